What follows belongs to an exercise in optimizing a design on an open flow for small area, a short achievable clock period and few clock cycles per item; a production flow would make more cautious choices.
Where RTL was checked, it was by simulation tests only, not by an equivalence proof against the original.
Order is by start time. A run may have started before the one above it ended, and the first run may already hold edits.
Not every run is shown, and edits may drop behaviour that the tests do not exercise.
The RTL of runs 9, 11, 12, 14, 30, 32, 37 and 42 was laid out without a check of its function.
In runs 30 to 42 the design's own scripts or RTL, not TritonCTS, make the clock network.
No driver is modelled on the clock port, so clock power and skew are understated where the tree is cut down; a real chip needs a root buffer or a tree.

[config.mk]
export PLATFORM = sky130hd
export DESIGN_NAME = top_payload_generator
export DESIGN_NICKNAME = top_payload_generator
export VERILOG_FILES = /design/flow/design.v
export SDC_FILE = /design/flow/constraint.sdc
export NUM_CORES = 4
export LEC_CHECK = 0
export CAP_MARGIN = 20
export CORE_MARGIN = 2
export CORE_UTILIZATION = 40
export SLEW_MARGIN = 20
[constraint.sdc]
create_clock -name core_clock -period 5.0 [get_ports {clk}]
set_input_delay 1.0000 -clock core_clock [delete_from_list [all_inputs] [get_ports {clk}]]
set_output_delay 1.0000 -clock core_clock [all_outputs]
set_load 0.01 [all_outputs]
[design.v]
`timescale 1ns/1ns
package order_pkg;
    typedef enum logic [7:0] {
        NEW     = 8'h30,
        CANCEL  = 8'h34,
        REPLACE = 8'h35
    } exec_type_e;
    typedef enum logic [7:0] {
        BUY  = 8'h31,
        SELL = 8'h32
    } side_e;
    typedef enum logic [7:0] {
        MARKET = 8'h31,
        LIMIT  = 8'h32
    } ord_type_e;
    typedef enum logic [7:0] {
        DAY = 8'h30,
        IOC = 8'h33,
        FOK = 8'h34
    } tif_e;
    typedef logic [31:0]       price_t;
    typedef logic [15:0]       qty_t;
    typedef logic [64-1:0] symbol_t;
    typedef struct packed {
        exec_type_e exec_type;
        side_e      side;
        ord_type_e  ord_type;
        tif_e       tif;
        price_t     price;
        qty_t       qty;
        symbol_t    symbol;
    } order_t;
    typedef logic [5-1:0][7:0] order_no_t;
endpackage
`timescale 1ns/1ns
package stream_pkg;
    typedef logic [64-1:0] beat_t;
    typedef logic [$clog2(4)-1:0] pe_idx_t;
    typedef enum logic [2:0] {
        IDLE,
        HDR,
        BODY,
        SYM,
        TAIL
    } builder_state_e;
    typedef logic [15:0] session_id_t;
    typedef logic [31:0] seq_num_t;
endpackage
`timescale 1ns/1ns
module order_slots (
    input  logic                          clk,
    input  logic                          resetn,
    input  logic [4-1:0]            pe_valid_i,
    input  logic [4*(32 + 32 + 16 + 64)-1:0]   pe_order_i,
    output logic [4-1:0]            pe_ready_o,
    output logic [4-1:0]            req_o,
    output logic [4*(32 + 32 + 16 + 64)-1:0]   order_o,
    input  logic                          grant_valid_i,
    input  stream_pkg::pe_idx_t           grant_idx_i
);
    logic [4-1:0]          full_q;
    logic [4*(32 + 32 + 16 + 64)-1:0] slot_q;
    assign pe_ready_o = ~full_q;
    assign req_o      = full_q;
    assign order_o    = slot_q;
    always_ff @(posedge clk) begin
        if (!resetn) begin
            full_q <= '0;
        end else begin
            for (int i = 0; i < 4; i++) begin
                if (grant_valid_i && grant_idx_i == stream_pkg::pe_idx_t'(i)) begin
                    full_q[i] <= 1'b0;
                end else if (pe_valid_i[i] && !full_q[i]) begin
                    full_q[i] <= 1'b1;
                end
            end
        end
    end
    always_ff @(posedge clk) begin
        for (int i = 0; i < 4; i++) begin
            if (pe_valid_i[i] && !full_q[i]) begin
                slot_q[i*(32 + 32 + 16 + 64) +: (32 + 32 + 16 + 64)] <= pe_order_i[i*(32 + 32 + 16 + 64) +: (32 + 32 + 16 + 64)];
            end
        end
    end
endmodule
`timescale 1ns/1ns
module payload_arbiter (
    input  logic                clk,
    input  logic                resetn,
    input  logic [4-1:0]  req_i,
    input  logic                busy_i,
    output logic                grant_valid_o,
    output stream_pkg::pe_idx_t grant_idx_o
);
    stream_pkg::pe_idx_t ptr_q;
    stream_pkg::pe_idx_t pick;
    stream_pkg::pe_idx_t idx;
    logic    found;
    always_comb begin
        found = 1'b0;
        pick  = ptr_q;
        idx   = ptr_q;
        for (int k = 0; k < 4; k++) begin
            idx = stream_pkg::pe_idx_t'((32'(ptr_q) + k) % 4);
            if (!found && req_i[idx]) begin
                found = 1'b1;
                pick  = idx;
            end
        end
    end
    always_ff @(posedge clk) begin
        if (!resetn) begin
            grant_valid_o <= 1'b0;
            grant_idx_o   <= '0;
            ptr_q         <= '0;
        end else begin
            grant_valid_o <= 1'b0;
            if (!busy_i && !grant_valid_o && found) begin
                grant_valid_o <= 1'b1;
                grant_idx_o   <= pick;
                ptr_q         <= stream_pkg::pe_idx_t'((32'(pick) + 1) % 4);
            end
        end
    end
endmodule
`timescale 1ns/1ns
module order_no_counter (
    input  logic                 clk,
    input  logic                 resetn,
    input  logic                 advance_i,
    output order_pkg::order_no_t order_no_o
);
    logic [8*5-1:0] digits_q;
    logic [5-1:0]   carry;
    always_comb begin
        logic c;
        c = advance_i;
        carry[0] = c;
        for (int d = 1; d < 5; d++) begin
            c = c && (digits_q[8*(d-1) +: 8] == "9");
            carry[d] = c;
        end
    end
    always_ff @(posedge clk) begin
        if (!resetn) begin
            for (int d = 0; d < 5; d++) begin
                digits_q[8*d +: 8] <= "0";
            end
        end else begin
            for (int d = 0; d < 5; d++) begin
                if (carry[d]) begin
                    digits_q[8*d +: 8] <= (digits_q[8*d +: 8] == "9") ? "0" : digits_q[8*d +: 8] + 8'd1;
                end
            end
        end
    end
    assign order_no_o = digits_q;
endmodule
`timescale 1ns/1ns
module payload_builder (
    input  logic                          clk,
    input  logic                          resetn,
    input  logic [4*(32 + 32 + 16 + 64)-1:0]   order_i,
    input  logic                          grant_valid_i,
    input  stream_pkg::pe_idx_t           grant_idx_i,
    output logic                          busy_o,
    input  stream_pkg::session_id_t       session_id_i,
    input  stream_pkg::seq_num_t          msg_seq_num_i,
    input  order_pkg::order_no_t          order_no_i,
    input  logic                          tready_i,
    output logic                          tvalid_o,
    output logic                          tlast_o,
    output stream_pkg::beat_t             tdata_o
);
    stream_pkg::builder_state_e state_q;
    order_pkg::order_t          ord_q;
    stream_pkg::session_id_t    session_q;
    stream_pkg::seq_num_t       seq_q;
    order_pkg::order_no_t       order_no_q;
    order_pkg::order_t          sel_order;
    stream_pkg::beat_t          beat0, beat1, beat2, beat3;
    assign sel_order = order_i[grant_idx_i*(32 + 32 + 16 + 64) +: (32 + 32 + 16 + 64)];
    always_ff @(posedge clk) begin
        if (!resetn) begin
            state_q <= stream_pkg::IDLE;
        end else begin
            case (state_q)
                stream_pkg::IDLE: if (grant_valid_i) state_q <= stream_pkg::HDR;
                stream_pkg::HDR:  if (tready_i) state_q <= stream_pkg::BODY;
                stream_pkg::BODY: if (tready_i) state_q <= stream_pkg::SYM;
                stream_pkg::SYM:  if (tready_i) state_q <= stream_pkg::TAIL;
                stream_pkg::TAIL: if (tready_i) state_q <= stream_pkg::IDLE;
                default: state_q <= stream_pkg::IDLE;
            endcase
        end
    end
    always_ff @(posedge clk) begin
        if (state_q == stream_pkg::IDLE && grant_valid_i) begin
            ord_q      <= sel_order;
            session_q  <= session_id_i;
            seq_q      <= msg_seq_num_i;
            order_no_q <= order_no_i;
        end
    end
    always_comb begin
        beat0 = {session_q, ord_q.exec_type, ord_q.side, seq_q};
        beat1 = {ord_q.price, ord_q.qty, ord_q.ord_type, ord_q.tif};
        beat2 = ord_q.symbol;
        beat3 = {order_no_q, 24'd0};
    end
    always_comb begin
        case (state_q)
            stream_pkg::HDR:     tdata_o = beat0;
            stream_pkg::BODY:    tdata_o = beat1;
            stream_pkg::SYM:     tdata_o = beat2;
            stream_pkg::TAIL:    tdata_o = beat3;
            default: tdata_o = '0;
        endcase
    end
    assign tvalid_o = (state_q != stream_pkg::IDLE);
    assign tlast_o  = (state_q == stream_pkg::TAIL);
    assign busy_o   = (state_q != stream_pkg::IDLE);
endmodule
`timescale 1ns/1ns
module top_payload_generator (
    input  logic                          clk,
    input  logic                          resetn,
    input  logic [15:0]                   session_id_i,
    input  logic [31:0]                   msg_seq_num_i,
    input  logic [4-1:0]            pe_valid_i,
    input  logic [4*(32 + 32 + 16 + 64)-1:0]   pe_order_i,
    output logic [4-1:0]            pe_ready_o,
    input  logic                          tready_i,
    output logic                          tvalid_o,
    output logic                          tlast_o,
    output logic [64-1:0]            tdata_o
);
    order_pkg::order_no_t        order_no;
    logic [4-1:0]          req;
    logic [4*(32 + 32 + 16 + 64)-1:0] order;
    logic                        grant_valid;
    stream_pkg::pe_idx_t         grant_idx;
    logic                        busy;
    order_slots u_slots (
        .clk           (clk),
        .resetn        (resetn),
        .pe_valid_i    (pe_valid_i),
        .pe_order_i    (pe_order_i),
        .pe_ready_o    (pe_ready_o),
        .req_o         (req),
        .order_o       (order),
        .grant_valid_i (grant_valid),
        .grant_idx_i   (grant_idx)
    );
    payload_arbiter u_arbiter (
        .clk           (clk),
        .resetn        (resetn),
        .req_i         (req),
        .busy_i        (busy),
        .grant_valid_o (grant_valid),
        .grant_idx_o   (grant_idx)
    );
    order_no_counter u_order_no (
        .clk        (clk),
        .resetn     (resetn),
        .advance_i  (grant_valid),
        .order_no_o (order_no)
    );
    payload_builder u_builder (
        .clk           (clk),
        .resetn        (resetn),
        .order_i       (order),
        .grant_valid_i (grant_valid),
        .grant_idx_i   (grant_idx),
        .busy_o        (busy),
        .session_id_i  (session_id_i),
        .msg_seq_num_i (msg_seq_num_i),
        .order_no_i    (order_no),
        .tready_i      (tready_i),
        .tvalid_o      (tvalid_o),
        .tlast_o       (tlast_o),
        .tdata_o       (tdata_o)
    );
endmodule
[run.sh]
#!/bin/bash
# synth_recipe.tcl (not shown) runs the flow's synth.tcl, then flattens the netlist and writes it again
# the make line also repeats each setting of config.mk as NAME=value (left out here)
make -C /OpenROAD-flow-scripts/flow DESIGN_CONFIG=/design/flow/config.mk WORK_HOME=/design/flow/orfs CLKGATE_MAP_FILE= SYNTH_SCRIPT=/design/flow/synth_recipe.tcl finish
==> impl_metrics.py, run 1 <==
metrics = {
    "detailed_routing": {
        "drc": 0,
        "detail_route.vias_per_cell": 5.28,
        "drt_first_iter_violations": 1389,
        "drt_first_pass_iters": 6,
        "drt-wirelength-per-cell_um": 28.2,
        "routed_wl_um": 95700,
        "dr_total_vias": 17900,
        "ant_nets": 0,
    },
    "synth": {
        "async_flop_share_pct": 0,
        "yosys.cell_types.count": 48,
        "synthMuxAreaShare_pct": 11.2,
        "ys_seq_area_share_pct": 80.1,
        "synth_edf_count": 808,
        "ys.flop_type": "edfxtp_1",
        "synth-xor-area-share_pct": 0.832,
        "synth_nets": 2128,
        "syn_inst": 1487,
        "yosys_warnings": 4,
        "syn-cell-area_mm2": 0.0316,
        "yosys.area_share.simple_pct": 2.94,
        "synth_fa_ha_area_share_pct": 0.396,
        "synth_area_per_cell_um2": 21.2,
        "ys_seq_elements": 860,
        "synth_comb_area_leader": "multiplexers",
        "synth-compound-area-share_pct": 3.35,
    },
    "timing": {
        "slew_violations": 0,
        "final-hold-violation-count": 0,
        "max_freq_mhz": 221,
        "period_share_pct": 90.6,
        "relSlewSlack_pct": 33.8,
        "finalSetupViolCount": 0,
        "finalSetupTns_ps": 0,
        "fin_skew_ps": 26.5,
        "rsz0062_at_grt": "false",
        "tightestPinTransition_ps": 990,
        "period_minus_slack_ps": 4530,
    },
    "clocking": {
        "path_clk_slew_ps": 60,
        "cts_made_buffers": 93,
        "cts_resized": 0,
        "insertion_delay_ps": 650,
        "clock_path_buffers": 3,
        "cts_tree": "built",
        "postCtsHoldBufs": 0,
        "root_buffer": "clkbuf_16",
        "cts_sinks": 860,
        "h-tree-depth": 3,
        "cts_setup_buffers": 0,
    },
    "run": {
        "max-cap-violations": 0,
    },
    "critical_path": {
        "cpPeakStageDelay_ps": 610,
        "worst_setup_path_start_kind": "flip-flop",
        "crit_required_ps": 4000,
        "path_max_fanout": 31,
        "setup.worst_path.class": "flip-flop to output pin",
        "crit_chain": "nor2b_4 > buf_4 > nor2b_4 > buf_4 > a221o_1 > clkdlybuf4s50_1",
        "end_kind": "output pin",
        "cp_data_arrival_time_ps": 3530,
        "crit_slowest_cell": "clkdlybuf4s50_1",
    },
    "finish": {
        "final_cell_mix": "edfxtp_1 (808), clkdlybuf4s50_1 (700), mux4_2 (144), clkbuf_16 (95), a22oi_1 (76)",
        "fin_area_mm2": 0.0434,
        "layout_commonest_cell": "edfxtp_1",
        "nets": 2894,
        "finish.utilization_pct": 55.2,
        "drive_gt1_share_pct": 15.4,
        "synthToLayoutAreaGrowth_pct": 37.3,
    },
    "die": {
        "fp-row-count": 103,
        "die_area_mm2": 0.0812,
        "die_w_um": 285,
        "die_h_um": 285,
        "start_util_pct": 40.2,
        "design.core.area_mm2": 0.0786,
        "io_pins": 701,
    },
    "grt": {
        "antenna_found_initial": 29,
        "grt_pass1_vias": 19000,
        "grt_pass1_wl_um": 135000,
        "overflow": 0,
        "grt_use_total_pct": 23.3,
        "grt_max_degree": 79,
    },
    "placed_design": {
        "place_area_mm2": 0.0402,
        "port_buffers": 700,
        "gp_congestion": 0.858,
        "dp_hpwl_um": 67800,
    },
    "worst_hold_path": {
        "hp-class": "flip-flop to flip-flop",
    },
    "outcome": {
        "status": "finished clean",
    },
}
-- layout make-up --
cell class | instances | area, um2
timing repair buffer | 741 | 7550
fill | 6100 | 35300
antenna | 10 | 25.0
inverter | 17 | 63.8
sequential | 860 | 25300
multi-input combinational | 540 | 5980
clock buffer | 125 | 2560
clock inverter | 43 | 547
tap | 1050 | 1310
-- metrics by stage --
stage / cells / hold WS [ps] / setup slack [ps]
5_1_grt: 3383 / 497 / 285
4_1_cts: 3376 / 478 / 366
3_3_place_gp: 3207 / 464 / 1120
3_5_place_dp: 3208 / 466 / 1070
2_1_floorplan: 1487 / 436 / 152
6_report: 3386 / 476 / 470
-- per-layer routing --
metal | up-vias | part of all wire [%] | global-route usage (%)
met4 | 34 | 1.9 | 5.27
met5 | - | 0.24 | 0
met3 | 150 | 8.0 | 6.40
met2 | 790 | 52 | 41.2
li1 | 7686 | - | -
met1 | 9204 | 38 | 28.7
-- worst max-delay path, delay by kind of cell (launching register included) --
kind | cells | cell delay (ps)
buffers and inverters | 3 | 1420
flip-flops | 1 | 550
AND/OR/NAND/NOR | 2 | 620
AO/OA/AOI/OAI | 1 | 250
-- synthesized netlist by cell type (5+ instances only) --
| cell type | count | share of area [%] |
|---|---|---|
| xor2_1 | 15 | 0.42 |
| nor2_1 | 55 | 0.65 |
| a21oi_1 | 12 | 0.19 |
| buf_2 | 17 | 0.27 |
| or3_1 | 8 | 0.16 |
| nor4_1 | 7 | 0.14 |
| a22o_1 | 14 | 0.39 |
| buf_1 | 11 | 0.13 |
| a22oi_1 | 76 | 1.8 |
| nand4_1 | 12 | 0.24 |
| edfxtp_1 | 808 | 77 |
| a221o_1 | 14 | 0.44 |
| mux2_2 | 24 | 0.86 |
| nor2b_1 | 8 | 0.16 |
| nand2_1 | 48 | 0.57 |
| ha_1 | 10 | 0.40 |
| mux4_2 | 144 | 10 |
| nand2b_1 | 5 | 0.099 |
| nand3_1 | 18 | 0.29 |
| clkbuf_1 | 41 | 0.49 |
| dfxtp_1 | 52 | 3.3 |
| nor3_1 | 6 | 0.095 |
| inv_1 | 16 | 0.19 |
| o21ai_0 | 12 | 0.19 |
| xnor2_1 | 15 | 0.42 |
-- worst paths after layout --
check,slack (ps),cells past startpoint,start,end
worst min-delay path,480,0,u_order_no.digits_q[21],u_builder.order_no_q[21]
worst max-delay path,470,6,u_builder.state_q[0],tdata_o[39]
worst min register to register,480,0,u_order_no.digits_q[21],u_builder.order_no_q[21]
worst max register to register,2310,5,u_arbiter.grant_valid_o,u_order_no.digits_q[37]
-- registers in the layout, summed over array words and instances (netlist names), 2 cells and up --
signal                 cells
u_arbiter.grant_idx_o      2
u_arbiter.ptr_q            2
u_builder.ord_q          144
u_builder.order_no_q      40
u_builder.seq_q           32
u_builder.session_q       16
u_builder.state_q          3
u_order_no.digits_q       40
u_slots.full_q             4
u_slots.slot_q           576
-- kinds of logic (layout without fill, tap and decap cells) --
logic type                 Yosys count  after routing
AOI/OAI and AO/OA                  142            142
xor gates and xnor gates            30             30
adders and majority gates           10             10
buffers and inverters               87            926
DFF                                860            860
muxes                              171            171
other                                0             10
and+or+nand+nor                    187            187
Testbench counts, summed over its fixed seeds: cycles 57,608, items 9,600.
Power of run 1 is not shown: the default activity estimate is doubtful for this run.
==> run 2, diff against run 1 <==
==> design.v (replaced) <==
`timescale 1ns/1ns
package order_pkg;
    typedef enum logic [7:0] {
        NEW     = 8'h30,
        CANCEL  = 8'h34,
        REPLACE = 8'h35
    } exec_type_e;
    typedef enum logic [7:0] {
        BUY  = 8'h31,
        SELL = 8'h32
    } side_e;
    typedef enum logic [7:0] {
        MARKET = 8'h31,
        LIMIT  = 8'h32
    } ord_type_e;
    typedef enum logic [7:0] {
        DAY = 8'h30,
        IOC = 8'h33,
        FOK = 8'h34
    } tif_e;
    typedef logic [31:0]       price_t;
    typedef logic [15:0]       qty_t;
    typedef logic [64-1:0] symbol_t;
    typedef struct packed {
        exec_type_e exec_type;
        side_e      side;
        ord_type_e  ord_type;
        tif_e       tif;
        price_t     price;
        qty_t       qty;
        symbol_t    symbol;
    } order_t;
    typedef logic [5-1:0][7:0] order_no_t;
endpackage
`timescale 1ns/1ns
package stream_pkg;
    typedef logic [64-1:0] beat_t;
    typedef logic [$clog2(4)-1:0] pe_idx_t;
    typedef enum logic [2:0] {
        IDLE,
        HDR,
        BODY,
        SYM,
        TAIL
    } builder_state_e;
    typedef logic [15:0] session_id_t;
    typedef logic [31:0] seq_num_t;
endpackage
`timescale 1ns/1ns
module order_no_counter (
    input  logic                 clk,
    input  logic                 resetn,
    input  logic                 advance_i,
    output order_pkg::order_no_t order_no_o
);
    logic [4*5-1:0] bcd_q;
    logic [5-1:0]   carry;
    always_comb begin
        logic c;
        c = advance_i;
        carry[0] = c;
        for (int d = 1; d < 5; d++) begin
            c = c && (bcd_q[4*(d-1) +: 4] == 4'd9);
            carry[d] = c;
        end
    end
    always_ff @(posedge clk) begin
        if (!resetn) begin
            bcd_q <= '0;
        end else begin
            for (int d = 0; d < 5; d++) begin
                if (carry[d]) begin
                    bcd_q[4*d +: 4] <= (bcd_q[4*d +: 4] == 4'd9) ? 4'd0 : bcd_q[4*d +: 4] + 4'd1;
                end
            end
        end
    end
    logic [8*5-1:0] ascii;
    always_comb begin
        for (int d = 0; d < 5; d++) begin
            ascii[8*d +: 8] = {4'h3, bcd_q[4*d +: 4]};
        end
    end
    assign order_no_o = ascii;
endmodule
`timescale 1ns/1ns
module top_payload_generator (
    input  logic                          clk,
    input  logic                          resetn,
    input  logic [15:0]                   session_id_i,
    input  logic [31:0]                   msg_seq_num_i,
    input  logic [4-1:0]            pe_valid_i,
    input  logic [4*(32 + 32 + 16 + 64)-1:0]   pe_order_i,
    output logic [4-1:0]            pe_ready_o,
    input  logic                          tready_i,
    output logic                          tvalid_o,
    output logic                          tlast_o,
    output logic [64-1:0]            tdata_o
);
    logic                 tvalid_q;
    logic [1:0]           beat_q;      
    stream_pkg::pe_idx_t  eng_q;       
    logic                 have_q;      
    logic [4-1:0]   rdy_q;
    stream_pkg::beat_t    tdata_q;
    order_pkg::order_no_t order_no;
    order_pkg::order_t    ord;
    logic                 ld;
    logic                 adv;         
    logic                 mid;         
    logic [1:0]           nbeat;
    logic                 start;
    logic [4-1:0]   cand;
    stream_pkg::pe_idx_t  pick;
    logic                 found;
    assign ld    = !tvalid_q || tready_i;
    assign mid   = tvalid_q && (beat_q == 2'd0 || beat_q == 2'd1);
    assign start = (!tvalid_q || beat_q == 2'd3) && have_q;
    assign nbeat = (tvalid_q && beat_q != 2'd3) ? beat_q + 2'd1 : 2'd0;
    assign adv   = ld && tvalid_q && beat_q == 2'd2;
    assign ord   = pe_order_i[eng_q*(32 + 32 + 16 + 64) +: (32 + 32 + 16 + 64)];
    assign cand = pe_valid_i & ~rdy_q;
    always_comb begin
        found = 1'b0;
        pick  = eng_q;
        for (int k = 1; k <= 4; k++) begin
            if (!found && cand[stream_pkg::pe_idx_t'(eng_q + k)]) begin
                found = 1'b1;
                pick  = stream_pkg::pe_idx_t'(eng_q + k);
            end
        end
    end
    always_ff @(posedge clk) begin
        if (!resetn) begin
            tvalid_q <= 1'b0;
            beat_q   <= 2'd0;
            eng_q    <= '0;
            have_q   <= 1'b0;
            rdy_q    <= '0;
        end else begin
            rdy_q <= '0;
            if (ld) begin
                if (mid || (tvalid_q && beat_q == 2'd2)) begin
                    beat_q <= nbeat;
                end else if (start) begin
                    tvalid_q <= 1'b1;
                    beat_q   <= 2'd0;
                    have_q   <= 1'b0;
                end else begin
                    tvalid_q <= 1'b0;
                end
                if (tvalid_q && beat_q == 2'd1) begin
                    rdy_q[eng_q] <= 1'b1;
                end
            end
            if (!have_q && !mid) begin
                have_q <= found;
                eng_q  <= pick;
            end
        end
    end
    always_ff @(posedge clk) begin
        if (ld) begin
            case (nbeat)
                2'd0:    tdata_q <= {session_id_i, ord.exec_type, ord.side, msg_seq_num_i};
                2'd1:    tdata_q <= {ord.price, ord.qty, ord.ord_type, ord.tif};
                2'd2:    tdata_q <= ord.symbol;
                default: tdata_q <= {order_no, 24'd0};
            endcase
        end
    end
    order_no_counter u_order_no (
        .clk        (clk),
        .resetn     (resetn),
        .advance_i  (adv),
        .order_no_o (order_no)
    );
    assign tvalid_o   = tvalid_q;
    assign tlast_o    = tvalid_q && beat_q == 2'd3;
    assign tdata_o    = tdata_q;
    assign pe_ready_o = rdy_q;
endmodule
==> run 2 against run 1 <==
  * The flow now stops in I/O pin placement (3_2_place_iop)
  * Area after synthesis down 74%
  * Synthesized cell count down 54%
==> impl_metrics.py, run 2 <==
metrics = {
    "outcome": {
        "status": "did not finish",
        "error": "[ERROR PPL-0024] Number of IO pins (701) exceeds maximum number of available positions (528). Increase the die perimeter from 593.46um to 953.36um.",
        "stop_stage": "I/O pin placement (3_2_place_iop)",
    },
    "synth": {
        "synth_most_common_cell": "mux4_2",
        "yosys_warnings": 2,
        "ys_seq_elements": 94,
        "async_flop_share_pct": 0,
        "synth.top_cell.area_share_pct": 39.2,
        "synth_area_per_cell_um2": 12.3,
        "synthTopCellsByArea": "mux4_2 (39%), edfxtp_1 (23%), dfxtp_1 (7.2%)",
        "syn_inst": 677,
        "ys.flop_type": "edfxtp_1",
        "yosys.cell_types.count": 51,
        "synth_edf_count": 64,
        "synth_top_cell_by_area": "mux4_2",
        "syn-cell-area_mm2": 0.00834,
        "synth_nets": 1316,
        "ys_seq_area_share_pct": 30.3,
        "synthTopCellsByCount": "mux4_2 (145), nand2_1 (96), a22oi_1 (69), edfxtp_1 (64), o21ai_0 (43)",
    },
    "die": {
        "die_w_um": 148,
        "die_h_um": 148,
        "fp-row-count": 52,
        "start_util_pct": 40.9,
    },
}
[run 2: cell count changes after synthesis, sizes merged, moves of 15 or more]
cell,previous run,this run
nor2,55,26
o21ai,12,45
xor2,15,0
edfxtp,808,64
nand2,48,96
clkbuf,41,24
mux2,24,2
dfxtp,52,30
[run 2: logic make-up after synthesis]
| group | after synthesis | share of synthesized area (%) |
|---|---|---|
| fa+ha+maj | 9 | 1.32 |
| xor+xnor | 7 | 0.735 |
| mux | 150 | 39.8 |
| simple gates | 184 | 10.5 |
| compound gates | 160 | 12.4 |
| flops | 94 | 30.3 |
| buf+inv | 73 | 4.91 |
Testbench counts for the RTL of run 2, summed over its fixed seeds: cycles 38,416, items 9,600.
==> run 3, diff against run 2 <==
--- a/design.v
+++ b/design.v
@@ -100,32 +100,31 @@
     logic                 tvalid_q;
     logic [1:0]           beat_q;      
-    stream_pkg::pe_idx_t  eng_q;       
-    logic                 have_q;      
+    stream_pkg::pe_idx_t  cur_q;       
+    stream_pkg::pe_idx_t  nxt_q;       
+    logic                 have_q;
     logic [4-1:0]   rdy_q;
-    stream_pkg::beat_t    tdata_q;
     order_pkg::order_no_t order_no;
     order_pkg::order_t    ord;
-    logic                 ld;
-    logic                 adv;         
-    logic                 mid;         
-    logic [1:0]           nbeat;
+    logic                 take;
     logic                 start;
+    logic [4-1:0]   busy;
     logic [4-1:0]   cand;
     stream_pkg::pe_idx_t  pick;
     logic                 found;
-    assign ld    = !tvalid_q || tready_i;
-    assign mid   = tvalid_q && (beat_q == 2'd0 || beat_q == 2'd1);
-    assign start = (!tvalid_q || beat_q == 2'd3) && have_q;
-    assign nbeat = (tvalid_q && beat_q != 2'd3) ? beat_q + 2'd1 : 2'd0;
-    assign adv   = ld && tvalid_q && beat_q == 2'd2;
-    assign ord   = pe_order_i[eng_q*(32 + 32 + 16 + 64) +: (32 + 32 + 16 + 64)];
-    assign cand = pe_valid_i & ~rdy_q;
+    assign take  = tvalid_q && tready_i;
+    assign start = have_q && (!tvalid_q || (beat_q == 2'd3 && tready_i));
+    assign ord   = pe_order_i[cur_q*(32 + 32 + 16 + 64) +: (32 + 32 + 16 + 64)];
+    always_comb begin
+        busy = rdy_q;
+        if (tvalid_q && beat_q != 2'd3) busy[cur_q] = 1'b1;
+    end
+    assign cand = pe_valid_i & ~busy;
     always_comb begin
         found = 1'b0;
-        pick  = eng_q;
+        pick  = cur_q;
         for (int k = 1; k <= 4; k++) begin
-            if (!found && cand[stream_pkg::pe_idx_t'(eng_q + k)]) begin
+            if (!found && cand[stream_pkg::pe_idx_t'(cur_q + k)]) begin
                 found = 1'b1;
-                pick  = stream_pkg::pe_idx_t'(eng_q + k);
+                pick  = stream_pkg::pe_idx_t'(cur_q + k);
             end
         end
@@ -135,48 +134,44 @@
             tvalid_q <= 1'b0;
             beat_q   <= 2'd0;
-            eng_q    <= '0;
+            cur_q    <= '0;
+            nxt_q    <= '0;
             have_q   <= 1'b0;
             rdy_q    <= '0;
         end else begin
             rdy_q <= '0;
-            if (ld) begin
-                if (mid || (tvalid_q && beat_q == 2'd2)) begin
-                    beat_q <= nbeat;
-                end else if (start) begin
-                    tvalid_q <= 1'b1;
-                    beat_q   <= 2'd0;
-                    have_q   <= 1'b0;
-                end else begin
-                    tvalid_q <= 1'b0;
+            if (take && beat_q == 2'd2) rdy_q[cur_q] <= 1'b1;
+            if (start) begin
+                tvalid_q <= 1'b1;
+                beat_q   <= 2'd0;
+                cur_q    <= nxt_q;
+                have_q   <= 1'b0;
+            end else begin
+                if (take) begin
+                    beat_q <= beat_q + 2'd1;
+                    if (beat_q == 2'd3) tvalid_q <= 1'b0;
                 end
-                if (tvalid_q && beat_q == 2'd1) begin
-                    rdy_q[eng_q] <= 1'b1;
+                if (!have_q) begin
+                    have_q <= found;
+                    nxt_q  <= pick;
                 end
-            end
-            if (!have_q && !mid) begin
-                have_q <= found;
-                eng_q  <= pick;
             end
         end
     end
-    always_ff @(posedge clk) begin
-        if (ld) begin
-            case (nbeat)
-                2'd0:    tdata_q <= {session_id_i, ord.exec_type, ord.side, msg_seq_num_i};
-                2'd1:    tdata_q <= {ord.price, ord.qty, ord.ord_type, ord.tif};
-                2'd2:    tdata_q <= ord.symbol;
-                default: tdata_q <= {order_no, 24'd0};
-            endcase
-        end
+    always_comb begin
+        case (beat_q)
+            2'd0:    tdata_o = {session_id_i, ord.exec_type, ord.side, msg_seq_num_i};
+            2'd1:    tdata_o = {ord.price, ord.qty, ord.ord_type, ord.tif};
+            2'd2:    tdata_o = ord.symbol;
+            default: tdata_o = {order_no, 24'd0};
+        endcase
     end
     order_no_counter u_order_no (
         .clk        (clk),
         .resetn     (resetn),
-        .advance_i  (adv),
+        .advance_i  (take && beat_q == 2'd3),
         .order_no_o (order_no)
     );
     assign tvalid_o   = tvalid_q;
     assign tlast_o    = tvalid_q && beat_q == 2'd3;
-    assign tdata_o    = tdata_q;
     assign pe_ready_o = rdy_q;
 endmodule
==> run 3 against run 2 <==
  * The run again fails in I/O pin placement (3_2_place_iop)
  * Area after synthesis decreased by 25%
  * Synthesized cell count decreased by 15%
==> impl_metrics.py, run 3 <==
metrics = {
    "outcome": {
        "status": "did not finish",
        "stop_stage": "I/O pin placement (3_2_place_iop)",
        "error": "[ERROR PPL-0024] Number of IO pins (701) exceeds maximum number of available positions (458). Increase the die perimeter from 516.08um to 953.36um.",
    },
    "synth": {
        "ys_seq_elements": 32,
        "synth_top_cell_by_area": "mux4_2",
        "yosys.cell_types.count": 44,
        "synth.top_cell.area_share_pct": 52.6,
        "ys.flop_type": "dfxtp_1",
        "synthTopCellsByCount": "mux4_2 (146), nand2_1 (51), a222oi_1 (50), nor2_1 (50), clkbuf_1 (45)",
        "synth_nets": 1216,
        "synth_area_per_cell_um2": 10.8,
        "syn-cell-area_mm2": 0.00625,
        "ys_seq_area_share_pct": 10.2,
        "synthTopCellsByArea": "mux4_2 (53%), dfxtp_1 (10%), a222oi_1 (8.0%)",
        "async_flop_share_pct": 0,
        "syn_inst": 577,
        "synth_most_common_cell": "mux4_2",
        "yosys_warnings": 2,
        "synth_edf_count": 0,
    },
    "die": {
        "die_w_um": 129,
        "fp-row-count": 45,
        "die_h_um": 129,
        "start_util_pct": 41.0,
    },
}
==> run 3: logic make-up after synthesis <==
group                      count (synthesis)  synth area share (%)
and+or+nand+nor                          154                  11.7
DFF                                       32                  10.2
buffers and inverters                     84                  5.48
muxes                                    150                  53.2
AOI/OAI and AO/OA                        140                  16.5
xor gates and xnor gates                   9                  1.26
adders and majority gates                  8                  1.60
Testbench counts for the RTL of run 3, summed over its fixed seeds: cycles 38,416, items 9,600.
==> run 4, diff against run 3 <==
--- a/config.mk
+++ b/config.mk
@@ -7,5 +7,5 @@
 export LEC_CHECK = 0
 export CAP_MARGIN = 20
-export CORE_MARGIN = 2
-export CORE_UTILIZATION = 40
+export CORE_AREA = 2.5 2.5 242.5 242.5
+export DIE_AREA = 0 0 245 245
 export SLEW_MARGIN = 20
==> run 4 against run 3 <==
  * The run now finishes clean
  * Area after synthesis unchanged
  * Synthesized cell count unchanged
==> impl_metrics.py, run 4 <==
metrics = {
    "outcome": {
        "status": "finished clean",
    },
    "detailed_routing": {
        "dr_total_vias": 8960,
        "detail_route.vias_per_cell": 4.45,
        "drt_first_pass_iters": 9,
        "routed_wl_um": 55600,
        "ant_nets": 0,
        "drt-wirelength-per-cell_um": 27.6,
        "drt_first_iter_violations": 962,
        "drc": 0,
    },
    "synth": {
        "synth_most_common_cell": "mux4_2",
        "ys_seq_elements": 32,
        "synth.top_cell.area_share_pct": 52.6,
        "synthTopCellsByArea": "mux4_2 (53%), dfxtp_1 (10%), a222oi_1 (8.0%)",
        "async_flop_share_pct": 0,
        "yosys.cell_types.count": 44,
        "synth_area_per_cell_um2": 10.8,
        "synth_edf_count": 0,
        "synthTopCellsByCount": "mux4_2 (146), nand2_1 (51), a222oi_1 (50), nor2_1 (50), clkbuf_1 (45)",
        "synth_top_cell_by_area": "mux4_2",
        "yosys_warnings": 2,
        "ys_seq_area_share_pct": 10.2,
        "syn-cell-area_mm2": 0.00625,
        "synth_nets": 1216,
        "syn_inst": 577,
        "ys.flop_type": "dfxtp_1",
    },
    "critical_path": {
        "cp_common_cell": "clkdlybuf4s50_1",
        "crit_slowest_cell": "clkdlybuf4s50_1",
        "crit_chain": "clkdlybuf4s50_1 > mux4_2 > a222oi_1 > buf_4 > o21ai_0 > clkdlybuf4s50_1",
        "critPathBufInv": 3,
        "setup.worst_path.class": "primary input to output pin",
        "path_max_fanout": 1,
        "cp_data_arrival_time_ps": 3320,
        "end_kind": "output pin",
        "cpLargestDelayFamily": "buffers and inverters",
        "worst_setup_path_start_kind": "primary input",
        "cpPeakStageDelay_ps": 560,
        "crit_required_ps": 4000,
    },
    "finish": {
        "drive_gt1_share_pct": 15.4,
        "layout_commonest_cell": "clkdlybuf4s50_1",
        "final_cell_mix": "clkdlybuf4s50_1 (700), mux4_2 (146), nand2_1 (51), a222oi_1 (50), nor2_1 (50)",
        "largestRegisters": "u_order_no.bcd_q (20), rdy_q (4)",
        "synthToLayoutAreaGrowth_pct": 131,
        "largest_reg_flops": 20,
        "top_register": "u_order_no.bcd_q",
        "nets": 1880,
    },
    "clocking": {
        "cts_tree": "built",
        "insertion_delay_ps": 280,
        "cts_sinks": 32,
        "postCtsHoldBufs": 0,
        "cts_setup_buffers": 0,
        "h-tree-depth": 2,
        "cts_resized": 0,
        "cts_made_buffers": 5,
        "clock_path_buffers": 2,
        "path_clk_slew_ps": 50,
        "root_buffer": "clkbuf_16",
    },
    "timing": {
        "relSlewSlack_pct": 42.7,
        "finalSetupViolCount": 0,
        "period_share_pct": 86.4,
        "final-hold-violation-count": 0,
        "finalSetupTns_ps": 0,
        "setup_slack_ps": 678,
        "period_minus_slack_ps": 4320,
        "rsz0062_at_grt": "false",
        "slew_violations": 0,
        "fin_skew_ps": 4.19,
        "max_freq_mhz": 231,
        "tightestPinTransition_ps": 859,
    },
    "placed_design": {
        "gp_congestion": 0.911,
        "port_buffers": 700,
        "pre_cts_ws_ps": 618,
        "dp_hpwl_um": 48600,
    },
    "grt": {
        "grt_use_met1_pct": 23.7,
        "met3_usage_pct": 7.36,
        "grt_max_degree": 65,
        "antenna_found_initial": 36,
        "grt_pass1_vias": 9140,
        "overflow": 0,
        "grt_util_met2_pct": 26.1,
        "busiest_layer": "met2",
        "grt_use_total_pct": 17.6,
        "grt_pass1_wl_um": 73400,
    },
    "die": {
        "start_util_pct": 10.9,
        "io_pins": 701,
        "fp-row-count": 88,
        "design.core.area_mm2": 0.0574,
        "die_w_um": 245,
        "die_area_mm2": 0.0600,
        "die_h_um": 245,
    },
    "run": {
        "max-cap-violations": 0,
    },
    "worst_hold_path": {
        "hp-class": "flip-flop to flip-flop",
    },
}
## run 4: cell counts after synthesis
No cell type changed its count.
## run 4: routing by layer
| layer | up-vias | share of wire [%] |
|---|---|---|
| met1 | 4484 | 42 |
| met4 | 26 | 2.1 |
| met2 | 583 | 44 |
| met5 | - | 0.28 |
| met3 | 70 | 12 |
| li1 | 3797 | - |
## run 4: through the flow
step           std cells  utilization [%]  area [um2]  hold slack, ps
2_1_floorplan        577                -        6250             454
5_1_grt             2011             25.1       14400             527
3_3_place_gp        1998             24.8       14200             473
3_5_place_dp        1999             24.8       14300             485
4_1_cts             2006             25.1       14400             498
6_report            2015             25.2       14400             495
## run 4: worst paths after layout
| kind | end | from | cells past startpoint | slack [ps] |
|---|---|---|---|---|
| worst min register to register | u_order_no.bcd_q[17] | u_order_no.bcd_q[17] | 2 | 490 |
| worst max register to register | u_order_no.bcd_q[9] | beat_q[1] | 6 | 2160 |
| worst max-delay path | tdata_o[33] | pe_order_i[417] | 6 | 680 |
| worst min-delay path | u_order_no.bcd_q[17] | u_order_no.bcd_q[17] | 2 | 490 |
## run 4: layout make-up
cell class,instances,area [um2]
repair buffers,728,7280
flip-flops and latches,32,648
diodes,9,22.5
fillers,6084,42900
inverters,13,48.8
clock buffers,7,153
well taps,765,957
multi-input cells,461,5320
## run 4: logic make-up (layout without fill, tap and decap cells)
family / after synthesis / count (layout) / synth area share, %
compound gates: 140 / 140 / 16.5
xor+xnor: 9 / 9 / 1.26
fa+ha+maj: 8 / 8 / 1.60
buf+inv: 84 / 748 / 5.48
flops: 32 / 32 / 10.2
mux: 150 / 150 / 53.2
other cells: 0 / 9 / 0
simple gates: 154 / 154 / 11.7
## run 4: tightest hold or removal path, stage by stage, from the launching register on
cell	delay, ps
dfxtp_1	330
nand2_1	60
a21oi_1	50
Power of run 4 is not shown: the default activity estimate is doubtful for this run.
==> run 5, diff against run 4 <==
==> design.v: back to that of run 2 <==
==> run 5 against run 4 <==
  * Maximum frequency increased by 44%
  * Sequential cell count is 62 higher
  * Utilization up 3.5 points
  * Global-route usage is 1.1 points lower
  * Synthesized cell count is 17% higher
  * Final cell count rose by 4.9%
  * Clock-buffer cell count grew 2
  * Area after synthesis increased by 33%
  * Die area is the same
  * Wire length fell by 6.4%
  * Clock skew grew 8.1 ps
  * First-iteration DRC count decreased by 38%
==> impl_metrics.py, run 5 <==
metrics = {
    "clocking": {
        "postCtsHoldBufs": 0,
        "path_clk_slew_ps": 80,
        "clock_path_buffers": 2,
        "cts_setup_buffers": 0,
        "cts_tree": "built",
        "cts_made_buffers": 9,
        "cts_sinks": 94,
        "root_buffer": "clkbuf_16",
        "h-tree-depth": 3,
        "insertion_delay_ps": 390,
        "cts_resized": 0,
    },
    "die": {
        "die_area_mm2": 0.0600,
        "io_pins": 701,
        "start_util_pct": 14.5,
        "die_w_um": 245,
        "design.core.area_mm2": 0.0574,
        "die_h_um": 245,
        "fp-row-count": 88,
    },
    "timing": {
        "setup_slack_ps": 2000,
        "fin_skew_ps": 12.3,
        "slew_violations": 0,
        "period_share_pct": 60.0,
        "relSlewSlack_pct": 32.1,
        "finalSetupViolCount": 0,
        "tightestPinTransition_ps": 1020,
        "finalSetupTns_ps": 0,
        "whs_ps": 500,
        "period_minus_slack_ps": 3000,
        "final-hold-violation-count": 0,
        "max_freq_mhz": 333,
        "rsz0062_at_grt": "false",
    },
    "finish": {
        "layout_commonest_cell": "clkdlybuf4s50_1",
        "synthToLayoutAreaGrowth_pct": 97.4,
        "nFillCells": 5876,
        "largest_reg_flops": 64,
        "top_register": "tdata_q",
        "largestRegisters": "tdata_q (64), u_order_no.bcd_q (20), rdy_q (4)",
        "multiInputGateArea_mm2": 0.00543,
        "final_cell_mix": "clkdlybuf4s50_1 (700), mux4_2 (145), nand2_1 (96), a22oi_1 (69), edfxtp_1 (64)",
        "nets": 1977,
        "regArea_mm2": 0.00253,
        "drive_gt1_share_pct": 14.1,
    },
    "detailed_routing": {
        "drt_first_iter_violations": 594,
        "drt-wirelength-per-cell_um": 24.6,
        "ant_nets": 0,
        "drt_first_pass_iters": 5,
        "routed_wl_um": 52000,
        "drc": 0,
        "dr_total_vias": 9327,
        "detail_route.vias_per_cell": 4.41,
    },
    "synth": {
        "synthTopCellsByArea": "mux4_2 (39%), edfxtp_1 (23%), dfxtp_1 (7.2%)",
        "ys.flop_type": "edfxtp_1",
        "ys_seq_area_share_pct": 30.3,
        "yosys.cell_types.count": 51,
        "synth_nets": 1316,
        "synth_most_common_cell": "mux4_2",
        "synth_edf_count": 64,
        "synth_top_cell_by_area": "mux4_2",
        "ys_seq_elements": 94,
        "syn-cell-area_mm2": 0.00834,
        "synth.top_cell.area_share_pct": 39.2,
        "synth_area_per_cell_um2": 12.3,
        "yosys_warnings": 2,
        "async_flop_share_pct": 0,
        "syn_inst": 677,
        "synthTopCellsByCount": "mux4_2 (145), nand2_1 (96), a22oi_1 (69), edfxtp_1 (64), o21ai_0 (43)",
    },
    "grt": {
        "grt_use_total_pct": 16.5,
        "antenna_found_initial": 8,
        "grt_pass1_vias": 9664,
        "grt_pass1_wl_um": 70400,
        "grt_max_degree": 80,
        "overflow": 0,
    },
    "critical_path": {
        "startpoint": "beat_q[0]",
        "crit_required_ps": 5230,
        "end_kind": "flip-flop",
        "reg2reg_from": "beat_q[0]",
        "cp_data_arrival_time_ps": 3240,
        "path_max_fanout": 64,
        "worst_setup_path_start_kind": "flip-flop",
        "setup.worst_path.class": "flip-flop to flip-flop",
    },
    "placed_design": {
        "gp_congestion": 0.838,
        "port_buffers": 700,
        "pre_cts_ws_ps": 1910,
        "dp_hpwl_um": 43400,
    },
    "worst_hold_path": {
        "min_from": "u_order_no.bcd_q[8]",
        "hp-class": "flip-flop to flip-flop",
    },
    "run": {
        "max-cap-violations": 0,
    },
    "outcome": {
        "status": "finished clean",
    },
}
[run 5: path summary, 6_finish.rpt]
kind / slack [ps] / cells after the start / end
worst max-delay path: 2000 / 6 / tdata_q[41]
worst min-delay path: 500 / 2 / u_order_no.bcd_q[8]
worst max register to register: 2000 / 6 / tdata_q[41]
worst min register to register: 500 / 2 / u_order_no.bcd_q[8]
[run 5: per-stage QoR]
| step | cell area, um2 | std cells | util (%) |
|---|---|---|---|
| 2_1_floorplan | 8340 | 677 | - |
| 3_3_place_gp | 16100 | 2091 | 28.1 |
| 3_5_place_dp | 16100 | 2092 | 28.1 |
| 4_1_cts | 16400 | 2108 | 28.7 |
| 5_1_grt | 16500 | 2111 | 28.7 |
| 6_report | 16500 | 2113 | 28.7 |
[run 5: cell type report]
type,count,area share (%)
well taps,765,5.81
diodes,5,0.0760
clock buffers,9,1.37
flip-flops and latches,94,15.4
inverters,10,0.243
multi-input cells,510,33.0
repair buffers,713,43.7
clock inverters,7,0.494
[run 5: per-layer routing]
metal  wire length [um]  global-route usage [%]  up-vias  share of wire [%]
li1                   -                       -     4095                  -
met2              26100                    28.5      483                 50
met4                639                    3.79        8                1.2
met5                 57                       0        -               0.11
met3               4870                    5.43       27                9.4
met1              20400                    19.8     4714                 39
[run 5: critical path: stages (launching register included)]
cell and delay, ps:
dfxtp_1 380, inv_2 620, ha_1 420, nor4b_2 230
buf_4 720, a22oi_1 250, a21oi_1 180
[run 5: logic make-up (layout without fill, tap and decap cells)]
family	after synthesis	after routing	share of synthesized area (%)
AND/OR/NAND/NOR	184	184	10.5
buffers and inverters	73	739	4.91
adder cells (fa/ha/maj)	9	9	1.32
multiplexers	150	150	39.8
AO/OA/AOI/OAI	160	160	12.4
other	0	5	0
XOR/XNOR	7	7	0.735
flip-flops	94	94	30.3
Testbench counts for the RTL of run 5, summed over its fixed seeds: cycles 38,416, items 9,600.
Power of run 5 is not shown: the default activity estimate is doubtful for this run.
==> run 6, diff against run 5 <==
--- a/design.v
+++ b/design.v
@@ -100,32 +100,65 @@
     logic                 tvalid_q;
     logic [1:0]           beat_q;      
-    stream_pkg::pe_idx_t  eng_q;       
-    logic                 have_q;      
+    stream_pkg::pe_idx_t  cur_q;       
+    stream_pkg::pe_idx_t  nxt_q;       
+    logic                 have_q;
     logic [4-1:0]   rdy_q;
-    stream_pkg::beat_t    tdata_q;
+    logic [3:0]           bsel_q;                
+    logic [2:0][4-1:0] esel_q;             
+    logic                 tvalid_d;
+    logic [1:0]           beat_d;
+    stream_pkg::pe_idx_t  cur_d;
     order_pkg::order_no_t order_no;
-    order_pkg::order_t    ord;
-    logic                 ld;
-    logic                 adv;         
-    logic                 mid;         
-    logic [1:0]           nbeat;
+    logic                 take;
     logic                 start;
+    logic [4-1:0]   busy;
     logic [4-1:0]   cand;
     stream_pkg::pe_idx_t  pick;
     logic                 found;
-    assign ld    = !tvalid_q || tready_i;
-    assign mid   = tvalid_q && (beat_q == 2'd0 || beat_q == 2'd1);
-    assign start = (!tvalid_q || beat_q == 2'd3) && have_q;
-    assign nbeat = (tvalid_q && beat_q != 2'd3) ? beat_q + 2'd1 : 2'd0;
-    assign adv   = ld && tvalid_q && beat_q == 2'd2;
-    assign ord   = pe_order_i[eng_q*(32 + 32 + 16 + 64) +: (32 + 32 + 16 + 64)];
-    assign cand = pe_valid_i & ~rdy_q;
+    assign take  = tvalid_q && tready_i;
+    assign start = have_q && (!tvalid_q || (beat_q == 2'd3 && tready_i));
+    always_comb begin
+        busy = rdy_q;
+        if (tvalid_q && beat_q != 2'd3) busy[cur_q] = 1'b1;
+    end
+    assign cand = pe_valid_i & ~busy;
     always_comb begin
         found = 1'b0;
-        pick  = eng_q;
+        pick  = cur_q;
         for (int k = 1; k <= 4; k++) begin
-            if (!found && cand[stream_pkg::pe_idx_t'(eng_q + k)]) begin
+            if (!found && cand[stream_pkg::pe_idx_t'(cur_q + k)]) begin
                 found = 1'b1;
-                pick  = stream_pkg::pe_idx_t'(eng_q + k);
+                pick  = stream_pkg::pe_idx_t'(cur_q + k);
+            end
+        end
+    end
+    always_comb begin
+        tvalid_d = tvalid_q;
+        beat_d   = beat_q;
+        cur_d    = cur_q;
+        if (start) begin
+            tvalid_d = 1'b1;
+            beat_d   = 2'd0;
+            cur_d    = nxt_q;
+        end else if (take) begin
+            beat_d = beat_q + 2'd1;
+            if (beat_q == 2'd3) tvalid_d = 1'b0;
+        end
+        if (!resetn) begin
+            tvalid_d = 1'b0;
+            beat_d   = 2'd0;
+            cur_d    = '0;
+        end
+    end
+    always_ff @(posedge clk) begin
+        tvalid_q <= tvalid_d;
+        beat_q   <= beat_d;
+        cur_q    <= cur_d;
+        for (int b = 0; b < 4; b++) begin
+            bsel_q[b] <= tvalid_d && beat_d == 2'(b);
+        end
+        for (int b = 0; b < 3; b++) begin
+            for (int e = 0; e < 4; e++) begin
+                esel_q[b][e] <= tvalid_d && beat_d == 2'(b) && cur_d == stream_pkg::pe_idx_t'(e);
             end
         end
@@ -133,50 +166,43 @@
     always_ff @(posedge clk) begin
         if (!resetn) begin
-            tvalid_q <= 1'b0;
-            beat_q   <= 2'd0;
-            eng_q    <= '0;
-            have_q   <= 1'b0;
-            rdy_q    <= '0;
+            nxt_q  <= '0;
+            have_q <= 1'b0;
+            rdy_q  <= '0;
         end else begin
             rdy_q <= '0;
-            if (ld) begin
-                if (mid || (tvalid_q && beat_q == 2'd2)) begin
-                    beat_q <= nbeat;
-                end else if (start) begin
-                    tvalid_q <= 1'b1;
-                    beat_q   <= 2'd0;
-                    have_q   <= 1'b0;
-                end else begin
-                    tvalid_q <= 1'b0;
-                end
-                if (tvalid_q && beat_q == 2'd1) begin
-                    rdy_q[eng_q] <= 1'b1;
-                end
-            end
-            if (!have_q && !mid) begin
+            if (take && beat_q == 2'd2) rdy_q[cur_q] <= 1'b1;
+            if (start) begin
+                have_q <= 1'b0;
+            end else if (!have_q) begin
                 have_q <= found;
-                eng_q  <= pick;
-            end
-        end
-    end
-    always_ff @(posedge clk) begin
-        if (ld) begin
-            case (nbeat)
-                2'd0:    tdata_q <= {session_id_i, ord.exec_type, ord.side, msg_seq_num_i};
-                2'd1:    tdata_q <= {ord.price, ord.qty, ord.ord_type, ord.tif};
-                2'd2:    tdata_q <= ord.symbol;
-                default: tdata_q <= {order_no, 24'd0};
-            endcase
-        end
-    end
+                nxt_q  <= pick;
+            end
+        end
+    end
+    logic [4-1:0][64-1:0] eterm;
+    for (genvar e = 0; e < 4; e++) begin : g_eng
+        logic [(32 + 32 + 16 + 64)-1:0] o;
+        assign o = pe_order_i[e*(32 + 32 + 16 + 64) +: (32 + 32 + 16 + 64)];
+        assign eterm[e] = ({64{esel_q[0][e]}} & {16'h0,
+                                                 5'b0, o[138], 1'b0, o[136],
+                                                 6'b0, ~o[128], o[128],
+                                                 32'h0})
+                        | ({64{esel_q[1][e]}} & {o[111:80], o[79:64],
+                                                 6'b0, ~o[120], o[120],
+                                                 5'b0, o[114], o[112], o[112]})
+                        | ({64{esel_q[2][e]}} & o[63:0]);
+    end
+    assign tdata_o = ({64{bsel_q[0]}} & {session_id_i, 8'h30, 8'h30, msg_seq_num_i})
+                   | ({64{bsel_q[1]}} & {32'h0, 16'h0, 8'h30, 8'h30})
+                   | ({64{bsel_q[3]}} & {order_no, 24'd0})
+                   | eterm[0] | eterm[1] | eterm[2] | eterm[3];
     order_no_counter u_order_no (
         .clk        (clk),
         .resetn     (resetn),
-        .advance_i  (adv),
+        .advance_i  (take && beat_q == 2'd3),
         .order_no_o (order_no)
     );
     assign tvalid_o   = tvalid_q;
-    assign tlast_o    = tvalid_q && beat_q == 2'd3;
-    assign tdata_o    = tdata_q;
+    assign tlast_o    = bsel_q[3];
     assign pe_ready_o = rdy_q;
 endmodule
--- a/config.mk
+++ b/config.mk
@@ -9,3 +9,4 @@
 export CORE_AREA = 2.5 2.5 242.5 242.5
 export DIE_AREA = 0 0 245 245
+export SETUP_SLACK_MARGIN = 2.2
 export SLEW_MARGIN = 20
==> run 6 against run 5 <==
  * Final cell count decreased by 4.8%
  * Clock skew down 8.9 ps
  * Die area stayed put
  * Sequential share of layout area down 7.6 points
  * First-iteration DRC count increased by 27%
  * Clock-buffer cell count shrank 4
  * Non-clock buffer count is 72 lower
  * Via count is 1.2% lower
  * Cell area down 24%
  * Hold slack worse by 41 ps
  * Global-route usage is 4.7 points higher
  * Utilization is 6.8 points lower
  * Critical path type is now primary input to output pin
  * Largest cell class unchanged
==> impl_metrics.py, run 6 <==
metrics = {
    "outcome": {
        "status": "finished clean",
    },
    "detailed_routing": {
        "drc": 0,
        "routed_wl_um": 67800,
        "ant_nets": 0,
        "dr_total_vias": 9219,
        "drt_first_iter_violations": 754,
        "drt_first_pass_iters": 5,
        "detail_route.vias_per_cell": 4.58,
        "drt-wirelength-per-cell_um": 33.7,
    },
    "timing": {
        "slew_violations": 0,
        "finalSetupTns_ps": 0,
        "setup_slack_ps": 1870,
        "fin_skew_ps": 3.46,
        "whs_ps": 459,
        "relSlewSlack_pct": 47.4,
        "period_share_pct": 62.7,
        "finalSetupViolCount": 0,
        "period_minus_slack_ps": 3130,
        "tightestPinTransition_ps": 789,
        "max_freq_mhz": 319,
        "rsz0062_at_grt": "true",
        "final-hold-violation-count": 0,
    },
    "placed_design": {
        "port_buffers": 596,
        "dp_hpwl_um": 52900,
        "gp_congestion": 0.903,
        "pre_cts_ws_ps": 896,
    },
    "finish": {
        "nets": 1872,
        "synthToLayoutAreaGrowth_pct": 153,
        "largestRegisters": "u_order_no.bcd_q (20), esel_q (12), rdy_q (4)",
        "final_cell_mix": "dlygate4sd2_1 (255), buf_2 (97), buf_6 (96), clkdlybuf4s15_1 (72), a22oi_2 (58)",
        "largest_reg_flops": 20,
        "drive_gt1_share_pct": 34.5,
        "layout_commonest_cell": "dlygate4sd2_1",
        "top_register": "u_order_no.bcd_q",
    },
    "synth": {
        "synth_most_common_cell": "a22oi_1",
        "yosys.cell_types.count": 54,
        "async_flop_share_pct": 0,
        "synth.top_cell.area_share_pct": 19.0,
        "ys_seq_area_share_pct": 19.0,
        "syn_inst": 654,
        "yosys_warnings": 2,
        "synth_nets": 1291,
        "ys_seq_elements": 47,
        "synthTopCellsByCount": "a22oi_1 (115), a221oi_1 (53), clkbuf_1 (50), dfxtp_1 (47), a22o_1 (45)",
        "ys.flop_type": "dfxtp_1",
        "synth_area_per_cell_um2": 7.59,
        "syn-cell-area_mm2": 0.00496,
        "synth_top_cell_by_area": "dfxtp_1",
        "synth_edf_count": 0,
        "synthTopCellsByArea": "dfxtp_1 (19%), a22oi_1 (17%), a221oi_1 (9.3%)",
    },
    "die": {
        "die_w_um": 245,
        "die_area_mm2": 0.0600,
        "design.core.area_mm2": 0.0574,
        "io_pins": 701,
        "fp-row-count": 88,
        "die_h_um": 245,
        "start_util_pct": 8.65,
    },
    "clocking": {
        "root_buffer": "clkbuf_16",
        "insertion_delay_ps": 300,
        "h-tree-depth": 2,
        "postCtsHoldBufs": 0,
        "cts_tree": "built",
        "clock_path_buffers": 2,
        "path_clk_slew_ps": 80,
        "cts_made_buffers": 5,
        "cts_sinks": 47,
    },
    "critical_path": {
        "crit_chain": "buf_6 > a222oi_1 > nand4_1 > a221o_1 > buf_6",
        "reg2reg_depth": 8,
        "crit_required_ps": 4000,
        "cp_data_arrival_time_ps": 2130,
        "worst_setup_path_start_kind": "primary input",
        "reg2reg_from": "cur_q[0]",
        "r2r_slack_ps": 2480,
        "setup.worst_path.class": "primary input to output pin",
        "cp_common_cell": "buf_6",
        "r2r-end": "nxt_q[0]",
        "cpPeakStageDelay_ps": 410,
        "end_kind": "output pin",
        "crit_slowest_cell": "a222oi_1",
        "path_max_fanout": 1,
    },
    "grt": {
        "overflow": 0,
        "grt_max_degree": 33,
        "grt_use_total_pct": 21.2,
        "antenna_found_initial": 32,
        "grt_pass1_vias": 9198,
        "grt_pass1_wl_um": 84200,
    },
    "run": {
        "max-cap-violations": 0,
    },
    "worst_hold_path": {
        "min_from": "nxt_q[1]",
        "hp-class": "flip-flop to flip-flop",
        "whs_endpoint": "nxt_q[1]",
        "hold_depth": 2,
    },
}
==> run 6: cell types whose count changed in the layout (fill, tap and decap cells not counted), moves of 35 or more <==
cell,previous run,this run
clkdlybuf4s50_1,700,33
dlygate4sd2_1,0,255
mux4_2,145,0
buf_2,0,97
buf_6,0,96
clkdlybuf4s15_1,0,72
edfxtp_1,64,0
nand2_1,96,35
a22oi_2,0,58
a221oi_2,0,46
a22o_1,0,39
a222oi_1,0,35
==> run 6: worst max-delay path by stage <==
stage	startpoint	endpoint	slack, ps	depth (start not counted)
6_report	pe_order_i[45]	tdata_o[45]	1870	5
5_1_grt	pe_order_i[45]	tdata_o[45]	1860	5
4_1_cts	pe_order_i[45]	tdata_o[45]	1880	5
3_5_place_dp	pe_order_i[380]	tdata_o[44]	900	5
3_3_place_gp	pe_order_i[380]	tdata_o[44]	940	5
2_1_floorplan	pe_order_i[45]	tdata_o[45]	2290	3
==> run 6: layout make-up <==
class / count / area (um2)
timing repair buffer: 641 / 5870
tap: 765 / 957
multi-input combinational: 519 / 4470
fill: 6430 / 44800
inverter: 21 / 80.1
clock inverter: 3 / 27.5
sequential: 47 / 978
clock buffer: 5 / 125
antenna: 11 / 27.5
==> run 6: kinds of logic after synthesis <==
logic type | Yosys count | synth area share, %
flops | 47 | 19.0
simple gates | 183 | 18.9
mux | 6 | 1.23
xor+xnor | 11 | 1.94
buf+inv | 88 | 7.01
compound gates | 313 | 50.5
fa+ha+maj | 6 | 1.51
==> run 6: repair_timing <==
item | in CTS | in global routing
gates resized for setup | 1469 | 97
pin swaps | 306 | 97
setup buffers | 27 | 3
endpoints found under the setup margin | 73 | 68
==> run 6: stage by stage <==
stage                     area (um2)  util, %  cells
after floorplan                 4960        -    654
after global placement         11800     20.5   1963
after detailed placement       11800     20.5   1963
after CTS                      12300     21.5   1998
after global routing           12500     21.8   2006
final                          12500     21.9   2012
==> run 6: critical path, delay by kind of cell <==
kind / cells / cell delay, ps
compound gates: 2 / 730
buf+inv: 2 / 250
simple gates: 1 / 160
==> run 6: layer usage <==
metal,up-vias,share of wire (%),global-route usage [%]
met5,-,0.31,0
met4,32,2.8,4.68
met3,124,15,12.8
met2,707,41,31.1
met1,4444,41,26.4
li1,3912,-,-
Testbench counts for the RTL of run 6, summed over its fixed seeds: cycles 38,416, items 9,600.
Power of run 6 is not shown: the default activity estimate is doubtful for this run.
==> run 7, diff against run 6 <==
==> design.v (replaced) <==
`timescale 1ns/1ns
package order_pkg;
    typedef enum logic [7:0] {
        NEW     = 8'h30,
        CANCEL  = 8'h34,
        REPLACE = 8'h35
    } exec_type_e;
    typedef enum logic [7:0] {
        BUY  = 8'h31,
        SELL = 8'h32
    } side_e;
    typedef enum logic [7:0] {
        MARKET = 8'h31,
        LIMIT  = 8'h32
    } ord_type_e;
    typedef enum logic [7:0] {
        DAY = 8'h30,
        IOC = 8'h33,
        FOK = 8'h34
    } tif_e;
    typedef logic [31:0]       price_t;
    typedef logic [15:0]       qty_t;
    typedef logic [64-1:0] symbol_t;
    typedef struct packed {
        exec_type_e exec_type;
        side_e      side;
        ord_type_e  ord_type;
        tif_e       tif;
        price_t     price;
        qty_t       qty;
        symbol_t    symbol;
    } order_t;
    typedef logic [5-1:0][7:0] order_no_t;
endpackage
`timescale 1ns/1ns
package stream_pkg;
    typedef logic [64-1:0] beat_t;
    typedef logic [$clog2(4)-1:0] pe_idx_t;
    typedef enum logic [2:0] {
        IDLE,
        HDR,
        BODY,
        SYM,
        TAIL
    } builder_state_e;
    typedef logic [15:0] session_id_t;
    typedef logic [31:0] seq_num_t;
endpackage
`timescale 1ns/1ns
module order_no_counter (
    input  logic                 clk,
    input  logic                 resetn,
    input  logic                 advance_i,
    output order_pkg::order_no_t order_no_o
);
    logic [4*5-1:0] bcd_q;
    logic [5-1:0]   carry;
    always_comb begin
        logic c;
        c = advance_i;
        carry[0] = c;
        for (int d = 1; d < 5; d++) begin
            c = c && (bcd_q[4*(d-1) +: 4] == 4'd9);
            carry[d] = c;
        end
    end
    always_ff @(posedge clk) begin
        if (!resetn) begin
            bcd_q <= '0;
        end else begin
            for (int d = 0; d < 5; d++) begin
                if (carry[d]) begin
                    bcd_q[4*d +: 4] <= (bcd_q[4*d +: 4] == 4'd9) ? 4'd0 : bcd_q[4*d +: 4] + 4'd1;
                end
            end
        end
    end
    logic [8*5-1:0] ascii;
    always_comb begin
        for (int d = 0; d < 5; d++) begin
            ascii[8*d +: 8] = {4'h3, bcd_q[4*d +: 4]};
        end
    end
    assign order_no_o = ascii;
endmodule
`timescale 1ns/1ns
module top_payload_generator (
    input  logic                          clk,
    input  logic                          resetn,
    input  logic [15:0]                   session_id_i,
    input  logic [31:0]                   msg_seq_num_i,
    input  logic [4-1:0]            pe_valid_i,
    input  logic [4*(32 + 32 + 16 + 64)-1:0]   pe_order_i,
    output logic [4-1:0]            pe_ready_o,
    input  logic                          tready_i,
    output logic                          tvalid_o,
    output logic                          tlast_o,
    output logic [64-1:0]            tdata_o
);
    logic                 tvalid_q;
    logic [1:0]           beat_q;      
    stream_pkg::pe_idx_t  eng_q;       
    logic                 have_q;      
    logic [4-1:0]   rdy_q;
    stream_pkg::beat_t    tdata_q;
    order_pkg::order_no_t order_no;
    order_pkg::order_t    ord;
    logic                 ld;
    logic                 adv;         
    logic                 mid;         
    logic [1:0]           nbeat;
    logic                 start;
    logic [4-1:0]   cand;
    stream_pkg::pe_idx_t  pick;
    logic                 found;
    assign ld    = !tvalid_q || tready_i;
    assign mid   = tvalid_q && (beat_q == 2'd0 || beat_q == 2'd1);
    assign start = (!tvalid_q || beat_q == 2'd3) && have_q;
    assign nbeat = (tvalid_q && beat_q != 2'd3) ? beat_q + 2'd1 : 2'd0;
    assign adv   = ld && tvalid_q && beat_q == 2'd2;
    order_pkg::order_t    lane;
    assign lane = pe_order_i[eng_q*(32 + 32 + 16 + 64) +: (32 + 32 + 16 + 64)];
    always_comb begin
        ord           = lane;
        ord.exec_type = order_pkg::exec_type_e'({4'h3, 1'b0, lane.exec_type[2], 1'b0, lane.exec_type[0]});
        ord.side      = order_pkg::side_e'({4'h3, 2'b00, ~lane.side[0], lane.side[0]});
        ord.ord_type  = order_pkg::ord_type_e'({4'h3, 2'b00, ~lane.ord_type[0], lane.ord_type[0]});
        ord.tif       = order_pkg::tif_e'({4'h3, 1'b0, lane.tif[2], lane.tif[0], lane.tif[0]});
    end
    assign cand = pe_valid_i & ~rdy_q;
    always_comb begin
        found = 1'b0;
        pick  = eng_q;
        for (int k = 1; k <= 4; k++) begin
            if (!found && cand[stream_pkg::pe_idx_t'(eng_q + k)]) begin
                found = 1'b1;
                pick  = stream_pkg::pe_idx_t'(eng_q + k);
            end
        end
    end
    always_ff @(posedge clk) begin
        if (!resetn) begin
            tvalid_q <= 1'b0;
            beat_q   <= 2'd0;
            eng_q    <= '0;
            have_q   <= 1'b0;
            rdy_q    <= '0;
        end else begin
            rdy_q <= '0;
            if (ld) begin
                if (mid || (tvalid_q && beat_q == 2'd2)) begin
                    beat_q <= nbeat;
                end else if (start) begin
                    tvalid_q <= 1'b1;
                    beat_q   <= 2'd0;
                    have_q   <= 1'b0;
                end else begin
                    tvalid_q <= 1'b0;
                end
                if (tvalid_q && beat_q == 2'd1) begin
                    rdy_q[eng_q] <= 1'b1;
                end
            end
            if (!have_q && !mid) begin
                have_q <= found;
                eng_q  <= pick;
            end
        end
    end
    always_ff @(posedge clk) begin
        if (ld) begin
            case (nbeat)
                2'd0:    tdata_q <= {session_id_i, ord.exec_type, ord.side, msg_seq_num_i};
                2'd1:    tdata_q <= {ord.price, ord.qty, ord.ord_type, ord.tif};
                2'd2:    tdata_q <= ord.symbol;
                default: tdata_q <= {order_no, 24'd0};
            endcase
        end
    end
    order_no_counter u_order_no (
        .clk        (clk),
        .resetn     (resetn),
        .advance_i  (adv),
        .order_no_o (order_no)
    );
    assign tvalid_o   = tvalid_q;
    assign tlast_o    = tvalid_q && beat_q == 2'd3;
    assign tdata_o    = tdata_q;
    assign pe_ready_o = rdy_q;
endmodule
--- a/config.mk
+++ b/config.mk
@@ -9,4 +9,4 @@
 export CORE_AREA = 2.5 2.5 242.5 242.5
 export DIE_AREA = 0 0 245 245
-export SETUP_SLACK_MARGIN = 2.2
+export SETUP_SLACK_MARGIN = 3.0
 export SLEW_MARGIN = 20
==> run 7 against run 6 <==
  * Sequential share of layout area up 7.0 points
  * Sequential cell count up 47
  * Via count up 4.2%
  * Still clean on timing, DRC and antenna
  * Die area unchanged
  * First-iteration DRC count down 24%
  * Register-to-register slack better by 350 ps
  * Critical path depth down 2
  * Wire length down 21%
  * Setup slack better by 950 ps
  * Critical path type is now flip-flop to output pin
  * Non-clock buffer count up 74
  * Clock skew up 7.7 ps
  * Utilization up 8.1 points
  * Largest cell class unchanged
==> impl_metrics.py, run 7 <==
metrics = {
    "outcome": {
        "status": "finished clean",
    },
    "grt": {
        "overflow": 0,
        "grt_pass1_vias": 9937,
        "grt_max_degree": 40,
        "antenna_found_initial": 7,
        "grt_pass1_wl_um": 70200,
        "grt_use_total_pct": 16.6,
    },
    "detailed_routing": {
        "detail_route.vias_per_cell": 4.45,
        "drc": 0,
        "drt-wirelength-per-cell_um": 24.9,
        "dr_total_vias": 9603,
        "drt_first_iter_violations": 573,
        "drt_first_pass_iters": 5,
        "ant_nets": 0,
        "routed_wl_um": 53800,
    },
    "die": {
        "io_pins": 701,
        "design.core.area_mm2": 0.0574,
        "die_w_um": 245,
        "fp-row-count": 88,
        "start_util_pct": 14.3,
        "die_area_mm2": 0.0600,
        "die_h_um": 245,
    },
    "placed_design": {
        "port_buffers": 596,
        "dp.cells": 2036,
        "place_area_mm2": 0.0150,
        "dp_hpwl_um": 36900,
        "gp_congestion": 0.799,
    },
    "timing": {
        "period_share_pct": 43.7,
        "relSlewSlack_pct": 36.6,
        "finalSetupTns_ps": 0,
        "slew_violations": 0,
        "finalSetupViolCount": 0,
        "tightestPinTransition_ps": 946,
        "rsz0062_at_grt": "true",
        "fin_skew_ps": 11.2,
        "max_freq_mhz": 457,
        "final-hold-violation-count": 0,
        "period_minus_slack_ps": 2190,
    },
    "finish": {
        "fin_area_mm2": 0.0172,
        "top_register": "tdata_q",
        "synthToLayoutAreaGrowth_pct": 109,
        "stdcell_count": 2160,
        "finish.utilization_pct": 30.0,
        "largestRegisters": "tdata_q (64), u_order_no.bcd_q (20), rdy_q (4)",
        "final_cell_mix": "clkdlybuf4s50_1 (300), dlygate4sd2_1 (151), mux4_2 (119), buf_2 (68), edfxtp_1 (64)",
        "drive_gt1_share_pct": 37.0,
        "nets": 2027,
        "largest_reg_flops": 64,
        "layout_commonest_cell": "clkdlybuf4s50_1",
    },
    "clocking": {
        "insertion_delay_ps": 400,
        "cts_sinks": 94,
        "h-tree-depth": 3,
        "root_buffer": "clkbuf_16",
        "clock_path_buffers": 2,
        "cts_made_buffers": 9,
        "postCtsHoldBufs": 0,
        "cts_tree": "built",
        "path_clk_slew_ps": 90,
    },
    "synth": {
        "yosys_warnings": 2,
        "ys.flop_type": "edfxtp_1",
        "synth_top_cell_by_area": "mux4_2",
        "ys_seq_area_share_pct": 30.7,
        "synth.top_cell.area_share_pct": 31.8,
        "synth_nets": 1367,
        "syn_inst": 728,
        "synth_most_common_cell": "mux4_2",
        "synth_area_per_cell_um2": 11.3,
        "yosys.cell_types.count": 52,
        "synthTopCellsByArea": "mux4_2 (32%), edfxtp_1 (23%), dfxtp_1 (7.3%)",
        "synth_edf_count": 64,
        "synthTopCellsByCount": "mux4_2 (116), a21oi_1 (86), edfxtp_1 (64), nand2_1 (50), o21ai_0 (50)",
        "ys_seq_elements": 94,
        "async_flop_share_pct": 0,
        "syn-cell-area_mm2": 0.00822,
    },
    "critical_path": {
        "critPathBufInv": 1,
        "cp_data_arrival_time_ps": 1190,
        "end_kind": "output pin",
        "crit_required_ps": 4000,
        "cpLargestDelayFamily": "flip-flops",
        "path_max_fanout": 4,
        "setup.worst_path.class": "flip-flop to output pin",
        "crit_slowest_cell": "dfxtp_2",
        "worst_setup_path_start_kind": "flip-flop",
        "crit_chain": "ha_4 > and2_4 > buf_6",
        "cpPeakStageDelay_ps": 360,
    },
    "run": {
        "max-cap-violations": 0,
    },
    "worst_hold_path": {
        "hp-class": "flip-flop to flip-flop",
    },
}
## run 7: cell types whose count changed after synthesis, sizes merged, moves of 35 or more
cell    delta
mux4     +119
a22oi    -110
edfxtp    +64
a21oi     +58
a221oi    -53
a22o      -45
o22ai     +36
a222oi    -35
o21ai     +35
## run 7: worst register-to-register path: stages, from the launching register on
cell	delay, ps
dfxtp_4	360
buf_4	140
buf_12	130
inv_12	50
buf_4	100
buf_12	90
ha_2	200
and4_4	310
and4_4	320
nand3_2	120
a21oi_2	130
o22ai_1	100
## run 7: what timing repair did
item	in CTS	in global routing
pin swaps	60	45
endpoints found under the setup margin	228	76
cloned	15	9
setup buffers	55	27
resized for setup	688	160
## run 7: cell type report
cell class | instances | area [um2]
clock inverter | 6 | 77.6
fill | 5953 | 40200
clock buffer | 10 | 239
antenna | 2 | 5.00
timing repair inverter | 1 | 7.51
multi-input combinational | 556 | 6120
tap | 765 | 957
sequential | 94 | 2550
inverter | 11 | 61.3
timing repair buffer | 715 | 7170
## run 7: per-stage QoR
| stage | setup slack, ps | hold WS (ps) |
|---|---|---|
| after floorplan | 2540 | 472 |
| after global placement | 1790 | 494 |
| after detailed placement | 1730 | 488 |
| after CTS | 2760 | 515 |
| after global routing | 2770 | 558 |
| final | 2810 | 517 |
## run 7: per-layer routing
layer	routed length [um]	track usage (%)
met5	0	0
met1	22500	20.6
met3	4040	4.22
met4	748	3.44
met2	26500	28.9
## run 7: cells by family (layout without fill, tap and decap cells)
logic type	after synthesis	count (layout)	synth area share (%)
other	0	2	0
DFF	94	94	30.7
buffers and inverters	81	743	5.41
adders and majority gates	9	9	1.36
and+or+nand+nor	197	200	12.6
AOI/OAI and AO/OA	197	197	13.4
muxes	140	140	35.5
xor gates and xnor gates	10	10	1.07
## run 7: path summary, 6_finish.rpt
kind	from	end	slack, ps	cells after the start
max	beat_q[1]	tlast_o	2810	3
min reg2reg	u_order_no.bcd_q[13]	u_order_no.bcd_q[15]	520	2
max reg2reg	beat_q[0]	u_order_no.bcd_q[19]	2830	11
min	u_order_no.bcd_q[13]	u_order_no.bcd_q[15]	520	2
Testbench counts for the RTL of run 7, summed over its fixed seeds: cycles 38,416, items 9,600.
Power of run 7 is not shown: the default activity estimate is doubtful for this run.
==> run 8, diff against run 7 <==
==> design.v: back to that of run 6 <==
==> flow/run.sh (new file) <==
#!/bin/bash
# The standard flow, with the port buffers made from the smallest buffer cell.
cp standard.sh standard_copy.sh.txt 2>/dev/null
export BUFFER_PORTS_ARGS="-buffer_cell sky130_fd_sc_hd__buf_1"
bash standard.sh > standard.log 2>&1
==> standard.sh (new file) <==
#!/bin/bash
# synth_recipe.tcl (not shown) runs the flow's synth.tcl, then flattens the netlist and writes it again
# the make line also repeats each setting of config.mk as NAME=value (left out here)
make -C /OpenROAD-flow-scripts/flow DESIGN_CONFIG=/design/flow/config.mk WORK_HOME=/design/flow/orfs CLKGATE_MAP_FILE= SYNTH_SCRIPT=/design/flow/synth_recipe.tcl "${@:-finish}"
--- a/config.mk
+++ b/config.mk
@@ -9,4 +9,4 @@
 export CORE_AREA = 2.5 2.5 242.5 242.5
 export DIE_AREA = 0 0 245 245
-export SETUP_SLACK_MARGIN = 3.0
+export SETUP_SLACK_MARGIN = 2.2
 export SLEW_MARGIN = 20
removed: run.sh
==> run 8 against run 7 <==
  * Still clean
  * Non-clock buffer count fell by 75
  * Sequential cell count decreased by 47
  * Synthesized cell count is 10% lower
  * First-iteration DRC count increased by 72%
  * Clock-buffer cell count decreased by 5
  * Die area unchanged
  * Register-to-register slack got worse by 440 ps
  * Final cell count fell by 6.8%
  * Clock skew is 2.7 ps lower
  * Utilization fell by 14 points
  * Critical path depth is 1 higher
  * Critical path type is now primary input to output pin
==> impl_metrics.py, run 8 <==
metrics = {
    "outcome": {
        "status": "finished clean",
    },
    "critical_path": {
        "cpLargestDelayFamily": "compound AO/OA/AOI/OAI gates",
        "worst_setup_path_start_kind": "primary input",
        "crit_chain": "buf_1 > a222oi_1 > nand3_1 > buf_1",
        "r2r_slack_ps": 2390,
        "reg2reg_depth": 8,
        "cp_data_arrival_time_ps": 2130,
        "cp_common_cell": "buf_1",
        "crit_slowest_cell": "a222oi_1",
        "end_kind": "output pin",
        "reg2reg_from": "cur_q[1]",
        "setup.worst_path.class": "primary input to output pin",
        "cpPeakStageDelay_ps": 750,
        "r2r-end": "nxt_q[0]",
        "crit_required_ps": 4000,
        "critPathBufInv": 2,
        "path_max_fanout": 1,
    },
    "synth": {
        "ys_seq_elements": 47,
        "yosys_warnings": 2,
        "synthTopCellsByArea": "dfxtp_1 (19%), a22oi_1 (17%), a221oi_1 (9.3%)",
        "yosys.cell_types.count": 54,
        "synth-compound-area-share_pct": 50.5,
        "synth-xor-area-share_pct": 1.94,
        "synthTopCellsByCount": "a22oi_1 (115), a221oi_1 (53), clkbuf_1 (50), dfxtp_1 (47), a22o_1 (45)",
        "ys_seq_area_share_pct": 19.0,
        "synth_comb_area_leader": "compound AO/OA/AOI/OAI gates",
        "syn_inst": 654,
        "async_flop_share_pct": 0,
        "synth_edf_count": 0,
        "yosys.area_share.simple_pct": 18.9,
        "syn-cell-area_mm2": 0.00496,
        "synthMuxAreaShare_pct": 1.23,
        "synth_top_cell_by_area": "dfxtp_1",
        "synth_area_per_cell_um2": 7.59,
        "synth_fa_ha_area_share_pct": 1.51,
        "synth.top_cell.area_share_pct": 19.0,
        "synth_most_common_cell": "a22oi_1",
        "ys.flop_type": "dfxtp_1",
        "synth_nets": 1291,
    },
    "grt": {
        "antenna_found_initial": 44,
        "grt_pass1_wl_um": 79600,
        "grt_use_total_pct": 20.3,
        "overflow": 0,
        "grt_pass1_vias": 8361,
        "grt_max_degree": 33,
    },
    "clocking": {
        "clock_path_buffers": 2,
        "path_clk_slew_ps": 80,
        "postCtsHoldBufs": 0,
        "cts_sinks": 47,
        "cts_tree": "built",
        "cts_made_buffers": 5,
        "h-tree-depth": 2,
        "insertion_delay_ps": 300,
        "root_buffer": "clkbuf_16",
    },
    "finish": {
        "nets": 1871,
        "multiInputGateArea_mm2": 0.00404,
        "largest_reg_flops": 20,
        "regArea_um2": 983,
        "final_cell_mix": "buf_1 (523), a22oi_1 (105), buf_6 (45), a22o_1 (42), a221oi_2 (41)",
        "synthToLayoutAreaGrowth_pct": 90.0,
        "drive_gt1_share_pct": 16.9,
        "layout_commonest_cell": "buf_1",
        "largestRegisters": "u_order_no.bcd_q (20), esel_q (12), rdy_q (4)",
        "top_register": "u_order_no.bcd_q",
        "nFillCells": 6651,
    },
    "run": {
        "max-cap-violations": 0,
    },
    "timing": {
        "slew_violations": 0,
        "period_share_pct": 62.7,
        "final-hold-violation-count": 0,
        "relSlewSlack_pct": 39.5,
        "rsz0062_at_grt": "true",
        "tightestPinTransition_ps": 907,
        "period_minus_slack_ps": 3130,
        "fin_skew_ps": 8.49,
        "finalSetupViolCount": 0,
        "max_freq_mhz": 319,
        "finalSetupTns_ps": 0,
        "whs_ps": 472,
    },
    "detailed_routing": {
        "drc": 0,
        "detail_route.vias_per_cell": 4.66,
        "top_layer_used": "met5",
        "drt_first_iter_violations": 987,
        "routed_wl_um": 64800,
        "drt-wirelength-per-cell_um": 32.2,
        "drt_first_pass_iters": 6,
        "m1WireLength_um": 24700,
        "route.met3.wl_um": 12300,
        "dr_total_vias": 9376,
        "wl_met2_um": 23900,
        "ant_nets": 0,
    },
    "placed_design": {
        "port_buffers": 596,
        "gp_congestion": 0.915,
        "dp_hpwl_um": 50800,
    },
    "die": {
        "die_h_um": 245,
        "start_util_pct": 8.65,
        "io_pins": 701,
        "die_w_um": 245,
        "fp-row-count": 88,
        "design.core.area_mm2": 0.0574,
        "die_area_mm2": 0.0600,
    },
    "worst_hold_path": {
        "hold_depth": 2,
        "whs_endpoint": "nxt_q[1]",
        "hp-class": "flip-flop to flip-flop",
        "min_from": "nxt_q[1]",
    },
}
run 8: layout make-up:
cell class | count | share of cell area [%]
multi-input cells | 519 | 42.8
clock buffers | 5 | 1.33
inverters | 21 | 0.849
well taps | 765 | 10.1
clock inverters | 3 | 0.239
diodes | 14 | 0.371
flip-flops and latches | 47 | 10.4
repair buffers | 640 | 33.8
run 8: worst max path at each step:
stage | startpoint | endpoint | slack [ps] | depth (start not counted)
floorplan | pe_order_i[45] | tdata_o[45] | 2290 | 3
global placement | pe_order_i[380] | tdata_o[44] | 1640 | 5
detailed placement | pe_order_i[380] | tdata_o[44] | 1650 | 5
CTS | pe_order_i[225] | tdata_o[33] | 1920 | 4
global route | pe_order_i[88] | tdata_o[40] | 1870 | 7
finish | pe_order_i[225] | tdata_o[33] | 1870 | 4
run 8: kinds of logic (layout without fill, tap and decap cells):
kind of cell    after synthesis  in the layout
buf+inv                      88            669
simple gates                183            183
other cells                   0             14
flops                        47             47
mux                           6              6
compound gates              313            313
fa+ha+maj                     6              6
xor+xnor                     11             11
run 8: per-layer routing:
metal,up-vias,track usage (%)
li1,3914,-
met1,4341,24.5
met2,875,26.9
met3,200,14.6
met4,46,9.00
met5,-,0
run 8: worst reg2reg max path, cell delays in order, from the launching register on:
cell and delay (ps):
dfxtp_2 470, inv_1 180, ha_1 410, inv_1 150
a2111oi_0 80, a311o_1 410, o211a_1 270, or4b_1 510
nand3_1 80
run 8: through the flow:
step / setup slack (ps) / cells / cell area (um2) / util, %
4_1_cts: 1920 / 1989 / 9130 / 15.9
3_5_place_dp: 1650 / 1960 / 8000 / 14.0
2_1_floorplan: 2290 / 654 / 4960 / -
3_3_place_gp: 1640 / 1960 / 8000 / 14.0
6_report: 1870 / 2014 / 9430 / 16.4
5_1_grt: 1870 / 2012 / 9430 / 16.4
run 8: repair_timing:
item	4_1_cts	5_1_grt
setup buffers	21	11
pin swaps	55	53
gates resized for setup	203	54
endpoints found under the setup margin	65	59
Testbench counts for the RTL of run 8, summed over its fixed seeds: cycles 38,416, items 9,600.
Power of run 8 is not shown: the default activity estimate is doubtful for this run.
==> run 9, diff against run 8 <==
--- a/design.v
+++ b/design.v
@@ -98,36 +98,33 @@
     output logic [64-1:0]            tdata_o
 );
-    logic                 tvalid_q;
-    logic [1:0]           beat_q;      
-    stream_pkg::pe_idx_t  cur_q;       
-    stream_pkg::pe_idx_t  nxt_q;       
-    logic                 have_q;
-    logic [4-1:0]   rdy_q;
-    logic [3:0]           bsel_q;                
-    logic [2:0][4-1:0] esel_q;             
-    logic                 tvalid_d;
-    logic [1:0]           beat_d;
-    stream_pkg::pe_idx_t  cur_d;
+    logic                 tvalid_q, tvalid_d;
+    logic [1:0]           beat_q, beat_d;      
+    stream_pkg::pe_idx_t  eng_q, eng_d;        
+    logic                 have_q, have_d;      
+    logic [4-1:0]   rdy_q, rdy_d;
+    stream_pkg::beat_t    tdata_q, tdata_d;
+    logic [3:0]           bsel_q;              
+    logic [2:0][4-1:0] esel_q;           
     order_pkg::order_no_t order_no;
-    logic                 take;
+    logic                 ld;
+    logic                 adv;         
+    logic                 mid;         
     logic                 start;
-    logic [4-1:0]   busy;
+    logic [1:0]           nbeat_d;
     logic [4-1:0]   cand;
     stream_pkg::pe_idx_t  pick;
     logic                 found;
-    assign take  = tvalid_q && tready_i;
-    assign start = have_q && (!tvalid_q || (beat_q == 2'd3 && tready_i));
-    always_comb begin
-        busy = rdy_q;
-        if (tvalid_q && beat_q != 2'd3) busy[cur_q] = 1'b1;
-    end
-    assign cand = pe_valid_i & ~busy;
+    assign ld    = !tvalid_q || tready_i;
+    assign mid   = tvalid_q && (beat_q == 2'd0 || beat_q == 2'd1);
+    assign start = (!tvalid_q || beat_q == 2'd3) && have_q;
+    assign adv   = ld && tvalid_q && beat_q == 2'd2;
+    assign cand = pe_valid_i & ~rdy_q;
     always_comb begin
         found = 1'b0;
-        pick  = cur_q;
+        pick  = eng_q;
         for (int k = 1; k <= 4; k++) begin
-            if (!found && cand[stream_pkg::pe_idx_t'(cur_q + k)]) begin
+            if (!found && cand[stream_pkg::pe_idx_t'(eng_q + k)]) begin
                 found = 1'b1;
-                pick  = stream_pkg::pe_idx_t'(cur_q + k);
+                pick  = stream_pkg::pe_idx_t'(eng_q + k);
             end
         end
@@ -136,45 +133,46 @@
         tvalid_d = tvalid_q;
         beat_d   = beat_q;
-        cur_d    = cur_q;
-        if (start) begin
-            tvalid_d = 1'b1;
-            beat_d   = 2'd0;
-            cur_d    = nxt_q;
-        end else if (take) begin
-            beat_d = beat_q + 2'd1;
-            if (beat_q == 2'd3) tvalid_d = 1'b0;
+        eng_d    = eng_q;
+        have_d   = have_q;
+        rdy_d    = '0;
+        if (ld) begin
+            if (mid || (tvalid_q && beat_q == 2'd2)) begin
+                beat_d = beat_q + 2'd1;
+            end else if (start) begin
+                tvalid_d = 1'b1;
+                beat_d   = 2'd0;
+                have_d   = 1'b0;
+            end else begin
+                tvalid_d = 1'b0;
+            end
+            if (tvalid_q && beat_q == 2'd1) begin
+                rdy_d[eng_q] = 1'b1;
+            end
+        end
+        if (!have_q && !mid) begin
+            have_d = found;
+            eng_d  = pick;
         end
         if (!resetn) begin
             tvalid_d = 1'b0;
             beat_d   = 2'd0;
-            cur_d    = '0;
-        end
+            eng_d    = '0;
+            have_d   = 1'b0;
+            rdy_d    = '0;
+        end
+        nbeat_d = (tvalid_d && beat_d != 2'd3) ? beat_d + 2'd1 : 2'd0;
     end
     always_ff @(posedge clk) begin
         tvalid_q <= tvalid_d;
         beat_q   <= beat_d;
-        cur_q    <= cur_d;
+        eng_q    <= eng_d;
+        have_q   <= have_d;
+        rdy_q    <= rdy_d;
         for (int b = 0; b < 4; b++) begin
-            bsel_q[b] <= tvalid_d && beat_d == 2'(b);
+            bsel_q[b] <= nbeat_d == 2'(b);
         end
         for (int b = 0; b < 3; b++) begin
             for (int e = 0; e < 4; e++) begin
-                esel_q[b][e] <= tvalid_d && beat_d == 2'(b) && cur_d == stream_pkg::pe_idx_t'(e);
-            end
-        end
-    end
-    always_ff @(posedge clk) begin
-        if (!resetn) begin
-            nxt_q  <= '0;
-            have_q <= 1'b0;
-            rdy_q  <= '0;
-        end else begin
-            rdy_q <= '0;
-            if (take && beat_q == 2'd2) rdy_q[cur_q] <= 1'b1;
-            if (start) begin
-                have_q <= 1'b0;
-            end else if (!have_q) begin
-                have_q <= found;
-                nxt_q  <= pick;
+                esel_q[b][e] <= nbeat_d == 2'(b) && eng_d == stream_pkg::pe_idx_t'(e);
             end
         end
@@ -193,16 +191,20 @@
                         | ({64{esel_q[2][e]}} & o[63:0]);
     end
-    assign tdata_o = ({64{bsel_q[0]}} & {session_id_i, 8'h30, 8'h30, msg_seq_num_i})
+    assign tdata_d = ({64{bsel_q[0]}} & {session_id_i, 8'h30, 8'h30, msg_seq_num_i})
                    | ({64{bsel_q[1]}} & {32'h0, 16'h0, 8'h30, 8'h30})
                    | ({64{bsel_q[3]}} & {order_no, 24'd0})
                    | eterm[0] | eterm[1] | eterm[2] | eterm[3];
+    always_ff @(posedge clk) begin
+        if (ld) tdata_q <= tdata_d;
+    end
     order_no_counter u_order_no (
         .clk        (clk),
         .resetn     (resetn),
-        .advance_i  (take && beat_q == 2'd3),
+        .advance_i  (adv),
         .order_no_o (order_no)
     );
     assign tvalid_o   = tvalid_q;
-    assign tlast_o    = bsel_q[3];
+    assign tlast_o    = tvalid_q && beat_q == 2'd3;
+    assign tdata_o    = tdata_q;
     assign pe_ready_o = rdy_q;
 endmodule
==> flow/run.sh (replaced) <==
#!/bin/bash
# The standard flow, with two changes: the port buffers are the smallest
# buffer cell, and the pins are placed in regions (flow/io.tcl, made by
# gen/io_gen.py) that keep each tdata_o bit next to the input bits feeding it.
export BUFFER_PORTS_ARGS="-buffer_cell sky130_fd_sc_hd__buf_1"
export IO_CONSTRAINTS="$PWD/flow/io.tcl"
bash standard.sh > standard.log 2>&1
==> flow/io.tcl (new file) <==
set_io_pin_constraint -pin_names {clk resetn tready_i tvalid_o tlast_o pe_valid_i[0] pe_valid_i[1] pe_valid_i[2] pe_valid_i[3] pe_ready_o[0] pe_ready_o[1] pe_ready_o[2] pe_ready_o[3]} -region bottom:4.00-17.40
set_io_pin_constraint -pin_names {tdata_o[0] msg_seq_num_i[0] pe_order_i[112] pe_order_i[256] pe_order_i[400] pe_order_i[544] pe_order_i[0] pe_order_i[144] pe_order_i[288] pe_order_i[432]} -region bottom:17.40-27.70
set_io_pin_constraint -pin_names {tdata_o[1] msg_seq_num_i[1] pe_order_i[1] pe_order_i[145] pe_order_i[289] pe_order_i[433]} -region bottom:27.70-33.88
set_io_pin_constraint -pin_names {tdata_o[2] msg_seq_num_i[2] pe_order_i[114] pe_order_i[258] pe_order_i[402] pe_order_i[546] pe_order_i[2] pe_order_i[146] pe_order_i[290] pe_order_i[434]} -region bottom:33.88-44.19
set_io_pin_constraint -pin_names {tdata_o[3] msg_seq_num_i[3] pe_order_i[3] pe_order_i[147] pe_order_i[291] pe_order_i[435]} -region bottom:44.19-50.37
set_io_pin_constraint -pin_names {tdata_o[4] msg_seq_num_i[4] pe_order_i[4] pe_order_i[148] pe_order_i[292] pe_order_i[436]} -region bottom:50.37-56.55
set_io_pin_constraint -pin_names {tdata_o[5] msg_seq_num_i[5] pe_order_i[5] pe_order_i[149] pe_order_i[293] pe_order_i[437]} -region bottom:56.55-62.73
set_io_pin_constraint -pin_names {tdata_o[6] msg_seq_num_i[6] pe_order_i[6] pe_order_i[150] pe_order_i[294] pe_order_i[438]} -region bottom:62.73-68.92
set_io_pin_constraint -pin_names {tdata_o[7] msg_seq_num_i[7] pe_order_i[7] pe_order_i[151] pe_order_i[295] pe_order_i[439]} -region bottom:68.92-75.10
set_io_pin_constraint -pin_names {tdata_o[8] msg_seq_num_i[8] pe_order_i[120] pe_order_i[264] pe_order_i[408] pe_order_i[552] pe_order_i[8] pe_order_i[152] pe_order_i[296] pe_order_i[440]} -region bottom:75.10-85.40
set_io_pin_constraint -pin_names {tdata_o[9] msg_seq_num_i[9] pe_order_i[9] pe_order_i[153] pe_order_i[297] pe_order_i[441]} -region bottom:85.40-91.58
set_io_pin_constraint -pin_names {tdata_o[10] msg_seq_num_i[10] pe_order_i[10] pe_order_i[154] pe_order_i[298] pe_order_i[442]} -region bottom:91.58-97.77
set_io_pin_constraint -pin_names {tdata_o[11] msg_seq_num_i[11] pe_order_i[11] pe_order_i[155] pe_order_i[299] pe_order_i[443]} -region bottom:97.77-103.95
set_io_pin_constraint -pin_names {tdata_o[12] msg_seq_num_i[12] pe_order_i[12] pe_order_i[156] pe_order_i[300] pe_order_i[444]} -region bottom:103.95-110.13
set_io_pin_constraint -pin_names {tdata_o[13] msg_seq_num_i[13] pe_order_i[13] pe_order_i[157] pe_order_i[301] pe_order_i[445]} -region bottom:110.13-116.31
set_io_pin_constraint -pin_names {tdata_o[14] msg_seq_num_i[14] pe_order_i[14] pe_order_i[158] pe_order_i[302] pe_order_i[446]} -region bottom:116.31-122.50
set_io_pin_constraint -pin_names {tdata_o[15] msg_seq_num_i[15] pe_order_i[15] pe_order_i[159] pe_order_i[303] pe_order_i[447]} -region bottom:122.50-128.68
set_io_pin_constraint -pin_names {tdata_o[16] msg_seq_num_i[16] pe_order_i[64] pe_order_i[208] pe_order_i[352] pe_order_i[496] pe_order_i[16] pe_order_i[160] pe_order_i[304] pe_order_i[448]} -region bottom:128.68-138.98
set_io_pin_constraint -pin_names {tdata_o[17] msg_seq_num_i[17] pe_order_i[65] pe_order_i[209] pe_order_i[353] pe_order_i[497] pe_order_i[17] pe_order_i[161] pe_order_i[305] pe_order_i[449]} -region bottom:138.98-149.29
set_io_pin_constraint -pin_names {tdata_o[18] msg_seq_num_i[18] pe_order_i[66] pe_order_i[210] pe_order_i[354] pe_order_i[498] pe_order_i[18] pe_order_i[162] pe_order_i[306] pe_order_i[450]} -region bottom:149.29-159.59
set_io_pin_constraint -pin_names {tdata_o[19] msg_seq_num_i[19] pe_order_i[67] pe_order_i[211] pe_order_i[355] pe_order_i[499] pe_order_i[19] pe_order_i[163] pe_order_i[307] pe_order_i[451]} -region bottom:159.59-169.89
set_io_pin_constraint -pin_names {tdata_o[20] msg_seq_num_i[20] pe_order_i[68] pe_order_i[212] pe_order_i[356] pe_order_i[500] pe_order_i[20] pe_order_i[164] pe_order_i[308] pe_order_i[452]} -region bottom:169.89-180.20
set_io_pin_constraint -pin_names {tdata_o[21] msg_seq_num_i[21] pe_order_i[69] pe_order_i[213] pe_order_i[357] pe_order_i[501] pe_order_i[21] pe_order_i[165] pe_order_i[309] pe_order_i[453]} -region bottom:180.20-190.50
set_io_pin_constraint -pin_names {tdata_o[22] msg_seq_num_i[22] pe_order_i[70] pe_order_i[214] pe_order_i[358] pe_order_i[502] pe_order_i[22] pe_order_i[166] pe_order_i[310] pe_order_i[454]} -region bottom:190.50-200.81
set_io_pin_constraint -pin_names {tdata_o[23] msg_seq_num_i[23] pe_order_i[71] pe_order_i[215] pe_order_i[359] pe_order_i[503] pe_order_i[23] pe_order_i[167] pe_order_i[311] pe_order_i[455]} -region bottom:200.81-211.11
set_io_pin_constraint -pin_names {tdata_o[24] msg_seq_num_i[24] pe_order_i[72] pe_order_i[216] pe_order_i[360] pe_order_i[504] pe_order_i[24] pe_order_i[168] pe_order_i[312] pe_order_i[456]} -region bottom:211.11-221.41
set_io_pin_constraint -pin_names {tdata_o[25] msg_seq_num_i[25] pe_order_i[73] pe_order_i[217] pe_order_i[361] pe_order_i[505] pe_order_i[25] pe_order_i[169] pe_order_i[313] pe_order_i[457]} -region bottom:221.41-231.72
set_io_pin_constraint -pin_names {tdata_o[26] msg_seq_num_i[26] pe_order_i[74] pe_order_i[218] pe_order_i[362] pe_order_i[506] pe_order_i[26] pe_order_i[170] pe_order_i[314] pe_order_i[458]} -region bottom:231.72-242.02
set_io_pin_constraint -pin_names {tdata_o[27] msg_seq_num_i[27] pe_order_i[75]} -region bottom:242.02-245.11
set_io_pin_constraint -pin_names {pe_order_i[219] pe_order_i[363] pe_order_i[507] pe_order_i[27] pe_order_i[171] pe_order_i[315] pe_order_i[459]} -region right:4.00-14.66
set_io_pin_constraint -pin_names {tdata_o[28] msg_seq_num_i[28] pe_order_i[76] pe_order_i[220] pe_order_i[364] pe_order_i[508] pe_order_i[28] pe_order_i[172] pe_order_i[316] pe_order_i[460]} -region right:14.66-29.89
set_io_pin_constraint -pin_names {tdata_o[29] msg_seq_num_i[29] pe_order_i[77] pe_order_i[221] pe_order_i[365] pe_order_i[509] pe_order_i[29] pe_order_i[173] pe_order_i[317] pe_order_i[461]} -region right:29.89-45.13
set_io_pin_constraint -pin_names {tdata_o[30] msg_seq_num_i[30] pe_order_i[78] pe_order_i[222] pe_order_i[366] pe_order_i[510] pe_order_i[30] pe_order_i[174] pe_order_i[318] pe_order_i[462]} -region right:45.13-60.36
set_io_pin_constraint -pin_names {tdata_o[31] msg_seq_num_i[31] pe_order_i[79] pe_order_i[223] pe_order_i[367] pe_order_i[511] pe_order_i[31] pe_order_i[175] pe_order_i[319] pe_order_i[463]} -region right:60.36-75.59
set_io_pin_constraint -pin_names {tdata_o[32] pe_order_i[128] pe_order_i[272] pe_order_i[416] pe_order_i[560] pe_order_i[80] pe_order_i[224] pe_order_i[368] pe_order_i[512] pe_order_i[32] pe_order_i[176] pe_order_i[320] pe_order_i[464]} -region right:75.59-95.39
set_io_pin_constraint -pin_names {tdata_o[33] pe_order_i[81] pe_order_i[225] pe_order_i[369] pe_order_i[513] pe_order_i[33] pe_order_i[177] pe_order_i[321] pe_order_i[465]} -region right:95.39-109.10
set_io_pin_constraint -pin_names {tdata_o[34] pe_order_i[82] pe_order_i[226] pe_order_i[370] pe_order_i[514] pe_order_i[34] pe_order_i[178] pe_order_i[322] pe_order_i[466]} -region right:109.10-122.81
set_io_pin_constraint -pin_names {tdata_o[35] pe_order_i[83] pe_order_i[227] pe_order_i[371] pe_order_i[515] pe_order_i[35] pe_order_i[179] pe_order_i[323] pe_order_i[467]} -region right:122.81-136.52
set_io_pin_constraint -pin_names {tdata_o[36] pe_order_i[84] pe_order_i[228] pe_order_i[372] pe_order_i[516] pe_order_i[36] pe_order_i[180] pe_order_i[324] pe_order_i[468]} -region right:136.52-150.23
set_io_pin_constraint -pin_names {tdata_o[37] pe_order_i[85] pe_order_i[229] pe_order_i[373] pe_order_i[517] pe_order_i[37] pe_order_i[181] pe_order_i[325] pe_order_i[469]} -region right:150.23-163.94
set_io_pin_constraint -pin_names {tdata_o[38] pe_order_i[86] pe_order_i[230] pe_order_i[374] pe_order_i[518] pe_order_i[38] pe_order_i[182] pe_order_i[326] pe_order_i[470]} -region right:163.94-177.64
set_io_pin_constraint -pin_names {tdata_o[39] pe_order_i[87] pe_order_i[231] pe_order_i[375] pe_order_i[519] pe_order_i[39] pe_order_i[183] pe_order_i[327] pe_order_i[471]} -region right:177.64-191.35
set_io_pin_constraint -pin_names {tdata_o[40] pe_order_i[136] pe_order_i[280] pe_order_i[424] pe_order_i[568] pe_order_i[88] pe_order_i[232] pe_order_i[376] pe_order_i[520] pe_order_i[40] pe_order_i[184] pe_order_i[328] pe_order_i[472]} -region right:191.35-211.16
set_io_pin_constraint -pin_names {tdata_o[41] pe_order_i[89] pe_order_i[233] pe_order_i[377] pe_order_i[521] pe_order_i[41] pe_order_i[185] pe_order_i[329] pe_order_i[473]} -region right:211.16-224.86
set_io_pin_constraint -pin_names {tdata_o[42] pe_order_i[138] pe_order_i[282] pe_order_i[426] pe_order_i[570] pe_order_i[90] pe_order_i[234] pe_order_i[378] pe_order_i[522] pe_order_i[42] pe_order_i[186] pe_order_i[330] pe_order_i[474]} -region right:224.86-244.67
set_io_pin_constraint -pin_names {tdata_o[43] pe_order_i[91] pe_order_i[235] pe_order_i[379] pe_order_i[523] pe_order_i[43] pe_order_i[187] pe_order_i[331] pe_order_i[475]} -region top:236.73-246.00
set_io_pin_constraint -pin_names {tdata_o[44] pe_order_i[92] pe_order_i[236] pe_order_i[380] pe_order_i[524] pe_order_i[44] pe_order_i[188] pe_order_i[332] pe_order_i[476]} -region top:227.45-236.73
set_io_pin_constraint -pin_names {tdata_o[45] pe_order_i[93] pe_order_i[237] pe_order_i[381] pe_order_i[525] pe_order_i[45] pe_order_i[189] pe_order_i[333] pe_order_i[477]} -region top:218.18-227.45
set_io_pin_constraint -pin_names {tdata_o[46] pe_order_i[94] pe_order_i[238] pe_order_i[382] pe_order_i[526] pe_order_i[46] pe_order_i[190] pe_order_i[334] pe_order_i[478]} -region top:208.91-218.18
set_io_pin_constraint -pin_names {tdata_o[47] pe_order_i[95] pe_order_i[239] pe_order_i[383] pe_order_i[527] pe_order_i[47] pe_order_i[191] pe_order_i[335] pe_order_i[479]} -region top:199.63-208.91
set_io_pin_constraint -pin_names {tdata_o[48] session_id_i[0] pe_order_i[96] pe_order_i[240] pe_order_i[384] pe_order_i[528] pe_order_i[48] pe_order_i[192] pe_order_i[336] pe_order_i[480]} -region top:189.33-199.63
set_io_pin_constraint -pin_names {tdata_o[49] session_id_i[1] pe_order_i[97] pe_order_i[241] pe_order_i[385] pe_order_i[529] pe_order_i[49] pe_order_i[193] pe_order_i[337] pe_order_i[481]} -region top:179.02-189.33
set_io_pin_constraint -pin_names {tdata_o[50] session_id_i[2] pe_order_i[98] pe_order_i[242] pe_order_i[386] pe_order_i[530] pe_order_i[50] pe_order_i[194] pe_order_i[338] pe_order_i[482]} -region top:168.72-179.02
set_io_pin_constraint -pin_names {tdata_o[51] session_id_i[3] pe_order_i[99] pe_order_i[243] pe_order_i[387] pe_order_i[531] pe_order_i[51] pe_order_i[195] pe_order_i[339] pe_order_i[483]} -region top:158.42-168.72
set_io_pin_constraint -pin_names {tdata_o[52] session_id_i[4] pe_order_i[100] pe_order_i[244] pe_order_i[388] pe_order_i[532] pe_order_i[52] pe_order_i[196] pe_order_i[340] pe_order_i[484]} -region top:148.11-158.42
set_io_pin_constraint -pin_names {tdata_o[53] session_id_i[5] pe_order_i[101] pe_order_i[245] pe_order_i[389] pe_order_i[533] pe_order_i[53] pe_order_i[197] pe_order_i[341] pe_order_i[485]} -region top:137.81-148.11
set_io_pin_constraint -pin_names {tdata_o[54] session_id_i[6] pe_order_i[102] pe_order_i[246] pe_order_i[390] pe_order_i[534] pe_order_i[54] pe_order_i[198] pe_order_i[342] pe_order_i[486]} -region top:127.50-137.81
set_io_pin_constraint -pin_names {tdata_o[55] session_id_i[7] pe_order_i[103] pe_order_i[247] pe_order_i[391] pe_order_i[535] pe_order_i[55] pe_order_i[199] pe_order_i[343] pe_order_i[487]} -region top:117.20-127.50
set_io_pin_constraint -pin_names {tdata_o[56] session_id_i[8] pe_order_i[104] pe_order_i[248] pe_order_i[392] pe_order_i[536] pe_order_i[56] pe_order_i[200] pe_order_i[344] pe_order_i[488]} -region top:106.90-117.20
set_io_pin_constraint -pin_names {tdata_o[57] session_id_i[9] pe_order_i[105] pe_order_i[249] pe_order_i[393] pe_order_i[537] pe_order_i[57] pe_order_i[201] pe_order_i[345] pe_order_i[489]} -region top:96.59-106.90
set_io_pin_constraint -pin_names {tdata_o[58] session_id_i[10] pe_order_i[106] pe_order_i[250] pe_order_i[394] pe_order_i[538] pe_order_i[58] pe_order_i[202] pe_order_i[346] pe_order_i[490]} -region top:86.29-96.59
set_io_pin_constraint -pin_names {tdata_o[59] session_id_i[11] pe_order_i[107] pe_order_i[251] pe_order_i[395] pe_order_i[539] pe_order_i[59] pe_order_i[203] pe_order_i[347] pe_order_i[491]} -region top:75.98-86.29
set_io_pin_constraint -pin_names {tdata_o[60] session_id_i[12] pe_order_i[108] pe_order_i[252] pe_order_i[396] pe_order_i[540] pe_order_i[60] pe_order_i[204] pe_order_i[348] pe_order_i[492]} -region top:65.68-75.98
set_io_pin_constraint -pin_names {tdata_o[61] session_id_i[13] pe_order_i[109] pe_order_i[253] pe_order_i[397] pe_order_i[541] pe_order_i[61] pe_order_i[205] pe_order_i[349] pe_order_i[493]} -region top:55.38-65.68
set_io_pin_constraint -pin_names {tdata_o[62] session_id_i[14] pe_order_i[110] pe_order_i[254] pe_order_i[398] pe_order_i[542] pe_order_i[62] pe_order_i[206] pe_order_i[350] pe_order_i[494]} -region top:45.07-55.38
set_io_pin_constraint -pin_names {tdata_o[63] session_id_i[15] pe_order_i[111] pe_order_i[255] pe_order_i[399] pe_order_i[543] pe_order_i[63] pe_order_i[207] pe_order_i[351] pe_order_i[495]} -region top:34.77-45.07
set_io_pin_constraint -pin_names {pe_order_i[113] pe_order_i[115] pe_order_i[116] pe_order_i[117] pe_order_i[118] pe_order_i[119] pe_order_i[121] pe_order_i[122] pe_order_i[123] pe_order_i[124] pe_order_i[125] pe_order_i[126] pe_order_i[127] pe_order_i[129] pe_order_i[130] pe_order_i[131] pe_order_i[132] pe_order_i[133] pe_order_i[134] pe_order_i[135] pe_order_i[137] pe_order_i[139] pe_order_i[140] pe_order_i[141] pe_order_i[142] pe_order_i[143] pe_order_i[257] pe_order_i[259] pe_order_i[260]} -region top:4.89-34.77
set_io_pin_constraint -pin_names {pe_order_i[261] pe_order_i[262] pe_order_i[263] pe_order_i[265] pe_order_i[266] pe_order_i[267] pe_order_i[268] pe_order_i[269] pe_order_i[270] pe_order_i[271] pe_order_i[273] pe_order_i[274] pe_order_i[275] pe_order_i[276] pe_order_i[277] pe_order_i[278] pe_order_i[279] pe_order_i[281] pe_order_i[283] pe_order_i[284] pe_order_i[285] pe_order_i[286] pe_order_i[287] pe_order_i[401] pe_order_i[403] pe_order_i[404] pe_order_i[405] pe_order_i[406] pe_order_i[407] pe_order_i[409] pe_order_i[410] pe_order_i[411] pe_order_i[412] pe_order_i[413] pe_order_i[414] pe_order_i[415] pe_order_i[417] pe_order_i[418] pe_order_i[419] pe_order_i[420] pe_order_i[421] pe_order_i[422] pe_order_i[423] pe_order_i[425] pe_order_i[427] pe_order_i[428] pe_order_i[429] pe_order_i[430] pe_order_i[431] pe_order_i[545] pe_order_i[547] pe_order_i[548] pe_order_i[549] pe_order_i[550] pe_order_i[551] pe_order_i[553] pe_order_i[554] pe_order_i[555] pe_order_i[556] pe_order_i[557] pe_order_i[558] pe_order_i[559] pe_order_i[561] pe_order_i[562] pe_order_i[563] pe_order_i[564] pe_order_i[565] pe_order_i[566] pe_order_i[567] pe_order_i[569] pe_order_i[571] pe_order_i[572] pe_order_i[573] pe_order_i[574] pe_order_i[575]} -region left:131.76-246.00
--- a/config.mk
+++ b/config.mk
@@ -7,6 +7,6 @@
 export LEC_CHECK = 0
 export CAP_MARGIN = 20
-export CORE_AREA = 2.5 2.5 242.5 242.5
-export DIE_AREA = 0 0 245 245
-export SETUP_SLACK_MARGIN = 2.2
+export CORE_AREA = 2.5 2.5 247.5 247.5
+export DIE_AREA = 0 0 250 250
+export SETUP_SLACK_MARGIN = 3.2
 export SLEW_MARGIN = 20
==> run 9 against run 8 <==
  * Sequential share of layout area up 14 points
  * Final cell count grew 4.2%
  * Highest routed layer is now met4
  * Die area increased by 4.1%
  * Critical path depth is 3 higher
  * Utilization rose by 3.0 points
  * Still clean
==> impl_metrics.py, run 9 <==
metrics = {
    "outcome": {
        "status": "finished clean",
    },
    "die": {
        "start_util_pct": 11.6,
        "io_pins": 701,
        "design.core.area_mm2": 0.0592,
        "die_w_um": 250,
        "fp-row-count": 89,
        "die_h_um": 250,
        "die_area_mm2": 0.0625,
    },
    "synth": {
        "synth_top_cell_by_area": "edfxtp_1",
        "syn-cell-area_mm2": 0.00686,
        "synth_most_common_cell": "a22oi_1",
        "syn_inst": 708,
        "ys.flop_type": "edfxtp_1",
        "synthTopCellsByArea": "edfxtp_1 (28%), dfxtp_1 (13%), a22oi_1 (13%)",
        "synth_area_per_cell_um2": 9.69,
        "ys_seq_elements": 109,
        "synth_edf_count": 64,
        "yosys.cell_types.count": 52,
        "synth.top_cell.area_share_pct": 28.0,
        "async_flop_share_pct": 0,
        "synth_nets": 1348,
        "yosys_warnings": 2,
        "synthTopCellsByCount": "a22oi_1 (117), edfxtp_1 (64), a221oi_1 (52), clkbuf_1 (51)",
        "ys_seq_area_share_pct": 41.2,
    },
    "timing": {
        "slew_violations": 0,
        "final-hold-violation-count": 0,
        "relSlewSlack_pct": 57.8,
        "fin_skew_ps": 14.9,
        "period_share_pct": 48.2,
        "finalSetupViolCount": 0,
        "rsz0062_at_grt": "true",
        "tightestPinTransition_ps": 634,
        "period_minus_slack_ps": 2410,
        "finalSetupTns_ps": 0,
        "max_freq_mhz": 415,
    },
    "critical_path": {
        "cp_data_arrival_time_ps": 2720,
        "worst_setup_path_start_kind": "primary input",
        "crit_required_ps": 5320,
        "setup.worst_path.class": "primary input to flip-flop",
        "path_max_fanout": 3,
        "end_kind": "flip-flop",
    },
    "run": {
        "max-cap-violations": 0,
    },
    "grt": {
        "grt_pass1_vias": 8689,
        "grt_pass1_wl_um": 48500,
        "overflow": 0,
        "antenna_found_initial": 0,
        "grt_use_total_pct": 10.1,
        "grt_max_degree": 65,
    },
    "detailed_routing": {
        "detail_route.vias_per_cell": 4.25,
        "ant_nets": 0,
        "drt_first_iter_violations": 750,
        "dr_total_vias": 8925,
        "drt-wirelength-per-cell_um": 16.3,
        "routed_wl_um": 34200,
        "drc": 0,
        "drt_first_pass_iters": 9,
    },
    "placed_design": {
        "dp_hpwl_um": 25100,
        "port_buffers": 596,
        "gp_congestion": 0.766,
    },
    "finish": {
        "num_antenna_cells": 0,
        "drive_gt1_share_pct": 19.0,
        "synthToLayoutAreaGrowth_pct": 68.0,
        "top_register": "tdata_q",
        "largest_reg_flops": 64,
        "nets": 1961,
        "layout_commonest_cell": "buf_1",
        "largestRegisters": "tdata_q (64), u_order_no.bcd_q (20), esel_q (12)",
        "final_cell_mix": "buf_1 (524), a22oi_1 (116), edfxtp_1 (64), a221oi_1 (50), clkbuf_2 (46)",
    },
    "clocking": {
        "clock_path_buffers": 2,
        "cts_tree": "built",
        "insertion_delay_ps": 390,
        "path_clk_slew_ps": 90,
        "cts_made_buffers": 9,
        "postCtsHoldBufs": 0,
        "h-tree-depth": 3,
        "cts_sinks": 109,
        "root_buffer": "clkbuf_16",
    },
    "worst_hold_path": {
        "hp-class": "flip-flop to flip-flop",
    },
}
run 9: cell families (layout without fill, tap and decap cells):
logic type | count (synthesis) | count (layout) | share of synthesized area, %
mux | 8 | 8 | 1.35
fa+ha+maj | 9 | 9 | 1.64
xor+xnor | 9 | 9 | 1.15
compound gates | 304 | 304 | 35.5
buf+inv | 89 | 707 | 4.87
flops | 109 | 109 | 41.2
simple gates | 180 | 180 | 14.3
run 9: area by class of cell:
cell class	instances	area, um2
Clock buffer	10	229
Fill cell	6656	47700
Tap cell	773	967
Inverter	24	95.1
Sequential cell	109	2860
Multi-Input combinational cell	510	4200
Clock inverter	6	62.6
Timing Repair Buffer	667	3100
run 9: worst paths after layout:
path	startpoint	end	slack (ps)	cells past startpoint
max	pe_valid_i[3]	esel_q[10]	2590	7
min	u_order_no.bcd_q[12]	u_order_no.bcd_q[12]	550	2
max reg2reg	beat_q[1]	esel_q[8]	2640	13
min reg2reg	u_order_no.bcd_q[12]	u_order_no.bcd_q[12]	550	2
run 9: what timing repair did:
item                       4_1_cts  5_1_grt
gates cloned                     0        1
pin swaps                       17       36
resized for setup               96      105
setup buffers                   39       15
setup endpoints to repair      168      160
run 9: stage by stage:
| stage | cell area (um2) | util, % | hold WS (ps) | std cells | setup slack, ps |
|---|---|---|---|---|---|
| floorplan | 6990 | - | 495 | 708 | 2080 |
| global placement | 10100 | 17.1 | 542 | 2028 | 1590 |
| detailed placement | 10100 | 17.1 | 534 | 2028 | 1570 |
| CTS | 11000 | 18.6 | 565 | 2083 | 2600 |
| global route | 11500 | 19.4 | 591 | 2099 | 2520 |
| finish | 11500 | 19.4 | 555 | 2099 | 2590 |
run 9: layer usage:
metal | global-route usage [%] | vias up | share of wire, %
met4 | 3.43 | 0 | 1.4
met5 | 0 | - | 0
met1 | 11.0 | 4340 | 38
li1 | - | 4202 | -
met2 | 19.6 | 355 | 55
met3 | 1.84 | 28 | 5.8
run 9: worst max-delay path: stages:
cell,delay [ps]
buf_6,90
nand2b_4,50
mux4_2,480
o311a_1,380
a211oi_4,260
nor4b_4,300
and2_1,170
Power of run 9 is not shown: the default activity estimate is doubtful for this run.
==> run 10, diff against run 9 <==
==> design.v: back to that of run 6 <==
--- a/config.mk
+++ b/config.mk
@@ -9,4 +9,4 @@
 export CORE_AREA = 2.5 2.5 247.5 247.5
 export DIE_AREA = 0 0 250 250
-export SETUP_SLACK_MARGIN = 3.2
+export SETUP_SLACK_MARGIN = 2.5
 export SLEW_MARGIN = 20
==> run 10 against run 9 <==
  * Maximum frequency down 17%
  * Critical path depth unchanged
  * Final cell count fell by 3.1%
  * Synthesized cell count down 7.6%
  * Wire length grew 1.8%
  * Critical endpoint is now tdata_o[33]
  * Clock skew is 10 ps higher
  * Still clean on timing, DRC and antenna
==> impl_metrics.py, run 10 <==
metrics = {
    "synth": {
        "yosys.cell_types.count": 54,
        "async_flop_share_pct": 0,
        "ys.flop_type": "dfxtp_1",
        "syn-cell-area_mm2": 0.00496,
        "synthTopCellsByCount": "a22oi_1 (115), a221oi_1 (53), clkbuf_1 (50), dfxtp_1 (47), a22o_1 (45)",
        "yosys_warnings": 2,
        "synth_most_common_cell": "a22oi_1",
        "synth_area_per_cell_um2": 7.59,
        "synth_nets": 1291,
        "ys_seq_elements": 47,
        "synth_edf_count": 0,
        "syn_inst": 654,
        "synthTopCellsByArea": "dfxtp_1 (19%), a22oi_1 (17%), a221oi_1 (9.3%)",
        "synth_top_cell_by_area": "dfxtp_1",
        "ys_seq_area_share_pct": 19.0,
        "synth.top_cell.area_share_pct": 19.0,
    },
    "placed_design": {
        "port_buffers": 596,
        "gp_congestion": 0.766,
        "dp_hpwl_um": 22900,
    },
    "clocking": {
        "h-tree-depth": 2,
        "clock_path_buffers": 2,
        "path_clk_slew_ps": 90,
        "root_buffer": "clkbuf_16",
        "postCtsHoldBufs": 0,
        "cts_tree": "built",
        "cts_made_buffers": 5,
        "cts_sinks": 47,
        "insertion_delay_ps": 340,
    },
    "detailed_routing": {
        "drt-wirelength-per-cell_um": 17.1,
        "drc": 0,
        "ant_nets": 0,
        "drt_first_pass_iters": 7,
        "dr_total_vias": 8287,
        "routed_wl_um": 34800,
        "detail_route.vias_per_cell": 4.08,
        "drt_first_iter_violations": 727,
    },
    "critical_path": {
        "cp_data_arrival_time_ps": 1890,
        "path_max_fanout": 1,
        "setup.worst_path.class": "primary input to output pin",
        "crit_required_ps": 4000,
        "worst_setup_path_start_kind": "primary input",
        "startpoint": "pe_order_i[33]",
        "end_kind": "output pin",
        "reg2reg_from": "cur_q[0]",
    },
    "timing": {
        "rsz0062_at_grt": "true",
        "period_minus_slack_ps": 2890,
        "final-hold-violation-count": 0,
        "finalSetupTns_ps": 0,
        "finalSetupViolCount": 0,
        "fin_skew_ps": 25.2,
        "relSlewSlack_pct": 62.4,
        "period_share_pct": 57.8,
        "tightestPinTransition_ps": 563,
        "max_freq_mhz": 346,
        "slew_violations": 0,
    },
    "finish": {
        "synthToLayoutAreaGrowth_pct": 92.0,
        "nFillCells": 6795,
        "layout_commonest_cell": "buf_1",
        "top_register": "u_order_no.bcd_q",
        "drive_gt1_share_pct": 18.6,
        "largestRegisters": "u_order_no.bcd_q (20), esel_q (12), rdy_q (4)",
        "final_cell_mix": "buf_1 (535), a22oi_1 (100), a221oi_2 (47), a22o_1 (45), nand3_1 (38)",
        "largest_reg_flops": 20,
        "nets": 1891,
        "regArea_um2": 986,
        "multiInputGateArea_mm2": 0.00414,
    },
    "grt": {
        "grt_pass1_vias": 7745,
        "grt_pass1_wl_um": 47300,
        "grt_max_degree": 47,
        "grt_use_total_pct": 10.2,
        "antenna_found_initial": 0,
        "overflow": 0,
    },
    "die": {
        "start_util_pct": 8.38,
        "die_area_mm2": 0.0625,
        "fp-row-count": 89,
        "design.core.area_mm2": 0.0592,
        "die_w_um": 250,
        "die_h_um": 250,
        "io_pins": 701,
    },
    "worst_hold_path": {
        "hp-class": "flip-flop to flip-flop",
        "min_from": "nxt_q[1]",
    },
    "outcome": {
        "status": "finished clean",
    },
    "run": {
        "max-cap-violations": 0,
    },
}
## run 10: cells by family after synthesis
family / Yosys count / share of synthesized area [%]
AOI/OAI and AO/OA: 313 / 50.5
and+or+nand+nor: 183 / 18.9
buffers and inverters: 88 / 7.01
muxes: 6 / 1.23
adders and majority gates: 6 / 1.51
xor gates and xnor gates: 11 / 1.94
DFF: 47 / 19.0
## run 10: final timing paths
check | to | slack, ps | depth (start not counted)
worst min register to register | nxt_q[1] | 450 | 2
worst max register to register | nxt_q[0] | 2640 | 8
worst min-delay path | nxt_q[1] | 450 | 2
worst max-delay path | tdata_o[33] | 2110 | 7
## run 10: timing repair
action,CTS,global route
resized for setup,67,70
setup endpoints to repair,73,67
pin swaps,27,39
cloned,1,2
setup buffers,36,7
## run 10: metrics by stage
stage | hold slack [ps] | setup slack, ps | area (um2) | utilization (%) | instances
after floorplan | 431 | 2300 | 5310 | - | 654
after global placement | 445 | 1800 | 8420 | 14.2 | 1974
after detailed placement | 445 | 1770 | 8420 | 14.2 | 1974
after CTS | 458 | 2110 | 9280 | 15.7 | 2019
after global routing | 497 | 2020 | 9520 | 16.1 | 2028
final | 454 | 2110 | 9530 | 16.1 | 2033
## run 10: worst max-delay path, stage by stage
cell	delay [ps]
buf_8	100
nand2_4	50
o21ai_2	50
a221o_1	280
a221oi_2	170
nand3_1	90
buf_2	150
## run 10: area by class of cell
| type | count | share of cell area, % |
|---|---|---|
| multi-input cells | 520 | 43.5 |
| repair buffers | 659 | 33.3 |
| flip-flops and latches | 47 | 10.3 |
| well taps | 773 | 10.1 |
| clock buffers | 5 | 1.31 |
| inverters | 21 | 0.893 |
| clock inverters | 3 | 0.459 |
| diodes | 5 | 0.131 |
## run 10: metal layers
| metal | global-route usage, % | part of all wire (%) |
|---|---|---|
| met1 | 11.8 | 39 |
| met2 | 18.7 | 51 |
| met3 | 2.26 | 7.7 |
| met4 | 3.25 | 2.4 |
| met5 | 0 | 0 |
Testbench counts for the RTL of run 10, summed over its fixed seeds: cycles 38,416, items 9,600.
Power of run 10 is not shown: the default activity estimate is doubtful for this run.
==> run 11, diff against run 10 <==
--- a/design.v
+++ b/design.v
@@ -99,26 +99,24 @@
 );
     logic                 tvalid_q;
+    logic                 tlast_q;
     logic [1:0]           beat_q;      
     stream_pkg::pe_idx_t  cur_q;       
     stream_pkg::pe_idx_t  nxt_q;       
     logic                 have_q;
+    logic                 arm_q;       
     logic [4-1:0]   rdy_q;
-    logic [3:0]           bsel_q;                
-    logic [2:0][4-1:0] esel_q;             
-    logic                 tvalid_d;
-    logic [1:0]           beat_d;
-    stream_pkg::pe_idx_t  cur_d;
+    stream_pkg::beat_t    tdata_q, tdata_d;
+    logic [3:0]           bsel_q;              
+    logic [2:0][4-1:0] esel_q;           
     order_pkg::order_no_t order_no;
-    logic                 take;
-    logic                 start;
+    logic                 ld;
     logic [4-1:0]   busy;
     logic [4-1:0]   cand;
     stream_pkg::pe_idx_t  pick;
     logic                 found;
-    assign take  = tvalid_q && tready_i;
-    assign start = have_q && (!tvalid_q || (beat_q == 2'd3 && tready_i));
+    assign ld = !tvalid_q || tready_i;
     always_comb begin
         busy = rdy_q;
-        if (tvalid_q && beat_q != 2'd3) busy[cur_q] = 1'b1;
+        if (tvalid_q && !beat_q[1]) busy[cur_q] = 1'b1;
     end
     assign cand = pe_valid_i & ~busy;
@@ -133,49 +131,70 @@
         end
     end
-    always_comb begin
-        tvalid_d = tvalid_q;
-        beat_d   = beat_q;
-        cur_d    = cur_q;
-        if (start) begin
-            tvalid_d = 1'b1;
-            beat_d   = 2'd0;
-            cur_d    = nxt_q;
-        end else if (take) begin
-            beat_d = beat_q + 2'd1;
-            if (beat_q == 2'd3) tvalid_d = 1'b0;
-        end
-        if (!resetn) begin
-            tvalid_d = 1'b0;
-            beat_d   = 2'd0;
-            cur_d    = '0;
-        end
-    end
-    always_ff @(posedge clk) begin
-        tvalid_q <= tvalid_d;
-        beat_q   <= beat_d;
-        cur_q    <= cur_d;
-        for (int b = 0; b < 4; b++) begin
-            bsel_q[b] <= tvalid_d && beat_d == 2'(b);
-        end
-        for (int b = 0; b < 3; b++) begin
-            for (int e = 0; e < 4; e++) begin
-                esel_q[b][e] <= tvalid_d && beat_d == 2'(b) && cur_d == stream_pkg::pe_idx_t'(e);
+    localparam int CTL_W = 31;
+    function automatic logic [CTL_W-1:0] next_ctl(input logic l,
+                                                  input logic tvalid_i, input logic [1:0] beat_i,
+                                                  input logic [1:0] cur_i, input logic [1:0] nxt_i,
+                                                  input logic have_i, input logic arm_i,
+                                                  input logic found_i, input logic [1:0] pick_i);
+        logic        tvalid, tlast, have, arm, start, adv;
+        logic [1:0]  beat, cur, nxt, nb;
+        logic [3:0]  rdy, bsel;
+        logic [11:0] esel;
+        tvalid = tvalid_i;
+        beat   = beat_i;
+        cur    = cur_i;
+        nxt    = nxt_i;
+        have   = have_i;
+        rdy    = 4'b0;
+        adv    = 1'b0;
+        start  = 1'b0;
+        if (l) begin
+            if (tvalid_i && beat_i != 2'd3) begin
+                beat = beat_i + 2'd1;
+                if (beat_i == 2'd1) rdy = 4'b1 << cur_i;
+                if (beat_i == 2'd2) adv = 1'b1;
+            end else if (arm_i) begin
+                start  = 1'b1;
+                tvalid = 1'b1;
+                beat   = 2'd0;
+                cur    = nxt_i;
+                have   = 1'b0;
+            end else begin
+                tvalid = 1'b0;
             end
         end
-    end
+        if (!have_i) begin
+            have = found_i;
+            nxt  = pick_i;
+        end
+        arm   = have_i && !start;
+        tlast = tvalid && beat == 2'd3;
+        nb    = (tvalid && beat != 2'd3) ? beat + 2'd1 : 2'd0;
+        for (int b = 0; b < 4; b++) bsel[b] = nb == 2'(b);
+        for (int e = 0; e < 4; e++) begin
+            esel[e]     = nb == 2'd0 && arm && nxt_i == 2'(e);
+            esel[4 + e] = nb == 2'd1 && cur == 2'(e);
+            esel[8 + e] = nb == 2'd2 && cur == 2'(e);
+        end
+        next_ctl = {adv, esel, bsel, rdy, arm, have, nxt, cur, beat, tlast, tvalid};
+    endfunction
+    logic [CTL_W-1:0] ctl_ld, ctl_st, ctl_d;
+    assign ctl_ld = next_ctl(1'b1, tvalid_q, beat_q, cur_q, nxt_q, have_q, arm_q, found, pick);
+    assign ctl_st = next_ctl(1'b0, tvalid_q, beat_q, cur_q, nxt_q, have_q, arm_q, found, pick);
+    assign ctl_d  = ld ? ctl_ld : ctl_st;
     always_ff @(posedge clk) begin
         if (!resetn) begin
-            nxt_q  <= '0;
-            have_q <= 1'b0;
-            rdy_q  <= '0;
+            tvalid_q <= 1'b0;
+            tlast_q  <= 1'b0;
+            beat_q   <= 2'd0;
+            cur_q    <= '0;
+            nxt_q    <= '0;
+            have_q   <= 1'b0;
+            arm_q    <= 1'b0;
+            rdy_q    <= '0;
+            bsel_q   <= 4'b0001;
+            esel_q   <= '0;
         end else begin
-            rdy_q <= '0;
-            if (take && beat_q == 2'd2) rdy_q[cur_q] <= 1'b1;
-            if (start) begin
-                have_q <= 1'b0;
-            end else if (!have_q) begin
-                have_q <= found;
-                nxt_q  <= pick;
-            end
+            {esel_q, bsel_q, rdy_q, arm_q, have_q, nxt_q, cur_q, beat_q, tlast_q, tvalid_q} <= ctl_d[CTL_W-2:0];
         end
     end
@@ -193,16 +212,20 @@
                         | ({64{esel_q[2][e]}} & o[63:0]);
     end
-    assign tdata_o = ({64{bsel_q[0]}} & {session_id_i, 8'h30, 8'h30, msg_seq_num_i})
+    assign tdata_d = ({64{bsel_q[0]}} & {session_id_i, 8'h30, 8'h30, msg_seq_num_i})
                    | ({64{bsel_q[1]}} & {32'h0, 16'h0, 8'h30, 8'h30})
                    | ({64{bsel_q[3]}} & {order_no, 24'd0})
                    | eterm[0] | eterm[1] | eterm[2] | eterm[3];
+    always_ff @(posedge clk) begin
+        if (ld) tdata_q <= tdata_d;
+    end
     order_no_counter u_order_no (
         .clk        (clk),
         .resetn     (resetn),
-        .advance_i  (take && beat_q == 2'd3),
+        .advance_i  (ld && ctl_ld[CTL_W-1]),
         .order_no_o (order_no)
     );
     assign tvalid_o   = tvalid_q;
-    assign tlast_o    = bsel_q[3];
+    assign tlast_o    = tlast_q;
+    assign tdata_o    = tdata_q;
     assign pe_ready_o = rdy_q;
 endmodule
--- a/config.mk
+++ b/config.mk
@@ -9,4 +9,4 @@
 export CORE_AREA = 2.5 2.5 247.5 247.5
 export DIE_AREA = 0 0 250 250
-export SETUP_SLACK_MARGIN = 2.5
+export SETUP_SLACK_MARGIN = 3.2
 export SLEW_MARGIN = 20
==> run 11 against run 10 <==
  * Non-clock buffer count is 16 lower
  * Maximum frequency is 29% higher
  * Final cell count is 5.4% higher
  * Area after synthesis is 46% higher
  * Global-route usage is 0.65 points higher
  * Register-to-register slack better by 130 ps
  * Critical path type is now flip-flop to flip-flop
  * Critical endpoint is now esel_q[7]
==> impl_metrics.py, run 11 <==
metrics = {
    "finish": {
        "largest_reg_flops": 64,
        "layout_commonest_cell": "buf_1",
        "synthToLayoutAreaGrowth_pct": 62.2,
        "final_cell_mix": "buf_1 (527), a22oi_1 (117), edfxtp_1 (64), a221oi_1 (50), clkbuf_2 (48)",
        "drive_gt1_share_pct": 16.5,
        "largestRegisters": "tdata_q (64), u_order_no.bcd_q (20), esel_q (12)",
        "nets": 1995,
        "stdcell_count": 2143,
        "top_register": "tdata_q",
    },
    "timing": {
        "tightestPinTransition_ps": 633,
        "max_freq_mhz": 448,
        "rsz0062_at_grt": "true",
        "relSlewSlack_pct": 57.8,
        "fin_skew_ps": 15.1,
        "period_minus_slack_ps": 2230,
        "finalSetupViolCount": 0,
        "slew_violations": 0,
        "final-hold-violation-count": 0,
        "period_share_pct": 44.6,
        "finalSetupTns_ps": 0,
    },
    "critical_path": {
        "crit_required_ps": 5390,
        "reg2reg_from": "beat_q[1]",
        "cp_data_arrival_time_ps": 2620,
        "setup.worst_path.class": "flip-flop to flip-flop",
        "end_kind": "flip-flop",
        "startpoint": "beat_q[1]",
        "path_max_fanout": 5,
        "worst_setup_path_start_kind": "flip-flop",
    },
    "synth": {
        "syn_inst": 765,
        "syn-cell-area_mm2": 0.00724,
        "synth_nets": 1404,
        "ys_seq_area_share_pct": 40.1,
        "synth_edf_count": 64,
        "synth.top_cell.area_share_pct": 26.6,
        "synthTopCellsByCount": "a22oi_1 (117), edfxtp_1 (64), a221oi_1 (52), clkbuf_1 (52), dfxtp_1 (49)",
        "synth_area_per_cell_um2": 9.46,
        "synth_most_common_cell": "a22oi_1",
        "ys_seq_elements": 113,
        "async_flop_share_pct": 0,
        "yosys_warnings": 2,
        "synth_top_cell_by_area": "edfxtp_1",
        "ys.flop_type": "edfxtp_1",
        "yosys.cell_types.count": 58,
        "synthTopCellsByArea": "edfxtp_1 (27%), dfxtp_1 (14%), a22oi_1 (12%)",
    },
    "clocking": {
        "h-tree-depth": 4,
        "insertion_delay_ps": 460,
        "root_buffer": "clkbuf_16",
        "cts_tree": "built",
        "cts_made_buffers": 17,
        "clock_path_buffers": 2,
        "path_clk_slew_ps": 60,
        "cts_sinks": 113,
        "postCtsHoldBufs": 0,
    },
    "grt": {
        "grt_use_total_pct": 10.9,
        "overflow": 0,
        "grt_pass1_vias": 8919,
        "grt_pass1_wl_um": 51300,
        "grt_max_degree": 61,
        "antenna_found_initial": 1,
    },
    "worst_hold_path": {
        "hp-class": "flip-flop to flip-flop",
        "min_from": "u_order_no.bcd_q[7]",
    },
    "die": {
        "fp-row-count": 89,
        "io_pins": 701,
        "design.core.area_mm2": 0.0592,
        "die_w_um": 250,
        "start_util_pct": 12.2,
        "die_area_mm2": 0.0625,
        "die_h_um": 250,
    },
    "detailed_routing": {
        "drc": 0,
        "drt-wirelength-per-cell_um": 16.8,
        "ant_nets": 0,
        "detail_route.vias_per_cell": 4.29,
        "dr_total_vias": 9193,
        "drt_first_iter_violations": 971,
        "drt_first_pass_iters": 7,
        "routed_wl_um": 36100,
    },
    "outcome": {
        "status": "finished clean",
    },
    "placed_design": {
        "dp_hpwl_um": 26200,
        "port_buffers": 596,
        "dp.cells": 2082,
        "gp_congestion": 0.773,
    },
    "run": {
        "max-cap-violations": 0,
    },
}
run 11: cells by family (layout without fill, tap and decap cells):
family / Yosys count / after routing / share of synthesized area, %
and+or+nand+nor: 206 / 206 / 15.3
AOI/OAI and AO/OA: 324 / 324 / 35.3
DFF: 113 / 113 / 40.1
buffers and inverters: 92 / 696 / 5.07
other: 0 / 1 / 0
muxes: 12 / 12 / 1.71
adders and majority gates: 8 / 8 / 1.38
xor gates and xnor gates: 10 / 10 / 1.21
run 11: path summary, 6_finish.rpt:
check        slack [ps]  cells past startpoint                   to
max                2770                      9            esel_q[7]
min                 550                      2  u_order_no.bcd_q[7]
max reg2reg        2770                      9            esel_q[7]
min reg2reg         550                      2  u_order_no.bcd_q[7]
run 11: per-layer routing:
metal | part of all wire (%) | vias to the layer above | wire [um] | track usage, %
met5 | 0 | - | 0 | 0
met3 | 5.8 | 30 | 2110 | 2.80
met4 | 1.2 | 0 | 443 | 3.14
li1 | - | 4379 | - | -
met2 | 53 | 362 | 19200 | 20.3
met1 | 40 | 4422 | 14300 | 12.1
run 11: worst max-delay path, stage by stage (launching register included):
cell and delay (ps):
dfxtp_4 360, ha_4 140, and2b_2 240, or3_4 350, o21ai_4 80, ha_4 220, buf_4 140, a2111oi_4 340
a32oi_1 190, nor2_1 100
run 11: what timing repair did:
| item | 4_1_cts | 5_1_grt |
|---|---|---|
| gates resized for setup | 71 | 70 |
| cloned | 1 | 0 |
| pin swaps | 23 | 11 |
| setup buffers | 20 | 7 |
| endpoints found under the setup margin | 211 | 178 |
run 11: per-stage QoR:
| step | hold WS (ps) | setup slack, ps | util (%) | cell area [um2] |
|---|---|---|---|---|
| 2_1_floorplan | 466 | 2700 | - | 7450 |
| 3_3_place_gp | 516 | 1910 | 17.8 | 10500 |
| 3_5_place_dp | 516 | 1880 | 17.8 | 10500 |
| 4_1_cts | 541 | 2800 | 19.5 | 11500 |
| 5_1_grt | 581 | 2680 | 19.8 | 11700 |
| 6_report | 545 | 2770 | 19.8 | 11700 |
run 11: layout make-up:
class	count	area [um2]
clock inverters	9	90.1
fillers	6699	47500
clock buffers	23	532
repair inverters	1	16.3
flip-flops and latches	113	2950
diodes	1	2.50
repair buffers	643	2820
multi-input cells	560	4260
well taps	773	967
inverters	20	106
Power of run 11 is not shown: the default activity estimate is doubtful for this run.
==> run 12, diff against run 11 <==
--- a/design.v
+++ b/design.v
@@ -100,24 +100,23 @@
     logic                 tvalid_q;
     logic                 tlast_q;
-    logic [1:0]           beat_q;      
+    logic [3:0]           bsel_q;
+    logic [2:0][4-1:0] esel_q;
     stream_pkg::pe_idx_t  cur_q;       
     stream_pkg::pe_idx_t  nxt_q;       
     logic                 have_q;
-    logic                 arm_q;       
     logic [4-1:0]   rdy_q;
     stream_pkg::beat_t    tdata_q, tdata_d;
-    logic [3:0]           bsel_q;              
-    logic [2:0][4-1:0] esel_q;           
     order_pkg::order_no_t order_no;
     logic                 ld;
+    logic                 start;
+    logic                 next0;       
     logic [4-1:0]   busy;
     logic [4-1:0]   cand;
     stream_pkg::pe_idx_t  pick;
     logic                 found;
-    assign ld = !tvalid_q || tready_i;
-    always_comb begin
-        busy = rdy_q;
-        if (tvalid_q && !beat_q[1]) busy[cur_q] = 1'b1;
-    end
+    assign ld    = !tvalid_q || tready_i;
+    assign start = ld && bsel_q[0] && (|esel_q[0]);
+    assign next0 = ld ? (bsel_q[3] || (bsel_q[0] && !(|esel_q[0]))) : bsel_q[0];
+    assign busy = esel_q[1] | esel_q[2] | rdy_q;
     assign cand = pe_valid_i & ~busy;
     always_comb begin
@@ -131,70 +130,38 @@
         end
     end
-    localparam int CTL_W = 31;
-    function automatic logic [CTL_W-1:0] next_ctl(input logic l,
-                                                  input logic tvalid_i, input logic [1:0] beat_i,
-                                                  input logic [1:0] cur_i, input logic [1:0] nxt_i,
-                                                  input logic have_i, input logic arm_i,
-                                                  input logic found_i, input logic [1:0] pick_i);
-        logic        tvalid, tlast, have, arm, start, adv;
-        logic [1:0]  beat, cur, nxt, nb;
-        logic [3:0]  rdy, bsel;
-        logic [11:0] esel;
-        tvalid = tvalid_i;
-        beat   = beat_i;
-        cur    = cur_i;
-        nxt    = nxt_i;
-        have   = have_i;
-        rdy    = 4'b0;
-        adv    = 1'b0;
-        start  = 1'b0;
-        if (l) begin
-            if (tvalid_i && beat_i != 2'd3) begin
-                beat = beat_i + 2'd1;
-                if (beat_i == 2'd1) rdy = 4'b1 << cur_i;
-                if (beat_i == 2'd2) adv = 1'b1;
-            end else if (arm_i) begin
-                start  = 1'b1;
-                tvalid = 1'b1;
-                beat   = 2'd0;
-                cur    = nxt_i;
-                have   = 1'b0;
-            end else begin
-                tvalid = 1'b0;
-            end
-        end
-        if (!have_i) begin
-            have = found_i;
-            nxt  = pick_i;
-        end
-        arm   = have_i && !start;
-        tlast = tvalid && beat == 2'd3;
-        nb    = (tvalid && beat != 2'd3) ? beat + 2'd1 : 2'd0;
-        for (int b = 0; b < 4; b++) bsel[b] = nb == 2'(b);
-        for (int e = 0; e < 4; e++) begin
-            esel[e]     = nb == 2'd0 && arm && nxt_i == 2'(e);
-            esel[4 + e] = nb == 2'd1 && cur == 2'(e);
-            esel[8 + e] = nb == 2'd2 && cur == 2'(e);
-        end
-        next_ctl = {adv, esel, bsel, rdy, arm, have, nxt, cur, beat, tlast, tvalid};
-    endfunction
-    logic [CTL_W-1:0] ctl_ld, ctl_st, ctl_d;
-    assign ctl_ld = next_ctl(1'b1, tvalid_q, beat_q, cur_q, nxt_q, have_q, arm_q, found, pick);
-    assign ctl_st = next_ctl(1'b0, tvalid_q, beat_q, cur_q, nxt_q, have_q, arm_q, found, pick);
-    assign ctl_d  = ld ? ctl_ld : ctl_st;
     always_ff @(posedge clk) begin
         if (!resetn) begin
             tvalid_q <= 1'b0;
             tlast_q  <= 1'b0;
-            beat_q   <= 2'd0;
+            bsel_q   <= 4'b0001;
+            esel_q   <= '0;
             cur_q    <= '0;
             nxt_q    <= '0;
             have_q   <= 1'b0;
-            arm_q    <= 1'b0;
             rdy_q    <= '0;
-            bsel_q   <= 4'b0001;
-            esel_q   <= '0;
         end else begin
-            {esel_q, bsel_q, rdy_q, arm_q, have_q, nxt_q, cur_q, beat_q, tlast_q, tvalid_q} <= ctl_d[CTL_W-2:0];
+            if (ld) begin
+                tvalid_q  <= !bsel_q[0] || (|esel_q[0]);
+                tlast_q   <= bsel_q[3];
+                bsel_q[1] <= start;
+                bsel_q[2] <= bsel_q[1];
+                bsel_q[3] <= bsel_q[2];
+                bsel_q[0] <= next0;
+                esel_q[1] <= start ? esel_q[0] : '0;
+                esel_q[2] <= esel_q[1];
+                rdy_q     <= esel_q[2];
+            end else begin
+                rdy_q     <= '0;
+            end
+            for (int e = 0; e < 4; e++) begin
+                esel_q[0][e] <= next0 && have_q && !start && nxt_q == stream_pkg::pe_idx_t'(e);
+            end
+            if (start) begin
+                cur_q  <= nxt_q;
+                have_q <= 1'b0;
+            end else if (!have_q) begin
+                have_q <= found;
+                nxt_q  <= pick;
+            end
         end
     end
@@ -222,5 +189,5 @@
         .clk        (clk),
         .resetn     (resetn),
-        .advance_i  (ld && ctl_ld[CTL_W-1]),
+        .advance_i  (ld && bsel_q[3]),
         .order_no_o (order_no)
     );
==> run 12 against run 11 <==
  * Still clean on timing, DRC and antenna
  * Cell area fell by 2.0%
  * Via count fell by 2.9%
  * Maximum frequency up 15%
  * Sequential cell count is 2 lower
  * Final cell count decreased by 2.2%
  * Register-to-register slack improved by 390 ps
  * Non-clock buffer count up 28
  * Setup slack improved by 290 ps
  * Critical path depth is the same
==> impl_metrics.py, run 12 <==
metrics = {
    "die": {
        "fp-row-count": 89,
        "design.core.area_mm2": 0.0592,
        "die_h_um": 250,
        "io_pins": 701,
        "die_w_um": 250,
        "die_area_mm2": 0.0625,
        "start_util_pct": 11.5,
    },
    "grt": {
        "grt_max_degree": 57,
        "grt_use_total_pct": 10.8,
        "grt_pass1_wl_um": 51000,
        "grt_pass1_vias": 8553,
        "antenna_found_initial": 0,
        "overflow": 0,
    },
    "outcome": {
        "status": "finished clean",
    },
    "timing": {
        "tightestPinTransition_ps": 760,
        "max_freq_mhz": 515,
        "finalSetupTns_ps": 0,
        "whs_ps": 466,
        "period_minus_slack_ps": 1940,
        "finalSetupViolCount": 0,
        "fin_skew_ps": 16.2,
        "relSlewSlack_pct": 49.3,
        "final-hold-violation-count": 0,
        "rsz0062_at_grt": "true",
        "period_share_pct": 38.9,
        "slew_violations": 0,
    },
    "detailed_routing": {
        "route.met3.wl_um": 2520,
        "drt_first_pass_iters": 6,
        "ant_nets": 0,
        "drt-wirelength-per-cell_um": 17.2,
        "drc": 0,
        "m1WireLength_um": 14300,
        "detail_route.vias_per_cell": 4.26,
        "routed_wl_um": 36100,
        "top_layer_used": "met4",
        "drt_first_iter_violations": 1001,
        "dr_total_vias": 8923,
        "wl_met2_um": 18700,
    },
    "synth": {
        "yosys.cell_types.count": 55,
        "synth_nets": 1337,
        "async_flop_share_pct": 0,
        "synth_edf_count": 64,
        "synth_area_per_cell_um2": 9.67,
        "syn-cell-area_mm2": 0.00683,
        "synthTopCellsByArea": "edfxtp_1 (28%), dfxtp_1 (14%), a22oi_1 (13%)",
        "yosys_warnings": 2,
        "synth_most_common_cell": "a22oi_1",
        "synth_top_cell_by_area": "edfxtp_1",
        "ys_seq_area_share_pct": 41.9,
        "synthTopCellsByCount": "a22oi_1 (115), edfxtp_1 (64), a221oi_1 (51), clkbuf_1 (51), dfxtp_1 (47)",
        "ys_seq_elements": 111,
        "synth.top_cell.area_share_pct": 28.2,
        "ys.flop_type": "edfxtp_1",
        "syn_inst": 706,
    },
    "run": {
        "max-cap-violations": 0,
    },
    "clocking": {
        "root_buffer": "clkbuf_16",
        "cts_made_buffers": 9,
        "path_clk_slew_ps": 90,
        "insertion_delay_ps": 390,
        "cts_tree": "built",
        "h-tree-depth": 3,
        "clock_path_buffers": 2,
        "cts_sinks": 111,
        "postCtsHoldBufs": 0,
    },
    "critical_path": {
        "end_kind": "flip-flop",
        "crit_slowest_cell": "nor2b_4",
        "crit_chain": "buf_6 > nor2b_4 > inv_8 > buf_8 > buf_16 > and3_4 > and3_4 > xnor2_2 > nor2_1",
        "cp_common_cell": "and3_4",
        "r2r_slack_ps": 3160,
        "critPathBufInv": 4,
        "crit_required_ps": 5260,
        "path_depth": 9,
        "startpoint": "tready_i",
        "cpPeakStageDelay_ps": 190,
        "r2r-end": "u_order_no.bcd_q[16]",
        "cp_data_arrival_time_ps": 2200,
        "reg2reg_from": "u_order_no.bcd_q[1]",
        "cpLargestDelayFamily": "simple AND/OR/NAND/NOR gates",
        "worst_setup_path_start_kind": "primary input",
        "critical_path.endpoint": "u_order_no.bcd_q[6]",
        "reg2reg_depth": 8,
        "setup.worst_path.class": "primary input to flip-flop",
        "path_max_fanout": 4,
    },
    "finish": {
        "largest_reg_flops": 64,
        "nets": 1949,
        "largestRegisters": "tdata_q (64), u_order_no.bcd_q (20), esel_q (12)",
        "layout_commonest_cell": "buf_1",
        "drive_gt1_share_pct": 18.5,
        "synthToLayoutAreaGrowth_pct": 68.6,
        "top_register": "tdata_q",
        "finish.utilization_pct": 19.4,
        "num_antenna_cells": 0,
        "final_cell_mix": "buf_1 (525), a22oi_1 (115), edfxtp_1 (64), a221oi_1 (49), clkbuf_2 (47)",
    },
    "worst_hold_path": {
        "min_from": "bsel_q[2]",
        "hp-class": "flip-flop to flip-flop",
    },
    "placed_design": {
        "port_buffers": 596,
        "gp_congestion": 0.737,
        "dp_hpwl_um": 24500,
    },
}
==> run 12: changes by cell type after synthesis, sizes merged, moves of 6 or more <==
cell   before  now
nor2       42   24
and2        9    0
a32oi       8    0
ha          8    0
o21ai      16    9
a21oi      30   36
and3        1    7
mux2i       9    3
nor3        4   10
==> run 12: routing by layer <==
metal / GRT usage [%] / vias to the layer above
li1: - / 4191
met5: 0 / -
met4: 2.98 / 0
met1: 12.5 / 4323
met2: 19.7 / 373
met3: 2.78 / 36
==> run 12: kinds of logic after synthesis <==
kind of cell    after synthesis  synth area share [%]
simple gates                188                  15.7
xor+xnor                     10                  1.28
mux                           4                 0.770
buf+inv                      87                  5.06
flops                       111                  41.9
compound gates              306                  35.2
==> run 12: worst min-delay path by stage <==
stage / endpoint / slack [ps] / cells past startpoint
4_1_cts: bsel_q[3] / 460 / 2
2_1_floorplan: esel_q[2] / 440 / 1
5_1_grt: bsel_q[3] / 480 / 2
3_3_place_gp: tlast_q / 450 / 2
3_5_place_dp: tlast_q / 450 / 2
6_report: bsel_q[3] / 470 / 2
==> run 12: what timing repair did <==
action / in CTS / in global routing
pin swaps: 7 / 15
cloned: 4 / 2
resized for setup: 72 / 101
setup buffers: 29 / 22
endpoints found under the setup margin: 177 / 129
==> run 12: layout make-up <==
cell class,count,area [um2]
inverters,16,67.6
repair inverters,1,6.26
clock buffers,9,225
clock inverters,7,91.3
multi-input cells,508,3960
flip-flops and latches,111,2910
fillers,6717,47700
well taps,773,967
repair buffers,671,3280
==> run 12: stage by stage <==
step	std cells	setup slack, ps	area (um2)
3_5_place_dp	2023	1820	10100
4_1_cts	2072	3030	11000
3_3_place_gp	2023	1870	10100
2_1_floorplan	706	2980	6990
5_1_grt	2096	3010	11500
6_report	2096	3060	11500
==> run 12: worst register-to-register path: cells and delay by family (launching register included) <==
family	cells	cell delay [ps]
simple gates	4	700
flops	1	390
buf+inv	3	460
xor+xnor	1	150
Power of run 12 is not shown: the default activity estimate is doubtful for this run.
==> run 13, diff against run 12 <==
--- a/design.v
+++ b/design.v
@@ -55,21 +55,28 @@
 );
     logic [4*5-1:0] bcd_q;
-    logic [5-1:0]   carry;
+    logic [5-1:0]   nine_q;     
+    logic [5-1:0]   step_q;     
+    logic [5-1:0]   nine;
+    logic [5-1:0]   step;
     always_comb begin
         logic c;
-        c = advance_i;
-        carry[0] = c;
-        for (int d = 1; d < 5; d++) begin
-            c = c && (bcd_q[4*(d-1) +: 4] == 4'd9);
-            carry[d] = c;
+        c = 1'b1;
+        for (int d = 0; d < 5; d++) begin
+            nine[d] = bcd_q[4*d +: 4] == 4'd9;
+            step[d] = c;
+            c = c && nine[d];
         end
     end
     always_ff @(posedge clk) begin
         if (!resetn) begin
-            bcd_q <= '0;
+            bcd_q  <= '0;
+            nine_q <= '0;
+            step_q <= 'b1;
         end else begin
+            nine_q <= nine;
+            step_q <= step;
             for (int d = 0; d < 5; d++) begin
-                if (carry[d]) begin
-                    bcd_q[4*d +: 4] <= (bcd_q[4*d +: 4] == 4'd9) ? 4'd0 : bcd_q[4*d +: 4] + 4'd1;
+                if (advance_i && step_q[d]) begin
+                    bcd_q[4*d +: 4] <= nine_q[d] ? 4'd0 : bcd_q[4*d +: 4] + 4'd1;
                 end
             end
==> run 13 against run 12 <==
  * Cell area increased by 0.15%
  * Synthesized cell count increased by 5.0%
  * Global-route usage about the same
  * Via count increased by 3.1%
  * Critical path depth decreased by 8
  * Area after synthesis increased by 3.7%
  * Clock skew decreased by 6.3 ps
  * Die area unchanged
  * Hold slack improved by 0.68 ps
  * Non-clock buffer count decreased by 33
  * Sequential cell count increased by 8
  * Utilization about the same
==> impl_metrics.py, run 13 <==
metrics = {
    "timing": {
        "final-hold-violation-count": 0,
        "fin_skew_ps": 9.91,
        "finalSetupViolCount": 0,
        "tightestPinTransition_ps": 573,
        "slew_violations": 0,
        "relSlewSlack_pct": 61.8,
        "period_minus_slack_ps": 1970,
        "rsz0062_at_grt": "true",
        "period_share_pct": 39.5,
        "finalSetupTns_ps": 0,
        "max_freq_mhz": 506,
    },
    "finish": {
        "final_cell_mix": "buf_1 (528), a22oi_1 (115), edfxtp_1 (64), a221oi_1 (50), clkbuf_2 (50)",
        "top_register": "tdata_q",
        "regArea_mm2": 0.00307,
        "nFillCells": 6659,
        "synthToLayoutAreaGrowth_pct": 62.8,
        "largest_reg_flops": 64,
        "nets": 1968,
        "largestRegisters": "tdata_q (64), u_order_no.bcd_q (20), esel_q (12)",
        "layout_commonest_cell": "buf_1",
        "multiInputGateArea_mm2": 0.00389,
        "drive_gt1_share_pct": 14.7,
    },
    "grt": {
        "grt_pass1_wl_um": 50600,
        "grt_pass1_vias": 8699,
        "overflow": 0,
        "grt_max_degree": 59,
        "antenna_found_initial": 3,
        "grt_use_total_pct": 10.8,
    },
    "detailed_routing": {
        "drt_first_pass_iters": 7,
        "drt_first_iter_violations": 970,
        "routed_wl_um": 37200,
        "ant_nets": 0,
        "drc": 0,
        "drt-wirelength-per-cell_um": 17.6,
        "dr_total_vias": 9197,
        "detail_route.vias_per_cell": 4.35,
    },
    "synth": {
        "synthTopCellsByCount": "a22oi_1 (116), edfxtp_1 (64), clkbuf_1 (55), dfxtp_1 (55), a221oi_1 (51)",
        "yosys_warnings": 2,
        "yosys.cell_types.count": 48,
        "syn_inst": 741,
        "synth_edf_count": 64,
        "synth.top_cell.area_share_pct": 27.1,
        "ys_seq_area_share_pct": 42.7,
        "synth_most_common_cell": "a22oi_1",
        "ys_seq_elements": 119,
        "async_flop_share_pct": 0,
        "synth_nets": 1382,
        "synthTopCellsByArea": "edfxtp_1 (27%), dfxtp_1 (16%), a22oi_1 (12%)",
        "syn-cell-area_mm2": 0.00708,
        "synth_top_cell_by_area": "edfxtp_1",
        "synth_area_per_cell_um2": 9.55,
        "ys.flop_type": "edfxtp_1",
    },
    "placed_design": {
        "gp_congestion": 0.732,
        "port_buffers": 596,
        "dp_hpwl_um": 24600,
    },
    "clocking": {
        "h-tree-depth": 4,
        "cts_made_buffers": 17,
        "cts_sinks": 119,
        "clock_path_buffers": 2,
        "insertion_delay_ps": 460,
        "path_clk_slew_ps": 60,
        "root_buffer": "clkbuf_16",
        "postCtsHoldBufs": 0,
        "cts_tree": "built",
    },
    "critical_path": {
        "setup.worst_path.class": "flip-flop to output pin",
        "r2r_slack_ps": 3240,
        "crit_chain": "clkbuf_2",
        "path_max_fanout": 1,
        "r2r-end": "have_q",
        "cp_data_arrival_time_ps": 970,
        "cpPeakStageDelay_ps": 370,
        "reg2reg_from": "esel_q[7]",
        "crit_slowest_cell": "edfxtp_1",
        "crit_required_ps": 4000,
        "reg2reg_depth": 5,
        "worst_setup_path_start_kind": "flip-flop",
        "end_kind": "output pin",
        "cpLargestDelayFamily": "flip-flops",
        "critPathBufInv": 1,
    },
    "run": {
        "max-cap-violations": 0,
    },
    "worst_hold_path": {
        "hp-class": "flip-flop to flip-flop",
        "hold_depth": 2,
        "min_from": "bsel_q[2]",
        "whs_endpoint": "bsel_q[3]",
    },
    "die": {
        "die_h_um": 250,
        "io_pins": 701,
        "design.core.area_mm2": 0.0592,
        "fp-row-count": 89,
        "die_w_um": 250,
        "die_area_mm2": 0.0625,
        "start_util_pct": 11.9,
    },
    "outcome": {
        "status": "finished clean",
    },
}
run 13: changes by cell type after synthesis, sizes merged, moves of 4 or more:
cell    delta
dfxtp      +8
xnor2      -7
ha        +10
a21oi     +11
nand2      +4
or4b       +4
or4        +6
clkbuf     +4
nand3      +7
nor2b      -7
run 13: how the worst max path moves through the flow:
| stage | depth (start not counted) | slack (ps) | start | endpoint |
|---|---|---|---|---|
| after global placement | 6 | 2120 | tready_i | nxt_q[1] |
| final | 1 | 3030 | tdata_q[6] | tdata_o[6] |
| after CTS | 1 | 2970 | tdata_q[11] | tdata_o[11] |
| after global routing | 1 | 2950 | tdata_q[11] | tdata_o[11] |
| after floorplan | 5 | 2820 | pe_valid_i[2] | nxt_q[0] |
| after detailed placement | 7 | 2120 | tready_i | u_order_no.bcd_q[10] |
run 13: layout make-up:
type | count | share of cell area (%)
Timing Repair inverter | 3 | 0.293
Sequential cell | 119 | 26.7
Clock inverter | 12 | 0.945
Antenna cell | 2 | 0.0434
Inverter | 15 | 0.619
Clock buffer | 20 | 4.16
Timing Repair Buffer | 638 | 25.1
Multi-Input combinational cell | 533 | 33.8
Tap cell | 773 | 8.39
run 13: metal layers:
metal / global-route usage, % / up-vias / wire [um]
li1: - / 4303 / -
met1: 12.1 / 4482 / 14700
met2: 19.8 / 376 / 19100
met3: 2.80 / 36 / 2470
met4: 3.58 / 0 / 904
met5: 0 / - / 0
run 13: timing repair:
action	in CTS	in global routing
setup buffers	13	9
gates cloned	3	3
resized for setup	48	79
setup endpoints to repair	221	106
pin swaps	1	5
run 13: cells by family (layout without fill, tap and decap cells):
logic type | after synthesis | in the layout | synth area share, %
adders and majority gates | 10 | 10 | 1.77
other | 0 | 2 | 0
AOI/OAI and AO/OA | 325 | 325 | 35.6
buffers and inverters | 89 | 688 | 4.86
muxes | 3 | 3 | 0.424
DFF | 119 | 119 | 42.7
and+or+nand+nor | 195 | 195 | 14.7
run 13: through the flow:
step | area, um2 | worst slack, ps | util, % | cells | hold slack [ps]
6_report | 11500 | 3030 | 19.5 | 2115 | 466
5_1_grt | 11500 | 2950 | 19.4 | 2113 | 497
4_1_cts | 11200 | 2970 | 18.9 | 2101 | 466
3_5_place_dp | 10300 | 2120 | 17.4 | 2053 | 454
3_3_place_gp | 10300 | 2120 | 17.4 | 2053 | 449
2_1_floorplan | 7230 | 2820 | - | 741 | 439
Testbench counts for the RTL of run 13, summed over its fixed seeds: cycles 38,424, items 9,600.
Power of run 13 is not shown: the default activity estimate is doubtful for this run.
==> run 14, diff against run 13 <==
--- a/design.v
+++ b/design.v
@@ -173,23 +173,28 @@
         end
     end
+    logic [3:0]              bs;
+    logic [2:0][4-1:0] es;
     logic [4-1:0][64-1:0] eterm;
+    assign bs = bsel_q & {4{ld}};
+    assign es = esel_q & {3*4{ld}};
     for (genvar e = 0; e < 4; e++) begin : g_eng
         logic [(32 + 32 + 16 + 64)-1:0] o;
         assign o = pe_order_i[e*(32 + 32 + 16 + 64) +: (32 + 32 + 16 + 64)];
-        assign eterm[e] = ({64{esel_q[0][e]}} & {16'h0,
-                                                 5'b0, o[138], 1'b0, o[136],
-                                                 6'b0, ~o[128], o[128],
-                                                 32'h0})
-                        | ({64{esel_q[1][e]}} & {o[111:80], o[79:64],
-                                                 6'b0, ~o[120], o[120],
-                                                 5'b0, o[114], o[112], o[112]})
-                        | ({64{esel_q[2][e]}} & o[63:0]);
-    end
-    assign tdata_d = ({64{bsel_q[0]}} & {session_id_i, 8'h30, 8'h30, msg_seq_num_i})
-                   | ({64{bsel_q[1]}} & {32'h0, 16'h0, 8'h30, 8'h30})
-                   | ({64{bsel_q[3]}} & {order_no, 24'd0})
+        assign eterm[e] = ({64{es[0][e]}} & {16'h0,
+                                             5'b0, o[138], 1'b0, o[136],
+                                             6'b0, ~o[128], o[128],
+                                             32'h0})
+                        | ({64{es[1][e]}} & {o[111:80], o[79:64],
+                                             6'b0, ~o[120], o[120],
+                                             5'b0, o[114], o[112], o[112]})
+                        | ({64{es[2][e]}} & o[63:0]);
+    end
+    assign tdata_d = ({64{bs[0]}} & {session_id_i, 8'h30, 8'h30, msg_seq_num_i})
+                   | ({64{bs[1]}} & {32'h0, 16'h0, 8'h30, 8'h30})
+                   | ({64{bs[3]}} & {order_no, 24'd0})
+                   | ({64{!ld}} & tdata_q)
                    | eterm[0] | eterm[1] | eterm[2] | eterm[3];
     always_ff @(posedge clk) begin
-        if (ld) tdata_q <= tdata_d;
+        tdata_q <= tdata_d;
     end
     order_no_counter u_order_no (
==> run 14 against run 13 <==
  * Area after synthesis is 2.7% higher
  * Via count rose by 17%
  * Register-to-register slack worse by 210 ps
  * Hold slack lost 8.4 ps
  * Sequential cell count is the same
==> impl_metrics.py, run 14 <==
metrics = {
    "outcome": {
        "status": "finished clean",
    },
    "critical_path": {
        "worst_setup_path_start_kind": "primary input",
        "setup.worst_path.class": "primary input to flip-flop",
        "cp_data_arrival_time_ps": 2400,
        "reg2reg_depth": 9,
        "end_kind": "flip-flop",
        "path_max_fanout": 7,
        "crit_required_ps": 5330,
    },
    "grt": {
        "grt_max_degree": 34,
        "grt_pass1_wl_um": 72000,
        "grt_use_total_pct": 16.5,
        "grt_pass1_vias": 10300,
        "overflow": 0,
        "antenna_found_initial": 4,
    },
    "die": {
        "die_w_um": 250,
        "io_pins": 701,
        "start_util_pct": 12.3,
        "die_area_mm2": 0.0625,
        "design.core.area_mm2": 0.0592,
        "fp-row-count": 89,
        "die_h_um": 250,
    },
    "placed_design": {
        "dp.cells": 2158,
        "port_buffers": 596,
        "place_area_mm2": 0.0105,
        "pre_cts_ws_ps": 1520,
        "dp_hpwl_um": 30400,
        "gp_congestion": 0.771,
    },
    "worst_hold_path": {
        "hp-class": "flip-flop to flip-flop",
        "hold_depth": 2,
    },
    "clocking": {
        "postCtsHoldBufs": 0,
        "h-tree-depth": 4,
        "cts_made_buffers": 17,
        "path_clk_slew_ps": 60,
        "cts_sinks": 119,
        "insertion_delay_ps": 470,
        "clock_path_buffers": 2,
        "cts_tree": "built",
        "root_buffer": "clkbuf_16",
    },
    "finish": {
        "fin_area_mm2": 0.0138,
        "top_register": "tdata_q",
        "layout_commonest_cell": "buf_1",
        "drive_gt1_share_pct": 30.7,
        "synthToLayoutAreaGrowth_pct": 89.7,
        "nets": 2170,
        "stdcell_count": 2319,
        "largestRegisters": "tdata_q (64), u_order_no.bcd_q (20), esel_q (12)",
        "largest_reg_flops": 64,
        "final_cell_mix": "buf_1 (524), a22oi_1 (101), buf_6 (94), nand3_1 (81), dfxtp_2 (74)",
    },
    "synth": {
        "synthTopCellsByArea": "dfxtp_1 (33%), a22oi_1 (18%), nand3_1 (5.8%)",
        "synth_top_cell_by_area": "dfxtp_1",
        "ys.flop_type": "dfxtp_1",
        "synth_edf_count": 0,
        "yosys.cell_types.count": 57,
        "synth_area_per_cell_um2": 8.56,
        "ys_seq_area_share_pct": 32.8,
        "syn-cell-area_mm2": 0.00727,
        "syn_inst": 849,
        "async_flop_share_pct": 0,
        "synth.top_cell.area_share_pct": 32.8,
        "yosys_warnings": 2,
        "synth_nets": 1490,
        "synthTopCellsByCount": "a22oi_1 (171), dfxtp_1 (119), nand3_1 (84), o21ai_0 (45), nand2_1 (43)",
        "synth_most_common_cell": "a22oi_1",
        "ys_seq_elements": 119,
    },
    "timing": {
        "finalSetupTns_ps": 0,
        "fin_skew_ps": 13.0,
        "rsz0062_at_grt": "true",
        "slew_violations": 0,
        "tightestPinTransition_ps": 803,
        "finalSetupViolCount": 0,
        "period_minus_slack_ps": 2070,
        "relSlewSlack_pct": 46.4,
        "final-hold-violation-count": 0,
        "setup_slack_ps": 2930,
        "period_share_pct": 41.3,
        "max_freq_mhz": 484,
    },
    "detailed_routing": {
        "routed_wl_um": 55200,
        "drt_first_iter_violations": 1201,
        "detail_route.vias_per_cell": 4.64,
        "drt-wirelength-per-cell_um": 23.8,
        "dr_total_vias": 10800,
        "drc": 0,
        "ant_nets": 0,
        "drt_first_pass_iters": 8,
    },
    "run": {
        "max-cap-violations": 0,
    },
}
-- run 14: changes by cell type in the layout (fill, tap and decap cells not counted), moves of 39 or more --
cell | previous run | this run
clkbuf_2 | 50 | 0
a221oi_1 | 50 | 9
edfxtp_1 | 64 | 0
dfxtp_2 | 10 | 74
buf_4 | 26 | 66
nand3_1 | 42 | 81
a22oi_2 | 1 | 70
buf_6 | 11 | 94
-- run 14: cell type report --
cell class	count	area (um2)
multi-input combinational	648	5240
tap	773	967
clock buffer	18	429
antenna	4	10.0
inverter	15	56.3
clock inverter	14	141
sequential	119	2500
fill	6525	45500
timing repair buffer	728	4440
-- run 14: path summary, 6_finish.rpt --
path,from,endpoint,slack [ps]
max,tready_i,tdata_q[51],2930
min reg2reg,bsel_q[1],bsel_q[1],460
max reg2reg,tvalid_q,esel_q[0],3030
min,bsel_q[1],bsel_q[1],460
-- run 14: what timing repair did --
item | in CTS | in global routing
pin swaps | 57 | 30
resized for setup | 332 | 67
setup buffers | 67 | 30
setup endpoints to repair | 176 | 156
gates cloned | 25 | 3
-- run 14: metal layers --
layer  routed length, um  global-route usage (%)  vias to the layer above
met2               27700                    28.8                      581
met4                1730                    6.73                        0
met5                   0                       0                        -
met3                5020                    4.51                       68
met1               20800                    19.0                     5258
li1                    -                       -                     4864
-- run 14: cells by family (layout without fill, tap and decap cells) --
logic type / Yosys count / count (layout) / share of synthesized area (%)
AOI/OAI and AO/OA: 382 / 382 / 39.5
muxes: 2 / 2 / 0.448
DFF: 119 / 119 / 32.8
buffers and inverters: 102 / 775 / 6.77
and+or+nand+nor: 234 / 254 / 18.8
other: 0 / 4 / 0
adders and majority gates: 10 / 10 / 1.72
-- run 14: stage by stage --
| step | util (%) | hold WS (ps) |
|---|---|---|
| floorplan | - | 430 |
| global placement | 17.8 | 441 |
| detailed placement | 17.8 | 449 |
| CTS | 22.3 | 459 |
| global route | 23.3 | 472 |
| finish | 23.3 | 458 |
-- run 14: critical path, stage by stage --
cell	delay (ps)
buf_12	120
nand2b_4	240
buf_6	170
and2_4	200
buf_12	160
a22o_1	210
a221oi_2	170
nand3_1	90
Power of run 14 is not shown: the default activity estimate is doubtful for this run.
## Run 15: large edit since run 14, in outline
changed, not shown: flow/io.tcl
--- a/design.v
+++ b/design.v
@@ -173,28 +173,23 @@
         end
     end
-    logic [3:0]              bs;
-    logic [2:0][4-1:0] es;
     logic [4-1:0][64-1:0] eterm;
-    assign bs = bsel_q & {4{ld}};
-    assign es = esel_q & {3*4{ld}};
     for (genvar e = 0; e < 4; e++) begin : g_eng
         logic [(32 + 32 + 16 + 64)-1:0] o;
         assign o = pe_order_i[e*(32 + 32 + 16 + 64) +: (32 + 32 + 16 + 64)];
-        assign eterm[e] = ({64{es[0][e]}} & {16'h0,
-                                             5'b0, o[138], 1'b0, o[136],
-                                             6'b0, ~o[128], o[128],
-                                             32'h0})
-                        | ({64{es[1][e]}} & {o[111:80], o[79:64],
-                                             6'b0, ~o[120], o[120],
-                                             5'b0, o[114], o[112], o[112]})
-                        | ({64{es[2][e]}} & o[63:0]);
-    end
-    assign tdata_d = ({64{bs[0]}} & {session_id_i, 8'h30, 8'h30, msg_seq_num_i})
-                   | ({64{bs[1]}} & {32'h0, 16'h0, 8'h30, 8'h30})
-                   | ({64{bs[3]}} & {order_no, 24'd0})
-                   | ({64{!ld}} & tdata_q)
+        assign eterm[e] = ({64{esel_q[0][e]}} & {16'h0,
+                                                 5'b0, o[138], 1'b0, o[136],
+                                                 6'b0, ~o[128], o[128],
+                                                 32'h0})
+                        | ({64{esel_q[1][e]}} & {o[111:80], o[79:64],
+                                                 6'b0, ~o[120], o[120],
+                                                 5'b0, o[114], o[112], o[112]})
+                        | ({64{esel_q[2][e]}} & o[63:0]);
+    end
+    assign tdata_d = ({64{bsel_q[0]}} & {session_id_i, 8'h30, 8'h30, msg_seq_num_i})
+                   | ({64{bsel_q[1]}} & {32'h0, 16'h0, 8'h30, 8'h30})
+                   | ({64{bsel_q[3]}} & {order_no, 24'd0})
                    | eterm[0] | eterm[1] | eterm[2] | eterm[3];
     always_ff @(posedge clk) begin
-        tdata_q <= tdata_d;
+        if (ld) tdata_q <= tdata_d;
     end
     order_no_counter u_order_no (
==> flow/run.sh (replaced) <==
#!/bin/bash
# The standard flow, with three changes: the port buffers are the smallest
# buffer cell, the pins may sit on every routing track, and they are placed in
# regions (flow/io.tcl, made by gen/io_gen.py) that keep each tdata_o bit next
# to the input bits feeding it.
export BUFFER_PORTS_ARGS="-buffer_cell sky130_fd_sc_hd__buf_1"
export PLACE_PINS_ARGS="-min_distance 1 -min_distance_in_tracks"
export IO_CONSTRAINTS="$PWD/flow/io.tcl"
bash standard.sh > standard.log 2>&1
--- a/config.mk
+++ b/config.mk
@@ -7,6 +7,6 @@
 export LEC_CHECK = 0
 export CAP_MARGIN = 20
-export CORE_AREA = 2.5 2.5 247.5 247.5
-export DIE_AREA = 0 0 250 250
+export CORE_AREA = 2.5 2.5 147.5 147.5
+export DIE_AREA = 0 0 150 150
 export SETUP_SLACK_MARGIN = 3.2
 export SLEW_MARGIN = 20
==> run 15 against run 14 <==
  * The flow now stops in global routing (5_1_grt)
  * Synthesized cell count fell by 13%
  * Area after synthesis shrank 2.6%
==> impl_metrics.py, run 15 <==
metrics = {
    "outcome": {
        "status": "did not finish",
        "stop_stage": "global routing (5_1_grt)",
        "error": "[ERROR GRT-0116] Global routing finished with congestion. Check the congestion regions in the DRC Viewer.",
    },
    "synth": {
        "synth.top_cell.area_share_pct": 27.1,
        "synthMuxAreaShare_pct": 0.424,
        "yosys.cell_types.count": 48,
        "synth_comb_area_leader": "compound AO/OA/AOI/OAI gates",
        "synth-xor-area-share_pct": 0,
        "synth_most_common_cell": "a22oi_1",
        "synth-compound-area-share_pct": 35.6,
        "yosys_warnings": 2,
        "synth_edf_count": 64,
        "syn-cell-area_mm2": 0.00708,
        "synth_area_per_cell_um2": 9.55,
        "async_flop_share_pct": 0,
        "ys_seq_elements": 119,
        "synthTopCellsByCount": "a22oi_1 (116), edfxtp_1 (64), clkbuf_1 (55), dfxtp_1 (55), a221oi_1 (51)",
        "syn_inst": 741,
        "ys.flop_type": "edfxtp_1",
        "synthTopCellsByArea": "edfxtp_1 (27%), dfxtp_1 (16%), a22oi_1 (12%)",
        "synth_fa_ha_area_share_pct": 1.77,
        "synth_top_cell_by_area": "edfxtp_1",
        "yosys.area_share.simple_pct": 14.7,
        "ys_seq_area_share_pct": 42.7,
        "synth_nets": 1382,
    },
    "die": {
        "die_h_um": 150,
        "fp-row-count": 53,
        "io_pins": 701,
        "start_util_pct": 34.0,
        "die_w_um": 150,
    },
    "clocking": {
        "cts_made_buffers": 17,
        "postCtsHoldBufs": 0,
        "clock_path_buffers": 2,
        "h-tree-depth": 4,
        "cts_sinks": 119,
        "root_buffer": "clkbuf_16",
    },
    "grt": {
        "grt_max_degree": 55,
        "grt_use_total_pct": 33.7,
        "overflow": 2,
        "grt_pass1_vias": 9468,
        "grt_pass1_wl_um": 56500,
    },
    "placed_design": {
        "place_area_mm2": 0.00962,
        "dp.cells": 1553,
        "gp_congestion": 1.01,
        "dp_hpwl_um": 27100,
        "port_buffers": 596,
    },
}
## run 15: metal layers
layer  GRT overflow  GRT usage (%)
met2              2           47.4
met5              0           4.32
met4              0           24.0
met1              0           39.9
met3              0           15.4
## run 15: how the worst min path moves through the flow
| stage | startpoint | end | slack (ps) | depth (start not counted) |
|---|---|---|---|---|
| 2_1_floorplan | nxt_q[1] | esel_q[1] | 440 | 1 |
| 3_3_place_gp | bsel_q[2] | bsel_q[3] | 450 | 2 |
| 3_5_place_dp | bsel_q[2] | bsel_q[3] | 450 | 2 |
| 4_1_cts | bsel_q[2] | bsel_q[3] | 460 | 2 |
## run 15: repair_timing
action                                  4_1_cts
setup buffers                                15
endpoints found under the setup margin      216
pin swaps                                     2
gates cloned                                  3
gates resized for setup                     117
## run 15: per-stage QoR
step                setup slack (ps)  utilization (%)  hold WS (ps)
CTS                             3020             51.1           460
floorplan                       2820                -           439
detailed placement              1800             46.2           455
global placement                1810             46.2           451
## run 15: logic make-up after synthesis
kind of cell    count (synthesis)
buf+inv                        89
flops                         119
mux                             3
simple gates                  195
compound gates                325
fa+ha+maj                      10
Testbench counts for the RTL of run 15, summed over its fixed seeds: cycles 38,424, items 9,600.
==> run 16, diff against run 15 <==
==> flow/run.sh (replaced) <==
#!/bin/bash
# The standard flow, with two changes: the port buffers are the smallest
# buffer cell, and the pins are placed in regions (flow/io.tcl, made by
# gen/io_gen.py) that keep each tdata_o bit next to the input bits feeding it.
export BUFFER_PORTS_ARGS="-buffer_cell sky130_fd_sc_hd__buf_1"
export IO_CONSTRAINTS="$PWD/flow/io.tcl"
bash standard.sh > standard.log 2>&1
==> flow/io.tcl: back to that of run 9 <==
--- a/config.mk
+++ b/config.mk
@@ -7,6 +7,8 @@
 export LEC_CHECK = 0
 export CAP_MARGIN = 20
-export CORE_AREA = 2.5 2.5 147.5 147.5
-export DIE_AREA = 0 0 150 150
+export CORE_AREA = 2.5 2.5 247.5 247.5
+export CTS_CLUSTER_DIAMETER = 150
+export CTS_CLUSTER_SIZE = 40
+export DIE_AREA = 0 0 250 250
 export SETUP_SLACK_MARGIN = 3.2
 export SLEW_MARGIN = 20
==> run 16 against run 15 <==
  * The run now finishes clean
  * Area after synthesis unchanged
  * Synthesized cell count is the same
==> impl_metrics.py, run 16 <==
metrics = {
    "critical_path": {
        "cpPeakStageDelay_ps": 370,
        "crit_chain": "clkbuf_2",
        "path_max_fanout": 1,
        "worst_setup_path_start_kind": "flip-flop",
        "end_kind": "output pin",
        "crit_slowest_cell": "edfxtp_1",
        "cp_data_arrival_time_ps": 970,
        "cpLargestDelayFamily": "flip-flops",
        "critPathBufInv": 1,
        "setup.worst_path.class": "flip-flop to output pin",
        "crit_required_ps": 4000,
    },
    "die": {
        "io_pins": 701,
        "die_h_um": 250,
        "die_area_mm2": 0.0625,
        "start_util_pct": 11.9,
        "fp-row-count": 89,
        "design.core.area_mm2": 0.0592,
        "die_w_um": 250,
    },
    "synth": {
        "synth_nets": 1382,
        "ys_seq_area_share_pct": 42.7,
        "synth-xor-area-share_pct": 0,
        "synth-compound-area-share_pct": 35.6,
        "yosys.area_share.simple_pct": 14.7,
        "synth_most_common_cell": "a22oi_1",
        "ys_seq_elements": 119,
        "synth_edf_count": 64,
        "synth_top_cell_by_area": "edfxtp_1",
        "synth_area_per_cell_um2": 9.55,
        "synthMuxAreaShare_pct": 0.424,
        "synth.top_cell.area_share_pct": 27.1,
        "yosys_warnings": 2,
        "ys.flop_type": "edfxtp_1",
        "async_flop_share_pct": 0,
        "yosys.cell_types.count": 48,
        "syn_inst": 741,
        "synth_fa_ha_area_share_pct": 1.77,
        "synth_comb_area_leader": "compound AO/OA/AOI/OAI gates",
        "synthTopCellsByCount": "a22oi_1 (116), edfxtp_1 (64), clkbuf_1 (55), dfxtp_1 (55), a221oi_1 (51)",
        "synthTopCellsByArea": "edfxtp_1 (27%), dfxtp_1 (16%), a22oi_1 (12%)",
        "syn-cell-area_mm2": 0.00708,
    },
    "finish": {
        "largestRegisters": "tdata_q (64), u_order_no.bcd_q (20), esel_q (12)",
        "synthToLayoutAreaGrowth_pct": 62.8,
        "top_register": "tdata_q",
        "regArea_mm2": 0.00307,
        "final_cell_mix": "buf_1 (528), a22oi_1 (115), edfxtp_1 (64), a221oi_1 (50), clkbuf_2 (50)",
        "multiInputGateArea_mm2": 0.00389,
        "layout_commonest_cell": "buf_1",
        "largest_reg_flops": 64,
        "drive_gt1_share_pct": 14.7,
        "nets": 1968,
        "nFillCells": 6659,
    },
    "clocking": {
        "cts_sinks": 119,
        "insertion_delay_ps": 460,
        "cts_tree": "built",
        "clock_path_buffers": 2,
        "postCtsHoldBufs": 0,
        "cts_made_buffers": 17,
        "h-tree-depth": 4,
        "root_buffer": "clkbuf_16",
        "path_clk_slew_ps": 60,
    },
    "timing": {
        "max_freq_mhz": 506,
        "tightestPinTransition_ps": 573,
        "slew_violations": 0,
        "fin_skew_ps": 9.91,
        "period_share_pct": 39.5,
        "rsz0062_at_grt": "true",
        "whs_ps": 466,
        "finalSetupTns_ps": 0,
        "relSlewSlack_pct": 61.8,
        "finalSetupViolCount": 0,
        "period_minus_slack_ps": 1970,
        "final-hold-violation-count": 0,
    },
    "detailed_routing": {
        "drt-wirelength-per-cell_um": 17.6,
        "drt_first_iter_violations": 970,
        "detail_route.vias_per_cell": 4.35,
        "dr_total_vias": 9197,
        "ant_nets": 0,
        "routed_wl_um": 37200,
        "drt_first_pass_iters": 7,
        "drc": 0,
    },
    "placed_design": {
        "port_buffers": 596,
        "gp_congestion": 0.732,
        "dp_hpwl_um": 24600,
    },
    "run": {
        "max-cap-violations": 0,
    },
    "grt": {
        "overflow": 0,
        "grt_pass1_wl_um": 50600,
        "grt_pass1_vias": 8699,
        "grt_max_degree": 59,
        "antenna_found_initial": 3,
        "grt_use_total_pct": 10.8,
    },
    "outcome": {
        "status": "finished clean",
    },
    "worst_hold_path": {
        "hp-class": "flip-flop to flip-flop",
    },
}
==> run 16: cell counts after synthesis <==
No cell type changed its count.
==> run 16: final cells by class <==
| class | instances | share of cell area [%] |
|---|---|---|
| antenna | 2 | 0.0434 |
| inverter | 15 | 0.619 |
| timing repair inverter | 3 | 0.293 |
| tap | 773 | 8.39 |
| multi-input combinational | 533 | 33.8 |
| clock inverter | 12 | 0.945 |
| clock buffer | 20 | 4.16 |
| timing repair buffer | 638 | 25.1 |
| sequential | 119 | 26.7 |
==> run 16: metrics by stage <==
step / instance area, um2 / instances / worst slack (ps) / utilization [%]
2_1_floorplan: 7230 / 741 / 2820 / -
3_3_place_gp: 10300 / 2053 / 2120 / 17.4
3_5_place_dp: 10300 / 2053 / 2120 / 17.4
4_1_cts: 11200 / 2101 / 2970 / 18.9
5_1_grt: 11500 / 2113 / 2950 / 19.4
6_report: 11500 / 2115 / 3030 / 19.5
==> run 16: final timing paths <==
check                           startpoint    endpoint  slack [ps]  depth (start not counted)
worst max-delay path            tdata_q[6]  tdata_o[6]        3030                          1
worst max register to register   esel_q[7]      have_q        3240                          5
worst min-delay path             bsel_q[2]   bsel_q[3]         470                          2
worst min register to register   bsel_q[2]   bsel_q[3]         470                          2
==> run 16: kinds of logic after synthesis <==
kind of cell | Yosys count
muxes | 3
DFF | 119
and+or+nand+nor | 195
adders and majority gates | 10
buffers and inverters | 89
AOI/OAI and AO/OA | 325
==> run 16: repair_timing <==
item	in CTS	in global routing
gates cloned	3	3
setup buffers	13	9
resized for setup	48	79
setup endpoints to repair	221	106
pin swaps	1	5
==> run 16: routing by layer <==
metal	routed length [um]	track usage [%]	up-vias
met5	0	0	-
met4	904	3.58	0
met3	2470	2.80	36
met2	19100	19.8	376
met1	14700	12.1	4482
li1	-	-	4303
==> run 16: worst register-to-register path, cell delays in order, from the launching register on <==
cell,delay (ps)
dfxtp_4,450
nor4b_2,550
mux2i_1,160
a31o_1,240
a21oi_1,160
o311a_1,150
Power of run 16 is not shown: the default activity estimate is doubtful for this run.
## Run 17: large edit since run 16, in outline
changed, not shown: flow/io.tcl
==> flow/run.sh (replaced) <==
#!/bin/bash
# The standard flow, with three changes: the port buffers are the smallest
# buffer cell, the pins may sit on every routing track, and they are placed in
# regions (flow/io.tcl, made by gen/io_gen.py) that keep each tdata_o bit next
# to the input bits feeding it.
export BUFFER_PORTS_ARGS="-buffer_cell sky130_fd_sc_hd__buf_1"
export PLACE_PINS_ARGS="-min_distance 1 -min_distance_in_tracks"
export IO_CONSTRAINTS="$PWD/flow/io.tcl"
bash standard.sh > standard.log 2>&1
--- a/config.mk
+++ b/config.mk
@@ -7,8 +7,6 @@
 export LEC_CHECK = 0
 export CAP_MARGIN = 20
-export CORE_AREA = 2.5 2.5 247.5 247.5
-export CTS_CLUSTER_DIAMETER = 150
-export CTS_CLUSTER_SIZE = 40
-export DIE_AREA = 0 0 250 250
+export CORE_AREA = 2.5 2.5 162.5 162.5
+export DIE_AREA = 0 0 165 165
 export SETUP_SLACK_MARGIN = 3.2
 export SLEW_MARGIN = 20
==> run 17 against run 16 <==
  * The flow now stops in global routing (5_1_grt)
  * Synthesized cell count did not move
  * Area after synthesis stayed put
==> impl_metrics.py, run 17 <==
metrics = {
    "clocking": {
        "cts_sinks": 119,
        "root_buffer": "clkbuf_16",
        "cts_made_buffers": 17,
        "h-tree-depth": 4,
        "clock_path_buffers": 2,
    },
    "placed_design": {
        "dp_hpwl_um": 26400,
        "port_buffers": 596,
        "gp_congestion": 0.996,
    },
    "grt": {
        "grt_pass1_vias": 9552,
        "grt_max_degree": 55,
        "grt_use_total_pct": 27.8,
        "grt_pass1_wl_um": 56700,
        "overflow": 9,
    },
    "die": {
        "die_w_um": 165,
        "fp-row-count": 58,
        "io_pins": 701,
        "die_h_um": 165,
        "start_util_pct": 28.1,
    },
    "synth": {
        "ys_seq_area_share_pct": 42.7,
        "ys_seq_elements": 119,
        "synthTopCellsByCount": "a22oi_1 (116), edfxtp_1 (64), clkbuf_1 (55), dfxtp_1 (55), a221oi_1 (51)",
        "synthTopCellsByArea": "edfxtp_1 (27%), dfxtp_1 (16%), a22oi_1 (12%)",
        "synth_nets": 1382,
        "synth_edf_count": 64,
        "synth.top_cell.area_share_pct": 27.1,
        "yosys_warnings": 2,
        "async_flop_share_pct": 0,
        "synth_top_cell_by_area": "edfxtp_1",
        "yosys.cell_types.count": 48,
        "ys.flop_type": "edfxtp_1",
        "synth_area_per_cell_um2": 9.55,
        "synth_most_common_cell": "a22oi_1",
        "syn-cell-area_mm2": 0.00708,
        "syn_inst": 741,
    },
    "outcome": {
        "error": "[ERROR GRT-0116] Global routing finished with congestion. Check the congestion regions in the DRC Viewer.",
        "status": "did not finish",
        "stop_stage": "global routing (5_1_grt)",
    },
}
[run 17: cell counts after synthesis]
Identical to the previous run, type by type.
[run 17: kinds of logic after synthesis]
logic type	synth area share, %
adders and majority gates	1.77
DFF	42.7
and+or+nand+nor	14.7
buffers and inverters	4.86
muxes	0.424
AOI/OAI and AO/OA	35.6
[run 17: timing repair]
action | in CTS
gates resized for setup | 107
setup buffers | 7
endpoints found under the setup margin | 216
hold buffers | 0
pin swaps | 2
hold endpoints to repair | 0
cloned | 3
[run 17: worst max-delay path by stage]
stage	start	to	slack, ps
after floorplan	pe_valid_i[2]	nxt_q[0]	2820
after detailed placement	tready_i	nxt_q[1]	1820
after CTS	tdata_q[36]	tdata_o[36]	3030
after global placement	tready_i	nxt_q[1]	1830
[run 17: metal layers]
metal / GRT usage, % / GRT overflow
met3: 12.3 / 0
met4: 21.3 / 1
met2: 38.6 / 8
met1: 33.4 / 0
met5: 1.33 / 0
[run 17: per-stage QoR]
step	setup slack (ps)	cell area [um2]	util, %	cells	hold slack (ps)
after floorplan	2820	7230	-	741	439
after global placement	1830	9670	38.4	1605	446
after detailed placement	1820	9670	38.4	1605	449
after CTS	3030	10700	42.4	1647	454
==> run 18, diff against run 17 <==
==> flow/run.sh (replaced) <==
#!/bin/bash
# The standard flow, with two changes: the port buffers are the smallest
# buffer cell, and the pins are placed in regions (flow/io.tcl, made by
# gen/io_gen.py) that keep each tdata_o bit next to the input bits feeding it.
export BUFFER_PORTS_ARGS="-buffer_cell sky130_fd_sc_hd__buf_1"
export IO_CONSTRAINTS="$PWD/flow/io.tcl"
bash standard.sh > standard.log 2>&1
==> flow/io.tcl: back to that of run 9 <==
--- a/config.mk
+++ b/config.mk
@@ -6,7 +6,8 @@
 export NUM_CORES = 4
 export LEC_CHECK = 0
+export ABC_AREA = 1
 export CAP_MARGIN = 20
-export CORE_AREA = 2.5 2.5 162.5 162.5
-export DIE_AREA = 0 0 165 165
+export CORE_AREA = 2.5 2.5 247.5 247.5
+export DIE_AREA = 0 0 250 250
 export SETUP_SLACK_MARGIN = 3.2
 export SLEW_MARGIN = 20
==> run 18 against run 17 <==
  * Synthesized cell count up 28%
  * The run now finishes clean
  * Area after synthesis up 6.0%
==> impl_metrics.py, run 18 <==
metrics = {
    "critical_path": {
        "cpPeakStageDelay_ps": 380,
        "crit_slowest_cell": "edfxtp_1",
        "setup.worst_path.class": "flip-flop to output pin",
        "cp_data_arrival_time_ps": 980,
        "end_kind": "output pin",
        "worst_setup_path_start_kind": "flip-flop",
        "cpLargestDelayFamily": "flip-flops",
        "critPathBufInv": 1,
        "path_max_fanout": 1,
        "crit_required_ps": 4000,
        "crit_chain": "clkbuf_2",
    },
    "detailed_routing": {
        "drc": 0,
        "ant_nets": 0,
        "drt_first_pass_iters": 5,
        "drt-wirelength-per-cell_um": 16.2,
        "dr_total_vias": 9472,
        "drt_first_iter_violations": 780,
        "routed_wl_um": 37400,
        "detail_route.vias_per_cell": 4.09,
    },
    "clocking": {
        "insertion_delay_ps": 460,
        "h-tree-depth": 4,
        "postCtsHoldBufs": 0,
        "path_clk_slew_ps": 60,
        "cts_made_buffers": 17,
        "root_buffer": "clkbuf_16",
        "cts_sinks": 119,
        "clock_path_buffers": 2,
        "cts_tree": "built",
    },
    "timing": {
        "setup_slack_ps": 3020,
        "relSlewSlack_pct": 65.8,
        "fin_skew_ps": 13.3,
        "final-hold-violation-count": 0,
        "slew_violations": 0,
        "rsz0062_at_grt": "true",
        "period_share_pct": 39.7,
        "finalSetupViolCount": 0,
        "finalSetupTns_ps": 0,
        "tightestPinTransition_ps": 513,
        "max_freq_mhz": 504,
        "period_minus_slack_ps": 1980,
    },
    "synth": {
        "yosys.cell_types.count": 35,
        "yosys_warnings": 2,
        "synth_nets": 1586,
        "synthTopCellsByCount": "nand2_1 (282), a221oi_1 (86), a22o_1 (66), edfxtp_1 (64), nand4_1 (60)",
        "syn_inst": 945,
        "synth_top_cell_by_area": "edfxtp_1",
        "async_flop_share_pct": 0,
        "synth.top_cell.area_share_pct": 25.6,
        "synth_edf_count": 64,
        "ys_seq_area_share_pct": 40.3,
        "synth_area_per_cell_um2": 7.94,
        "synth_most_common_cell": "nand2_1",
        "ys.flop_type": "edfxtp_1",
        "synthTopCellsByArea": "edfxtp_1 (26%), dfxtp_1 (15%), nand2_1 (14%)",
        "syn-cell-area_mm2": 0.00750,
        "ys_seq_elements": 119,
    },
    "grt": {
        "grt_pass1_vias": 8929,
        "grt_pass1_wl_um": 52200,
        "grt_max_degree": 55,
        "grt_use_total_pct": 11.1,
        "antenna_found_initial": 3,
        "overflow": 0,
    },
    "placed_design": {
        "place_area_mm2": 0.0106,
        "gp_congestion": 0.782,
        "pre_cts_ws_ps": 2440,
        "dp_hpwl_um": 26000,
        "port_buffers": 596,
    },
    "finish": {
        "layout_commonest_cell": "buf_1",
        "num_antenna_cells": 0,
        "final_cell_mix": "buf_1 (527), nand2_1 (278), a221oi_1 (85), a22o_1 (66), edfxtp_1 (64)",
        "nFillCells": 6706,
        "largestRegisters": "tdata_q (64), u_order_no.bcd_q (20), esel_q (12)",
        "finish.utilization_pct": 19.8,
        "largest_reg_flops": 64,
        "fin_area_mm2": 0.0117,
        "synthToLayoutAreaGrowth_pct": 56.1,
        "drive_gt1_share_pct": 12.0,
        "top_register": "tdata_q",
        "nets": 2172,
    },
    "die": {
        "die_h_um": 250,
        "design.core.area_mm2": 0.0592,
        "fp-row-count": 89,
        "io_pins": 701,
        "start_util_pct": 12.7,
        "die_area_mm2": 0.0625,
        "die_w_um": 250,
    },
    "outcome": {
        "status": "finished clean",
    },
    "worst_hold_path": {
        "hp-class": "flip-flop to flip-flop",
    },
    "run": {
        "max-cap-violations": 0,
    },
}
-- run 18: cell count changes after synthesis, moves of 7 or more --
cell / previous run / this run
a22o_1: 45 / 66
nand2_1: 46 / 282
a222oi_1: 35 / 0
nand3_1: 47 / 32
buf_2: 2 / 23
clkbuf_1: 55 / 22
a22oi_1: 116 / 3
nor2_1: 23 / 45
inv_1: 14 / 50
a221oi_1: 51 / 86
nand4_1: 26 / 60
a21oi_1: 47 / 54
o21ai_0: 11 / 27
-- run 18: repair_timing --
action | CTS | global route
setup buffers | 9 | 7
gates resized for setup | 58 | 64
gates cloned | 2 | 2
endpoints found under the setup margin | 149 | 150
pin swaps | 3 | 2
-- run 18: cell families after synthesis --
| group | count (synthesis) | share of synthesized area, % |
|---|---|---|
| DFF | 119 | 40.3 |
| AOI/OAI and AO/OA | 243 | 24.1 |
| and+or+nand+nor | 447 | 26.6 |
| adders and majority gates | 10 | 1.67 |
| buffers and inverters | 121 | 6.76 |
| xor gates and xnor gates | 5 | 0.584 |
-- run 18: layer usage --
metal | global-route usage, % | part of all wire (%)
met4 | 3.09 | 1.5
met5 | 0 | 0
met2 | 20.8 | 53
met1 | 12.2 | 39
met3 | 3.11 | 6.8
-- run 18: per-stage QoR --
| stage | hold slack, ps | cells |
|---|---|---|
| 6_report | 477 | 2317 |
| 3_5_place_dp | 461 | 2265 |
| 4_1_cts | 472 | 2308 |
| 2_1_floorplan | 450 | 945 |
| 5_1_grt | 520 | 2317 |
| 3_3_place_gp | 462 | 2265 |
-- run 18: area by class of cell --
cell class              count  area, um2  share of cell area [%]
clock buffers              20        479                    4.09
repair inverters            2       20.0                   0.171
inverters                  54        221                    1.89
multi-input cells         705       4030                    34.4
clock inverters            12        138                    1.18
flip-flops and latches    119       3060                    26.1
repair buffers            632       2790                    23.9
well taps                 773        967                    8.26
-- run 18: final timing paths --
kind               from         end  slack [ps]  depth (start not counted)
min reg2reg     tlast_q     tlast_q         480                          2
min             tlast_q     tlast_q         480                          2
max reg2reg  esel_q[10]  tdata_q[9]        3270                          4
max          tdata_q[1]  tdata_o[1]        3020                          1
Power of run 18 is not shown: the default activity estimate is doubtful for this run.
==> run 19, diff against run 18 <==
==> flow/io.tcl (replaced) <==
set_io_pin_constraint -pin_names {clk resetn tready_i tvalid_o tlast_o pe_valid_i[0] pe_valid_i[1] pe_valid_i[2] pe_valid_i[3] pe_ready_o[0] pe_ready_o[1] pe_ready_o[2] pe_ready_o[3]} -region bottom:3.00-16.40
set_io_pin_constraint -pin_names {tdata_o[0] msg_seq_num_i[0] pe_order_i[112] pe_order_i[256] pe_order_i[400] pe_order_i[544] pe_order_i[0] pe_order_i[144] pe_order_i[288] pe_order_i[432]} -region bottom:16.40-26.70
set_io_pin_constraint -pin_names {tdata_o[1] msg_seq_num_i[1] pe_order_i[1] pe_order_i[145] pe_order_i[289] pe_order_i[433]} -region bottom:26.70-32.88
set_io_pin_constraint -pin_names {tdata_o[2] msg_seq_num_i[2] pe_order_i[114] pe_order_i[258] pe_order_i[402] pe_order_i[546] pe_order_i[2] pe_order_i[146] pe_order_i[290] pe_order_i[434]} -region bottom:32.88-43.19
set_io_pin_constraint -pin_names {tdata_o[3] msg_seq_num_i[3] pe_order_i[3] pe_order_i[147] pe_order_i[291] pe_order_i[435]} -region bottom:43.19-49.37
set_io_pin_constraint -pin_names {tdata_o[4] msg_seq_num_i[4] pe_order_i[4] pe_order_i[148] pe_order_i[292] pe_order_i[436]} -region bottom:49.37-55.55
set_io_pin_constraint -pin_names {tdata_o[5] msg_seq_num_i[5] pe_order_i[5] pe_order_i[149] pe_order_i[293] pe_order_i[437]} -region bottom:55.55-61.73
set_io_pin_constraint -pin_names {tdata_o[6] msg_seq_num_i[6] pe_order_i[6] pe_order_i[150] pe_order_i[294] pe_order_i[438]} -region bottom:61.73-67.92
set_io_pin_constraint -pin_names {tdata_o[7] msg_seq_num_i[7] pe_order_i[7] pe_order_i[151] pe_order_i[295] pe_order_i[439]} -region bottom:67.92-74.10
set_io_pin_constraint -pin_names {tdata_o[8] msg_seq_num_i[8] pe_order_i[120] pe_order_i[264] pe_order_i[408] pe_order_i[552] pe_order_i[8] pe_order_i[152] pe_order_i[296] pe_order_i[440]} -region bottom:74.10-84.40
set_io_pin_constraint -pin_names {tdata_o[9] msg_seq_num_i[9] pe_order_i[9] pe_order_i[153] pe_order_i[297] pe_order_i[441]} -region bottom:84.40-90.58
set_io_pin_constraint -pin_names {tdata_o[10] msg_seq_num_i[10] pe_order_i[10] pe_order_i[154] pe_order_i[298] pe_order_i[442]} -region bottom:90.58-96.77
set_io_pin_constraint -pin_names {tdata_o[11] msg_seq_num_i[11] pe_order_i[11] pe_order_i[155] pe_order_i[299] pe_order_i[443]} -region bottom:96.77-102.95
set_io_pin_constraint -pin_names {tdata_o[12] msg_seq_num_i[12] pe_order_i[12] pe_order_i[156] pe_order_i[300] pe_order_i[444]} -region bottom:102.95-109.13
set_io_pin_constraint -pin_names {tdata_o[13] msg_seq_num_i[13] pe_order_i[13] pe_order_i[157] pe_order_i[301] pe_order_i[445]} -region bottom:109.13-115.31
set_io_pin_constraint -pin_names {tdata_o[14] msg_seq_num_i[14] pe_order_i[14] pe_order_i[158] pe_order_i[302] pe_order_i[446]} -region bottom:115.31-121.50
set_io_pin_constraint -pin_names {tdata_o[15] msg_seq_num_i[15] pe_order_i[15] pe_order_i[159] pe_order_i[303] pe_order_i[447]} -region bottom:121.50-127.68
set_io_pin_constraint -pin_names {tdata_o[16] msg_seq_num_i[16] pe_order_i[64] pe_order_i[208] pe_order_i[352] pe_order_i[496] pe_order_i[16] pe_order_i[160] pe_order_i[304] pe_order_i[448]} -region bottom:127.68-137.98
set_io_pin_constraint -pin_names {tdata_o[17] msg_seq_num_i[17] pe_order_i[65] pe_order_i[209] pe_order_i[353] pe_order_i[497] pe_order_i[17] pe_order_i[161] pe_order_i[305] pe_order_i[449]} -region bottom:137.98-148.29
set_io_pin_constraint -pin_names {tdata_o[18] msg_seq_num_i[18] pe_order_i[66] pe_order_i[210] pe_order_i[354] pe_order_i[498] pe_order_i[18] pe_order_i[162] pe_order_i[306] pe_order_i[450]} -region bottom:148.29-158.59
set_io_pin_constraint -pin_names {tdata_o[19] msg_seq_num_i[19] pe_order_i[67] pe_order_i[211] pe_order_i[355] pe_order_i[499] pe_order_i[19] pe_order_i[163] pe_order_i[307] pe_order_i[451]} -region bottom:158.59-168.89
set_io_pin_constraint -pin_names {tdata_o[20] msg_seq_num_i[20] pe_order_i[68] pe_order_i[212] pe_order_i[356] pe_order_i[500] pe_order_i[20] pe_order_i[164] pe_order_i[308] pe_order_i[452]} -region bottom:168.89-179.20
set_io_pin_constraint -pin_names {tdata_o[21] msg_seq_num_i[21] pe_order_i[69] pe_order_i[213] pe_order_i[357] pe_order_i[501] pe_order_i[21] pe_order_i[165] pe_order_i[309] pe_order_i[453]} -region bottom:179.20-189.50
set_io_pin_constraint -pin_names {tdata_o[22] msg_seq_num_i[22] pe_order_i[70] pe_order_i[214] pe_order_i[358] pe_order_i[502] pe_order_i[22] pe_order_i[166] pe_order_i[310] pe_order_i[454]} -region bottom:189.50-199.81
set_io_pin_constraint -pin_names {tdata_o[23] msg_seq_num_i[23] pe_order_i[71] pe_order_i[215] pe_order_i[359] pe_order_i[503] pe_order_i[23] pe_order_i[167] pe_order_i[311] pe_order_i[455]} -region bottom:199.81-210.11
set_io_pin_constraint -pin_names {tdata_o[24] msg_seq_num_i[24] pe_order_i[72] pe_order_i[216] pe_order_i[360] pe_order_i[504] pe_order_i[24] pe_order_i[168] pe_order_i[312] pe_order_i[456]} -region bottom:210.11-220.41
set_io_pin_constraint -pin_names {tdata_o[25] msg_seq_num_i[25] pe_order_i[73] pe_order_i[217] pe_order_i[361] pe_order_i[505] pe_order_i[25] pe_order_i[169] pe_order_i[313] pe_order_i[457]} -region bottom:220.41-230.72
set_io_pin_constraint -pin_names {tdata_o[26] msg_seq_num_i[26] pe_order_i[74] pe_order_i[218] pe_order_i[362] pe_order_i[506] pe_order_i[26] pe_order_i[170] pe_order_i[314] pe_order_i[458]} -region bottom:230.72-241.02
set_io_pin_constraint -pin_names {tdata_o[27] msg_seq_num_i[27] pe_order_i[75] pe_order_i[219] pe_order_i[363]} -region bottom:241.02-246.17
set_io_pin_constraint -pin_names {pe_order_i[507] pe_order_i[27] pe_order_i[171] pe_order_i[315] pe_order_i[459]} -region right:3.00-10.62
set_io_pin_constraint -pin_names {tdata_o[28] msg_seq_num_i[28] pe_order_i[76] pe_order_i[220] pe_order_i[364] pe_order_i[508] pe_order_i[28] pe_order_i[172] pe_order_i[316] pe_order_i[460]} -region right:10.62-25.85
set_io_pin_constraint -pin_names {tdata_o[29] msg_seq_num_i[29] pe_order_i[77] pe_order_i[221] pe_order_i[365] pe_order_i[509] pe_order_i[29] pe_order_i[173] pe_order_i[317] pe_order_i[461]} -region right:25.85-41.08
set_io_pin_constraint -pin_names {tdata_o[30] msg_seq_num_i[30] pe_order_i[78] pe_order_i[222] pe_order_i[366] pe_order_i[510] pe_order_i[30] pe_order_i[174] pe_order_i[318] pe_order_i[462]} -region right:41.08-56.31
set_io_pin_constraint -pin_names {tdata_o[31] msg_seq_num_i[31] pe_order_i[79] pe_order_i[223] pe_order_i[367] pe_order_i[511] pe_order_i[31] pe_order_i[175] pe_order_i[319] pe_order_i[463]} -region right:56.31-71.54
set_io_pin_constraint -pin_names {tdata_o[32] pe_order_i[128] pe_order_i[272] pe_order_i[416] pe_order_i[560] pe_order_i[80] pe_order_i[224] pe_order_i[368] pe_order_i[512] pe_order_i[32] pe_order_i[176] pe_order_i[320] pe_order_i[464]} -region right:71.54-91.35
set_io_pin_constraint -pin_names {tdata_o[33] pe_order_i[81] pe_order_i[225] pe_order_i[369] pe_order_i[513] pe_order_i[33] pe_order_i[177] pe_order_i[321] pe_order_i[465]} -region right:91.35-105.05
set_io_pin_constraint -pin_names {tdata_o[34] pe_order_i[82] pe_order_i[226] pe_order_i[370] pe_order_i[514] pe_order_i[34] pe_order_i[178] pe_order_i[322] pe_order_i[466]} -region right:105.05-118.76
set_io_pin_constraint -pin_names {tdata_o[35] pe_order_i[83] pe_order_i[227] pe_order_i[371] pe_order_i[515] pe_order_i[35] pe_order_i[179] pe_order_i[323] pe_order_i[467]} -region right:118.76-132.47
set_io_pin_constraint -pin_names {tdata_o[36] pe_order_i[84] pe_order_i[228] pe_order_i[372] pe_order_i[516] pe_order_i[36] pe_order_i[180] pe_order_i[324] pe_order_i[468]} -region right:132.47-146.18
set_io_pin_constraint -pin_names {tdata_o[37] pe_order_i[85] pe_order_i[229] pe_order_i[373] pe_order_i[517] pe_order_i[37] pe_order_i[181] pe_order_i[325] pe_order_i[469]} -region right:146.18-159.89
set_io_pin_constraint -pin_names {tdata_o[38] pe_order_i[86] pe_order_i[230] pe_order_i[374] pe_order_i[518] pe_order_i[38] pe_order_i[182] pe_order_i[326] pe_order_i[470]} -region right:159.89-173.60
set_io_pin_constraint -pin_names {tdata_o[39] pe_order_i[87] pe_order_i[231] pe_order_i[375] pe_order_i[519] pe_order_i[39] pe_order_i[183] pe_order_i[327] pe_order_i[471]} -region right:173.60-187.31
set_io_pin_constraint -pin_names {tdata_o[40] pe_order_i[136] pe_order_i[280] pe_order_i[424] pe_order_i[568] pe_order_i[88] pe_order_i[232] pe_order_i[376] pe_order_i[520] pe_order_i[40] pe_order_i[184] pe_order_i[328] pe_order_i[472]} -region right:187.31-207.11
set_io_pin_constraint -pin_names {tdata_o[41] pe_order_i[89] pe_order_i[233] pe_order_i[377] pe_order_i[521] pe_order_i[41] pe_order_i[185] pe_order_i[329] pe_order_i[473]} -region right:207.11-220.82
set_io_pin_constraint -pin_names {tdata_o[42] pe_order_i[138] pe_order_i[282] pe_order_i[426] pe_order_i[570] pe_order_i[90] pe_order_i[234] pe_order_i[378] pe_order_i[522] pe_order_i[42] pe_order_i[186] pe_order_i[330] pe_order_i[474]} -region right:220.82-240.62
set_io_pin_constraint -pin_names {tdata_o[43] pe_order_i[91] pe_order_i[235] pe_order_i[379]} -region right:240.62-246.71
set_io_pin_constraint -pin_names {pe_order_i[523] pe_order_i[43] pe_order_i[187] pe_order_i[331] pe_order_i[475]} -region top:241.85-247.00
set_io_pin_constraint -pin_names {tdata_o[44] pe_order_i[92] pe_order_i[236] pe_order_i[380] pe_order_i[524] pe_order_i[44] pe_order_i[188] pe_order_i[332] pe_order_i[476]} -region top:232.57-241.85
set_io_pin_constraint -pin_names {tdata_o[45] pe_order_i[93] pe_order_i[237] pe_order_i[381] pe_order_i[525] pe_order_i[45] pe_order_i[189] pe_order_i[333] pe_order_i[477]} -region top:223.30-232.57
set_io_pin_constraint -pin_names {tdata_o[46] pe_order_i[94] pe_order_i[238] pe_order_i[382] pe_order_i[526] pe_order_i[46] pe_order_i[190] pe_order_i[334] pe_order_i[478]} -region top:214.03-223.30
set_io_pin_constraint -pin_names {tdata_o[47] pe_order_i[95] pe_order_i[239] pe_order_i[383] pe_order_i[527] pe_order_i[47] pe_order_i[191] pe_order_i[335] pe_order_i[479]} -region top:204.75-214.03
set_io_pin_constraint -pin_names {tdata_o[48] session_id_i[0] pe_order_i[96] pe_order_i[240] pe_order_i[384] pe_order_i[528] pe_order_i[48] pe_order_i[192] pe_order_i[336] pe_order_i[480]} -region top:194.45-204.75
set_io_pin_constraint -pin_names {tdata_o[49] session_id_i[1] pe_order_i[97] pe_order_i[241] pe_order_i[385] pe_order_i[529] pe_order_i[49] pe_order_i[193] pe_order_i[337] pe_order_i[481]} -region top:184.15-194.45
set_io_pin_constraint -pin_names {tdata_o[50] session_id_i[2] pe_order_i[98] pe_order_i[242] pe_order_i[386] pe_order_i[530] pe_order_i[50] pe_order_i[194] pe_order_i[338] pe_order_i[482]} -region top:173.84-184.15
set_io_pin_constraint -pin_names {tdata_o[51] session_id_i[3] pe_order_i[99] pe_order_i[243] pe_order_i[387] pe_order_i[531] pe_order_i[51] pe_order_i[195] pe_order_i[339] pe_order_i[483]} -region top:163.54-173.84
set_io_pin_constraint -pin_names {tdata_o[52] session_id_i[4] pe_order_i[100] pe_order_i[244] pe_order_i[388] pe_order_i[532] pe_order_i[52] pe_order_i[196] pe_order_i[340] pe_order_i[484]} -region top:153.23-163.54
set_io_pin_constraint -pin_names {tdata_o[53] session_id_i[5] pe_order_i[101] pe_order_i[245] pe_order_i[389] pe_order_i[533] pe_order_i[53] pe_order_i[197] pe_order_i[341] pe_order_i[485]} -region top:142.93-153.23
set_io_pin_constraint -pin_names {tdata_o[54] session_id_i[6] pe_order_i[102] pe_order_i[246] pe_order_i[390] pe_order_i[534] pe_order_i[54] pe_order_i[198] pe_order_i[342] pe_order_i[486]} -region top:132.63-142.93
set_io_pin_constraint -pin_names {tdata_o[55] session_id_i[7] pe_order_i[103] pe_order_i[247] pe_order_i[391] pe_order_i[535] pe_order_i[55] pe_order_i[199] pe_order_i[343] pe_order_i[487]} -region top:122.32-132.63
set_io_pin_constraint -pin_names {tdata_o[56] session_id_i[8] pe_order_i[104] pe_order_i[248] pe_order_i[392] pe_order_i[536] pe_order_i[56] pe_order_i[200] pe_order_i[344] pe_order_i[488]} -region top:112.02-122.32
set_io_pin_constraint -pin_names {tdata_o[57] session_id_i[9] pe_order_i[105] pe_order_i[249] pe_order_i[393] pe_order_i[537] pe_order_i[57] pe_order_i[201] pe_order_i[345] pe_order_i[489]} -region top:101.71-112.02
set_io_pin_constraint -pin_names {tdata_o[58] session_id_i[10] pe_order_i[106] pe_order_i[250] pe_order_i[394] pe_order_i[538] pe_order_i[58] pe_order_i[202] pe_order_i[346] pe_order_i[490]} -region top:91.41-101.71
set_io_pin_constraint -pin_names {tdata_o[59] session_id_i[11] pe_order_i[107] pe_order_i[251] pe_order_i[395] pe_order_i[539] pe_order_i[59] pe_order_i[203] pe_order_i[347] pe_order_i[491]} -region top:81.11-91.41
set_io_pin_constraint -pin_names {tdata_o[60] session_id_i[12] pe_order_i[108] pe_order_i[252] pe_order_i[396] pe_order_i[540] pe_order_i[60] pe_order_i[204] pe_order_i[348] pe_order_i[492]} -region top:70.80-81.11
set_io_pin_constraint -pin_names {tdata_o[61] session_id_i[13] pe_order_i[109] pe_order_i[253] pe_order_i[397] pe_order_i[541] pe_order_i[61] pe_order_i[205] pe_order_i[349] pe_order_i[493]} -region top:60.50-70.80
set_io_pin_constraint -pin_names {tdata_o[62] session_id_i[14] pe_order_i[110] pe_order_i[254] pe_order_i[398] pe_order_i[542] pe_order_i[62] pe_order_i[206] pe_order_i[350] pe_order_i[494]} -region top:50.19-60.50
set_io_pin_constraint -pin_names {tdata_o[63] session_id_i[15] pe_order_i[111] pe_order_i[255] pe_order_i[399] pe_order_i[543] pe_order_i[63] pe_order_i[207] pe_order_i[351] pe_order_i[495]} -region top:39.89-50.19
set_io_pin_constraint -pin_names {pe_order_i[113] pe_order_i[115] pe_order_i[116] pe_order_i[117] pe_order_i[118] pe_order_i[119] pe_order_i[121] pe_order_i[122] pe_order_i[123] pe_order_i[124] pe_order_i[125] pe_order_i[126] pe_order_i[127] pe_order_i[129] pe_order_i[130] pe_order_i[131] pe_order_i[132] pe_order_i[133] pe_order_i[134] pe_order_i[135] pe_order_i[137] pe_order_i[139] pe_order_i[140] pe_order_i[141] pe_order_i[142] pe_order_i[143] pe_order_i[257] pe_order_i[259] pe_order_i[260] pe_order_i[261] pe_order_i[262] pe_order_i[263] pe_order_i[265] pe_order_i[266] pe_order_i[267]} -region top:3.83-39.89
set_io_pin_constraint -pin_names {pe_order_i[268] pe_order_i[269] pe_order_i[270] pe_order_i[271] pe_order_i[273] pe_order_i[274] pe_order_i[275] pe_order_i[276] pe_order_i[277] pe_order_i[278] pe_order_i[279] pe_order_i[281] pe_order_i[283] pe_order_i[284] pe_order_i[285] pe_order_i[286] pe_order_i[287] pe_order_i[401] pe_order_i[403] pe_order_i[404] pe_order_i[405] pe_order_i[406] pe_order_i[407] pe_order_i[409] pe_order_i[410] pe_order_i[411] pe_order_i[412] pe_order_i[413] pe_order_i[414] pe_order_i[415] pe_order_i[417] pe_order_i[418] pe_order_i[419] pe_order_i[420] pe_order_i[421] pe_order_i[422] pe_order_i[423] pe_order_i[425] pe_order_i[427] pe_order_i[428] pe_order_i[429] pe_order_i[430] pe_order_i[431] pe_order_i[545] pe_order_i[547] pe_order_i[548] pe_order_i[549] pe_order_i[550] pe_order_i[551] pe_order_i[553] pe_order_i[554] pe_order_i[555] pe_order_i[556] pe_order_i[557] pe_order_i[558] pe_order_i[559] pe_order_i[561] pe_order_i[562] pe_order_i[563] pe_order_i[564] pe_order_i[565] pe_order_i[566] pe_order_i[567] pe_order_i[569] pe_order_i[571] pe_order_i[572] pe_order_i[573] pe_order_i[574] pe_order_i[575]} -region left:141.90-247.00
--- a/config.mk
+++ b/config.mk
@@ -6,5 +6,4 @@
 export NUM_CORES = 4
 export LEC_CHECK = 0
-export ABC_AREA = 1
 export CAP_MARGIN = 20
 export CORE_AREA = 2.5 2.5 247.5 247.5
==> run 19 against run 18 <==
  * Clock skew is 1.5 ps lower
  * Die area stayed put
  * Utilization is 0.27 points lower
  * Hold slack worse by 18 ps
  * Critical endpoint is now tdata_o[28]
  * Cell area is 1.4% lower
  * Still clean
  * Maximum frequency is 0.48% higher
==> impl_metrics.py, run 19 <==
metrics = {
    "critical_path": {
        "r2r-end": "tdata_q[45]",
        "r2r_slack_ps": 3260,
        "reg2reg_from": "esel_q[8]",
        "crit_slowest_cell": "edfxtp_1",
        "setup.worst_path.class": "flip-flop to output pin",
        "reg2reg_depth": 4,
        "path_max_fanout": 1,
        "cpLargestDelayFamily": "flip-flops",
        "critPathBufInv": 1,
        "end_kind": "output pin",
        "cp_data_arrival_time_ps": 970,
        "worst_setup_path_start_kind": "flip-flop",
        "crit_chain": "clkbuf_2",
        "cpPeakStageDelay_ps": 380,
        "crit_required_ps": 4000,
    },
    "clocking": {
        "path_clk_slew_ps": 60,
        "postCtsHoldBufs": 0,
        "insertion_delay_ps": 460,
        "cts_sinks": 119,
        "cts_made_buffers": 17,
        "clock_path_buffers": 2,
        "root_buffer": "clkbuf_16",
        "h-tree-depth": 4,
        "cts_tree": "built",
    },
    "timing": {
        "period_share_pct": 39.5,
        "finalSetupViolCount": 0,
        "final-hold-violation-count": 0,
        "slew_violations": 0,
        "relSlewSlack_pct": 53.4,
        "finalSetupTns_ps": 0,
        "tightestPinTransition_ps": 700,
        "period_minus_slack_ps": 1970,
        "max_freq_mhz": 507,
        "rsz0062_at_grt": "true",
        "fin_skew_ps": 11.8,
    },
    "synth": {
        "ys_seq_area_share_pct": 42.7,
        "synth_most_common_cell": "a22oi_1",
        "ys_seq_elements": 119,
        "synth_top_cell_by_area": "edfxtp_1",
        "synth_area_per_cell_um2": 9.55,
        "synthTopCellsByCount": "a22oi_1 (116), edfxtp_1 (64), clkbuf_1 (55), dfxtp_1 (55), a221oi_1 (51)",
        "async_flop_share_pct": 0,
        "syn-cell-area_mm2": 0.00708,
        "synth_edf_count": 64,
        "yosys_warnings": 2,
        "synthTopCellsByArea": "edfxtp_1 (27%), dfxtp_1 (16%), a22oi_1 (12%)",
        "synth_nets": 1382,
        "yosys.cell_types.count": 48,
        "ys.flop_type": "edfxtp_1",
        "synth.top_cell.area_share_pct": 27.1,
        "syn_inst": 741,
    },
    "finish": {
        "synthToLayoutAreaGrowth_pct": 63.1,
        "nFillCells": 6721,
        "top_register": "tdata_q",
        "nets": 1970,
        "fin_area_mm2": 0.0115,
        "layout_commonest_cell": "buf_1",
        "largest_reg_flops": 64,
        "final_cell_mix": "buf_1 (525), a22oi_1 (115), edfxtp_1 (64), clkbuf_2 (51), a221oi_1 (50)",
        "drive_gt1_share_pct": 14.9,
        "stdcell_count": 2116,
        "largestRegisters": "tdata_q (64), u_order_no.bcd_q (20), esel_q (12)",
        "multiInputGateArea_mm2": 0.00389,
        "regArea_mm2": 0.00307,
    },
    "detailed_routing": {
        "dr_total_vias": 9134,
        "drc": 0,
        "drt_first_pass_iters": 8,
        "routed_wl_um": 36100,
        "drt_first_iter_violations": 1032,
        "ant_nets": 0,
        "detail_route.vias_per_cell": 4.32,
        "drt-wirelength-per-cell_um": 17.1,
    },
    "grt": {
        "met3_usage_pct": 2.72,
        "grt_pass1_vias": 8458,
        "grt_util_met2_pct": 18.1,
        "busiest_layer": "met2",
        "grt_pass1_wl_um": 48900,
        "overflow": 0,
        "grt_max_degree": 68,
        "grt_use_total_pct": 10.3,
        "antenna_found_initial": 3,
        "grt_use_met1_pct": 11.8,
    },
    "placed_design": {
        "dp.cells": 2058,
        "dp_hpwl_um": 24600,
        "place_area_mm2": 0.0103,
        "port_buffers": 596,
        "gp_congestion": 0.734,
    },
    "die": {
        "design.core.area_mm2": 0.0592,
        "die_w_um": 250,
        "die_area_mm2": 0.0625,
        "fp-row-count": 89,
        "io_pins": 701,
        "start_util_pct": 11.9,
        "die_h_um": 250,
    },
    "outcome": {
        "status": "finished clean",
    },
    "worst_hold_path": {
        "hp-class": "flip-flop to flip-flop",
        "min_from": "bsel_q[2]",
        "hold_depth": 2,
        "whs_endpoint": "bsel_q[3]",
    },
    "run": {
        "max-cap-violations": 0,
    },
}
-- run 19: changes by cell type after synthesis, sizes merged, moves of 21 or more --
cell	before	now
a22oi	3	116
nand4	60	26
nor2	50	23
clkbuf	23	55
a22o	66	45
nand2	288	46
a221oi	86	51
a222oi	0	35
inv	53	14
buf	44	19
-- run 19: cell families after synthesis --
family	synth area share, %
AOI/OAI and AO/OA	35.6
and+or+nand+nor	14.7
DFF	42.7
buffers and inverters	4.86
adders and majority gates	1.77
muxes	0.424
-- run 19: worst max-delay path by stage --
stage	start	cells after the start	slack (ps)	to
floorplan	pe_valid_i[2]	5	2820	nxt_q[0]
detailed placement	tready_i	7	2030	esel_q[0]
finish	tdata_q[28]	1	3030	tdata_o[28]
global route	tdata_q[18]	1	2960	tdata_o[18]
CTS	tdata_q[18]	1	2970	tdata_o[18]
global placement	tready_i	7	2040	esel_q[0]
-- run 19: cell type report --
type,instances,share of cell area (%)
Tap cell,773,8.37
Multi-Input combinational cell,533,33.7
Antenna cell,1,0.0217
Clock inverter,12,1.42
Timing Repair inverter,1,0.0758
Clock buffer,20,4.15
Timing Repair Buffer,642,25.1
Inverter,15,0.617
Sequential cell,119,26.6
-- run 19: through the flow --
stage,hold WS [ps],util (%),setup slack (ps)
after floorplan,439,-,2820
after global placement,446,17.4,2040
after detailed placement,454,17.4,2030
after CTS,462,18.9,2970
after global routing,466,19.5,2960
final,459,19.5,3030
-- run 19: metal layers --
layer	wire [um]	up-vias	share of wire [%]
met1	14100	4369	39
met2	18200	419	51
met4	1090	0	3.0
met5	0	-	0
met3	2680	48	7.4
li1	-	4298	-
-- run 19: what timing repair did --
| item | in CTS | in global routing |
|---|---|---|
| endpoints found under the setup margin | 207 | 115 |
| pin swaps | 0 | 7 |
| gates cloned | 1 | 4 |
| gates resized for setup | 53 | 80 |
| setup buffers | 10 | 10 |
Power of run 19 is not shown: the default activity estimate is doubtful for this run.
==> run 20, diff against run 19 <==
--- a/config.mk
+++ b/config.mk
@@ -9,4 +9,4 @@
 export CORE_AREA = 2.5 2.5 247.5 247.5
 export DIE_AREA = 0 0 250 250
-export SETUP_SLACK_MARGIN = 3.2
+export SETUP_SLACK_MARGIN = 2.9
 export SLEW_MARGIN = 20
==> run 20 against run 19 <==
  * Still clean on timing, DRC and antenna
  * Cell area fell by 6.0%
  * Non-clock buffer count down 27
  * Synthesized cell count unchanged
  * Maximum frequency decreased by 4.3%
  * Wire length decreased by 6.1%
  * Register-to-register slack got worse by 230 ps
  * Hold slack got worse by 9.2 ps
  * Area after synthesis did not move
  * Critical path depth is 5 higher
  * Utilization is 1.2 points lower
==> impl_metrics.py, run 20 <==
metrics = {
    "timing": {
        "period_share_pct": 41.2,
        "rsz0062_at_grt": "true",
        "whs_ps": 450,
        "finalSetupTns_ps": 0,
        "finalSetupViolCount": 0,
        "fin_skew_ps": 10.0,
        "period_minus_slack_ps": 2060,
        "max_freq_mhz": 485,
        "tightestPinTransition_ps": 917,
        "final-hold-violation-count": 0,
        "relSlewSlack_pct": 38.9,
        "slew_violations": 0,
    },
    "run": {
        "max-cap-violations": 0,
    },
    "synth": {
        "synth_top_cell_by_area": "edfxtp_1",
        "syn-cell-area_mm2": 0.00708,
        "synthTopCellsByCount": "a22oi_1 (116), edfxtp_1 (64), clkbuf_1 (55), dfxtp_1 (55), a221oi_1 (51)",
        "async_flop_share_pct": 0,
        "synth_most_common_cell": "a22oi_1",
        "syn_inst": 741,
        "synth_edf_count": 64,
        "ys_seq_elements": 119,
        "ys.flop_type": "edfxtp_1",
        "synth_nets": 1382,
        "synthTopCellsByArea": "edfxtp_1 (27%), dfxtp_1 (16%), a22oi_1 (12%)",
        "yosys_warnings": 2,
        "synth.top_cell.area_share_pct": 27.1,
        "ys_seq_area_share_pct": 42.7,
        "yosys.cell_types.count": 48,
        "synth_area_per_cell_um2": 9.55,
    },
    "clocking": {
        "root_buffer": "clkbuf_16",
        "postCtsHoldBufs": 0,
        "cts_tree": "built",
        "path_clk_slew_ps": 60,
        "cts_sinks": 119,
        "insertion_delay_ps": 460,
        "clock_path_buffers": 2,
        "cts_made_buffers": 17,
        "h-tree-depth": 4,
    },
    "finish": {
        "largestRegisters": "tdata_q (64), u_order_no.bcd_q (20), esel_q (12)",
        "num_antenna_cells": 0,
        "layout_commonest_cell": "buf_1",
        "top_register": "tdata_q",
        "drive_gt1_share_pct": 5.78,
        "synthToLayoutAreaGrowth_pct": 53.3,
        "final_cell_mix": "buf_1 (595), a22oi_1 (116), edfxtp_1 (64), a221oi_1 (51), a21oi_1 (47)",
        "finish.utilization_pct": 18.3,
        "nFillCells": 6736,
        "fin_area_mm2": 0.0109,
        "largest_reg_flops": 64,
        "nets": 1943,
    },
    "critical_path": {
        "end_kind": "flip-flop",
        "setup.worst_path.class": "primary input to flip-flop",
        "path_max_fanout": 18,
        "r2r_slack_ps": 3030,
        "cp_data_arrival_time_ps": 2450,
        "reg2reg_from": "bsel_q[3]",
        "crit_required_ps": 5380,
        "startpoint": "tready_i",
        "worst_setup_path_start_kind": "primary input",
        "reg2reg_depth": 4,
        "r2r-end": "u_order_no.bcd_q[15]",
        "critical_path.endpoint": "u_order_no.bcd_q[2]",
    },
    "placed_design": {
        "dp_hpwl_um": 25300,
        "port_buffers": 596,
        "place_area_mm2": 0.0102,
        "gp_congestion": 0.730,
    },
    "worst_hold_path": {
        "min_from": "bsel_q[2]",
        "hold_depth": 2,
        "hp-class": "flip-flop to flip-flop",
    },
    "grt": {
        "grt_pass1_wl_um": 48400,
        "antenna_found_initial": 4,
        "overflow": 0,
        "grt_use_total_pct": 10.2,
        "grt_max_degree": 64,
        "grt_pass1_vias": 8537,
    },
    "die": {
        "design.core.area_mm2": 0.0592,
        "start_util_pct": 11.9,
        "io_pins": 701,
        "fp-row-count": 89,
        "die_h_um": 250,
        "die_w_um": 250,
        "die_area_mm2": 0.0625,
    },
    "detailed_routing": {
        "detail_route.vias_per_cell": 4.28,
        "drt_first_pass_iters": 7,
        "ant_nets": 0,
        "dr_total_vias": 8932,
        "drt_first_iter_violations": 811,
        "drc": 0,
        "drt-wirelength-per-cell_um": 16.2,
        "routed_wl_um": 33900,
    },
    "outcome": {
        "status": "finished clean",
    },
}
==> run 20: cell counts after synthesis <==
Identical to the previous run, type by type.
==> run 20: how the worst min path moves through the flow <==
stage / end / slack, ps
floorplan: bsel_q[2] / 430
global placement: bsel_q[3] / 440
detailed placement: bsel_q[3] / 440
CTS: bsel_q[3] / 450
global route: bsel_q[2] / 490
finish: bsel_q[3] / 450
==> run 20: cell families after synthesis <==
group	after synthesis	synth area share, %
and+or+nand+nor	195	14.7
AOI/OAI and AO/OA	325	35.6
muxes	3	0.424
adders and majority gates	10	1.77
DFF	119	42.7
buffers and inverters	89	4.86
==> run 20: final cells by class <==
class	count	area [um2]	share of cell area (%)
clock inverter	10	80.1	0.738
timing repair inverter	1	8.76	0.0807
multi-input combinational	533	3750	34.6
sequential	119	3040	28.0
timing repair buffer	615	2420	22.3
clock buffer	22	518	4.77
inverter	15	68.8	0.634
tap	773	967	8.91
==> run 20: timing repair <==
| action | in CTS | in global routing |
|---|---|---|
| setup buffers | 0 | 1 |
| gates resized for setup | 6 | 4 |
| setup endpoints to repair | 88 | 26 |
| pin swaps | 0 | 0 |
| cloned | 0 | 1 |
==> run 20: layer usage <==
metal | up-vias | GRT usage, % | wire length [um]
li1 | 4232 | - | -
met1 | 4308 | 11.3 | 13300
met2 | 362 | 18.9 | 17900
met3 | 30 | 2.46 | 2120
met4 | 0 | 3.67 | 535
met5 | - | 0 | 0
==> run 20: through the flow <==
step,worst slack [ps],cells
6_report,2940,2088
5_1_grt,2880,2088
4_1_cts,2800,2086
3_5_place_dp,1920,2054
3_3_place_gp,1930,2054
2_1_floorplan,2820,741
==> run 20: worst max-delay path, cell delays in order <==
cell     delay [ps]
buf_1           150
nor2b_4         100
inv_12          150
nand2_2         200
or4b_2          680
a21oi_1         150
Power of run 20 is not shown: the default activity estimate is doubtful for this run.
==> run 21: too many edits to list; what changed since run 20 <==
changed, not shown: flow/io.tcl
==> flow/run.sh (replaced) <==
#!/bin/bash
# The standard flow, with three changes: the port buffers are the smallest
# buffer cell, the pins may sit on every routing track, and they are placed in
# regions (flow/io.tcl, made by gen/io_gen.py) that keep each tdata_o bit next
# to the input bits feeding it.
export BUFFER_PORTS_ARGS="-buffer_cell sky130_fd_sc_hd__buf_1"
export PLACE_PINS_ARGS="-min_distance 1 -min_distance_in_tracks"
export IO_CONSTRAINTS="$PWD/flow/io.tcl"
bash standard.sh > standard.log 2>&1
--- a/config.mk
+++ b/config.mk
@@ -7,6 +7,6 @@
 export LEC_CHECK = 0
 export CAP_MARGIN = 20
-export CORE_AREA = 2.5 2.5 247.5 247.5
-export DIE_AREA = 0 0 250 250
-export SETUP_SLACK_MARGIN = 2.9
+export CORE_AREA = 2.5 2.5 197.5 197.5
+export DIE_AREA = 0 0 200 200
+export SETUP_SLACK_MARGIN = 3.2
 export SLEW_MARGIN = 20
==> run 21 against run 20 <==
  * Critical path depth shrank 5
  * Via count increased by 7.0%
  * Still clean on timing, DRC and antenna
  * Sequential share of layout area decreased by 0.19 points
  * Sequential cell count did not move
  * Clock skew is 7.1 ps higher
  * Maximum frequency is 5.9% higher
  * Hold slack better by 11 ps
  * Die area decreased by 36%
  * Largest cell class unchanged
  * Final cell count down 12%
  * Wire length shrank 0.38%
  * First-iteration DRC count shrank 13%
==> impl_metrics.py, run 21 <==
metrics = {
    "critical_path": {
        "path_depth": 1,
        "reg2reg_depth": 4,
        "cpPeakStageDelay_ps": 380,
        "setup.worst_path.class": "flip-flop to output pin",
        "worst_setup_path_start_kind": "flip-flop",
        "crit_required_ps": 4000,
        "crit_chain": "clkbuf_2",
        "r2r_slack_ps": 3240,
        "critPathBufInv": 1,
        "cpLargestDelayFamily": "flip-flops",
        "cp_data_arrival_time_ps": 950,
        "critical_path.endpoint": "tdata_o[47]",
        "r2r-end": "tdata_q[45]",
        "startpoint": "tdata_q[47]",
        "crit_slowest_cell": "edfxtp_1",
        "end_kind": "output pin",
        "reg2reg_from": "esel_q[9]",
        "path_max_fanout": 1,
    },
    "die": {
        "start_util_pct": 18.8,
        "die_h_um": 200,
        "fp-row-count": 71,
        "die_area_mm2": 0.0400,
        "die_w_um": 200,
        "io_pins": 701,
        "design.core.area_mm2": 0.0376,
    },
    "grt": {
        "grt_use_total_pct": 14.8,
        "grt_max_degree": 64,
        "grt_pass1_vias": 8697,
        "overflow": 0,
        "antenna_found_initial": 0,
        "grt_pass1_wl_um": 45700,
    },
    "finish": {
        "final_cell_mix": "buf_1 (525), a22oi_1 (115), edfxtp_1 (64), a221oi_1 (50)",
        "synthToLayoutAreaGrowth_pct": 55.2,
        "num_antenna_cells": 0,
        "drive_gt1_share_pct": 13.8,
        "largest_reg_flops": 64,
        "nFillCells": 4061,
        "top_register": "tdata_q",
        "layout_commonest_cell": "buf_1",
        "nets": 1953,
        "largestRegisters": "tdata_q (64), u_order_no.bcd_q (20), esel_q (12)",
    },
    "clocking": {
        "insertion_delay_ps": 430,
        "clock_path_buffers": 2,
        "cts_tree": "built",
        "postCtsHoldBufs": 0,
        "root_buffer": "clkbuf_16",
        "cts_sinks": 119,
        "cts_made_buffers": 17,
        "h-tree-depth": 4,
        "path_clk_slew_ps": 70,
    },
    "synth": {
        "ys_seq_elements": 119,
        "syn_inst": 741,
        "synth_edf_count": 64,
        "synth_most_common_cell": "a22oi_1",
        "yosys_warnings": 2,
        "synth_top_cell_by_area": "edfxtp_1",
        "yosys.cell_types.count": 48,
        "synthTopCellsByArea": "edfxtp_1 (27%), dfxtp_1 (16%), a22oi_1 (12%)",
        "syn-cell-area_mm2": 0.00708,
        "synth_nets": 1382,
        "synthTopCellsByCount": "a22oi_1 (116), edfxtp_1 (64), clkbuf_1 (55), dfxtp_1 (55), a221oi_1 (51)",
        "ys.flop_type": "edfxtp_1",
        "synth.top_cell.area_share_pct": 27.1,
        "ys_seq_area_share_pct": 42.7,
        "async_flop_share_pct": 0,
        "synth_area_per_cell_um2": 9.55,
    },
    "placed_design": {
        "gp_congestion": 0.837,
        "port_buffers": 596,
        "dp_hpwl_um": 23500,
    },
    "timing": {
        "relSlewSlack_pct": 56.3,
        "final-hold-violation-count": 0,
        "finalSetupTns_ps": 0,
        "fin_skew_ps": 17.1,
        "tightestPinTransition_ps": 655,
        "slew_violations": 0,
        "max_freq_mhz": 514,
        "rsz0062_at_grt": "true",
        "period_minus_slack_ps": 1950,
        "finalSetupViolCount": 0,
        "period_share_pct": 38.9,
    },
    "detailed_routing": {
        "route.met3.wl_um": 2460,
        "drt_first_iter_violations": 702,
        "drc": 0,
        "detail_route.vias_per_cell": 5.20,
        "drt_first_pass_iters": 24,
        "dr_total_vias": 9554,
        "wl_met2_um": 17400,
        "ant_nets": 0,
        "top_layer_used": "met4",
        "drt-wirelength-per-cell_um": 18.4,
        "routed_wl_um": 33800,
        "m1WireLength_um": 12700,
    },
    "run": {
        "max-cap-violations": 0,
    },
    "worst_hold_path": {
        "hp-class": "flip-flop to flip-flop",
    },
    "outcome": {
        "status": "finished clean",
    },
}
[run 21: cell counts after synthesis]
Identical to the previous run, type by type.
[run 21: cells by family (layout without fill, tap and decap cells)]
family | Yosys count | in the layout | share of synthesized area, %
compound gates | 325 | 325 | 35.6
simple gates | 195 | 195 | 14.7
flops | 119 | 119 | 42.7
buf+inv | 89 | 673 | 4.86
fa+ha+maj | 10 | 10 | 1.77
mux | 3 | 3 | 0.424
[run 21: worst min path at each step]
stage | startpoint | depth (start not counted) | slack, ps | to
2_1_floorplan | nxt_q[1] | 1 | 440 | esel_q[1]
3_3_place_gp | bsel_q[2] | 2 | 450 | bsel_q[3]
3_5_place_dp | bsel_q[2] | 2 | 460 | bsel_q[3]
4_1_cts | bsel_q[2] | 2 | 470 | bsel_q[3]
5_1_grt | tlast_q | 2 | 480 | tlast_q
6_report | bsel_q[2] | 2 | 460 | bsel_q[3]
[run 21: final cells by class]
cell class	count	area, um2	share of cell area, %
Tap cell	511	639	5.82
Sequential cell	119	3060	27.8
Multi-Input combinational cell	533	3890	35.4
Timing Repair Buffer	624	2680	24.4
Clock buffer	17	425	3.87
Timing Repair inverter	2	32.5	0.296
Inverter	15	86.3	0.786
Clock inverter	15	181	1.65
[run 21: timing repair]
item / in CTS / in global routing
setup buffers: 7 / 7
setup endpoints to repair: 205 / 105
resized for setup: 69 / 57
cloned: 2 / 0
pin swaps: 1 / 4
[run 21: through the flow]
step	instances	setup slack, ps	area [um2]	utilization [%]	hold slack [ps]
after floorplan	741	2820	7230	-	439
after global placement	1788	1990	9910	26.4	448
after detailed placement	1788	1970	9910	26.4	459
after CTS	1829	3030	10800	28.7	467
after global routing	1836	3000	11000	29.2	475
final	1836	3050	11000	29.2	461
[run 21: per-layer routing]
| layer | track usage, % | vias to the layer above |
|---|---|---|
| met5 | 0 | - |
| met1 | 15.5 | 4648 |
| met2 | 28.1 | 521 |
| met3 | 3.56 | 123 |
| met4 | 6.47 | 0 |
| li1 | - | 4262 |
Power of run 21 is not shown: the default activity estimate is doubtful for this run.
==> run 22, diff against run 21 <==
--- a/config.mk
+++ b/config.mk
@@ -9,4 +9,5 @@
 export CORE_AREA = 2.5 2.5 197.5 197.5
 export DIE_AREA = 0 0 200 200
+export PLACE_DENSITY = 0.8
 export SETUP_SLACK_MARGIN = 3.2
 export SLEW_MARGIN = 20
==> run 22 against run 21 <==
  * Critical endpoint is now tdata_o[30]
  * Cell area up 1.1%
  * First-iteration DRC count is 13% higher
  * Synthesized cell count is the same
  * Die area unchanged
  * Critical path depth did not move
  * Clock skew decreased by 3.9 ps
==> impl_metrics.py, run 22 <==
metrics = {
    "detailed_routing": {
        "ant_nets": 0,
        "routed_wl_um": 31900,
        "drc": 0,
        "drt_first_pass_iters": 15,
        "detail_route.vias_per_cell": 5.29,
        "dr_total_vias": 9774,
        "drt-wirelength-per-cell_um": 17.2,
        "drt_first_iter_violations": 795,
    },
    "timing": {
        "finalSetupViolCount": 0,
        "rsz0062_at_grt": "true",
        "whs_ps": 457,
        "finalSetupTns_ps": 0,
        "period_minus_slack_ps": 1960,
        "slew_violations": 0,
        "final-hold-violation-count": 0,
        "fin_skew_ps": 13.2,
        "tightestPinTransition_ps": 779,
        "max_freq_mhz": 510,
        "period_share_pct": 39.2,
        "relSlewSlack_pct": 48.1,
    },
    "critical_path": {
        "crit_slowest_cell": "edfxtp_1",
        "reg2reg_depth": 4,
        "reg2reg_from": "esel_q[8]",
        "cpPeakStageDelay_ps": 370,
        "cpLargestDelayFamily": "flip-flops",
        "setup.worst_path.class": "flip-flop to output pin",
        "critPathBufInv": 1,
        "r2r_slack_ps": 3240,
        "worst_setup_path_start_kind": "flip-flop",
        "crit_chain": "buf_2",
        "cp_data_arrival_time_ps": 960,
        "crit_required_ps": 4000,
        "r2r-end": "tdata_q[45]",
        "path_max_fanout": 1,
        "startpoint": "tdata_q[30]",
        "end_kind": "output pin",
    },
    "synth": {
        "ys_seq_area_share_pct": 42.7,
        "synth_fa_ha_area_share_pct": 1.77,
        "synth_area_per_cell_um2": 9.55,
        "synth_comb_area_leader": "compound AO/OA/AOI/OAI gates",
        "synth-xor-area-share_pct": 0,
        "synthMuxAreaShare_pct": 0.424,
        "synthTopCellsByCount": "a22oi_1 (116), edfxtp_1 (64), clkbuf_1 (55), dfxtp_1 (55), a221oi_1 (51)",
        "synthTopCellsByArea": "edfxtp_1 (27%), dfxtp_1 (16%), a22oi_1 (12%)",
        "synth_edf_count": 64,
        "synth_most_common_cell": "a22oi_1",
        "synth-compound-area-share_pct": 35.6,
        "syn-cell-area_mm2": 0.00708,
        "yosys.area_share.simple_pct": 14.7,
        "yosys.cell_types.count": 48,
        "synth_top_cell_by_area": "edfxtp_1",
        "syn_inst": 741,
        "synth.top_cell.area_share_pct": 27.1,
        "yosys_warnings": 2,
        "async_flop_share_pct": 0,
        "ys.flop_type": "edfxtp_1",
        "ys_seq_elements": 119,
        "synth_nets": 1382,
    },
    "grt": {
        "grt_max_degree": 57,
        "grt_use_total_pct": 13.8,
        "overflow": 0,
        "grt_pass1_vias": 9101,
        "antenna_found_initial": 1,
        "grt_pass1_wl_um": 43600,
    },
    "placed_design": {
        "dp_hpwl_um": 21600,
        "gp_congestion": 0.853,
        "port_buffers": 596,
        "place_area_mm2": 0.00991,
    },
    "worst_hold_path": {
        "hold_depth": 2,
        "min_from": "bsel_q[2]",
        "whs_endpoint": "bsel_q[3]",
        "hp-class": "flip-flop to flip-flop",
    },
    "die": {
        "die_w_um": 200,
        "start_util_pct": 18.8,
        "die_h_um": 200,
        "die_area_mm2": 0.0400,
        "io_pins": 701,
        "design.core.area_mm2": 0.0376,
        "fp-row-count": 71,
    },
    "clocking": {
        "path_clk_slew_ps": 60,
        "clock_path_buffers": 2,
        "insertion_delay_ps": 430,
        "postCtsHoldBufs": 0,
        "cts_tree": "built",
        "root_buffer": "clkbuf_16",
        "h-tree-depth": 4,
        "cts_sinks": 119,
        "cts_made_buffers": 17,
    },
    "run": {
        "max-cap-violations": 0,
    },
    "finish": {
        "final_cell_mix": "buf_1 (526), a22oi_1 (115), edfxtp_1 (64), a221oi_1 (49), clkbuf_2 (48)",
        "largest_reg_flops": 64,
        "top_register": "tdata_q",
        "finish.utilization_pct": 29.6,
        "largestRegisters": "tdata_q (64), u_order_no.bcd_q (20), esel_q (12)",
        "drive_gt1_share_pct": 15.0,
        "fin_area_mm2": 0.0111,
        "layout_commonest_cell": "buf_1",
        "nets": 1964,
        "synthToLayoutAreaGrowth_pct": 57.0,
        "num_antenna_cells": 0,
    },
    "outcome": {
        "status": "finished clean",
    },
}
[run 22: changes by cell type in the layout (fill, tap and decap cells not counted), moves of 3 or more]
cell      change
clkinv_4      +3
a21oi_2       +3
buf_4        +14
inv_8         -3
buf_6         -3
a21oi_1       -3
buf_8         -3
buf_2        -14
clkbuf_2     +14
[run 22: cell families (layout without fill, tap and decap cells)]
logic type | count (synthesis) | count (layout)
multiplexers | 3 | 3
AO/OA/AOI/OAI | 325 | 325
AND/OR/NAND/NOR | 195 | 195
flip-flops | 119 | 119
buffers and inverters | 89 | 684
adder cells (fa/ha/maj) | 10 | 10
[run 22: worst max path at each step]
stage	end	slack, ps	cells after the start
after CTS	tdata_o[56]	3000	1
after global routing	tdata_o[50]	2980	1
after floorplan	nxt_q[0]	2820	5
after detailed placement	nxt_q[1]	1990	6
after global placement	nxt_q[1]	2070	6
final	tdata_o[30]	3040	1
[run 22: tightest hold or removal path: stages, from the launching register on]
cell and delay, ps:
dfxtp_1 310, nand2_2 60, a21oi_1 50
[run 22: routing by layer]
layer	global-route usage, %	part of all wire, %	vias up
met2	23.9	51	674
met3	4.86	8.5	152
met5	0	0	-
met4	9.97	4.7	0
met1	13.8	36	4662
li1	-	-	4286
[run 22: layout make-up]
class | count | area, um2
Clock inverter | 15 | 144
Clock buffer | 17 | 425
Timing Repair inverter | 2 | 32.5
Inverter | 15 | 82.6
Tap cell | 511 | 639
Fill cell | 3920 | 26500
Sequential cell | 119 | 3050
Timing Repair Buffer | 635 | 2750
Multi-Input combinational cell | 533 | 3980
[run 22: per-stage QoR]
step / cells / worst slack [ps]
6_report: 1847 / 3040
5_1_grt: 1847 / 2980
4_1_cts: 1831 / 3000
3_5_place_dp: 1788 / 1990
3_3_place_gp: 1788 / 2070
2_1_floorplan: 741 / 2820
[run 22: what timing repair did]
action	CTS	global route
pin swaps	0	9
resized for setup	54	81
endpoints found under the setup margin	201	89
setup buffers	9	16
cloned	2	0
Power of run 22 is not shown: the default activity estimate is doubtful for this run.
==> run 23, diff against run 22 <==
--- a/config.mk
+++ b/config.mk
@@ -8,6 +8,7 @@
 export CAP_MARGIN = 20
 export CORE_AREA = 2.5 2.5 197.5 197.5
+export CTS_CLUSTER_DIAMETER = 50
+export CTS_CLUSTER_SIZE = 30
 export DIE_AREA = 0 0 200 200
-export PLACE_DENSITY = 0.8
 export SETUP_SLACK_MARGIN = 3.2
 export SLEW_MARGIN = 20
==> run 23 against run 22 <==
  * Setup slack improved by 15 ps
  * Utilization fell by 0.33 points
  * Area after synthesis did not move
  * Final cell count fell by 0.60%
  * Critical path type unchanged
  * Maximum frequency rose by 0.76%
  * First-iteration DRC count fell by 12%
==> impl_metrics.py, run 23 <==
metrics = {
    "outcome": {
        "status": "finished clean",
    },
    "finish": {
        "num_antenna_cells": 0,
        "drive_gt1_share_pct": 13.8,
        "largest_reg_flops": 64,
        "layout_commonest_cell": "buf_1",
        "fin_area_mm2": 0.0110,
        "synthToLayoutAreaGrowth_pct": 55.2,
        "nets": 1953,
        "largestRegisters": "tdata_q (64), u_order_no.bcd_q (20), esel_q (12)",
        "final_cell_mix": "buf_1 (525), a22oi_1 (115), edfxtp_1 (64), a221oi_1 (50)",
        "top_register": "tdata_q",
    },
    "critical_path": {
        "cp_data_arrival_time_ps": 950,
        "r2r-end": "tdata_q[45]",
        "crit_required_ps": 4000,
        "end_kind": "output pin",
        "reg2reg_depth": 4,
        "reg2reg_from": "esel_q[9]",
        "cpLargestDelayFamily": "flip-flops",
        "r2r_slack_ps": 3240,
        "critPathBufInv": 1,
        "setup.worst_path.class": "flip-flop to output pin",
        "cpPeakStageDelay_ps": 380,
        "worst_setup_path_start_kind": "flip-flop",
        "crit_slowest_cell": "edfxtp_1",
        "crit_chain": "clkbuf_2",
        "path_max_fanout": 1,
    },
    "timing": {
        "rsz0062_at_grt": "true",
        "period_share_pct": 38.9,
        "final-hold-violation-count": 0,
        "fin_skew_ps": 17.1,
        "relSlewSlack_pct": 56.3,
        "slew_violations": 0,
        "finalSetupTns_ps": 0,
        "tightestPinTransition_ps": 655,
        "setup_slack_ps": 3050,
        "whs_ps": 461,
        "period_minus_slack_ps": 1950,
        "max_freq_mhz": 514,
        "finalSetupViolCount": 0,
    },
    "grt": {
        "grt_max_degree": 64,
        "grt_pass1_vias": 8697,
        "overflow": 0,
        "grt_pass1_wl_um": 45700,
        "antenna_found_initial": 0,
        "grt_use_total_pct": 14.8,
    },
    "placed_design": {
        "dp_hpwl_um": 23500,
        "gp_congestion": 0.837,
        "port_buffers": 596,
        "pre_cts_ws_ps": 1970,
        "place_area_mm2": 0.00991,
    },
    "synth": {
        "synth-xor-area-share_pct": 0,
        "synth_edf_count": 64,
        "syn_inst": 741,
        "synth.top_cell.area_share_pct": 27.1,
        "yosys.cell_types.count": 48,
        "synth_comb_area_leader": "compound AO/OA/AOI/OAI gates",
        "synthTopCellsByCount": "a22oi_1 (116), edfxtp_1 (64), clkbuf_1 (55), dfxtp_1 (55), a221oi_1 (51)",
        "synth-compound-area-share_pct": 35.6,
        "ys_seq_area_share_pct": 42.7,
        "ys.flop_type": "edfxtp_1",
        "ys_seq_elements": 119,
        "synthTopCellsByArea": "edfxtp_1 (27%), dfxtp_1 (16%), a22oi_1 (12%)",
        "yosys.area_share.simple_pct": 14.7,
        "syn-cell-area_mm2": 0.00708,
        "synthMuxAreaShare_pct": 0.424,
        "async_flop_share_pct": 0,
        "synth_nets": 1382,
        "synth_fa_ha_area_share_pct": 1.77,
        "synth_most_common_cell": "a22oi_1",
        "yosys_warnings": 2,
        "synth_area_per_cell_um2": 9.55,
        "synth_top_cell_by_area": "edfxtp_1",
    },
    "clocking": {
        "clock_path_buffers": 2,
        "cts_made_buffers": 17,
        "root_buffer": "clkbuf_16",
        "cts_tree": "built",
        "path_clk_slew_ps": 70,
        "h-tree-depth": 4,
        "insertion_delay_ps": 430,
        "cts_sinks": 119,
    },
    "die": {
        "fp-row-count": 71,
        "io_pins": 701,
        "die_area_mm2": 0.0400,
        "die_h_um": 200,
        "start_util_pct": 18.8,
        "die_w_um": 200,
        "design.core.area_mm2": 0.0376,
    },
    "detailed_routing": {
        "detail_route.vias_per_cell": 5.20,
        "drc": 0,
        "drt-wirelength-per-cell_um": 18.4,
        "ant_nets": 0,
        "drt_first_pass_iters": 24,
        "routed_wl_um": 33800,
        "drt_first_iter_violations": 702,
        "dr_total_vias": 9554,
    },
    "worst_hold_path": {
        "hp-class": "flip-flop to flip-flop",
        "hold_depth": 2,
        "whs_endpoint": "bsel_q[3]",
        "min_from": "bsel_q[2]",
    },
    "run": {
        "max-cap-violations": 0,
    },
}
==> run 23: cell counts after synthesis <==
Identical to the previous run, type by type.
==> run 23: kinds of logic after synthesis <==
| logic type | count (synthesis) |
|---|---|
| flops | 119 |
| compound gates | 325 |
| buf+inv | 89 |
| mux | 3 |
| simple gates | 195 |
| fa+ha+maj | 10 |
==> run 23: tightest hold or removal path, delay by kind of cell (launching register included) <==
kind            cells  cell delay, ps
flops               1             310
simple gates        1              60
compound gates      1              50
==> run 23: routing by layer <==
metal,track usage (%),part of all wire (%)
met5,0,0
met4,6.47,3.6
met3,3.56,7.3
met2,28.1,52
met1,15.5,38
==> run 23: metrics by stage <==
step	cells	util, %
floorplan	741	-
detailed placement	1788	26.4
global placement	1788	26.4
CTS	1829	28.7
global route	1836	29.2
finish	1836	29.2
==> run 23: area by class of cell <==
| type | instances | area (um2) |
|---|---|---|
| Clock inverter | 15 | 181 |
| Inverter | 15 | 86.3 |
| Timing Repair inverter | 2 | 32.5 |
| Multi-Input combinational cell | 533 | 3890 |
| Fill cell | 4061 | 26600 |
| Sequential cell | 119 | 3060 |
| Tap cell | 511 | 639 |
| Timing Repair Buffer | 624 | 2680 |
| Clock buffer | 17 | 425 |
==> run 23: worst max-delay path by stage <==
stage / startpoint / end / slack (ps) / cells after the start
floorplan: pe_valid_i[2] / nxt_q[0] / 2820 / 5
global placement: tready_i / nxt_q[1] / 1990 / 6
detailed placement: tready_i / nxt_q[1] / 1970 / 6
CTS: tdata_q[48] / tdata_o[48] / 3030 / 1
global route: tdata_q[53] / tdata_o[53] / 3000 / 1
finish: tdata_q[47] / tdata_o[47] / 3050 / 1
==> run 23: what timing repair did <==
item / 4_1_cts / 5_1_grt
endpoints found under the setup margin: 205 / 105
resized for setup: 69 / 57
pin swaps: 1 / 4
setup buffers: 7 / 7
hold buffers: 0 / 0
gates cloned: 2 / 0
Power of run 23 is not shown: the default activity estimate is doubtful for this run.
==> run 24, diff against run 23 <==
--- a/flow/run.sh
+++ b/flow/run.sh
@@ -6,4 +6,5 @@
 export BUFFER_PORTS_ARGS="-buffer_cell sky130_fd_sc_hd__buf_1"
 export PLACE_PINS_ARGS="-min_distance 1 -min_distance_in_tracks"
+export CTS_ARGS="-sink_clustering_enable -repair_clock_nets -sink_clustering_size 30 -sink_clustering_max_diameter 60 -buf_list sky130_fd_sc_hd__clkbuf_8"
 export IO_CONSTRAINTS="$PWD/flow/io.tcl"
 bash standard.sh > standard.log 2>&1
--- a/config.mk
+++ b/config.mk
@@ -8,6 +8,4 @@
 export CAP_MARGIN = 20
 export CORE_AREA = 2.5 2.5 197.5 197.5
-export CTS_CLUSTER_DIAMETER = 50
-export CTS_CLUSTER_SIZE = 30
 export DIE_AREA = 0 0 200 200
 export SETUP_SLACK_MARGIN = 3.2
==> run 24 against run 23 <==
  * Wire length barely moved
  * Global-route usage down 0.16 points
  * Critical path depth is the same
  * Utilization down 0.47 points
  * Synthesized cell count stayed put
  * Clock skew grew 4.7 ps
  * Final cell count grew 0.22%
  * Sequential share of layout area grew 0.46 points
  * Critical endpoint unchanged
==> impl_metrics.py, run 24 <==
metrics = {
    "clocking": {
        "postCtsHoldBufs": 0,
        "cts_tree": "built",
        "cts_sinks": 119,
        "h-tree-depth": 4,
        "cts_made_buffers": 17,
        "insertion_delay_ps": 450,
        "root_buffer": "clkbuf_8",
        "path_clk_slew_ps": 90,
        "clock_path_buffers": 2,
    },
    "timing": {
        "period_minus_slack_ps": 1980,
        "tightestPinTransition_ps": 647,
        "fin_skew_ps": 21.8,
        "rsz0062_at_grt": "true",
        "max_freq_mhz": 504,
        "slew_violations": 0,
        "period_share_pct": 39.7,
        "final-hold-violation-count": 0,
        "finalSetupTns_ps": 0,
        "finalSetupViolCount": 0,
        "relSlewSlack_pct": 56.8,
    },
    "finish": {
        "largest_reg_flops": 64,
        "top_register": "tdata_q",
        "layout_commonest_cell": "buf_1",
        "synthToLayoutAreaGrowth_pct": 52.7,
        "final_cell_mix": "buf_1 (524), a22oi_1 (115), edfxtp_1 (64), a221oi_1 (50), a21oi_1 (46)",
        "drive_gt1_share_pct": 14.1,
        "nets": 1957,
        "num_antenna_cells": 0,
        "fin_area_mm2": 0.0108,
        "largestRegisters": "tdata_q (64), u_order_no.bcd_q (20), esel_q (12)",
    },
    "die": {
        "design.core.area_mm2": 0.0376,
        "die_w_um": 200,
        "start_util_pct": 18.8,
        "die_area_mm2": 0.0400,
        "io_pins": 701,
        "die_h_um": 200,
        "fp-row-count": 71,
    },
    "synth": {
        "yosys_warnings": 2,
        "syn_inst": 741,
        "async_flop_share_pct": 0,
        "ys_seq_area_share_pct": 42.7,
        "synthTopCellsByArea": "edfxtp_1 (27%), dfxtp_1 (16%), a22oi_1 (12%)",
        "synth_area_per_cell_um2": 9.55,
        "syn-cell-area_mm2": 0.00708,
        "ys_seq_elements": 119,
        "yosys.cell_types.count": 48,
        "synthTopCellsByCount": "a22oi_1 (116), edfxtp_1 (64), clkbuf_1 (55), dfxtp_1 (55), a221oi_1 (51)",
        "synth.top_cell.area_share_pct": 27.1,
        "synth_top_cell_by_area": "edfxtp_1",
        "synth_edf_count": 64,
        "synth_nets": 1382,
        "ys.flop_type": "edfxtp_1",
        "synth_most_common_cell": "a22oi_1",
    },
    "detailed_routing": {
        "dr_total_vias": 9563,
        "routed_wl_um": 33800,
        "detail_route.vias_per_cell": 5.20,
        "drt_first_pass_iters": 19,
        "drt-wirelength-per-cell_um": 18.4,
        "drt_first_iter_violations": 684,
        "drc": 0,
        "ant_nets": 0,
    },
    "critical_path": {
        "setup.worst_path.class": "flip-flop to output pin",
        "critPathBufInv": 1,
        "crit_required_ps": 4000,
        "cpLargestDelayFamily": "flip-flops",
        "crit_slowest_cell": "edfxtp_1",
        "end_kind": "output pin",
        "path_max_fanout": 1,
        "startpoint": "tdata_q[47]",
        "reg2reg_from": "esel_q[9]",
        "worst_setup_path_start_kind": "flip-flop",
        "r2r_slack_ps": 3230,
        "cp_data_arrival_time_ps": 980,
        "cpPeakStageDelay_ps": 380,
        "crit_chain": "clkbuf_2",
    },
    "grt": {
        "grt_pass1_wl_um": 45500,
        "grt_pass1_vias": 8705,
        "overflow": 0,
        "grt_use_total_pct": 14.7,
        "grt_max_degree": 64,
        "antenna_found_initial": 0,
    },
    "placed_design": {
        "place_area_mm2": 0.00991,
        "dp_hpwl_um": 23500,
        "gp_congestion": 0.837,
        "port_buffers": 596,
    },
    "run": {
        "max-cap-violations": 0,
    },
    "outcome": {
        "status": "finished clean",
    },
    "worst_hold_path": {
        "hp-class": "flip-flop to flip-flop",
        "min_from": "bsel_q[2]",
    },
}
[run 24: cell counts after synthesis]
No cell type changed its count.
[run 24: cell families (layout without fill, tap and decap cells)]
logic type               count (synthesis)  count (layout)  share of synthesized area (%)
adder cells (fa/ha/maj)                 10              10                           1.77
AND/OR/NAND/NOR                        195             195                           14.7
AO/OA/AOI/OAI                          325             325                           35.6
buffers and inverters                   89             677                           4.86
flip-flops                             119             119                           42.7
multiplexers                             3               3                          0.424
[run 24: final timing paths]
kind / endpoint / cells after the start
worst max-delay path: tdata_o[47] / 1
worst min-delay path: bsel_q[3] / 2
worst max register to register: tdata_q[45] / 4
worst min register to register: bsel_q[3] / 2
[run 24: tightest hold or removal path: stages, from the launching register on]
cell	delay, ps
dfxtp_1	320
nand2_2	60
a21oi_1	50
[run 24: timing repair]
action / CTS / global route
setup endpoints to repair: 208 / 96
gates resized for setup: 69 / 60
gates cloned: 2 / 1
pin swaps: 0 / 2
setup buffers: 4 / 13
[run 24: through the flow]
step,instances,worst slack [ps],utilization (%),hold slack [ps]
after global placement,1788,1990,26.4,448
after CTS,1826,2970,28.1,472
after floorplan,741,2820,-,439
final,1840,3020,28.8,470
after global routing,1840,2950,28.8,484
after detailed placement,1788,1970,26.4,459
[run 24: layout make-up]
type	count	area [um2]
fill	4087	26800
tap	511	639
multi-input combinational	533	3900
timing repair buffer	627	2680
clock inverter	15	181
inverter	15	86.3
sequential	119	3060
timing repair inverter	3	37.5
clock buffer	17	234
[run 24: per-layer routing]
layer  vias to the layer above  track usage [%]  wire length, um
li1                       4269                -                -
met3                       115             3.19             2410
met1                      4676             15.4            12700
met5                         -                0                0
met4                         0             6.50             1180
met2                       503             27.9            17500
Power of run 24 is not shown: the default activity estimate is doubtful for this run.
==> run 25, diff against run 24 <==
--- a/flow/run.sh
+++ b/flow/run.sh
@@ -6,5 +6,5 @@
 export BUFFER_PORTS_ARGS="-buffer_cell sky130_fd_sc_hd__buf_1"
 export PLACE_PINS_ARGS="-min_distance 1 -min_distance_in_tracks"
-export CTS_ARGS="-sink_clustering_enable -repair_clock_nets -sink_clustering_size 30 -sink_clustering_max_diameter 60 -buf_list sky130_fd_sc_hd__clkbuf_8"
+export CTS_ARGS="-repair_clock_nets -buf_list sky130_fd_sc_hd__clkbuf_16 -root_buf sky130_fd_sc_hd__clkbuf_16"
 export IO_CONSTRAINTS="$PWD/flow/io.tcl"
 bash standard.sh > standard.log 2>&1
==> run 25 against run 24 <==
  * Utilization is 0.47 points higher
  * Hold slack worse by 8.4 ps
  * Cell area is 1.6% higher
  * Via count hardly changed
  * Wire length hardly changed
  * Synthesized cell count stayed put
  * Register-to-register slack hardly changed
  * First-iteration DRC count is 2.6% higher
  * Largest cell class unchanged
  * Highest routed layer unchanged
==> impl_metrics.py, run 25 <==
metrics = {
    "outcome": {
        "status": "finished clean",
    },
    "timing": {
        "period_share_pct": 38.9,
        "fin_skew_ps": 17.1,
        "slew_violations": 0,
        "relSlewSlack_pct": 56.3,
        "tightestPinTransition_ps": 655,
        "rsz0062_at_grt": "true",
        "final-hold-violation-count": 0,
        "period_minus_slack_ps": 1950,
        "max_freq_mhz": 514,
        "finalSetupTns_ps": 0,
        "finalSetupViolCount": 0,
    },
    "placed_design": {
        "gp_congestion": 0.837,
        "dp_hpwl_um": 23500,
        "port_buffers": 596,
    },
    "synth": {
        "synthMuxAreaShare_pct": 0.424,
        "synth_area_per_cell_um2": 9.55,
        "yosys.area_share.simple_pct": 14.7,
        "ys_seq_elements": 119,
        "synth_edf_count": 64,
        "synth_fa_ha_area_share_pct": 1.77,
        "synth_nets": 1382,
        "synthTopCellsByArea": "edfxtp_1 (27%), dfxtp_1 (16%), a22oi_1 (12%)",
        "synth-xor-area-share_pct": 0,
        "syn_inst": 741,
        "ys_seq_area_share_pct": 42.7,
        "synth_top_cell_by_area": "edfxtp_1",
        "async_flop_share_pct": 0,
        "ys.flop_type": "edfxtp_1",
        "yosys_warnings": 2,
        "synth_comb_area_leader": "compound AO/OA/AOI/OAI gates",
        "synthTopCellsByCount": "a22oi_1 (116), edfxtp_1 (64), clkbuf_1 (55), dfxtp_1 (55), a221oi_1 (51)",
        "yosys.cell_types.count": 48,
        "synth_most_common_cell": "a22oi_1",
        "synth.top_cell.area_share_pct": 27.1,
        "syn-cell-area_mm2": 0.00708,
        "synth-compound-area-share_pct": 35.6,
    },
    "die": {
        "die_w_um": 200,
        "start_util_pct": 18.8,
        "fp-row-count": 71,
        "io_pins": 701,
        "die_area_mm2": 0.0400,
        "design.core.area_mm2": 0.0376,
        "die_h_um": 200,
    },
    "detailed_routing": {
        "dr_total_vias": 9554,
        "drt-wirelength-per-cell_um": 18.4,
        "drt_first_iter_violations": 702,
        "drt_first_pass_iters": 24,
        "drc": 0,
        "routed_wl_um": 33800,
        "ant_nets": 0,
        "detail_route.vias_per_cell": 5.20,
    },
    "finish": {
        "top_register": "tdata_q",
        "nets": 1953,
        "largest_reg_flops": 64,
        "final_cell_mix": "buf_1 (525), a22oi_1 (115), edfxtp_1 (64), a221oi_1 (50)",
        "largestRegisters": "tdata_q (64), u_order_no.bcd_q (20), esel_q (12)",
        "num_antenna_cells": 0,
        "drive_gt1_share_pct": 13.8,
        "synthToLayoutAreaGrowth_pct": 55.2,
        "layout_commonest_cell": "buf_1",
    },
    "grt": {
        "grt_max_degree": 64,
        "overflow": 0,
        "grt_pass1_wl_um": 45700,
        "grt_use_total_pct": 14.8,
        "antenna_found_initial": 0,
        "grt_pass1_vias": 8697,
    },
    "critical_path": {
        "r2r_slack_ps": 3240,
        "r2r-end": "tdata_q[45]",
        "worst_setup_path_start_kind": "flip-flop",
        "path_depth": 1,
        "critical_path.endpoint": "tdata_o[47]",
        "end_kind": "output pin",
        "crit_chain": "clkbuf_2",
        "setup.worst_path.class": "flip-flop to output pin",
        "reg2reg_depth": 4,
        "path_max_fanout": 1,
        "startpoint": "tdata_q[47]",
        "reg2reg_from": "esel_q[9]",
        "cp_data_arrival_time_ps": 950,
        "critPathBufInv": 1,
        "cpPeakStageDelay_ps": 380,
        "crit_required_ps": 4000,
        "cpLargestDelayFamily": "flip-flops",
        "crit_slowest_cell": "edfxtp_1",
    },
    "clocking": {
        "insertion_delay_ps": 430,
        "clock_path_buffers": 2,
        "cts_tree": "built",
        "cts_sinks": 119,
        "postCtsHoldBufs": 0,
        "h-tree-depth": 4,
        "root_buffer": "clkbuf_16",
        "cts_made_buffers": 17,
        "path_clk_slew_ps": 70,
    },
    "run": {
        "max-cap-violations": 0,
    },
    "worst_hold_path": {
        "hp-class": "flip-flop to flip-flop",
    },
}
run 25: changes by cell type in the layout (fill, tap and decap cells not counted), moves of 2 or more:
cell and change:
clkbuf_16 +17, or4b_1 +2, buf_12 +2, buf_4 -5, or4b_4 -2, clkbuf_8 -17
run 25: cells by family (layout without fill, tap and decap cells):
group,after synthesis,count (layout)
adder cells (fa/ha/maj),10,10
buffers and inverters,89,673
AO/OA/AOI/OAI,325,325
multiplexers,3,3
flip-flops,119,119
AND/OR/NAND/NOR,195,195
run 25: final cells by class:
class                   count  area, um2
fillers                  4061      26600
multi-input cells         533       3890
flip-flops and latches    119       3060
repair buffers            624       2680
well taps                 511        639
clock buffers              17        425
clock inverters            15        181
inverters                  15       86.3
repair inverters            2       32.5
run 25: worst min-delay path by stage:
stage / start / end / slack, ps / depth (start not counted)
finish: bsel_q[2] / bsel_q[3] / 460 / 2
global route: tlast_q / tlast_q / 480 / 2
CTS: bsel_q[2] / bsel_q[3] / 470 / 2
detailed placement: bsel_q[2] / bsel_q[3] / 460 / 2
global placement: bsel_q[2] / bsel_q[3] / 450 / 2
floorplan: nxt_q[1] / esel_q[1] / 440 / 1
run 25: worst min-delay path: stages (launching register included):
cell     delay, ps
dfxtp_1        310
nand2_2         60
a21oi_1         50
run 25: timing repair:
item	CTS	global route
pin swaps	1	4
setup buffers	7	7
cloned	2	0
endpoints found under the setup margin	205	105
resized for setup	69	57
run 25: per-stage QoR:
| stage | instance area, um2 | cells | utilization, % | setup WS [ps] | hold WS, ps |
|---|---|---|---|---|---|
| after floorplan | 7230 | 741 | - | 2820 | 439 |
| after global placement | 9910 | 1788 | 26.4 | 1990 | 448 |
| after detailed placement | 9910 | 1788 | 26.4 | 1970 | 459 |
| after global routing | 11000 | 1836 | 29.2 | 3000 | 475 |
| final | 11000 | 1836 | 29.2 | 3050 | 461 |
| after CTS | 10800 | 1829 | 28.7 | 3030 | 467 |
run 25: per-layer routing:
layer  global-route usage (%)  share of wire, %  vias to the layer above
met5                        0                 0                        -
met4                     6.47               3.6                        0
met3                     3.56               7.3                      123
met2                     28.1                52                      521
met1                     15.5                38                     4648
li1                         -                 -                     4262
Power of run 25 is not shown: the default activity estimate is doubtful for this run.
==> run 26, diff against run 25 <==
--- a/flow/run.sh
+++ b/flow/run.sh
@@ -6,5 +6,4 @@
 export BUFFER_PORTS_ARGS="-buffer_cell sky130_fd_sc_hd__buf_1"
 export PLACE_PINS_ARGS="-min_distance 1 -min_distance_in_tracks"
-export CTS_ARGS="-repair_clock_nets -buf_list sky130_fd_sc_hd__clkbuf_16 -root_buf sky130_fd_sc_hd__clkbuf_16"
 export IO_CONSTRAINTS="$PWD/flow/io.tcl"
 bash standard.sh > standard.log 2>&1
--- a/config.mk
+++ b/config.mk
@@ -9,4 +9,4 @@
 export CORE_AREA = 2.5 2.5 197.5 197.5
 export DIE_AREA = 0 0 200 200
-export SETUP_SLACK_MARGIN = 3.2
+export SETUP_SLACK_MARGIN = 3.05
 export SLEW_MARGIN = 20
==> run 26 against run 25 <==
  * Register-to-register slack worse by 100 ps
  * Critical path depth is 5 higher
  * Sequential share of layout area is 0.82 points higher
  * Utilization is 0.89 points lower
==> impl_metrics.py, run 26 <==
metrics = {
    "outcome": {
        "status": "finished clean",
    },
    "timing": {
        "max_freq_mhz": 512,
        "relSlewSlack_pct": 44.0,
        "final-hold-violation-count": 0,
        "finalSetupViolCount": 0,
        "tightestPinTransition_ps": 840,
        "finalSetupTns_ps": 0,
        "rsz0062_at_grt": "true",
        "period_minus_slack_ps": 1950,
        "period_share_pct": 39.1,
        "fin_skew_ps": 13.0,
        "setup_slack_ps": 3050,
        "slew_violations": 0,
        "whs_ps": 459,
    },
    "clocking": {
        "cts_made_buffers": 17,
        "h-tree-depth": 4,
        "path_clk_slew_ps": 60,
        "cts_tree": "built",
        "root_buffer": "clkbuf_16",
        "insertion_delay_ps": 420,
        "cts_sinks": 119,
        "clock_path_buffers": 2,
    },
    "die": {
        "die_area_mm2": 0.0400,
        "die_h_um": 200,
        "fp-row-count": 71,
        "io_pins": 701,
        "design.core.area_mm2": 0.0376,
        "start_util_pct": 18.8,
        "die_w_um": 200,
    },
    "synth": {
        "synth_area_per_cell_um2": 9.55,
        "syn-cell-area_mm2": 0.00708,
        "synth_most_common_cell": "a22oi_1",
        "ys.flop_type": "edfxtp_1",
        "synth_nets": 1382,
        "ys_seq_area_share_pct": 42.7,
        "synthTopCellsByCount": "a22oi_1 (116), edfxtp_1 (64), clkbuf_1 (55), dfxtp_1 (55), a221oi_1 (51)",
        "synth.top_cell.area_share_pct": 27.1,
        "yosys.cell_types.count": 48,
        "synth_edf_count": 64,
        "synthTopCellsByArea": "edfxtp_1 (27%), dfxtp_1 (16%), a22oi_1 (12%)",
        "async_flop_share_pct": 0,
        "yosys_warnings": 2,
        "syn_inst": 741,
        "ys_seq_elements": 119,
        "synth_top_cell_by_area": "edfxtp_1",
    },
    "detailed_routing": {
        "drc": 0,
        "ant_nets": 0,
        "routed_wl_um": 32400,
        "drt_first_iter_violations": 712,
        "drt-wirelength-per-cell_um": 17.7,
        "dr_total_vias": 9350,
        "drt_first_pass_iters": 36,
        "detail_route.vias_per_cell": 5.13,
    },
    "placed_design": {
        "dp.cells": 1788,
        "port_buffers": 596,
        "dp_hpwl_um": 23300,
        "pre_cts_ws_ps": 1940,
        "gp_congestion": 0.855,
    },
    "critical_path": {
        "reg2reg_from": "esel_q[11]",
        "end_kind": "flip-flop",
        "crit_required_ps": 5300,
        "worst_setup_path_start_kind": "primary input",
        "setup.worst_path.class": "primary input to flip-flop",
        "path_max_fanout": 3,
        "startpoint": "pe_valid_i[0]",
        "r2r_slack_ps": 3140,
        "cp_data_arrival_time_ps": 2260,
    },
    "finish": {
        "top_register": "tdata_q",
        "largestRegisters": "tdata_q (64), u_order_no.bcd_q (20), esel_q (12)",
        "final_cell_mix": "buf_1 (531), a22oi_1 (116), edfxtp_1 (64), a221oi_1 (51), a21oi_1 (46)",
        "num_antenna_cells": 0,
        "drive_gt1_share_pct": 11.2,
        "stdcell_count": 1824,
        "nets": 1941,
        "largest_reg_flops": 64,
        "synthToLayoutAreaGrowth_pct": 50.5,
        "layout_commonest_cell": "buf_1",
    },
    "worst_hold_path": {
        "min_from": "bsel_q[2]",
        "hp-class": "flip-flop to flip-flop",
    },
    "grt": {
        "grt_pass1_wl_um": 45700,
        "antenna_found_initial": 0,
        "grt_max_degree": 64,
        "overflow": 0,
        "grt_pass1_vias": 8680,
        "grt_use_total_pct": 14.6,
    },
    "run": {
        "max-cap-violations": 0,
    },
}
==> run 26: cell counts after synthesis <==
No cell type changed its count.
==> run 26: cells by family after synthesis <==
kind of cell,count (synthesis),share of synthesized area [%]
multiplexers,3,0.424
AND/OR/NAND/NOR,195,14.7
flip-flops,119,42.7
buffers and inverters,89,4.86
AO/OA/AOI/OAI,325,35.6
adder cells (fa/ha/maj),10,1.77
==> run 26: metrics by stage <==
stage	util, %	area, um2
4_1_cts	28.0	10500
3_5_place_dp	26.2	9850
5_1_grt	28.3	10700
2_1_floorplan	-	7170
3_3_place_gp	26.2	9850
6_report	28.3	10700
==> run 26: final timing paths <==
path,endpoint,cells after the start
worst max-delay path,nxt_q[0],6
worst min-delay path,bsel_q[3],2
worst max register to register,tdata_q[51],4
worst min register to register,bsel_q[3],2
==> run 26: layout make-up <==
class	instances	area [um2]
inverter	15	72.6
sequential	119	3050
clock buffer	17	425
multi-input combinational	533	3800
fill	4088	26900
timing repair buffer	613	2490
timing repair inverter	1	8.76
clock inverter	15	166
tap	511	639
==> run 26: repair_timing <==
action                                 CTS  global route
endpoints found under the hold margin    0             0
setup endpoints to repair              144            75
gates cloned                             1             0
pin swaps                                0             1
hold buffers                             0             0
resized for setup                       36            56
setup buffers                            3             0
==> run 26: metal layers <==
| metal | GRT usage [%] | vias up | routed length (um) |
|---|---|---|---|
| met1 | 16.0 | 4534 | 12200 |
| met5 | 0 | - | 0 |
| li1 | - | 4235 | - |
| met3 | 3.68 | 100 | 2550 |
| met4 | 7.86 | 0 | 1300 |
| met2 | 26.1 | 481 | 16400 |
==> run 26: worst max-delay path, stage by stage <==
cell and delay [ps]:
buf_1 100, nor4b_1 450, o21ai_0 180, a32oi_1 210, nand2_1 80, a41o_1 240
Power of run 26 is not shown: the default activity estimate is doubtful for this run.
==> run 27, diff against run 26 <==
--- a/flow/run.sh
+++ b/flow/run.sh
@@ -6,4 +6,5 @@
 export BUFFER_PORTS_ARGS="-buffer_cell sky130_fd_sc_hd__buf_1"
 export PLACE_PINS_ARGS="-min_distance 1 -min_distance_in_tracks"
+export CTS_ARGS="-sink_clustering_enable -repair_clock_nets -dont_use_dummy_load"
 export IO_CONSTRAINTS="$PWD/flow/io.tcl"
 bash standard.sh > standard.log 2>&1
--- a/config.mk
+++ b/config.mk
@@ -9,4 +9,4 @@
 export CORE_AREA = 2.5 2.5 197.5 197.5
 export DIE_AREA = 0 0 200 200
-export SETUP_SLACK_MARGIN = 3.05
+export SETUP_SLACK_MARGIN = 3.2
 export SLEW_MARGIN = 20
==> run 27 against run 26 <==
  * Hold slack gained 5.5 ps
  * Critical path type is now flip-flop to output pin
  * Setup slack gained 12 ps
  * Via count grew 3.2%
  * Die area is the same
  * Cell area grew 2.1%
  * Register-to-register slack gained 60 ps
  * Clock skew grew 15 ps
  * Global-route usage grew 0.25 points
  * Maximum frequency grew 0.61%
  * Wire length grew 6.1%
==> impl_metrics.py, run 27 <==
metrics = {
    "timing": {
        "finalSetupViolCount": 0,
        "period_share_pct": 38.8,
        "period_minus_slack_ps": 1940,
        "finalSetupTns_ps": 0,
        "setup_slack_ps": 3060,
        "fin_skew_ps": 28.0,
        "tightestPinTransition_ps": 642,
        "max_freq_mhz": 515,
        "rsz0062_at_grt": "true",
        "relSlewSlack_pct": 57.2,
        "final-hold-violation-count": 0,
        "slew_violations": 0,
    },
    "detailed_routing": {
        "drt_first_pass_iters": 29,
        "drt-wirelength-per-cell_um": 18.8,
        "routed_wl_um": 34300,
        "dr_total_vias": 9651,
        "drc": 0,
        "ant_nets": 0,
        "drt_first_iter_violations": 644,
        "detail_route.vias_per_cell": 5.29,
    },
    "synth": {
        "syn_inst": 741,
        "ys.flop_type": "edfxtp_1",
        "synth_top_cell_by_area": "edfxtp_1",
        "synth.top_cell.area_share_pct": 27.1,
        "ys_seq_area_share_pct": 42.7,
        "synthTopCellsByCount": "a22oi_1 (116), edfxtp_1 (64), clkbuf_1 (55), dfxtp_1 (55), a221oi_1 (51)",
        "synth_edf_count": 64,
        "yosys.cell_types.count": 48,
        "synth_most_common_cell": "a22oi_1",
        "syn-cell-area_mm2": 0.00708,
        "yosys_warnings": 2,
        "async_flop_share_pct": 0,
        "synthTopCellsByArea": "edfxtp_1 (27%), dfxtp_1 (16%), a22oi_1 (12%)",
        "ys_seq_elements": 119,
        "synth_area_per_cell_um2": 9.55,
        "synth_nets": 1382,
    },
    "grt": {
        "grt_max_degree": 64,
        "overflow": 0,
        "antenna_found_initial": 0,
        "grt_pass1_wl_um": 45800,
        "grt_use_total_pct": 14.9,
        "grt_pass1_vias": 8687,
    },
    "critical_path": {
        "crit_slowest_cell": "edfxtp_1",
        "cpLargestDelayFamily": "flip-flops",
        "reg2reg_from": "esel_q[10]",
        "reg2reg_depth": 4,
        "crit_chain": "clkbuf_2",
        "r2r_slack_ps": 3200,
        "cpPeakStageDelay_ps": 370,
        "path_depth": 1,
        "critical_path.endpoint": "tdata_o[47]",
        "critPathBufInv": 1,
        "r2r-end": "nxt_q[0]",
        "startpoint": "tdata_q[47]",
        "end_kind": "output pin",
        "path_max_fanout": 1,
        "crit_required_ps": 4000,
        "worst_setup_path_start_kind": "flip-flop",
        "cp_data_arrival_time_ps": 940,
        "setup.worst_path.class": "flip-flop to output pin",
    },
    "finish": {
        "synthToLayoutAreaGrowth_pct": 53.6,
        "drive_gt1_share_pct": 13.5,
        "final_cell_mix": "buf_1 (525), a22oi_1 (115), edfxtp_1 (64), a221oi_1 (50), a22o_1 (45)",
        "regArea_mm2": 0.00306,
        "top_register": "tdata_q",
        "layout_commonest_cell": "buf_1",
        "nets": 1957,
        "num_antenna_cells": 0,
        "multiInputGateArea_mm2": 0.00392,
        "largestRegisters": "tdata_q (64), u_order_no.bcd_q (20), esel_q (12)",
        "nFillCells": 4070,
        "stdcell_count": 1825,
        "finish.utilization_pct": 28.9,
        "largest_reg_flops": 64,
    },
    "placed_design": {
        "pre_cts_ws_ps": 1970,
        "port_buffers": 596,
        "dp.cells": 1788,
        "gp_congestion": 0.837,
        "dp_hpwl_um": 23500,
    },
    "clocking": {
        "cts_made_buffers": 17,
        "insertion_delay_ps": 420,
        "cts_tree": "built",
        "h-tree-depth": 4,
        "cts_sinks": 119,
        "path_clk_slew_ps": 60,
        "postCtsHoldBufs": 0,
        "root_buffer": "clkbuf_16",
        "clock_path_buffers": 2,
    },
    "die": {
        "io_pins": 701,
        "design.core.area_mm2": 0.0376,
        "start_util_pct": 18.8,
        "fp-row-count": 71,
        "die_h_um": 200,
        "die_w_um": 200,
        "die_area_mm2": 0.0400,
    },
    "run": {
        "max-cap-violations": 0,
    },
    "worst_hold_path": {
        "hp-class": "flip-flop to flip-flop",
        "hold_depth": 2,
    },
    "outcome": {
        "status": "finished clean",
    },
}
-- run 27: cell counts after synthesis --
No cell type changed its count.
-- run 27: how the worst min path moves through the flow --
stage,from,end,slack [ps]
CTS,tlast_q,tlast_q,470
finish,tlast_q,tlast_q,460
detailed placement,bsel_q[2],bsel_q[3],460
floorplan,nxt_q[1],esel_q[1],440
global route,tlast_q,tlast_q,470
global placement,bsel_q[2],bsel_q[3],450
-- run 27: logic make-up (layout without fill, tap and decap cells) --
kind of cell | Yosys count | after routing | share of synthesized area (%)
and+or+nand+nor | 195 | 195 | 14.7
DFF | 119 | 119 | 42.7
AOI/OAI and AO/OA | 325 | 325 | 35.6
adders and majority gates | 10 | 10 | 1.77
buffers and inverters | 89 | 662 | 4.86
muxes | 3 | 3 | 0.424
-- run 27: cell type report --
| class | count | share of cell area [%] |
|---|---|---|
| Timing Repair inverter | 3 | 0.403 |
| Multi-Input combinational cell | 533 | 36.1 |
| Sequential cell | 119 | 28.1 |
| Timing Repair Buffer | 627 | 24.9 |
| Clock buffer | 17 | 3.91 |
| Tap cell | 511 | 5.88 |
| Inverter | 15 | 0.794 |
-- run 27: repair_timing --
item,CTS,global route
setup buffers,6,11
hold endpoints to repair,0,0
gates cloned,2,1
pin swaps,1,10
setup endpoints to repair,204,104
resized for setup,67,69
-- run 27: through the flow --
step | hold WS (ps) | cell area, um2
floorplan | 439 | 7230
global placement | 448 | 9910
detailed placement | 459 | 9910
CTS | 467 | 10600
global route | 473 | 10900
finish | 464 | 10900
-- run 27: layer usage --
| layer | track usage, % | vias to the layer above | part of all wire, % |
|---|---|---|---|
| met5 | 0 | - | 0 |
| met4 | 6.69 | 0 | 3.3 |
| met3 | 3.09 | 119 | 7.3 |
| met2 | 28.2 | 544 | 51 |
| met1 | 15.8 | 4736 | 38 |
| li1 | - | 4252 | - |
Power of run 27 is not shown: the default activity estimate is doubtful for this run.
==> run 28, diff against run 27 <==
--- a/flow/run.sh
+++ b/flow/run.sh
@@ -6,5 +6,5 @@
 export BUFFER_PORTS_ARGS="-buffer_cell sky130_fd_sc_hd__buf_1"
 export PLACE_PINS_ARGS="-min_distance 1 -min_distance_in_tracks"
-export CTS_ARGS="-sink_clustering_enable -repair_clock_nets -dont_use_dummy_load"
+export CTS_ARGS="-sink_clustering_enable -repair_clock_nets -dont_use_dummy_load -sink_clustering_levels 1"
 export IO_CONSTRAINTS="$PWD/flow/io.tcl"
 bash standard.sh > standard.log 2>&1
==> run 28 against run 27 <==
  * Maximum frequency unchanged
  * Sequential cell count unchanged
  * Critical endpoint unchanged
  * Still clean on timing, DRC and antenna
  * Utilization did not move
  * Clock skew did not move
==> impl_metrics.py, run 28 <==
metrics = {
    "synth": {
        "synthTopCellsByArea": "edfxtp_1 (27%), dfxtp_1 (16%), a22oi_1 (12%)",
        "yosys_warnings": 2,
        "ys_seq_area_share_pct": 42.7,
        "synth_area_per_cell_um2": 9.55,
        "syn-cell-area_mm2": 0.00708,
        "async_flop_share_pct": 0,
        "yosys.cell_types.count": 48,
        "synth_most_common_cell": "a22oi_1",
        "syn_inst": 741,
        "ys_seq_elements": 119,
        "synthTopCellsByCount": "a22oi_1 (116), edfxtp_1 (64), clkbuf_1 (55), dfxtp_1 (55), a221oi_1 (51)",
        "synth_nets": 1382,
        "ys.flop_type": "edfxtp_1",
        "synth.top_cell.area_share_pct": 27.1,
        "synth_top_cell_by_area": "edfxtp_1",
        "synth_edf_count": 64,
    },
    "outcome": {
        "status": "finished clean",
    },
    "detailed_routing": {
        "detail_route.vias_per_cell": 5.29,
        "drt_first_pass_iters": 29,
        "drc": 0,
        "routed_wl_um": 34300,
        "drt-wirelength-per-cell_um": 18.8,
        "ant_nets": 0,
        "dr_total_vias": 9651,
        "drt_first_iter_violations": 644,
    },
    "critical_path": {
        "cpPeakStageDelay_ps": 370,
        "setup.worst_path.class": "flip-flop to output pin",
        "crit_required_ps": 4000,
        "crit_slowest_cell": "edfxtp_1",
        "end_kind": "output pin",
        "cpLargestDelayFamily": "flip-flops",
        "critPathBufInv": 1,
        "crit_chain": "clkbuf_2",
        "cp_data_arrival_time_ps": 940,
        "path_max_fanout": 1,
        "worst_setup_path_start_kind": "flip-flop",
    },
    "finish": {
        "num_antenna_cells": 0,
        "stdcell_count": 1825,
        "nets": 1957,
        "final_cell_mix": "buf_1 (525), a22oi_1 (115), edfxtp_1 (64), a221oi_1 (50), a22o_1 (45)",
        "drive_gt1_share_pct": 13.5,
        "synthToLayoutAreaGrowth_pct": 53.6,
        "top_register": "tdata_q",
        "layout_commonest_cell": "buf_1",
        "largestRegisters": "tdata_q (64), u_order_no.bcd_q (20), esel_q (12)",
        "largest_reg_flops": 64,
    },
    "die": {
        "io_pins": 701,
        "die_area_mm2": 0.0400,
        "design.core.area_mm2": 0.0376,
        "start_util_pct": 18.8,
        "die_w_um": 200,
        "fp-row-count": 71,
        "die_h_um": 200,
    },
    "clocking": {
        "postCtsHoldBufs": 0,
        "root_buffer": "clkbuf_16",
        "clock_path_buffers": 2,
        "cts_sinks": 119,
        "path_clk_slew_ps": 60,
        "insertion_delay_ps": 420,
        "cts_made_buffers": 17,
        "cts_tree": "built",
        "h-tree-depth": 4,
    },
    "placed_design": {
        "port_buffers": 596,
        "gp_congestion": 0.837,
        "dp_hpwl_um": 23500,
        "dp.cells": 1788,
    },
    "grt": {
        "grt_pass1_wl_um": 45800,
        "grt_pass1_vias": 8687,
        "grt_use_total_pct": 14.9,
        "grt_max_degree": 64,
        "antenna_found_initial": 0,
        "overflow": 0,
    },
    "timing": {
        "final-hold-violation-count": 0,
        "finalSetupViolCount": 0,
        "tightestPinTransition_ps": 642,
        "period_share_pct": 38.8,
        "max_freq_mhz": 515,
        "fin_skew_ps": 28.0,
        "period_minus_slack_ps": 1940,
        "finalSetupTns_ps": 0,
        "rsz0062_at_grt": "true",
        "slew_violations": 0,
        "relSlewSlack_pct": 57.2,
    },
    "run": {
        "max-cap-violations": 0,
    },
    "worst_hold_path": {
        "hp-class": "flip-flop to flip-flop",
    },
}
[run 28: cell counts after synthesis]
No cell type changed its count.
[run 28: layout make-up]
| class | instances | area, um2 |
|---|---|---|
| Multi-Input combinational cell | 533 | 3920 |
| Clock buffer | 17 | 425 |
| Timing Repair inverter | 3 | 43.8 |
| Timing Repair Buffer | 627 | 2700 |
| Fill cell | 4070 | 26700 |
| Sequential cell | 119 | 3060 |
| Inverter | 15 | 86.3 |
| Tap cell | 511 | 639 |
[run 28: path summary, 6_finish.rpt]
check / from / end / slack (ps) / cells past startpoint
max: tdata_q[47] / tdata_o[47] / 3060 / 1
min: tlast_q / tlast_q / 460 / 2
max reg2reg: esel_q[10] / nxt_q[0] / 3200 / 4
min reg2reg: tlast_q / tlast_q / 460 / 2
[run 28: repair_timing]
action	4_1_cts	5_1_grt
gates cloned	2	1
pin swaps	1	10
gates resized for setup	67	69
setup endpoints to repair	204	104
setup buffers	6	11
[run 28: layer usage]
layer | routed length [um] | up-vias | global-route usage [%]
li1 | - | 4252 | -
met1 | 13100 | 4736 | 15.8
met2 | 17600 | 544 | 28.2
met3 | 2490 | 119 | 3.09
met4 | 1140 | 0 | 6.69
met5 | 0 | - | 0
[run 28: stage by stage]
step	hold slack (ps)	cell area (um2)	util [%]	setup WS [ps]
global route	473	10900	28.9	3000
floorplan	439	7230	-	2820
finish	464	10900	28.9	3060
CTS	467	10600	28.2	3030
detailed placement	459	9910	26.4	1970
global placement	448	9910	26.4	1990
[run 28: cells by family after synthesis]
group | synth area share (%)
AOI/OAI and AO/OA | 35.6
and+or+nand+nor | 14.7
DFF | 42.7
buffers and inverters | 4.86
adders and majority gates | 1.77
muxes | 0.424
Power of run 28 is not shown: the default activity estimate is doubtful for this run.
==> run 29, diff against run 28 <==
==> flow/run.sh (replaced) <==
#!/bin/bash
# The standard flow, with four changes: the port buffers are the smallest
# buffer cell, the pins may sit on every routing track, they are placed in
# regions (flow/io.tcl, made by gen/io_gen.py) that keep each tdata_o bit next
# to the input bits feeding it, and clock tree synthesis adds no dummy loads.
export BUFFER_PORTS_ARGS="-buffer_cell sky130_fd_sc_hd__buf_1"
export PLACE_PINS_ARGS="-min_distance 1 -min_distance_in_tracks"
export CTS_ARGS="-sink_clustering_enable -repair_clock_nets -dont_use_dummy_load"
export IO_CONSTRAINTS="$PWD/flow/io.tcl"
bash standard.sh > standard.log 2>&1
==> run 29 against run 28 <==
  * Hold slack unchanged
  * Wire length is the same
  * Largest cell class unchanged
  * Clock skew unchanged
  * Via count unchanged
  * Sequential cell count unchanged
  * Register-to-register slack hardly changed
==> impl_metrics.py, run 29 <==
metrics = {
    "run": {
        "max-cap-violations": 0,
    },
    "clocking": {
        "root_buffer": "clkbuf_16",
        "h-tree-depth": 4,
        "path_clk_slew_ps": 60,
        "cts_sinks": 119,
        "postCtsHoldBufs": 0,
        "insertion_delay_ps": 420,
        "cts_tree": "built",
        "cts_made_buffers": 17,
        "clock_path_buffers": 2,
    },
    "timing": {
        "tightestPinTransition_ps": 642,
        "fin_skew_ps": 28.0,
        "final-hold-violation-count": 0,
        "finalSetupTns_ps": 0,
        "period_minus_slack_ps": 1940,
        "setup_slack_ps": 3060,
        "whs_ps": 464,
        "relSlewSlack_pct": 57.2,
        "slew_violations": 0,
        "max_freq_mhz": 515,
        "period_share_pct": 38.8,
        "finalSetupViolCount": 0,
        "rsz0062_at_grt": "true",
    },
    "detailed_routing": {
        "dr_total_vias": 9651,
        "routed_wl_um": 34300,
        "drt_first_pass_iters": 29,
        "drt-wirelength-per-cell_um": 18.8,
        "detail_route.vias_per_cell": 5.29,
        "drt_first_iter_violations": 644,
        "ant_nets": 0,
        "drc": 0,
    },
    "critical_path": {
        "crit_required_ps": 4000,
        "critPathBufInv": 1,
        "cpPeakStageDelay_ps": 370,
        "end_kind": "output pin",
        "setup.worst_path.class": "flip-flop to output pin",
        "path_max_fanout": 1,
        "worst_setup_path_start_kind": "flip-flop",
        "cpLargestDelayFamily": "flip-flops",
        "crit_slowest_cell": "edfxtp_1",
        "cp_data_arrival_time_ps": 940,
        "crit_chain": "clkbuf_2",
    },
    "finish": {
        "final_cell_mix": "buf_1 (525), a22oi_1 (115), edfxtp_1 (64), a221oi_1 (50), a22o_1 (45)",
        "synthToLayoutAreaGrowth_pct": 53.6,
        "top_register": "tdata_q",
        "nFillCells": 4070,
        "layout_commonest_cell": "buf_1",
        "largestRegisters": "tdata_q (64), u_order_no.bcd_q (20), esel_q (12)",
        "num_antenna_cells": 0,
        "largest_reg_flops": 64,
        "nets": 1957,
        "drive_gt1_share_pct": 13.5,
    },
    "synth": {
        "synth_nets": 1382,
        "synth_most_common_cell": "a22oi_1",
        "ys_seq_area_share_pct": 42.7,
        "syn_inst": 741,
        "yosys_warnings": 2,
        "syn-cell-area_mm2": 0.00708,
        "synth_top_cell_by_area": "edfxtp_1",
        "ys_seq_elements": 119,
        "synth.top_cell.area_share_pct": 27.1,
        "ys.flop_type": "edfxtp_1",
        "synthTopCellsByArea": "edfxtp_1 (27%), dfxtp_1 (16%), a22oi_1 (12%)",
        "synthTopCellsByCount": "a22oi_1 (116), edfxtp_1 (64), clkbuf_1 (55), dfxtp_1 (55), a221oi_1 (51)",
        "async_flop_share_pct": 0,
        "synth_edf_count": 64,
        "yosys.cell_types.count": 48,
        "synth_area_per_cell_um2": 9.55,
    },
    "grt": {
        "overflow": 0,
        "grt_pass1_vias": 8687,
        "grt_max_degree": 64,
        "grt_use_total_pct": 14.9,
        "grt_pass1_wl_um": 45800,
        "antenna_found_initial": 0,
    },
    "die": {
        "design.core.area_mm2": 0.0376,
        "io_pins": 701,
        "die_w_um": 200,
        "fp-row-count": 71,
        "die_area_mm2": 0.0400,
        "start_util_pct": 18.8,
        "die_h_um": 200,
    },
    "outcome": {
        "status": "finished clean",
    },
    "placed_design": {
        "gp_congestion": 0.837,
        "port_buffers": 596,
        "pre_cts_ws_ps": 1970,
        "dp_hpwl_um": 23500,
    },
    "worst_hold_path": {
        "hp-class": "flip-flop to flip-flop",
    },
}
-- run 29: layout make-up --
| type | count | area [um2] | share of cell area [%] |
|---|---|---|---|
| repair buffers | 627 | 2700 | 24.9 |
| well taps | 511 | 639 | 5.88 |
| repair inverters | 3 | 43.8 | 0.403 |
| clock buffers | 17 | 425 | 3.91 |
| inverters | 15 | 86.3 | 0.794 |
| flip-flops and latches | 119 | 3060 | 28.1 |
| multi-input cells | 533 | 3920 | 36.1 |
-- run 29: repair_timing --
item	CTS	global route
setup buffers	6	11
pin swaps	1	10
gates cloned	2	1
gates resized for setup	67	69
endpoints found under the setup margin	204	104
-- run 29: worst paths after layout --
kind | cells past startpoint | slack [ps] | start | end
worst min register to register | 2 | 460 | tlast_q | tlast_q
worst min-delay path | 2 | 460 | tlast_q | tlast_q
worst max-delay path | 1 | 3060 | tdata_q[47] | tdata_o[47]
worst max register to register | 4 | 3200 | esel_q[10] | nxt_q[0]
-- run 29: worst min-delay path: cells and delay by family, from the launching register on --
kind / cells / cell delay [ps]
simple gates: 1 / 50
compound gates: 1 / 50
flops: 1 / 320
-- run 29: layer usage --
metal / part of all wire, % / global-route usage [%] / vias to the layer above / wire length [um]
met4: 3.3 / 6.69 / 0 / 1140
met1: 38 / 15.8 / 4736 / 13100
met2: 51 / 28.2 / 544 / 17600
li1: - / - / 4252 / -
met5: 0 / 0 / - / 0
met3: 7.3 / 3.09 / 119 / 2490
-- run 29: stage by stage --
step           utilization [%]  area [um2]  cells
5_1_grt                   28.9       10900   1825
4_1_cts                   28.2       10600   1813
2_1_floorplan                -        7230    741
6_report                  28.9       10900   1825
3_3_place_gp              26.4        9910   1788
3_5_place_dp              26.4        9910   1788
-- run 29: kinds of logic after synthesis --
group,Yosys count,share of synthesized area [%]
compound gates,325,35.6
simple gates,195,14.7
flops,119,42.7
buf+inv,89,4.86
fa+ha+maj,10,1.77
mux,3,0.424
Power of run 29 is not shown: the default activity estimate is doubtful for this run.
==> run 30, diff against run 29 <==
--- a/design.v
+++ b/design.v
@@ -113,4 +113,7 @@
     logic                 have_q;
     logic [4-1:0]   rdy_q;
+    logic [4-1:0]   acc_q;       
+    logic [4-1:0]   valid_q;     
+    logic                 adv_q;       
     stream_pkg::beat_t    tdata_q, tdata_d;
     order_pkg::order_no_t order_no;
@@ -125,6 +128,6 @@
     assign start = ld && bsel_q[0] && (|esel_q[0]);
     assign next0 = ld ? (bsel_q[3] || (bsel_q[0] && !(|esel_q[0]))) : bsel_q[0];
-    assign busy = esel_q[1] | esel_q[2] | rdy_q;
-    assign cand = pe_valid_i & ~busy;
+    assign busy = esel_q[1] | esel_q[2] | rdy_q | acc_q;
+    assign cand = valid_q & ~busy;
     always_comb begin
         found = 1'b0;
@@ -147,5 +150,11 @@
             have_q   <= 1'b0;
             rdy_q    <= '0;
+            acc_q    <= '0;
+            valid_q  <= '0;
+            adv_q    <= 1'b0;
         end else begin
+            acc_q    <= rdy_q;
+            valid_q  <= pe_valid_i;
+            adv_q    <= ld && bsel_q[3];
             if (ld) begin
                 tvalid_q  <= !bsel_q[0] || (|esel_q[0]);
@@ -196,5 +205,5 @@
         .clk        (clk),
         .resetn     (resetn),
-        .advance_i  (ld && bsel_q[3]),
+        .advance_i  (adv_q),
         .order_no_o (order_no)
     );
==> flow/run.sh (replaced) <==
#!/bin/bash
# The standard flow, with four changes: the port buffers are the smallest
# buffer cell, the pins may sit on every routing track, they are placed in
# regions (flow/io.tcl, made by gen/io_gen.py) that keep each tdata_o bit next
# to the input bits feeding it, and the clock tree is one level of buffers
# built by flow/cts_hand.tcl in place of clock tree synthesis.
export BUFFER_PORTS_ARGS="-buffer_cell sky130_fd_sc_hd__buf_1"
export PLACE_PINS_ARGS="-min_distance 1 -min_distance_in_tracks"
export IO_CONSTRAINTS="$PWD/flow/io.tcl"
export PRE_CTS_TCL="$PWD/flow/cts_hand.tcl"
bash standard.sh > standard.log 2>&1
==> flow/cts_hand.tcl (new file) <==
# Sourced by ORFS's cts.tcl before clock tree synthesis (PRE_CTS_TCL).
# Builds a one-level clock tree by hand: the clock port drives four
# clkbuf_16 buffers, each driving the flip-flop clock pins of one quarter of
# them (split by angle around their centre), then replaces the
# clock_tree_synthesis command with a no-op so the rest of cts.tcl (timing
# repair and legalisation) runs on this tree.
set nb 4
set block [ord::get_db_block]
set db [ord::get_db]
set clknet [$block findNet clk]
set master [$db findMaster sky130_fd_sc_hd__clkbuf_16]
set sinks [$clknet getITerms]
set pts {}
foreach it $sinks {
  set box [[$it getInst] getBBox]
  lappend pts [list [expr {([$box xMin] + [$box xMax]) / 2.0}] [expr {([$box yMin] + [$box yMax]) / 2.0}]]
}
puts "hand clock tree: [llength $sinks] clock sinks"
# split the sinks into nb clusters of equal size, contiguous in angle
# around the centre of the sinks
set sx 0.0; set sy 0.0
foreach p $pts { set sx [expr {$sx + [lindex $p 0]}]; set sy [expr {$sy + [lindex $p 1]}] }
set cx [expr {$sx / [llength $pts]}]
set cy [expr {$sy / [llength $pts]}]
set keyed {}
set i 0
foreach p $pts {
  lappend keyed [list [expr {atan2([lindex $p 1] - $cy, [lindex $p 0] - $cx)}] $i]
  incr i
}
set keyed [lsort -real -index 0 $keyed]
set n [llength $pts]
set assign [lrepeat $n 0]
set k 0
foreach kv $keyed {
  lset assign [lindex $kv 1] [expr {($k * $nb) / $n}]
  incr k
}
set cents {}
for {set g 0} {$g < $nb} {incr g} {
  set sx 0.0; set sy 0.0; set m 0
  foreach p $pts a $assign {
    if {$a == $g} { set sx [expr {$sx + [lindex $p 0]}]; set sy [expr {$sy + [lindex $p 1]}]; incr m }
  }
  lappend cents [list [expr {$sx / max($m, 1)}] [expr {$sy / max($m, 1)}]]
}
for {set g 0} {$g < $nb} {incr g} {
  set members {}
  foreach it $sinks a $assign { if {$a == $g} { lappend members $it } }
  if {[llength $members] == 0} { continue }
  set inst [odb::dbInst_create $block $master "clkbuf_hand_$g"]
  set net [odb::dbNet_create $block "clknet_hand_$g"]
  $net setSigType CLOCK
  foreach it $members { $it disconnect; $it connect $net }
  [$inst findITerm A] connect $clknet
  [$inst findITerm X] connect $net
  set c [lindex $cents $g]
  $inst setLocation [expr {int([lindex $c 0])}] [expr {int([lindex $c 1])}]
  $inst setPlacementStatus PLACED
  puts "hand clock tree: buffer $g drives [llength $members] sinks from [lindex $c 0] [lindex $c 1]"
}
$clknet setSigType CLOCK
global_connect
detailed_placement
rename clock_tree_synthesis clock_tree_synthesis_unused
proc clock_tree_synthesis {args} { puts "clock tree built by hand (flow/cts_hand.tcl)" }
==> run 30 against run 29 <==
  * Wire length increased by 1.5%
  * Sequential share of layout area hardly changed
  * Sequential cell count increased by 9
  * Die area is the same
  * Register-to-register slack worse by 70 ps
  * Utilization up 1.6 points
  * Via count up 0.98%
  * Synthesized cell count up 1.6%
  * Area after synthesis is 2.9% higher
  * Critical path depth rose by 5
==> impl_metrics.py, run 30 <==
metrics = {
    "synth": {
        "ys_seq_area_share_pct": 44.0,
        "syn_inst": 753,
        "synth_edf_count": 64,
        "synth_area_per_cell_um2": 9.67,
        "yosys_warnings": 2,
        "synthTopCellsByCount": "a22oi_1 (115), dfxtp_1 (64), edfxtp_1 (64), a221oi_1 (51), clkbuf_1 (50)",
        "synth_nets": 1394,
        "synthTopCellsByArea": "edfxtp_1 (26%), dfxtp_1 (18%), a22oi_1 (12%)",
        "synth.top_cell.area_share_pct": 26.4,
        "syn-cell-area_mm2": 0.00728,
        "async_flop_share_pct": 0,
        "ys_seq_elements": 128,
        "synth_most_common_cell": "a22oi_1",
        "ys.flop_type": "edfxtp_1",
        "yosys.cell_types.count": 53,
        "synth_top_cell_by_area": "edfxtp_1",
    },
    "timing": {
        "finalSetupViolCount": 0,
        "max_freq_mhz": 528,
        "final-hold-violation-count": 0,
        "fin_skew_ps": 15.8,
        "period_minus_slack_ps": 1890,
        "finalSetupTns_ps": 0,
        "slew_violations": 0,
        "relSlewSlack_pct": 47.1,
        "tightestPinTransition_ps": 793,
        "rsz0062_at_grt": "true",
        "period_share_pct": 37.9,
    },
    "critical_path": {
        "crit_slowest_cell": "o221a_2",
        "path_depth": 6,
        "setup.worst_path.class": "primary input to flip-flop",
        "worst_setup_path_start_kind": "primary input",
        "critPathBufInv": 2,
        "startpoint": "tready_i",
        "cpPeakStageDelay_ps": 230,
        "end_kind": "flip-flop",
        "cpLargestDelayFamily": "compound AO/OA/AOI/OAI gates",
        "cp_data_arrival_time_ps": 1970,
        "path_max_fanout": 6,
        "critical_path.endpoint": "nxt_q[0]",
        "r2r-end": "tdata_q[45]",
        "crit_chain": "buf_6 > nor2b_4 > clkinv_8 > a31oi_4 > o31ai_1 > o221a_2",
        "r2r_slack_ps": 3130,
        "crit_required_ps": 5080,
        "reg2reg_from": "esel_q[11]",
        "reg2reg_depth": 4,
    },
    "detailed_routing": {
        "detail_route.vias_per_cell": 5.28,
        "drc": 0,
        "ant_nets": 0,
        "dr_total_vias": 9746,
        "drt_first_pass_iters": 10,
        "drt_first_iter_violations": 623,
        "routed_wl_um": 34800,
        "drt-wirelength-per-cell_um": 18.9,
    },
    "finish": {
        "largestRegisters": "tdata_q (64), u_order_no.bcd_q (20), esel_q (12)",
        "synthToLayoutAreaGrowth_pct": 57.7,
        "num_antenna_cells": 0,
        "top_register": "tdata_q",
        "largest_reg_flops": 64,
        "final_cell_mix": "buf_1 (589), a22oi_1 (115), edfxtp_1 (64), dfxtp_1 (53), a221oi_2 (49)",
        "nets": 1977,
        "drive_gt1_share_pct": 14.5,
        "layout_commonest_cell": "buf_1",
        "nFillCells": 4004,
    },
    "worst_hold_path": {
        "hp-class": "flip-flop to flip-flop",
    },
    "grt": {
        "grt_use_total_pct": 14.9,
        "grt_pass1_vias": 9152,
        "antenna_found_initial": 0,
        "grt_pass1_wl_um": 47900,
        "overflow": 0,
        "grt_max_degree": 58,
    },
    "die": {
        "die_w_um": 200,
        "start_util_pct": 19.4,
        "die_h_um": 200,
        "fp-row-count": 71,
        "io_pins": 701,
        "design.core.area_mm2": 0.0376,
        "die_area_mm2": 0.0400,
    },
    "placed_design": {
        "gp_congestion": 0.830,
        "dp_hpwl_um": 23700,
        "port_buffers": 596,
    },
    "outcome": {
        "status": "finished clean",
    },
    "clocking": {
        "insertion_delay_ps": 190,
        "path_clk_slew_ps": 110,
    },
    "run": {
        "max-cap-violations": 0,
    },
}
[run 30: cell types whose count changed after synthesis, sizes merged, moves of 4 or more]
cell / delta
nor3b: -4
a21oi: -5
o21bai: -4
nor2: +6
inv: +4
dfxtp: +9
clkbuf: -5
nand2: -7
buf: +5
nor3: +6
nand4: +4
or4: -5
and2: +10
nand3: -10
[run 30: worst min path at each step]
| stage | depth (start not counted) | endpoint | slack [ps] | from |
|---|---|---|---|---|
| 3_3_place_gp | 1 | esel_q[1] | 440 | nxt_q[1] |
| 5_1_grt | 1 | esel_q[0] | 510 | nxt_q[1] |
| 6_report | 1 | esel_q[0] | 490 | nxt_q[1] |
| 4_1_cts | 2 | bsel_q[2] | 460 | bsel_q[2] |
| 2_1_floorplan | 1 | esel_q[1] | 420 | nxt_q[1] |
| 3_5_place_dp | 1 | esel_q[0] | 450 | nxt_q[1] |
[run 30: per-layer routing]
layer  wire, um  global-route usage [%]
met1      13400                    17.5
met2      17400                    27.2
met3       2400                    2.27
met4       1580                    6.16
met5          0                       0
[run 30: logic make-up (layout without fill, tap and decap cells)]
kind of cell	count (synthesis)	after routing	share of synthesized area (%)
compound gates	325	325	34.7
fa+ha+maj	10	10	1.72
simple gates	195	195	14.0
mux	3	3	0.584
flops	128	128	44.0
buf+inv	92	673	5.00
[run 30: what timing repair did]
item	in CTS	in global routing
gates cloned	10	2
pin swaps	70	20
setup endpoints to repair	164	100
hold buffers	0	0
resized for setup	113	67
setup buffers	22	5
[run 30: final cells by class]
cell class              instances  area, um2  area share, %
repair inverters                5       73.8          0.642
multi-input cells             533       4320           37.6
flip-flops and latches        128       3230           28.1
inverters                      18       91.3          0.795
plain buffers                   4        100          0.871
repair buffers                646       3040           26.5
well taps                     511        639           5.56
[run 30: through the flow]
stage / area (um2) / cells / utilization, % / hold WS (ps) / worst slack, ps
after floorplan: 7380 / 753 / - / 424 / 3100
after global placement: 10100 / 1802 / 26.8 / 440 / 1950
after detailed placement: 10100 / 1802 / 26.8 / 448 / 1890
after CTS: 11100 / 1838 / 29.7 / 464 / 2930
after global routing: 11500 / 1845 / 30.6 / 509 / 3080
final: 11500 / 1845 / 30.6 / 491 / 3110
[run 30: worst register-to-register path: cells and delay by family (launching register included)]
| family | cells | cell delay, ps |
|---|---|---|
| AND/OR/NAND/NOR | 1 | 140 |
| flip-flops | 1 | 420 |
| buffers and inverters | 1 | 330 |
| AO/OA/AOI/OAI | 2 | 750 |
Power of run 30 is not shown: the default activity estimate is doubtful for this run.
==> run 31, diff against run 30 <==
--- a/design.v
+++ b/design.v
@@ -175,9 +175,9 @@
             if (start) begin
                 cur_q  <= nxt_q;
-                have_q <= 1'b0;
-            end else if (!have_q) begin
-                have_q <= found;
+            end
+            if (!have_q) begin
                 nxt_q  <= pick;
             end
+            have_q <= !start && (have_q || found);
         end
     end
--- a/config.mk
+++ b/config.mk
@@ -9,4 +9,4 @@
 export CORE_AREA = 2.5 2.5 197.5 197.5
 export DIE_AREA = 0 0 200 200
-export SETUP_SLACK_MARGIN = 3.2
+export SETUP_SLACK_MARGIN = 3.0
 export SLEW_MARGIN = 20
==> run 31 against run 30 <==
  * Maximum frequency is 1.3% lower
  * Setup slack worse by 25 ps
  * Synthesized cell count is 2.3% lower
  * First-iteration DRC count is 18% higher
  * Register-to-register slack worse by 30 ps
  * Still clean on timing, DRC and antenna
  * Utilization is 2.9 points lower
  * Clock skew is 4.4 ps lower
  * Critical path depth is 1 lower
  * Global-route usage is 1.5 points lower
==> impl_metrics.py, run 31 <==
metrics = {
    "grt": {
        "grt_use_total_pct": 13.5,
        "grt_pass1_vias": 8339,
        "antenna_found_initial": 0,
        "overflow": 0,
        "grt_pass1_wl_um": 43400,
        "grt_max_degree": 59,
    },
    "finish": {
        "largestRegisters": "tdata_q (64), u_order_no.bcd_q (20), esel_q (12)",
        "synthToLayoutAreaGrowth_pct": 44.1,
        "final_cell_mix": "buf_1 (594), a22oi_1 (115), edfxtp_1 (64), dfxtp_1 (55), a221oi_1 (48)",
        "largest_reg_flops": 64,
        "layout_commonest_cell": "buf_1",
        "drive_gt1_share_pct": 6.39,
        "stdcell_count": 1809,
        "fin_area_mm2": 0.0104,
        "nets": 1941,
        "num_antenna_cells": 0,
        "top_register": "tdata_q",
    },
    "clocking": {
        "path_clk_slew_ps": 120,
        "insertion_delay_ps": 180,
    },
    "timing": {
        "finalSetupTns_ps": 0,
        "max_freq_mhz": 521,
        "rsz0062_at_grt": "true",
        "finalSetupViolCount": 0,
        "tightestPinTransition_ps": 847,
        "fin_skew_ps": 11.4,
        "relSlewSlack_pct": 43.5,
        "slew_violations": 0,
        "period_share_pct": 38.4,
        "final-hold-violation-count": 0,
        "period_minus_slack_ps": 1920,
    },
    "synth": {
        "synth_nets": 1377,
        "synth.top_cell.area_share_pct": 26.7,
        "yosys.cell_types.count": 44,
        "syn-cell-area_mm2": 0.00721,
        "synth_area_per_cell_um2": 9.79,
        "synthTopCellsByArea": "edfxtp_1 (27%), dfxtp_1 (18%), a22oi_1 (12%)",
        "yosys_warnings": 2,
        "ys_seq_area_share_pct": 44.4,
        "synth_most_common_cell": "a22oi_1",
        "synthTopCellsByCount": "a22oi_1 (115), dfxtp_1 (64), edfxtp_1 (64), a221oi_1 (51), a22o_1 (45)",
        "synth_edf_count": 64,
        "ys_seq_elements": 128,
        "synth_top_cell_by_area": "edfxtp_1",
        "ys.flop_type": "edfxtp_1",
        "syn_inst": 736,
        "async_flop_share_pct": 0,
    },
    "critical_path": {
        "cp_data_arrival_time_ps": 1840,
        "crit_required_ps": 4920,
        "crit_chain": "buf_6 > and2b_4 > clkinv_8 > buf_4 > buf_6",
        "crit_slowest_cell": "and2b_4",
        "worst_setup_path_start_kind": "primary input",
        "cp_common_cell": "buf_6",
        "cpPeakStageDelay_ps": 320,
        "path_max_fanout": 25,
        "end_kind": "flip-flop",
        "setup.worst_path.class": "primary input to flip-flop",
    },
    "detailed_routing": {
        "detail_route.vias_per_cell": 5.17,
        "drc": 0,
        "drt_first_iter_violations": 735,
        "ant_nets": 0,
        "drt-wirelength-per-cell_um": 17.6,
        "routed_wl_um": 31900,
        "dr_total_vias": 9353,
        "drt_first_pass_iters": 9,
    },
    "run": {
        "max-cap-violations": 0,
    },
    "die": {
        "start_util_pct": 19.2,
        "die_w_um": 200,
        "die_area_mm2": 0.0400,
        "die_h_um": 200,
        "design.core.area_mm2": 0.0376,
        "fp-row-count": 71,
        "io_pins": 701,
    },
    "placed_design": {
        "gp_congestion": 0.838,
        "dp_hpwl_um": 23900,
        "port_buffers": 596,
        "dp.cells": 1790,
        "place_area_mm2": 0.00993,
    },
    "worst_hold_path": {
        "hp-class": "flip-flop to flip-flop",
    },
    "outcome": {
        "status": "finished clean",
    },
}
run 31: cell types whose count changed after synthesis, sizes merged, moves of 3 or more:
cell | before | now
clkbuf | 50 | 28
buf | 24 | 42
nor4 | 3 | 6
nand2 | 39 | 45
inv | 18 | 14
nor3 | 19 | 16
nor2 | 29 | 24
run 31: worst max-delay path, delay by kind of cell:
family,cells,cell delay (ps)
buf+inv,4,490
simple gates,1,320
run 31: path summary, 6_finish.rpt:
path         slack [ps]  depth (start not counted)          end  startpoint
max                3080                          5  tdata_q[39]    tready_i
min                 480                          2    bsel_q[3]   bsel_q[2]
max reg2reg        3100                          4  tdata_q[45]   esel_q[6]
min reg2reg         480                          2    bsel_q[3]   bsel_q[2]
run 31: cell type report:
cell class / instances / area, um2
plain buffers: 4 / 100
well taps: 511 / 639
repair buffers: 625 / 2550
fillers: 4072 / 27200
flip-flops and latches: 128 / 3220
inverters: 15 / 68.8
repair inverters: 3 / 48.8
multi-input cells: 523 / 3760
run 31: cells by family after synthesis:
kind of cell | share of synthesized area, %
adder cells (fa/ha/maj) | 1.74
AND/OR/NAND/NOR | 14.1
multiplexers | 0.417
AO/OA/AOI/OAI | 34.3
flip-flops | 44.4
buffers and inverters | 4.97
run 31: through the flow:
stage                     util [%]  hold WS, ps  setup slack (ps)
after floorplan                  -          432              3070
after global placement        26.4          445              1920
after detailed placement      26.4          456              1870
after CTS                     27.6          456              2880
after global routing          27.6          496              2970
final                         27.6          483              3080
run 31: layer usage:
metal	global-route usage [%]	vias to the layer above	wire, um
met2	26.0	488	16300
met5	0	-	0
met4	5.22	0	1200
li1	-	4197	-
met3	1.55	101	2310
met1	15.0	4567	12100
run 31: what timing repair did:
action	CTS	global route
resized for setup	50	6
cloned	4	0
endpoints found under the setup margin	122	14
pin swaps	13	0
setup buffers	10	1
hold buffers	0	0
Testbench counts for the RTL of run 31, summed over its fixed seeds: cycles 38,432, items 9,600.
Power of run 31 is not shown: the default activity estimate is doubtful for this run.
==> run 32, diff against run 31 <==
--- a/design.v
+++ b/design.v
@@ -55,5 +55,4 @@
 );
     logic [4*5-1:0] bcd_q;
-    logic [5-1:0]   nine_q;     
     logic [5-1:0]   step_q;     
     logic [5-1:0]   nine;
@@ -71,12 +70,10 @@
         if (!resetn) begin
             bcd_q  <= '0;
-            nine_q <= '0;
             step_q <= 'b1;
         end else begin
-            nine_q <= nine;
             step_q <= step;
             for (int d = 0; d < 5; d++) begin
                 if (advance_i && step_q[d]) begin
-                    bcd_q[4*d +: 4] <= nine_q[d] ? 4'd0 : bcd_q[4*d +: 4] + 4'd1;
+                    bcd_q[4*d +: 4] <= nine[d] ? 4'd0 : bcd_q[4*d +: 4] + 4'd1;
                 end
             end
==> run 32 against run 31 <==
  * Hold slack worse by 19 ps
  * Final cell count is 1.3% lower
  * Utilization is 0.84 points lower
  * Sequential cell count is 4 lower
  * Wire length is 3.7% lower
  * Critical path type unchanged
==> impl_metrics.py, run 32 <==
metrics = {
    "timing": {
        "final-hold-violation-count": 0,
        "tightestPinTransition_ps": 882,
        "finalSetupViolCount": 0,
        "slew_violations": 0,
        "max_freq_mhz": 478,
        "period_share_pct": 41.8,
        "rsz0062_at_grt": "true",
        "fin_skew_ps": 14.0,
        "period_minus_slack_ps": 2090,
        "finalSetupTns_ps": 0,
        "relSlewSlack_pct": 41.2,
    },
    "grt": {
        "antenna_found_initial": 0,
        "grt_pass1_wl_um": 41900,
        "grt_use_total_pct": 12.9,
        "grt_max_degree": 59,
        "grt_pass1_vias": 8139,
        "overflow": 0,
    },
    "finish": {
        "top_register": "tdata_q",
        "multiInputGateArea_mm2": 0.00363,
        "nFillCells": 4111,
        "final_cell_mix": "buf_1 (594), a22oi_1 (117), edfxtp_1 (64), dfxtp_1 (51), a221oi_1 (50)",
        "num_antenna_cells": 0,
        "regArea_mm2": 0.00313,
        "drive_gt1_share_pct": 4.24,
        "synthToLayoutAreaGrowth_pct": 43.4,
        "layout_commonest_cell": "buf_1",
        "nets": 1907,
        "largest_reg_flops": 64,
        "largestRegisters": "tdata_q (64), u_order_no.bcd_q (20), esel_q (12)",
    },
    "clocking": {
        "path_clk_slew_ps": 120,
        "postCtsHoldBufs": 0,
        "insertion_delay_ps": 180,
    },
    "die": {
        "die_h_um": 200,
        "io_pins": 701,
        "start_util_pct": 18.7,
        "die_w_um": 200,
        "fp-row-count": 71,
        "design.core.area_mm2": 0.0376,
        "die_area_mm2": 0.0400,
    },
    "critical_path": {
        "cp_data_arrival_time_ps": 2220,
        "end_kind": "flip-flop",
        "r2r_slack_ps": 3090,
        "critical_path.endpoint": "u_order_no.step_q[4]",
        "crit_required_ps": 5130,
        "worst_setup_path_start_kind": "primary input",
        "reg2reg_depth": 4,
        "r2r-end": "tdata_q[48]",
        "setup.worst_path.class": "primary input to flip-flop",
        "path_max_fanout": 4,
        "reg2reg_from": "esel_q[9]",
        "startpoint": "resetn",
    },
    "placed_design": {
        "port_buffers": 596,
        "gp_congestion": 0.831,
        "dp_hpwl_um": 22800,
    },
    "detailed_routing": {
        "detail_route.vias_per_cell": 5.10,
        "dr_total_vias": 9110,
        "routed_wl_um": 30700,
        "ant_nets": 0,
        "drc": 0,
        "drt_first_iter_violations": 622,
        "drt-wirelength-per-cell_um": 17.2,
        "drt_first_pass_iters": 8,
    },
    "outcome": {
        "status": "finished clean",
    },
    "synth": {
        "synthTopCellsByCount": "a22oi_1 (117), edfxtp_1 (64), dfxtp_1 (60), a221oi_1 (52), clkbuf_1 (51)",
        "ys_seq_area_share_pct": 44.5,
        "syn-cell-area_mm2": 0.00702,
        "ys_seq_elements": 124,
        "yosys_warnings": 2,
        "ys.flop_type": "edfxtp_1",
        "synthTopCellsByArea": "edfxtp_1 (27%), dfxtp_1 (17%), a22oi_1 (13%)",
        "synth_most_common_cell": "a22oi_1",
        "synth_top_cell_by_area": "edfxtp_1",
        "synth.top_cell.area_share_pct": 27.4,
        "syn_inst": 721,
        "synth_edf_count": 64,
        "synth_area_per_cell_um2": 9.74,
        "async_flop_share_pct": 0,
        "synth_nets": 1352,
        "yosys.cell_types.count": 45,
    },
    "worst_hold_path": {
        "hp-class": "flip-flop to flip-flop",
    },
    "run": {
        "max-cap-violations": 0,
    },
}
==> run 32: changes by cell type in the layout (fill, tap and decap cells not counted), sizes merged, moves of 6 or more <==
cell,delta
a21oi,-9
ha,-10
nand2,-8
nor2b,+13
nor3,-7
nor3b,+6
xor2,+8
==> run 32: routing by layer <==
layer	share of wire, %	GRT usage [%]	wire, um	vias up
met1	37	14.6	11500	4399
met2	52	24.7	15800	500
met3	7.5	1.43	2310	101
li1	-	-	-	4110
met5	0	0	0	-
met4	3.5	4.66	1070	0
==> run 32: cell type report <==
type / instances / area share, %
flip-flops and latches: 124 / 31.1
plain buffers: 4 / 0.994
inverters: 13 / 0.572
well taps: 511 / 6.35
repair buffers: 620 / 24.9
multi-input cells: 513 / 36.1
==> run 32: critical path: stages <==
cell and delay, ps:
buf_6 70, buf_8 120, nand4b_1 170, nor4b_4 350, and4b_1 280, and4b_1 220
==> run 32: repair_timing <==
item	CTS	global route
setup buffers	6	2
setup endpoints to repair	117	32
cloned	1	0
gates resized for setup	24	7
pin swaps	10	2
==> run 32: kinds of logic after synthesis <==
| family | count (synthesis) | share of synthesized area (%) |
|---|---|---|
| XOR/XNOR | 10 | 1.25 |
| AND/OR/NAND/NOR | 189 | 14.4 |
| buffers and inverters | 84 | 4.76 |
| AO/OA/AOI/OAI | 309 | 34.3 |
| flip-flops | 124 | 44.5 |
| multiplexers | 5 | 0.891 |
==> run 32: metrics by stage <==
stage	utilization (%)	area, um2	setup slack (ps)	cells	hold WS (ps)
after floorplan	-	7050	3020	721	413
after global placement	25.9	9730	2170	1771	426
after detailed placement	26.0	9760	2230	1772	431
after CTS	26.7	10000	2590	1783	445
after global routing	26.8	10100	2880	1785	480
final	26.8	10100	2910	1785	464
==> run 32: worst min-delay path by stage <==
stage | to | from | depth (start not counted) | slack, ps
2_1_floorplan | esel_q[0] | nxt_q[1] | 1 | 410
3_3_place_gp | esel_q[0] | nxt_q[1] | 1 | 430
3_5_place_dp | esel_q[0] | nxt_q[1] | 1 | 430
4_1_cts | esel_q[0] | nxt_q[1] | 1 | 440
5_1_grt | esel_q[0] | nxt_q[1] | 1 | 480
6_report | esel_q[0] | nxt_q[1] | 1 | 460
Power of run 32 is not shown: the default activity estimate is doubtful for this run.
==> run 33, diff against run 32 <==
--- a/design.v
+++ b/design.v
@@ -55,4 +55,5 @@
 );
     logic [4*5-1:0] bcd_q;
+    logic [5-1:0]   nine_q;     
     logic [5-1:0]   step_q;     
     logic [5-1:0]   nine;
@@ -70,10 +71,12 @@
         if (!resetn) begin
             bcd_q  <= '0;
+            nine_q <= '0;
             step_q <= 'b1;
         end else begin
+            nine_q <= nine;
             step_q <= step;
             for (int d = 0; d < 5; d++) begin
                 if (advance_i && step_q[d]) begin
-                    bcd_q[4*d +: 4] <= nine[d] ? 4'd0 : bcd_q[4*d +: 4] + 4'd1;
+                    bcd_q[4*d +: 4] <= nine_q[d] ? 4'd0 : bcd_q[4*d +: 4] + 4'd1;
                 end
             end
--- a/config.mk
+++ b/config.mk
@@ -9,4 +9,4 @@
 export CORE_AREA = 2.5 2.5 197.5 197.5
 export DIE_AREA = 0 0 200 200
-export SETUP_SLACK_MARGIN = 3.0
+export SETUP_SLACK_MARGIN = 2.9
 export SLEW_MARGIN = 20
==> run 33 against run 32 <==
  * Still clean on timing, DRC and antenna
  * Synthesized cell count increased by 2.1%
  * Final cell count rose by 0.90%
  * Utilization is 0.13 points higher
  * Die area is the same
  * Global-route usage rose by 0.70 points
  * Critical endpoint is now tdata_q[35]
==> impl_metrics.py, run 33 <==
metrics = {
    "outcome": {
        "status": "finished clean",
    },
    "timing": {
        "whs_ps": 452,
        "rsz0062_at_grt": "false",
        "fin_skew_ps": 14.1,
        "relSlewSlack_pct": 38.9,
        "finalSetupViolCount": 0,
        "period_share_pct": 39.4,
        "slew_violations": 0,
        "final-hold-violation-count": 0,
        "finalSetupTns_ps": 0,
        "max_freq_mhz": 507,
        "period_minus_slack_ps": 1970,
        "tightestPinTransition_ps": 916,
    },
    "critical_path": {
        "critPathBufInv": 1,
        "worst_setup_path_start_kind": "flip-flop",
        "setup.worst_path.class": "flip-flop to flip-flop",
        "startpoint": "esel_q[10]",
        "r2r_slack_ps": 3030,
        "end_kind": "flip-flop",
        "reg2reg_from": "esel_q[10]",
        "cpLargestDelayFamily": "flip-flops",
        "crit_slowest_cell": "dfxtp_2",
        "cp_data_arrival_time_ps": 2010,
        "cpPeakStageDelay_ps": 940,
        "path_max_fanout": 35,
        "crit_required_ps": 5040,
        "crit_chain": "buf_4 > a22o_1 > a221oi_1 > nand3_1",
    },
    "grt": {
        "grt_max_degree": 65,
        "grt_pass1_vias": 8536,
        "antenna_found_initial": 0,
        "grt_use_total_pct": 13.6,
        "overflow": 0,
        "grt_pass1_wl_um": 43900,
    },
    "finish": {
        "synthToLayoutAreaGrowth_pct": 40.4,
        "drive_gt1_share_pct": 3.88,
        "largest_reg_flops": 64,
        "largestRegisters": "tdata_q (64), u_order_no.bcd_q (20), esel_q (12)",
        "stdcell_count": 1801,
        "layout_commonest_cell": "buf_1",
        "num_antenna_cells": 0,
        "top_register": "tdata_q",
        "nets": 1933,
        "fin_area_mm2": 0.0101,
        "final_cell_mix": "buf_1 (596), a22oi_1 (115), edfxtp_1 (64), dfxtp_1 (55), a221oi_1 (50)",
    },
    "synth": {
        "syn-cell-area_mm2": 0.00721,
        "ys.flop_type": "edfxtp_1",
        "ys_seq_elements": 128,
        "synthTopCellsByArea": "edfxtp_1 (27%), dfxtp_1 (18%), a22oi_1 (12%)",
        "synth_nets": 1377,
        "yosys.cell_types.count": 44,
        "synth_top_cell_by_area": "edfxtp_1",
        "synth_edf_count": 64,
        "synth_most_common_cell": "a22oi_1",
        "synth.top_cell.area_share_pct": 26.7,
        "synthTopCellsByCount": "a22oi_1 (115), dfxtp_1 (64), edfxtp_1 (64), a221oi_1 (51), a22o_1 (45)",
        "synth_area_per_cell_um2": 9.79,
        "syn_inst": 736,
        "async_flop_share_pct": 0,
        "yosys_warnings": 2,
        "ys_seq_area_share_pct": 44.4,
    },
    "detailed_routing": {
        "dr_total_vias": 9201,
        "detail_route.vias_per_cell": 5.11,
        "ant_nets": 0,
        "drt-wirelength-per-cell_um": 17.7,
        "drt_first_pass_iters": 6,
        "routed_wl_um": 31900,
        "drt_first_iter_violations": 621,
        "drc": 0,
    },
    "placed_design": {
        "place_area_mm2": 0.00994,
        "port_buffers": 596,
        "dp.cells": 1792,
        "dp_hpwl_um": 23800,
        "gp_congestion": 0.832,
    },
    "die": {
        "fp-row-count": 71,
        "die_h_um": 200,
        "die_area_mm2": 0.0400,
        "io_pins": 701,
        "design.core.area_mm2": 0.0376,
        "die_w_um": 200,
        "start_util_pct": 19.2,
    },
    "worst_hold_path": {
        "min_from": "bsel_q[2]",
        "hp-class": "flip-flop to flip-flop",
    },
    "clocking": {
        "insertion_delay_ps": 190,
        "path_clk_slew_ps": 120,
        "postCtsHoldBufs": 0,
    },
    "run": {
        "max-cap-violations": 0,
    },
}
-- run 33: cell types whose count changed in the layout (fill, tap and decap cells not counted), sizes merged, moves of 5 or more --
cell / change
nor2b: -13
ha: +10
a21oi: +9
nand2: +8
xor2: -8
nor3: +7
nor3b: -6
nand3: -5
-- run 33: timing repair --
| item | CTS | global route |
|---|---|---|
| pin swaps | 2 | 0 |
| setup endpoints to repair | 115 | 2 |
| setup buffers | 4 | 0 |
| cloned | 1 | 0 |
| resized for setup | 8 | 2 |
-- run 33: cell families (layout without fill, tap and decap cells) --
| group | after synthesis | after routing | synth area share (%) |
|---|---|---|---|
| multiplexers | 3 | 3 | 0.417 |
| AND/OR/NAND/NOR | 190 | 190 | 14.1 |
| AO/OA/AOI/OAI | 320 | 320 | 34.3 |
| flip-flops | 128 | 128 | 44.4 |
| buffers and inverters | 85 | 639 | 4.97 |
| adder cells (fa/ha/maj) | 10 | 10 | 1.74 |
-- run 33: worst register-to-register path: stages, from the launching register on --
cell and delay (ps):
dfxtp_2 940, buf_4 470, a22o_1 220, a221oi_1 50, nand3_1 140
-- run 33: final cells by class --
cell class	count	area, um2
multi-input combinational	523	3650
buffer	4	100
tap	511	639
sequential	128	3220
timing repair inverter	1	16.3
timing repair buffer	619	2410
inverter	15	72.6
fill	4117	27500
-- run 33: routing by layer --
metal | global-route usage [%] | share of wire (%) | up-vias
li1 | - | - | 4176
met1 | 15.1 | 38 | 4465
met2 | 26.5 | 51 | 467
met3 | 1.78 | 7.0 | 93
met4 | 4.53 | 3.3 | 0
met5 | 0 | 0 | -
-- run 33: final timing paths --
kind                       to  depth (start not counted)
setup / recovery  tdata_q[35]                          4
setup reg to reg  tdata_q[35]                          4
hold / removal      bsel_q[3]                          2
hold reg to reg     bsel_q[3]                          2
-- run 33: metrics by stage --
step           setup slack, ps  util (%)
2_1_floorplan             2940         -
3_3_place_gp              1820      26.4
3_5_place_dp              1800      26.4
4_1_cts                   2850      26.9
5_1_grt                   2910      26.9
6_report                  3030      26.9
Testbench counts for the RTL of run 33, summed over its fixed seeds: cycles 38,432, items 9,600.
Power of run 33 is not shown: the default activity estimate is doubtful for this run.
==> run 34, diff against run 33 <==
--- a/config.mk
+++ b/config.mk
@@ -9,4 +9,4 @@
 export CORE_AREA = 2.5 2.5 197.5 197.5
 export DIE_AREA = 0 0 200 200
-export SETUP_SLACK_MARGIN = 2.9
+export SETUP_SLACK_MARGIN = 3.1
 export SLEW_MARGIN = 20
==> run 34 against run 33 <==
  * Still clean
  * Hold slack gained 19 ps
  * Setup slack gained 50 ps
  * Die area is the same
  * Register-to-register slack gained 150 ps
  * First-iteration DRC count shrank 10%
  * Via count grew 1.9%
  * Global-route usage grew 0.47 points
  * Wire length grew 2.4%
  * Final cell count grew 0.72%
  * Area after synthesis is the same
  * Utilization grew 1.6 points
  * Critical path type is now primary input to flip-flop
  * Largest cell class unchanged
==> impl_metrics.py, run 34 <==
metrics = {
    "timing": {
        "period_minus_slack_ps": 1920,
        "max_freq_mhz": 521,
        "fin_skew_ps": 14.7,
        "period_share_pct": 38.4,
        "slew_violations": 0,
        "finalSetupTns_ps": 0,
        "tightestPinTransition_ps": 646,
        "whs_ps": 470,
        "relSlewSlack_pct": 56.9,
        "rsz0062_at_grt": "true",
        "final-hold-violation-count": 0,
        "finalSetupViolCount": 0,
    },
    "synth": {
        "synth_area_per_cell_um2": 9.79,
        "syn_inst": 736,
        "async_flop_share_pct": 0,
        "synth.top_cell.area_share_pct": 26.7,
        "synth_most_common_cell": "a22oi_1",
        "yosys_warnings": 2,
        "synth_top_cell_by_area": "edfxtp_1",
        "synth_edf_count": 64,
        "syn-cell-area_mm2": 0.00721,
        "synthTopCellsByCount": "a22oi_1 (115), dfxtp_1 (64), edfxtp_1 (64), a221oi_1 (51), a22o_1 (45)",
        "synth_nets": 1377,
        "yosys.cell_types.count": 44,
        "ys_seq_area_share_pct": 44.4,
        "ys_seq_elements": 128,
        "ys.flop_type": "edfxtp_1",
        "synthTopCellsByArea": "edfxtp_1 (27%), dfxtp_1 (18%), a22oi_1 (12%)",
    },
    "clocking": {
        "path_clk_slew_ps": 120,
        "insertion_delay_ps": 180,
        "postCtsHoldBufs": 0,
    },
    "critical_path": {
        "startpoint": "tready_i",
        "crit_required_ps": 5090,
        "setup.worst_path.class": "primary input to flip-flop",
        "reg2reg_from": "esel_q[11]",
        "worst_setup_path_start_kind": "primary input",
        "cpLargestDelayFamily": "simple AND/OR/NAND/NOR gates",
        "r2r-end": "have_q",
        "cp_data_arrival_time_ps": 2010,
        "path_max_fanout": 23,
        "cpPeakStageDelay_ps": 330,
        "crit_slowest_cell": "and2b_4",
        "crit_chain": "buf_1 > and2b_4 > clkinv_8 > buf_12 > buf_16 > and3_1",
        "path_depth": 6,
        "critPathBufInv": 4,
        "critical_path.endpoint": "adv_q",
        "r2r_slack_ps": 3180,
        "end_kind": "flip-flop",
        "reg2reg_depth": 5,
    },
    "finish": {
        "nets": 1946,
        "synthToLayoutAreaGrowth_pct": 48.6,
        "final_cell_mix": "buf_1 (594), a22oi_1 (115), edfxtp_1 (64), dfxtp_1 (55), a22o_1 (45)",
        "top_register": "tdata_q",
        "largestRegisters": "tdata_q (64), u_order_no.bcd_q (20), esel_q (12)",
        "layout_commonest_cell": "buf_1",
        "nFillCells": 4066,
        "drive_gt1_share_pct": 9.06,
        "largest_reg_flops": 64,
        "num_antenna_cells": 0,
    },
    "grt": {
        "grt_pass1_vias": 8784,
        "grt_util_met2_pct": 27.2,
        "grt_use_met1_pct": 15.8,
        "met3_usage_pct": 1.43,
        "grt_max_degree": 60,
        "grt_use_total_pct": 14.1,
        "overflow": 0,
        "grt_pass1_wl_um": 45400,
        "busiest_layer": "met2",
        "antenna_found_initial": 0,
    },
    "die": {
        "io_pins": 701,
        "design.core.area_mm2": 0.0376,
        "fp-row-count": 71,
        "die_area_mm2": 0.0400,
        "start_util_pct": 19.2,
        "die_w_um": 200,
        "die_h_um": 200,
    },
    "worst_hold_path": {
        "min_from": "bsel_q[2]",
        "hp-class": "flip-flop to flip-flop",
    },
    "detailed_routing": {
        "drc": 0,
        "drt_first_pass_iters": 9,
        "dr_total_vias": 9380,
        "detail_route.vias_per_cell": 5.17,
        "drt_first_iter_violations": 559,
        "drt-wirelength-per-cell_um": 18.0,
        "routed_wl_um": 32700,
        "ant_nets": 0,
    },
    "placed_design": {
        "gp_congestion": 0.844,
        "port_buffers": 596,
        "dp_hpwl_um": 23700,
    },
    "run": {
        "max-cap-violations": 0,
    },
    "outcome": {
        "status": "finished clean",
    },
}
==> run 34: cell counts after synthesis <==
Identical to the previous run, type by type.
==> run 34: worst min path at each step <==
stage | to | slack, ps | cells past startpoint
2_1_floorplan | bsel_q[2] | 430 | 2
3_3_place_gp | bsel_q[2] | 440 | 2
3_5_place_dp | bsel_q[2] | 450 | 2
4_1_cts | bsel_q[3] | 460 | 2
5_1_grt | bsel_q[3] | 490 | 2
6_report | bsel_q[3] | 470 | 2
==> run 34: per-layer routing <==
| metal | wire [um] | share of wire (%) |
|---|---|---|
| met5 | 0 | 0 |
| met4 | 1030 | 3.1 |
| met3 | 2130 | 6.5 |
| met2 | 16800 | 51 |
| met1 | 12700 | 39 |
==> run 34: repair_timing <==
item | in CTS | in global routing
endpoints found under the hold margin | 0 | 0
gates cloned | 4 | 0
pin swaps | 30 | 4
setup endpoints to repair | 160 | 21
resized for setup | 74 | 19
setup buffers | 14 | 3
==> run 34: per-stage QoR <==
step	worst slack [ps]	cells	cell area [um2]	util [%]
finish	3080	1814	10700	28.5
global route	3040	1814	10700	28.5
detailed placement	2270	1789	9930	26.4
floorplan	3090	736	7240	-
CTS	2900	1811	10600	28.2
global placement	2260	1789	9930	26.4
==> run 34: logic make-up after synthesis <==
logic type	synth area share [%]
AO/OA/AOI/OAI	34.3
AND/OR/NAND/NOR	14.1
flip-flops	44.4
buffers and inverters	4.97
adder cells (fa/ha/maj)	1.74
multiplexers	0.417
==> run 34: layout make-up <==
| type | count | area, um2 | area share [%] |
|---|---|---|---|
| Buffer | 4 | 100 | 0.935 |
| Inverter | 15 | 68.8 | 0.643 |
| Multi-Input combinational cell | 523 | 3960 | 36.9 |
| Sequential cell | 128 | 3230 | 30.2 |
| Tap cell | 511 | 639 | 5.97 |
| Timing Repair Buffer | 631 | 2690 | 25.1 |
| Timing Repair inverter | 2 | 25.0 | 0.234 |
==> run 34: worst min-delay path: stages, from the launching register on <==
cell     delay, ps
dfxtp_1        340
nand2_2         70
a21oi_2         40
Power of run 34 is not shown: the default activity estimate is doubtful for this run.
==> run 35, diff against run 34 <==
--- a/flow/run.sh
+++ b/flow/run.sh
@@ -3,5 +3,5 @@
 # buffer cell, the pins may sit on every routing track, they are placed in
 # regions (flow/io.tcl, made by gen/io_gen.py) that keep each tdata_o bit next
-# to the input bits feeding it, and the clock tree is one level of buffers
+# to the input bits feeding it, and the clock tree is two levels of buffers
 # built by flow/cts_hand.tcl in place of clock tree synthesis.
 export BUFFER_PORTS_ARGS="-buffer_cell sky130_fd_sc_hd__buf_1"
--- a/flow/cts_hand.tcl
+++ b/flow/cts_hand.tcl
@@ -1,9 +1,10 @@
 # Sourced by ORFS's cts.tcl before clock tree synthesis (PRE_CTS_TCL).
-# Builds a one-level clock tree by hand: the clock port drives four
-# clkbuf_16 buffers, each driving the flip-flop clock pins of one quarter of
-# them (split by angle around their centre), then replaces the
+# Builds a two-level clock tree by hand: the clock port drives four
+# clkbuf_16 buffers, each driving two leaf buffers, each driving the
+# flip-flop clock pins of one eighth of them (split by angle around their
+# centre), then replaces the
 # clock_tree_synthesis command with a no-op so the rest of cts.tcl (timing
 # repair and legalisation) runs on this tree.
-set nb 4
+set nb 8
 set block [ord::get_db_block]
 set db [ord::get_db]
@@ -45,18 +46,30 @@
   lappend cents [list [expr {$sx / max($m, 1)}] [expr {$sy / max($m, 1)}]]
 }
+set leaves {}
 for {set g 0} {$g < $nb} {incr g} {
   set members {}
   foreach it $sinks a $assign { if {$a == $g} { lappend members $it } }
-  if {[llength $members] == 0} { continue }
-  set inst [odb::dbInst_create $block $master "clkbuf_hand_$g"]
-  set net [odb::dbNet_create $block "clknet_hand_$g"]
+  set inst [odb::dbInst_create $block $master "clkbuf_leaf_$g"]
+  set net [odb::dbNet_create $block "clknet_leaf_$g"]
   $net setSigType CLOCK
   foreach it $members { $it disconnect; $it connect $net }
-  [$inst findITerm A] connect $clknet
   [$inst findITerm X] connect $net
   set c [lindex $cents $g]
   $inst setLocation [expr {int([lindex $c 0])}] [expr {int([lindex $c 1])}]
   $inst setPlacementStatus PLACED
-  puts "hand clock tree: buffer $g drives [llength $members] sinks from [lindex $c 0] [lindex $c 1]"
+  lappend leaves $inst
+  puts "hand clock tree: leaf $g drives [llength $members] sinks from [lindex $c 0] [lindex $c 1]"
+}
+for {set r 0} {$r < $nb / 2} {incr r} {
+  set inst [odb::dbInst_create $block $master "clkbuf_root_$r"]
+  set net [odb::dbNet_create $block "clknet_root_$r"]
+  $net setSigType CLOCK
+  [$inst findITerm A] connect $clknet
+  [$inst findITerm X] connect $net
+  set c0 [lindex $cents [expr {2 * $r}]]
+  set c1 [lindex $cents [expr {2 * $r + 1}]]
+  foreach l [lrange $leaves [expr {2 * $r}] [expr {2 * $r + 1}]] { [$l findITerm A] connect $net }
+  $inst setLocation [expr {int(([lindex $c0 0] + [lindex $c1 0]) / 2)}] [expr {int(([lindex $c0 1] + [lindex $c1 1]) / 2)}]
+  $inst setPlacementStatus PLACED
 }
 $clknet setSigType CLOCK
--- a/config.mk
+++ b/config.mk
@@ -9,4 +9,4 @@
 export CORE_AREA = 2.5 2.5 197.5 197.5
 export DIE_AREA = 0 0 200 200
-export SETUP_SLACK_MARGIN = 3.1
+export SETUP_SLACK_MARGIN = 3.0
 export SLEW_MARGIN = 20
==> run 35 against run 34 <==
  * Still clean
  * Wire length decreased by 1.0%
  * Via count about the same
  * Area after synthesis unchanged
  * Hold slack improved by 2.3 ps
  * Clock skew decreased by 2.7 ps
  * Synthesized cell count unchanged
  * Cell area decreased by 1.2%
  * Global-route usage decreased by 0.43 points
  * Die area unchanged
  * First-iteration DRC count increased by 23%
  * Maximum frequency increased by 1.3%
  * Highest routed layer unchanged
==> impl_metrics.py, run 35 <==
metrics = {
    "synth": {
        "syn-cell-area_mm2": 0.00721,
        "ys.flop_type": "edfxtp_1",
        "yosys_warnings": 2,
        "syn_inst": 736,
        "synth_edf_count": 64,
        "async_flop_share_pct": 0,
        "ys_seq_area_share_pct": 44.4,
        "synth.top_cell.area_share_pct": 26.7,
        "synthTopCellsByArea": "edfxtp_1 (27%), dfxtp_1 (18%), a22oi_1 (12%)",
        "ys_seq_elements": 128,
        "synth_nets": 1377,
        "synth_top_cell_by_area": "edfxtp_1",
        "synth_most_common_cell": "a22oi_1",
        "synthTopCellsByCount": "a22oi_1 (115), dfxtp_1 (64), edfxtp_1 (64), a221oi_1 (51), a22o_1 (45)",
        "synth_area_per_cell_um2": 9.79,
        "yosys.cell_types.count": 44,
    },
    "timing": {
        "period_share_pct": 37.9,
        "final-hold-violation-count": 0,
        "slew_violations": 0,
        "period_minus_slack_ps": 1900,
        "rsz0062_at_grt": "true",
        "fin_skew_ps": 12.0,
        "finalSetupTns_ps": 0,
        "relSlewSlack_pct": 45.0,
        "max_freq_mhz": 527,
        "tightestPinTransition_ps": 824,
        "finalSetupViolCount": 0,
    },
    "finish": {
        "largest_reg_flops": 64,
        "nFillCells": 4051,
        "largestRegisters": "tdata_q (64), u_order_no.bcd_q (20), esel_q (12)",
        "synthToLayoutAreaGrowth_pct": 46.7,
        "top_register": "tdata_q",
        "final_cell_mix": "buf_1 (594), a22oi_1 (115), edfxtp_1 (64), dfxtp_1 (55), a221oi_1 (48)",
        "nets": 1948,
        "fin_area_mm2": 0.0106,
        "layout_commonest_cell": "buf_1",
        "drive_gt1_share_pct": 6.82,
    },
    "die": {
        "die_area_mm2": 0.0400,
        "design.core.area_mm2": 0.0376,
        "die_h_um": 200,
        "die_w_um": 200,
        "start_util_pct": 19.2,
        "io_pins": 701,
        "fp-row-count": 71,
    },
    "run": {
        "max-cap-violations": 0,
    },
    "worst_hold_path": {
        "hp-class": "flip-flop to flip-flop",
    },
    "detailed_routing": {
        "drt-wirelength-per-cell_um": 17.8,
        "drt_first_iter_violations": 689,
        "ant_nets": 0,
        "detail_route.vias_per_cell": 5.16,
        "drt_first_pass_iters": 9,
        "dr_total_vias": 9382,
        "drc": 0,
        "routed_wl_um": 32300,
    },
    "critical_path": {
        "setup.worst_path.class": "flip-flop to flip-flop",
        "cpLargestDelayFamily": "compound AO/OA/AOI/OAI gates",
        "cp_data_arrival_time_ps": 1920,
        "worst_setup_path_start_kind": "flip-flop",
        "end_kind": "flip-flop",
        "crit_required_ps": 5020,
        "critPathBufInv": 1,
        "path_max_fanout": 31,
        "crit_slowest_cell": "dfxtp_2",
        "crit_chain": "buf_12 > a222oi_1 > nand4_1 > a221o_1",
        "cpPeakStageDelay_ps": 570,
    },
    "grt": {
        "grt_pass1_vias": 8447,
        "grt_pass1_wl_um": 43900,
        "antenna_found_initial": 0,
        "overflow": 0,
        "grt_max_degree": 59,
        "grt_use_total_pct": 13.6,
    },
    "placed_design": {
        "port_buffers": 596,
        "dp_hpwl_um": 23900,
        "place_area_mm2": 0.00993,
        "gp_congestion": 0.838,
    },
    "outcome": {
        "status": "finished clean",
    },
    "clocking": {
        "path_clk_slew_ps": 70,
        "insertion_delay_ps": 270,
    },
}
[run 35: cell counts after synthesis]
No cell type changed its count.
[run 35: worst register-to-register path: stages (launching register included)]
cell	delay (ps)
dfxtp_2	570
buf_12	310
a222oi_1	360
nand4_1	130
a221o_1	290
[run 35: layer usage]
| layer | routed length (um) | global-route usage [%] | up-vias |
|---|---|---|---|
| met2 | 16600 | 26.1 | 484 |
| li1 | - | - | 4216 |
| met4 | 1160 | 5.49 | 0 |
| met1 | 12100 | 15.0 | 4581 |
| met3 | 2520 | 1.90 | 101 |
| met5 | 0 | 0 | - |
[run 35: stage by stage]
stage / worst slack, ps / std cells / hold WS, ps / util (%)
3_3_place_gp: 1920 / 1790 / 445 / 26.4
3_5_place_dp: 1870 / 1790 / 456 / 26.4
5_1_grt: 2980 / 1816 / 489 / 28.1
2_1_floorplan: 3070 / 736 / 432 / -
4_1_cts: 2880 / 1816 / 456 / 28.1
6_report: 3100 / 1817 / 473 / 28.1
[run 35: kinds of logic (layout without fill, tap and decap cells)]
| group | count (synthesis) | after routing | share of synthesized area [%] |
|---|---|---|---|
| AOI/OAI and AO/OA | 320 | 320 | 34.3 |
| and+or+nand+nor | 190 | 190 | 14.1 |
| other | 0 | 1 | 0 |
| buffers and inverters | 85 | 654 | 4.97 |
| adders and majority gates | 10 | 10 | 1.74 |
| DFF | 128 | 128 | 44.4 |
| muxes | 3 | 3 | 0.417 |
[run 35: layout make-up]
cell class	count	area, um2	share of cell area, %
inverter	15	68.8	0.651
timing repair buffer	624	2540	24.0
timing repair inverter	3	48.8	0.461
tap	511	639	6.05
sequential	128	3220	30.5
antenna	1	2.50	0.0237
multi-input combinational	523	3750	35.5
buffer	12	300	2.84
[run 35: path summary, 6_finish.rpt]
| check | start | to | slack [ps] | depth (start not counted) |
|---|---|---|---|---|
| hold / removal | bsel_q[2] | bsel_q[3] | 470 | 2 |
| setup / recovery | esel_q[6] | tdata_q[45] | 3100 | 4 |
| setup reg to reg | esel_q[6] | tdata_q[45] | 3100 | 4 |
| hold reg to reg | bsel_q[2] | bsel_q[3] | 470 | 2 |
[run 35: repair_timing]
action,4_1_cts,5_1_grt
endpoints found under the hold margin,0,0
hold buffers,0,0
pin swaps,13,0
setup buffers,10,0
endpoints found under the setup margin,122,8
gates resized for setup,50,5
cloned,4,0
Power of run 35 is not shown: the default activity estimate is doubtful for this run.
==> run 36, diff against run 35 <==
--- a/flow/cts_hand.tcl
+++ b/flow/cts_hand.tcl
@@ -1,5 +1,5 @@
 # Sourced by ORFS's cts.tcl before clock tree synthesis (PRE_CTS_TCL).
 # Builds a two-level clock tree by hand: the clock port drives four
-# clkbuf_16 buffers, each driving two leaf buffers, each driving the
+# clkbuf_4 buffers, each driving two clkbuf_8 leaf buffers, each driving the
 # flip-flop clock pins of one eighth of them (split by angle around their
 # centre), then replaces the
@@ -10,5 +10,6 @@
 set db [ord::get_db]
 set clknet [$block findNet clk]
-set master [$db findMaster sky130_fd_sc_hd__clkbuf_16]
+set master [$db findMaster sky130_fd_sc_hd__clkbuf_4]
+set leaf_master [$db findMaster sky130_fd_sc_hd__clkbuf_8]
 set sinks [$clknet getITerms]
 set pts {}
@@ -50,5 +51,5 @@
   set members {}
   foreach it $sinks a $assign { if {$a == $g} { lappend members $it } }
-  set inst [odb::dbInst_create $block $master "clkbuf_leaf_$g"]
+  set inst [odb::dbInst_create $block $leaf_master "clkbuf_leaf_$g"]
   set net [odb::dbNet_create $block "clknet_leaf_$g"]
   $net setSigType CLOCK
==> run 36 against run 35 <==
  * Synthesized cell count is the same
  * Highest routed layer unchanged
  * Area after synthesis is the same
  * Maximum frequency is 2.0% lower
  * Cell area down 1.5%
  * Still clean on timing, DRC and antenna
  * Wire length shrank 0.42%
  * Sequential cell count did not move
==> impl_metrics.py, run 36 <==
metrics = {
    "outcome": {
        "status": "finished clean",
    },
    "detailed_routing": {
        "routed_wl_um": 32200,
        "drt_first_pass_iters": 9,
        "ant_nets": 0,
        "detail_route.vias_per_cell": 5.17,
        "drc": 0,
        "drt_first_iter_violations": 690,
        "drt-wirelength-per-cell_um": 17.7,
        "dr_total_vias": 9396,
    },
    "finish": {
        "drive_gt1_share_pct": 6.82,
        "nFillCells": 4071,
        "multiInputGateArea_mm2": 0.00375,
        "layout_commonest_cell": "buf_1",
        "final_cell_mix": "buf_1 (594), a22oi_1 (115), edfxtp_1 (64), dfxtp_1 (55), a221oi_1 (48)",
        "nets": 1948,
        "synthToLayoutAreaGrowth_pct": 44.5,
        "top_register": "tdata_q",
        "largestRegisters": "tdata_q (64), u_order_no.bcd_q (20), esel_q (12)",
        "regArea_mm2": 0.00322,
        "largest_reg_flops": 64,
    },
    "synth": {
        "yosys_warnings": 2,
        "synth_edf_count": 64,
        "synth_nets": 1377,
        "ys.flop_type": "edfxtp_1",
        "yosys.cell_types.count": 44,
        "synth_top_cell_by_area": "edfxtp_1",
        "synth.top_cell.area_share_pct": 26.7,
        "ys_seq_area_share_pct": 44.4,
        "synth_area_per_cell_um2": 9.79,
        "async_flop_share_pct": 0,
        "ys_seq_elements": 128,
        "synthTopCellsByCount": "a22oi_1 (115), dfxtp_1 (64), edfxtp_1 (64), a221oi_1 (51), a22o_1 (45)",
        "synth_most_common_cell": "a22oi_1",
        "syn_inst": 736,
        "synthTopCellsByArea": "edfxtp_1 (27%), dfxtp_1 (18%), a22oi_1 (12%)",
        "syn-cell-area_mm2": 0.00721,
    },
    "critical_path": {
        "reg2reg_from": "esel_q[6]",
        "setup.worst_path.class": "flip-flop to output pin",
        "critPathBufInv": 1,
        "critical_path.endpoint": "tlast_o",
        "crit_chain": "buf_1",
        "worst_setup_path_start_kind": "flip-flop",
        "path_max_fanout": 2,
        "path_depth": 1,
        "crit_slowest_cell": "dfxtp_1",
        "cp_data_arrival_time_ps": 930,
        "crit_required_ps": 4000,
        "r2r-end": "tdata_q[45]",
        "reg2reg_depth": 4,
        "startpoint": "tlast_q",
        "cpLargestDelayFamily": "flip-flops",
        "cpPeakStageDelay_ps": 410,
        "r2r_slack_ps": 3100,
        "end_kind": "output pin",
    },
    "clocking": {
        "insertion_delay_ps": 320,
        "postCtsHoldBufs": 0,
        "path_clk_slew_ps": 100,
    },
    "timing": {
        "relSlewSlack_pct": 44.2,
        "period_minus_slack_ps": 1930,
        "final-hold-violation-count": 0,
        "slew_violations": 0,
        "rsz0062_at_grt": "true",
        "finalSetupViolCount": 0,
        "tightestPinTransition_ps": 837,
        "fin_skew_ps": 29.0,
        "period_share_pct": 38.7,
        "max_freq_mhz": 517,
        "finalSetupTns_ps": 0,
    },
    "die": {
        "die_h_um": 200,
        "die_w_um": 200,
        "start_util_pct": 19.2,
        "io_pins": 701,
        "fp-row-count": 71,
        "die_area_mm2": 0.0400,
        "design.core.area_mm2": 0.0376,
    },
    "grt": {
        "antenna_found_initial": 1,
        "overflow": 0,
        "grt_pass1_wl_um": 43600,
        "grt_max_degree": 59,
        "grt_pass1_vias": 8412,
        "grt_use_total_pct": 13.6,
    },
    "run": {
        "max-cap-violations": 0,
    },
    "placed_design": {
        "port_buffers": 596,
        "gp_congestion": 0.838,
        "dp_hpwl_um": 23900,
    },
    "worst_hold_path": {
        "hp-class": "flip-flop to flip-flop",
        "min_from": "bsel_q[2]",
    },
}
[run 36: worst min-delay path by stage]
stage                           end  cells past startpoint
final                     bsel_q[3]                      2
after floorplan           bsel_q[2]                      2
after CTS                 bsel_q[3]                      2
after global placement    bsel_q[2]                      2
after detailed placement  bsel_q[3]                      2
after global routing      bsel_q[3]                      2
[run 36: layer usage]
layer	global-route usage [%]	vias up	share of wire, %	wire length (um)
li1	-	4219	-	-
met1	15.0	4580	38	12200
met2	26.0	502	51	16500
met3	1.88	95	7.7	2480
met4	5.36	0	3.4	1110
met5	0	-	0	0
[run 36: per-stage QoR]
step           worst slack, ps  area (um2)  hold slack, ps  instances  utilization (%)
2_1_floorplan             3070        7220             432        736                -
3_3_place_gp              1920        9930             445       1790             26.4
3_5_place_dp              1870        9930             456       1790             26.4
4_1_cts                   2880       10400             456       1816             27.7
5_1_grt                   2990       10400             493       1816             27.7
6_report                  3070       10400             481       1817             27.7
[run 36: cell type report]
cell class	count	share of cell area (%)
timing repair buffer	624	24.4
sequential	128	30.9
tap	511	6.14
multi-input combinational	523	36.0
antenna	1	0.0240
inverter	15	0.661
buffer	12	1.35
timing repair inverter	3	0.469
[run 36: cell families after synthesis]
| family | synth area share [%] |
|---|---|
| AOI/OAI and AO/OA | 34.3 |
| and+or+nand+nor | 14.1 |
| DFF | 44.4 |
| buffers and inverters | 4.97 |
| adders and majority gates | 1.74 |
| muxes | 0.417 |
[run 36: timing repair]
item | CTS | global route
setup endpoints to repair | 122 | 15
pin swaps | 13 | 0
setup buffers | 10 | 0
resized for setup | 50 | 5
gates cloned | 4 | 0
Power of run 36 is not shown: the default activity estimate is doubtful for this run.
==> run 37: too many edits to list; what changed since run 36 <==
design.v: 214 -> 221 lines; modules unchanged: 1
  top_payload_generator: edited, 121 -> 128 lines, shown in part
==> module top_payload_generator, changes in run 37, first 50 of 132 lines <==
@@ -14,8 +14,9 @@
     logic                 tvalid_q;
     logic                 tlast_q;
-    logic [3:0]           bsel_q;
-    logic [2:0][4-1:0] esel_q;
+    logic [3:0]           beat_q;      
     stream_pkg::pe_idx_t  cur_q;       
+    logic [4-1:0]   cur_oh_q;    
     stream_pkg::pe_idx_t  nxt_q;       
+    logic [4-1:0]   nxt_oh_q;    
     logic                 have_q;
     logic [4-1:0]   rdy_q;
@@ -25,7 +26,6 @@
     stream_pkg::beat_t    tdata_q, tdata_d;
     order_pkg::order_no_t order_no;
-    logic                 ld;
+    logic                 ld;          
     logic                 start;
-    logic                 next0;       
     logic [4-1:0]   busy;
     logic [4-1:0]   cand;
@@ -33,7 +33,6 @@
     logic                 found;
     assign ld    = !tvalid_q || tready_i;
-    assign start = ld && bsel_q[0] && (|esel_q[0]);
-    assign next0 = ld ? (bsel_q[3] || (bsel_q[0] && !(|esel_q[0]))) : bsel_q[0];
-    assign busy = esel_q[1] | esel_q[2] | rdy_q | acc_q;
+    assign start = ld && beat_q[3] && have_q;
+    assign busy = ((tvalid_q && !beat_q[3]) ? cur_oh_q : '0) | rdy_q | acc_q;
     assign cand = valid_q & ~busy;
     always_comb begin
@@ -51,8 +50,9 @@
             tvalid_q <= 1'b0;
             tlast_q  <= 1'b0;
-            bsel_q   <= 4'b0001;
-            esel_q   <= '0;
+            beat_q   <= 4'b1000;
             cur_q    <= '0;
+            cur_oh_q <= 4'b0001;
             nxt_q    <= '0;
+            nxt_oh_q <= 4'b0001;
             have_q   <= 1'b0;
             rdy_q    <= '0;
@@ -61,30 +61,37 @@
             adv_q    <= 1'b0;
         end else begin
-            acc_q    <= rdy_q;
-            valid_q  <= pe_valid_i;
-            adv_q    <= ld && bsel_q[3];
+            acc_q   <= rdy_q;
changed, not shown: flow/io.tcl
--- a/config.mk
+++ b/config.mk
@@ -7,6 +7,6 @@
 export LEC_CHECK = 0
 export CAP_MARGIN = 20
-export CORE_AREA = 2.5 2.5 197.5 197.5
-export DIE_AREA = 0 0 200 200
+export CORE_AREA = 2.5 2.5 182.5 182.5
+export DIE_AREA = 0 0 185 185
 export SETUP_SLACK_MARGIN = 3.0
 export SLEW_MARGIN = 20
==> run 37 against run 36 <==
  * Final cell count down 1.5%
  * Global-route usage up 7.8 points
  * First-iteration DRC count up 110%
  * Sequential cell count down 4
  * Utilization up 6.0 points
  * Via count up 12%
  * Critical path type is now primary input to flip-flop
  * Synthesized cell count up 1.9%
  * Die area down 14%
  * Maximum frequency down 25%
  * Cell area up 4.3%
==> impl_metrics.py, run 37 <==
metrics = {
    "outcome": {
        "status": "finished clean",
    },
    "grt": {
        "grt_util_met2_pct": 34.7,
        "grt_use_met1_pct": 25.4,
        "grt_pass1_vias": 9424,
        "overflow": 0,
        "grt_pass1_wl_um": 55600,
        "met3_usage_pct": 4.76,
        "grt_use_total_pct": 21.3,
        "antenna_found_initial": 2,
        "busiest_layer": "met2",
        "grt_max_degree": 38,
    },
    "finish": {
        "finish.utilization_pct": 33.7,
        "fin_area_mm2": 0.0109,
        "nFillCells": 3400,
        "layout_commonest_cell": "buf_1",
        "largestRegisters": "tdata_q (64), u_order_no.bcd_q (20)",
        "top_register": "tdata_q",
        "largest_reg_flops": 64,
        "synthToLayoutAreaGrowth_pct": 59.8,
        "nets": 2020,
        "final_cell_mix": "buf_1 (595), dfxtp_1 (118), a22oi_1 (89), a222oi_1 (67), nand2_1 (49)",
        "drive_gt1_share_pct": 13.1,
    },
    "timing": {
        "slew_violations": 0,
        "rsz0062_at_grt": "true",
        "final-hold-violation-count": 0,
        "relSlewSlack_pct": 66.0,
        "setup_slack_ps": 2440,
        "tightestPinTransition_ps": 510,
        "period_share_pct": 51.3,
        "fin_skew_ps": 49.6,
        "finalSetupViolCount": 0,
        "finalSetupTns_ps": 0,
        "period_minus_slack_ps": 2560,
        "max_freq_mhz": 390,
    },
    "worst_hold_path": {
        "min_from": "nxt_oh_q[1]",
        "hp-class": "flip-flop to flip-flop",
    },
    "synth": {
        "syn_inst": 750,
        "synth_nets": 1391,
        "synthTopCellsByArea": "dfxtp_1 (37%), a22oi_1 (11%), a222oi_1 (9.9%)",
        "yosys_warnings": 2,
        "synth_area_per_cell_um2": 9.06,
        "ys_seq_elements": 124,
        "synth_most_common_cell": "dfxtp_1",
        "synthTopCellsByCount": "dfxtp_1 (124), a22oi_1 (100), a222oi_1 (67), nand2_1 (53), a21oi_1 (38)",
        "yosys.cell_types.count": 50,
        "synth.top_cell.area_share_pct": 36.5,
        "syn-cell-area_mm2": 0.00680,
        "synth_top_cell_by_area": "dfxtp_1",
        "synth_edf_count": 0,
        "async_flop_share_pct": 0,
        "ys.flop_type": "dfxtp_1",
        "ys_seq_area_share_pct": 36.5,
    },
    "placed_design": {
        "pre_cts_ws_ps": 1630,
        "place_area_mm2": 0.00931,
        "gp_congestion": 0.840,
        "port_buffers": 596,
        "dp_hpwl_um": 22600,
    },
    "critical_path": {
        "cp_data_arrival_time_ps": 2760,
        "path_max_fanout": 8,
        "worst_setup_path_start_kind": "primary input",
        "end_kind": "flip-flop",
        "startpoint": "tready_i",
        "setup.worst_path.class": "primary input to flip-flop",
        "reg2reg_from": "tvalid_q",
        "crit_required_ps": 5200,
    },
    "die": {
        "design.core.area_mm2": 0.0322,
        "io_pins": 701,
        "die_w_um": 185,
        "die_area_mm2": 0.0342,
        "fp-row-count": 66,
        "die_h_um": 185,
        "start_util_pct": 21.1,
    },
    "clocking": {
        "postCtsHoldBufs": 0,
        "insertion_delay_ps": 340,
        "path_clk_slew_ps": 110,
    },
    "detailed_routing": {
        "detail_route.vias_per_cell": 5.89,
        "routed_wl_um": 46500,
        "dr_total_vias": 10500,
        "drt_first_pass_iters": 8,
        "drt-wirelength-per-cell_um": 26.0,
        "drc": 0,
        "drt_first_iter_violations": 1438,
        "ant_nets": 0,
    },
    "run": {
        "max-cap-violations": 0,
    },
}
## run 37: worst max-delay path, stage by stage
cell and delay (ps):
buf_6 100, and2b_4 280, mux2_4 380, and2_4 270, buf_12 180, a222oi_1 380
nand4_1 150
## run 37: cell type report
type / count / area, um2 / area share [%]
well taps: 408 / 510 / 4.70
inverters: 15 / 60.1 / 0.553
diodes: 4 / 10.0 / 0.0922
flip-flops and latches: 124 / 2490 / 22.9
repair buffers: 656 / 3210 / 29.6
multi-input cells: 570 / 4430 / 40.8
plain buffers: 12 / 140 / 1.29
## run 37: path summary, 6_finish.rpt
| kind | end | slack (ps) | cells past startpoint |
|---|---|---|---|
| worst max-delay path | tdata_q[50] | 2440 | 7 |
| worst min-delay path | cur_oh_q[1] | 430 | 2 |
| worst max register to register | tdata_q[50] | 2860 | 6 |
| worst min register to register | cur_oh_q[1] | 430 | 2 |
## run 37: repair_timing
item,CTS,global route
setup buffers,25,11
endpoints found under the hold margin,0,0
pin swaps,34,49
resized for setup,72,52
setup endpoints to repair,99,71
gates cloned,26,18
## run 37: per-layer routing
| layer | wire length [um] | vias up |
|---|---|---|
| li1 | - | 4398 |
| met5 | 0 | - |
| met1 | 16800 | 4993 |
| met3 | 5590 | 273 |
| met2 | 20300 | 868 |
| met4 | 3750 | 0 |
## run 37: cells by family after synthesis
logic type	share of synthesized area, %
simple gates	16.3
fa+ha+maj	1.84
mux	0.902
flops	36.5
compound gates	37.7
buf+inv	6.70
## run 37: stage by stage
step	hold slack, ps	std cells
2_1_floorplan	428	750
3_3_place_gp	451	1693
6_report	432	1789
3_5_place_dp	449	1693
5_1_grt	441	1785
4_1_cts	450	1756
Power of run 37 is not shown: the default activity estimate is doubtful for this run.
==> run 38, diff against run 37 <==
==> design.v: back to that of run 31 <==
==> run 38 against run 37 <==
  * Still clean
  * Sequential cell count up 4
  * Largest cell class unchanged
  * Wire length decreased by 32%
  * Global-route usage fell by 5.2 points
  * Critical path depth fell by 6
==> impl_metrics.py, run 38 <==
metrics = {
    "timing": {
        "setup_slack_ps": 3060,
        "final-hold-violation-count": 0,
        "finalSetupTns_ps": 0,
        "relSlewSlack_pct": 41.6,
        "finalSetupViolCount": 0,
        "period_minus_slack_ps": 1940,
        "tightestPinTransition_ps": 876,
        "fin_skew_ps": 35.6,
        "max_freq_mhz": 515,
        "slew_violations": 0,
        "rsz0062_at_grt": "false",
        "period_share_pct": 38.8,
    },
    "grt": {
        "grt_use_total_pct": 16.1,
        "antenna_found_initial": 0,
        "grt_max_degree": 68,
        "overflow": 0,
        "grt_pass1_vias": 8671,
        "grt_pass1_wl_um": 44900,
    },
    "finish": {
        "top_register": "tdata_q",
        "final_cell_mix": "buf_1 (595), a22oi_1 (115), edfxtp_1 (64), dfxtp_1 (55)",
        "largestRegisters": "tdata_q (64), u_order_no.bcd_q (20), esel_q (12)",
        "stdcell_count": 1708,
        "synthToLayoutAreaGrowth_pct": 40.3,
        "drive_gt1_share_pct": 5.00,
        "fin_area_mm2": 0.0101,
        "layout_commonest_cell": "buf_1",
        "largest_reg_flops": 64,
        "nets": 1942,
    },
    "placed_design": {
        "place_area_mm2": 0.00978,
        "gp_congestion": 0.852,
        "port_buffers": 596,
        "pre_cts_ws_ps": 1890,
        "dp.cells": 1685,
        "dp_hpwl_um": 23200,
    },
    "critical_path": {
        "end_kind": "output pin",
        "startpoint": "tlast_q",
        "crit_slowest_cell": "dfxtp_1",
        "setup.worst_path.class": "flip-flop to output pin",
        "reg2reg_from": "esel_q[9]",
        "crit_required_ps": 4000,
        "cpLargestDelayFamily": "flip-flops",
        "path_max_fanout": 2,
        "cp_data_arrival_time_ps": 940,
        "cpPeakStageDelay_ps": 350,
        "worst_setup_path_start_kind": "flip-flop",
        "crit_chain": "buf_1",
        "critPathBufInv": 1,
    },
    "synth": {
        "async_flop_share_pct": 0,
        "syn_inst": 736,
        "synthTopCellsByCount": "a22oi_1 (115), dfxtp_1 (64), edfxtp_1 (64), a221oi_1 (51), a22o_1 (45)",
        "yosys.area_share.simple_pct": 14.1,
        "synth_fa_ha_area_share_pct": 1.74,
        "ys.flop_type": "edfxtp_1",
        "synth_nets": 1377,
        "yosys.cell_types.count": 44,
        "synth.top_cell.area_share_pct": 26.7,
        "syn-cell-area_mm2": 0.00721,
        "synth_top_cell_by_area": "edfxtp_1",
        "synthTopCellsByArea": "edfxtp_1 (27%), dfxtp_1 (18%), a22oi_1 (12%)",
        "synthMuxAreaShare_pct": 0.417,
        "synth-xor-area-share_pct": 0,
        "ys_seq_area_share_pct": 44.4,
        "yosys_warnings": 2,
        "synth_most_common_cell": "a22oi_1",
        "synth_comb_area_leader": "compound AO/OA/AOI/OAI gates",
        "synth_edf_count": 64,
        "synth-compound-area-share_pct": 34.3,
        "synth_area_per_cell_um2": 9.79,
        "ys_seq_elements": 128,
    },
    "die": {
        "design.core.area_mm2": 0.0322,
        "die_area_mm2": 0.0342,
        "io_pins": 701,
        "fp-row-count": 66,
        "die_h_um": 185,
        "die_w_um": 185,
        "start_util_pct": 22.4,
    },
    "clocking": {
        "path_clk_slew_ps": 100,
        "insertion_delay_ps": 330,
        "postCtsHoldBufs": 0,
    },
    "detailed_routing": {
        "routed_wl_um": 31700,
        "detail_route.vias_per_cell": 5.49,
        "drt-wirelength-per-cell_um": 18.6,
        "drc": 0,
        "ant_nets": 0,
        "dr_total_vias": 9377,
        "drt_first_pass_iters": 7,
        "drt_first_iter_violations": 744,
    },
    "outcome": {
        "status": "finished clean",
    },
    "worst_hold_path": {
        "min_from": "bsel_q[2]",
        "hp-class": "flip-flop to flip-flop",
    },
    "run": {
        "max-cap-violations": 0,
    },
}
[run 38: cells by family after synthesis]
kind of cell               after synthesis
muxes                                    3
and+or+nand+nor                        190
buffers and inverters                   85
DFF                                    128
AOI/OAI and AO/OA                      320
adders and majority gates               10
[run 38: through the flow]
step	hold WS, ps	util, %
floorplan	432	-
global placement	447	30.4
detailed placement	450	30.4
CTS	449	31.4
global route	507	31.4
finish	464	31.4
[run 38: what timing repair did]
| action | CTS | global route |
|---|---|---|
| cloned | 2 | 0 |
| endpoints found under the setup margin | 100 | 17 |
| setup buffers | 8 | 0 |
| gates resized for setup | 18 | 4 |
| pin swaps | 6 | 0 |
[run 38: path summary, 6_finish.rpt]
path         cells after the start  slack (ps)     endpoint
max                              1        3060      tlast_o
min                              2         460    bsel_q[2]
max reg2reg                      4        3100  tdata_q[45]
min reg2reg                      2         460    bsel_q[2]
[run 38: per-layer routing]
metal	global-route usage, %	routed length, um	vias to the layer above
li1	-	-	4193
met1	18.1	12000	4493
met2	29.3	15500	541
met3	2.58	2500	150
met4	8.22	1750	0
met5	0	0	-
[run 38: area by class of cell]
class | count | area [um2]
sequential | 128 | 3220
tap | 408 | 510
fill | 3511 | 22100
multi-input combinational | 523 | 3690
timing repair inverter | 1 | 16.3
timing repair buffer | 620 | 2470
buffer | 12 | 140
antenna | 1 | 2.50
inverter | 15 | 68.8
Testbench counts for the RTL of run 38, summed over its fixed seeds: cycles 38,432, items 9,600.
Power of run 38 is not shown: the default activity estimate is doubtful for this run.
==> run 39, diff against run 38 <==
==> flow/io.tcl (replaced) <==
set_io_pin_constraint -pin_names {clk resetn tready_i tvalid_o tlast_o pe_valid_i[0] pe_valid_i[1] pe_valid_i[2] pe_valid_i[3] pe_ready_o[0] pe_ready_o[1] pe_ready_o[2] pe_ready_o[3]} -region bottom:3.00-10.89
set_io_pin_constraint -pin_names {tdata_o[0] msg_seq_num_i[0] pe_order_i[112] pe_order_i[256] pe_order_i[400] pe_order_i[544] pe_order_i[0] pe_order_i[144] pe_order_i[288] pe_order_i[432]} -region bottom:10.89-16.97
set_io_pin_constraint -pin_names {tdata_o[1] msg_seq_num_i[1] pe_order_i[1] pe_order_i[145] pe_order_i[289] pe_order_i[433]} -region bottom:16.97-20.61
set_io_pin_constraint -pin_names {tdata_o[2] msg_seq_num_i[2] pe_order_i[114] pe_order_i[258] pe_order_i[402] pe_order_i[546] pe_order_i[2] pe_order_i[146] pe_order_i[290] pe_order_i[434]} -region bottom:20.61-26.68
set_io_pin_constraint -pin_names {tdata_o[3] msg_seq_num_i[3] pe_order_i[3] pe_order_i[147] pe_order_i[291] pe_order_i[435]} -region bottom:26.68-30.32
set_io_pin_constraint -pin_names {tdata_o[4] msg_seq_num_i[4] pe_order_i[4] pe_order_i[148] pe_order_i[292] pe_order_i[436]} -region bottom:30.32-33.97
set_io_pin_constraint -pin_names {tdata_o[5] msg_seq_num_i[5] pe_order_i[5] pe_order_i[149] pe_order_i[293] pe_order_i[437]} -region bottom:33.97-37.61
set_io_pin_constraint -pin_names {tdata_o[6] msg_seq_num_i[6] pe_order_i[6] pe_order_i[150] pe_order_i[294] pe_order_i[438]} -region bottom:37.61-41.25
set_io_pin_constraint -pin_names {tdata_o[7] msg_seq_num_i[7] pe_order_i[7] pe_order_i[151] pe_order_i[295] pe_order_i[439]} -region bottom:41.25-44.90
set_io_pin_constraint -pin_names {tdata_o[8] msg_seq_num_i[8] pe_order_i[120] pe_order_i[264] pe_order_i[408] pe_order_i[552] pe_order_i[8] pe_order_i[152] pe_order_i[296] pe_order_i[440]} -region bottom:44.90-50.97
set_io_pin_constraint -pin_names {tdata_o[9] msg_seq_num_i[9] pe_order_i[9] pe_order_i[153] pe_order_i[297] pe_order_i[441]} -region bottom:50.97-54.61
set_io_pin_constraint -pin_names {tdata_o[10] msg_seq_num_i[10] pe_order_i[10] pe_order_i[154] pe_order_i[298] pe_order_i[442]} -region bottom:54.61-58.26
set_io_pin_constraint -pin_names {tdata_o[11] msg_seq_num_i[11] pe_order_i[11] pe_order_i[155] pe_order_i[299] pe_order_i[443]} -region bottom:58.26-61.90
set_io_pin_constraint -pin_names {tdata_o[12] msg_seq_num_i[12] pe_order_i[12] pe_order_i[156] pe_order_i[300] pe_order_i[444]} -region bottom:61.90-65.54
set_io_pin_constraint -pin_names {tdata_o[13] msg_seq_num_i[13] pe_order_i[13] pe_order_i[157] pe_order_i[301] pe_order_i[445]} -region bottom:65.54-69.18
set_io_pin_constraint -pin_names {tdata_o[14] msg_seq_num_i[14] pe_order_i[14] pe_order_i[158] pe_order_i[302] pe_order_i[446]} -region bottom:69.18-72.83
set_io_pin_constraint -pin_names {tdata_o[15] msg_seq_num_i[15] pe_order_i[15] pe_order_i[159] pe_order_i[303] pe_order_i[447]} -region bottom:72.83-76.47
set_io_pin_constraint -pin_names {tdata_o[16] msg_seq_num_i[16] pe_order_i[64] pe_order_i[208] pe_order_i[352] pe_order_i[496] pe_order_i[16] pe_order_i[160] pe_order_i[304] pe_order_i[448]} -region bottom:76.47-82.54
set_io_pin_constraint -pin_names {tdata_o[17] msg_seq_num_i[17] pe_order_i[65] pe_order_i[209] pe_order_i[353] pe_order_i[497] pe_order_i[17] pe_order_i[161] pe_order_i[305] pe_order_i[449]} -region bottom:82.54-88.62
set_io_pin_constraint -pin_names {tdata_o[18] msg_seq_num_i[18] pe_order_i[66] pe_order_i[210] pe_order_i[354] pe_order_i[498] pe_order_i[18] pe_order_i[162] pe_order_i[306] pe_order_i[450]} -region bottom:88.62-94.69
set_io_pin_constraint -pin_names {tdata_o[19] msg_seq_num_i[19] pe_order_i[67] pe_order_i[211] pe_order_i[355] pe_order_i[499] pe_order_i[19] pe_order_i[163] pe_order_i[307] pe_order_i[451]} -region bottom:94.69-100.76
set_io_pin_constraint -pin_names {tdata_o[20] msg_seq_num_i[20] pe_order_i[68] pe_order_i[212] pe_order_i[356] pe_order_i[500] pe_order_i[20] pe_order_i[164] pe_order_i[308] pe_order_i[452]} -region bottom:100.76-106.83
set_io_pin_constraint -pin_names {tdata_o[21] msg_seq_num_i[21] pe_order_i[69] pe_order_i[213] pe_order_i[357] pe_order_i[501] pe_order_i[21] pe_order_i[165] pe_order_i[309] pe_order_i[453]} -region bottom:106.83-112.90
set_io_pin_constraint -pin_names {tdata_o[22] msg_seq_num_i[22] pe_order_i[70] pe_order_i[214] pe_order_i[358] pe_order_i[502] pe_order_i[22] pe_order_i[166] pe_order_i[310] pe_order_i[454]} -region bottom:112.90-118.98
set_io_pin_constraint -pin_names {tdata_o[23] msg_seq_num_i[23] pe_order_i[71] pe_order_i[215] pe_order_i[359] pe_order_i[503] pe_order_i[23] pe_order_i[167] pe_order_i[311] pe_order_i[455]} -region bottom:118.98-125.05
set_io_pin_constraint -pin_names {tdata_o[24] msg_seq_num_i[24] pe_order_i[72] pe_order_i[216] pe_order_i[360] pe_order_i[504] pe_order_i[24] pe_order_i[168] pe_order_i[312] pe_order_i[456]} -region bottom:125.05-131.12
set_io_pin_constraint -pin_names {tdata_o[25] msg_seq_num_i[25] pe_order_i[73] pe_order_i[217] pe_order_i[361] pe_order_i[505] pe_order_i[25] pe_order_i[169] pe_order_i[313] pe_order_i[457]} -region bottom:131.12-137.19
set_io_pin_constraint -pin_names {tdata_o[26] msg_seq_num_i[26] pe_order_i[74] pe_order_i[218] pe_order_i[362] pe_order_i[506] pe_order_i[26] pe_order_i[170] pe_order_i[314] pe_order_i[458]} -region bottom:137.19-143.26
set_io_pin_constraint -pin_names {tdata_o[27] msg_seq_num_i[27] pe_order_i[75] pe_order_i[219] pe_order_i[363] pe_order_i[507] pe_order_i[27] pe_order_i[171] pe_order_i[315] pe_order_i[459]} -region bottom:143.26-149.34
set_io_pin_constraint -pin_names {tdata_o[28] msg_seq_num_i[28] pe_order_i[76] pe_order_i[220] pe_order_i[364] pe_order_i[508] pe_order_i[28] pe_order_i[172] pe_order_i[316] pe_order_i[460]} -region bottom:149.34-155.41
set_io_pin_constraint -pin_names {tdata_o[29] msg_seq_num_i[29] pe_order_i[77] pe_order_i[221] pe_order_i[365] pe_order_i[509] pe_order_i[29] pe_order_i[173] pe_order_i[317] pe_order_i[461]} -region bottom:155.41-161.48
set_io_pin_constraint -pin_names {tdata_o[30] msg_seq_num_i[30] pe_order_i[78] pe_order_i[222] pe_order_i[366] pe_order_i[510] pe_order_i[30] pe_order_i[174] pe_order_i[318] pe_order_i[462]} -region bottom:161.48-167.55
set_io_pin_constraint -pin_names {tdata_o[31] msg_seq_num_i[31]} -region bottom:167.55-168.77
set_io_pin_constraint -pin_names {pe_order_i[79] pe_order_i[223] pe_order_i[367] pe_order_i[511] pe_order_i[31] pe_order_i[175] pe_order_i[319] pe_order_i[463]} -region right:3.00-10.18
set_io_pin_constraint -pin_names {tdata_o[32] pe_order_i[128] pe_order_i[272] pe_order_i[416] pe_order_i[560] pe_order_i[80] pe_order_i[224] pe_order_i[368] pe_order_i[512] pe_order_i[32] pe_order_i[176] pe_order_i[320] pe_order_i[464]} -region right:10.18-21.85
set_io_pin_constraint -pin_names {tdata_o[33] pe_order_i[81] pe_order_i[225] pe_order_i[369] pe_order_i[513] pe_order_i[33] pe_order_i[177] pe_order_i[321] pe_order_i[465]} -region right:21.85-29.93
set_io_pin_constraint -pin_names {tdata_o[34] pe_order_i[82] pe_order_i[226] pe_order_i[370] pe_order_i[514] pe_order_i[34] pe_order_i[178] pe_order_i[322] pe_order_i[466]} -region right:29.93-38.01
set_io_pin_constraint -pin_names {tdata_o[35] pe_order_i[83] pe_order_i[227] pe_order_i[371] pe_order_i[515] pe_order_i[35] pe_order_i[179] pe_order_i[323] pe_order_i[467]} -region right:38.01-46.08
set_io_pin_constraint -pin_names {tdata_o[36] pe_order_i[84] pe_order_i[228] pe_order_i[372] pe_order_i[516] pe_order_i[36] pe_order_i[180] pe_order_i[324] pe_order_i[468]} -region right:46.08-54.16
set_io_pin_constraint -pin_names {tdata_o[37] pe_order_i[85] pe_order_i[229] pe_order_i[373] pe_order_i[517] pe_order_i[37] pe_order_i[181] pe_order_i[325] pe_order_i[469]} -region right:54.16-62.24
set_io_pin_constraint -pin_names {tdata_o[38] pe_order_i[86] pe_order_i[230] pe_order_i[374] pe_order_i[518] pe_order_i[38] pe_order_i[182] pe_order_i[326] pe_order_i[470]} -region right:62.24-70.32
set_io_pin_constraint -pin_names {tdata_o[39] pe_order_i[87] pe_order_i[231] pe_order_i[375] pe_order_i[519] pe_order_i[39] pe_order_i[183] pe_order_i[327] pe_order_i[471]} -region right:70.32-78.40
set_io_pin_constraint -pin_names {tdata_o[40] pe_order_i[136] pe_order_i[280] pe_order_i[424] pe_order_i[568] pe_order_i[88] pe_order_i[232] pe_order_i[376] pe_order_i[520] pe_order_i[40] pe_order_i[184] pe_order_i[328] pe_order_i[472]} -region right:78.40-90.07
set_io_pin_constraint -pin_names {tdata_o[41] pe_order_i[89] pe_order_i[233] pe_order_i[377] pe_order_i[521] pe_order_i[41] pe_order_i[185] pe_order_i[329] pe_order_i[473]} -region right:90.07-98.15
set_io_pin_constraint -pin_names {tdata_o[42] pe_order_i[138] pe_order_i[282] pe_order_i[426] pe_order_i[570] pe_order_i[90] pe_order_i[234] pe_order_i[378] pe_order_i[522] pe_order_i[42] pe_order_i[186] pe_order_i[330] pe_order_i[474]} -region right:98.15-109.81
set_io_pin_constraint -pin_names {tdata_o[43] pe_order_i[91] pe_order_i[235] pe_order_i[379] pe_order_i[523] pe_order_i[43] pe_order_i[187] pe_order_i[331] pe_order_i[475]} -region right:109.81-117.89
set_io_pin_constraint -pin_names {tdata_o[44] pe_order_i[92] pe_order_i[236] pe_order_i[380] pe_order_i[524] pe_order_i[44] pe_order_i[188] pe_order_i[332] pe_order_i[476]} -region right:117.89-125.97
set_io_pin_constraint -pin_names {tdata_o[45] pe_order_i[93] pe_order_i[237] pe_order_i[381] pe_order_i[525] pe_order_i[45] pe_order_i[189] pe_order_i[333] pe_order_i[477]} -region right:125.97-134.05
set_io_pin_constraint -pin_names {tdata_o[46] pe_order_i[94] pe_order_i[238] pe_order_i[382] pe_order_i[526] pe_order_i[46] pe_order_i[190] pe_order_i[334] pe_order_i[478]} -region right:134.05-142.13
set_io_pin_constraint -pin_names {tdata_o[47] pe_order_i[95] pe_order_i[239] pe_order_i[383] pe_order_i[527] pe_order_i[47] pe_order_i[191] pe_order_i[335] pe_order_i[479]} -region right:142.13-150.21
set_io_pin_constraint -pin_names {tdata_o[48] session_id_i[0] pe_order_i[96] pe_order_i[240] pe_order_i[384] pe_order_i[528] pe_order_i[48] pe_order_i[192] pe_order_i[336] pe_order_i[480]} -region right:150.21-159.18
set_io_pin_constraint -pin_names {tdata_o[49] session_id_i[1] pe_order_i[97] pe_order_i[241] pe_order_i[385] pe_order_i[529] pe_order_i[49] pe_order_i[193] pe_order_i[337] pe_order_i[481]} -region right:159.18-168.16
set_io_pin_constraint -pin_names {tdata_o[50] session_id_i[2] pe_order_i[98] pe_order_i[242] pe_order_i[386] pe_order_i[530] pe_order_i[50] pe_order_i[194] pe_order_i[338] pe_order_i[482]} -region top:162.93-169.00
set_io_pin_constraint -pin_names {tdata_o[51] session_id_i[3] pe_order_i[99] pe_order_i[243] pe_order_i[387] pe_order_i[531] pe_order_i[51] pe_order_i[195] pe_order_i[339] pe_order_i[483]} -region top:156.86-162.93
set_io_pin_constraint -pin_names {tdata_o[52] session_id_i[4] pe_order_i[100] pe_order_i[244] pe_order_i[388] pe_order_i[532] pe_order_i[52] pe_order_i[196] pe_order_i[340] pe_order_i[484]} -region top:150.78-156.86
set_io_pin_constraint -pin_names {tdata_o[53] session_id_i[5] pe_order_i[101] pe_order_i[245] pe_order_i[389] pe_order_i[533] pe_order_i[53] pe_order_i[197] pe_order_i[341] pe_order_i[485]} -region top:144.71-150.78
set_io_pin_constraint -pin_names {tdata_o[54] session_id_i[6] pe_order_i[102] pe_order_i[246] pe_order_i[390] pe_order_i[534] pe_order_i[54] pe_order_i[198] pe_order_i[342] pe_order_i[486]} -region top:138.64-144.71
set_io_pin_constraint -pin_names {tdata_o[55] session_id_i[7] pe_order_i[103] pe_order_i[247] pe_order_i[391] pe_order_i[535] pe_order_i[55] pe_order_i[199] pe_order_i[343] pe_order_i[487]} -region top:132.57-138.64
set_io_pin_constraint -pin_names {tdata_o[56] session_id_i[8] pe_order_i[104] pe_order_i[248] pe_order_i[392] pe_order_i[536] pe_order_i[56] pe_order_i[200] pe_order_i[344] pe_order_i[488]} -region top:126.50-132.57
set_io_pin_constraint -pin_names {tdata_o[57] session_id_i[9] pe_order_i[105] pe_order_i[249] pe_order_i[393] pe_order_i[537] pe_order_i[57] pe_order_i[201] pe_order_i[345] pe_order_i[489]} -region top:120.42-126.50
set_io_pin_constraint -pin_names {tdata_o[58] session_id_i[10] pe_order_i[106] pe_order_i[250] pe_order_i[394] pe_order_i[538] pe_order_i[58] pe_order_i[202] pe_order_i[346] pe_order_i[490]} -region top:114.35-120.42
set_io_pin_constraint -pin_names {tdata_o[59] session_id_i[11] pe_order_i[107] pe_order_i[251] pe_order_i[395] pe_order_i[539] pe_order_i[59] pe_order_i[203] pe_order_i[347] pe_order_i[491]} -region top:108.28-114.35
set_io_pin_constraint -pin_names {tdata_o[60] session_id_i[12] pe_order_i[108] pe_order_i[252] pe_order_i[396] pe_order_i[540] pe_order_i[60] pe_order_i[204] pe_order_i[348] pe_order_i[492]} -region top:102.21-108.28
set_io_pin_constraint -pin_names {tdata_o[61] session_id_i[13] pe_order_i[109] pe_order_i[253] pe_order_i[397] pe_order_i[541] pe_order_i[61] pe_order_i[205] pe_order_i[349] pe_order_i[493]} -region top:96.14-102.21
set_io_pin_constraint -pin_names {tdata_o[62] session_id_i[14] pe_order_i[110] pe_order_i[254] pe_order_i[398] pe_order_i[542] pe_order_i[62] pe_order_i[206] pe_order_i[350] pe_order_i[494]} -region top:90.06-96.14
set_io_pin_constraint -pin_names {tdata_o[63] session_id_i[15] pe_order_i[111] pe_order_i[255] pe_order_i[399] pe_order_i[543] pe_order_i[63] pe_order_i[207] pe_order_i[351] pe_order_i[495]} -region top:83.99-90.06
set_io_pin_constraint -pin_names {pe_order_i[113] pe_order_i[115] pe_order_i[116] pe_order_i[117] pe_order_i[118] pe_order_i[119] pe_order_i[121] pe_order_i[122] pe_order_i[123] pe_order_i[124] pe_order_i[125] pe_order_i[126] pe_order_i[127] pe_order_i[129] pe_order_i[130] pe_order_i[131] pe_order_i[132] pe_order_i[133] pe_order_i[134] pe_order_i[135] pe_order_i[137] pe_order_i[139] pe_order_i[140] pe_order_i[141] pe_order_i[142] pe_order_i[143] pe_order_i[257] pe_order_i[259] pe_order_i[260] pe_order_i[261] pe_order_i[262] pe_order_i[263] pe_order_i[265] pe_order_i[266] pe_order_i[267] pe_order_i[268] pe_order_i[269] pe_order_i[270] pe_order_i[271] pe_order_i[273] pe_order_i[274] pe_order_i[275] pe_order_i[276] pe_order_i[277] pe_order_i[278] pe_order_i[279] pe_order_i[281] pe_order_i[283] pe_order_i[284] pe_order_i[285] pe_order_i[286] pe_order_i[287] pe_order_i[401] pe_order_i[403] pe_order_i[404] pe_order_i[405] pe_order_i[406] pe_order_i[407] pe_order_i[409] pe_order_i[410] pe_order_i[411] pe_order_i[412] pe_order_i[413] pe_order_i[414] pe_order_i[415] pe_order_i[417] pe_order_i[418] pe_order_i[419] pe_order_i[420] pe_order_i[421] pe_order_i[422] pe_order_i[423] pe_order_i[425] pe_order_i[427] pe_order_i[428] pe_order_i[429] pe_order_i[430] pe_order_i[431] pe_order_i[545] pe_order_i[547] pe_order_i[548] pe_order_i[549] pe_order_i[550] pe_order_i[551] pe_order_i[553] pe_order_i[554] pe_order_i[555] pe_order_i[556] pe_order_i[557] pe_order_i[558] pe_order_i[559] pe_order_i[561] pe_order_i[562] pe_order_i[563] pe_order_i[564] pe_order_i[565] pe_order_i[566] pe_order_i[567] pe_order_i[569] pe_order_i[571] pe_order_i[572] pe_order_i[573] pe_order_i[574] pe_order_i[575]} -region top:20.84-83.99
--- a/config.mk
+++ b/config.mk
@@ -7,6 +7,6 @@
 export LEC_CHECK = 0
 export CAP_MARGIN = 20
-export CORE_AREA = 2.5 2.5 182.5 182.5
-export DIE_AREA = 0 0 185 185
+export CORE_AREA = 2.5 2.5 169.5 169.5
+export DIE_AREA = 0 0 172 172
 export SETUP_SLACK_MARGIN = 3.0
 export SLEW_MARGIN = 20
==> run 39 against run 38 <==
  * Wire length up 3.0%
  * Via count up 1.7%
  * Sequential cell count unchanged
  * Critical endpoint is now tdata_q[45]
  * Register-to-register slack worse by 30 ps
  * Final cell count down 1.9%
  * Sequential share of layout area up 0.062 points
  * Area after synthesis unchanged
  * Critical path depth up 3
  * Largest cell class unchanged
  * Setup slack better by 11 ps
  * First-iteration DRC count up 6.2%
  * Synthesized cell count unchanged
  * Highest routed layer unchanged
==> impl_metrics.py, run 39 <==
metrics = {
    "outcome": {
        "status": "finished clean",
    },
    "timing": {
        "period_minus_slack_ps": 1930,
        "fin_skew_ps": 17.5,
        "rsz0062_at_grt": "true",
        "finalSetupViolCount": 0,
        "final-hold-violation-count": 0,
        "slew_violations": 0,
        "relSlewSlack_pct": 41.3,
        "max_freq_mhz": 518,
        "setup_slack_ps": 3070,
        "tightestPinTransition_ps": 881,
        "period_share_pct": 38.6,
        "finalSetupTns_ps": 0,
    },
    "detailed_routing": {
        "drt-wirelength-per-cell_um": 19.5,
        "ant_nets": 0,
        "drc": 0,
        "dr_total_vias": 9534,
        "drt_first_iter_violations": 790,
        "drt_first_pass_iters": 8,
        "detail_route.vias_per_cell": 5.69,
        "routed_wl_um": 32600,
    },
    "synth": {
        "syn_inst": 736,
        "synthMuxAreaShare_pct": 0.417,
        "synth_edf_count": 64,
        "syn-cell-area_mm2": 0.00721,
        "yosys.cell_types.count": 44,
        "synth_fa_ha_area_share_pct": 1.74,
        "yosys_warnings": 2,
        "yosys.area_share.simple_pct": 14.1,
        "synth_most_common_cell": "a22oi_1",
        "ys.flop_type": "edfxtp_1",
        "ys_seq_area_share_pct": 44.4,
        "synth_nets": 1377,
        "async_flop_share_pct": 0,
        "synth_top_cell_by_area": "edfxtp_1",
        "synth_comb_area_leader": "compound AO/OA/AOI/OAI gates",
        "synth-compound-area-share_pct": 34.3,
        "synth-xor-area-share_pct": 0,
        "synthTopCellsByArea": "edfxtp_1 (27%), dfxtp_1 (18%), a22oi_1 (12%)",
        "ys_seq_elements": 128,
        "synth.top_cell.area_share_pct": 26.7,
        "synth_area_per_cell_um2": 9.79,
        "synthTopCellsByCount": "a22oi_1 (115), dfxtp_1 (64), edfxtp_1 (64), a221oi_1 (51), a22o_1 (45)",
    },
    "finish": {
        "layout_commonest_cell": "buf_1",
        "nets": 1941,
        "synthToLayoutAreaGrowth_pct": 40.0,
        "nFillCells": 3002,
        "regArea_mm2": 0.00322,
        "largest_reg_flops": 64,
        "fin_area_mm2": 0.0101,
        "multiInputGateArea_mm2": 0.00372,
        "num_antenna_cells": 0,
        "stdcell_count": 1676,
        "drive_gt1_share_pct": 5.32,
        "final_cell_mix": "buf_1 (596), a22oi_1 (115), edfxtp_1 (64), dfxtp_1 (55), a22o_1 (45)",
        "top_register": "tdata_q",
        "largestRegisters": "tdata_q (64), u_order_no.bcd_q (20), esel_q (12)",
    },
    "die": {
        "start_util_pct": 26.1,
        "die_area_mm2": 0.0296,
        "fp-row-count": 61,
        "io_pins": 701,
        "design.core.area_mm2": 0.0276,
        "die_w_um": 172,
        "die_h_um": 172,
    },
    "placed_design": {
        "dp_hpwl_um": 24700,
        "gp_congestion": 0.899,
        "port_buffers": 596,
        "pre_cts_ws_ps": 2130,
        "place_area_mm2": 0.00975,
        "dp.cells": 1656,
    },
    "critical_path": {
        "worst_setup_path_start_kind": "flip-flop",
        "cp_data_arrival_time_ps": 1990,
        "setup.worst_path.class": "flip-flop to flip-flop",
        "startpoint": "bsel_q[0]",
        "crit_required_ps": 5060,
        "end_kind": "flip-flop",
        "path_max_fanout": 36,
        "reg2reg_from": "bsel_q[0]",
    },
    "clocking": {
        "insertion_delay_ps": 310,
        "path_clk_slew_ps": 100,
        "postCtsHoldBufs": 0,
    },
    "worst_hold_path": {
        "hp-class": "flip-flop to flip-flop",
        "min_from": "bsel_q[2]",
    },
    "run": {
        "max-cap-violations": 0,
    },
    "grt": {
        "grt_pass1_wl_um": 45600,
        "grt_pass1_vias": 8684,
        "overflow": 0,
        "grt_max_degree": 68,
        "antenna_found_initial": 0,
        "grt_use_total_pct": 19.1,
    },
}
run 39: cell counts after synthesis:
Identical to the previous run, type by type.
run 39: cell type report:
type / count / share of cell area, %
buffer: 12 / 1.39
inverter: 15 / 0.719
multi-input combinational: 523 / 36.9
sequential: 128 / 31.9
tap: 378 / 4.69
timing repair buffer: 619 / 24.3
timing repair inverter: 1 / 0.0868
run 39: final timing paths:
kind	to	slack [ps]	depth (start not counted)
max	tdata_q[45]	3070	4
min	bsel_q[3]	460	2
max reg2reg	tdata_q[45]	3070	4
min reg2reg	bsel_q[3]	460	2
run 39: kinds of logic after synthesis:
group | after synthesis
muxes | 3
DFF | 128
adders and majority gates | 10
and+or+nand+nor | 190
buffers and inverters | 85
AOI/OAI and AO/OA | 320
run 39: critical path, stage by stage (launching register included):
cell     delay [ps]
dfxtp_2         480
buf_4           370
nor2_1          390
nand4_1         150
a221o_1         280
run 39: layer usage:
layer,up-vias,part of all wire [%],global-route usage [%],routed length (um)
met2,635,47,33.5,15500
met1,4497,37,21.2,12000
met5,-,0,0.174,0
li1,4200,-,-,-
met4,0,7.2,11.9,2340
met3,202,8.8,3.75,2880
run 39: through the flow:
| stage | hold slack [ps] | util, % |
|---|---|---|
| after floorplan | 432 | - |
| after global routing | 484 | 36.5 |
| final | 464 | 36.5 |
| after CTS | 451 | 36.4 |
| after detailed placement | 450 | 35.3 |
| after global placement | 445 | 35.3 |
run 39: repair_timing:
| item | in CTS | in global routing |
|---|---|---|
| endpoints found under the setup margin | 118 | 4 |
| pin swaps | 12 | 0 |
| gates cloned | 1 | 0 |
| gates resized for setup | 27 | 5 |
| setup buffers | 7 | 0 |
Power of run 39 is not shown: the default activity estimate is doubtful for this run.
==> run 40, diff against run 39 <==
==> flow/io.tcl: back to that of run 37 <==
--- a/config.mk
+++ b/config.mk
@@ -6,7 +6,8 @@
 export NUM_CORES = 4
 export LEC_CHECK = 0
+export ABC_AREA = 1
 export CAP_MARGIN = 20
-export CORE_AREA = 2.5 2.5 169.5 169.5
-export DIE_AREA = 0 0 172 172
+export CORE_AREA = 2.5 2.5 182.5 182.5
+export DIE_AREA = 0 0 185 185
 export SETUP_SLACK_MARGIN = 3.0
 export SLEW_MARGIN = 20
==> run 40 against run 39 <==
  * Still clean
  * First-iteration DRC count down 24%
  * Area after synthesis up 7.6%
  * Cell area up 5.3%
==> impl_metrics.py, run 40 <==
metrics = {
    "critical_path": {
        "r2r_slack_ps": 3150,
        "worst_setup_path_start_kind": "flip-flop",
        "critPathBufInv": 1,
        "cpPeakStageDelay_ps": 400,
        "crit_required_ps": 4000,
        "crit_chain": "buf_1",
        "crit_slowest_cell": "dfxtp_1",
        "end_kind": "output pin",
        "path_max_fanout": 3,
        "r2r-end": "tdata_q[51]",
        "reg2reg_from": "esel_q[11]",
        "setup.worst_path.class": "flip-flop to output pin",
        "cp_data_arrival_time_ps": 930,
        "reg2reg_depth": 4,
        "cpLargestDelayFamily": "flip-flops",
    },
    "detailed_routing": {
        "drt-wirelength-per-cell_um": 17.1,
        "drc": 0,
        "routed_wl_um": 33600,
        "ant_nets": 0,
        "detail_route.vias_per_cell": 5.18,
        "drt_first_pass_iters": 5,
        "dr_total_vias": 10200,
        "drt_first_iter_violations": 603,
    },
    "finish": {
        "largestRegisters": "tdata_q (64), u_order_no.bcd_q (20), esel_q (12)",
        "top_register": "tdata_q",
        "synthToLayoutAreaGrowth_pct": 37.0,
        "nets": 2198,
        "final_cell_mix": "buf_1 (595), nand2_1 (331), a221oi_1 (78), nand4_1 (69), edfxtp_1 (64)",
        "largest_reg_flops": 64,
        "layout_commonest_cell": "buf_1",
        "drive_gt1_share_pct": 4.76,
        "nFillCells": 3526,
    },
    "synth": {
        "syn-cell-area_mm2": 0.00776,
        "async_flop_share_pct": 0,
        "synth.top_cell.area_share_pct": 24.8,
        "yosys_warnings": 2,
        "synth_nets": 1635,
        "synthTopCellsByCount": "nand2_1 (332), a221oi_1 (83), nand4_1 (69), dfxtp_1 (64), edfxtp_1 (64)",
        "ys.flop_type": "edfxtp_1",
        "yosys.cell_types.count": 43,
        "synth_most_common_cell": "nand2_1",
        "ys_seq_area_share_pct": 41.3,
        "ys_seq_elements": 128,
        "synth_top_cell_by_area": "edfxtp_1",
        "syn_inst": 994,
        "synth_edf_count": 64,
        "synth_area_per_cell_um2": 7.80,
        "synthTopCellsByArea": "edfxtp_1 (25%), dfxtp_1 (17%), nand2_1 (16%)",
    },
    "placed_design": {
        "dp_hpwl_um": 24900,
        "pre_cts_ws_ps": 2340,
        "gp_congestion": 0.861,
        "port_buffers": 596,
    },
    "timing": {
        "slew_violations": 0,
        "fin_skew_ps": 17.2,
        "finalSetupTns_ps": 0,
        "final-hold-violation-count": 0,
        "rsz0062_at_grt": "true",
        "relSlewSlack_pct": 39.4,
        "max_freq_mhz": 519,
        "period_share_pct": 38.5,
        "tightestPinTransition_ps": 909,
        "setup_slack_ps": 3070,
        "period_minus_slack_ps": 1930,
        "finalSetupViolCount": 0,
        "whs_ps": 462,
    },
    "die": {
        "design.core.area_mm2": 0.0322,
        "fp-row-count": 66,
        "die_area_mm2": 0.0342,
        "io_pins": 701,
        "die_w_um": 185,
        "start_util_pct": 24.1,
        "die_h_um": 185,
    },
    "grt": {
        "grt_max_degree": 67,
        "grt_use_total_pct": 17.4,
        "overflow": 0,
        "antenna_found_initial": 1,
        "grt_pass1_wl_um": 48500,
        "grt_pass1_vias": 9686,
    },
    "clocking": {
        "postCtsHoldBufs": 0,
        "path_clk_slew_ps": 110,
        "insertion_delay_ps": 320,
    },
    "worst_hold_path": {
        "min_from": "rdy_q[2]",
        "hp-class": "flip-flop to flip-flop",
        "hold_depth": 2,
        "whs_endpoint": "acc_q[2]",
    },
    "outcome": {
        "status": "finished clean",
    },
    "run": {
        "max-cap-violations": 0,
    },
}
[run 40: cell count changes in the layout (fill, tap and decap cells not counted), moves of 6 or more]
cell / delta
nor2_1: +15
inv_1: +47
nand4_1: +39
and3_1: -8
a221oi_1: +38
o21ai_0: +20
a222oi_1: -35
a221oi_2: -6
nor3_1: -8
and2_1: -9
a22oi_1: -114
a211oi_1: +6
nand2_1: +289
[run 40: repair_timing]
action / in CTS / in global routing
cloned: 2 / 0
pin swaps: 7 / 0
setup buffers: 7 / 0
gates resized for setup: 23 / 5
endpoints found under the setup margin: 112 / 5
[run 40: cell type report]
| class | count | area (um2) | share of cell area, % |
|---|---|---|---|
| Sequential cell | 128 | 3220 | 30.3 |
| Multi-Input combinational cell | 734 | 4030 | 37.9 |
| Buffer | 12 | 140 | 1.32 |
| Timing Repair inverter | 2 | 20.0 | 0.188 |
| Tap cell | 408 | 510 | 4.80 |
| Inverter | 65 | 279 | 2.63 |
| Antenna cell | 1 | 2.50 | 0.0236 |
| Timing Repair Buffer | 614 | 2420 | 22.8 |
[run 40: worst max-delay path by stage]
| stage | startpoint | endpoint | slack [ps] | cells past startpoint |
|---|---|---|---|---|
| 3_3_place_gp | resetn | u_order_no.bcd_q[5] | 2350 | 5 |
| 4_1_cts | tready_i | esel_q[0] | 2970 | 9 |
| 6_report | rdy_q[1] | pe_ready_o[1] | 3070 | 1 |
| 3_5_place_dp | resetn | u_order_no.bcd_q[5] | 2340 | 5 |
| 2_1_floorplan | tready_i | esel_q[0] | 3000 | 7 |
| 5_1_grt | esel_q[10] | nxt_q[0] | 2990 | 11 |
[run 40: logic make-up (layout without fill, tap and decap cells)]
logic type | Yosys count | in the layout | synth area share [%]
AND/OR/NAND/NOR | 503 | 503 | 28.5
flip-flops | 128 | 128 | 41.3
buffers and inverters | 132 | 693 | 7.47
XOR/XNOR | 4 | 4 | 0.549
adder cells (fa/ha/maj) | 10 | 10 | 1.61
other | 0 | 1 | 0
AO/OA/AOI/OAI | 217 | 217 | 20.6
[run 40: worst register-to-register path, cell delays in order (launching register included)]
cell and delay, ps:
dfxtp_2 630, buf_4 570, a22o_1 320, a221oi_2 50, nand4_1 150
[run 40: layer usage]
metal / wire length [um] / vias to the layer above / part of all wire, % / GRT usage, %
met2: 15900 / 554 / 47 / 30.9
li1: - / 4693 / - / -
met3: 2690 / 178 / 8.0 / 3.13
met4: 2250 / 0 / 6.7 / 10.6
met5: 0 / - / 0 / 0
met1: 12700 / 4751 / 38 / 19.4
[run 40: metrics by stage]
| step | utilization, % | cell area, um2 | cells |
|---|---|---|---|
| floorplan | - | 7760 | 994 |
| global placement | 31.9 | 10300 | 1942 |
| detailed placement | 31.9 | 10300 | 1942 |
| CTS | 32.9 | 10600 | 1963 |
| global route | 33.0 | 10600 | 1964 |
| finish | 33.0 | 10600 | 1964 |
Power of run 40 is not shown: the default activity estimate is doubtful for this run.
==> run 41, diff against run 40 <==
--- a/config.mk
+++ b/config.mk
@@ -6,5 +6,5 @@
 export NUM_CORES = 4
 export LEC_CHECK = 0
-export ABC_AREA = 1
+export ABC_CLOCK_PERIOD_IN_PS = 2000
 export CAP_MARGIN = 20
 export CORE_AREA = 2.5 2.5 182.5 182.5
==> run 41 against run 40 <==
  * Wire length is 5.7% lower
  * Hold slack better by 1.6 ps
  * Die area stayed put
  * Cell area is 4.8% lower
  * Critical path depth stayed put
  * Synthesized cell count is 26% lower
  * First-iteration DRC count is 23% higher
  * Setup slack worse by 14 ps
  * Global-route usage is 1.3 points lower
  * Utilization is 1.6 points lower
  * Final cell count is 13% lower
  * Sequential share of layout area is 1.5 points higher
  * Critical endpoint is now tlast_o
  * Highest routed layer unchanged
==> impl_metrics.py, run 41 <==
metrics = {
    "timing": {
        "relSlewSlack_pct": 41.6,
        "finalSetupTns_ps": 0,
        "rsz0062_at_grt": "false",
        "final-hold-violation-count": 0,
        "fin_skew_ps": 35.6,
        "tightestPinTransition_ps": 876,
        "slew_violations": 0,
        "max_freq_mhz": 515,
        "period_share_pct": 38.8,
        "finalSetupViolCount": 0,
        "period_minus_slack_ps": 1940,
    },
    "detailed_routing": {
        "ant_nets": 0,
        "drc": 0,
        "detail_route.vias_per_cell": 5.49,
        "routed_wl_um": 31700,
        "dr_total_vias": 9377,
        "drt_first_iter_violations": 744,
        "drt-wirelength-per-cell_um": 18.6,
        "drt_first_pass_iters": 7,
    },
    "synth": {
        "synth_most_common_cell": "a22oi_1",
        "synthTopCellsByCount": "a22oi_1 (115), dfxtp_1 (64), edfxtp_1 (64), a221oi_1 (51), a22o_1 (45)",
        "syn_inst": 736,
        "ys_seq_elements": 128,
        "synthTopCellsByArea": "edfxtp_1 (27%), dfxtp_1 (18%), a22oi_1 (12%)",
        "synth_nets": 1377,
        "syn-cell-area_mm2": 0.00721,
        "synth_top_cell_by_area": "edfxtp_1",
        "yosys_warnings": 2,
        "async_flop_share_pct": 0,
        "synth_area_per_cell_um2": 9.79,
        "synth_edf_count": 64,
        "ys_seq_area_share_pct": 44.4,
        "synth.top_cell.area_share_pct": 26.7,
        "yosys.cell_types.count": 44,
        "ys.flop_type": "edfxtp_1",
    },
    "finish": {
        "synthToLayoutAreaGrowth_pct": 40.3,
        "largest_reg_flops": 64,
        "nets": 1942,
        "final_cell_mix": "buf_1 (595), a22oi_1 (115), edfxtp_1 (64), dfxtp_1 (55)",
        "layout_commonest_cell": "buf_1",
        "drive_gt1_share_pct": 5.00,
        "largestRegisters": "tdata_q (64), u_order_no.bcd_q (20), esel_q (12)",
        "top_register": "tdata_q",
    },
    "worst_hold_path": {
        "hp-class": "flip-flop to flip-flop",
    },
    "clocking": {
        "path_clk_slew_ps": 100,
        "postCtsHoldBufs": 0,
        "insertion_delay_ps": 330,
    },
    "critical_path": {
        "cpLargestDelayFamily": "flip-flops",
        "path_max_fanout": 2,
        "crit_slowest_cell": "dfxtp_1",
        "cp_data_arrival_time_ps": 940,
        "end_kind": "output pin",
        "worst_setup_path_start_kind": "flip-flop",
        "cpPeakStageDelay_ps": 350,
        "critPathBufInv": 1,
        "crit_chain": "buf_1",
        "setup.worst_path.class": "flip-flop to output pin",
        "crit_required_ps": 4000,
    },
    "run": {
        "max-cap-violations": 0,
    },
    "grt": {
        "grt_use_total_pct": 16.1,
        "antenna_found_initial": 0,
        "grt_pass1_vias": 8671,
        "grt_pass1_wl_um": 44900,
        "grt_max_degree": 68,
        "overflow": 0,
    },
    "die": {
        "die_w_um": 185,
        "die_area_mm2": 0.0342,
        "die_h_um": 185,
        "fp-row-count": 66,
        "start_util_pct": 22.4,
        "design.core.area_mm2": 0.0322,
        "io_pins": 701,
    },
    "placed_design": {
        "gp_congestion": 0.852,
        "dp_hpwl_um": 23200,
        "port_buffers": 596,
    },
    "outcome": {
        "status": "finished clean",
    },
}
run 41: per-stage QoR:
| stage | area [um2] | setup slack (ps) | util [%] | cells | hold slack [ps] |
|---|---|---|---|---|---|
| finish | 10100 | 3060 | 31.4 | 1708 | 464 |
| global placement | 9780 | 1950 | 30.4 | 1685 | 447 |
| floorplan | 7220 | 3070 | - | 736 | 432 |
| detailed placement | 9780 | 1890 | 30.4 | 1685 | 450 |
| CTS | 10100 | 2920 | 31.4 | 1707 | 449 |
| global route | 10100 | 3030 | 31.4 | 1707 | 507 |
run 41: cells by family (layout without fill, tap and decap cells):
logic type / count (synthesis) / in the layout / share of synthesized area, %
compound gates: 320 / 320 / 34.3
other cells: 0 / 1 / 0
fa+ha+maj: 10 / 10 / 1.74
buf+inv: 85 / 648 / 4.97
simple gates: 190 / 190 / 14.1
mux: 3 / 3 / 0.417
flops: 128 / 128 / 44.4
run 41: layer usage:
metal | wire [um] | track usage [%]
met1 | 12000 | 18.1
met2 | 15500 | 29.3
met3 | 2500 | 2.58
met4 | 1750 | 8.22
met5 | 0 | 0
run 41: path summary, 6_finish.rpt:
| check | from | end | slack, ps | depth (start not counted) |
|---|---|---|---|---|
| worst max register to register | esel_q[9] | tdata_q[45] | 3100 | 4 |
| worst max-delay path | tlast_q | tlast_o | 3060 | 1 |
| worst min register to register | bsel_q[2] | bsel_q[2] | 460 | 2 |
| worst min-delay path | bsel_q[2] | bsel_q[2] | 460 | 2 |
run 41: worst reg2reg max path, cell delays in order (launching register included):
cell      delay (ps)
dfxtp_2          420
buf_4            330
a222oi_1         520
nand4_1          130
a221o_1          280
run 41: final cells by class:
class | count | area (um2)
multi-input cells | 523 | 3690
fillers | 3511 | 22100
flip-flops and latches | 128 | 3220
repair inverters | 1 | 16.3
diodes | 1 | 2.50
repair buffers | 620 | 2470
inverters | 15 | 68.8
well taps | 408 | 510
plain buffers | 12 | 140
run 41: what timing repair did:
action / in CTS / in global routing
setup buffers: 8 / 0
resized for setup: 18 / 4
cloned: 2 / 0
endpoints found under the setup margin: 100 / 17
pin swaps: 6 / 0
Power of run 41 is not shown: the default activity estimate is doubtful for this run.
==> run 42, diff against run 41 <==
--- a/design.v
+++ b/design.v
@@ -56,5 +56,4 @@
     logic [4*5-1:0] bcd_q;
     logic [5-1:0]   nine_q;     
-    logic [5-1:0]   step_q;     
     logic [5-1:0]   nine;
     logic [5-1:0]   step;
@@ -65,5 +64,5 @@
             nine[d] = bcd_q[4*d +: 4] == 4'd9;
             step[d] = c;
-            c = c && nine[d];
+            c = c && nine_q[d];
         end
     end
@@ -72,10 +71,8 @@
             bcd_q  <= '0;
             nine_q <= '0;
-            step_q <= 'b1;
         end else begin
             nine_q <= nine;
-            step_q <= step;
             for (int d = 0; d < 5; d++) begin
-                if (advance_i && step_q[d]) begin
+                if (advance_i && step[d]) begin
                     bcd_q[4*d +: 4] <= nine_q[d] ? 4'd0 : bcd_q[4*d +: 4] + 4'd1;
                 end
@@ -113,5 +110,5 @@
     logic                 have_q;
     logic [4-1:0]   rdy_q;
-    logic [4-1:0]   acc_q;       
+    logic                 acc_q;       
     logic [4-1:0]   valid_q;     
     logic                 adv_q;       
@@ -128,5 +125,8 @@
     assign start = ld && bsel_q[0] && (|esel_q[0]);
     assign next0 = ld ? (bsel_q[3] || (bsel_q[0] && !(|esel_q[0]))) : bsel_q[0];
-    assign busy = esel_q[1] | esel_q[2] | rdy_q | acc_q;
+    always_comb begin
+        busy = esel_q[1] | esel_q[2] | rdy_q;
+        if (acc_q) busy[cur_q] = 1'b1;
+    end
     assign cand = valid_q & ~busy;
     always_comb begin
@@ -150,9 +150,9 @@
             have_q   <= 1'b0;
             rdy_q    <= '0;
-            acc_q    <= '0;
+            acc_q    <= 1'b0;
             valid_q  <= '0;
             adv_q    <= 1'b0;
         end else begin
-            acc_q    <= rdy_q;
+            acc_q    <= |rdy_q;
             valid_q  <= pe_valid_i;
             adv_q    <= ld && bsel_q[3];
--- a/config.mk
+++ b/config.mk
@@ -6,5 +6,4 @@
 export NUM_CORES = 4
 export LEC_CHECK = 0
-export ABC_CLOCK_PERIOD_IN_PS = 2000
 export CAP_MARGIN = 20
 export CORE_AREA = 2.5 2.5 182.5 182.5
==> run 42 against run 41 <==
  * First-iteration DRC count up 6.3%
  * Setup slack got worse by 2.3 ps
  * Global-route usage is 0.34 points higher
  * Sequential share of layout area is 2.1 points lower
  * Sequential cell count is 6 lower
  * Maximum frequency fell by 0.12%
  * Critical endpoint is now nxt_q[0]
  * Still clean on timing, DRC and antenna
  * Final cell count grew 1.5%
  * Clock skew shrank 22 ps
==> impl_metrics.py, run 42 <==
metrics = {
    "synth": {
        "synth_most_common_cell": "a22oi_1",
        "synth_area_per_cell_um2": 9.63,
        "ys_seq_area_share_pct": 42.3,
        "syn-cell-area_mm2": 0.00729,
        "synth-xor-area-share_pct": 0,
        "synthTopCellsByCount": "a22oi_1 (116), edfxtp_1 (64), dfxtp_1 (58), a221oi_1 (52), nand2_1 (48)",
        "async_flop_share_pct": 0,
        "ys.flop_type": "edfxtp_1",
        "synthTopCellsByArea": "edfxtp_1 (26%), dfxtp_1 (16%), a22oi_1 (12%)",
        "syn_inst": 757,
        "synth-compound-area-share_pct": 34.4,
        "synth_comb_area_leader": "compound AO/OA/AOI/OAI gates",
        "ys_seq_elements": 122,
        "synth_nets": 1402,
        "synth_top_cell_by_area": "edfxtp_1",
        "synth_fa_ha_area_share_pct": 2.40,
        "synth.top_cell.area_share_pct": 26.4,
        "synth_edf_count": 64,
        "yosys_warnings": 2,
        "yosys.area_share.simple_pct": 14.8,
        "yosys.cell_types.count": 56,
        "synthMuxAreaShare_pct": 1.01,
    },
    "detailed_routing": {
        "drt_first_pass_iters": 6,
        "top_layer_used": "met4",
        "m1WireLength_um": 12200,
        "detail_route.vias_per_cell": 5.56,
        "route.met3.wl_um": 2860,
        "wl_met2_um": 16000,
        "ant_nets": 0,
        "drc": 0,
        "dr_total_vias": 9647,
        "drt_first_iter_violations": 791,
        "drt-wirelength-per-cell_um": 19.0,
        "routed_wl_um": 33000,
    },
    "placed_design": {
        "dp_hpwl_um": 23900,
        "place_area_mm2": 0.00988,
        "dp.cells": 1703,
        "gp_congestion": 0.859,
        "port_buffers": 596,
    },
    "finish": {
        "synthToLayoutAreaGrowth_pct": 43.1,
        "largest_reg_flops": 64,
        "drive_gt1_share_pct": 6.42,
        "final_cell_mix": "buf_1 (594), a22oi_1 (115), edfxtp_1 (64), a221oi_1 (48), nand2_1 (48)",
        "fin_area_mm2": 0.0104,
        "top_register": "tdata_q",
        "layout_commonest_cell": "buf_1",
        "nets": 1971,
        "largestRegisters": "tdata_q (64), u_order_no.bcd_q (20), esel_q (12)",
        "nFillCells": 3425,
        "stdcell_count": 1734,
    },
    "critical_path": {
        "reg2reg_from": "esel_q[8]",
        "startpoint": "esel_q[8]",
        "reg2reg_depth": 6,
        "cp_data_arrival_time_ps": 2150,
        "end_kind": "flip-flop",
        "r2r-end": "nxt_q[0]",
        "r2r_slack_ps": 3060,
        "path_max_fanout": 19,
        "cpPeakStageDelay_ps": 540,
        "setup.worst_path.class": "flip-flop to flip-flop",
        "critical_path.endpoint": "nxt_q[0]",
        "crit_chain": "buf_12 > or4b_4 > nor3_4 > o221ai_2 > a211o_1 > o2111a_1",
        "crit_slowest_cell": "or4b_4",
        "worst_setup_path_start_kind": "flip-flop",
        "crit_required_ps": 5210,
    },
    "timing": {
        "tightestPinTransition_ps": 991,
        "rsz0062_at_grt": "true",
        "final-hold-violation-count": 0,
        "fin_skew_ps": 13.8,
        "finalSetupViolCount": 0,
        "period_share_pct": 38.8,
        "whs_ps": 464,
        "max_freq_mhz": 515,
        "finalSetupTns_ps": 0,
        "slew_violations": 0,
        "period_minus_slack_ps": 1940,
        "relSlewSlack_pct": 33.8,
    },
    "die": {
        "io_pins": 701,
        "design.core.area_mm2": 0.0322,
        "die_area_mm2": 0.0342,
        "die_h_um": 185,
        "die_w_um": 185,
        "start_util_pct": 22.6,
        "fp-row-count": 66,
    },
    "clocking": {
        "postCtsHoldBufs": 0,
        "path_clk_slew_ps": 100,
        "insertion_delay_ps": 310,
    },
    "grt": {
        "grt_pass1_wl_um": 45800,
        "grt_max_degree": 67,
        "grt_pass1_vias": 8871,
        "overflow": 0,
        "grt_use_total_pct": 16.4,
        "antenna_found_initial": 1,
    },
    "outcome": {
        "status": "finished clean",
    },
    "worst_hold_path": {
        "hp-class": "flip-flop to flip-flop",
    },
    "run": {
        "max-cap-violations": 0,
    },
}
-- run 42: cell count changes in the layout (fill, tap and decap cells not counted), sizes merged, moves of 3 or more --
cell	previous run	this run
nand2	45	48
buf	619	625
o21ai	15	11
dfxtp	64	58
ha	10	14
nor2	24	20
nand3	36	41
nor3	16	13
or4	0	3
and4b	2	5
-- run 42: layout make-up --
type	instances	area, um2	share of cell area, %
timing repair buffer	628	2640	25.3
sequential	122	3100	29.8
tap	408	510	4.89
inverter	20	87.6	0.840
multi-input combinational	542	3940	37.8
antenna	2	5.00	0.0480
buffer	12	140	1.34
-- run 42: cells by family (layout without fill, tap and decap cells) --
family                     count (synthesis)  after routing
and+or+nand+nor                          199            199
AOI/OAI and AO/OA                        323            323
DFF                                      122            122
buffers and inverters                     93            660
other                                      0              2
adders and majority gates                 14             14
muxes                                      6              6
-- run 42: how the worst min path moves through the flow --
stage	start	end	slack (ps)	cells past startpoint
2_1_floorplan	bsel_q[2]	bsel_q[2]	430	2
3_3_place_gp	bsel_q[2]	bsel_q[2]	450	2
3_5_place_dp	bsel_q[2]	bsel_q[3]	450	2
4_1_cts	bsel_q[2]	bsel_q[3]	450	2
5_1_grt	bsel_q[2]	bsel_q[2]	490	2
6_report	bsel_q[2]	bsel_q[3]	460	2
-- run 42: what timing repair did --
item                                    CTS  global route
pin swaps                                10             1
endpoints found under the setup margin  129             2
setup buffers                             8             5
gates cloned                              3             1
resized for setup                        34            14
-- run 42: per-layer routing --
metal / vias up / track usage [%]
li1: 4302 / -
met1: 4593 / 18.4
met2: 590 / 29.7
met3: 162 / 2.81
met4: 0 / 9.05
met5: - / 0
-- run 42: worst max-delay path, delay by kind of cell, from the launching register on --
kind,cells,cell delay [ps]
buf+inv,1,170
flops,1,360
compound gates,3,560
simple gates,2,740
-- run 42: per-stage QoR --
| stage | utilization (%) | worst slack, ps |
|---|---|---|
| after floorplan | - | 3020 |
| after global placement | 30.7 | 1970 |
| after detailed placement | 30.7 | 1950 |
| after CTS | 32.0 | 2880 |
| after global routing | 32.4 | 2980 |
| final | 32.4 | 3060 |
Power of run 42 is not shown: the default activity estimate is doubtful for this run.

[what the ideal ports hide]
In the flow no input, the clock included, has a driving cell. The finished layouts below were timed again as built, in two steps.
Step 1 (the two cells are an assumption about what drives the block):
set clk [get_ports {clk}]
set_driving_cell -lib_cell sky130_fd_sc_hd__clkbuf_16 $clk
set_driving_cell -lib_cell sky130_fd_sc_hd__buf_2 [delete_from_list [all_inputs] $clk]
Step 2 moves the port delays by t, midway between the first and last clock arrival at a register: inputs arrive t later, outputs are due t later. That takes back most of the time a late clock gives input paths.
Slacks: no drivers / after step 1 / after step 2; pairs: no drivers / after step 1.
| run | t (ns) | slack for setup (ns) | clock arrival spread, ns | worst data-port slew with drivers (ns) | cell pins on the clock port's net |
|---|---|---|---|---|---|
| run 1 | 0.699 | 0.470 / 0.405 / 1.103 | 0.031 / 0.031 | 0.13 | 1 |
| run 4 | 0.312 | 0.678 / 0.584 / 0.584 | 0.004 / 0.004 | 0.24 | 1 |
| run 5 | 0.430 | 1.999 / 1.999 / 1.914 | 0.016 / 0.016 | 0.16 | 1 |
| run 6 | 0.345 | 1.867 / 1.823 / 1.823 | 0.004 / 0.004 | 0.28 | 1 |
| run 7 | 0.449 | 2.813 / 2.758 / 2.460 | 0.015 / 0.015 | 0.19 | 1 |
| run 8 | 0.347 | 1.866 / 1.771 / 1.771 | 0.010 / 0.011 | 0.34 | 1 |
| run 9 | 0.434 | 2.592 / 2.592 / 2.158 | 0.015 / 0.014 | 0.06 | 1 |
| run 10 | 0.380 | 2.111 / 2.065 / 2.065 | 0.027 / 0.026 | 0.07 | 1 |
| run 11 | 0.510 | 2.768 / 2.768 / 2.444 | 0.016 / 0.015 | 0.07 | 1 |
| run 12 | 0.439 | 3.057 / 3.018 / 2.644 | 0.021 / 0.021 | 0.05 | 1 |
| run 13 | 0.510 | 3.026 / 2.969 / 2.648 | 0.010 / 0.010 | 0.05 | 1 |
| run 14 | 0.522 | 2.934 / 2.934 / 2.412 | 0.014 / 0.014 | 0.07 | 1 |
| run 16 | 0.510 | 3.026 / 2.969 / 2.648 | 0.010 / 0.010 | 0.05 | 1 |
| run 18 | 0.505 | 3.017 / 2.963 / 2.747 | 0.014 / 0.014 | 0.05 | 1 |
| run 19 | 0.511 | 3.027 / 2.969 / 2.718 | 0.013 / 0.012 | 0.05 | 1 |
| run 20 | 0.509 | 2.939 / 2.914 / 2.461 | 0.010 / 0.010 | 0.05 | 1 |
| run 21 | 0.472 | 3.054 / 3.003 / 2.681 | 0.017 / 0.017 | 0.07 | 1 |
| run 22 | 0.475 | 3.039 / 2.989 / 2.662 | 0.013 / 0.013 | 0.05 | 1 |
| run 23 | 0.472 | 3.054 / 3.003 / 2.681 | 0.017 / 0.017 | 0.07 | 1 |
| run 24 | 0.492 | 3.016 / 2.966 / 2.735 | 0.022 / 0.022 | 0.07 | 1 |
| run 25 | 0.472 | 3.054 / 3.003 / 2.681 | 0.017 / 0.017 | 0.07 | 1 |
| run 26 | 0.467 | 3.046 / 2.998 / 2.584 | 0.015 / 0.015 | 0.06 | 1 |
| run 27 | 0.461 | 3.058 / 3.007 / 2.647 | 0.028 / 0.028 | 0.07 | 1 |
| run 28 | 0.461 | 3.058 / 3.007 / 2.647 | 0.028 / 0.028 | 0.07 | 1 |
| run 29 | 0.461 | 3.058 / 3.007 / 2.647 | 0.028 / 0.028 | 0.07 | 1 |
| run 30 | 0.277 | 3.107 / 3.121 / 2.884 | 0.016 / 0.016 | 0.07 | 4 |
| run 31 | 0.272 | 3.082 / 3.088 / 2.856 | 0.012 / 0.012 | 0.07 | 4 |
| run 32 | 0.274 | 2.908 / 2.969 / 2.696 | 0.014 / 0.013 | 0.06 | 4 |
| run 33 | 0.276 | 3.029 / 3.029 / 2.835 | 0.014 / 0.014 | 0.06 | 4 |
| run 34 | 0.279 | 3.079 / 3.071 / 2.855 | 0.015 / 0.015 | 0.07 | 4 |
| run 35 | 0.364 | 3.104 / 3.030 / 2.824 | 0.012 / 0.012 | 0.07 | 4 |
| run 36 | 0.385 | 3.065 / 2.986 / 2.831 | 0.029 / 0.029 | 0.07 | 4 |
| run 37 | 0.405 | 2.435 / 2.461 / 2.055 | 0.049 / 0.049 | 0.08 | 4 |
| run 38 | 0.388 | 3.060 / 2.983 / 2.857 | 0.036 / 0.035 | 0.07 | 4 |
| run 39 | 0.375 | 3.071 / 3.013 / 2.914 | 0.018 / 0.018 | 0.09 | 4 |
| run 40 | 0.389 | 3.074 / 2.998 / 2.931 | 0.017 / 0.017 | 0.09 | 4 |
| run 41 | 0.388 | 3.060 / 2.983 / 2.857 | 0.036 / 0.035 | 0.07 | 4 |
| run 42 | 0.382 | 3.058 / 2.991 / 2.853 | 0.014 / 0.014 | 0.07 | 4 |
After both steps every run listed still meets setup and hold. The setup slack of run 14, which loses most, moves by 0.000 ns with the drivers and by -0.522 ns with both steps.
